This design comes from an exercise in tuning for small area, a short achievable clock period and few clock cycles per item on the open sky130 flow, not from production work. At most, simulation tests tie the RTL to the original design; equivalence was not proved. The runs stand in the order in which they began. Some may have run side by side, so a run need not build on the results above it, and the first need not be the original design. Not every run is shown, and edits may drop behaviour that the tests do not exercise. Only the layout flow was run in runs 4, 5, 7 to 15, 17 and 19; the RTL was not checked for function there. Power and IR drop assume default switching activity.

### design/flow/constraint.sdc
create_clock -name core_clock -period 5.5 [get_ports {clk}]
set_input_delay 1.1000 -clock core_clock [delete_from_list [all_inputs] [get_ports {clk}]]
set_output_delay 1.1000 -clock core_clock [all_outputs]
set_load 0.01 [all_outputs]
### design/flow/design.v
`default_nettype none
package lru_pkg;
  localparam int KEY_SPACE_DEF  = 64;
  localparam int MAX_FRAMES_DEF = 8;
  localparam int              CFG_W     = 4;
  localparam logic [CFG_W-1:0] CFG_RESET = 4'd4;
endpackage
`default_nettype wire
`default_nettype none
module lru_ram #(
  parameter  int WIDTH = 8,
  parameter  int DEPTH = 64,
  localparam int AW    = $clog2(DEPTH)
) (
  input  wire logic             clk,
  input  wire logic             we,
  input  wire logic [AW-1:0]    wr_addr,
  input  wire logic [WIDTH-1:0] wr_data,
  input  wire logic [AW-1:0]    rd_addr,
  output logic      [WIDTH-1:0] rd_data_r
);
  logic [WIDTH-1:0] mem_r [DEPTH];
  always_ff @(posedge clk) begin
    if (we) begin
      mem_r[wr_addr] <= wr_data;
    end
    rd_data_r <= mem_r[rd_addr];
  end
endmodule
`default_nettype wire
`default_nettype none
module lru_ctrl #(
  parameter  int KEY_SPACE  = lru_pkg::KEY_SPACE_DEF,
  parameter  int MAX_FRAMES = lru_pkg::MAX_FRAMES_DEF,
  localparam int KW         = $clog2(KEY_SPACE),
  localparam int CW         = $clog2(MAX_FRAMES + 1)
) (
  input  wire logic                      clk,
  input  wire logic                      rst_n,
  input  wire logic                      in_valid,
  output logic                           in_ready,
  input  wire logic [KW-1:0]             in_key,
  input  wire logic [lru_pkg::CFG_W-1:0] frames_in_use,
  output logic                           res_valid,
  input  wire logic                      res_take,
  output logic                           res_hit,
  output logic                           res_evicted,
  output logic [KW-1:0]                  res_evicted_key,
  output logic [CW-1:0]                  res_occupancy
);
  localparam int         LW = (CW > lru_pkg::CFG_W) ? CW : lru_pkg::CFG_W;
  localparam logic [KW:0] KS = (KW + 1)'(KEY_SPACE);
  typedef enum logic [6:0] {
    S_IDLE  = 7'b0000001,
    S_LOOK  = 7'b0000010,
    S_EVICT = 7'b0000100,
    S_INS   = 7'b0001000,
    S_FIX   = 7'b0010000,
    S_LINK  = 7'b0100000,
    S_DONE  = 7'b1000000
  } state_t;
  state_t          state_r, state_nxt;
  logic [KW-1:0]   key_r, key_nxt;
  logic [KW-1:0]   head_r, head_nxt;
  logic [KW-1:0]   tail_r, tail_nxt;
  logic [KW-1:0]   p_r, p_nxt;
  logic [KW-1:0]   n_r, n_nxt;
  logic [CW-1:0]   count_r, count_nxt;
  logic            hit_r, hit_nxt;
  logic            ev_r, ev_nxt;
  logic [KW-1:0]   evk_r, evk_nxt;
  logic [KEY_SPACE-1:0] vld_r;
  logic            prev_we;
  logic [KW-1:0]   prev_waddr, prev_raddr;
  logic [KW:0]     prev_wdata, prev_rdata;
  logic            next_we;
  logic [KW-1:0]   next_waddr, next_raddr, next_wdata, next_rdata;
  logic [KW:0]     key_ext;
  logic [KW-1:0]   key_red;
  logic [LW-1:0]   lim_raw, lim;
  logic            present;
  logic            evict_now;
  lru_ram #(.WIDTH(KW + 1), .DEPTH(KEY_SPACE)) u_prev_ram (
    .clk       (clk),
    .we        (prev_we),
    .wr_addr   (prev_waddr),
    .wr_data   (prev_wdata),
    .rd_addr   (prev_raddr),
    .rd_data_r (prev_rdata)
  );
  lru_ram #(.WIDTH(KW), .DEPTH(KEY_SPACE)) u_next_ram (
    .clk       (clk),
    .we        (next_we),
    .wr_addr   (next_waddr),
    .wr_data   (next_wdata),
    .rd_addr   (next_raddr),
    .rd_data_r (next_rdata)
  );
  always_comb begin
    key_ext = {1'b0, in_key};
    if (key_ext >= KS) begin
      key_red = KW'(key_ext - KS);
    end else begin
      key_red = in_key;
    end
  end
  always_comb begin
    lim_raw = LW'(frames_in_use);
    if (lim_raw == '0) begin
      lim = LW'(1);
    end else if (lim_raw > LW'(MAX_FRAMES)) begin
      lim = LW'(MAX_FRAMES);
    end else begin
      lim = lim_raw;
    end
  end
  assign present   = vld_r[key_r] & prev_rdata[KW];
  assign evict_now = (LW'(count_r) >= lim) && (count_r != '0);
  always_comb begin
    state_nxt  = state_r;
    key_nxt    = key_r;
    head_nxt   = head_r;
    tail_nxt   = tail_r;
    p_nxt      = p_r;
    n_nxt      = n_r;
    count_nxt  = count_r;
    hit_nxt    = hit_r;
    ev_nxt     = ev_r;
    evk_nxt    = evk_r;
    prev_we    = 1'b0;
    prev_waddr = key_r;
    prev_wdata = {1'b1, key_r};
    prev_raddr = key_r;
    next_we    = 1'b0;
    next_waddr = key_r;
    next_wdata = head_r;
    next_raddr = key_r;
    case (state_r)
      S_IDLE: begin
        if (in_valid) begin
          key_nxt    = key_red;
          prev_raddr = key_red;
          next_raddr = key_red;
          state_nxt  = S_LOOK;
        end
      end
      S_LOOK: begin
        hit_nxt = present;
        ev_nxt  = 1'b0;
        evk_nxt = '0;
        p_nxt   = prev_rdata[KW-1:0];
        n_nxt   = next_rdata;
        if (present) begin
          if (key_r == head_r) begin
            state_nxt = S_DONE;
          end else begin
            next_we    = 1'b1;
            next_waddr = prev_rdata[KW-1:0];
            next_wdata = next_rdata;
            prev_we    = 1'b1;
            prev_waddr = head_r;
            prev_wdata = {1'b1, key_r};
            state_nxt  = S_LINK;
          end
        end else if (evict_now) begin
          prev_raddr = tail_r;
          state_nxt  = S_EVICT;
        end else begin
          state_nxt = S_INS;
        end
      end
      S_EVICT: begin
        ev_nxt     = 1'b1;
        evk_nxt    = tail_r;
        prev_we    = 1'b1;
        prev_waddr = tail_r;
        prev_wdata = {1'b0, {KW{1'b0}}};
        tail_nxt   = prev_rdata[KW-1:0];
        count_nxt  = CW'(count_r - 1'b1);
        state_nxt  = S_INS;
      end
      S_INS: begin
        if (count_r != '0) begin
          prev_we    = 1'b1;
          prev_waddr = head_r;
          prev_wdata = {1'b1, key_r};
          next_we    = 1'b1;
          next_waddr = key_r;
          next_wdata = head_r;
        end
        state_nxt = S_FIX;
      end
      S_FIX: begin
        prev_we    = 1'b1;
        prev_waddr = key_r;
        prev_wdata = {1'b1, {KW{1'b0}}};
        head_nxt   = key_r;
        if (count_r == '0) begin
          tail_nxt = key_r;
        end
        if (count_r < CW'(MAX_FRAMES)) begin
          count_nxt = CW'(count_r + 1'b1);
        end
        state_nxt = S_DONE;
      end
      S_LINK: begin
        next_we    = 1'b1;
        next_waddr = key_r;
        next_wdata = head_r;
        head_nxt   = key_r;
        if (key_r == tail_r) begin
          tail_nxt = p_r;
        end else begin
          prev_we    = 1'b1;
          prev_waddr = n_r;
          prev_wdata = {1'b1, p_r};
        end
        state_nxt = S_DONE;
      end
      S_DONE: begin
        if (res_take) begin
          state_nxt = S_IDLE;
        end
      end
      default: begin
        state_nxt = S_IDLE;
      end
    endcase
  end
  always_ff @(posedge clk) begin
    if (!rst_n) begin
      state_r <= S_IDLE;
      count_r <= '0;
      head_r  <= '0;
      tail_r  <= '0;
      vld_r   <= '0;
    end else begin
      state_r <= state_nxt;
      count_r <= count_nxt;
      head_r  <= head_nxt;
      tail_r  <= tail_nxt;
      if (prev_we) begin
        vld_r[prev_waddr] <= 1'b1;
      end
    end
  end
  always_ff @(posedge clk) begin
    key_r <= key_nxt;
    p_r   <= p_nxt;
    n_r   <= n_nxt;
    hit_r <= hit_nxt;
    ev_r  <= ev_nxt;
    evk_r <= evk_nxt;
  end
  assign in_ready        = (state_r == S_IDLE);
  assign res_valid       = (state_r == S_DONE);
  assign res_hit         = hit_r;
  assign res_evicted     = ev_r;
  assign res_evicted_key = evk_r;
  assign res_occupancy   = count_r;
endmodule
`default_nettype wire
`default_nettype none
module lru_page_reference_tracker_unit #(
  parameter  int KEY_SPACE  = lru_pkg::KEY_SPACE_DEF,
  parameter  int MAX_FRAMES = lru_pkg::MAX_FRAMES_DEF,
  localparam int KW         = $clog2(KEY_SPACE),
  localparam int CW         = $clog2(MAX_FRAMES + 1)
) (
  input  wire logic                      clk,
  input  wire logic                      rst_n,
  input  wire logic                      in_valid,
  output logic                           in_ready,
  input  wire logic [KW-1:0]             in_page_key,
  output logic                           out_valid,
  input  wire logic                      out_ready,
  output logic                           out_hit,
  output logic                           out_evicted,
  output logic [KW-1:0]                  out_evicted_key,
  output logic [CW-1:0]                  out_occupancy,
  input  wire logic                      cfg_valid,
  output logic                           cfg_ready,
  input  wire logic [lru_pkg::CFG_W-1:0] cfg_frames_in_use
);
  logic [lru_pkg::CFG_W-1:0] frames_r;
  logic             res_valid;
  logic             res_take;
  logic             res_hit;
  logic             res_evicted;
  logic [KW-1:0]    res_evicted_key;
  logic [CW-1:0]    res_occupancy;
  logic             out_valid_r;
  logic             hit_r;
  logic             evicted_r;
  logic [KW-1:0]    evicted_key_r;
  logic [CW-1:0]    occupancy_r;
  lru_ctrl #(
    .KEY_SPACE  (KEY_SPACE),
    .MAX_FRAMES (MAX_FRAMES)
  ) u_ctrl (
    .clk             (clk),
    .rst_n           (rst_n),
    .in_valid        (in_valid),
    .in_ready        (in_ready),
    .in_key          (in_page_key),
    .frames_in_use   (frames_r),
    .res_valid       (res_valid),
    .res_take        (res_take),
    .res_hit         (res_hit),
    .res_evicted     (res_evicted),
    .res_evicted_key (res_evicted_key),
    .res_occupancy   (res_occupancy)
  );
  assign cfg_ready = 1'b1;
  always_ff @(posedge clk) begin
    if (!rst_n) begin
      frames_r <= lru_pkg::CFG_RESET;
    end else if (cfg_valid) begin
      frames_r <= cfg_frames_in_use;
    end
  end
  assign res_take = res_valid && (!out_valid_r || out_ready);
  always_ff @(posedge clk) begin
    if (!rst_n) begin
      out_valid_r <= 1'b0;
    end else if (res_take) begin
      out_valid_r <= 1'b1;
    end else if (out_ready) begin
      out_valid_r <= 1'b0;
    end
  end
  always_ff @(posedge clk) begin
    if (res_take) begin
      hit_r         <= res_hit;
      evicted_r     <= res_evicted;
      evicted_key_r <= res_evicted_key;
      occupancy_r   <= res_occupancy;
    end
  end
  assign out_valid       = out_valid_r;
  assign out_hit         = hit_r;
  assign out_evicted     = evicted_r;
  assign out_evicted_key = evicted_key_r;
  assign out_occupancy   = occupancy_r;
endmodule
`default_nettype wire
### design/flow/run.sh
#!/bin/bash
# synth_recipe.tcl (not shown) runs the flow's synth.tcl, then flattens the netlist and writes it again
# the make line also repeats each setting of config.mk as NAME=value (left out here)
make -C /OpenROAD-flow-scripts/flow DESIGN_CONFIG=/design/flow/config.mk WORK_HOME=/design/flow/orfs CLKGATE_MAP_FILE= SYNTH_SCRIPT=/design/flow/synth_recipe.tcl finish
### design/flow/config.mk
export PLATFORM = sky130hd
export DESIGN_NAME = lru_page_reference_tracker_unit
export DESIGN_NICKNAME = lru_page_reference_tracker_unit
export VERILOG_FILES = /design/flow/design.v
export SDC_FILE = /design/flow/constraint.sdc
export NUM_CORES = 4
export LEC_CHECK = 0
export CAP_MARGIN = 20
export CORE_MARGIN = 2
export CORE_UTILIZATION = 40
export PLACE_DENSITY = 0.6
export SLEW_MARGIN = 20
==> flow_summary.toml, run 1 <==
[outcome]
outcome = "complete, no violations"

[global_route]
overflow = 0
grt_pass1_wl_mm = 159
grt_pass1_vias = 25100
grt_use_total_pct = 20.3
antenna_found_initial = 0
grt_max_degree = 139

[routing]
drtIter0Drc = 2540
viasPerCell = 5.65
avgRoutedWirePerCell_um = 23.5
ant_nets = 0
dr_total_vias = 25400
drt_pass1_iterations = 7
drt_wl_total_mm = 106
drc_errors = 0

[worst_hold_path]
hp-class = "flop to flop"

[power_and_ir_drop]
power_per_cell_area_nw_per_um2 = 427
swShare_pct = 31.0
p_leak_nw = 15.7
p_clk_share_pct = 33.9
p_seq_share_pct = 43.1
power.internal_mw = 13.6
p_switching_mw = 6.12
ir_drop_mv = 0.325
total_power_mw = 19.7
combPwrFrac_pct = 23.0

[placed_design]
dpl-instance-area_sq_um = 43000
place_hpwl_mm = 67.4
port_buffers = 28
dp_slack_ns = 0.200
gp_congestion = 0.922

[synth]
synth_ff_type = "edfxtp_1"
yosys.area.top_type = "edfxtp_1"
synthMuxAreaShare_pct = 8.36
yosys-top-cells-area = "edfxtp_1, dfxtp_1, nand2_1, mux2i_1, mux2_2"
synth-seq-cells = 975
synthAdderAreaFrac_pct = 0.327
synth_edf_count = 864
postSynth.asyncResetShare_pct = 0
synth_fp_nets = 3026
ys.warnings.count = 4
ys_seq_area_share_pct = 69.4
synth_xor_area_share_pct = 0.453
synth_compound_area_share_pct = 6.87
synth_simple_gate_area_share_pct = 12.4
syn_area_per_cell_sq_um = 13.5
synth_cells = 3001
synth_comb_area_leader = "simple AND/OR/NAND/NOR gates"
synth_area_sq_um = 40600
synth_top_area_share_pct = 63.9
synthDistinctLibCells = 79

[timing]
finalClockSkew_ns = 0.0420
final_max_slew_viol_count = 0
period_needed_ns = 5.28
fmax_mhz = 189
slew_headroom_pct = 26.9
rsz0062_at_grt = "true"
period_share_pct = 96.0
fin_ws_ns = 0.218
hold_violations = 0
holdWs_ns = 0.418
worstMarginPinSlew_ns = 1.09
tns_ns = 0
final-setup-viol-count = 0

[worst_setup_path]
arrival_ns = 5.60
cp_max_fo = 17
cp-start-kind = "flop"
crit_type = "flop to flop"
crit_path_end_kind = "flop"
rrSetupSlack_ns = 0.22
cp.required_ns = 5.81

[floorplan]
die_w_um = 323
row_count = 116
core_area_sq_um = 100000
dieHeight_um = 323
ios = 30
initial_core_util_pct = 40.4
die-area_sq_um = 104000

[finish]
layout_common_cells = "edfxtp_1, nand2_1, nand3_1"
final_cell_area_sq_um = 46200
nNetsFinal = 3075
final_common_cell = "edfxtp_1"
area_delta_synth_final_pct = 13.9
layout-drive-gt1-share_pct = 14.0
diodes = 0

[cts]
cts_buffer_depth = 3
ctsHoldBuffers = 0
cts.sinks = 975
h-tree-depth = 3
cts_setup_buffers = 0
cts-root-buf = "clkbuf_16"
clkLatencyLatePin_ns = 0.69
numCtsBuffers = 101
cts_tree = "done"
clk_pin_slew_ns = 0.06

[flow_run]
max_cap_violations = 0
[per-stage QoR]
stage          util, %  std cells
6_report          46.0       4494
5_1_grt           46.0       4494
4_1_cts           46.0       4494
3_5_place_dp      42.8       4304
3_3_place_gp      42.8       4304
2_1_floorplan        -       3001
[path summary, 6_finish.rpt]
| path | startpoint | to | cells after the start |
|---|---|---|---|
| worst max-delay path | u_ctrl.key_r[3] | u_ctrl.u_prev_ram.mem_r[44][5] | 10 |
| worst min-delay path | u_ctrl.evk_r[2] | evicted_key_r[2] | 0 |
| worst max register to register | u_ctrl.key_r[3] | u_ctrl.u_prev_ram.mem_r[44][5] | 10 |
| worst min register to register | u_ctrl.evk_r[2] | evicted_key_r[2] | 0 |
[metal layers]
metal / routed length (um) / share of wire [%] / track usage, %
met5: 0 / 0 / 0
met3: 6930 / 6.5 / 2.91
met4: 3010 / 2.8 / 6.75
met2: 49400 / 47 / 32.4
met1: 46400 / 44 / 28.6
[critical path: stages, from the launching register on]
cell,delay (ns)
dfxtp_1,0.94
nor2b_1,0.63
nand2_1,0.13
and3_2,0.31
nor2_4,0.33
inv_2,0.16
o21a_1,0.22
o22ai_2,0.57
nor2b_1,0.54
nand2b_1,0.41
nor2_1,0.65
[kinds of logic after synthesis]
family | after synthesis
and+or+nand+nor | 1116
DFF | 975
AOI/OAI and AO/OA | 372
muxes | 291
buffers and inverters | 215
xor gates and xnor gates | 21
adders and majority gates | 10
other | 1
[state kept, by name, indices dropped and copies added (netlist names), 4 cells and up]
name / flops
frames_r: 4
evicted_key_r: 6
u_ctrl.vld_r: 64
u_ctrl.tail_r: 6
u_ctrl.count_r: 4
u_ctrl.n_r: 6
u_ctrl.u_prev_ram.rd_data_r: 7
u_ctrl.head_r: 6
u_ctrl.p_r: 6
u_ctrl.state_r: 7
u_ctrl.key_r: 6
u_ctrl.u_next_ram.rd_data_r: 6
u_ctrl.u_next_ram.mem_r: 384
u_ctrl.evk_r: 6
u_ctrl.u_prev_ram.mem_r: 448
occupancy_r: 4
[layout make-up]
class | instances | area (sq um)
clock buffers | 127 | 2680
clock inverters | 63 | 577
fillers | 8837 | 54200
inverters | 25 | 96.3
multi-input cells | 1811 | 11800
flip-flops and latches | 975 | 28200
well taps | 1357 | 1700
repair buffers | 136 | 1250
[cells in the mapped netlist, types with 10 or more instances]
cell type / n
mux4_2: 28
a211oi_1: 10
edfxtp_1: 864
buf_1: 15
and3_1: 31
nor2_1: 157
nand3_1: 214
xnor2_1: 17
inv_1: 22
o22a_1: 12
o21ai_0: 38
nor3_1: 34
clkbuf_1: 131
nor4_1: 11
a31oi_1: 35
a22oi_1: 20
dfxtp_1: 111
nand4_1: 22
a21oi_1: 34
and2_1: 18
nor2b_1: 50
mux2_2: 105
a22o_1: 10
o22ai_1: 27
nand2_1: 532
o21a_1: 13
a311oi_1: 60
buf_2: 37
a41oi_1: 27
a221oi_1: 16
mux2i_1: 158
[power groups by stage]
stage | logic [mW] | clock network [mW] | registers, mW
finish | 4.55 | 6.68 | 8.50
global route | 4.87 | 7.11 | 8.50
CTS | 4.53 | 6.81 | 8.49
detailed placement | 4.52 | 0 | 8.65
global placement | 4.44 | 0 | 8.64
floorplan | 2.94 | 0 | 8.57
[repair_timing]
item,4_1_cts,5_1_grt
endpoints found under the hold margin,0,0
setup endpoints to repair,0,20
resized for setup,0,1
Testbench counts, summed over its fixed seeds: cycles 72,290, items 16,384.
==> run 2, diff against run 1 <==
==> design/flow/design.v (replaced) <==
`default_nettype none
package lru_pkg;
  localparam int KEY_SPACE_DEF  = 64;
  localparam int MAX_FRAMES_DEF = 8;
  localparam int              CFG_W     = 4;
  localparam logic [CFG_W-1:0] CFG_RESET = 4'd4;
endpackage
`default_nettype wire
`default_nettype none
`default_nettype wire
`default_nettype none
module lru_ctrl #(
  parameter  int KEY_SPACE  = lru_pkg::KEY_SPACE_DEF,
  parameter  int MAX_FRAMES = lru_pkg::MAX_FRAMES_DEF,
  localparam int KW         = $clog2(KEY_SPACE),
  localparam int CW         = $clog2(MAX_FRAMES + 1)
) (
  input  wire logic                      clk,
  input  wire logic                      rst_n,
  input  wire logic                      accept,
  input  wire logic [KW-1:0]             in_key,
  input  wire logic [CW-1:0]             lim,
  output logic                           res_hit,
  output logic                           res_evicted,
  output logic [KW-1:0]                  res_evicted_key,
  output logic [CW-1:0]                  occupancy
);
  logic [KW-1:0]         list_r [MAX_FRAMES];
  logic [CW-1:0]         count_r;
  logic [MAX_FRAMES-1:0] vld;
  logic [MAX_FRAMES-1:0] match;
  logic [MAX_FRAMES-1:0] shift;
  logic                  hit;
  logic                  full;
  logic [KW-1:0]         tail_key;
  always_comb begin
    for (int i = 0; i < MAX_FRAMES; i++) begin
      vld[i]   = (count_r > CW'(i));
      match[i] = vld[i] && (list_r[i] == in_key);
    end
  end
  always_comb begin
    shift[0] = 1'b1;
    for (int i = 1; i < MAX_FRAMES; i++) begin
      shift[i] = shift[i-1] & ~match[i-1];
    end
  end
  assign hit  = |match;
  assign full = (count_r >= lim);
  always_comb begin
    tail_key = '0;
    for (int i = 0; i < MAX_FRAMES; i++) begin
      if (count_r == CW'(i + 1)) tail_key = list_r[i];
    end
  end
  always_ff @(posedge clk) begin
    if (accept) begin
      list_r[0] <= in_key;
      for (int i = 1; i < MAX_FRAMES; i++) begin
        if (shift[i]) list_r[i] <= list_r[i-1];
      end
      res_hit         <= hit;
      res_evicted     <= ~hit & full;
      res_evicted_key <= (~hit & full) ? tail_key : '0;
    end
  end
  always_ff @(posedge clk) begin
    if (!rst_n) begin
      count_r <= '0;
    end else if (accept && !hit && !full) begin
      count_r <= CW'(count_r + 1'b1);
    end
  end
  assign occupancy = count_r;
endmodule
`default_nettype wire
`default_nettype none
module lru_page_reference_tracker_unit #(
  parameter  int KEY_SPACE  = lru_pkg::KEY_SPACE_DEF,
  parameter  int MAX_FRAMES = lru_pkg::MAX_FRAMES_DEF,
  localparam int KW         = $clog2(KEY_SPACE),
  localparam int CW         = $clog2(MAX_FRAMES + 1)
) (
  input  wire logic                      clk,
  input  wire logic                      rst_n,
  input  wire logic                      in_valid,
  output logic                           in_ready,
  input  wire logic [KW-1:0]             in_page_key,
  output logic                           out_valid,
  input  wire logic                      out_ready,
  output logic                           out_hit,
  output logic                           out_evicted,
  output logic [KW-1:0]                  out_evicted_key,
  output logic [CW-1:0]                  out_occupancy,
  input  wire logic                      cfg_valid,
  output logic                           cfg_ready,
  input  wire logic [lru_pkg::CFG_W-1:0] cfg_frames_in_use
);
  logic [CW-1:0] lim_r;
  logic [CW-1:0] lim_wr;
  logic          out_valid_r;
  logic          accept;
  always_comb begin
    if (cfg_frames_in_use == '0) begin
      lim_wr = CW'(1);
    end else if (cfg_frames_in_use > lru_pkg::CFG_W'(MAX_FRAMES)) begin
      lim_wr = CW'(MAX_FRAMES);
    end else begin
      lim_wr = CW'(cfg_frames_in_use);
    end
  end
  assign cfg_ready = 1'b1;
  always_ff @(posedge clk) begin
    if (!rst_n) begin
      lim_r <= CW'(lru_pkg::CFG_RESET);
    end else if (cfg_valid) begin
      lim_r <= lim_wr;
    end
  end
  assign in_ready = !out_valid_r || out_ready;
  assign accept   = in_valid && in_ready;
  lru_ctrl #(
    .KEY_SPACE  (KEY_SPACE),
    .MAX_FRAMES (MAX_FRAMES)
  ) u_ctrl (
    .clk             (clk),
    .rst_n           (rst_n),
    .accept          (accept),
    .in_key          (in_page_key),
    .lim             (lim_r),
    .res_hit         (out_hit),
    .res_evicted     (out_evicted),
    .res_evicted_key (out_evicted_key),
    .occupancy       (out_occupancy)
  );
  always_ff @(posedge clk) begin
    if (!rst_n) begin
      out_valid_r <= 1'b0;
    end else if (accept) begin
      out_valid_r <= 1'b1;
    end else if (out_ready) begin
      out_valid_r <= 1'b0;
    end
  end
  assign out_valid = out_valid_r;
endmodule
`default_nettype wire
==> run 2 against run 1 <==
Sequential share of layout area fell by 15 points. Clock power down 93%. Design area decreased by 91%. Utilization up 2.3 points. Total power shrank 94%. Clock skew shrank 0.034 ns. First-iteration DRC count decreased by 92%. Via count decreased by 91%. Global-route usage fell by 2.4 points. Synthesized area decreased by 91%. Critical path type is now primary input to flop. Critical endpoint is now u_ctrl.list_r[5][4]. Highest routed layer unchanged.
==> flow_summary.toml, run 2 <==
[outcome]
outcome = "complete, no violations"

[finish]
layout_common_cells = "edfxtp_1, clkdlybuf4s50_1, xnor2_1"
final_common_cell = "edfxtp_1"
diodes = 0
layout-drive-gt1-share_pct = 7.38
stdcell_count = 430
top_register = "u_ctrl.list_r"
post-route-util_pct = 48.3
largest_register_ff_count = 48
final_cell_area_sq_um = 4010
largestRegisters = "u_ctrl.list_r: 48 flops, u_ctrl.res_evicted_key: 6 flops"
area_delta_synth_final_pct = 15.5
nNetsFinal = 343

[worst_setup_path]
slowest_delay_ns = 0.87
cp_num_buf_inv = 2
r2r-start = "u_ctrl.count_r[1]"
cp-start-kind = "primary input"
crit_chain = "clkdlybuf4s50_1 > xnor2_1 > nand4_1 > a2111oi_2 > nor3_1 > buf_4 > and2_1 > nor2b_1"
rrSetupSlack_ns = 2.30
slowest_stage = "clkdlybuf4s50_1"
startpoint = "in_page_key[5]"
crit_family = "buffers and inverters"
r2r-end = "u_ctrl.list_r[7][4]"
cp.required_ns = 5.56
crit_type = "primary input to flop"
endpoint = "u_ctrl.list_r[5][4]"
arrival_ns = 3.72
crit_path_end_kind = "flop"
crit_cells = 8
cp_max_fo = 9
reg2reg_depth = 9

[power_and_ir_drop]
ir_drop_mv = 0.197
power_per_cell_area_nw_per_um2 = 307
total_power_mw = 1.23
p_leak_nw = 1.45

[cts]
clkLatencyLatePin_ns = 0.36
h-tree-depth = 3
cts-root-buf = "clkbuf_8"
cts.sinks = 65
cts_tree = "done"
cts_buffer_depth = 2
cts_setup_buffers = 0
cts-resized-gates = 0
ctsHoldBuffers = 0
numCtsBuffers = 9
clk_pin_slew_ns = 0.07

[timing]
period_share_pct = 66.5
rsz0062_at_grt = "false"
fmax_mhz = 273
final_max_slew_viol_count = 0
tns_ns = 0
fin_ws_ns = 1.84
finalClockSkew_ns = 0.00793
slew_headroom_pct = 43.5
worstMarginPinSlew_ns = 0.839
final-setup-viol-count = 0
holdWs_ns = 0.493
hold_violations = 0
period_needed_ns = 3.66

[synth]
ys.warnings.count = 3
synthMuxAreaShare_pct = 1.73
synth_edf_count = 56
synth_compound_area_share_pct = 9.66
ys_seq_area_share_pct = 53.6
yosys-top-cells-area = "edfxtp_1, xnor2_1, xor2_1, dfxtp_1, ha_1"
synth_cells = 298
postSynth.asyncResetShare_pct = 0
synth_area_sq_um = 3470
synthDistinctLibCells = 43
syn_area_per_cell_sq_um = 11.7
synth_simple_gate_area_share_pct = 15.8
synthAdderAreaFrac_pct = 2.88
synth.most_common_cell = "edfxtp_1"
synth_ff_type = "edfxtp_1"
synth_comb_area_leader = "simple AND/OR/NAND/NOR gates"
netlist_top_cells_count = "edfxtp_1, xnor2_1, nand2_1, xor2_1, nor2_1"
synth_fp_nets = 321
synth_xor_area_share_pct = 12.1
yosys.area.top_type = "edfxtp_1"
synth_top_area_share_pct = 48.4
synth-seq-cells = 65

[global_route]
overflow = 0
grt_pass1_wl_mm = 12.7
grt_pass1_vias = 2323
grt_max_degree = 24
antenna_found_initial = 0
grt_use_total_pct = 17.9

[floorplan]
core_area_sq_um = 8300
ios = 30
dieHeight_um = 97.2
initial_core_util_pct = 41.8
die-area_sq_um = 9440
die_w_um = 97.2
row_count = 33

[routing]
drt_wl_total_mm = 8.03
drtIter0Drc = 215
avgRoutedWirePerCell_um = 18.7
drt_pass1_iterations = 5
ant_nets = 0
viasPerCell = 5.46
drc_errors = 0
dr_total_vias = 2348

[placed_design]
place_hpwl_mm = 5.83
gp_congestion = 0.876
dpl-instance-area_sq_um = 3790
dp_slack_ns = 1.50
port_buffers = 28
dp.cells = 414

[worst_hold_path]
hp-class = "flop to flop"

[flow_run]
max_cap_violations = 0
==> run 2: cell count changes after synthesis, sizes merged, moves of 105 or more <==
cell    previous run  this run
nand3            214         2
edfxtp           864        56
nor2             159        17
mux2             105         0
mux2i            158         6
nand2            533        23
clkbuf           131         8
==> run 2: cell families (layout without fill, tap and decap cells) <==
logic type | after synthesis | after routing
flops | 65 | 65
other cells | 1 | 1
compound gates | 46 | 46
buf+inv | 28 | 55
simple gates | 96 | 96
xor+xnor | 48 | 48
fa+ha+maj | 8 | 8
mux | 6 | 6
==> run 2: worst register-to-register path, delay by kind of cell, from the launching register on <==
kind	cells	cell delay (ns)
buffers and inverters	2	0.34
DFF	1	0.40
adders and majority gates	1	0.55
and+or+nand+nor	6	1.56
==> run 2: how the worst min path moves through the flow <==
stage                              from             endpoint  cells after the start
floorplan           u_ctrl.list_r[2][3]  u_ctrl.list_r[3][3]                      0
global placement    u_ctrl.list_r[0][4]  u_ctrl.list_r[1][4]                      0
detailed placement  u_ctrl.list_r[0][3]  u_ctrl.list_r[1][3]                      0
CTS                 u_ctrl.list_r[0][3]  u_ctrl.list_r[1][3]                      0
global route        u_ctrl.list_r[0][3]  u_ctrl.list_r[1][3]                      0
finish              u_ctrl.list_r[0][3]  u_ctrl.list_r[1][3]                      0
==> run 2: layout make-up <==
cell class,count,area (sq um)
clock buffer,9,124
clock inverter,7,93.8
fill,748,4290
inverter,10,37.5
multi-input combinational,205,1480
sequential,65,1860
tap,105,131
timing repair buffer,29,288
==> run 2: routing by layer <==
metal | wire length [um] | share of wire (%) | vias to the layer above | track usage [%]
li1 | - | - | 1126 | -
met1 | 3470 | 43 | 1131 | 23.8
met2 | 3880 | 48 | 81 | 27.7
met3 | 537 | 6.7 | 10 | 3.81
met4 | 137 | 1.7 | 0 | 9.10
met5 | 0 | 0 | - | 0
==> run 2: where the power goes <==
part,switching (mW),internal [mW],total (mW)
combinational,0.0956,0.0807,0.176
clock,0.195,0.255,0.450
sequential,0.0316,0.573,0.605
total,0.322,0.909,1.23
Testbench counts for the RTL of run 2, summed over its fixed seeds: cycles 16,512, items 16,384.
==> run 3, diff against run 2 <==
--- a/design/flow/config.mk
+++ b/design/flow/config.mk
@@ -5,8 +5,10 @@
 export SDC_FILE = /design/flow/constraint.sdc
 export NUM_CORES = 4
 export LEC_CHECK = 0
+export ABC_CLOCK_PERIOD_IN_PS = 2500
 export CAP_MARGIN = 20
 export CORE_MARGIN = 2
 export CORE_UTILIZATION = 40
 export PLACE_DENSITY = 0.6
+export SETUP_SLACK_MARGIN = 3
 export SLEW_MARGIN = 20
==> run 3 against run 2 <==
Design area is 6.4% higher. Critical path type is now primary input to output pin. Sequential share of layout area is 2.5 points lower. Highest routed layer unchanged. Utilization is 3.1 points higher. Setup slack better by 1.1 ns. Combinational power is 16% higher.
==> flow_summary.toml, run 3 <==
[outcome]
outcome = "complete, no violations"

[finish]
n_fill_cell = 738
diodes = 0
final_common_cell = "edfxtp_1"
layout_common_cells = "edfxtp_1, xnor2_1, nand2_1"
layout-drive-gt1-share_pct = 19.9
seq_area_sq_um = 1870
nNetsFinal = 354
area_delta_synth_final_pct = 23.0
final_cell_area_sq_um = 4270
post-route-util_pct = 51.4
stdcell_count = 441
largest_register_ff_count = 48
largestRegisters = "u_ctrl.list_r: 48 flops, u_ctrl.res_evicted_key: 6 flops"
top_register = "u_ctrl.list_r"
multi_input_area_sq_um = 1670

[flow_run]
max_cap_violations = 0

[power_and_ir_drop]
p_leak_nw = 1.55
ir_drop_mv = 0.143
power_per_cell_area_nw_per_um2 = 280
total_power_mw = 1.20

[timing]
period_needed_ns = 2.53
holdWs_ns = 0.512
slew_headroom_pct = 41.0
final-setup-viol-count = 0
hold_violations = 0
fin_ws_ns = 2.97
period_share_pct = 46.0
tns_ns = 0
final_max_slew_viol_count = 0
fmax_mhz = 395
worstMarginPinSlew_ns = 0.884
finalClockSkew_ns = 0.0117
rsz0062_at_grt = "true"

[synth]
synth_ff_type = "edfxtp_1"
netlist_top_cells_count = "edfxtp_1, xnor2_1, nand2_1, xor2_1, nor2_1"
synth_area_sq_um = 3470
synth_compound_area_share_pct = 9.66
synth_xor_area_share_pct = 12.1
synth_top_area_share_pct = 48.4
synth_edf_count = 56
synth_simple_gate_area_share_pct = 15.8
synthDistinctLibCells = 43
synth_cells = 298
synthMuxAreaShare_pct = 1.73
ys.warnings.count = 3
synth-seq-cells = 65
synthAdderAreaFrac_pct = 2.88
syn_area_per_cell_sq_um = 11.7
synth_comb_area_leader = "simple AND/OR/NAND/NOR gates"
synth_fp_nets = 321
yosys-top-cells-area = "edfxtp_1, xnor2_1, xor2_1, dfxtp_1, ha_1"
postSynth.asyncResetShare_pct = 0
ys_seq_area_share_pct = 53.6
yosys.area.top_type = "edfxtp_1"
synth.most_common_cell = "edfxtp_1"

[worst_setup_path]
r2r-start = "u_ctrl.count_r[1]"
cp_max_fo = 2
crit_family = "buffers and inverters"
crit_chain = "buf_6 > nand2b_4 > buf_6"
crit_path_end_kind = "output pin"
reg2reg_depth = 9
slowest_stage = "nand2b_4"
arrival_ns = 1.43
rrSetupSlack_ns = 3.13
crit_type = "primary input to output pin"
r2r-end = "u_ctrl.res_evicted_key[4]"
slowest_delay_ns = 0.13
cp.required_ns = 4.40
cp-start-kind = "primary input"
crit_path_frequent_cell = "buf_6"
cp_num_buf_inv = 2

[cts]
cts-root-buf = "clkbuf_8"
h-tree-depth = 3
numCtsBuffers = 9
cts_buffer_depth = 2
clk_pin_slew_ns = 0.07
clkLatencyLatePin_ns = 0.34
ctsHoldBuffers = 0
cts_tree = "done"
cts.sinks = 65

[global_route]
overflow = 0
grt_use_total_pct = 18.8
grt_pass1_vias = 2466
grt_pass1_wl_mm = 13.5
antenna_found_initial = 0
grt_max_degree = 24

[placed_design]
dp_slack_ns = 1.74
dpl-instance-area_sq_um = 3880
dp.cells = 413
gp_congestion = 0.908
port_buffers = 28
place_hpwl_mm = 6.01

[worst_hold_path]
hp-start = "u_ctrl.list_r[0][1]"
hold_end = "u_ctrl.list_r[1][1]"
whs_path_depth = 0
hp-class = "flop to flop"

[routing]
drtIter0Drc = 145
drt_wl_total_mm = 8.54
viasPerCell = 5.47
avgRoutedWirePerCell_um = 19.4
ant_nets = 0
dr_total_vias = 2411
drc_errors = 0
drt_pass1_iterations = 5

[floorplan]
ios = 30
row_count = 33
die_w_um = 97.2
initial_core_util_pct = 41.8
core_area_sq_um = 8300
dieHeight_um = 97.2
die-area_sq_um = 9440
## run 3: cell counts after synthesis
Identical to the previous run, type by type.
## run 3: power breakdown
group | switching, mW | internal, mW | total [mW] | leakage [nW]
Combinational | 0.109 | 0.0951 | 0.204 | 0.833
Clock | 0.182 | 0.204 | 0.386 | 0.0962
Sequential | 0.0334 | 0.573 | 0.607 | 0.622
Total | 0.325 | 0.872 | 1.20 | 1.55
## run 3: kinds of logic (layout without fill, tap and decap cells)
group	after synthesis	count (layout)
other	1	1
buffers and inverters	28	66
AO/OA/AOI/OAI	46	46
flip-flops	65	65
adder cells (fa/ha/maj)	8	8
multiplexers	6	6
AND/OR/NAND/NOR	96	96
XOR/XNOR	48	48
## run 3: per-layer routing
| layer | wire length (um) | track usage [%] | vias to the layer above | part of all wire [%] |
|---|---|---|---|---|
| li1 | - | - | 1149 | - |
| met1 | 3610 | 24.3 | 1153 | 42 |
| met2 | 4070 | 30.3 | 90 | 48 |
| met3 | 600 | 3.67 | 19 | 7.0 |
| met4 | 267 | 8.67 | 0 | 3.1 |
| met5 | 0 | 0 | - | 0 |
## run 3: layout make-up
class                           count  area share [%]
Clock buffer                        9            2.90
Clock inverter                      7            1.44
Inverter                           10           0.879
Multi-Input combinational cell    205            39.1
Sequential cell                    65            43.9
Tap cell                          105            3.08
Timing Repair Buffer               40            8.73
## run 3: timing repair
action	CTS	global route
endpoints found under the setup margin	59	30
pin swaps	4	9
setup buffers	3	9
gates resized for setup	58	15
## run 3: worst max-delay path by stage
stage	from	to	slack, ns	depth (start not counted)
floorplan	in_page_key[1]	u_ctrl.list_r[7][0]	2.84	7
global placement	in_page_key[4]	u_ctrl.list_r[7][0]	1.83	6
detailed placement	in_page_key[4]	u_ctrl.list_r[7][0]	1.74	6
CTS	out_ready	in_ready	2.97	3
global route	out_ready	in_ready	2.96	3
finish	out_ready	in_ready	2.97	3
==> run 4, diff against run 3 <==
--- a/design/flow/design.v
+++ b/design/flow/design.v
@@ -17,8 +17,8 @@
 ) (
   input  wire logic                      clk,
   input  wire logic                      rst_n,
-  input  wire logic                      accept,
-  input  wire logic [KW-1:0]             in_key,
+  input  wire logic                      step,
+  input  wire logic [KW-1:0]             key,
   input  wire logic [CW-1:0]             lim,
   output logic                           res_hit,
   output logic                           res_evicted,
@@ -36,7 +36,7 @@
   always_comb begin
     for (int i = 0; i < MAX_FRAMES; i++) begin
       vld[i]   = (count_r > CW'(i));
-      match[i] = vld[i] && (list_r[i] == in_key);
+      match[i] = vld[i] && (list_r[i] == key);
     end
   end
   always_comb begin
@@ -54,8 +54,8 @@
     end
   end
   always_ff @(posedge clk) begin
-    if (accept) begin
-      list_r[0] <= in_key;
+    if (step) begin
+      list_r[0] <= key;
       for (int i = 1; i < MAX_FRAMES; i++) begin
         if (shift[i]) list_r[i] <= list_r[i-1];
       end
@@ -67,7 +67,7 @@
   always_ff @(posedge clk) begin
     if (!rst_n) begin
       count_r <= '0;
-    end else if (accept && !hit && !full) begin
+    end else if (step && !hit && !full) begin
       count_r <= CW'(count_r + 1'b1);
     end
   end
@@ -100,6 +100,9 @@
   logic [CW-1:0] lim_wr;
   logic          out_valid_r;
   logic          accept;
+  logic          step;
+  logic          q0_v, q1_v;
+  logic [KW-1:0] q0_key, q1_key;
   always_comb begin
     if (cfg_frames_in_use == '0) begin
       lim_wr = CW'(1);
@@ -117,16 +120,36 @@
       lim_r <= lim_wr;
     end
   end
-  assign in_ready = !out_valid_r || out_ready;
-  assign accept   = in_valid && in_ready;
+  assign in_ready = !q1_v;
+  assign accept   = in_valid && !q1_v;
+  assign step     = q0_v && (!out_valid_r || out_ready);
+  always_ff @(posedge clk) begin
+    if (!rst_n) begin
+      q0_v <= 1'b0;
+      q1_v <= 1'b0;
+    end else begin
+      if (!q0_v || step) begin
+        q0_v <= q1_v || accept;
+      end
+      q1_v <= q0_v && !step && (q1_v || accept);
+    end
+  end
+  always_ff @(posedge clk) begin
+    if (!q0_v || step) begin
+      q0_key <= q1_v ? q1_key : in_page_key;
+    end
+    if (!q1_v) begin
+      q1_key <= in_page_key;
+    end
+  end
   lru_ctrl #(
     .KEY_SPACE  (KEY_SPACE),
     .MAX_FRAMES (MAX_FRAMES)
   ) u_ctrl (
     .clk             (clk),
     .rst_n           (rst_n),
-    .accept          (accept),
-    .in_key          (in_page_key),
+    .step            (step),
+    .key             (q0_key),
     .lim             (lim_r),
     .res_hit         (out_hit),
     .res_evicted     (out_evicted),
@@ -136,7 +159,7 @@
   always_ff @(posedge clk) begin
     if (!rst_n) begin
       out_valid_r <= 1'b0;
-    end else if (accept) begin
+    end else if (step) begin
       out_valid_r <= 1'b1;
     end else if (out_ready) begin
       out_valid_r <= 1'b0;
==> run 4 against run 3 <==
Register-to-register slack got worse by 0.06 ns. Non-clock buffer count rose by 19. Highest routed layer unchanged. Total power rose by 5.5%. Clock-buffer cell count did not move. First-iteration DRC count rose by 50%. Synthesized area rose by 14%. Setup slack improved by 0.098 ns. Hold slack got worse by 0.032 ns. Largest power group unchanged. Combinational power fell by 21%. Fmax rose by 4.0%. Sequential power rose by 15%. Critical path depth rose by 2.
==> flow_summary.toml, run 4 <==
[worst_setup_path]
slowest_stage = "a2111oi_1"
cp-start-kind = "flop"
crit_chain = "xor2_1 > a2111oi_1 > nand4_1 > and3_4 > and2b_2"
arrival_ns = 2.54
r2r-end = "u_ctrl.list_r[6][4]"
reg2reg_depth = 5
cp.required_ns = 5.60
crit_path_end_kind = "flop"
rrSetupSlack_ns = 3.07
r2r-start = "q0_key[2]"
cp_max_fo = 7
crit_type = "flop to flop"
slowest_delay_ns = 0.58

[synth]
synthDistinctLibCells = 58
synth_fp_nets = 356
syn_area_per_cell_sq_um = 11.9
synth_edf_count = 62
ys.warnings.count = 3
synth_ff_type = "edfxtp_1"
postSynth.asyncResetShare_pct = 0
ys_seq_area_share_pct = 55.8
synth_top_area_share_pct = 47.2
synth_area_sq_um = 3950
synth.most_common_cell = "edfxtp_1"
synth_cells = 333
yosys.area.top_type = "edfxtp_1"
synth-seq-cells = 79
yosys-top-cells-area = "edfxtp_1, dfxtp_1, xnor2_1, xor2_1, nand2_1"
netlist_top_cells_count = "edfxtp_1, nand2_1, xnor2_1"

[power_and_ir_drop]
power.internal_mw = 0.925
combPwrFrac_pct = 12.7
ir_drop_mv = 0.162
p_switching_mw = 0.338
p_leak_nw = 1.70
total_power_mw = 1.26
p_seq_share_pct = 55.4
swShare_pct = 26.8
p_clk_share_pct = 31.8
power_per_cell_area_nw_per_um2 = 264

[finish]
area_delta_synth_final_pct = 21.0
final_cell_area_sq_um = 4780
nNetsFinal = 403
multi_input_area_sq_um = 1650
final_common_cell = "edfxtp_1"
diodes = 0
largest_register_ff_count = 48
seq_area_sq_um = 2220
layout_common_cells = "edfxtp_1, nand2_1, buf_4"
layout-drive-gt1-share_pct = 23.4
top_register = "u_ctrl.list_r"
n_fill_cell = 873

[timing]
final-setup-viol-count = 0
finalClockSkew_ns = 0.0161
worstMarginPinSlew_ns = 0.828
tns_ns = 0
period_needed_ns = 2.43
rsz0062_at_grt = "false"
slew_headroom_pct = 44.8
hold_violations = 0
final_max_slew_viol_count = 0
fmax_mhz = 411
period_share_pct = 44.3

[cts]
cts-root-buf = "clkbuf_8"
cts_buffer_depth = 2
cts.sinks = 79
clk_pin_slew_ns = 0.09
clkLatencyLatePin_ns = 0.36
h-tree-depth = 3
cts_tree = "done"
numCtsBuffers = 9

[worst_hold_path]
whs_path_depth = 1
hold_end = "q1_key[2]"
hp-class = "flop to flop"
hp-start = "q1_key[2]"

[floorplan]
die-area_sq_um = 10700
core_area_sq_um = 9680
die_w_um = 103
row_count = 36
ios = 30
dieHeight_um = 103
initial_core_util_pct = 40.8

[routing]
avgRoutedWirePerCell_um = 17.1
drtIter0Drc = 217
ant_nets = 0
dr_total_vias = 2630
drc_errors = 0
viasPerCell = 5.08
drt_pass1_iterations = 4
drt_wl_total_mm = 8.88

[placed_design]
place_hpwl_mm = 6.03
port_buffers = 28
dpl-instance-area_sq_um = 4250
gp_congestion = 0.834

[global_route]
overflow = 0
grt_use_total_pct = 17.4
grt_pass1_wl_mm = 13.5
grt_pass1_vias = 2511
grt_max_degree = 26
antenna_found_initial = 0

[flow_run]
max_cap_violations = 0

[outcome]
outcome = "complete, no violations"
-- run 4: worst max-delay path by stage --
| stage | startpoint | endpoint | slack, ns | cells after the start |
|---|---|---|---|---|
| after CTS | u_ctrl.count_r[2] | out_occupancy[2] | 2.93 | 1 |
| after detailed placement | out_ready | u_ctrl.list_r[6][2] | 2.31 | 6 |
| after global placement | out_ready | u_ctrl.list_r[4][5] | 2.37 | 6 |
| after global routing | u_ctrl.count_r[0] | u_ctrl.res_evicted_key[2] | 2.98 | 9 |
| after floorplan | out_ready | u_ctrl.list_r[4][0] | 3.02 | 5 |
| final | q0_key[2] | u_ctrl.list_r[6][4] | 3.07 | 5 |
-- run 4: per-layer routing --
metal  wire length (um)  track usage (%)  up-vias
met5                  0                0        -
met4                172             6.38        0
met3                497             3.36       16
met2               4300             28.6       89
met1               3910             22.8     1245
li1                   -                -     1280
-- run 4: kinds of logic after synthesis --
family                   count (synthesis)  share of synthesized area, %
AND/OR/NAND/NOR                        101                          13.1
flip-flops                              79                          55.8
AO/OA/AOI/OAI                           53                          9.48
XOR/XNOR                                48                          11.0
buffers and inverters                   32                          4.98
multiplexers                            11                          2.98
adder cells (fa/ha/maj)                  8                          2.54
other                                    1                        0.0950
-- run 4: what timing repair did --
action	4_1_cts	5_1_grt
setup buffers	9	22
endpoints found under the setup margin	47	32
gates resized for setup	18	10
hold buffers	0	0
pin swaps	2	3
-- run 4: through the flow --
step / worst slack (ns) / hold WS, ns / util, % / std cells
final: 3.07 / 0.479 / 49.3 / 518
after global routing: 2.98 / 0.502 / 49.3 / 518
after CTS: 2.93 / 0.487 / 46.9 / 496
after detailed placement: 2.31 / 0.466 / 43.9 / 471
after global placement: 2.37 / 0.459 / 43.9 / 471
after floorplan: 3.02 / 0.446 / - / 333
-- run 4: power groups by stage --
| stage | Sequential (mW) | Combinational [mW] | Clock [mW] |
|---|---|---|---|
| 2_1_floorplan | 0.704 | 0.102 | 0 |
| 3_3_place_gp | 0.723 | 0.121 | 0 |
| 3_5_place_dp | 0.724 | 0.123 | 0 |
| 4_1_cts | 0.706 | 0.136 | 0.410 |
| 5_1_grt | 0.704 | 0.176 | 0.433 |
| 6_report | 0.701 | 0.161 | 0.402 |
-- run 4: cell type report --
cell class	count	area share [%]
Clock buffer	9	2.59
Sequential cell	79	46.4
Tap cell	133	3.48
Clock inverter	7	1.15
Multi-Input combinational cell	222	34.5
Timing Repair Buffer	59	11.1
Inverter	9	0.707
-- run 4: worst max-delay path: cells and delay by family, from the launching register on --
kind / cells / cell delay (ns)
and+or+nand+nor: 3 / 0.86
AOI/OAI and AO/OA: 1 / 0.58
DFF: 1 / 0.55
xor gates and xnor gates: 1 / 0.20
==> run 5, diff against run 4 <==
--- a/design/flow/config.mk
+++ b/design/flow/config.mk
@@ -5,10 +5,10 @@
 export SDC_FILE = /design/flow/constraint.sdc
 export NUM_CORES = 4
 export LEC_CHECK = 0
-export ABC_CLOCK_PERIOD_IN_PS = 2500
+export ABC_CLOCK_PERIOD_IN_PS = 1500
 export CAP_MARGIN = 20
 export CORE_MARGIN = 2
 export CORE_UTILIZATION = 40
 export PLACE_DENSITY = 0.6
-export SETUP_SLACK_MARGIN = 3
+export SETUP_SLACK_MARGIN = 4
 export SLEW_MARGIN = 20
==> run 5 against run 4 <==
Combinational power up 32%. Sequential share of layout area down 5.3 points. Setup slack better by 0.30 ns. Critical endpoint is now u_ctrl.res_evicted_key[2]. Clock power up 8.2%. Still clean on timing, DRC and antenna. Sequential power about the same. Critical path depth up 3.
==> flow_summary.toml, run 5 <==
[power_and_ir_drop]
total_power_mw = 1.35
ir_drop_mv = 0.158
p_leak_nw = 2.00
power_per_cell_area_nw_per_um2 = 249

[worst_hold_path]
whs_path_depth = 1
hp-class = "flop to flop"

[synth]
synth.most_common_cell = "edfxtp_1"
synth-seq-cells = 79
ys.warnings.count = 3
netlist_top_cells_count = "edfxtp_1, nand2_1, xnor2_1"
synth_edf_count = 62
synth_fp_nets = 356
postSynth.asyncResetShare_pct = 0
synth_top_area_share_pct = 47.2
syn_area_per_cell_sq_um = 11.9
ys_seq_area_share_pct = 55.8
synth_area_sq_um = 3950
yosys.area.top_type = "edfxtp_1"
yosys-top-cells-area = "edfxtp_1, dfxtp_1, xnor2_1, xor2_1, nand2_1"
synth_cells = 333
synthDistinctLibCells = 58
synth_ff_type = "edfxtp_1"

[timing]
period_share_pct = 38.8
holdWs_ns = 0.476
hold_violations = 0
finalClockSkew_ns = 0.0112
period_needed_ns = 2.13
final_max_slew_viol_count = 0
final-setup-viol-count = 0
rsz0062_at_grt = "true"
tns_ns = 0
fmax_mhz = 469

[global_route]
grt_use_total_pct = 19.3
antenna_found_initial = 0
overflow = 0
grt_pass1_wl_mm = 14.9
grt_pass1_vias = 2731
grt_max_degree = 26

[placed_design]
port_buffers = 28
gp_congestion = 0.863
dp.cells = 471
place_hpwl_mm = 6.17

[finish]
top_register = "u_ctrl.list_r"
multi_input_area_sq_um = 1980
diodes = 0
post-route-util_pct = 55.9
layout_common_cells = "edfxtp_1, buf_4, nand2_1"
final_common_cell = "edfxtp_1"
area_delta_synth_final_pct = 37.1
largest_register_ff_count = 48
stdcell_count = 541
layout-drive-gt1-share_pct = 41.9
n_fill_cell = 793
nNetsFinal = 426
seq_area_sq_um = 2220

[worst_setup_path]
startpoint = "q0_key[1]"
r2r-start = "q0_key[1]"
cp_max_fo = 8
crit_type = "flop to flop"
cp.required_ns = 5.74
rrSetupSlack_ns = 3.37
endpoint = "u_ctrl.res_evicted_key[2]"
slowest_delay_ns = 0.47
crit_path_end_kind = "flop"
r2r-end = "u_ctrl.res_evicted_key[2]"
cp-start-kind = "flop"
arrival_ns = 2.37
slowest_stage = "or3_4"
crit_chain = "buf_12 > xnor2_4 > nand4_1 > a2111oi_4 > buf_4 > or2_4 > or3_4 > a21oi_2"
reg2reg_depth = 8

[cts]
clkLatencyLatePin_ns = 0.37
cts_buffer_depth = 2
clk_pin_slew_ns = 0.10
cts-root-buf = "clkbuf_8"
numCtsBuffers = 9
h-tree-depth = 3
ctsHoldBuffers = 0
cts_tree = "done"
cts.sinks = 79

[floorplan]
die-area_sq_um = 10700
initial_core_util_pct = 40.8
row_count = 36
die_w_um = 103
dieHeight_um = 103
ios = 30
core_area_sq_um = 9680

[routing]
drt_pass1_iterations = 4
ant_nets = 0
drt_wl_total_mm = 9.66
dr_total_vias = 2819
viasPerCell = 5.21
avgRoutedWirePerCell_um = 17.8
drtIter0Drc = 164
drc_errors = 0

[flow_run]
max_cap_violations = 0

[outcome]
outcome = "complete, no violations"
## run 5: changes by cell type in the layout (fill, tap and decap cells not counted), moves of 5 or more
| cell | change |
|---|---|
| xor2_1 | -6 |
| buf_2 | +8 |
| xor2_2 | +5 |
| buf_12 | +6 |
| clkdlybuf4s50_1 | -26 |
| buf_6 | +21 |
| dlygate4sd2_1 | +11 |
| xnor2_1 | -9 |
| mux2_2 | -6 |
| xnor2_2 | +7 |
| mux2_4 | +6 |
## run 5: worst min-delay path by stage
stage	end	startpoint
after floorplan	q1_key[0]	q1_key[0]
after global placement	q1_key[2]	q1_key[2]
after detailed placement	q1_key[0]	q1_key[0]
after CTS	q1_key[3]	q1_key[3]
after global routing	q1_key[3]	q1_key[3]
final	q1_key[3]	q1_key[3]
## run 5: critical path, delay by kind of cell, from the launching register on
kind | cells | cell delay (ns)
compound gates | 2 | 0.20
xor+xnor | 1 | 0.12
buf+inv | 2 | 0.34
flops | 1 | 0.43
simple gates | 3 | 0.89
## run 5: area by class of cell
class | instances | share of cell area [%]
clock inverter | 7 | 1.27
clock buffer | 9 | 2.29
sequential | 79 | 41.1
tap | 133 | 3.08
timing repair buffer | 82 | 14.9
inverter | 9 | 0.833
multi-input combinational | 222 | 36.6
## run 5: power by group
part / internal [mW] / total (mW) / switching, mW
logic: 0.110 / 0.212 / 0.102
clock network: 0.180 / 0.435 / 0.255
registers: 0.672 / 0.699 / 0.0263
total: 0.962 / 1.35 / 0.384
## run 5: repair_timing
| action | CTS | global route |
|---|---|---|
| cloned | 1 | 0 |
| setup buffers | 44 | 9 |
| resized for setup | 143 | 24 |
| setup endpoints to repair | 101 | 84 |
| pin swaps | 25 | 10 |
## run 5: metrics by stage
stage	cell area, sq um	setup WS, ns
6_report	5410	3.37
2_1_floorplan	4090	3.14
5_1_grt	5410	3.25
4_1_cts	5240	3.37
3_3_place_gp	4340	2.44
3_5_place_dp	4340	2.40
## run 5: cells by family (layout without fill, tap and decap cells)
kind of cell | Yosys count | count (layout) | share of synthesized area, %
simple gates | 101 | 101 | 13.1
flops | 79 | 79 | 55.8
compound gates | 53 | 53 | 9.48
xor+xnor | 48 | 48 | 11.0
buf+inv | 32 | 107 | 4.98
mux | 11 | 11 | 2.98
fa+ha+maj | 8 | 8 | 2.54
other cells | 1 | 1 | 0.0950
## run 5: per-layer routing
metal / share of wire, % / track usage [%] / wire, um / up-vias
met5: 0 / 0 / 0 / -
met4: 2.3 / 7.29 / 219 / 0
li1: - / - / - / 1332
met2: 51 / 32.4 / 4970 / 99
met1: 40 / 24.1 / 3910 / 1372
met3: 5.8 / 4.84 / 560 / 16
==> run 6, diff against run 5 <==
==> design/flow/design.v: back to that of run 2 <==
==> run 6 against run 5 <==
Wire length shrank 7.3%. Setup slack lost 0.40 ns. Fmax shrank 16%. Via count shrank 9.7%. Register-to-register slack lost 0.28 ns. Non-clock buffer count shrank 5. Synthesized area shrank 12%. Sequential share of layout area shrank 2.4 points. Cell count shrank 12%.
==> flow_summary.toml, run 6 <==
[synth]
synth_edf_count = 56
netlist_top_cells_count = "edfxtp_1, xnor2_1, nand2_1, xor2_1, nor2_1"
synth_top_area_share_pct = 48.4
ys_seq_area_share_pct = 53.6
postSynth.asyncResetShare_pct = 0
synth_ff_type = "edfxtp_1"
synth-seq-cells = 65
synth_area_sq_um = 3470
yosys-top-cells-area = "edfxtp_1, xnor2_1, xor2_1, dfxtp_1, ha_1"
ys.warnings.count = 3
synth.most_common_cell = "edfxtp_1"
synthDistinctLibCells = 43
synth_fp_nets = 321
synth_cells = 298
syn_area_per_cell_sq_um = 11.7
yosys.area.top_type = "edfxtp_1"

[cts]
cts.sinks = 65
clkLatencyLatePin_ns = 0.35
numCtsBuffers = 9
ctsHoldBuffers = 0
cts-root-buf = "clkbuf_8"
clk_pin_slew_ns = 0.07
h-tree-depth = 3
cts_buffer_depth = 2
cts_tree = "done"

[finish]
nNetsFinal = 391
layout-drive-gt1-share_pct = 37.9
largestRegisters = "u_ctrl.list_r: 48 flops, u_ctrl.res_evicted_key: 6 flops"
largest_register_ff_count = 48
diodes = 0
layout_common_cells = "edfxtp_1, buf_6, buf_4"
top_register = "u_ctrl.list_r"
area_delta_synth_final_pct = 39.9
final_common_cell = "edfxtp_1"

[timing]
fmax_mhz = 395
worstMarginPinSlew_ns = 0.893
hold_violations = 0
period_share_pct = 46.0
final-setup-viol-count = 0
final_max_slew_viol_count = 0
slew_headroom_pct = 40.3
tns_ns = 0
rsz0062_at_grt = "true"
period_needed_ns = 2.53
finalClockSkew_ns = 0.0106
holdWs_ns = 0.516

[power_and_ir_drop]
power_per_cell_area_nw_per_um2 = 256
ir_drop_mv = 0.139
p_leak_nw = 1.85
total_power_mw = 1.25

[worst_hold_path]
whs_path_depth = 0
hp-class = "flop to flop"

[global_route]
grt_max_degree = 24
grt_use_total_pct = 19.1
overflow = 0
grt_pass1_wl_mm = 13.8
grt_pass1_vias = 2568
antenna_found_initial = 0

[worst_setup_path]
cp.required_ns = 4.40
crit_type = "primary input to output pin"
reg2reg_depth = 8
crit_path_end_kind = "output pin"
cp-start-kind = "primary input"
cp_max_fo = 2
arrival_ns = 1.43

[floorplan]
row_count = 33
dieHeight_um = 97.2
die-area_sq_um = 9440
initial_core_util_pct = 41.8
die_w_um = 97.2
ios = 30
core_area_sq_um = 8300

[placed_design]
gp_congestion = 0.861
place_hpwl_mm = 6.05
port_buffers = 28

[routing]
viasPerCell = 5.34
drtIter0Drc = 171
drc_errors = 0
drt_wl_total_mm = 8.95
ant_nets = 0
dr_total_vias = 2545
avgRoutedWirePerCell_um = 18.8
drt_pass1_iterations = 4

[flow_run]
max_cap_violations = 0

[outcome]
outcome = "complete, no violations"
[run 6: final cells by class]
type                       instances  area (sq um)
multi-input combinational        205          1860
tap                              105           131
fill                             658          3440
clock inverter                     6          60.1
sequential                        65          1880
clock buffer                       9           124
inverter                          10          41.3
timing repair buffer              77           762
[run 6: metal layers]
layer	wire, um	GRT usage [%]
met1	3880	24.4
met2	4380	31.4
met3	403	4.03
met4	283	8.02
met5	0	0
[run 6: worst paths after layout]
path / from / end / slack, ns
max reg2reg: u_ctrl.count_r[1] / u_ctrl.res_evicted_key[1] / 3.09
min reg2reg: u_ctrl.list_r[1][1] / u_ctrl.list_r[2][1] / 0.52
min: u_ctrl.list_r[1][1] / u_ctrl.list_r[2][1] / 0.52
max: out_ready / in_ready / 2.97
[run 6: power breakdown]
group          leakage (nW)  total (mW)  internal, mW  switching, mW
Sequential            0.622       0.607         0.573         0.0337
Clock                0.0909       0.383         0.204          0.180
Combinational          1.14       0.256         0.128          0.128
[run 6: logic make-up after synthesis]
kind of cell	Yosys count	share of synthesized area [%]
flops	65	53.6
compound gates	46	9.66
mux	6	1.73
xor+xnor	48	12.1
simple gates	96	15.8
buf+inv	28	4.07
other cells	1	0.108
fa+ha+maj	8	2.88
[run 6: worst max-delay path, stage by stage]
cell,delay [ns]
buf_6,0.09
nand2b_4,0.13
buf_6,0.11
[run 6: timing repair]
action	4_1_cts	5_1_grt
gates resized for setup	152	40
setup endpoints to repair	93	85
pin swaps	16	12
setup buffers	33	16
[run 6: per-stage QoR]
step                util (%)  instances  setup WS (ns)  area [sq um]
finish                  58.5        477           2.97          4860
CTS                     54.7        461           2.97          4540
global route            58.5        477           2.96          4860
global placement        47.7        413           1.82          3960
detailed placement      47.7        413           1.81          3960
floorplan                  -        298           2.84          3730
Testbench counts for the RTL of run 6, summed over its fixed seeds: cycles 16,512, items 16,384.
==> run 7, diff against run 6 <==
==> design/flow/design.v: back to that of run 4 <==
==> design/flow/config.mk (replaced) <==
export PLATFORM = sky130hd
export DESIGN_NAME = lru_page_reference_tracker_unit
export DESIGN_NICKNAME = lru_page_reference_tracker_unit
export VERILOG_FILES = /design/flow/design.v
export SDC_FILE = /design/flow/constraint.sdc
export NUM_CORES = 4
export LEC_CHECK = 0
export ABC_CLOCK_PERIOD_IN_PS = 2000
export CAP_MARGIN = 20
export CORE_MARGIN = 2
export CORE_UTILIZATION = 65
export CTS_CLUSTER_DIAMETER = 300
export CTS_CLUSTER_SIZE = 100
export PLACE_DENSITY = 0.75
export SETUP_SLACK_MARGIN = 3.5
export SLEW_MARGIN = 20
==> run 7 against run 6 <==
Still clean. Die area fell by 29%. Wire length rose by 39%. Total power rose by 12%. Sequential power rose by 15%. Setup slack improved by 0.20 ns. Cell count did not move. Critical endpoint is now u_ctrl.list_r[6][0]. Largest cell class unchanged.
==> flow_summary.toml, run 7 <==
[cts]
cts-root-buf = "clkbuf_8"
cts.sinks = 79
clkLatencyLatePin_ns = 0.37
clk_pin_slew_ns = 0.10
h-tree-depth = 3
cts_buffer_depth = 2
ctsHoldBuffers = 0
numCtsBuffers = 9
cts_tree = "done"

[routing]
avgRoutedWirePerCell_um = 26.0
ant_nets = 0
drtIter0Drc = 432
drc_errors = 0
drt_pass1_iterations = 7
drt_wl_total_mm = 12.4
viasPerCell = 6.59
dr_total_vias = 3145

[floorplan]
die_w_um = 81.9
die-area_sq_um = 6710
row_count = 28
dieHeight_um = 81.9
ios = 30
initial_core_util_pct = 67.1
core_area_sq_um = 5890

[worst_setup_path]
arrival_ns = 2.45
cp-start-kind = "flop"
cp_max_fo = 6
crit_type = "flop to flop"
cp.required_ns = 5.62
crit_path_end_kind = "flop"

[timing]
final_max_slew_viol_count = 0
holdWs_ns = 0.487
fin_ws_ns = 3.17
tns_ns = 0
final-setup-viol-count = 0
period_share_pct = 42.4
hold_violations = 0
slew_headroom_pct = 59.2
period_needed_ns = 2.33
finalClockSkew_ns = 0.0117
rsz0062_at_grt = "true"
fmax_mhz = 428
worstMarginPinSlew_ns = 0.611

[global_route]
grt_pass1_vias = 2990
overflow = 0
grt_max_degree = 26
grt_pass1_wl_mm = 16.5
antenna_found_initial = 0
grt_use_total_pct = 34.8

[synth]
synth_edf_count = 62
synthDistinctLibCells = 58
netlist_top_cells_count = "edfxtp_1, nand2_1, xnor2_1"
synth_fp_nets = 356
yosys-top-cells-area = "edfxtp_1, dfxtp_1, xnor2_1, xor2_1, nand2_1"
synth_area_sq_um = 3950
synth_ff_type = "edfxtp_1"
synth-seq-cells = 79
syn_area_per_cell_sq_um = 11.9
synth_cells = 333
synth.most_common_cell = "edfxtp_1"
ys.warnings.count = 3
postSynth.asyncResetShare_pct = 0
synth_top_area_share_pct = 47.2
yosys.area.top_type = "edfxtp_1"
ys_seq_area_share_pct = 55.8

[placed_design]
dp_slack_ns = 2.42
gp_congestion = 0.873
dpl-instance-area_sq_um = 4250
dp.cells = 413
port_buffers = 28
place_hpwl_mm = 5.99

[finish]
nNetsFinal = 420
stdcell_count = 477
layout_common_cells = "edfxtp_1, nand2_1, buf_4"
layout-drive-gt1-share_pct = 38.8
area_delta_synth_final_pct = 30.4
post-route-util_pct = 87.4
diodes = 0
final_cell_area_sq_um = 5150
final_common_cell = "edfxtp_1"
top_register = "u_ctrl.list_r"
largest_register_ff_count = 48

[outcome]
outcome = "complete, no violations"

[power_and_ir_drop]
ir_drop_mv = 0.259
p_leak_nw = 1.90
total_power_mw = 1.39
power_per_cell_area_nw_per_um2 = 270

[flow_run]
max_cap_violations = 0

[worst_hold_path]
hp-class = "flop to flop"
-- run 7: path summary, 6_finish.rpt --
path | depth (start not counted) | end | start | slack (ns)
max | 9 | u_ctrl.list_r[6][0] | q0_key[4] | 3.17
min | 1 | q1_key[1] | q1_key[1] | 0.49
max reg2reg | 9 | u_ctrl.list_r[6][0] | q0_key[4] | 3.17
min reg2reg | 1 | q1_key[1] | q1_key[1] | 0.49
-- run 7: kinds of logic after synthesis --
family	Yosys count	synth area share, %
adders and majority gates	8	2.54
xor gates and xnor gates	48	11.0
other	1	0.0950
buffers and inverters	32	4.98
AOI/OAI and AO/OA	53	9.48
muxes	11	2.98
and+or+nand+nor	101	13.1
DFF	79	55.8
-- run 7: critical path, cell delays in order (launching register included) --
cell and delay (ns):
edfxtp_1 0.39, buf_6 0.15, buf_6 0.12, xnor2_1 0.19
nand4_1 0.27, nor4_4 0.32, nor3_4 0.09, buf_6 0.14
and3_4 0.18, and2b_2 0.25
-- run 7: per-layer routing --
metal	global-route usage (%)	vias up	share of wire, %
li1	-	1311	-
met1	42.8	1499	34
met5	0	-	0
met3	5.93	78	9.8
met2	59.1	257	50
met4	18.0	0	6.6
-- run 7: final cells by class --
type	instances	area, sq um
Tap cell	75	93.8
Fill cell	249	739
Clock inverter	7	87.6
Multi-Input combinational cell	222	1870
Timing Repair Buffer	76	713
Sequential cell	79	2220
Inverter	9	38.8
Clock buffer	9	124
-- run 7: where the power goes --
group | total (mW) | leakage (nW) | internal [mW] | switching (mW)
Clock | 0.475 | 0.108 | 0.220 | 0.255
Sequential | 0.700 | 0.733 | 0.672 | 0.0279
Combinational | 0.215 | 1.06 | 0.101 | 0.114
Total | 1.39 | 1.90 | 0.994 | 0.397
-- run 7: what timing repair did --
| action | CTS | global route |
|---|---|---|
| pin swaps | 23 | 11 |
| setup buffers | 45 | 3 |
| gates resized for setup | 109 | 23 |
| setup endpoints to repair | 82 | 63 |
==> run 8, diff against run 7 <==
--- a/design/flow/config.mk
+++ b/design/flow/config.mk
@@ -9,8 +9,6 @@
 export CAP_MARGIN = 20
 export CORE_MARGIN = 2
 export CORE_UTILIZATION = 65
-export CTS_CLUSTER_DIAMETER = 300
-export CTS_CLUSTER_SIZE = 100
 export PLACE_DENSITY = 0.75
 export SETUP_SLACK_MARGIN = 3.5
 export SLEW_MARGIN = 20
==> run 8 against run 7 <==
Clock skew unchanged. Via count unchanged. Wire length stayed put. First-iteration DRC count stayed put. Sequential share of layout area unchanged. Critical path type unchanged.
==> flow_summary.toml, run 8 <==
[floorplan]
ios = 30
initial_core_util_pct = 67.1
die_w_um = 81.9
core_area_sq_um = 5890
die-area_sq_um = 6710
dieHeight_um = 81.9
row_count = 28

[finish]
layout_common_cells = "edfxtp_1, nand2_1, buf_4"
seq_area_sq_um = 2220
layout-drive-gt1-share_pct = 38.8
area_delta_synth_final_pct = 30.4
top_register = "u_ctrl.list_r"
multi_input_area_sq_um = 1870
n_fill_cell = 249
diodes = 0
largest_register_ff_count = 48
final_common_cell = "edfxtp_1"
stdcell_count = 477
nNetsFinal = 420

[timing]
period_share_pct = 42.4
hold_violations = 0
worstMarginPinSlew_ns = 0.611
slew_headroom_pct = 59.2
final-setup-viol-count = 0
tns_ns = 0
final_max_slew_viol_count = 0
period_needed_ns = 2.33
finalClockSkew_ns = 0.0117
fmax_mhz = 428
rsz0062_at_grt = "true"

[worst_hold_path]
whs_path_depth = 1
hp-class = "flop to flop"
hold_end = "q1_key[1]"
hp-start = "q1_key[1]"

[synth]
syn_area_per_cell_sq_um = 11.9
synth-seq-cells = 79
netlist_top_cells_count = "edfxtp_1, nand2_1, xnor2_1"
yosys.area.top_type = "edfxtp_1"
synth_top_area_share_pct = 47.2
synth_ff_type = "edfxtp_1"
ys.warnings.count = 3
ys_seq_area_share_pct = 55.8
synth_edf_count = 62
yosys-top-cells-area = "edfxtp_1, dfxtp_1, xnor2_1, xor2_1, nand2_1"
synth_fp_nets = 356
postSynth.asyncResetShare_pct = 0
synthDistinctLibCells = 58
synth_area_sq_um = 3950
synth_cells = 333
synth.most_common_cell = "edfxtp_1"

[worst_setup_path]
rrSetupSlack_ns = 3.17
crit_path_end_kind = "flop"
slowest_delay_ns = 0.39
cp-start-kind = "flop"
reg2reg_depth = 9
cp.required_ns = 5.62
arrival_ns = 2.45
crit_chain = "buf_6 > buf_6 > xnor2_1 > nand4_1 > nor4_4 > nor3_4 > buf_6 > and3_4 > and2b_2"
crit_path_frequent_cell = "buf_6"
slowest_stage = "edfxtp_1"
cp_max_fo = 6
r2r-start = "q0_key[4]"
r2r-end = "u_ctrl.list_r[6][0]"
crit_type = "flop to flop"

[routing]
dr_total_vias = 3145
drc_errors = 0
ant_nets = 0
drt_pass1_iterations = 7
avgRoutedWirePerCell_um = 26.0
viasPerCell = 6.59
drtIter0Drc = 432
drt_wl_total_mm = 12.4

[global_route]
grt_pass1_vias = 2990
antenna_found_initial = 0
overflow = 0
grt_use_total_pct = 34.8
grt_max_degree = 26
grt_pass1_wl_mm = 16.5

[placed_design]
gp_congestion = 0.873
place_hpwl_mm = 5.99
port_buffers = 28
dp.cells = 413

[cts]
cts.sinks = 79
ctsHoldBuffers = 0
cts_tree = "done"
numCtsBuffers = 9
cts_buffer_depth = 2
h-tree-depth = 3
cts-root-buf = "clkbuf_8"
clkLatencyLatePin_ns = 0.37
clk_pin_slew_ns = 0.10

[power_and_ir_drop]
p_leak_nw = 1.90
ir_drop_mv = 0.259
power_per_cell_area_nw_per_um2 = 270

[outcome]
outcome = "complete, no violations"

[flow_run]
max_cap_violations = 0
-- run 8: cell counts after synthesis --
No cell type changed its count.
-- run 8: worst max-delay path by stage --
| stage | start | to | depth (start not counted) |
|---|---|---|---|
| 2_1_floorplan | out_ready | u_ctrl.list_r[6][0] | 5 |
| 3_3_place_gp | out_ready | u_ctrl.list_r[7][0] | 6 |
| 3_5_place_dp | out_ready | u_ctrl.list_r[6][0] | 6 |
| 4_1_cts | q0_key[1] | u_ctrl.list_r[6][0] | 8 |
| 5_1_grt | q0_key[4] | u_ctrl.list_r[6][0] | 9 |
| 6_report | q0_key[4] | u_ctrl.list_r[6][0] | 9 |
-- run 8: per-stage QoR --
| step | setup WS (ns) | total power [mW] | hold WS [ns] | util (%) | area, sq um |
|---|---|---|---|---|---|
| after floorplan | 3.14 | 0.813 | 0.446 | - | 4050 |
| after global placement | 2.47 | 0.850 | 0.455 | 72.2 | 4250 |
| after detailed placement | 2.42 | 0.855 | 0.465 | 72.2 | 4250 |
| after CTS | 3.38 | 1.34 | 0.486 | 85.2 | 5020 |
| after global routing | 3.13 | 1.42 | 0.516 | 87.4 | 5150 |
| final | 3.17 | 1.39 | 0.487 | 87.4 | 5150 |
-- run 8: logic make-up after synthesis --
logic type | after synthesis | synth area share [%]
compound gates | 53 | 9.48
xor+xnor | 48 | 11.0
other cells | 1 | 0.0950
buf+inv | 32 | 4.98
simple gates | 101 | 13.1
mux | 11 | 2.98
fa+ha+maj | 8 | 2.54
flops | 79 | 55.8
-- run 8: area by class of cell --
cell class / count / area share [%]
timing repair buffer: 76 / 13.9
sequential: 79 / 43.2
clock buffer: 9 / 2.41
clock inverter: 7 / 1.70
tap: 75 / 1.82
multi-input combinational: 222 / 36.3
inverter: 9 / 0.754
-- run 8: repair_timing --
action,4_1_cts,5_1_grt
resized for setup,109,23
setup buffers,45,3
endpoints found under the setup margin,82,63
pin swaps,23,11
-- run 8: per-layer routing --
metal  track usage [%]  part of all wire [%]  vias to the layer above
li1                  -                     -                     1311
met1              42.8                    34                     1499
met2              59.1                    50                      257
met3              5.93                   9.8                       78
met4              18.0                   6.6                        0
met5                 0                     0                        -
-- run 8: report_power, final --
group	total, mW	switching, mW	internal (mW)
combinational	0.215	0.114	0.101
sequential	0.700	0.0279	0.672
clock	0.475	0.255	0.220
total	1.39	0.397	0.994
-- run 8: critical path, delay by kind of cell (launching register included) --
kind	cells	cell delay [ns]
xor gates and xnor gates	1	0.19
buffers and inverters	3	0.41
DFF	1	0.39
and+or+nand+nor	5	1.11
==> run 9, diff against run 8 <==
--- a/design/flow/design.v
+++ b/design/flow/design.v
@@ -17,9 +17,12 @@
 ) (
   input  wire logic                      clk,
   input  wire logic                      rst_n,
-  input  wire logic                      step,
-  input  wire logic [KW-1:0]             key,
+  input  wire logic                      in_valid,
+  output logic                           in_ready,
+  input  wire logic [KW-1:0]             in_key,
   input  wire logic [CW-1:0]             lim,
+  input  wire logic                      res_free,
+  output logic                           step,
   output logic                           res_hit,
   output logic                           res_evicted,
   output logic [KW-1:0]                  res_evicted_key,
@@ -27,26 +30,56 @@
 );
   logic [KW-1:0]         list_r [MAX_FRAMES];
   logic [CW-1:0]         count_r;
-  logic [MAX_FRAMES-1:0] vld;
-  logic [MAX_FRAMES-1:0] match;
+  logic                  q0_v, q1_v;
+  logic [KW-1:0]         q0_key, q1_key;
+  logic [MAX_FRAMES-1:0] m_r;
+  logic                  load0;
+  logic [KW-1:0]         nkey;
   logic [MAX_FRAMES-1:0] shift;
+  logic [MAX_FRAMES-1:0] move;
   logic                  hit;
   logic                  full;
+  logic                  grow;
+  logic [CW-1:0]         count_nxt;
   logic [KW-1:0]         tail_key;
-  always_comb begin
-    for (int i = 0; i < MAX_FRAMES; i++) begin
-      vld[i]   = (count_r > CW'(i));
-      match[i] = vld[i] && (list_r[i] == key);
+  logic [MAX_FRAMES-1:0] eq;
+  logic                  eq_head;
+  logic [MAX_FRAMES-1:0] m_nxt;
+  assign in_ready = !q1_v;
+  assign step     = q0_v && res_free;
+  assign load0    = !q0_v || step;
+  assign nkey     = q1_v ? q1_key : in_key;
+  always_ff @(posedge clk) begin
+    if (!rst_n) begin
+      q0_v <= 1'b0;
+      q1_v <= 1'b0;
+    end else begin
+      if (load0) begin
+        q0_v <= q1_v || in_valid;
+      end
+      q1_v <= q0_v && !step && (q1_v || in_valid);
+    end
+  end
+  always_ff @(posedge clk) begin
+    if (load0) begin
+      q0_key <= nkey;
+      m_r    <= m_nxt;
+    end
+    if (!q1_v) begin
+      q1_key <= in_key;
     end
   end
   always_comb begin
     shift[0] = 1'b1;
     for (int i = 1; i < MAX_FRAMES; i++) begin
-      shift[i] = shift[i-1] & ~match[i-1];
+      shift[i] = shift[i-1] & ~m_r[i-1];
     end
   end
-  assign hit  = |match;
-  assign full = (count_r >= lim);
+  assign move      = {MAX_FRAMES{step}} & shift;
+  assign hit       = |m_r;
+  assign full      = (count_r >= lim);
+  assign grow      = step && !hit && !full;
+  assign count_nxt = grow ? CW'(count_r + 1'b1) : count_r;
   always_comb begin
     tail_key = '0;
     for (int i = 0; i < MAX_FRAMES; i++) begin
@@ -54,11 +87,13 @@
     end
   end
   always_ff @(posedge clk) begin
+    if (move[0]) begin
+      list_r[0] <= q0_key;
+    end
+    for (int i = 1; i < MAX_FRAMES; i++) begin
+      if (move[i]) list_r[i] <= list_r[i-1];
+    end
     if (step) begin
-      list_r[0] <= key;
-      for (int i = 1; i < MAX_FRAMES; i++) begin
-        if (shift[i]) list_r[i] <= list_r[i-1];
-      end
       res_hit         <= hit;
       res_evicted     <= ~hit & full;
       res_evicted_key <= (~hit & full) ? tail_key : '0;
@@ -67,8 +102,20 @@
   always_ff @(posedge clk) begin
     if (!rst_n) begin
       count_r <= '0;
-    end else if (step && !hit && !full) begin
-      count_r <= CW'(count_r + 1'b1);
+    end else begin
+      count_r <= count_nxt;
+    end
+  end
+  always_comb begin
+    for (int i = 0; i < MAX_FRAMES; i++) begin
+      eq[i] = (list_r[i] == nkey);
+    end
+    eq_head = (q0_key == nkey);
+  end
+  always_comb begin
+    m_nxt[0] = (step ? eq_head : eq[0]) && (count_nxt != '0);
+    for (int i = 1; i < MAX_FRAMES; i++) begin
+      m_nxt[i] = (move[i] ? eq[i-1] : eq[i]) && (count_nxt > CW'(i));
     end
   end
   assign occupancy = count_r;
@@ -99,10 +146,7 @@
   logic [CW-1:0] lim_r;
   logic [CW-1:0] lim_wr;
   logic          out_valid_r;
-  logic          accept;
   logic          step;
-  logic          q0_v, q1_v;
-  logic [KW-1:0] q0_key, q1_key;
   always_comb begin
     if (cfg_frames_in_use == '0) begin
       lim_wr = CW'(1);
@@ -120,37 +164,18 @@
       lim_r <= lim_wr;
     end
   end
-  assign in_ready = !q1_v;
-  assign accept   = in_valid && !q1_v;
-  assign step     = q0_v && (!out_valid_r || out_ready);
-  always_ff @(posedge clk) begin
-    if (!rst_n) begin
-      q0_v <= 1'b0;
-      q1_v <= 1'b0;
-    end else begin
-      if (!q0_v || step) begin
-        q0_v <= q1_v || accept;
-      end
-      q1_v <= q0_v && !step && (q1_v || accept);
-    end
-  end
-  always_ff @(posedge clk) begin
-    if (!q0_v || step) begin
-      q0_key <= q1_v ? q1_key : in_page_key;
-    end
-    if (!q1_v) begin
-      q1_key <= in_page_key;
-    end
-  end
   lru_ctrl #(
     .KEY_SPACE  (KEY_SPACE),
     .MAX_FRAMES (MAX_FRAMES)
   ) u_ctrl (
     .clk             (clk),
     .rst_n           (rst_n),
+    .in_valid        (in_valid),
+    .in_ready        (in_ready),
+    .in_key          (in_page_key),
+    .lim             (lim_r),
+    .res_free        (!out_valid_r || out_ready),
     .step            (step),
-    .key             (q0_key),
-    .lim             (lim_r),
     .res_hit         (out_hit),
     .res_evicted     (out_evicted),
     .res_evicted_key (out_evicted_key),
--- a/design/flow/config.mk
+++ b/design/flow/config.mk
@@ -5,10 +5,9 @@
 export SDC_FILE = /design/flow/constraint.sdc
 export NUM_CORES = 4
 export LEC_CHECK = 0
-export ABC_CLOCK_PERIOD_IN_PS = 2000
 export CAP_MARGIN = 20
 export CORE_MARGIN = 2
-export CORE_UTILIZATION = 65
-export PLACE_DENSITY = 0.75
+export CORE_UTILIZATION = 40
+export PLACE_DENSITY = 0.6
 export SETUP_SLACK_MARGIN = 3.5
 export SLEW_MARGIN = 20
==> run 9 against run 8 <==
Sequential power rose by about 10%. First-iteration DRC count fell by 53%. Register-to-register slack got worse by 0.05 ns. Wire length fell by 15%. Clock-buffer cell count did not move. Critical endpoint is now u_ctrl.m_r[2]. Critical path type is now primary input to flop. Clock power fell by 2%. Hold slack got worse by 0.0095 ns. Combinational power rose by 13%. Utilization fell by 31 points. Clock skew barely moved. Flip-flop and latch count rose by 8. Fmax fell by 2.5%.
==> flow_summary.toml, run 9 <==
[synth]
synth_comb_area_leader = "XOR/XNOR gates"
yosys-top-cells-area = "edfxtp_1, xnor2_1, dfxtp_1, xor2_1, mux2i_4"
synth_cells = 339
ys.warnings.count = 3
syn_area_per_cell_sq_um = 12.6
synth_edf_count = 70
synth_ff_type = "edfxtp_1"
netlist_top_cells_count = "edfxtp_1, xnor2_1, nor2_1"
synthAdderAreaFrac_pct = 2.33
synth-seq-cells = 87
synthDistinctLibCells = 50
synth_simple_gate_area_share_pct = 10.4
synth_xor_area_share_pct = 11.6
postSynth.asyncResetShare_pct = 0
ys_seq_area_share_pct = 57.0
synthMuxAreaShare_pct = 4.09
synth_area_sq_um = 4290
synth_fp_nets = 362
synth_compound_area_share_pct = 11.4
synth.most_common_cell = "edfxtp_1"
synth_top_area_share_pct = 49.0
yosys.area.top_type = "edfxtp_1"

[global_route]
grt_pass1_vias = 3133
antenna_found_initial = 0
grt_pass1_wl_mm = 16.9
grt_use_total_pct = 19.5
overflow = 0
grt_max_degree = 19

[placed_design]
place_hpwl_mm = 7.03
port_buffers = 28
gp_congestion = 0.812

[worst_hold_path]
hp-start = "u_ctrl.q0_key[1]"
hold_end = "u_ctrl.list_r[0][1]"
whs_path_depth = 0
hp-class = "flop to flop"

[power_and_ir_drop]
p_seq_share_pct = 52.1
swShare_pct = 26.5
total_power_mw = 1.48
power_per_cell_area_nw_per_um2 = 252
combPwrFrac_pct = 16.5
power.internal_mw = 1.09
p_clk_share_pct = 31.5
ir_drop_mv = 0.147
p_switching_mw = 0.392
p_leak_nw = 2.10

[worst_setup_path]
r2r-end = "u_ctrl.m_r[1]"
reg2reg_depth = 9
arrival_ns = 2.59
cp_max_fo = 5
startpoint = "in_page_key[0]"
rrSetupSlack_ns = 3.12
r2r-start = "u_ctrl.m_r[3]"
crit_path_end_kind = "flop"
crit_type = "primary input to flop"
cp-start-kind = "primary input"
cp.required_ns = 5.70

[floorplan]
core_area_sq_um = 10400
ios = 30
die_w_um = 108
row_count = 37
die-area_sq_um = 11600
initial_core_util_pct = 41.3
dieHeight_um = 108

[cts]
cts_buffer_depth = 2
cts-root-buf = "clkbuf_8"
clkLatencyLatePin_ns = 0.36
cts_tree = "done"
cts.sinks = 87
clk_pin_slew_ns = 0.10
h-tree-depth = 3
numCtsBuffers = 9

[timing]
tns_ns = 0
fmax_mhz = 418
final_max_slew_viol_count = 0
rsz0062_at_grt = "true"
finalClockSkew_ns = 0.0112
period_needed_ns = 2.39
final-setup-viol-count = 0
period_share_pct = 43.5
hold_violations = 0

[finish]
layout-drive-gt1-share_pct = 40.7
largest_register_ff_count = 48
largestRegisters = "u_ctrl.list_r: 48 flops, u_ctrl.m_r: 8 flops"
diodes = 0
final_common_cell = "edfxtp_1"
nNetsFinal = 453
layout_common_cells = "edfxtp_1, buf_4, xnor2_1"
top_register = "u_ctrl.list_r"
area_delta_synth_final_pct = 36.8

[routing]
dr_wl_met2_mm = 5.22
drtIter0Drc = 203
dr_total_vias = 3031
maxUsedRoutingLayer = "met4"
viasPerCell = 5.31
ant_nets = 0
met3_length_um = 334
avgRoutedWirePerCell_um = 18.5
drt_wl_total_mm = 10.6
met1Wirelength_mm = 4.76
drc_errors = 0
drt_pass1_iterations = 6

[outcome]
outcome = "complete, no violations"

[flow_run]
max_cap_violations = 0
## run 9: cell types whose count changed after synthesis, sizes merged, moves of 6 or more
cell,change
a221oi,+9
buf,-8
o32ai,+6
inv,+9
xnor2,+13
a222oi,+6
nor2b,+9
nand2,-19
a21oi,-13
a211oi,-7
edfxtp,+8
o21ai,+6
a221o,+6
## run 9: per-layer routing
layer  track usage (%)  up-vias
met2              32.4       65
met3              2.36       20
met1              26.1     1497
met5                 0        -
li1                  -     1449
met4              7.42        0
## run 9: worst max path at each step
stage                         end  cells after the start  slack [ns]
floorplan           u_ctrl.m_r[2]                      6        3.02
global placement    u_ctrl.m_r[5]                      6        2.20
detailed placement  u_ctrl.m_r[5]                      6        2.15
CTS                 u_ctrl.m_r[4]                      9        3.06
global route        u_ctrl.m_r[4]                      7        3.03
finish              u_ctrl.m_r[2]                      8        3.11
## run 9: critical path, stage by stage
cell     delay [ns]
buf_6          0.09
mux2i_4        0.20
buf_12         0.17
xnor2_2        0.07
nor4_2         0.31
nand3_1        0.16
mux2_4         0.31
a31oi_4        0.17
## run 9: cell type report
type	count	area [sq um]
Tap cell	136	170
Multi-Input combinational cell	222	2100
Clock buffer	9	124
Clock inverter	7	80.1
Timing Repair Buffer	92	836
Sequential cell	87	2470
Inverter	18	91.3
Fill cell	866	4500
## run 9: metrics by stage
stage / cell area (sq um) / setup slack [ns] / hold slack, ns / utilization (%) / cells
after floorplan: 4390 / 3.02 / 0.449 / - / 339
after global placement: 4780 / 2.20 / 0.455 / 46.1 / 492
after detailed placement: 4780 / 2.15 / 0.458 / 46.1 / 492
after CTS: 5730 / 3.06 / 0.479 / 55.2 / 564
after global routing: 5870 / 3.03 / 0.499 / 56.6 / 571
final: 5870 / 3.11 / 0.477 / 56.6 / 571
## run 9: cell families (layout without fill, tap and decap cells)
kind of cell / Yosys count / count (layout)
compound gates: 61 / 61
fa+ha+maj: 8 / 8
mux: 11 / 11
flops: 87 / 87
xor+xnor: 57 / 57
buf+inv: 30 / 126
other cells: 1 / 1
simple gates: 84 / 84
## run 9: what timing repair did
action                     in CTS  in global routing
setup buffers                  55                  7
hold buffers                    0                  0
gates resized for setup       167                 18
gates cloned                    1                  0
hold endpoints to repair        0                  0
setup endpoints to repair     110                 43
pin swaps                      33                 17
## run 9: power groups by stage
stage               combinational (mW)  clock, mW  sequential, mW
global route                     0.261      0.505           0.774
floorplan                        0.114          0           0.780
detailed placement               0.163          0           0.787
CTS                              0.229      0.472           0.769
global placement                 0.161          0           0.786
finish                           0.243      0.466           0.770
==> run 10, diff against run 9 <==
--- a/design/flow/config.mk
+++ b/design/flow/config.mk
@@ -5,9 +5,10 @@
 export SDC_FILE = /design/flow/constraint.sdc
 export NUM_CORES = 4
 export LEC_CHECK = 0
+export ABC_CLOCK_PERIOD_IN_PS = 2500
 export CAP_MARGIN = 20
 export CORE_MARGIN = 2
 export CORE_UTILIZATION = 40
 export PLACE_DENSITY = 0.6
-export SETUP_SLACK_MARGIN = 3.5
+export SETUP_SLACK_MARGIN = 3
 export SLEW_MARGIN = 20
==> run 10 against run 9 <==
Combinational power shrank 17%. Largest power group unchanged. Sequential share of layout area grew 3.3 points. Clock skew shrank 0.00085 ns. Still clean.
==> flow_summary.toml, run 10 <==
[finish]
nNetsFinal = 430
layout-drive-gt1-share_pct = 24.5
area_delta_synth_final_pct = 26.6
largest_register_ff_count = 48
final_common_cell = "edfxtp_1"
diodes = 0
largestRegisters = "u_ctrl.list_r: 48 flops, u_ctrl.m_r: 8 flops"
layout_common_cells = "edfxtp_1, xnor2_1, buf_4"
top_register = "u_ctrl.list_r"

[global_route]
grt_max_degree = 19
grt_pass1_wl_mm = 15.3
antenna_found_initial = 0
overflow = 0
grt_pass1_vias = 2944
grt_use_total_pct = 17.6

[routing]
drt_pass1_iterations = 5
drc_errors = 0
drt_wl_total_mm = 9.69
drtIter0Drc = 235
avgRoutedWirePerCell_um = 17.7
dr_total_vias = 2968
viasPerCell = 5.42
ant_nets = 0

[flow_run]
max_cap_violations = 0

[synth]
synth-seq-cells = 87
yosys.area.top_type = "edfxtp_1"
synth_ff_type = "edfxtp_1"
ys_seq_area_share_pct = 57.0
syn_area_per_cell_sq_um = 12.6
ys.warnings.count = 3
netlist_top_cells_count = "edfxtp_1, xnor2_1, nor2_1"
synth_edf_count = 70
synth_area_sq_um = 4290
postSynth.asyncResetShare_pct = 0
synth.most_common_cell = "edfxtp_1"
synth_top_area_share_pct = 49.0
synth_fp_nets = 362
synth_cells = 339
synthDistinctLibCells = 50
yosys-top-cells-area = "edfxtp_1, xnor2_1, dfxtp_1, xor2_1, mux2i_4"

[worst_hold_path]
hp-class = "flop to flop"

[placed_design]
gp_congestion = 0.843
port_buffers = 28
place_hpwl_mm = 6.71

[floorplan]
die-area_sq_um = 11600
ios = 30
row_count = 37
die_w_um = 108
dieHeight_um = 108
initial_core_util_pct = 41.3
core_area_sq_um = 10400

[timing]
holdWs_ns = 0.483
worstMarginPinSlew_ns = 0.771
period_share_pct = 45.9
finalClockSkew_ns = 0.0104
rsz0062_at_grt = "true"
period_needed_ns = 2.52
final-setup-viol-count = 0
fmax_mhz = 396
slew_headroom_pct = 48.4
tns_ns = 0
final_max_slew_viol_count = 0
hold_violations = 0

[cts]
cts_tree = "done"
cts_buffer_depth = 2
clk_pin_slew_ns = 0.08
cts-root-buf = "clkbuf_8"
clkLatencyLatePin_ns = 0.35
cts.sinks = 87
numCtsBuffers = 9
h-tree-depth = 3
ctsHoldBuffers = 0

[power_and_ir_drop]
ir_drop_mv = 0.149
total_power_mw = 1.43
p_leak_nw = 1.94
power_per_cell_area_nw_per_um2 = 264

[worst_setup_path]
cp.required_ns = 5.71
crit_path_end_kind = "flop"
crit_chain = "dlygate4sd2_1 > mux2i_4 > buf_12 > buf_4 > xor2_1 > nand3_1 > or3_1 > a21oi_2"
cp-start-kind = "primary input"
cp_max_fo = 7
arrival_ns = 2.73
rrSetupSlack_ns = 3.02
slowest_stage = "or3_1"
crit_type = "primary input to flop"
slowest_delay_ns = 0.41

[outcome]
outcome = "complete, no violations"
## run 10: cell counts after synthesis
No cell type changed its count.
## run 10: metrics by stage
step                      worst slack [ns]  util (%)  instance area, sq um  cells
after floorplan                       3.01         -                  4310    339
after global placement                2.18      45.3                  4700    492
after detailed placement              2.14      45.3                  4700    492
after CTS                             2.95      51.2                  5310    540
after global routing                  2.92      52.3                  5430    548
final                                 2.98      52.3                  5430    548
## run 10: where the power goes
| part | leakage, nW | switching (mW) | internal [mW] |
|---|---|---|---|
| Sequential | 0.831 | 0.0240 | 0.743 |
| Clock | 0.102 | 0.226 | 0.239 |
| Combinational | 1.00 | 0.102 | 0.0986 |
## run 10: kinds of logic after synthesis
logic type / after synthesis / synth area share, %
flip-flops: 87 / 57.0
AND/OR/NAND/NOR: 84 / 10.4
AO/OA/AOI/OAI: 61 / 11.4
XOR/XNOR: 57 / 11.6
buffers and inverters: 30 / 3.09
multiplexers: 11 / 4.09
adder cells (fa/ha/maj): 8 / 2.33
other: 1 / 0.0875
## run 10: worst paths after layout
| kind | startpoint | to | depth (start not counted) |
|---|---|---|---|
| worst max-delay path | in_page_key[3] | u_ctrl.m_r[7] | 8 |
| worst max register to register | u_ctrl.count_r[0] | u_ctrl.m_r[7] | 9 |
| worst min-delay path | u_ctrl.q0_key[1] | u_ctrl.list_r[0][1] | 0 |
| worst min register to register | u_ctrl.q0_key[1] | u_ctrl.list_r[0][1] | 0 |
## run 10: cell type report
cell class	instances	area, sq um
Sequential cell	87	2460
Clock inverter	4	52.6
Clock buffer	12	156
Tap cell	136	170
Inverter	18	72.6
Timing Repair Buffer	69	638
Multi-Input combinational cell	222	1880
Fill cell	905	4940
## run 10: critical path: cells and delay by family
kind	cells	cell delay [ns]
AOI/OAI and AO/OA	1	0.14
xor gates and xnor gates	1	0.22
and+or+nand+nor	2	0.58
muxes	1	0.17
buffers and inverters	3	0.51
## run 10: repair_timing
item	in CTS	in global routing
pin swaps	17	13
setup endpoints to repair	33	11
setup buffers	32	8
resized for setup	36	16
## run 10: routing by layer
metal  global-route usage (%)  up-vias  wire length, um
met3                     4.42       14              619
met1                     23.4     1448             4050
met5                        0        -                0
li1                         -     1397                -
met2                     28.8      109             4880
met4                     4.67        0              143
==> run 11, diff against run 10 <==
--- a/design/flow/design.v
+++ b/design/flow/design.v
@@ -45,6 +45,8 @@
   logic [MAX_FRAMES-1:0] eq;
   logic                  eq_head;
   logic [MAX_FRAMES-1:0] m_nxt;
+  logic [MAX_FRAMES-1:0] vld;
+  logic [MAX_FRAMES-1:0] vld_nxt;
   assign in_ready = !q1_v;
   assign step     = q0_v && res_free;
   assign load0    = !q0_v || step;
@@ -113,9 +115,18 @@
     eq_head = (q0_key == nkey);
   end
   always_comb begin
-    m_nxt[0] = (step ? eq_head : eq[0]) && (count_nxt != '0);
-    for (int i = 1; i < MAX_FRAMES; i++) begin
-      m_nxt[i] = (move[i] ? eq[i-1] : eq[i]) && (count_nxt > CW'(i));
+    for (int i = 0; i < MAX_FRAMES; i++) begin
+      vld[i] = (count_r > CW'(i));
+    end
+    vld_nxt[0] = vld[0] | grow;
+    for (int i = 1; i < MAX_FRAMES; i++) begin
+      vld_nxt[i] = vld[i] | (vld[i-1] & grow);
+    end
+  end
+  always_comb begin
+    m_nxt[0] = (step ? eq_head : eq[0]) && vld_nxt[0];
+    for (int i = 1; i < MAX_FRAMES; i++) begin
+      m_nxt[i] = (move[i] ? eq[i-1] : eq[i]) && vld_nxt[i];
     end
   end
   assign occupancy = count_r;
--- a/design/flow/config.mk
+++ b/design/flow/config.mk
@@ -5,10 +5,9 @@
 export SDC_FILE = /design/flow/constraint.sdc
 export NUM_CORES = 4
 export LEC_CHECK = 0
-export ABC_CLOCK_PERIOD_IN_PS = 2500
 export CAP_MARGIN = 20
 export CORE_MARGIN = 2
 export CORE_UTILIZATION = 40
 export PLACE_DENSITY = 0.6
-export SETUP_SLACK_MARGIN = 3
+export SETUP_SLACK_MARGIN = 3.5
 export SLEW_MARGIN = 20
==> run 11 against run 10 <==
Total power up 0.90%. Largest power group unchanged. Cell count up 14%. Critical endpoint is now u_ctrl.m_r[1]. Flip-flop and latch count unchanged. Largest cell class unchanged. Critical path depth fell by 1. Design area rose by 11%. Clock power fell by 6.7%. Clock skew increased by 0.00061 ns. Fmax rose by 16%. Hold slack lost 0.0073 ns. Register-to-register slack better by 0.37 ns. Setup slack gained 0.35 ns. Clock-buffer cell count down 1.
==> flow_summary.toml, run 11 <==
[routing]
drt_pass1_iterations = 5
ant_nets = 0
dr_total_vias = 3397
drc_errors = 0
drt_wl_total_mm = 11.7
drtIter0Drc = 139
viasPerCell = 5.44
avgRoutedWirePerCell_um = 18.8

[power_and_ir_drop]
power.internal_mw = 1.07
swShare_pct = 26.2
power_per_cell_area_nw_per_um2 = 239
p_seq_share_pct = 52.9
ir_drop_mv = 0.139
p_clk_share_pct = 30.0
p_switching_mw = 0.379
combPwrFrac_pct = 17.0
p_leak_nw = 2.15

[synth]
postSynth.asyncResetShare_pct = 0
synth_ff_type = "edfxtp_1"
ys.warnings.count = 3
syn_area_per_cell_sq_um = 11.3
synth.most_common_cell = "edfxtp_1"
synth_edf_count = 70
yosys-top-cells-area = "edfxtp_1, xnor2_1, dfxtp_1, nand2_1, a21oi_1"
synth_fp_nets = 417
netlist_top_cells_count = "edfxtp_1, xnor2_1, nand2_1"
synth_top_area_share_pct = 47.3
synthDistinctLibCells = 56
synth-seq-cells = 87
yosys.area.top_type = "edfxtp_1"
synth_cells = 394
ys_seq_area_share_pct = 55.0
synth_area_sq_um = 4440

[timing]
rsz0062_at_grt = "true"
finalClockSkew_ns = 0.0110
hold_violations = 0
fmax_mhz = 460
slew_headroom_pct = 41.9
period_needed_ns = 2.18
period_share_pct = 39.5
worstMarginPinSlew_ns = 0.869
tns_ns = 0
final_max_slew_viol_count = 0
final-setup-viol-count = 0

[global_route]
grt_pass1_wl_mm = 17.8
grt_pass1_vias = 3266
grt_use_total_pct = 20.4
antenna_found_initial = 0
grt_max_degree = 23
overflow = 0

[placed_design]
place_hpwl_mm = 7.25
gp_congestion = 0.848
dp.cells = 545
port_buffers = 28

[cts]
h-tree-depth = 3
cts_buffer_depth = 2
ctsHoldBuffers = 0
clk_pin_slew_ns = 0.08
numCtsBuffers = 9
cts-root-buf = "clkbuf_8"
cts.sinks = 87
clkLatencyLatePin_ns = 0.37
cts_tree = "done"

[worst_setup_path]
rrSetupSlack_ns = 3.39
cp-start-kind = "primary input"
cp.required_ns = 5.70
startpoint = "in_page_key[1]"
reg2reg_depth = 9
crit_path_end_kind = "flop"
r2r-end = "u_ctrl.res_evicted_key[0]"
crit_type = "primary input to flop"
cp_max_fo = 5
r2r-start = "u_ctrl.count_r[1]"
arrival_ns = 2.37

[finish]
nNetsFinal = 502
post-route-util_pct = 55.8
final_common_cell = "edfxtp_1"
layout-drive-gt1-share_pct = 38.2
largestRegisters = "u_ctrl.list_r: 48 flops, u_ctrl.m_r: 8 flops"
diodes = 0
layout_common_cells = "edfxtp_1, buf_4, xnor2_1"
area_delta_synth_final_pct = 36.1
stdcell_count = 624
largest_register_ff_count = 48
top_register = "u_ctrl.list_r"

[floorplan]
ios = 30
die-area_sq_um = 12000
dieHeight_um = 109
initial_core_util_pct = 41.0
core_area_sq_um = 10800
die_w_um = 109
row_count = 38

[worst_hold_path]
whs_path_depth = 0
hp-class = "flop to flop"
hold_end = "u_ctrl.list_r[0][2]"
hp-start = "u_ctrl.q0_key[2]"

[outcome]
outcome = "complete, no violations"

[flow_run]
max_cap_violations = 0
-- run 11: logic make-up after synthesis --
group                    count (synthesis)  synth area share (%)
AND/OR/NAND/NOR                        126                  15.1
flip-flops                              87                  55.0
AO/OA/AOI/OAI                           68                  10.4
XOR/XNOR                                54                  10.8
buffers and inverters                   42                  4.08
adder cells (fa/ha/maj)                  8                  2.25
multiplexers                             8                  2.36
other                                    1                0.0844
-- run 11: cell type report --
class | count | area, sq um
well taps | 140 | 175
clock inverters | 5 | 48.8
repair buffers | 95 | 802
multi-input cells | 265 | 2330
fillers | 923 | 4790
inverters | 21 | 97.6
clock buffers | 11 | 131
flip-flops and latches | 87 | 2460
-- run 11: critical path: stages --
cell and delay, ns:
buf_6 0.09, mux2i_4 0.18, buf_6 0.19, xnor2_4 0.09, nor4_4 0.33, nand3_1 0.14
a221oi_2 0.24
-- run 11: layer usage --
metal	share of wire (%)	wire length (um)	vias to the layer above	GRT usage, %
met5	0	0	-	0
met4	2.2	258	0	7.59
met3	5.8	681	27	3.91
met2	50	5840	119	33.3
met1	42	4950	1645	27.0
li1	-	-	1606	-
-- run 11: through the flow --
| stage | worst slack [ns] | power [mW] | hold WS (ns) | cell area, sq um |
|---|---|---|---|---|
| global placement | 2.45 | 0.939 | 0.452 | 4930 |
| detailed placement | 2.41 | 0.941 | 0.460 | 4930 |
| floorplan | 3.16 | 0.890 | 0.448 | 4580 |
| finish | 3.32 | 1.45 | 0.476 | 6050 |
| global route | 3.29 | 1.50 | 0.495 | 6050 |
| CTS | 3.34 | 1.42 | 0.479 | 5680 |
-- run 11: power groups by stage --
stage / combinational, mW / sequential (mW) / clock [mW]
5_1_grt: 0.263 / 0.769 / 0.468
2_1_floorplan: 0.114 / 0.776 / 0
3_5_place_dp: 0.158 / 0.783 / 0
4_1_cts: 0.213 / 0.764 / 0.441
6_report: 0.246 / 0.765 / 0.434
3_3_place_gp: 0.157 / 0.782 / 0
-- run 11: timing repair --
item / CTS / global route
setup buffers: 43 / 17
pin swaps: 27 / 28
gates resized for setup: 148 / 53
cloned: 3 / 0
endpoints found under the hold margin: 0 / 0
setup endpoints to repair: 106 / 47
-- run 11: worst max-delay path by stage --
stage                                to  slack (ns)
after floorplan           u_ctrl.m_r[7]        3.16
after global placement    u_ctrl.m_r[1]        2.45
after detailed placement  u_ctrl.m_r[1]        2.41
after CTS                 u_ctrl.m_r[7]        3.34
after global routing      u_ctrl.m_r[1]        3.29
final                     u_ctrl.m_r[1]        3.32
==> run 12, diff against run 11 <==
==> design/flow/design.v: back to that of run 4 <==
==> run 12 against run 11 <==
Combinational power is 21% lower. Cell count is 14% lower. Setup slack worse by 0.023 ns. First-iteration DRC count is 45% higher. Synthesized area is 11% lower. Critical endpoint is now u_ctrl.list_r[6][1]. Largest cell class unchanged. Highest routed layer unchanged.
==> flow_summary.toml, run 12 <==
[outcome]
outcome = "complete, no violations"

[timing]
hold_violations = 0
worstMarginPinSlew_ns = 0.566
rsz0062_at_grt = "true"
fmax_mhz = 455
finalClockSkew_ns = 0.0120
final-setup-viol-count = 0
final_max_slew_viol_count = 0
tns_ns = 0
period_needed_ns = 2.20
period_share_pct = 40.0
slew_headroom_pct = 62.2

[global_route]
overflow = 0
antenna_found_initial = 0
grt_pass1_vias = 2631
grt_pass1_wl_mm = 14.3
grt_use_total_pct = 18.3
grt_max_degree = 26

[power_and_ir_drop]
power_per_cell_area_nw_per_um2 = 261
ir_drop_mv = 0.132
p_leak_nw = 1.88
total_power_mw = 1.35

[worst_setup_path]
reg2reg_depth = 8
crit_chain = "buf_12 > buf_8 > xor2_4 > a2111oi_4 > nor3_4 > buf_6 > and3_4 > and2b_2"
cp.required_ns = 5.62
rrSetupSlack_ns = 3.30
crit_family = "simple AND/OR/NAND/NOR gates"
r2r-start = "q0_key[4]"
cp_max_fo = 6
r2r-end = "u_ctrl.list_r[6][1]"
crit_path_end_kind = "flop"
arrival_ns = 2.32
slowest_delay_ns = 0.45
crit_type = "flop to flop"
slowest_stage = "a2111oi_4"
cp_num_buf_inv = 3
cp-start-kind = "flop"

[flow_run]
max_cap_violations = 0

[finish]
n_fill_cell = 840
layout_common_cells = "edfxtp_1, buf_4, nand2_1"
largest_register_ff_count = 48
layout-drive-gt1-share_pct = 36.7
diodes = 0
nNetsFinal = 421
area_delta_synth_final_pct = 31.1
final_common_cell = "edfxtp_1"
top_register = "u_ctrl.list_r"

[worst_hold_path]
hp-class = "flop to flop"
whs_path_depth = 1
hold_end = "q1_key[5]"
hp-start = "q1_key[5]"

[synth]
synth_top_area_share_pct = 47.2
ys_seq_area_share_pct = 55.8
synth-seq-cells = 79
synth_cells = 333
yosys-top-cells-area = "edfxtp_1, dfxtp_1, xnor2_1, xor2_1, nand2_1"
yosys.area.top_type = "edfxtp_1"
netlist_top_cells_count = "edfxtp_1, nand2_1, xnor2_1"
synth_edf_count = 62
synth_ff_type = "edfxtp_1"
syn_area_per_cell_sq_um = 11.9
synth_fp_nets = 356
synth.most_common_cell = "edfxtp_1"
synth_area_sq_um = 3950
postSynth.asyncResetShare_pct = 0
ys.warnings.count = 3
synthDistinctLibCells = 58

[routing]
drc_errors = 0
drtIter0Drc = 201
ant_nets = 0
drt_wl_total_mm = 9.24
met1Wirelength_mm = 3.88
dr_total_vias = 2767
drt_pass1_iterations = 5
met3_length_um = 510
viasPerCell = 5.16
avgRoutedWirePerCell_um = 17.2
dr_wl_met2_mm = 4.68
maxUsedRoutingLayer = "met4"

[cts]
clkLatencyLatePin_ns = 0.37
cts_buffer_depth = 2
numCtsBuffers = 9
cts.sinks = 79
h-tree-depth = 3
cts_tree = "done"
cts-root-buf = "clkbuf_8"
clk_pin_slew_ns = 0.09

[floorplan]
die-area_sq_um = 10700
die_w_um = 103
ios = 30
core_area_sq_um = 9680
dieHeight_um = 103
initial_core_util_pct = 40.8
row_count = 36

[placed_design]
port_buffers = 28
gp_congestion = 0.798
place_hpwl_mm = 6.07
-- run 12: cell count changes after synthesis, moves of 4 or more --
cell      previous run  this run
nand3b_1             4         0
xnor2_1             47        25
nor2b_1              8         4
o21ai_0             10         4
inv_1               18         7
xor2_1               6        21
buf_6                1         7
edfxtp_1            70        62
nor2_1              24        18
mux2_2               0         6
nor2_2               0         5
nand3_1             19        10
-- run 12: stage by stage --
step	util (%)	worst slack (ns)	std cells	hold slack (ns)	cell area (sq um)
floorplan	-	3.14	333	0.446	4050
CTS	51.0	3.29	524	0.482	4940
global route	53.4	3.21	536	0.503	5180
global placement	44.7	2.43	471	0.458	4320
detailed placement	44.7	2.39	471	0.460	4320
finish	53.4	3.30	536	0.482	5180
-- run 12: area by class of cell --
cell class,count,area (sq um),area share (%)
Multi-Input combinational cell,222,1810,34.9
Tap cell,133,166,3.21
Inverter,9,38.8,0.749
Clock buffer,9,124,2.39
Timing Repair Buffer,77,734,14.2
Sequential cell,79,2220,42.9
Clock inverter,7,83.8,1.62
-- run 12: power breakdown --
part	total (mW)	switching (mW)	internal, mW	leakage, nW
sequential	0.697	0.0247	0.672	0.733
clock	0.460	0.241	0.218	0.103
combinational	0.195	0.0930	0.102	1.05
-- run 12: timing repair --
item                       CTS  global route
resized for setup           85            34
setup endpoints to repair   82            64
pin swaps                   15            21
hold endpoints to repair     0             0
setup buffers               37            12
hold buffers                 0             0
-- run 12: cells by family (layout without fill, tap and decap cells) --
group           count (synthesis)  in the layout  share of synthesized area, %
xor+xnor                       48             48                          11.0
mux                            11             11                          2.98
simple gates                  101            101                          13.1
compound gates                 53             53                          9.48
buf+inv                        32            102                          4.98
other cells                     1              1                        0.0950
fa+ha+maj                       8              8                          2.54
flops                          79             79                          55.8
-- run 12: how the worst max path moves through the flow --
stage | from | to | depth (start not counted)
after floorplan | out_ready | u_ctrl.list_r[6][0] | 5
after global placement | out_ready | u_ctrl.list_r[6][2] | 6
after detailed placement | out_ready | u_ctrl.list_r[7][4] | 6
after CTS | q0_key[0] | u_ctrl.list_r[6][1] | 9
after global routing | q0_key[3] | u_ctrl.list_r[6][1] | 8
final | q0_key[4] | u_ctrl.list_r[6][1] | 8
-- run 12: routing by layer --
metal	track usage [%]	vias up
met1	22.9	1362
li1	-	1317
met2	31.9	74
met5	0	-
met4	6.78	0
met3	2.89	14
-- run 12: worst register-to-register path: stages, from the launching register on --
cell and delay (ns):
edfxtp_1 0.43, buf_12 0.16, buf_8 0.12, xor2_4 0.15, a2111oi_4 0.45, nor3_4 0.09, buf_6 0.14, and3_4 0.17
and2b_2 0.25
==> run 13, diff against run 12 <==
--- a/design/flow/design.v
+++ b/design/flow/design.v
@@ -17,8 +17,8 @@
 ) (
   input  wire logic                      clk,
   input  wire logic                      rst_n,
-  input  wire logic                      step,
-  input  wire logic [KW-1:0]             key,
+  input  wire logic                      accept,
+  input  wire logic [KW-1:0]             in_key,
   input  wire logic [CW-1:0]             lim,
   output logic                           res_hit,
   output logic                           res_evicted,
@@ -36,7 +36,7 @@
   always_comb begin
     for (int i = 0; i < MAX_FRAMES; i++) begin
       vld[i]   = (count_r > CW'(i));
-      match[i] = vld[i] && (list_r[i] == key);
+      match[i] = vld[i] && (list_r[i] == in_key);
     end
   end
   always_comb begin
@@ -50,24 +50,24 @@
   always_comb begin
     tail_key = '0;
     for (int i = 0; i < MAX_FRAMES; i++) begin
-      if (count_r == CW'(i + 1)) tail_key = list_r[i];
+      tail_key = tail_key | ({KW{count_r == CW'(i + 1)}} & list_r[i]);
     end
   end
   always_ff @(posedge clk) begin
-    if (step) begin
-      list_r[0] <= key;
+    if (accept) begin
+      list_r[0] <= in_key;
       for (int i = 1; i < MAX_FRAMES; i++) begin
         if (shift[i]) list_r[i] <= list_r[i-1];
       end
       res_hit         <= hit;
       res_evicted     <= ~hit & full;
-      res_evicted_key <= (~hit & full) ? tail_key : '0;
+      res_evicted_key <= {KW{~hit & full}} & tail_key;
     end
   end
   always_ff @(posedge clk) begin
     if (!rst_n) begin
       count_r <= '0;
-    end else if (step && !hit && !full) begin
+    end else if (accept && !hit && !full) begin
       count_r <= CW'(count_r + 1'b1);
     end
   end
@@ -100,9 +100,6 @@
   logic [CW-1:0] lim_wr;
   logic          out_valid_r;
   logic          accept;
-  logic          step;
-  logic          q0_v, q1_v;
-  logic [KW-1:0] q0_key, q1_key;
   always_comb begin
     if (cfg_frames_in_use == '0) begin
       lim_wr = CW'(1);
@@ -120,36 +117,16 @@
       lim_r <= lim_wr;
     end
   end
-  assign in_ready = !q1_v;
-  assign accept   = in_valid && !q1_v;
-  assign step     = q0_v && (!out_valid_r || out_ready);
-  always_ff @(posedge clk) begin
-    if (!rst_n) begin
-      q0_v <= 1'b0;
-      q1_v <= 1'b0;
-    end else begin
-      if (!q0_v || step) begin
-        q0_v <= q1_v || accept;
-      end
-      q1_v <= q0_v && !step && (q1_v || accept);
-    end
-  end
-  always_ff @(posedge clk) begin
-    if (!q0_v || step) begin
-      q0_key <= q1_v ? q1_key : in_page_key;
-    end
-    if (!q1_v) begin
-      q1_key <= in_page_key;
-    end
-  end
+  assign in_ready = !out_valid_r || out_ready;
+  assign accept   = in_valid && in_ready;
   lru_ctrl #(
     .KEY_SPACE  (KEY_SPACE),
     .MAX_FRAMES (MAX_FRAMES)
   ) u_ctrl (
     .clk             (clk),
     .rst_n           (rst_n),
-    .step            (step),
-    .key             (q0_key),
+    .accept          (accept),
+    .in_key          (in_page_key),
     .lim             (lim_r),
     .res_hit         (out_hit),
     .res_evicted     (out_evicted),
@@ -159,7 +136,7 @@
   always_ff @(posedge clk) begin
     if (!rst_n) begin
       out_valid_r <= 1'b0;
-    end else if (step) begin
+    end else if (accept) begin
       out_valid_r <= 1'b1;
     end else if (out_ready) begin
       out_valid_r <= 1'b0;
--- a/design/flow/config.mk
+++ b/design/flow/config.mk
@@ -9,5 +9,5 @@
 export CORE_MARGIN = 2
 export CORE_UTILIZATION = 40
 export PLACE_DENSITY = 0.6
-export SETUP_SLACK_MARGIN = 3.5
+export SETUP_SLACK_MARGIN = 3
 export SLEW_MARGIN = 20
==> run 13 against run 12 <==
Non-clock buffer count down 35. Flip-flop and latch count down 14. Global-route usage up 2.1 points. Clock skew up 0.0019 ns. Clock power down 13%.
==> flow_summary.toml, run 13 <==
[cts]
cts-root-buf = "clkbuf_8"
h-tree-depth = 3
cts.sinks = 65
cts_tree = "done"
cts_buffer_depth = 2
clk_pin_slew_ns = 0.07
clkLatencyLatePin_ns = 0.34
numCtsBuffers = 9
ctsHoldBuffers = 0

[timing]
finalClockSkew_ns = 0.0139
fmax_mhz = 395
hold_violations = 0
slew_headroom_pct = 42.4
holdWs_ns = 0.513
tns_ns = 0
final_max_slew_viol_count = 0
fin_ws_ns = 2.97
final-setup-viol-count = 0
worstMarginPinSlew_ns = 0.857
rsz0062_at_grt = "true"
period_needed_ns = 2.53
period_share_pct = 46.1

[outcome]
outcome = "complete, no violations"

[worst_setup_path]
rrSetupSlack_ns = 3.09
r2r-start = "u_ctrl.count_r[1]"
reg2reg_depth = 8
cp_max_fo = 2
cp.required_ns = 4.40
crit_path_end_kind = "output pin"
cp-start-kind = "primary input"
crit_type = "primary input to output pin"
r2r-end = "u_ctrl.res_evicted_key[1]"
arrival_ns = 1.43

[synth]
ys.warnings.count = 3
netlist_top_cells_count = "edfxtp_1, xnor2_1, xor2_1"
synthDistinctLibCells = 50
synth_comb_area_leader = "XOR/XNOR gates"
synth_xor_area_share_pct = 12.5
synth_compound_area_share_pct = 10.5
synth-seq-cells = 65
synth_cells = 269
postSynth.asyncResetShare_pct = 0
synth_simple_gate_area_share_pct = 11.8
synthAdderAreaFrac_pct = 2.97
syn_area_per_cell_sq_um = 12.5
ys_seq_area_share_pct = 55.3
synth_ff_type = "edfxtp_1"
synth_fp_nets = 292
synth.most_common_cell = "edfxtp_1"
yosys-top-cells-area = "edfxtp_1, xnor2_1, dfxtp_1, xor2_1, ha_1"
synth_edf_count = 56
yosys.area.top_type = "edfxtp_1"
synth_area_sq_um = 3370
synth_top_area_share_pct = 49.9
synthMuxAreaShare_pct = 2.38

[worst_hold_path]
hp-class = "flop to flop"
hold_end = "u_ctrl.list_r[5][4]"
whs_path_depth = 0
hp-start = "u_ctrl.list_r[4][4]"

[finish]
diodes = 0
top_register = "u_ctrl.list_r"
final_common_cell = "edfxtp_1"
final_cell_area_sq_um = 4210
area_delta_synth_final_pct = 25.0
nNetsFinal = 328
layout_common_cells = "edfxtp_1, xnor2_1, clkdlybuf4s50_1"
largestRegisters = "u_ctrl.list_r: 48 flops, u_ctrl.res_evicted_key: 6 flops"
layout-drive-gt1-share_pct = 24.9
largest_register_ff_count = 48

[placed_design]
dpl-instance-area_sq_um = 3810
place_hpwl_mm = 5.85
port_buffers = 28
gp_congestion = 0.864
dp_slack_ns = 1.63

[routing]
drc_errors = 0
avgRoutedWirePerCell_um = 20.8
viasPerCell = 5.75
ant_nets = 0
drtIter0Drc = 227
drt_wl_total_mm = 8.61
dr_total_vias = 2381
drt_pass1_iterations = 8

[power_and_ir_drop]
power_per_cell_area_nw_per_um2 = 283
p_leak_nw = 1.45
total_power_mw = 1.19
ir_drop_mv = 0.180

[global_route]
grt_pass1_wl_mm = 13.3
overflow = 0
grt_pass1_vias = 2330
grt_max_degree = 16
grt_use_total_pct = 20.4
antenna_found_initial = 0

[floorplan]
dieHeight_um = 95.8
core_area_sq_um = 8180
row_count = 33
die_w_um = 95.8
die-area_sq_um = 9170
initial_core_util_pct = 41.2
ios = 30

[flow_run]
max_cap_violations = 0
-- run 13: cell types whose count changed after synthesis, moves of 5 or more --
cell	previous run	this run
nand3_1	10	2
a222oi_1	0	5
dfxtp_1	17	9
nor2_2	5	0
edfxtp_1	62	56
a21oi_1	18	5
nand2_1	30	15
mux2_2	6	0
nor2_1	18	11
a221oi_1	0	5
a211oi_1	8	1
-- run 13: final cells by class --
| class | count | area [sq um] |
|---|---|---|
| well taps | 105 | 131 |
| fillers | 738 | 3970 |
| clock buffers | 9 | 124 |
| repair buffers | 42 | 405 |
| clock inverters | 6 | 67.6 |
| inverters | 12 | 45.0 |
| multi-input cells | 175 | 1560 |
| flip-flops and latches | 65 | 1870 |
-- run 13: routing by layer --
metal,global-route usage [%],vias up,routed length [um]
li1,-,1072,-
met1,29.1,1187,3790
met2,31.3,108,4090
met3,3.92,14,585
met4,6.79,0,136
met5,0,-,0
-- run 13: critical path, stage by stage --
cell and delay [ns]:
buf_6 0.09, nand2b_4 0.13, buf_6 0.11
-- run 13: worst max path at each step --
stage | cells past startpoint | end | from | slack, ns
after floorplan | 8 | u_ctrl.res_evicted_key[3] | in_page_key[2] | 2.72
after global placement | 7 | u_ctrl.res_evicted_key[4] | in_page_key[4] | 1.67
after detailed placement | 7 | u_ctrl.res_evicted_key[2] | in_page_key[2] | 1.63
after CTS | 3 | in_ready | out_ready | 2.97
after global routing | 7 | u_ctrl.res_evicted_key[1] | in_page_key[5] | 2.96
final | 3 | in_ready | out_ready | 2.97
-- run 13: per-stage QoR --
step                      util, %  instances
after detailed placement     46.6        386
after global placement       46.5        385
after floorplan                 -        269
final                        51.5        414
after CTS                    51.0        411
after global routing         51.5        414
-- run 13: where the power goes --
part,leakage [nW],switching (mW),internal (mW),total [mW]
sequential,0.621,0.0340,0.574,0.608
clock,0.0917,0.191,0.208,0.399
combinational,0.737,0.0961,0.0900,0.186
total,1.45,0.321,0.872,1.19
-- run 13: cell families (layout without fill, tap and decap cells) --
kind of cell,Yosys count,after routing
AOI/OAI and AO/OA,42,42
other,1,1
and+or+nand+nor,68,68
muxes,8,8
buffers and inverters,29,69
adders and majority gates,8,8
xor gates and xnor gates,48,48
DFF,65,65
-- run 13: repair_timing --
action                     CTS  global route
setup endpoints to repair   59            37
gates resized for setup     69             3
gates cloned                 0             0
setup buffers               10             3
pin swaps                    9             4
==> run 14, diff against run 13 <==
==> design/flow/flow/run.sh (new file) <==
#!/bin/bash
# The standard layout, with the port buffers that ORFS inserts before global
# placement made from a plain buffer cell (timing repair still resizes them).
set -euo pipefail
export BUFFER_PORTS_ARGS="-buffer_cell sky130_fd_sc_hd__buf_2"
bash standard.sh > standard_flow.log 2>&1
==> design/flow/standard.sh (new file) <==
#!/bin/bash
# synth_recipe.tcl (not shown) runs the flow's synth.tcl, then flattens the netlist and writes it again
# the make line also repeats each setting of config.mk as NAME=value (left out here)
make -C /OpenROAD-flow-scripts/flow DESIGN_CONFIG=/design/flow/config.mk WORK_HOME=/design/flow/orfs CLKGATE_MAP_FILE= SYNTH_SCRIPT=/design/flow/synth_recipe.tcl "${@:-finish}"
removed: design/flow/run.sh
==> run 14 against run 13 <==
Still clean. Clock skew shrank 0.0063 ns. Clock power grew about 10%. Synthesized area is the same. Largest cell class unchanged.
==> flow_summary.toml, run 14 <==
[finish]
layout_common_cells = "edfxtp_1, xnor2_1, buf_2"
area_delta_synth_final_pct = 25.5
diodes = 0
top_register = "u_ctrl.list_r"
nNetsFinal = 326
largestRegisters = "u_ctrl.list_r: 48 flops, u_ctrl.res_evicted_key: 6 flops"
layout-drive-gt1-share_pct = 32.8
final_common_cell = "edfxtp_1"
largest_register_ff_count = 48

[routing]
viasPerCell = 5.53
drc_errors = 0
drt_pass1_iterations = 5
ant_nets = 0
drt_wl_total_mm = 8.16
dr_total_vias = 2283
avgRoutedWirePerCell_um = 19.8
drtIter0Drc = 218

[synth]
synth_edf_count = 56
ys_seq_area_share_pct = 55.3
yosys-top-cells-area = "edfxtp_1, xnor2_1, dfxtp_1, xor2_1, ha_1"
yosys.area.top_type = "edfxtp_1"
postSynth.asyncResetShare_pct = 0
netlist_top_cells_count = "edfxtp_1, xnor2_1, xor2_1"
synth_fp_nets = 292
synthDistinctLibCells = 50
ys.warnings.count = 3
synth_area_sq_um = 3370
synth_top_area_share_pct = 49.9
syn_area_per_cell_sq_um = 12.5
synth_ff_type = "edfxtp_1"
synth_cells = 269
synth-seq-cells = 65
synth.most_common_cell = "edfxtp_1"

[worst_setup_path]
crit_chain = "buf_6 > nand2b_4 > buf_6"
crit_path_frequent_cell = "buf_6"
crit_family = "buffers and inverters"
crit_type = "primary input to output pin"
cp-start-kind = "primary input"
crit_path_end_kind = "output pin"
rrSetupSlack_ns = 3.09
arrival_ns = 1.44
slowest_delay_ns = 0.14
cp_max_fo = 3
slowest_stage = "nand2b_4"
cp_num_buf_inv = 2
cp.required_ns = 4.40

[global_route]
overflow = 0
grt_pass1_wl_mm = 12.3
grt_use_total_pct = 18.9
antenna_found_initial = 0
grt_pass1_vias = 2198
grt_max_degree = 26

[power_and_ir_drop]
p_switching_mw = 0.315
p_clk_share_pct = 35.6
p_seq_share_pct = 49.5
power_per_cell_area_nw_per_um2 = 292
ir_drop_mv = 0.186
p_leak_nw = 1.50
total_power_mw = 1.23
combPwrFrac_pct = 14.8
swShare_pct = 25.6
power.internal_mw = 0.917

[timing]
rsz0062_at_grt = "true"
hold_violations = 0
period_share_pct = 46.2
tns_ns = 0
final_max_slew_viol_count = 0
worstMarginPinSlew_ns = 1.06
fin_ws_ns = 2.96
final-setup-viol-count = 0
fmax_mhz = 394
slew_headroom_pct = 29.0
holdWs_ns = 0.505
finalClockSkew_ns = 0.00757
period_needed_ns = 2.54

[cts]
cts_tree = "done"
cts-root-buf = "clkbuf_8"
numCtsBuffers = 9
h-tree-depth = 3
cts_buffer_depth = 2
clkLatencyLatePin_ns = 0.35
clk_pin_slew_ns = 0.07
ctsHoldBuffers = 0
cts.sinks = 65

[placed_design]
port_buffers = 28
gp_congestion = 0.899
place_hpwl_mm = 5.90
dp_slack_ns = 2.24

[flow_run]
max_cap_violations = 0

[floorplan]
initial_core_util_pct = 41.2
row_count = 33
dieHeight_um = 95.8
ios = 30
core_area_sq_um = 8180
die-area_sq_um = 9170
die_w_um = 95.8

[worst_hold_path]
hp-class = "flop to flop"

[outcome]
outcome = "complete, no violations"
[run 14: final cells by class]
class | count | area, sq um
clock buffer | 11 | 131
clock inverter | 5 | 80.1
fill | 708 | 3950
inverter | 12 | 45.0
multi-input combinational | 175 | 1630
sequential | 65 | 1860
tap | 105 | 131
timing repair buffer | 40 | 340
[run 14: logic make-up after synthesis]
family / synth area share (%)
XOR/XNOR: 12.5
AND/OR/NAND/NOR: 11.8
AO/OA/AOI/OAI: 10.5
adder cells (fa/ha/maj): 2.97
buffers and inverters: 4.46
other: 0.111
multiplexers: 2.38
flip-flops: 55.3
[run 14: path summary, 6_finish.rpt]
path | from | endpoint | cells past startpoint
setup / recovery | out_ready | in_ready | 3
hold / removal | u_ctrl.list_r[2][1] | u_ctrl.list_r[3][1] | 0
setup reg to reg | u_ctrl.count_r[1] | u_ctrl.res_evicted_key[1] | 8
hold reg to reg | u_ctrl.list_r[2][1] | u_ctrl.list_r[3][1] | 0
[run 14: layer usage]
metal	wire, um	global-route usage, %	vias up	part of all wire [%]
li1	-	-	1061	-
met1	3650	26.4	1123	45
met2	3870	28.9	83	47
met3	417	3.52	16	5.1
met4	223	8.57	0	2.7
met5	0	0	-	0
[run 14: timing repair]
action                                  in CTS  in global routing
gates resized for setup                     32                 13
pin swaps                                    9                  7
endpoints found under the setup margin      38                 31
gates cloned                                 0                  2
setup buffers                                3                  6
[run 14: power by group through the flow]
stage | clock, mW | sequential [mW] | combinational, mW
final | 0.439 | 0.611 | 0.183
after global routing | 0.462 | 0.614 | 0.198
after CTS | 0.442 | 0.609 | 0.170
after detailed placement | 0 | 0.617 | 0.152
after global placement | 0 | 0.616 | 0.152
after floorplan | 0 | 0.609 | 0.118
[run 14: per-stage QoR]
step,cells,cell area (sq um),utilization (%)
2_1_floorplan,269,3550,-
3_3_place_gp,386,3670,44.9
3_5_place_dp,386,3670,44.9
4_1_cts,405,4060,49.6
5_1_grt,413,4230,51.7
6_report,413,4230,51.7
==> run 15, diff against run 14 <==
==> design/flow/run.sh (new file) <==
#!/bin/bash
# synth_recipe.tcl (not shown) runs the flow's synth.tcl, then flattens the netlist and writes it again
# the make line also repeats each setting of config.mk as NAME=value (left out here)
make -C /OpenROAD-flow-scripts/flow DESIGN_CONFIG=/design/flow/config.mk WORK_HOME=/design/flow/orfs CLKGATE_MAP_FILE= SYNTH_SCRIPT=/design/flow/synth_recipe.tcl finish
--- a/design/flow/config.mk
+++ b/design/flow/config.mk
@@ -8,6 +8,7 @@
 export CAP_MARGIN = 20
 export CORE_MARGIN = 2
 export CORE_UTILIZATION = 40
+export CTS_BUF_LIST = sky130_fd_sc_hd__clkbuf_4 sky130_fd_sc_hd__clkbuf_8
 export PLACE_DENSITY = 0.6
 export SETUP_SLACK_MARGIN = 3
 export SLEW_MARGIN = 20
removed: design/flow/flow/run.sh
removed: design/flow/standard.sh
==> run 15 against run 14 <==
Critical path type unchanged. Largest power group unchanged. Wire length grew 5.5%. Utilization is 0.20 points lower. Clock-buffer cell count fell by 2. Clock skew up 0.0063 ns. Cell count is 0.24% higher. Flip-flop and latch count unchanged.
==> flow_summary.toml, run 15 <==
[finish]
top_register = "u_ctrl.list_r"
diodes = 0
layout-drive-gt1-share_pct = 24.9
stdcell_count = 414
largestRegisters = "u_ctrl.list_r: 48 flops, u_ctrl.res_evicted_key: 6 flops"
layout_common_cells = "edfxtp_1, xnor2_1, clkdlybuf4s50_1"
nNetsFinal = 328
area_delta_synth_final_pct = 25.0
largest_register_ff_count = 48
final_common_cell = "edfxtp_1"
post-route-util_pct = 51.5

[routing]
drt_wl_total_mm = 8.61
drc_errors = 0
avgRoutedWirePerCell_um = 20.8
dr_total_vias = 2381
viasPerCell = 5.75
drt_pass1_iterations = 8
drtIter0Drc = 227
ant_nets = 0

[worst_setup_path]
arrival_ns = 1.43
crit_family = "buffers and inverters"
crit_path_end_kind = "output pin"
cp_num_buf_inv = 2
crit_type = "primary input to output pin"
cp.required_ns = 4.40
slowest_stage = "nand2b_4"
crit_path_frequent_cell = "buf_6"
rrSetupSlack_ns = 3.09
cp-start-kind = "primary input"
slowest_delay_ns = 0.13
crit_chain = "buf_6 > nand2b_4 > buf_6"
cp_max_fo = 2

[synth]
postSynth.asyncResetShare_pct = 0
synth_edf_count = 56
ys_seq_area_share_pct = 55.3
synth_top_area_share_pct = 49.9
synth-seq-cells = 65
synth_fp_nets = 292
ys.warnings.count = 3
netlist_top_cells_count = "edfxtp_1, xnor2_1, xor2_1"
synth_area_sq_um = 3370
yosys.area.top_type = "edfxtp_1"
synthDistinctLibCells = 50
synth.most_common_cell = "edfxtp_1"
yosys-top-cells-area = "edfxtp_1, xnor2_1, dfxtp_1, xor2_1, ha_1"
syn_area_per_cell_sq_um = 12.5
synth_ff_type = "edfxtp_1"
synth_cells = 269

[power_and_ir_drop]
p_leak_nw = 1.45
power_per_cell_area_nw_per_um2 = 283
ir_drop_mv = 0.180

[timing]
rsz0062_at_grt = "true"
slew_headroom_pct = 42.4
worstMarginPinSlew_ns = 0.857
period_share_pct = 46.1
period_needed_ns = 2.53
hold_violations = 0
final-setup-viol-count = 0
final_max_slew_viol_count = 0
fmax_mhz = 395
finalClockSkew_ns = 0.0139
tns_ns = 0

[global_route]
antenna_found_initial = 0
grt_max_degree = 16
grt_pass1_wl_mm = 13.3
grt_use_total_pct = 20.4
grt_pass1_vias = 2330
overflow = 0

[placed_design]
port_buffers = 28
gp_congestion = 0.864
dp.cells = 386
place_hpwl_mm = 5.85

[cts]
h-tree-depth = 3
clk_pin_slew_ns = 0.07
cts_tree = "done"
cts-root-buf = "clkbuf_8"
cts_buffer_depth = 2
numCtsBuffers = 9
cts.sinks = 65
clkLatencyLatePin_ns = 0.34

[floorplan]
dieHeight_um = 95.8
row_count = 33
die_w_um = 95.8
initial_core_util_pct = 41.2
die-area_sq_um = 9170
ios = 30
core_area_sq_um = 8180

[outcome]
outcome = "complete, no violations"

[flow_run]
max_cap_violations = 0

[worst_hold_path]
hp-class = "flop to flop"
## run 15: cell counts after synthesis
Identical to the previous run, type by type.
## run 15: kinds of logic (layout without fill, tap and decap cells)
| logic type | count (synthesis) | after routing | share of synthesized area [%] |
|---|---|---|---|
| and+or+nand+nor | 68 | 68 | 11.8 |
| DFF | 65 | 65 | 55.3 |
| other | 1 | 1 | 0.111 |
| AOI/OAI and AO/OA | 42 | 42 | 10.5 |
| muxes | 8 | 8 | 2.38 |
| adders and majority gates | 8 | 8 | 2.97 |
| buffers and inverters | 29 | 69 | 4.46 |
| xor gates and xnor gates | 48 | 48 | 12.5 |
## run 15: layout make-up
| type | instances | area (sq um) |
|---|---|---|
| multi-input combinational | 175 | 1560 |
| sequential | 65 | 1870 |
| fill | 738 | 3970 |
| clock inverter | 6 | 67.6 |
| clock buffer | 9 | 124 |
| tap | 105 | 131 |
| timing repair buffer | 42 | 405 |
| inverter | 12 | 45.0 |
## run 15: final timing paths
kind / depth (start not counted) / start / to
max: 3 / out_ready / in_ready
min: 0 / u_ctrl.list_r[4][4] / u_ctrl.list_r[5][4]
max reg2reg: 8 / u_ctrl.count_r[1] / u_ctrl.res_evicted_key[1]
min reg2reg: 0 / u_ctrl.list_r[4][4] / u_ctrl.list_r[5][4]
## run 15: through the flow
stage	cell area [sq um]	setup slack (ns)	hold WS (ns)	power, mW
2_1_floorplan	3550	2.72	0.470	0.727
3_3_place_gp	3800	1.67	0.479	0.780
5_1_grt	4210	2.96	0.530	1.24
4_1_cts	4170	2.97	0.505	1.20
3_5_place_dp	3810	1.63	0.487	0.781
6_report	4210	2.97	0.513	1.19
## run 15: where the power goes
group          internal [mW]  switching [mW]
Sequential             0.574          0.0340
Clock                  0.208           0.191
Combinational         0.0900          0.0961
Total                  0.872           0.321
## run 15: repair_timing
item | in CTS | in global routing
resized for setup | 69 | 3
hold buffers | 0 | 0
gates cloned | 0 | 0
setup buffers | 10 | 3
endpoints found under the setup margin | 59 | 37
pin swaps | 9 | 4
## run 15: per-layer routing
| metal | routed length, um | track usage, % | part of all wire [%] | vias up |
|---|---|---|---|---|
| met2 | 4090 | 31.3 | 48 | 108 |
| li1 | - | - | - | 1072 |
| met5 | 0 | 0 | 0 | - |
| met4 | 136 | 6.79 | 1.6 | 0 |
| met3 | 585 | 3.92 | 6.8 | 14 |
| met1 | 3790 | 29.1 | 44 | 1187 |
==> run 16, diff against run 15 <==
--- a/design/flow/design.v
+++ b/design/flow/design.v
@@ -19,7 +19,7 @@
   input  wire logic                      rst_n,
   input  wire logic                      accept,
   input  wire logic [KW-1:0]             in_key,
-  input  wire logic [CW-1:0]             lim,
+  input  wire logic [$clog2(MAX_FRAMES)-1:0] limm1,
   output logic                           res_hit,
   output logic                           res_evicted,
   output logic [KW-1:0]                  res_evicted_key,
@@ -46,7 +46,7 @@
     end
   end
   assign hit  = |match;
-  assign full = (count_r >= lim);
+  assign full = (count_r > CW'(limm1));
   always_comb begin
     tail_key = '0;
     for (int i = 0; i < MAX_FRAMES; i++) begin
@@ -96,25 +96,26 @@
   output logic                           cfg_ready,
   input  wire logic [lru_pkg::CFG_W-1:0] cfg_frames_in_use
 );
-  logic [CW-1:0] lim_r;
-  logic [CW-1:0] lim_wr;
+  localparam int LW = $clog2(MAX_FRAMES);
+  logic [LW-1:0] limm1_r;
+  logic [LW-1:0] limm1_wr;
   logic          out_valid_r;
   logic          accept;
   always_comb begin
     if (cfg_frames_in_use == '0) begin
-      lim_wr = CW'(1);
+      limm1_wr = '0;
     end else if (cfg_frames_in_use > lru_pkg::CFG_W'(MAX_FRAMES)) begin
-      lim_wr = CW'(MAX_FRAMES);
+      limm1_wr = LW'(MAX_FRAMES - 1);
     end else begin
-      lim_wr = CW'(cfg_frames_in_use);
+      limm1_wr = LW'(cfg_frames_in_use - 1'b1);
     end
   end
   assign cfg_ready = 1'b1;
   always_ff @(posedge clk) begin
     if (!rst_n) begin
-      lim_r <= CW'(lru_pkg::CFG_RESET);
+      limm1_r <= LW'(lru_pkg::CFG_RESET - 1'b1);
     end else if (cfg_valid) begin
-      lim_r <= lim_wr;
+      limm1_r <= limm1_wr;
     end
   end
   assign in_ready = !out_valid_r || out_ready;
@@ -127,7 +128,7 @@
     .rst_n           (rst_n),
     .accept          (accept),
     .in_key          (in_page_key),
-    .lim             (lim_r),
+    .limm1           (limm1_r),
     .res_hit         (out_hit),
     .res_evicted     (out_evicted),
     .res_evicted_key (out_evicted_key),
--- a/design/flow/config.mk
+++ b/design/flow/config.mk
@@ -8,7 +8,6 @@
 export CAP_MARGIN = 20
 export CORE_MARGIN = 2
 export CORE_UTILIZATION = 40
-export CTS_BUF_LIST = sky130_fd_sc_hd__clkbuf_4 sky130_fd_sc_hd__clkbuf_8
 export PLACE_DENSITY = 0.6
 export SETUP_SLACK_MARGIN = 3
 export SLEW_MARGIN = 20
==> run 16 against run 15 <==
Combinational power rose by 8%. Cell count fell by 0.48%. Setup slack got worse by 0.055 ns. Utilization rose by 0.95 points. Register-to-register slack got worse by 0.06 ns. Clock skew fell by 0.0026 ns. Synthesized area fell by 0.33%. Non-clock buffer count rose by 1. Sequential share of layout area fell by 1.4 points. Hold slack got worse by 0.020 ns.
==> flow_summary.toml, run 16 <==
[outcome]
outcome = "complete, no violations"

[global_route]
grt_use_total_pct = 20.1
overflow = 0
grt_pass1_vias = 2355
grt_max_degree = 15
grt_pass1_wl_mm = 13.1
antenna_found_initial = 0

[cts]
numCtsBuffers = 9
clkLatencyLatePin_ns = 0.35
h-tree-depth = 3
cts_buffer_depth = 2
cts.sinks = 64
cts-root-buf = "clkbuf_8"
cts_tree = "done"
clk_pin_slew_ns = 0.07

[worst_setup_path]
slowest_stage = "or4b_4"
slowest_delay_ns = 0.63
crit_family = "simple AND/OR/NAND/NOR gates"
crit_path_frequent_cell = "buf_12"
crit_chain = "buf_12 > buf_12 > xnor2_1 > nand4_1 > o22ai_2 > a41o_2 > or4b_4 > a21oi_4"
arrival_ns = 2.78
crit_type = "primary input to flop"
cp.required_ns = 5.69
crit_path_end_kind = "flop"
cp-start-kind = "primary input"
cp_num_buf_inv = 2
cp_max_fo = 7

[placed_design]
port_buffers = 28
place_hpwl_mm = 5.94
gp_congestion = 0.906
dpl-instance-area_sq_um = 3740

[synth]
yosys.area.top_type = "edfxtp_1"
synth-seq-cells = 64
yosys-top-cells-area = "edfxtp_1, xor2_1, xnor2_1, dfxtp_1, ha_1"
synth_area_sq_um = 3360
synth.most_common_cell = "edfxtp_1"
synth_cells = 266
synthDistinctLibCells = 51
postSynth.asyncResetShare_pct = 0
ys.warnings.count = 3
synth_fp_nets = 289
synth_edf_count = 56
netlist_top_cells_count = "edfxtp_1, xor2_1, xnor2_1"
ys_seq_area_share_pct = 54.9
syn_area_per_cell_sq_um = 12.6
synth_ff_type = "edfxtp_1"
synth_top_area_share_pct = 50.1

[timing]
fmax_mhz = 386
finalClockSkew_ns = 0.0114
final_max_slew_viol_count = 0
period_needed_ns = 2.59
final-setup-viol-count = 0
period_share_pct = 47.1
holdWs_ns = 0.492
worstMarginPinSlew_ns = 0.934
rsz0062_at_grt = "true"
tns_ns = 0
slew_headroom_pct = 37.2
hold_violations = 0

[floorplan]
die-area_sq_um = 9140
row_count = 33
die_w_um = 95.6
core_area_sq_um = 8180
initial_core_util_pct = 41.1
dieHeight_um = 95.6
ios = 30

[finish]
layout_common_cells = "edfxtp_1, xnor2_1, clkdlybuf4s50_1"
largest_register_ff_count = 48
layout-drive-gt1-share_pct = 29.6
area_delta_synth_final_pct = 27.7
final_cell_area_sq_um = 4290
largestRegisters = "u_ctrl.list_r: 48 flops, u_ctrl.res_evicted_key: 6 flops, u_ctrl.count_r: 4 flops"
nNetsFinal = 327
top_register = "u_ctrl.list_r"
diodes = 0
n_fill_cell = 702
final_common_cell = "edfxtp_1"

[power_and_ir_drop]
p_clk_share_pct = 31.6
total_power_mw = 1.18
p_seq_share_pct = 51.4
ir_drop_mv = 0.188
power.internal_mw = 0.864
p_leak_nw = 1.51
combPwrFrac_pct = 17.0
swShare_pct = 26.5
power_per_cell_area_nw_per_um2 = 274
p_switching_mw = 0.311

[routing]
dr_total_vias = 2375
avgRoutedWirePerCell_um = 20.5
drtIter0Drc = 194
drc_errors = 0
ant_nets = 0
drt_wl_total_mm = 8.43
drt_pass1_iterations = 5
viasPerCell = 5.76

[flow_run]
max_cap_violations = 0

[worst_hold_path]
hp-class = "flop to flop"
-- run 16: logic make-up after synthesis --
kind of cell | after synthesis | synth area share, %
flops | 64 | 54.9
other cells | 1 | 0.112
buf+inv | 32 | 5.55
compound gates | 50 | 11.3
xor+xnor | 48 | 12.5
mux | 11 | 3.58
fa+ha+maj | 8 | 2.98
simple gates | 52 | 9.13
-- run 16: final cells by class --
type	instances	area, sq um	share of cell area (%)
clock inverters	5	50.0	1.17
inverters	16	60.1	1.40
multi-input cells	170	1560	36.4
flip-flops and latches	64	1850	43.1
clock buffers	9	124	2.89
well taps	105	131	3.06
repair buffers	43	510	11.9
-- run 16: through the flow --
| stage | util [%] | setup WS, ns | std cells |
|---|---|---|---|
| after detailed placement | 45.7 | 1.72 | 384 |
| final | 52.4 | 2.91 | 412 |
| after global placement | 45.7 | 1.70 | 384 |
| after global routing | 52.4 | 2.89 | 412 |
| after floorplan | - | 2.68 | 266 |
| after CTS | 50.9 | 2.91 | 405 |
-- run 16: worst paths after layout --
path | startpoint | to | slack (ns) | depth (start not counted)
max | in_page_key[5] | u_ctrl.res_evicted_key[1] | 2.91 | 8
min | u_ctrl.list_r[2][1] | u_ctrl.list_r[3][1] | 0.49 | 0
max reg2reg | u_ctrl.count_r[0] | u_ctrl.res_evicted_key[1] | 3.03 | 8
min reg2reg | u_ctrl.list_r[2][1] | u_ctrl.list_r[3][1] | 0.49 | 0
-- run 16: worst reg2reg max path: cells and delay by family, from the launching register on --
| kind | cells | cell delay (ns) |
|---|---|---|
| buf+inv | 1 | 0.13 |
| flops | 1 | 0.38 |
| fa+ha+maj | 1 | 0.22 |
| simple gates | 2 | 0.69 |
| compound gates | 4 | 0.91 |
-- run 16: routing by layer --
metal	global-route usage [%]	part of all wire, %	vias to the layer above
met2	29.0	46	126
met4	10.4	3.4	0
li1	-	-	1065
met1	28.0	44	1156
met3	4.90	7.0	28
met5	0	0	-
-- run 16: timing repair --
item                       4_1_cts  5_1_grt
setup buffers                    5        7
hold buffers                     0        0
pin swaps                        6       12
gates resized for setup         78       17
cloned                           2        0
setup endpoints to repair       58       36
hold endpoints to repair         0        0
-- run 16: power by group through the flow --
stage | Clock [mW] | Combinational, mW | Sequential, mW
2_1_floorplan | 0 | 0.120 | 0.600
3_3_place_gp | 0 | 0.167 | 0.610
3_5_place_dp | 0 | 0.166 | 0.610
4_1_cts | 0.377 | 0.188 | 0.602
5_1_grt | 0.397 | 0.215 | 0.608
6_report | 0.372 | 0.200 | 0.604
Testbench counts for the RTL of run 16, summed over its fixed seeds: cycles 16,512, items 16,384.
==> run 17, diff against run 16 <==
==> design/flow/design.v: back to that of run 4 <==
--- a/design/flow/config.mk
+++ b/design/flow/config.mk
@@ -9,5 +9,6 @@
 export CORE_MARGIN = 2
 export CORE_UTILIZATION = 40
 export PLACE_DENSITY = 0.6
-export SETUP_SLACK_MARGIN = 3
+export SETUP_SLACK_MARGIN = 3.5
 export SLEW_MARGIN = 20
+export TNS_END_PERCENT = 0
==> run 17 against run 16 <==
First-iteration DRC count down 6.7%. Via count up 12%. Design area up 16%. Still clean on timing, DRC and antenna. Sequential power up 16%. Flip-flop and latch count up 15. Setup slack better by 0.37 ns. Largest power group unchanged.
==> flow_summary.toml, run 17 <==
[outcome]
outcome = "complete, no violations"

[cts]
cts_buffer_depth = 2
cts-root-buf = "clkbuf_8"
numCtsBuffers = 9
clkLatencyLatePin_ns = 0.36
cts_tree = "done"
clk_pin_slew_ns = 0.09
h-tree-depth = 3
cts.sinks = 79
ctsHoldBuffers = 0

[routing]
viasPerCell = 5.09
drt_wl_total_mm = 9.28
drt_pass1_iterations = 4
dr_total_vias = 2654
avgRoutedWirePerCell_um = 17.8
ant_nets = 0
drc_errors = 0
drtIter0Drc = 181

[global_route]
antenna_found_initial = 0
grt_max_degree = 26
grt_use_total_pct = 18.1
overflow = 0
grt_pass1_vias = 2603
grt_pass1_wl_mm = 14.2

[floorplan]
dieHeight_um = 103
die-area_sq_um = 10700
die_w_um = 103
row_count = 36
ios = 30
initial_core_util_pct = 40.8
core_area_sq_um = 9680

[timing]
slew_headroom_pct = 49.8
rsz0062_at_grt = "true"
tns_ns = 0
final-setup-viol-count = 0
worstMarginPinSlew_ns = 0.751
final_max_slew_viol_count = 0
fmax_mhz = 450
fin_ws_ns = 3.28
period_needed_ns = 2.22
finalClockSkew_ns = 0.0144
hold_violations = 0
period_share_pct = 40.4

[power_and_ir_drop]
power_per_cell_area_nw_per_um2 = 269
p_leak_nw = 1.77
ir_drop_mv = 0.179

[synth]
synth_ff_type = "edfxtp_1"
synth-seq-cells = 79
yosys.area.top_type = "edfxtp_1"
ys_seq_area_share_pct = 55.8
ys.warnings.count = 3
synth.most_common_cell = "edfxtp_1"
synth_area_sq_um = 3950
synth_edf_count = 62
synth_top_area_share_pct = 47.2
synth_cells = 333
yosys-top-cells-area = "edfxtp_1, dfxtp_1, xnor2_1, xor2_1, nand2_1"
syn_area_per_cell_sq_um = 11.9
postSynth.asyncResetShare_pct = 0
synthDistinctLibCells = 58
synth_fp_nets = 356
netlist_top_cells_count = "edfxtp_1, nand2_1, xnor2_1"

[worst_setup_path]
cp_max_fo = 7
slowest_delay_ns = 0.55
arrival_ns = 2.34
crit_type = "flop to flop"
cp-start-kind = "flop"
slowest_stage = "edfxtp_1"
cp_num_buf_inv = 1
cp.required_ns = 5.62
crit_path_end_kind = "flop"
crit_chain = "buf_4 > xnor2_1 > nand4_1 > or4_1 > nand4_4 > or3_4 > nor2_2"
crit_family = "simple AND/OR/NAND/NOR gates"

[finish]
nNetsFinal = 406
final_cell_area_sq_um = 4970
seq_area_sq_um = 2220
multi_input_area_sq_um = 1760
layout-drive-gt1-share_pct = 27.6
layout_common_cells = "edfxtp_1, nand2_1, xnor2_1"
n_fill_cell = 871
area_delta_synth_final_pct = 26.0
stdcell_count = 521
largest_register_ff_count = 48
top_register = "u_ctrl.list_r"
diodes = 0
final_common_cell = "edfxtp_1"

[flow_run]
max_cap_violations = 0

[placed_design]
dp.cells = 471
dp_slack_ns = 2.43
gp_congestion = 0.803
dpl-instance-area_sq_um = 4270
place_hpwl_mm = 6.09
port_buffers = 28

[worst_hold_path]
hp-class = "flop to flop"
-- run 17: path summary, 6_finish.rpt --
check	endpoint	start	depth (start not counted)	slack [ns]
worst max register to register	u_ctrl.res_evicted_key[4]	q0_key[1]	7	3.28
worst max-delay path	u_ctrl.res_evicted_key[4]	q0_key[1]	7	3.28
worst min-delay path	q1_key[2]	q1_key[2]	1	0.48
worst min register to register	q1_key[2]	q1_key[2]	1	0.48
-- run 17: stage by stage --
stage / total power [mW] / utilization [%] / hold WS [ns]
after global placement: 0.847 / 44.1 / 0.457
after detailed placement: 0.849 / 44.1 / 0.457
after CTS: 1.33 / 49.6 / 0.485
after floorplan: 0.807 / - / 0.446
after global routing: 1.39 / 51.3 / 0.504
final: 1.34 / 51.3 / 0.482
-- run 17: area by class of cell --
type | instances | share of cell area [%]
clock buffer | 9 | 2.49
clock inverter | 7 | 1.74
inverter | 9 | 0.679
multi-input combinational | 222 | 35.3
sequential | 79 | 44.7
tap | 133 | 3.35
timing repair buffer | 62 | 11.8
-- run 17: logic make-up after synthesis --
| kind of cell | share of synthesized area [%] |
|---|---|
| xor gates and xnor gates | 11.0 |
| muxes | 2.98 |
| buffers and inverters | 4.98 |
| AOI/OAI and AO/OA | 9.48 |
| and+or+nand+nor | 13.1 |
| other | 0.0950 |
| adders and majority gates | 2.54 |
| DFF | 55.8 |
-- run 17: routing by layer --
metal / track usage (%) / up-vias / part of all wire [%]
met5: 0 / - / 0
met1: 23.1 / 1268 / 43
met3: 3.83 / 15 / 4.7
met2: 30.2 / 89 / 50
met4: 6.78 / 0 / 1.9
li1: - / 1282 / -
-- run 17: repair_timing --
item                       CTS  global route
gates resized for setup     39            26
setup buffers               30             4
setup endpoints to repair   82            82
pin swaps                    7            13
cloned                       0             0
-- run 17: power breakdown --
| group | switching (mW) | internal [mW] | total [mW] |
|---|---|---|---|
| logic | 0.0900 | 0.0872 | 0.177 |
| clock network | 0.243 | 0.220 | 0.463 |
| registers | 0.0262 | 0.672 | 0.698 |
==> run 18, diff against run 17 <==
==> design/flow/design.v: back to that of run 16 <==
==> design/flow/flow/run.sh (new file) <==
#!/bin/bash
# The standard layout, with ORFS's power recovery (downsizing of gates off the
# critical paths) enabled after global routing.
set -euo pipefail
export RECOVER_POWER=100
bash standard.sh > standard_flow.log 2>&1
==> design/flow/standard.sh (new file) <==
#!/bin/bash
# synth_recipe.tcl (not shown) runs the flow's synth.tcl, then flattens the netlist and writes it again
# the make line also repeats each setting of config.mk as NAME=value (left out here)
make -C /OpenROAD-flow-scripts/flow DESIGN_CONFIG=/design/flow/config.mk WORK_HOME=/design/flow/orfs CLKGATE_MAP_FILE= SYNTH_SCRIPT=/design/flow/synth_recipe.tcl "${@:-finish}"
--- a/design/flow/config.mk
+++ b/design/flow/config.mk
@@ -9,6 +9,5 @@
 export CORE_MARGIN = 2
 export CORE_UTILIZATION = 40
 export PLACE_DENSITY = 0.6
-export SETUP_SLACK_MARGIN = 3.5
+export SETUP_SLACK_MARGIN = 3
 export SLEW_MARGIN = 20
-export TNS_END_PERCENT = 0
removed: design/flow/run.sh
==> run 18 against run 17 <==
Sequential share of layout area grew 0.27 points. Hold slack gained 0.0092 ns. Total power shrank 14%. Clock power shrank about 20%. Highest routed layer unchanged.
==> flow_summary.toml, run 18 <==
[cts]
clkLatencyLatePin_ns = 0.35
h-tree-depth = 3
ctsHoldBuffers = 0
cts_tree = "done"
cts_buffer_depth = 2
cts-root-buf = "clkbuf_8"
cts.sinks = 64
numCtsBuffers = 9
clk_pin_slew_ns = 0.07

[finish]
area_delta_synth_final_pct = 22.4
nNetsFinal = 327
seq_area_sq_um = 1850
final_common_cell = "edfxtp_1"
largestRegisters = "u_ctrl.list_r: 48 flops, u_ctrl.res_evicted_key: 6 flops, u_ctrl.count_r: 4 flops"
largest_register_ff_count = 48
layout-drive-gt1-share_pct = 22.1
layout_common_cells = "edfxtp_1, xnor2_1, xor2_1"
n_fill_cell = 731
diodes = 0
top_register = "u_ctrl.list_r"
multi_input_area_sq_um = 1480

[timing]
fmax_mhz = 294
final-setup-viol-count = 0
rsz0062_at_grt = "true"
period_share_pct = 61.9
slew_headroom_pct = 26.7
fin_ws_ns = 2.09
final_max_slew_viol_count = 0
finalClockSkew_ns = 0.0106
period_needed_ns = 3.41
hold_violations = 0
tns_ns = 0
worstMarginPinSlew_ns = 1.09

[routing]
drt_wl_total_mm = 8.56
ant_nets = 0
viasPerCell = 5.75
drt_pass1_iterations = 6
avgRoutedWirePerCell_um = 20.8
drc_errors = 0
dr_total_vias = 2370
drtIter0Drc = 230

[worst_setup_path]
arrival_ns = 3.47
crit_family = "compound AO/OA/AOI/OAI gates"
cp-start-kind = "primary input"
cp.required_ns = 5.56
reg2reg_depth = 7
crit_type = "primary input to flop"
r2r-start = "u_ctrl.count_r[0]"
slowest_stage = "a2111oi_0"
crit_path_end_kind = "flop"
r2r-end = "u_ctrl.res_evicted_key[1]"
rrSetupSlack_ns = 2.66
crit_chain = "clkbuf_1 > xor2_2 > a2111oi_0 > nand3_1 > nand2_1 > or4b_1 > a21oi_1"
cp_num_buf_inv = 1
slowest_delay_ns = 0.82
cp_max_fo = 9

[synth]
syn_area_per_cell_sq_um = 12.6
synth_ff_type = "edfxtp_1"
yosys-top-cells-area = "edfxtp_1, xor2_1, xnor2_1, dfxtp_1, ha_1"
yosys.area.top_type = "edfxtp_1"
synth-seq-cells = 64
synth_cells = 266
synth_fp_nets = 289
synth.most_common_cell = "edfxtp_1"
synth_top_area_share_pct = 50.1
netlist_top_cells_count = "edfxtp_1, xor2_1, xnor2_1"
synthDistinctLibCells = 51
synth_edf_count = 56
ys.warnings.count = 3
synth_area_sq_um = 3360
ys_seq_area_share_pct = 54.9
postSynth.asyncResetShare_pct = 0

[floorplan]
row_count = 33
initial_core_util_pct = 41.1
ios = 30
die_w_um = 95.6
core_area_sq_um = 8180
dieHeight_um = 95.6
die-area_sq_um = 9140

[placed_design]
port_buffers = 28
dp_slack_ns = 1.72
place_hpwl_mm = 5.94
gp_congestion = 0.906

[global_route]
overflow = 0
grt_pass1_vias = 2355
grt_max_degree = 15
antenna_found_initial = 0
grt_pass1_wl_mm = 13.1
grt_use_total_pct = 20.1

[outcome]
outcome = "complete, no violations"

[power_and_ir_drop]
power_per_cell_area_nw_per_um2 = 281
ir_drop_mv = 0.187
p_leak_nw = 1.47

[worst_hold_path]
hold_end = "u_ctrl.list_r[3][1]"
hp-start = "u_ctrl.list_r[2][1]"
hp-class = "flop to flop"
whs_path_depth = 0

[flow_run]
max_cap_violations = 0
-- run 18: changes by cell type after synthesis, moves of 5 or more --
cell / before / now
a211oi_1: 8 / 0
a21oi_1: 18 / 10
a221oi_1: 0 / 5
a222oi_1: 0 / 6
a22o_1: 0 / 5
clkbuf_1: 10 / 4
dfxtp_1: 17 / 8
edfxtp_1: 62 / 56
inv_1: 7 / 15
nand2_1: 30 / 11
nand3_1: 10 / 1
nor2_1: 18 / 7
-- run 18: per-stage QoR --
step | area, sq um | std cells | util [%] | hold slack (ns) | power (mW)
4_1_cts | 4160 | 405 | 50.9 | 0.500 | 1.17
2_1_floorplan | 3480 | 266 | - | 0.465 | 0.720
6_report | 4110 | 412 | 50.3 | 0.491 | 1.16
5_1_grt | 4110 | 412 | 50.3 | 0.529 | 1.20
3_5_place_dp | 3740 | 384 | 45.7 | 0.482 | 0.776
3_3_place_gp | 3740 | 384 | 45.7 | 0.477 | 0.777
-- run 18: cells by family after synthesis --
family | synth area share [%]
multiplexers | 3.58
AND/OR/NAND/NOR | 9.13
XOR/XNOR | 12.5
other | 0.112
adder cells (fa/ha/maj) | 2.98
buffers and inverters | 5.55
AO/OA/AOI/OAI | 11.3
flip-flops | 54.9
-- run 18: area by class of cell --
type                    count  share of cell area [%]
clock buffers               9                    3.01
flip-flops and latches     64                    44.9
clock inverters             5                    1.22
multi-input cells         170                    36.0
repair buffers             43                    10.2
inverters                  16                    1.46
well taps                 105                    3.20
-- run 18: how the worst max path moves through the flow --
stage	start	to	slack [ns]	cells after the start
detailed placement	in_page_key[3]	u_ctrl.list_r[6][5]	1.72	7
CTS	in_page_key[4]	u_ctrl.res_evicted_key[1]	2.91	7
floorplan	in_page_key[2]	u_ctrl.res_evicted_key[0]	2.68	8
global route	in_page_key[3]	u_ctrl.res_evicted_key[1]	1.91	7
global placement	in_page_key[3]	u_ctrl.list_r[6][5]	1.70	7
finish	in_page_key[3]	u_ctrl.res_evicted_key[1]	2.09	7
-- run 18: metal layers --
| layer | vias to the layer above | GRT usage, % | share of wire [%] |
|---|---|---|---|
| met4 | 0 | 10.4 | 3.0 |
| met2 | 116 | 29.0 | 46 |
| met5 | - | 0 | 0 |
| li1 | 1057 | - | - |
| met1 | 1174 | 28.0 | 44 |
| met3 | 23 | 4.90 | 7.0 |
-- run 18: report_power, final --
group / switching (mW) / internal, mW / total [mW]
clock network: 0.171 / 0.200 / 0.371
logic: 0.0981 / 0.0831 / 0.181
registers: 0.0364 / 0.567 / 0.604
total: 0.306 / 0.850 / 1.16
-- run 18: what timing repair did --
item	in CTS	in global routing
pin swaps	6	12
endpoints found under the setup margin	58	36
gates cloned	2	0
setup buffers	5	7
resized for setup	78	17
Testbench counts for the RTL of run 18, summed over its fixed seeds: cycles 16,512, items 16,384.
==> run 19, diff against run 18 <==
--- a/design/flow/design.v
+++ b/design/flow/design.v
@@ -33,6 +33,9 @@
   logic                  hit;
   logic                  full;
   logic [KW-1:0]         tail_key;
+  logic                  hit_r;
+  logic                  full_r;
+  logic [KW-1:0]         tail_r;
   always_comb begin
     for (int i = 0; i < MAX_FRAMES; i++) begin
       vld[i]   = (count_r > CW'(i));
@@ -59,9 +62,9 @@
       for (int i = 1; i < MAX_FRAMES; i++) begin
         if (shift[i]) list_r[i] <= list_r[i-1];
       end
-      res_hit         <= hit;
-      res_evicted     <= ~hit & full;
-      res_evicted_key <= {KW{~hit & full}} & tail_key;
+      hit_r           <= hit;
+      full_r          <= full;
+      tail_r          <= tail_key;
     end
   end
   always_ff @(posedge clk) begin
@@ -71,7 +74,10 @@
       count_r <= CW'(count_r + 1'b1);
     end
   end
-  assign occupancy = count_r;
+  assign res_hit         = hit_r;
+  assign res_evicted     = ~hit_r & full_r;
+  assign res_evicted_key = {KW{~hit_r & full_r}} & tail_r;
+  assign occupancy       = count_r;
 endmodule
 `default_nettype wire
 `default_nettype none
==> design/flow/run.sh (new file) <==
#!/bin/bash
# synth_recipe.tcl (not shown) runs the flow's synth.tcl, then flattens the netlist and writes it again
# the make line also repeats each setting of config.mk as NAME=value (left out here)
make -C /OpenROAD-flow-scripts/flow DESIGN_CONFIG=/design/flow/config.mk WORK_HOME=/design/flow/orfs CLKGATE_MAP_FILE= SYNTH_SCRIPT=/design/flow/synth_recipe.tcl finish
--- a/design/flow/config.mk
+++ b/design/flow/config.mk
@@ -11,3 +11,4 @@
 export PLACE_DENSITY = 0.6
 export SETUP_SLACK_MARGIN = 3
 export SLEW_MARGIN = 20
+export TNS_END_PERCENT = 0
removed: design/flow/flow/run.sh
removed: design/flow/standard.sh
==> run 19 against run 18 <==
Die area increased by 1.4%. Total power decreased by 0.93%. Critical path depth decreased by 4. Design area decreased by 3.1%. Hold slack improved by 0.021 ns. Utilization decreased by 1.8 points. Critical path type is now flop to output pin. Largest cell class unchanged. Largest power group unchanged.
==> flow_summary.toml, run 19 <==
[cts]
cts-root-buf = "clkbuf_8"
cts_tree = "done"
clkLatencyLatePin_ns = 0.34
cts_buffer_depth = 2
cts.sinks = 64
ctsHoldBuffers = 0
clk_pin_slew_ns = 0.07
h-tree-depth = 3
numCtsBuffers = 9

[worst_setup_path]
cp.required_ns = 4.40
crit_type = "flop to output pin"
slowest_stage = "clkdlybuf4s50_1"
arrival_ns = 1.62
cp_num_buf_inv = 1
slowest_delay_ns = 0.52
cp-start-kind = "flop"
crit_family = "buffers and inverters"
crit_chain = "nor2b_4 > and2_1 > clkdlybuf4s50_1"
cp_max_fo = 7
crit_path_end_kind = "output pin"

[floorplan]
ios = 30
die_w_um = 96.3
row_count = 33
initial_core_util_pct = 41.4
dieHeight_um = 96.3
die-area_sq_um = 9270
core_area_sq_um = 8220

[synth]
ys.warnings.count = 3
netlist_top_cells_count = "edfxtp_1, xnor2_1, xor2_1"
synthAdderAreaFrac_pct = 2.94
yosys.area.top_type = "edfxtp_1"
synth-seq-cells = 64
synth_area_sq_um = 3410
synth_edf_count = 56
synth_compound_area_share_pct = 10.3
synthMuxAreaShare_pct = 2.06
ys_seq_area_share_pct = 54.1
synth_comb_area_leader = "XOR/XNOR gates"
synth.most_common_cell = "edfxtp_1"
synth_ff_type = "edfxtp_1"
postSynth.asyncResetShare_pct = 0
synth_cells = 271
synth_xor_area_share_pct = 13.7
synth_top_area_share_pct = 49.4
synthDistinctLibCells = 48
yosys-top-cells-area = "edfxtp_1, xnor2_1, xor2_1, dfxtp_1, ha_1"
syn_area_per_cell_sq_um = 12.6
synth_fp_nets = 294
synth_simple_gate_area_share_pct = 12.4

[finish]
largest_register_ff_count = 48
largestRegisters = "u_ctrl.list_r: 48 flops, u_ctrl.tail_r: 6 flops, u_ctrl.count_r: 4 flops"
nNetsFinal = 322
final_cell_area_sq_um = 3980
seq_area_sq_um = 1840
layout_common_cells = "edfxtp_1, xor2_1, xnor2_1"
final_common_cell = "edfxtp_1"
layout-drive-gt1-share_pct = 15.5
n_fill_cell = 730
diodes = 0
multi_input_area_sq_um = 1460
area_delta_synth_final_pct = 16.9
top_register = "u_ctrl.list_r"
stdcell_count = 409

[placed_design]
place_hpwl_mm = 5.92
dpl-instance-area_sq_um = 3750
gp_congestion = 0.846
port_buffers = 28
dp.cells = 392

[timing]
rsz0062_at_grt = "true"
fmax_mhz = 368
finalClockSkew_ns = 0.00810
tns_ns = 0
hold_violations = 0
worstMarginPinSlew_ns = 0.788
final-setup-viol-count = 0
final_max_slew_viol_count = 0
slew_headroom_pct = 47.0
period_needed_ns = 2.72
holdWs_ns = 0.512
period_share_pct = 49.4

[routing]
ant_nets = 0
drt_pass1_iterations = 4
drt_wl_total_mm = 7.63
viasPerCell = 5.38
drtIter0Drc = 154
dr_total_vias = 2202
drc_errors = 0
avgRoutedWirePerCell_um = 18.7

[flow_run]
max_cap_violations = 0

[power_and_ir_drop]
ir_drop_mv = 0.163
p_leak_nw = 1.43
total_power_mw = 1.15
power_per_cell_area_nw_per_um2 = 288

[global_route]
grt_max_degree = 23
antenna_found_initial = 0
overflow = 0
grt_pass1_wl_mm = 12.0
grt_pass1_vias = 2198
grt_use_total_pct = 18.2

[outcome]
outcome = "complete, no violations"

[worst_hold_path]
hp-class = "flop to flop"
-- run 19: cell count changes in the layout (fill, tap and decap cells not counted), moves of 5 or more --
cell | before | now
clkdlybuf4s50_1 | 5 | 18
clkbuf_1 | 8 | 0
mux2_2 | 8 | 0
and2_1 | 0 | 7
or4_1 | 0 | 5
dlygate4sd3_1 | 14 | 0
clkdlybuf4s15_2 | 0 | 6
buf_4 | 9 | 2
-- run 19: what timing repair did --
| action | in CTS | in global routing |
|---|---|---|
| setup buffers | 1 | 0 |
| resized for setup | 32 | 1 |
| pin swaps | 0 | 0 |
| hold endpoints to repair | 0 | 0 |
| gates cloned | 0 | 0 |
| endpoints found under the setup margin | 58 | 46 |
-- run 19: where the power goes --
part	switching [mW]	leakage, nW	internal (mW)
Combinational	0.0881	0.727	0.0723
Clock	0.176	0.0901	0.204
Sequential	0.0334	0.611	0.571
Total	0.298	1.43	0.847
-- run 19: kinds of logic after synthesis --
logic type      after synthesis
compound gates               50
xor+xnor                     48
fa+ha+maj                     8
buf+inv                      27
flops                        64
mux                           7
other cells                   1
simple gates                 66
-- run 19: worst paths after layout --
path	start	endpoint	slack [ns]	cells after the start
max	u_ctrl.hit_r	out_evicted_key[3]	2.78	3
max reg2reg	u_ctrl.count_r[0]	u_ctrl.list_r[7][3]	3.03	8
min reg2reg	u_ctrl.list_r[1][5]	u_ctrl.list_r[2][5]	0.51	0
min	u_ctrl.list_r[1][5]	u_ctrl.list_r[2][5]	0.51	0
-- run 19: layout make-up --
cell class	count	share of cell area (%)
inverters	14	1.32
clock inverters	7	1.57
flip-flops and latches	64	46.3
multi-input cells	180	36.8
well taps	105	3.30
clock buffers	9	3.11
repair buffers	30	7.64
-- run 19: through the flow --
step,setup WS [ns],utilization [%]
after global routing,2.70,48.5
after detailed placement,1.87,45.7
after global placement,1.94,45.7
after CTS,2.75,48.4
final,2.78,48.5
after floorplan,2.94,-
-- run 19: metal layers --
metal	routed length [um]	track usage [%]	vias to the layer above	share of wire [%]
li1	-	-	1048	-
met1	3400	24.1	1081	45
met2	3640	28.8	63	48
met3	461	4.23	10	6.0
met4	126	7.26	0	1.7
met5	0	0	-	0
==> run 20, diff against run 19 <==
--- a/design/flow/design.v
+++ b/design/flow/design.v
@@ -33,9 +33,6 @@
   logic                  hit;
   logic                  full;
   logic [KW-1:0]         tail_key;
-  logic                  hit_r;
-  logic                  full_r;
-  logic [KW-1:0]         tail_r;
   always_comb begin
     for (int i = 0; i < MAX_FRAMES; i++) begin
       vld[i]   = (count_r > CW'(i));
@@ -62,9 +59,9 @@
       for (int i = 1; i < MAX_FRAMES; i++) begin
         if (shift[i]) list_r[i] <= list_r[i-1];
       end
-      hit_r           <= hit;
-      full_r          <= full;
-      tail_r          <= tail_key;
+      res_hit         <= hit;
+      res_evicted     <= ~hit & full;
+      res_evicted_key <= {KW{~hit & full}} & tail_key;
     end
   end
   always_ff @(posedge clk) begin
@@ -74,10 +71,7 @@
       count_r <= CW'(count_r + 1'b1);
     end
   end
-  assign res_hit         = hit_r;
-  assign res_evicted     = ~hit_r & full_r;
-  assign res_evicted_key = {KW{~hit_r & full_r}} & tail_r;
-  assign occupancy       = count_r;
+  assign occupancy = count_r;
 endmodule
 `default_nettype wire
 `default_nettype none
==> run 20 against run 19 <==
Hold slack lost 0.012 ns. Global-route usage grew 0.82 points. Synthesized area shrank 1.4%. Non-clock buffer count grew 11. Clock-buffer cell count grew 1. First-iteration DRC count grew 17%. Utilization grew 2.8 points. Clock skew is essentially flat. Setup slack gained 0.084 ns. Synthesized cell count shrank 1.8%. Combinational power grew 17%. Largest cell class unchanged.
==> flow_summary.toml, run 20 <==
[timing]
slew_headroom_pct = 45.3
finalClockSkew_ns = 0.00840
final-setup-viol-count = 0
fin_ws_ns = 2.87
period_needed_ns = 2.63
rsz0062_at_grt = "true"
tns_ns = 0
worstMarginPinSlew_ns = 0.815
hold_violations = 0
fmax_mhz = 380
final_max_slew_viol_count = 0
period_share_pct = 47.9

[synth]
synth_ff_type = "edfxtp_1"
syn_area_per_cell_sq_um = 12.6
synth-seq-cells = 64
postSynth.asyncResetShare_pct = 0
ys.warnings.count = 3
ys_seq_area_share_pct = 54.9
synth_area_sq_um = 3360
synth_cells = 266
yosys.area.top_type = "edfxtp_1"
synth.most_common_cell = "edfxtp_1"
synthDistinctLibCells = 51
synth_edf_count = 56
synth_fp_nets = 289
synth_top_area_share_pct = 50.1
yosys-top-cells-area = "edfxtp_1, xor2_1, xnor2_1, dfxtp_1, ha_1"
netlist_top_cells_count = "edfxtp_1, xor2_1, xnor2_1"

[routing]
dr_total_vias = 2285
drc_errors = 0
ant_nets = 0
viasPerCell = 5.55
drtIter0Drc = 180
drt_wl_total_mm = 8.12
avgRoutedWirePerCell_um = 19.7
drt_pass1_iterations = 5

[power_and_ir_drop]
p_clk_share_pct = 37.6
combPwrFrac_pct = 14.8
p_leak_nw = 1.50
p_seq_share_pct = 47.6
power.internal_mw = 0.957
p_switching_mw = 0.307
swShare_pct = 24.3
power_per_cell_area_nw_per_um2 = 301
ir_drop_mv = 0.197

[worst_setup_path]
cp_max_fo = 7
crit_type = "primary input to flop"
cp-start-kind = "primary input"
arrival_ns = 2.83
crit_path_end_kind = "flop"
cp.required_ns = 5.70
slowest_delay_ns = 0.64
cp_num_buf_inv = 1
crit_family = "simple AND/OR/NAND/NOR gates"
crit_chain = "buf_12 > xor2_1 > nor4_1 > and4_4 > or3_4 > or4b_4 > a21oi_2"
slowest_stage = "or4b_4"

[cts]
numCtsBuffers = 9
clkLatencyLatePin_ns = 0.35
ctsHoldBuffers = 0
h-tree-depth = 3
cts_tree = "done"
cts-root-buf = "clkbuf_8"
clk_pin_slew_ns = 0.06
cts.sinks = 64
cts_buffer_depth = 2

[global_route]
antenna_found_initial = 0
overflow = 0
grt_pass1_wl_mm = 12.4
grt_use_met1_pct = 26.2
grt.busiest_layer = "met2"
grt_use_total_pct = 19.0
met2_usage_pct = 29.6
grt_use_met3_pct = 5.45
grt_pass1_vias = 2241
grt_max_degree = 23

[placed_design]
dpl-instance-area_sq_um = 3710
gp_congestion = 0.932
dp_slack_ns = 1.75
port_buffers = 28
place_hpwl_mm = 5.82
dp.cells = 384

[outcome]
outcome = "complete, no violations"

[floorplan]
die-area_sq_um = 9140
core_area_sq_um = 8180
ios = 30
row_count = 33
initial_core_util_pct = 41.1
dieHeight_um = 95.6
die_w_um = 95.6

[finish]
nNetsFinal = 325
layout-drive-gt1-share_pct = 25.4
area_delta_synth_final_pct = 24.9
post-route-util_pct = 51.3
final_common_cell = "edfxtp_1"
largestRegisters = "u_ctrl.list_r: 48 flops, u_ctrl.res_evicted_key: 6 flops, u_ctrl.count_r: 4 flops"
final_cell_area_sq_um = 4190
diodes = 0
top_register = "u_ctrl.list_r"
stdcell_count = 412
layout_common_cells = "edfxtp_1, xnor2_1, xor2_1"
largest_register_ff_count = 48

[worst_hold_path]
hp-class = "flop to flop"

[flow_run]
max_cap_violations = 0
run 20: final cells by class:
cell class | count | area (sq um)
timing repair buffer | 41 | 457
tap | 105 | 131
fill | 729 | 3980
inverter | 16 | 60.1
multi-input combinational | 170 | 1470
clock buffer | 10 | 128
sequential | 64 | 1840
clock inverter | 6 | 108
run 20: final timing paths:
path / startpoint / endpoint / slack (ns) / cells past startpoint
worst max-delay path: in_page_key[4] / u_ctrl.res_evicted_key[2] / 2.87 / 7
worst min-delay path: u_ctrl.list_r[4][3] / u_ctrl.list_r[5][3] / 0.50 / 0
worst max register to register: u_ctrl.count_r[2] / u_ctrl.res_evicted_key[2] / 2.98 / 7
worst min register to register: u_ctrl.list_r[4][3] / u_ctrl.list_r[5][3] / 0.50 / 0
run 20: timing repair:
action | in CTS | in global routing
setup endpoints to repair | 58 | 53
resized for setup | 47 | 29
setup buffers | 2 | 8
pin swaps | 0 | 5
cloned | 0 | 2
run 20: cells by family (layout without fill, tap and decap cells):
logic type,count (synthesis),count (layout),share of synthesized area [%]
AOI/OAI and AO/OA,50,50,11.3
muxes,11,11,3.58
buffers and inverters,32,73,5.55
xor gates and xnor gates,48,48,12.5
and+or+nand+nor,52,52,9.13
adders and majority gates,8,8,2.98
DFF,64,64,54.9
other,1,1,0.112
run 20: power groups by stage:
stage / logic, mW / clock network, mW / registers (mW)
after floorplan: 0.116 / 0 / 0.599
after global placement: 0.164 / 0 / 0.609
after detailed placement: 0.164 / 0 / 0.609
after CTS: 0.167 / 0.482 / 0.599
after global routing: 0.204 / 0.503 / 0.606
final: 0.187 / 0.475 / 0.601
run 20: per-stage QoR:
stage	power (mW)	hold slack, ns
after floorplan	0.716	0.465
after global placement	0.773	0.483
after detailed placement	0.772	0.484
after CTS	1.25	0.499
after global routing	1.31	0.514
final	1.26	0.500
run 20: layer usage:
layer,routed length [um],vias to the layer above
met4,67,0
li1,-,1060
met1,3700,1141
met5,0,-
met2,3840,77
met3,511,7
run 20: worst register-to-register path: stages, from the launching register on:
cell     delay (ns)
dfxtp_1        0.37
buf_4          0.25
nor2_2         0.23
o21ai_0        0.13
and4_4         0.18
or3_4          0.40
or4b_4         0.64
a21oi_2        0.17
Testbench counts for the RTL of run 20, summed over its fixed seeds: cycles 16,512, items 16,384.
==> run 21, diff against run 20 <==
==> design/flow/flow/run.sh (new file) <==
#!/bin/bash
# The standard layout (standard.sh) with two changes to buffering:
# the port buffers ORFS inserts before global placement use a small plain
# buffer cell, and clock tree synthesis builds its tree from clkbuf_4 cells under
# a clkbuf_8 root (the tree is otherwise built as ORFS builds it).
set -euo pipefail
export BUFFER_PORTS_ARGS="-buffer_cell sky130_fd_sc_hd__buf_1"
export CTS_ARGS="-sink_clustering_enable -repair_clock_nets -buf_list sky130_fd_sc_hd__clkbuf_4 -root_buf sky130_fd_sc_hd__clkbuf_8"
bash standard.sh > standard_flow.log 2>&1
==> design/flow/standard.sh (new file) <==
#!/bin/bash
# synth_recipe.tcl (not shown) runs the flow's synth.tcl, then flattens the netlist and writes it again
# the make line also repeats each setting of config.mk as NAME=value (left out here)
make -C /OpenROAD-flow-scripts/flow DESIGN_CONFIG=/design/flow/config.mk WORK_HOME=/design/flow/orfs CLKGATE_MAP_FILE= SYNTH_SCRIPT=/design/flow/synth_recipe.tcl "${@:-finish}"
--- a/design/flow/config.mk
+++ b/design/flow/config.mk
@@ -11,4 +11,3 @@
 export PLACE_DENSITY = 0.6
 export SETUP_SLACK_MARGIN = 3
 export SLEW_MARGIN = 20
-export TNS_END_PERCENT = 0
removed: design/flow/run.sh
==> run 21 against run 20 <==
Sequential power about the same. Clock skew grew 0.0014 ns. Largest cell class unchanged. Hold slack better by 0.0018 ns. Critical endpoint is now u_ctrl.res_evicted_key[1]. Cell count decreased by 0.24%. Fmax grew 3.1%. Combinational power about the same. Utilization decreased by 1.2 points. Wire length fell by 2.3%. Synthesized area is the same. Non-clock buffer count decreased by 1. Die area unchanged. Via count barely moved. Critical path type unchanged. Still clean.
==> flow_summary.toml, run 21 <==
[synth]
ys_seq_area_share_pct = 54.9
postSynth.asyncResetShare_pct = 0
synth_top_area_share_pct = 50.1
synth_edf_count = 56
synth.most_common_cell = "edfxtp_1"
netlist_top_cells_count = "edfxtp_1, xor2_1, xnor2_1"
ys.warnings.count = 3
synthDistinctLibCells = 51
synth_ff_type = "edfxtp_1"
synth_area_sq_um = 3360
synth_cells = 266
synth-seq-cells = 64
synth_fp_nets = 289
yosys.area.top_type = "edfxtp_1"
syn_area_per_cell_sq_um = 12.6
yosys-top-cells-area = "edfxtp_1, xor2_1, xnor2_1, dfxtp_1, ha_1"

[timing]
period_needed_ns = 2.55
period_share_pct = 46.4
fmax_mhz = 392
final_max_slew_viol_count = 0
finalClockSkew_ns = 0.00980
tns_ns = 0
slew_headroom_pct = 45.2
rsz0062_at_grt = "true"
holdWs_ns = 0.501
worstMarginPinSlew_ns = 0.815
final-setup-viol-count = 0
hold_violations = 0

[outcome]
outcome = "complete, no violations"

[worst_setup_path]
crit_path_end_kind = "flop"
crit_chain = "buf_12 > xor2_2 > nor4_2 > and4_4 > or3_4 > or4b_4 > a21oi_4"
cp.required_ns = 5.70
arrival_ns = 2.76
slowest_stage = "or4b_4"
slowest_delay_ns = 0.60
cp-start-kind = "primary input"
crit_family = "simple AND/OR/NAND/NOR gates"
crit_type = "primary input to flop"
rrSetupSlack_ns = 3.01
cp_max_fo = 9
cp_num_buf_inv = 1

[floorplan]
die-area_sq_um = 9140
core_area_sq_um = 8180
initial_core_util_pct = 41.1
die_w_um = 95.6
dieHeight_um = 95.6
ios = 30
row_count = 33

[finish]
largestRegisters = "u_ctrl.list_r: 48 flops, u_ctrl.res_evicted_key: 6 flops, u_ctrl.count_r: 4 flops"
post-route-util_pct = 50.1
nNetsFinal = 324
diodes = 0
final_common_cell = "edfxtp_1"
area_delta_synth_final_pct = 22.0
layout-drive-gt1-share_pct = 28.1
largest_register_ff_count = 48
top_register = "u_ctrl.list_r"
layout_common_cells = "edfxtp_1, xnor2_1, buf_1"

[global_route]
overflow = 0
grt_pass1_wl_mm = 12.2
grt_pass1_vias = 2209
antenna_found_initial = 0
grt_max_degree = 29
grt_use_total_pct = 19.0

[routing]
ant_nets = 0
met3_length_um = 451
drt_pass1_iterations = 7
maxUsedRoutingLayer = "met4"
drtIter0Drc = 255
drt_wl_total_mm = 7.93
avgRoutedWirePerCell_um = 19.3
viasPerCell = 5.55
dr_wl_met2_mm = 3.78
dr_total_vias = 2283
drc_errors = 0
met1Wirelength_mm = 3.56

[placed_design]
port_buffers = 28
gp_congestion = 0.881
place_hpwl_mm = 5.85

[cts]
cts.sinks = 64
h-tree-depth = 3
ctsHoldBuffers = 0
cts-root-buf = "clkbuf_8"
clk_pin_slew_ns = 0.07
numCtsBuffers = 9
cts_tree = "done"
cts_buffer_depth = 2
clkLatencyLatePin_ns = 0.36

[power_and_ir_drop]
total_power_mw = 1.14
power_per_cell_area_nw_per_um2 = 277
ir_drop_mv = 0.188
p_leak_nw = 1.44

[worst_hold_path]
hp-class = "flop to flop"

[flow_run]
max_cap_violations = 0
[run 21: cell counts after synthesis]
Identical to the previous run, type by type.
[run 21: final timing paths]
| path | from | endpoint | cells past startpoint |
|---|---|---|---|
| worst max register to register | u_ctrl.count_r[1] | u_ctrl.res_evicted_key[1] | 8 |
| worst min register to register | u_ctrl.list_r[2][1] | u_ctrl.list_r[3][1] | 0 |
| worst max-delay path | in_page_key[1] | u_ctrl.res_evicted_key[1] | 7 |
| worst min-delay path | u_ctrl.list_r[2][1] | u_ctrl.list_r[3][1] | 0 |
[run 21: cell families after synthesis]
kind of cell,Yosys count,synth area share (%)
compound gates,50,11.3
xor+xnor,48,12.5
fa+ha+maj,8,2.98
buf+inv,32,5.55
flops,64,54.9
mux,11,3.58
other cells,1,0.112
simple gates,52,9.13
[run 21: worst register-to-register path: cells and delay by family, from the launching register on]
kind	cells	cell delay (ns)
AOI/OAI and AO/OA	4	0.86
adders and majority gates	1	0.25
buffers and inverters	1	0.15
DFF	1	0.39
and+or+nand+nor	2	0.70
[run 21: area by class of cell]
class | count | area (sq um)
inverter | 16 | 60.1
sequential | 64 | 1840
tap | 105 | 131
fill | 733 | 4080
timing repair buffer | 40 | 324
clock buffer | 9 | 124
clock inverter | 7 | 42.5
multi-input combinational | 170 | 1570
[run 21: power breakdown]
group	internal (mW)	total (mW)	switching, mW	leakage, nW
Sequential	0.567	0.602	0.0347	0.611
Clock	0.163	0.350	0.187	0.0926
Combinational	0.0833	0.184	0.101	0.736
Total	0.814	1.14	0.322	1.44
[run 21: routing by layer]
metal	vias to the layer above	global-route usage [%]
met4	0	6.90
li1	1060	-
met3	14	6.01
met1	1131	25.5
met5	-	0
met2	78	29.0
[run 21: timing repair]
action,in CTS,in global routing
setup endpoints to repair,49,34
pin swaps,3,8
gates cloned,1,0
setup buffers,7,3
gates resized for setup,42,15
[run 21: stage by stage]
step | cells | worst slack, ns | cell area (sq um)
2_1_floorplan | 266 | 2.68 | 3480
3_3_place_gp | 384 | 2.06 | 3560
3_5_place_dp | 384 | 2.04 | 3560
4_1_cts | 408 | 2.93 | 3990
5_1_grt | 411 | 2.91 | 4100
6_report | 411 | 2.95 | 4100
==> run 22, diff against run 21 <==
--- a/design/flow/design.v
+++ b/design/flow/design.v
@@ -17,8 +17,8 @@
 ) (
   input  wire logic                      clk,
   input  wire logic                      rst_n,
-  input  wire logic                      accept,
-  input  wire logic [KW-1:0]             in_key,
+  input  wire logic                      step,
+  input  wire logic [KW-1:0]             key,
   input  wire logic [$clog2(MAX_FRAMES)-1:0] limm1,
   output logic                           res_hit,
   output logic                           res_evicted,
@@ -36,7 +36,7 @@
   always_comb begin
     for (int i = 0; i < MAX_FRAMES; i++) begin
       vld[i]   = (count_r > CW'(i));
-      match[i] = vld[i] && (list_r[i] == in_key);
+      match[i] = vld[i] && (list_r[i] == key);
     end
   end
   always_comb begin
@@ -54,8 +54,8 @@
     end
   end
   always_ff @(posedge clk) begin
-    if (accept) begin
-      list_r[0] <= in_key;
+    if (step) begin
+      list_r[0] <= key;
       for (int i = 1; i < MAX_FRAMES; i++) begin
         if (shift[i]) list_r[i] <= list_r[i-1];
       end
@@ -67,7 +67,7 @@
   always_ff @(posedge clk) begin
     if (!rst_n) begin
       count_r <= '0;
-    end else if (accept && !hit && !full) begin
+    end else if (step && !hit && !full) begin
       count_r <= CW'(count_r + 1'b1);
     end
   end
@@ -101,6 +101,9 @@
   logic [LW-1:0] limm1_wr;
   logic          out_valid_r;
   logic          accept;
+  logic          step;
+  logic          q0_v, q1_v;
+  logic [KW-1:0] q0_key, q1_key;
   always_comb begin
     if (cfg_frames_in_use == '0) begin
       limm1_wr = '0;
@@ -118,16 +121,36 @@
       limm1_r <= limm1_wr;
     end
   end
-  assign in_ready = !out_valid_r || out_ready;
-  assign accept   = in_valid && in_ready;
+  assign in_ready = !q1_v;
+  assign accept   = in_valid && !q1_v;
+  assign step     = q0_v && (!out_valid_r || out_ready);
+  always_ff @(posedge clk) begin
+    if (!rst_n) begin
+      q0_v <= 1'b0;
+      q1_v <= 1'b0;
+    end else begin
+      if (!q0_v || step) begin
+        q0_v <= q1_v || accept;
+      end
+      q1_v <= q0_v && !step && (q1_v || accept);
+    end
+  end
+  always_ff @(posedge clk) begin
+    if (!q0_v || step) begin
+      q0_key <= q1_v ? q1_key : in_page_key;
+    end
+    if (!q1_v) begin
+      q1_key <= in_page_key;
+    end
+  end
   lru_ctrl #(
     .KEY_SPACE  (KEY_SPACE),
     .MAX_FRAMES (MAX_FRAMES)
   ) u_ctrl (
     .clk             (clk),
     .rst_n           (rst_n),
-    .accept          (accept),
-    .in_key          (in_page_key),
+    .step            (step),
+    .key             (q0_key),
     .limm1           (limm1_r),
     .res_hit         (out_hit),
     .res_evicted     (out_evicted),
@@ -137,7 +160,7 @@
   always_ff @(posedge clk) begin
     if (!rst_n) begin
       out_valid_r <= 1'b0;
-    end else if (accept) begin
+    end else if (step) begin
       out_valid_r <= 1'b1;
     end else if (out_ready) begin
       out_valid_r <= 1'b0;
==> design/flow/run.sh (new file) <==
#!/bin/bash
# synth_recipe.tcl (not shown) runs the flow's synth.tcl, then flattens the netlist and writes it again
# the make line also repeats each setting of config.mk as NAME=value (left out here)
make -C /OpenROAD-flow-scripts/flow DESIGN_CONFIG=/design/flow/config.mk WORK_HOME=/design/flow/orfs CLKGATE_MAP_FILE= SYNTH_SCRIPT=/design/flow/synth_recipe.tcl finish
--- a/design/flow/config.mk
+++ b/design/flow/config.mk
@@ -9,5 +9,6 @@
 export CORE_MARGIN = 2
 export CORE_UTILIZATION = 40
 export PLACE_DENSITY = 0.6
-export SETUP_SLACK_MARGIN = 3
+export SETUP_SLACK_MARGIN = 3.4
 export SLEW_MARGIN = 20
+export TNS_END_PERCENT = 0
removed: design/flow/flow/run.sh
removed: design/flow/standard.sh
==> run 22 against run 21 <==
Still clean on timing, DRC and antenna. Via count up 15%. Sequential share of layout area rose by 2.1 points. Design area rose by 14%. Cell count rose by 18%. Non-clock buffer count is 11 higher. Die area increased by 13%. Critical path type is now flop to flop. Critical endpoint is now u_ctrl.res_evicted_key[5].
==> flow_summary.toml, run 22 <==
[outcome]
outcome = "complete, no violations"

[routing]
viasPerCell = 5.39
drtIter0Drc = 248
drt_pass1_iterations = 5
dr_total_vias = 2619
avgRoutedWirePerCell_um = 18.9
drc_errors = 0
ant_nets = 0
drt_wl_total_mm = 9.19

[placed_design]
dp_slack_ns = 2.30
dpl-instance-area_sq_um = 4190
place_hpwl_mm = 6.24
dp.cells = 448
port_buffers = 28
gp_congestion = 0.863

[power_and_ir_drop]
p_switching_mw = 0.340
swShare_pct = 27.2
power_per_cell_area_nw_per_um2 = 269
ir_drop_mv = 0.154
p_seq_share_pct = 55.8
p_leak_nw = 1.67
total_power_mw = 1.25
combPwrFrac_pct = 11.5
power.internal_mw = 0.912
p_clk_share_pct = 32.7

[flow_run]
max_cap_violations = 0

[floorplan]
die-area_sq_um = 10400
dieHeight_um = 102
row_count = 35
die_w_um = 102
initial_core_util_pct = 41.2
core_area_sq_um = 9280
ios = 30

[worst_hold_path]
hp-class = "flop to flop"

[synth]
synth_area_sq_um = 3830
postSynth.asyncResetShare_pct = 0
synth.most_common_cell = "edfxtp_1"
yosys.area.top_type = "edfxtp_1"
synth-seq-cells = 78
synth_top_area_share_pct = 48.6
synth_ff_type = "edfxtp_1"
synth_fp_nets = 331
synth_cells = 308
ys.warnings.count = 3
ys_seq_area_share_pct = 57.0
syn_area_per_cell_sq_um = 12.4
synthDistinctLibCells = 53
netlist_top_cells_count = "edfxtp_1, xnor2_1, nor2_1"
synth_edf_count = 62
yosys-top-cells-area = "edfxtp_1, dfxtp_1, xnor2_1, xor2_1, mux2_2"

[cts]
cts.sinks = 78
cts_buffer_depth = 2
clkLatencyLatePin_ns = 0.37
h-tree-depth = 3
clk_pin_slew_ns = 0.09
cts_tree = "done"
cts-root-buf = "clkbuf_8"
numCtsBuffers = 9

[worst_setup_path]
arrival_ns = 2.49
startpoint = "q0_key[5]"
crit_cells = 7
cp.required_ns = 5.62
cp_num_buf_inv = 0
crit_chain = "xnor2_1 > nand4_1 > nor4_2 > a41oi_2 > nand3_4 > or2_4 > nor2_1"
crit_type = "flop to flop"
slowest_stage = "edfxtp_1"
slowest_delay_ns = 0.61
crit_path_end_kind = "flop"
r2r-start = "q0_key[5]"
cp_max_fo = 7
endpoint = "u_ctrl.res_evicted_key[5]"
cp-start-kind = "flop"
rrSetupSlack_ns = 3.12
reg2reg_depth = 7
crit_family = "simple AND/OR/NAND/NOR gates"
r2r-end = "u_ctrl.res_evicted_key[5]"

[finish]
layout_common_cells = "edfxtp_1, xnor2_1, buf_4"
layout-drive-gt1-share_pct = 24.6
stdcell_count = 486
final_common_cell = "edfxtp_1"
diodes = 0
final_cell_area_sq_um = 4660
largest_register_ff_count = 48
nNetsFinal = 375
n_fill_cell = 849
area_delta_synth_final_pct = 21.8
top_register = "u_ctrl.list_r"

[timing]
slew_headroom_pct = 49.7
final-setup-viol-count = 0
period_needed_ns = 2.38
period_share_pct = 43.2
rsz0062_at_grt = "true"
finalClockSkew_ns = 0.0136
final_max_slew_viol_count = 0
tns_ns = 0
fmax_mhz = 421
fin_ws_ns = 3.12
worstMarginPinSlew_ns = 0.750
hold_violations = 0

[global_route]
antenna_found_initial = 0
grt_use_total_pct = 18.3
grt_pass1_wl_mm = 13.8
overflow = 0
grt_max_degree = 32
grt_pass1_vias = 2443
[run 22: cell types whose count changed after synthesis, moves of 4 or more]
cell,previous run,this run
nor2_1,7,21
dfxtp_1,8,16
a21oi_1,10,16
edfxtp_1,56,62
xnor2_1,23,29
xor2_1,25,19
a222oi_1,6,2
[run 22: how the worst min path moves through the flow]
stage | start | to | cells past startpoint
after CTS | q1_key[1] | q1_key[1] | 1
after detailed placement | q1_key[1] | q1_key[1] | 1
after global routing | q1_key[2] | q1_key[2] | 1
final | q1_key[2] | q1_key[2] | 1
after floorplan | q1_key[0] | q1_key[0] | 1
after global placement | q1_key[0] | q1_key[0] | 1
[run 22: layout make-up]
class / count / area, sq um / area share [%]
multi-input combinational: 196 / 1600 / 34.3
timing repair buffer: 51 / 459 / 9.85
sequential: 78 / 2200 / 47.1
tap: 129 / 161 / 3.46
inverter: 16 / 63.8 / 1.37
clock buffer: 9 / 124 / 2.66
clock inverter: 7 / 61.3 / 1.31
[run 22: cell families after synthesis]
logic type,synth area share [%]
and+or+nand+nor,9.67
other,0.0979
xor gates and xnor gates,11.0
AOI/OAI and AO/OA,10.7
muxes,3.99
DFF,57.0
adders and majority gates,2.61
buffers and inverters,5.00
[run 22: power by group through the flow]
stage | Combinational [mW] | Clock (mW) | Sequential, mW
global route | 0.158 | 0.442 | 0.701
global placement | 0.113 | 0 | 0.717
floorplan | 0.0930 | 0 | 0.697
CTS | 0.126 | 0.418 | 0.701
finish | 0.144 | 0.410 | 0.699
detailed placement | 0.115 | 0 | 0.717
[run 22: worst reg2reg max path: stages, from the launching register on]
cell and delay [ns]:
edfxtp_1 0.61, xnor2_1 0.24, nand4_1 0.19, nor4_2 0.44, a41oi_2 0.15, nand3_4 0.21, or2_4 0.22, nor2_1 0.08
[run 22: what timing repair did]
| item | in CTS | in global routing |
|---|---|---|
| endpoints found under the setup margin | 68 | 68 |
| setup buffers | 10 | 12 |
| gates resized for setup | 25 | 14 |
| pin swaps | 1 | 1 |
| hold buffers | 0 | 0 |
[run 22: per-layer routing]
layer / GRT usage [%] / vias up / routed length [um]
met1: 23.4 / 1282 / 3970
li1: - / 1209 / -
met2: 29.3 / 109 / 4440
met4: 6.97 / 0 / 239
met5: 0 / - / 0
met3: 5.54 / 19 / 542
[run 22: through the flow]
step	hold WS [ns]	util, %
final	0.478	50.2
after global routing	0.494	50.2
after CTS	0.486	48.4
after detailed placement	0.463	45.1
after global placement	0.458	45.1
after floorplan	0.446	-
Testbench counts for the RTL of run 22, summed over its fixed seeds: cycles 16,576, items 16,384.
==> run 23, diff against run 22 <==
--- a/design/flow/design.v
+++ b/design/flow/design.v
@@ -17,8 +17,8 @@
 ) (
   input  wire logic                      clk,
   input  wire logic                      rst_n,
-  input  wire logic                      step,
-  input  wire logic [KW-1:0]             key,
+  input  wire logic                      accept,
+  input  wire logic [KW-1:0]             in_key,
   input  wire logic [$clog2(MAX_FRAMES)-1:0] limm1,
   output logic                           res_hit,
   output logic                           res_evicted,
@@ -34,9 +34,14 @@
   logic                  full;
   logic [KW-1:0]         tail_key;
   always_comb begin
+    vld = '0;
+    for (int n = 1; n <= MAX_FRAMES; n++) begin
+      if (count_r == CW'(n)) vld = MAX_FRAMES'((1 << n) - 1);
+    end
+  end
+  always_comb begin
     for (int i = 0; i < MAX_FRAMES; i++) begin
-      vld[i]   = (count_r > CW'(i));
-      match[i] = vld[i] && (list_r[i] == key);
+      match[i] = vld[i] && (list_r[i] == in_key);
     end
   end
   always_comb begin
@@ -46,7 +51,7 @@
     end
   end
   assign hit  = |match;
-  assign full = (count_r > CW'(limm1));
+  assign full = vld[limm1];
   always_comb begin
     tail_key = '0;
     for (int i = 0; i < MAX_FRAMES; i++) begin
@@ -54,8 +59,8 @@
     end
   end
   always_ff @(posedge clk) begin
-    if (step) begin
-      list_r[0] <= key;
+    if (accept) begin
+      list_r[0] <= in_key;
       for (int i = 1; i < MAX_FRAMES; i++) begin
         if (shift[i]) list_r[i] <= list_r[i-1];
       end
@@ -67,7 +72,7 @@
   always_ff @(posedge clk) begin
     if (!rst_n) begin
       count_r <= '0;
-    end else if (step && !hit && !full) begin
+    end else if (accept && !hit && !full) begin
       count_r <= CW'(count_r + 1'b1);
     end
   end
@@ -101,9 +106,6 @@
   logic [LW-1:0] limm1_wr;
   logic          out_valid_r;
   logic          accept;
-  logic          step;
-  logic          q0_v, q1_v;
-  logic [KW-1:0] q0_key, q1_key;
   always_comb begin
     if (cfg_frames_in_use == '0) begin
       limm1_wr = '0;
@@ -121,36 +123,16 @@
       limm1_r <= limm1_wr;
     end
   end
-  assign in_ready = !q1_v;
-  assign accept   = in_valid && !q1_v;
-  assign step     = q0_v && (!out_valid_r || out_ready);
-  always_ff @(posedge clk) begin
-    if (!rst_n) begin
-      q0_v <= 1'b0;
-      q1_v <= 1'b0;
-    end else begin
-      if (!q0_v || step) begin
-        q0_v <= q1_v || accept;
-      end
-      q1_v <= q0_v && !step && (q1_v || accept);
-    end
-  end
-  always_ff @(posedge clk) begin
-    if (!q0_v || step) begin
-      q0_key <= q1_v ? q1_key : in_page_key;
-    end
-    if (!q1_v) begin
-      q1_key <= in_page_key;
-    end
-  end
+  assign in_ready = !out_valid_r || out_ready;
+  assign accept   = in_valid && in_ready;
   lru_ctrl #(
     .KEY_SPACE  (KEY_SPACE),
     .MAX_FRAMES (MAX_FRAMES)
   ) u_ctrl (
     .clk             (clk),
     .rst_n           (rst_n),
-    .step            (step),
-    .key             (q0_key),
+    .accept          (accept),
+    .in_key          (in_page_key),
     .limm1           (limm1_r),
     .res_hit         (out_hit),
     .res_evicted     (out_evicted),
@@ -160,7 +142,7 @@
   always_ff @(posedge clk) begin
     if (!rst_n) begin
       out_valid_r <= 1'b0;
-    end else if (step) begin
+    end else if (accept) begin
       out_valid_r <= 1'b1;
     end else if (out_ready) begin
       out_valid_r <= 1'b0;
==> design/flow/flow/run.sh (new file) <==
#!/bin/bash
# The standard layout (standard.sh) with two changes to buffering:
# the port buffers ORFS inserts before global placement use a small plain
# buffer cell, and clock tree synthesis builds its tree from clkbuf_8 cells under
# a clkbuf_8 root, in clusters of up to 22 sinks and without dummy loads.
set -euo pipefail
export BUFFER_PORTS_ARGS="-buffer_cell sky130_fd_sc_hd__buf_1"
export CTS_ARGS="-sink_clustering_enable -repair_clock_nets -dont_use_dummy_load -sink_clustering_size 22 -sink_clustering_max_diameter 80 -buf_list sky130_fd_sc_hd__clkbuf_8 -root_buf sky130_fd_sc_hd__clkbuf_8"
bash standard.sh > standard_flow.log 2>&1
==> design/flow/standard.sh (new file) <==
#!/bin/bash
# synth_recipe.tcl (not shown) runs the flow's synth.tcl, then flattens the netlist and writes it again
# the make line also repeats each setting of config.mk as NAME=value (left out here)
make -C /OpenROAD-flow-scripts/flow DESIGN_CONFIG=/design/flow/config.mk WORK_HOME=/design/flow/orfs CLKGATE_MAP_FILE= SYNTH_SCRIPT=/design/flow/synth_recipe.tcl "${@:-finish}"
--- a/design/flow/config.mk
+++ b/design/flow/config.mk
@@ -9,6 +9,5 @@
 export CORE_MARGIN = 2
 export CORE_UTILIZATION = 40
 export PLACE_DENSITY = 0.6
-export SETUP_SLACK_MARGIN = 3.4
+export SETUP_SLACK_MARGIN = 3
 export SLEW_MARGIN = 20
-export TNS_END_PERCENT = 0
removed: design/flow/run.sh
==> run 23 against run 22 <==
Wire length grew 4.0%. Non-clock buffer count grew 14. Total power fell by 11%. Clock power shrank 26%. Setup slack got worse by 0.26 ns. Synthesized cell count decreased by 9.4%. Highest routed layer unchanged. Flip-flop and latch count is 14 lower. First-iteration DRC count grew 21%. Clock skew down 0.00073 ns. Largest power group unchanged.
==> flow_summary.toml, run 23 <==
[worst_setup_path]
cp.required_ns = 5.58
crit_family = "compound AO/OA/AOI/OAI gates"
crit_chain = "buf_12 > buf_4 > xor2_4 > a2111oi_4 > a311oi_2 > nor4b_4 > buf_4 > and3_4 > a21boi_1"
arrival_ns = 2.72
slowest_delay_ns = 0.41
crit_path_end_kind = "flop"
cp_num_buf_inv = 3
cp_max_fo = 7
crit_type = "primary input to flop"
crit_path_frequent_cell = "buf_4"
cp-start-kind = "primary input"
slowest_stage = "a2111oi_4"

[finish]
nNetsFinal = 357
layout_common_cells = "edfxtp_1, buf_4, buf_1"
largest_register_ff_count = 48
layout-drive-gt1-share_pct = 30.1
top_register = "u_ctrl.list_r"
n_fill_cell = 721
post-route-util_pct = 53.6
diodes = 0
final_common_cell = "edfxtp_1"
final_cell_area_sq_um = 4380
area_delta_synth_final_pct = 31.0
stdcell_count = 440
largestRegisters = "u_ctrl.list_r: 48 flops, u_ctrl.res_evicted_key: 6 flops, u_ctrl.count_r: 4 flops"

[timing]
rsz0062_at_grt = "true"
period_share_pct = 47.9
finalClockSkew_ns = 0.0128
hold_violations = 0
tns_ns = 0
final_max_slew_viol_count = 0
period_needed_ns = 2.63
fmax_mhz = 380
slew_headroom_pct = 39.3
worstMarginPinSlew_ns = 0.904
final-setup-viol-count = 0
fin_ws_ns = 2.87

[synth]
synthAdderAreaFrac_pct = 1.87
synth_top_area_share_pct = 50.3
ys.warnings.count = 3
synthDistinctLibCells = 58
ys_seq_area_share_pct = 55.0
synth_compound_area_share_pct = 14.8
yosys.area.top_type = "edfxtp_1"
synth_simple_gate_area_share_pct = 10.6
synth_edf_count = 56
synth_cells = 279
synth-seq-cells = 64
synth.most_common_cell = "edfxtp_1"
synth_area_sq_um = 3350
synth_comb_area_leader = "compound AO/OA/AOI/OAI gates"
synth_fp_nets = 299
synth_ff_type = "edfxtp_1"
postSynth.asyncResetShare_pct = 0
syn_area_per_cell_sq_um = 12.0
synthMuxAreaShare_pct = 0.598
synth_xor_area_share_pct = 12.6
netlist_top_cells_count = "edfxtp_1, xor2_1, xnor2_1"
yosys-top-cells-area = "edfxtp_1, xor2_1, xnor2_1, dfxtp_1, ha_1"

[cts]
cts_tree = "done"
h-tree-depth = 3
cts-root-buf = "clkbuf_8"
numCtsBuffers = 9
cts_buffer_depth = 2
ctsHoldBuffers = 0
cts.sinks = 64
clkLatencyLatePin_ns = 0.34
clk_pin_slew_ns = 0.07

[placed_design]
gp_congestion = 0.898
dpl-instance-area_sq_um = 3560
dp.cells = 394
dp_slack_ns = 1.84
port_buffers = 28
place_hpwl_mm = 6.17

[global_route]
grt_max_degree = 27
antenna_found_initial = 0
overflow = 0
grt_pass1_vias = 2446
grt_pass1_wl_mm = 14.3
grt_use_total_pct = 22.1

[routing]
drc_errors = 0
ant_nets = 0
dr_total_vias = 2609
viasPerCell = 5.93
drt_pass1_iterations = 5
drt_wl_total_mm = 9.55
avgRoutedWirePerCell_um = 21.7
drtIter0Drc = 300

[power_and_ir_drop]
p_seq_share_pct = 54.3
power_per_cell_area_nw_per_um2 = 254
power.internal_mw = 0.811
p_clk_share_pct = 27.1
p_leak_nw = 1.57
p_switching_mw = 0.301
swShare_pct = 27.1
combPwrFrac_pct = 18.5
ir_drop_mv = 0.148

[floorplan]
die-area_sq_um = 9110
initial_core_util_pct = 40.9
ios = 30
row_count = 33
core_area_sq_um = 8180
die_w_um = 95.5
dieHeight_um = 95.5

[flow_run]
max_cap_violations = 0

[outcome]
outcome = "complete, no violations"

[worst_hold_path]
hp-class = "flop to flop"
run 23: worst register-to-register path: cells and delay by family (launching register included):
kind / cells / cell delay [ns]
AO/OA/AOI/OAI: 3 / 0.62
adder cells (fa/ha/maj): 1 / 0.20
buffers and inverters: 2 / 0.27
flip-flops: 1 / 0.40
AND/OR/NAND/NOR: 3 / 0.77
run 23: repair_timing:
| action | in CTS | in global routing |
|---|---|---|
| setup endpoints to repair | 57 | 42 |
| gates cloned | 1 | 1 |
| setup buffers | 18 | 17 |
| gates resized for setup | 61 | 23 |
| pin swaps | 9 | 13 |
run 23: path summary, 6_finish.rpt:
check / end / start / slack [ns] / depth (start not counted)
setup / recovery: u_ctrl.res_evicted_key[1] / in_page_key[5] / 2.87 / 9
hold / removal: u_ctrl.list_r[3][1] / u_ctrl.list_r[2][1] / 0.51 / 0
setup reg to reg: u_ctrl.list_r[5][0] / u_ctrl.count_r[1] / 2.95 / 9
hold reg to reg: u_ctrl.list_r[3][1] / u_ctrl.list_r[2][1] / 0.51 / 0
run 23: metal layers:
layer / vias up / routed length (um) / GRT usage, %
li1: 1167 / - / -
met1: 1243 / 3890 / 29.8
met2: 163 / 4460 / 33.9
met3: 36 / 774 / 5.30
met4: 0 / 426 / 10.0
met5: - / 0 / 0
run 23: logic make-up (layout without fill, tap and decap cells):
logic type               after synthesis  after routing
AO/OA/AOI/OAI                         67             67
buffers and inverters                 29             85
flip-flops                            64             64
multiplexers                           2              2
AND/OR/NAND/NOR                       63             63
other                                  1              1
adder cells (fa/ha/maj)                5              5
XOR/XNOR                              48             48
run 23: metrics by stage:
stage | hold WS, ns | total power [mW]
final | 0.512 | 1.11
after global routing | 0.518 | 1.16
after global placement | 0.492 | 0.752
after CTS | 0.509 | 1.09
after floorplan | 0.470 | 0.712
after detailed placement | 0.491 | 0.754
run 23: power by group through the flow:
stage	clock network [mW]	registers [mW]	logic, mW
final	0.302	0.604	0.206
after global placement	0	0.609	0.144
after floorplan	0	0.598	0.114
after CTS	0.310	0.602	0.182
after detailed placement	0	0.609	0.145
after global routing	0.332	0.607	0.221
run 23: final cells by class:
class / count / area (sq um) / area share [%]
clock buffers: 9 / 124 / 2.83
inverters: 11 / 41.3 / 0.942
multi-input cells: 186 / 1690 / 38.7
flip-flops and latches: 64 / 1850 / 42.3
well taps: 105 / 131 / 3.00
repair buffers: 65 / 538 / 12.3
Testbench counts for the RTL of run 23, summed over its fixed seeds: cycles 16,512, items 16,384.
==> run 24, diff against run 23 <==
--- a/design/flow/config.mk
+++ b/design/flow/config.mk
@@ -7,7 +7,7 @@
 export LEC_CHECK = 0
 export CAP_MARGIN = 20
 export CORE_MARGIN = 2
-export CORE_UTILIZATION = 40
-export PLACE_DENSITY = 0.6
+export CORE_UTILIZATION = 55
+export PLACE_DENSITY = 0.7
 export SETUP_SLACK_MARGIN = 3
 export SLEW_MARGIN = 20
==> run 24 against run 23 <==
Clock power barely moved. Critical endpoint is now u_ctrl.count_r[2]. Cell count fell by 6.8%. Utilization rose by 21 points. Largest power group unchanged. Hold slack barely moved.
==> flow_summary.toml, run 24 <==
[synth]
synth_fp_nets = 299
synth-seq-cells = 64
netlist_top_cells_count = "edfxtp_1, xor2_1, xnor2_1"
synth.most_common_cell = "edfxtp_1"
syn_area_per_cell_sq_um = 12.0
synthMuxAreaShare_pct = 0.598
synth_simple_gate_area_share_pct = 10.6
synth_top_area_share_pct = 50.3
synth_edf_count = 56
ys.warnings.count = 3
synth_compound_area_share_pct = 14.8
synth_area_sq_um = 3350
synth_comb_area_leader = "compound AO/OA/AOI/OAI gates"
yosys-top-cells-area = "edfxtp_1, xor2_1, xnor2_1, dfxtp_1, ha_1"
synth_xor_area_share_pct = 12.6
synthAdderAreaFrac_pct = 1.87
yosys.area.top_type = "edfxtp_1"
synthDistinctLibCells = 58
postSynth.asyncResetShare_pct = 0
ys_seq_area_share_pct = 55.0
synth_ff_type = "edfxtp_1"
synth_cells = 279

[worst_hold_path]
whs_path_depth = 0
hp-class = "flop to flop"
hp-start = "u_ctrl.list_r[1][5]"

[worst_setup_path]
reg2reg_depth = 10
cp_max_fo = 8
slowest_stage = "or4_1"
crit_path_end_kind = "flop"
arrival_ns = 2.86
slowest_delay_ns = 0.44
crit_chain = "buf_12 > buf_4 > xnor2_1 > nand4_1 > nor4_4 > a41oi_1 > nand2_1 > or4_1 > a21boi_1"
r2r-start = "u_ctrl.count_r[0]"
cp.required_ns = 5.76
startpoint = "in_page_key[0]"
cp-start-kind = "primary input"
crit_type = "primary input to flop"

[floorplan]
ios = 30
die_w_um = 82.0
core_area_sq_um = 5890
initial_core_util_pct = 56.8
dieHeight_um = 82.0
row_count = 28
die-area_sq_um = 6720

[timing]
fmax_mhz = 384
hold_violations = 0
finalClockSkew_ns = 0.0190
final-setup-viol-count = 0
holdWs_ns = 0.512
rsz0062_at_grt = "true"
fin_ws_ns = 2.90
final_max_slew_viol_count = 0
period_needed_ns = 2.60
slew_headroom_pct = 57.6
period_share_pct = 47.3
worstMarginPinSlew_ns = 0.636
tns_ns = 0

[flow_run]
max_cap_violations = 0

[finish]
post-route-util_pct = 74.2
seq_area_sq_um = 1860
final_cell_area_sq_um = 4370
area_delta_synth_final_pct = 30.6
largest_register_ff_count = 48
layout-drive-gt1-share_pct = 30.4
nNetsFinal = 357
layout_common_cells = "edfxtp_1, buf_4, buf_1"
final_common_cell = "edfxtp_1"
multi_input_area_sq_um = 1700
n_fill_cell = 361
diodes = 0
top_register = "u_ctrl.list_r"
largestRegisters = "u_ctrl.list_r: 48 flops, u_ctrl.res_evicted_key: 6 flops, u_ctrl.count_r: 4 flops"

[placed_design]
gp_congestion = 0.982
port_buffers = 28
place_hpwl_mm = 5.71
dpl-instance-area_sq_um = 3520
dp_slack_ns = 1.90

[cts]
cts-root-buf = "clkbuf_8"
clkLatencyLatePin_ns = 0.35
cts_buffer_depth = 2
cts.sinks = 64
ctsHoldBuffers = 0
clk_pin_slew_ns = 0.08
h-tree-depth = 3
cts_tree = "done"
numCtsBuffers = 9

[global_route]
overflow = 0
grt_pass1_wl_mm = 13.7
antenna_found_initial = 0
grt_pass1_vias = 2473
grt_max_degree = 27
grt_use_total_pct = 29.0

[routing]
drt_wl_total_mm = 9.49
dr_total_vias = 2668
viasPerCell = 6.51
drtIter0Drc = 499
drt_pass1_iterations = 6
avgRoutedWirePerCell_um = 23.2
ant_nets = 0
drc_errors = 0

[power_and_ir_drop]
ir_drop_mv = 0.236
p_seq_share_pct = 53.9
power.internal_mw = 0.812
p_clk_share_pct = 27.1
p_leak_nw = 1.59
combPwrFrac_pct = 18.9
p_switching_mw = 0.307
power_per_cell_area_nw_per_um2 = 256
swShare_pct = 27.5

[outcome]
outcome = "complete, no violations"
-- run 24: cell families after synthesis --
logic type,after synthesis
flops,64
simple gates,63
mux,2
xor+xnor,48
fa+ha+maj,5
buf+inv,29
compound gates,67
other cells,1
-- run 24: repair_timing --
action                                  CTS  global route
endpoints found under the setup margin   56            41
pin swaps                                12            11
setup buffers                            18            17
gates resized for setup                  64            19
cloned                                    0             2
-- run 24: power by group through the flow --
stage	clock, mW	sequential [mW]	combinational, mW
floorplan	0	0.598	0.114
CTS	0.299	0.601	0.186
finish	0.303	0.603	0.212
detailed placement	0	0.607	0.144
global route	0.320	0.606	0.224
global placement	0	0.607	0.143
-- run 24: cell type report --
cell class              instances  area share, %
inverters                      11          0.945
well taps                      75           2.15
repair buffers                 65           12.7
clock buffers                   9           2.84
multi-input cells             186           38.8
flip-flops and latches         64           42.5
-- run 24: per-stage QoR --
| step | cells | total power [mW] |
|---|---|---|
| 2_1_floorplan | 279 | 0.712 |
| 3_3_place_gp | 364 | 0.750 |
| 3_5_place_dp | 364 | 0.751 |
| 4_1_cts | 391 | 1.09 |
| 5_1_grt | 410 | 1.15 |
| 6_report | 410 | 1.12 |
-- run 24: worst paths after layout --
path,end,slack (ns)
worst max-delay path,u_ctrl.count_r[2],2.90
worst min-delay path,u_ctrl.list_r[2][5],0.51
worst max register to register,u_ctrl.count_r[2],2.94
worst min register to register,u_ctrl.list_r[2][5],0.51
-- run 24: layer usage --
metal  vias to the layer above  global-route usage, %  part of all wire [%]
met5                         -                      0                     0
met4                         0                   13.5                   4.6
met3                        48                   7.36                   8.8
met2                       185                   44.3                    47
met1                      1270                   39.0                    40
li1                       1165                      -                     -
-- run 24: worst max-delay path: cells and delay by family --
family	cells	cell delay, ns
XOR/XNOR	1	0.14
AND/OR/NAND/NOR	4	0.89
buffers and inverters	2	0.26
AO/OA/AOI/OAI	2	0.46
==> run 25, diff against run 24 <==
--- a/design/flow/design.v
+++ b/design/flow/design.v
@@ -34,13 +34,8 @@
   logic                  full;
   logic [KW-1:0]         tail_key;
   always_comb begin
-    vld = '0;
-    for (int n = 1; n <= MAX_FRAMES; n++) begin
-      if (count_r == CW'(n)) vld = MAX_FRAMES'((1 << n) - 1);
-    end
-  end
-  always_comb begin
     for (int i = 0; i < MAX_FRAMES; i++) begin
+      vld[i]   = (count_r > CW'(i));
       match[i] = vld[i] && (list_r[i] == in_key);
     end
   end
@@ -51,7 +46,7 @@
     end
   end
   assign hit  = |match;
-  assign full = vld[limm1];
+  assign full = (count_r > CW'(limm1));
   always_comb begin
     tail_key = '0;
     for (int i = 0; i < MAX_FRAMES; i++) begin
--- a/design/flow/config.mk
+++ b/design/flow/config.mk
@@ -7,7 +7,7 @@
 export LEC_CHECK = 0
 export CAP_MARGIN = 20
 export CORE_MARGIN = 2
-export CORE_UTILIZATION = 55
-export PLACE_DENSITY = 0.7
+export CORE_UTILIZATION = 40
+export PLACE_DENSITY = 0.6
 export SETUP_SLACK_MARGIN = 3
 export SLEW_MARGIN = 20
==> run 25 against run 24 <==
Global-route usage decreased by 9.9 points. Wire length decreased by 15%. Flip-flop and latch count unchanged. Die area increased by 36%. Clock-buffer cell count unchanged. Design area decreased by 6.7%. Combinational power decreased by 13%. First-iteration DRC count decreased by 55%. Clock power decreased by 2%. Register-to-register slack improved by 0.05 ns. Critical path type unchanged. Largest power group unchanged.
==> flow_summary.toml, run 25 <==
[power_and_ir_drop]
swShare_pct = 26.5
combPwrFrac_pct = 17.1
p_leak_nw = 1.42
p_seq_share_pct = 55.6
p_clk_share_pct = 27.3
ir_drop_mv = 0.162
p_switching_mw = 0.287
power.internal_mw = 0.797
total_power_mw = 1.08
power_per_cell_area_nw_per_um2 = 266

[synth]
synth-seq-cells = 64
yosys.area.top_type = "edfxtp_1"
synth_ff_type = "edfxtp_1"
synth.most_common_cell = "edfxtp_1"
netlist_top_cells_count = "edfxtp_1, xor2_1, xnor2_1"
synth_area_sq_um = 3360
ys_seq_area_share_pct = 54.9
synth_cells = 266
yosys-top-cells-area = "edfxtp_1, xor2_1, xnor2_1, dfxtp_1, ha_1"
postSynth.asyncResetShare_pct = 0
syn_area_per_cell_sq_um = 12.6
ys.warnings.count = 3
synthDistinctLibCells = 51
synth_fp_nets = 289
synth_top_area_share_pct = 50.1
synth_edf_count = 56

[flow_run]
max_cap_violations = 0

[worst_hold_path]
hp-start = "u_ctrl.list_r[2][1]"
hp-class = "flop to flop"

[worst_setup_path]
cp_max_fo = 8
slowest_stage = "or4b_4"
slowest_delay_ns = 0.60
crit_chain = "buf_12 > xor2_2 > nor4_2 > and4_4 > or3_4 > or4b_4 > a21oi_4"
crit_path_end_kind = "flop"
startpoint = "in_page_key[5]"
cp-start-kind = "primary input"
cp.required_ns = 5.70
arrival_ns = 2.74
crit_type = "primary input to flop"
r2r-start = "u_ctrl.count_r[1]"

[finish]
layout-drive-gt1-share_pct = 27.8
final_cell_area_sq_um = 4080
final_common_cell = "edfxtp_1"
stdcell_count = 404
multi_input_area_sq_um = 1590
seq_area_sq_um = 1840
area_delta_synth_final_pct = 21.4
post-route-util_pct = 49.8
top_register = "u_ctrl.list_r"
nNetsFinal = 324
n_fill_cell = 740
largest_register_ff_count = 48
diodes = 0
layout_common_cells = "edfxtp_1, xnor2_1, buf_1"
largestRegisters = "u_ctrl.list_r: 48 flops, u_ctrl.res_evicted_key: 6 flops, u_ctrl.count_r: 4 flops"

[global_route]
grt.busiest_layer = "met2"
overflow = 0
grt_use_total_pct = 19.1
grt_pass1_wl_mm = 12.3
grt_use_met3_pct = 5.22
antenna_found_initial = 0
grt_max_degree = 29
met2_usage_pct = 29.3
grt_pass1_vias = 2219
grt_use_met1_pct = 25.3

[floorplan]
die_w_um = 95.6
initial_core_util_pct = 41.1
ios = 30
row_count = 33
die-area_sq_um = 9140
dieHeight_um = 95.6
core_area_sq_um = 8180

[timing]
fmax_mhz = 393
hold_violations = 0
holdWs_ns = 0.497
period_needed_ns = 2.55
tns_ns = 0
worstMarginPinSlew_ns = 0.822
finalClockSkew_ns = 0.0262
period_share_pct = 46.3
fin_ws_ns = 2.95
slew_headroom_pct = 44.8
final-setup-viol-count = 0
final_max_slew_viol_count = 0
rsz0062_at_grt = "true"

[routing]
viasPerCell = 5.56
drc_errors = 0
dr_total_vias = 2248
ant_nets = 0
drt_pass1_iterations = 4
drtIter0Drc = 224
avgRoutedWirePerCell_um = 19.9
drt_wl_total_mm = 8.05

[cts]
ctsHoldBuffers = 0
cts-root-buf = "clkbuf_8"
h-tree-depth = 3
numCtsBuffers = 9
cts.sinks = 64
clk_pin_slew_ns = 0.06
clkLatencyLatePin_ns = 0.36
cts_tree = "done"
cts_buffer_depth = 2

[placed_design]
dpl-instance-area_sq_um = 3560
dp.cells = 384
dp_slack_ns = 2.04
gp_congestion = 0.881
port_buffers = 28
place_hpwl_mm = 5.85

[outcome]
outcome = "complete, no violations"
==> run 25: cell count changes after synthesis, moves of 5 or more <==
cell and change:
nor2_1 -5, mux2_2 +8, buf_4 -6, buf_6 +7
o21ai_0 -6, nand2_1 -5
==> run 25: cells by family (layout without fill, tap and decap cells) <==
family / Yosys count / after routing / share of synthesized area (%)
AOI/OAI and AO/OA: 50 / 50 / 11.3
DFF: 64 / 64 / 54.9
adders and majority gates: 8 / 8 / 2.98
xor gates and xnor gates: 48 / 48 / 12.5
other: 1 / 1 / 0.112
buffers and inverters: 32 / 65 / 5.55
muxes: 11 / 11 / 3.58
and+or+nand+nor: 52 / 52 / 9.13
==> run 25: path summary, 6_finish.rpt <==
check                           cells after the start                        end  slack [ns]
worst min register to register                      0        u_ctrl.list_r[3][1]        0.50
worst max register to register                      8  u_ctrl.res_evicted_key[1]        2.99
worst max-delay path                                7  u_ctrl.res_evicted_key[1]        2.95
worst min-delay path                                0        u_ctrl.list_r[3][1]        0.50
==> run 25: per-layer routing <==
metal,vias to the layer above,routed length [um]
li1,1050,-
met2,72,3840
met4,0,185
met3,14,504
met5,-,0
met1,1112,3520
==> run 25: repair_timing <==
item | 4_1_cts | 5_1_grt
pin swaps | 6 | 2
resized for setup | 47 | 12
setup buffers | 7 | 2
gates cloned | 1 | 1
endpoints found under the setup margin | 49 | 28
==> run 25: critical path, delay by kind of cell <==
family / cells / cell delay, ns
compound gates: 1 / 0.18
xor+xnor: 1 / 0.16
buf+inv: 1 / 0.11
simple gates: 4 / 1.18
==> run 25: cell type report <==
type | count | area share, %
Sequential cell | 64 | 45.2
Inverter | 16 | 1.47
Clock buffer | 9 | 3.04
Timing Repair Buffer | 40 | 8.07
Multi-Input combinational cell | 170 | 39.0
Tap cell | 105 | 3.22
==> run 25: power by group through the flow <==
stage | Sequential (mW) | Clock [mW] | Combinational (mW)
floorplan | 0.600 | 0 | 0.120
global placement | 0.608 | 0 | 0.152
detailed placement | 0.609 | 0 | 0.153
CTS | 0.601 | 0.300 | 0.179
global route | 0.607 | 0.320 | 0.202
finish | 0.603 | 0.296 | 0.185
Testbench counts for the RTL of run 25, summed over its fixed seeds: cycles 16,512, items 16,384.
==> run 26, diff against run 25 <==
--- a/design/flow/design.v
+++ b/design/flow/design.v
@@ -33,6 +33,7 @@
   logic                  hit;
   logic                  full;
   logic [KW-1:0]         tail_key;
+  logic [KW-1:0]         tail_r;
   always_comb begin
     for (int i = 0; i < MAX_FRAMES; i++) begin
       vld[i]   = (count_r > CW'(i));
@@ -61,7 +62,7 @@
       end
       res_hit         <= hit;
       res_evicted     <= ~hit & full;
-      res_evicted_key <= {KW{~hit & full}} & tail_key;
+      tail_r          <= tail_key;
     end
   end
   always_ff @(posedge clk) begin
@@ -71,7 +72,8 @@
       count_r <= CW'(count_r + 1'b1);
     end
   end
-  assign occupancy = count_r;
+  assign res_evicted_key = {KW{res_evicted}} & tail_r;
+  assign occupancy       = count_r;
 endmodule
 `default_nettype wire
 `default_nettype none
==> run 26 against run 25 <==
Still clean on timing, DRC and antenna. Critical path depth shrank 4. Design area decreased by 4.7%. Clock power hardly changed. Sequential power grew 1%. Clock skew shrank 0.0056 ns. Die area fell by 1.0%. Wire length down 2.7%. Largest cell class unchanged.
==> flow_summary.toml, run 26 <==
[finish]
layout-drive-gt1-share_pct = 18.5
nNetsFinal = 340
layout_common_cells = "edfxtp_1, xor2_1, xnor2_1, buf_1, buf_4"
n_fill_cell = 747
largest_register_ff_count = 48
top_register = "u_ctrl.list_r"
stdcell_count = 419
area_delta_synth_final_pct = 16.9
final_common_cell = "edfxtp_1"
diodes = 0
largestRegisters = "u_ctrl.list_r: 48 flops, u_ctrl.tail_r: 6 flops, u_ctrl.count_r: 4 flops"

[worst_hold_path]
whs_path_depth = 0
hp-class = "flop to flop"
hp-start = "u_ctrl.list_r[1][2]"
hold_end = "u_ctrl.list_r[2][2]"

[routing]
viasPerCell = 5.45
drt_wl_total_mm = 7.83
avgRoutedWirePerCell_um = 18.7
drt_pass1_iterations = 4
dr_total_vias = 2283
ant_nets = 0
drtIter0Drc = 271
drc_errors = 0

[synth]
synth_ff_type = "edfxtp_1"
synthDistinctLibCells = 43
ys.warnings.count = 3
synth-seq-cells = 64
synth_area_sq_um = 3320
synth_cells = 277
synth_edf_count = 56
synth_fp_nets = 301
netlist_top_cells_count = "edfxtp_1, xor2_1, xnor2_1"
ys_seq_area_share_pct = 55.4
yosys-top-cells-area = "edfxtp_1, xor2_1, xnor2_1, dfxtp_1, ha_1"
syn_area_per_cell_sq_um = 12.0
synth_top_area_share_pct = 50.6
postSynth.asyncResetShare_pct = 0
synth.most_common_cell = "edfxtp_1"
yosys.area.top_type = "edfxtp_1"

[timing]
period_share_pct = 45.8
tns_ns = 0
slew_headroom_pct = 51.9
rsz0062_at_grt = "true"
worstMarginPinSlew_ns = 0.716
final-setup-viol-count = 0
period_needed_ns = 2.52
fmax_mhz = 397
hold_violations = 0
finalClockSkew_ns = 0.0207
final_max_slew_viol_count = 0

[global_route]
grt_use_total_pct = 18.8
grt_max_degree = 27
grt_pass1_wl_mm = 12.2
grt_pass1_vias = 2283
overflow = 0
antenna_found_initial = 0

[floorplan]
initial_core_util_pct = 40.8
die-area_sq_um = 9050
row_count = 33
ios = 30
die_w_um = 95.1
core_area_sq_um = 8130
dieHeight_um = 95.1

[cts]
cts_tree = "done"
h-tree-depth = 3
clk_pin_slew_ns = 0.07
cts-root-buf = "clkbuf_8"
clkLatencyLatePin_ns = 0.35
cts_buffer_depth = 2
cts.sinks = 64
ctsHoldBuffers = 0
numCtsBuffers = 9

[worst_setup_path]
slowest_delay_ns = 0.13
rrSetupSlack_ns = 3.10
crit_family = "buffers and inverters"
crit_chain = "buf_1 > nand2b_4 > buf_6"
crit_type = "primary input to output pin"
r2r-end = "u_ctrl.count_r[2]"
cp_num_buf_inv = 2
reg2reg_depth = 8
slowest_stage = "nand2b_4"
cp_max_fo = 2
cp.required_ns = 4.40
crit_path_end_kind = "output pin"
r2r-start = "u_ctrl.count_r[1]"
arrival_ns = 1.42
cp-start-kind = "primary input"

[flow_run]
max_cap_violations = 0

[power_and_ir_drop]
power_per_cell_area_nw_per_um2 = 276
p_leak_nw = 1.37
ir_drop_mv = 0.207

[placed_design]
port_buffers = 28
place_hpwl_mm = 5.92
dp.cells = 397
gp_congestion = 0.988

[outcome]
outcome = "complete, no violations"
## run 26: report_power, final
group / leakage [nW] / switching, mW / internal (mW)
Combinational: 0.690 / 0.0923 / 0.0707
Clock: 0.0647 / 0.153 / 0.145
Sequential: 0.613 / 0.0399 / 0.572
## run 26: logic make-up (layout without fill, tap and decap cells)
kind of cell	after synthesis	in the layout	share of synthesized area, %
simple gates	70	70	12.2
compound gates	52	52	10.5
flops	64	64	55.4
fa+ha+maj	9	9	3.39
buf+inv	27	64	3.80
other cells	1	1	0.113
mux	5	5	1.54
xor+xnor	49	49	12.9
## run 26: layout make-up
cell class / count / area (sq um) / share of cell area, %
Clock buffer: 9 / 124 / 3.19
Timing Repair Buffer: 41 / 233 / 5.99
Tap cell: 105 / 131 / 3.38
Inverter: 14 / 52.6 / 1.35
Sequential cell: 64 / 1850 / 47.6
Multi-Input combinational cell: 186 / 1500 / 38.5
## run 26: what timing repair did
| action | in CTS | in global routing |
|---|---|---|
| setup endpoints to repair | 44 | 36 |
| setup buffers | 4 | 9 |
| pin swaps | 2 | 7 |
| gates resized for setup | 24 | 17 |
## run 26: per-stage QoR
stage	total power [mW]	instance area, sq um	hold WS (ns)	util [%]	setup WS (ns)
6_report	1.07	3880	0.513	47.8	2.98
5_1_grt	1.12	3880	0.515	47.8	2.97
4_1_cts	1.07	3750	0.507	46.1	2.94
3_5_place_dp	0.763	3510	0.493	43.1	2.01
3_3_place_gp	0.763	3510	0.494	43.1	2.07
2_1_floorplan	0.718	3400	0.465	-	2.76
## run 26: routing by layer
| metal | GRT usage, % | share of wire, % | up-vias |
|---|---|---|---|
| met5 | 0 | 0 | - |
| li1 | - | - | 1083 |
| met4 | 11.2 | 3.5 | 0 |
| met1 | 23.5 | 42 | 1084 |
| met2 | 29.7 | 47 | 94 |
| met3 | 4.51 | 6.9 | 22 |
## run 26: how the worst max path moves through the flow
stage	startpoint	endpoint	depth (start not counted)
final	out_ready	in_ready	3
after global routing	out_ready	in_ready	3
after CTS	in_page_key[0]	u_ctrl.list_r[7][4]	7
after detailed placement	in_page_key[5]	u_ctrl.list_r[7][4]	7
after global placement	in_page_key[3]	u_ctrl.list_r[7][4]	7
after floorplan	in_page_key[3]	u_ctrl.list_r[6][0]	7
## run 26: worst register-to-register path, stage by stage (launching register included)
cell and delay (ns):
dfxtp_2 0.46, ha_1 0.28, nor2b_1 0.13, o21a_1 0.15
o21ai_0 0.39, and3_1 0.27, nand4_4 0.15, or3_1 0.34
a21boi_1 0.14
Testbench counts for the RTL of run 26, summed over its fixed seeds: cycles 16,512, items 16,384.
==> run 27, diff against run 26 <==
--- a/design/flow/config.mk
+++ b/design/flow/config.mk
@@ -9,5 +9,6 @@
 export CORE_MARGIN = 2
 export CORE_UTILIZATION = 40
 export PLACE_DENSITY = 0.6
-export SETUP_SLACK_MARGIN = 3
+export SETUP_SLACK_MARGIN = 2.95
 export SLEW_MARGIN = 20
+export TNS_END_PERCENT = 0
==> run 27 against run 26 <==
Still clean on timing, DRC and antenna. Cell count is 1.2% lower. Via count is 2.1% higher. Flip-flop and latch count stayed put. Fmax is 2.7% lower. Global-route usage is 0.11 points higher. Synthesized cell count stayed put. Utilization is 1.3 points lower. Design area is 2.6% lower. Sequential share of layout area is 1.2 points higher. Non-clock buffer count is 5 lower. First-iteration DRC count is 17% higher. Clock-buffer cell count stayed put.
==> flow_summary.toml, run 27 <==
[outcome]
outcome = "complete, no violations"

[finish]
multi_input_area_sq_um = 1450
largestRegisters = "u_ctrl.list_r: 48 flops, u_ctrl.tail_r: 6 flops, u_ctrl.count_r: 4 flops"
top_register = "u_ctrl.list_r"
nNetsFinal = 335
final_common_cell = "edfxtp_1"
diodes = 0
layout-drive-gt1-share_pct = 14.2
layout_common_cells = "edfxtp_1, xor2_1, buf_1"
seq_area_sq_um = 1840
largest_register_ff_count = 48
final_cell_area_sq_um = 3780
area_delta_synth_final_pct = 13.9
n_fill_cell = 735

[floorplan]
core_area_sq_um = 8130
die-area_sq_um = 9050
dieHeight_um = 95.1
row_count = 33
initial_core_util_pct = 40.8
die_w_um = 95.1
ios = 30

[power_and_ir_drop]
power_per_cell_area_nw_per_um2 = 281
combPwrFrac_pct = 14.9
p_clk_share_pct = 27.5
p_switching_mw = 0.280
p_leak_nw = 1.32
swShare_pct = 26.3
p_seq_share_pct = 57.5
power.internal_mw = 0.784
ir_drop_mv = 0.156

[cts]
ctsHoldBuffers = 0
cts_buffer_depth = 2
h-tree-depth = 3
numCtsBuffers = 9
cts-root-buf = "clkbuf_8"
cts.sinks = 64
clk_pin_slew_ns = 0.06
clkLatencyLatePin_ns = 0.35
cts_tree = "done"

[worst_setup_path]
cp.required_ns = 5.68
reg2reg_depth = 9
arrival_ns = 2.76
cp-start-kind = "primary input"
crit_type = "primary input to flop"
cp_max_fo = 9
crit_path_end_kind = "flop"

[timing]
worstMarginPinSlew_ns = 0.761
final_max_slew_viol_count = 0
rsz0062_at_grt = "true"
final-setup-viol-count = 0
finalClockSkew_ns = 0.0179
period_needed_ns = 2.59
fmax_mhz = 387
tns_ns = 0
slew_headroom_pct = 49.2
period_share_pct = 47.0
hold_violations = 0

[placed_design]
place_hpwl_mm = 5.90
port_buffers = 28
dpl-instance-area_sq_um = 3500
gp_congestion = 1.06

[global_route]
grt_max_degree = 27
grt_use_total_pct = 19.0
grt_pass1_wl_mm = 12.3
antenna_found_initial = 0
grt_pass1_vias = 2240
overflow = 0

[synth]
synth.most_common_cell = "edfxtp_1"
syn_area_per_cell_sq_um = 12.0
yosys-top-cells-area = "edfxtp_1, xor2_1, xnor2_1, dfxtp_1, ha_1"
postSynth.asyncResetShare_pct = 0
synth_fp_nets = 301
synthDistinctLibCells = 43
ys.warnings.count = 3
synth_top_area_share_pct = 50.6
synth-seq-cells = 64
netlist_top_cells_count = "edfxtp_1, xor2_1, xnor2_1"
synth_area_sq_um = 3320
synth_cells = 277
ys_seq_area_share_pct = 55.4
synth_edf_count = 56
synth_ff_type = "edfxtp_1"
yosys.area.top_type = "edfxtp_1"

[worst_hold_path]
whs_path_depth = 0
hp-class = "flop to flop"

[routing]
viasPerCell = 5.63
avgRoutedWirePerCell_um = 19.4
drt_wl_total_mm = 8.02
drt_pass1_iterations = 5
drc_errors = 0
ant_nets = 0
drtIter0Drc = 316
dr_total_vias = 2332

[flow_run]
max_cap_violations = 0
-- run 27: cell counts after synthesis --
No cell type changed its count.
-- run 27: logic make-up after synthesis --
logic type                 count (synthesis)  share of synthesized area (%)
buffers and inverters                     27                           3.80
xor gates and xnor gates                  49                           12.9
muxes                                      5                           1.54
DFF                                       64                           55.4
other                                      1                          0.113
and+or+nand+nor                           70                           12.2
AOI/OAI and AO/OA                         52                           10.5
adders and majority gates                  9                           3.39
-- run 27: area by class of cell --
type | count | share of cell area [%]
Inverter | 14 | 1.39
Sequential cell | 64 | 48.8
Clock buffer | 9 | 3.27
Tap cell | 105 | 3.47
Multi-Input combinational cell | 186 | 38.3
Timing Repair Buffer | 36 | 4.83
-- run 27: worst paths after layout --
path         slack [ns]             endpoint           startpoint
min                0.51  u_ctrl.list_r[2][0]  u_ctrl.list_r[1][0]
max reg2reg        3.03   u_ctrl.res_evicted    u_ctrl.count_r[1]
min reg2reg        0.51  u_ctrl.list_r[2][0]  u_ctrl.list_r[1][0]
max                2.91   u_ctrl.res_evicted       in_page_key[2]
-- run 27: worst max-delay path, stage by stage --
cell and delay [ns]:
buf_2 0.26, xor2_1 0.25, nor3_1 0.10, a21oi_2 0.24
nand2_1 0.14, or4_4 0.52, a21oi_2 0.15
-- run 27: per-stage QoR --
step | total power, mW | hold slack, ns | setup WS, ns | utilization (%) | instances
finish | 1.06 | 0.505 | 2.91 | 46.5 | 414
global route | 1.11 | 0.522 | 2.87 | 46.5 | 414
CTS | 1.06 | 0.499 | 2.92 | 45.4 | 410
detailed placement | 0.764 | 0.495 | 1.99 | 43.1 | 397
floorplan | 0.718 | 0.465 | 2.76 | - | 277
global placement | 0.763 | 0.493 | 2.10 | 43.1 | 397
-- run 27: layer usage --
| layer | global-route usage (%) | vias up | part of all wire [%] | routed length, um |
|---|---|---|---|---|
| li1 | - | 1076 | - | - |
| met1 | 25.6 | 1094 | 42 | 3370 |
| met2 | 28.3 | 122 | 45 | 3570 |
| met3 | 4.27 | 40 | 7.9 | 637 |
| met4 | 10.1 | 0 | 5.5 | 440 |
| met5 | 0 | - | 0 | 0 |
-- run 27: power groups by stage --
stage          clock, mW  combinational [mW]  sequential [mW]
4_1_cts            0.302               0.151            0.611
2_1_floorplan          0               0.112            0.606
3_3_place_gp           0               0.143            0.620
5_1_grt            0.320               0.175            0.616
3_5_place_dp           0               0.144            0.620
6_report           0.293               0.159            0.613
-- run 27: timing repair --
action | CTS | global route
pin swaps | 1 | 4
gates resized for setup | 12 | 16
setup endpoints to repair | 44 | 24
setup buffers | 4 | 4
endpoints found under the hold margin | 0 | 0
gates cloned | 0 | 0
==> run 28, diff against run 27 <==
--- a/design/flow/config.mk
+++ b/design/flow/config.mk
@@ -7,8 +7,8 @@
 export LEC_CHECK = 0
 export CAP_MARGIN = 20
 export CORE_MARGIN = 2
-export CORE_UTILIZATION = 40
-export PLACE_DENSITY = 0.6
-export SETUP_SLACK_MARGIN = 2.95
+export CORE_UTILIZATION = 50
+export PLACE_DENSITY = 0.7
+export SETUP_SLACK_MARGIN = 3
 export SLEW_MARGIN = 20
 export TNS_END_PERCENT = 0
==> run 28 against run 27 <==
Sequential power hardly changed. Design area is 1.2% higher. Critical path depth stayed put. Global-route usage is 3.0 points higher. Combinational power is 3% higher. Non-clock buffer count is 1 higher. Wire length is 6.9% lower. Cell count is 6.5% lower. Via count hardly changed. Critical endpoint is now u_ctrl.res_hit. Highest routed layer unchanged.
==> flow_summary.toml, run 28 <==
[worst_setup_path]
crit_family = "simple AND/OR/NAND/NOR gates"
reg2reg_depth = 5
slowest_stage = "or4_4"
cp_max_fo = 9
slowest_delay_ns = 0.55
cp_num_buf_inv = 1
cp-start-kind = "primary input"
crit_type = "primary input to flop"
crit_path_end_kind = "flop"
crit_cells = 7
cp.required_ns = 5.56
crit_chain = "clkbuf_4 > xnor2_1 > nand4_1 > nor4_4 > a21oi_2 > nand2_1 > or4_4"
arrival_ns = 2.58

[routing]
drc_errors = 0
viasPerCell = 6.02
dr_total_vias = 2331
drt_wl_total_mm = 7.46
drtIter0Drc = 371
ant_nets = 0
avgRoutedWirePerCell_um = 19.3
drt_pass1_iterations = 6

[synth]
yosys.area.top_type = "edfxtp_1"
synth-seq-cells = 64
yosys-top-cells-area = "edfxtp_1, xor2_1, xnor2_1, dfxtp_1, ha_1"
postSynth.asyncResetShare_pct = 0
synth_area_sq_um = 3320
synthDistinctLibCells = 43
synth.most_common_cell = "edfxtp_1"
ys_seq_area_share_pct = 55.4
synth_cells = 277
synth_edf_count = 56
synth_ff_type = "edfxtp_1"
netlist_top_cells_count = "edfxtp_1, xor2_1, xnor2_1"
syn_area_per_cell_sq_um = 12.0
ys.warnings.count = 3
synth_top_area_share_pct = 50.6
synth_fp_nets = 301

[timing]
rsz0062_at_grt = "true"
period_share_pct = 46.0
finalClockSkew_ns = 0.0187
fmax_mhz = 396
hold_violations = 0
slew_headroom_pct = 49.4
tns_ns = 0
final_max_slew_viol_count = 0
final-setup-viol-count = 0
worstMarginPinSlew_ns = 0.758
period_needed_ns = 2.53

[finish]
largest_register_ff_count = 48
layout_common_cells = "edfxtp_1, xor2_1, xnor2_1, buf_1, inv_1"
final_common_cell = "edfxtp_1"
post-route-util_pct = 60.0
n_fill_cell = 529
layout-drive-gt1-share_pct = 17.4
diodes = 0
top_register = "u_ctrl.list_r"
nNetsFinal = 336
final_cell_area_sq_um = 3830
largestRegisters = "u_ctrl.list_r: 48 flops, u_ctrl.tail_r: 6 flops, u_ctrl.count_r: 4 flops"
area_delta_synth_final_pct = 15.3

[worst_hold_path]
whs_path_depth = 0
hp-class = "flop to flop"

[cts]
cts_tree = "done"
clk_pin_slew_ns = 0.05
ctsHoldBuffers = 0
clkLatencyLatePin_ns = 0.34
cts_buffer_depth = 2
cts.sinks = 64
cts-root-buf = "clkbuf_8"
h-tree-depth = 3
numCtsBuffers = 9

[global_route]
grt_use_met1_pct = 28.3
grt_max_degree = 27
grt_use_met3_pct = 5.49
grt_pass1_wl_mm = 11.7
grt_use_total_pct = 21.9
overflow = 0
grt_pass1_vias = 2246
antenna_found_initial = 0
met2_usage_pct = 35.9
grt.busiest_layer = "met2"

[floorplan]
die-area_sq_um = 7310
core_area_sq_um = 6390
dieHeight_um = 85.5
initial_core_util_pct = 52.0
die_w_um = 85.5
ios = 30
row_count = 29

[flow_run]
max_cap_violations = 0

[placed_design]
dpl-instance-area_sq_um = 3470
place_hpwl_mm = 5.58
port_buffers = 28
gp_congestion = 1.04

[power_and_ir_drop]
ir_drop_mv = 0.171
power_per_cell_area_nw_per_um2 = 278
p_leak_nw = 1.35

[outcome]
outcome = "complete, no violations"
==> run 28: cell counts after synthesis <==
Identical to the previous run, type by type.
==> run 28: power by group <==
| part | switching [mW] | internal [mW] | total (mW) |
|---|---|---|---|
| combinational | 0.0930 | 0.0713 | 0.164 |
| sequential | 0.0399 | 0.573 | 0.613 |
| clock | 0.142 | 0.145 | 0.287 |
==> run 28: cell families (layout without fill, tap and decap cells) <==
logic type / after synthesis / count (layout) / share of synthesized area, %
xor gates and xnor gates: 49 / 49 / 12.9
DFF: 64 / 64 / 55.4
muxes: 5 / 5 / 1.54
AOI/OAI and AO/OA: 52 / 52 / 10.5
buffers and inverters: 27 / 60 / 3.80
and+or+nand+nor: 70 / 70 / 12.2
adders and majority gates: 9 / 9 / 3.39
other: 1 / 1 / 0.113
==> run 28: final timing paths <==
path | from | endpoint | slack [ns]
setup / recovery | in_page_key[4] | u_ctrl.res_hit | 2.97
hold / removal | u_ctrl.list_r[2][5] | u_ctrl.list_r[3][5] | 0.51
setup reg to reg | u_ctrl.count_r[2] | u_ctrl.res_hit | 3.10
hold reg to reg | u_ctrl.list_r[2][5] | u_ctrl.list_r[3][5] | 0.51
==> run 28: stage by stage <==
| stage | hold WS (ns) | setup slack [ns] | instances | total power, mW |
|---|---|---|---|---|
| after floorplan | 0.465 | 2.76 | 277 | 0.718 |
| after global placement | 0.492 | 2.11 | 369 | 0.759 |
| after detailed placement | 0.493 | 2.03 | 369 | 0.760 |
| after CTS | 0.505 | 2.94 | 382 | 1.05 |
| after global routing | 0.514 | 2.96 | 387 | 1.11 |
| final | 0.511 | 2.97 | 387 | 1.06 |
==> run 28: area by class of cell <==
cell class | instances | area (sq um) | area share (%)
Tap cell | 77 | 96.3 | 2.52
Multi-Input combinational cell | 186 | 1490 | 39.0
Sequential cell | 64 | 1850 | 48.2
Inverter | 14 | 52.6 | 1.37
Timing Repair Buffer | 37 | 218 | 5.69
Clock buffer | 9 | 124 | 3.24
==> run 28: repair_timing <==
item                                    CTS  global route
pin swaps                                 2             4
resized for setup                        18            29
setup buffers                             4             5
endpoints found under the setup margin   45            38
cloned                                    0             0
==> run 28: routing by layer <==
metal  share of wire (%)  up-vias  routed length, um
li1                    -     1073                  -
met1                  40     1087               3010
met2                  47      141               3480
met3                 9.5       30                712
met4                 3.4        0                256
met5                   0        -                  0
==> run 29, diff against run 28 <==
==> design/flow/run.sh (new file) <==
#!/bin/bash
# synth_recipe.tcl (not shown) runs the flow's synth.tcl, then flattens the netlist and writes it again
# the make line also repeats each setting of config.mk as NAME=value (left out here)
make -C /OpenROAD-flow-scripts/flow DESIGN_CONFIG=/design/flow/config.mk WORK_HOME=/design/flow/orfs CLKGATE_MAP_FILE= SYNTH_SCRIPT=/design/flow/synth_recipe.tcl finish
--- a/design/flow/config.mk
+++ b/design/flow/config.mk
@@ -7,8 +7,8 @@
 export LEC_CHECK = 0
 export CAP_MARGIN = 20
 export CORE_MARGIN = 2
-export CORE_UTILIZATION = 50
-export PLACE_DENSITY = 0.7
+export CORE_UTILIZATION = 40
+export PLACE_DENSITY = 0.6
 export SETUP_SLACK_MARGIN = 3
 export SLEW_MARGIN = 20
 export TNS_END_PERCENT = 0
removed: design/flow/flow/run.sh
removed: design/flow/standard.sh
==> run 29 against run 28 <==
Utilization is 11 points lower. Hold slack lost 0.0062 ns. Flip-flop and latch count unchanged. Largest cell class unchanged. Critical path type is now flop to output pin. Critical path depth is 5 lower. Synthesized cell count did not move. Cell count grew 8.3%. Critical endpoint is now out_occupancy[2].
==> flow_summary.toml, run 29 <==
[synth]
synth_area_sq_um = 3320
synth_top_area_share_pct = 50.6
yosys-top-cells-area = "edfxtp_1, xor2_1, xnor2_1, dfxtp_1, ha_1"
syn_area_per_cell_sq_um = 12.0
synth-seq-cells = 64
synth_cells = 277
synth_ff_type = "edfxtp_1"
synth_fp_nets = 301
ys.warnings.count = 3
synth.most_common_cell = "edfxtp_1"
synthDistinctLibCells = 43
netlist_top_cells_count = "edfxtp_1, xor2_1, xnor2_1"
yosys.area.top_type = "edfxtp_1"
ys_seq_area_share_pct = 55.4
synth_edf_count = 56
postSynth.asyncResetShare_pct = 0

[worst_setup_path]
crit_cells = 2
rrSetupSlack_ns = 3.04
r2r-end = "u_ctrl.res_evicted"
cp-start-kind = "flop"
endpoint = "out_occupancy[2]"
r2r-start = "u_ctrl.count_r[2]"
crit_chain = "buf_6 > clkdlybuf4s50_1"
slowest_stage = "clkdlybuf4s50_1"
crit_family = "buffers and inverters"
slowest_delay_ns = 0.58
cp.required_ns = 4.40
crit_path_end_kind = "output pin"
reg2reg_depth = 7
cp_max_fo = 26
startpoint = "u_ctrl.count_r[2]"
arrival_ns = 1.50
crit_type = "flop to output pin"
cp_num_buf_inv = 2

[placed_design]
place_hpwl_mm = 5.96
port_buffers = 28
gp_congestion = 0.965
dp.cells = 398

[timing]
rsz0062_at_grt = "true"
period_needed_ns = 2.60
fmax_mhz = 385
hold_violations = 0
holdWs_ns = 0.504
period_share_pct = 47.2
slew_headroom_pct = 45.4
final_max_slew_viol_count = 0
tns_ns = 0
worstMarginPinSlew_ns = 0.813
finalClockSkew_ns = 0.0101
final-setup-viol-count = 0

[cts]
clk_pin_slew_ns = 0.07
cts_buffer_depth = 2
numCtsBuffers = 9
h-tree-depth = 3
ctsHoldBuffers = 0
cts.sinks = 64
cts-root-buf = "clkbuf_8"
cts_tree = "done"
clkLatencyLatePin_ns = 0.35

[global_route]
overflow = 0
grt_max_degree = 27
grt_use_total_pct = 18.8
grt_pass1_wl_mm = 12.1
grt_pass1_vias = 2144
antenna_found_initial = 0

[routing]
drt_wl_total_mm = 8.01
ant_nets = 0
drt_pass1_iterations = 5
viasPerCell = 5.52
avgRoutedWirePerCell_um = 19.1
drtIter0Drc = 268
dr_total_vias = 2311
drc_errors = 0

[finish]
stdcell_count = 419
diodes = 0
largest_register_ff_count = 48
area_delta_synth_final_pct = 19.0
layout_common_cells = "edfxtp_1, xor2_1, xnor2_1"
largestRegisters = "u_ctrl.list_r: 48 flops, u_ctrl.tail_r: 6 flops, u_ctrl.count_r: 4 flops"
final_common_cell = "edfxtp_1"
n_fill_cell = 724
post-route-util_pct = 48.6
top_register = "u_ctrl.list_r"
layout-drive-gt1-share_pct = 15.9
nNetsFinal = 334

[outcome]
outcome = "complete, no violations"

[floorplan]
core_area_sq_um = 8130
ios = 30
die-area_sq_um = 9050
row_count = 33
dieHeight_um = 95.1
die_w_um = 95.1
initial_core_util_pct = 40.8

[power_and_ir_drop]
p_leak_nw = 1.41
power_per_cell_area_nw_per_um2 = 284
ir_drop_mv = 0.174

[worst_hold_path]
hp-class = "flop to flop"
whs_path_depth = 0

[flow_run]
max_cap_violations = 0
-- run 29: cell counts after synthesis --
No cell type changed its count.
-- run 29: per-stage QoR --
stage	worst slack [ns]	instance area [sq um]	power (mW)
2_1_floorplan	2.76	3400	0.718
3_3_place_gp	1.75	3690	0.779
4_1_cts	2.85	3880	1.12
6_report	2.90	3950	1.12
3_5_place_dp	1.69	3690	0.779
5_1_grt	2.86	3950	1.17
-- run 29: how the worst min path moves through the flow --
stage / from / end / slack, ns
floorplan: u_ctrl.list_r[4][4] / u_ctrl.list_r[5][4] / 0.47
global placement: u_ctrl.list_r[1][0] / u_ctrl.list_r[2][0] / 0.50
detailed placement: u_ctrl.list_r[1][2] / u_ctrl.list_r[2][2] / 0.50
CTS: u_ctrl.list_r[2][3] / u_ctrl.list_r[3][3] / 0.51
global route: u_ctrl.list_r[2][3] / u_ctrl.list_r[3][3] / 0.53
finish: u_ctrl.list_r[2][3] / u_ctrl.list_r[3][3] / 0.50
-- run 29: logic make-up after synthesis --
logic type,synth area share [%]
adder cells (fa/ha/maj),3.39
buffers and inverters,3.80
AO/OA/AOI/OAI,10.5
AND/OR/NAND/NOR,12.2
multiplexers,1.54
flip-flops,55.4
XOR/XNOR,12.9
other,0.113
-- run 29: power breakdown --
group          switching (mW)  internal (mW)
sequential             0.0383          0.572
combinational          0.0916         0.0798
clock                   0.184          0.158
-- run 29: what timing repair did --
action,CTS,global route
pin swaps,1,2
cloned,0,0
setup buffers,2,4
endpoints found under the setup margin,59,54
resized for setup,42,20
-- run 29: final cells by class --
cell class | instances | area (sq um) | share of cell area [%]
Sequential cell | 64 | 1850 | 46.7
Multi-Input combinational cell | 186 | 1450 | 36.6
Timing Repair Buffer | 35 | 315 | 7.97
Tap cell | 105 | 131 | 3.32
Clock buffer | 9 | 124 | 3.13
Inverter | 14 | 52.6 | 1.33
Clock inverter | 6 | 37.5 | 0.949
-- run 29: layer usage --
metal  vias up  global-route usage [%]  share of wire, %
met2       120                    29.2                48
met4         0                    9.54               3.1
li1       1079                       -                 -
met1      1092                    24.7                42
met5         -                       0                 0
met3        20                    3.87               6.8
==> run 30, diff against run 29 <==
==> design/flow/flow/run.sh (new file) <==
#!/bin/bash
# The standard layout (standard.sh) with two changes to buffering:
# the port buffers ORFS inserts before global placement use a small plain
# buffer cell, and clock tree synthesis builds its tree from clkbuf_8 cells under
# a clkbuf_8 root, in clusters of up to 22 sinks and without dummy loads.
set -euo pipefail
export BUFFER_PORTS_ARGS="-buffer_cell sky130_fd_sc_hd__buf_1"
export CTS_ARGS="-sink_clustering_enable -repair_clock_nets -dont_use_dummy_load -sink_clustering_size 22 -sink_clustering_max_diameter 80 -buf_list sky130_fd_sc_hd__clkbuf_8 -root_buf sky130_fd_sc_hd__clkbuf_8"
bash standard.sh > standard_flow.log 2>&1
==> design/flow/standard.sh (new file) <==
#!/bin/bash
# synth_recipe.tcl (not shown) runs the flow's synth.tcl, then flattens the netlist and writes it again
# the make line also repeats each setting of config.mk as NAME=value (left out here)
make -C /OpenROAD-flow-scripts/flow DESIGN_CONFIG=/design/flow/config.mk WORK_HOME=/design/flow/orfs CLKGATE_MAP_FILE= SYNTH_SCRIPT=/design/flow/synth_recipe.tcl "${@:-finish}"
--- a/design/flow/config.mk
+++ b/design/flow/config.mk
@@ -9,6 +9,6 @@
 export CORE_MARGIN = 2
 export CORE_UTILIZATION = 40
 export PLACE_DENSITY = 0.6
-export SETUP_SLACK_MARGIN = 3
+export SETUP_SLACK_MARGIN = 3.1
 export SLEW_MARGIN = 20
 export TNS_END_PERCENT = 0
removed: design/flow/run.sh
==> run 30 against run 29 <==
Cell count fell by 1.7%. Clock-buffer cell count did not move. Register-to-register slack improved by 0.13 ns. Critical path type is now primary input to flop. Largest power group unchanged.
==> flow_summary.toml, run 30 <==
[outcome]
outcome = "complete, no violations"

[timing]
fmax_mhz = 397
finalClockSkew_ns = 0.0174
worstMarginPinSlew_ns = 0.749
period_needed_ns = 2.52
holdWs_ns = 0.507
period_share_pct = 45.8
slew_headroom_pct = 49.7
final-setup-viol-count = 0
rsz0062_at_grt = "true"
final_max_slew_viol_count = 0
hold_violations = 0
tns_ns = 0

[cts]
cts_buffer_depth = 2
h-tree-depth = 3
cts_tree = "done"
numCtsBuffers = 9
cts-root-buf = "clkbuf_8"
cts.sinks = 64
clk_pin_slew_ns = 0.06
clkLatencyLatePin_ns = 0.35
ctsHoldBuffers = 0

[synth]
yosys-top-cells-area = "edfxtp_1, xor2_1, xnor2_1, dfxtp_1, ha_1"
synth_fp_nets = 301
netlist_top_cells_count = "edfxtp_1, xor2_1, xnor2_1"
ys.warnings.count = 3
yosys.area.top_type = "edfxtp_1"
postSynth.asyncResetShare_pct = 0
synth_ff_type = "edfxtp_1"
synth_top_area_share_pct = 50.6
synth-seq-cells = 64
synth.most_common_cell = "edfxtp_1"
synth_edf_count = 56
synth_area_sq_um = 3320
synthDistinctLibCells = 43
syn_area_per_cell_sq_um = 12.0
ys_seq_area_share_pct = 55.4
synth_cells = 277

[finish]
post-route-util_pct = 46.7
top_register = "u_ctrl.list_r"
layout_common_cells = "edfxtp_1, xor2_1, xnor2_1, buf_1, inv_1"
largest_register_ff_count = 48
final_cell_area_sq_um = 3800
layout-drive-gt1-share_pct = 15.6
final_common_cell = "edfxtp_1"
largestRegisters = "u_ctrl.list_r: 48 flops, u_ctrl.tail_r: 6 flops, u_ctrl.count_r: 4 flops"
n_fill_cell = 735
area_delta_synth_final_pct = 14.4
stdcell_count = 412
nNetsFinal = 333
diodes = 0

[worst_setup_path]
crit_type = "primary input to flop"
slowest_delay_ns = 0.53
slowest_stage = "or4_4"
reg2reg_depth = 8
cp.required_ns = 5.68
r2r-start = "u_ctrl.count_r[0]"
cp-start-kind = "primary input"
arrival_ns = 2.70
crit_chain = "clkbuf_4 > xor2_1 > nor3_1 > a21oi_2 > nand2_1 > or4_4 > a21oi_2"
startpoint = "in_page_key[2]"
endpoint = "u_ctrl.res_evicted"
crit_path_frequent_cell = "a21oi_2"
cp_max_fo = 9
r2r-end = "u_ctrl.res_evicted"
crit_path_end_kind = "flop"
rrSetupSlack_ns = 3.17

[global_route]
antenna_found_initial = 0
grt_max_degree = 27
met2_usage_pct = 28.8
overflow = 0
grt_pass1_vias = 2235
grt_pass1_wl_mm = 12.4
grt_use_met3_pct = 4.74
grt_use_total_pct = 19.0
grt_use_met1_pct = 25.4
grt.busiest_layer = "met2"

[placed_design]
dpl-instance-area_sq_um = 3500
dp.cells = 397
place_hpwl_mm = 5.90
gp_congestion = 1.06
port_buffers = 28

[worst_hold_path]
hp-class = "flop to flop"

[routing]
drt_pass1_iterations = 5
dr_total_vias = 2352
drt_wl_total_mm = 8.00
drc_errors = 0
viasPerCell = 5.71
drtIter0Drc = 292
avgRoutedWirePerCell_um = 19.4
ant_nets = 0

[flow_run]
max_cap_violations = 0

[floorplan]
row_count = 33
core_area_sq_um = 8130
die_w_um = 95.1
dieHeight_um = 95.1
initial_core_util_pct = 40.8
ios = 30
die-area_sq_um = 9050

[power_and_ir_drop]
p_leak_nw = 1.33
power_per_cell_area_nw_per_um2 = 281
ir_drop_mv = 0.156
==> run 30: cell types whose count changed in the layout (fill, tap and decap cells not counted), sizes merged <==
cell | before | now
buf | 12 | 32
clkbuf | 12 | 11
clkdlybuf4s50 | 19 | 0
clkinv | 4 | 0
clkinvlp | 2 | 0
dlymetal6s2s | 1 | 0
==> run 30: cells by family (layout without fill, tap and decap cells) <==
logic type	count (synthesis)	after routing	synth area share, %
compound gates	52	52	10.5
xor+xnor	49	49	12.9
fa+ha+maj	9	9	3.39
buf+inv	27	57	3.80
flops	64	64	55.4
mux	5	5	1.54
other cells	1	1	0.113
simple gates	70	70	12.2
==> run 30: final cells by class <==
cell class | count | area [sq um] | area share [%]
Sequential cell | 64 | 1850 | 48.7
Multi-Input combinational cell | 186 | 1460 | 38.5
Timing Repair Buffer | 34 | 180 | 4.74
Tap cell | 105 | 131 | 3.46
Clock buffer | 9 | 124 | 3.26
Inverter | 14 | 52.6 | 1.38
==> run 30: metrics by stage <==
stage	worst slack, ns	power [mW]
CTS	2.98	1.07
floorplan	2.76	0.718
detailed placement	1.99	0.764
global route	2.93	1.11
finish	2.98	1.07
global placement	2.10	0.763
==> run 30: worst min path at each step <==
stage                         from             endpoint  slack (ns)  depth (start not counted)
6_report       u_ctrl.list_r[1][0]  u_ctrl.list_r[2][0]        0.51                          0
5_1_grt        u_ctrl.list_r[2][3]  u_ctrl.list_r[3][3]        0.52                          0
4_1_cts        u_ctrl.list_r[2][3]  u_ctrl.list_r[3][3]        0.50                          0
3_5_place_dp   u_ctrl.list_r[1][0]  u_ctrl.list_r[2][0]        0.50                          0
3_3_place_gp   u_ctrl.list_r[2][3]  u_ctrl.list_r[3][3]        0.49                          0
2_1_floorplan  u_ctrl.list_r[4][4]  u_ctrl.list_r[5][4]        0.47                          0
==> run 30: power breakdown <==
part / total (mW) / internal, mW / switching [mW]
clock: 0.293 / 0.145 / 0.148
combinational: 0.159 / 0.0674 / 0.0919
sequential: 0.613 / 0.573 / 0.0405
total: 1.07 / 0.785 / 0.281
==> run 30: what timing repair did <==
item / in CTS / in global routing
pin swaps: 1 / 3
setup buffers: 4 / 2
resized for setup: 20 / 14
endpoints found under the setup margin: 51 / 42
==> run 30: critical path, delay by kind of cell <==
family | cells | cell delay (ns)
XOR/XNOR | 1 | 0.24
buffers and inverters | 1 | 0.21
AND/OR/NAND/NOR | 3 | 0.77
AO/OA/AOI/OAI | 2 | 0.38
==> run 30: per-layer routing <==
metal | vias up | share of wire, %
met3 | 29 | 8.5
met5 | - | 0
met4 | 0 | 4.1
met2 | 141 | 45
li1 | 1073 | -
met1 | 1109 | 42
==> run 31, diff against run 30 <==
--- a/design/flow/config.mk
+++ b/design/flow/config.mk
@@ -9,6 +9,6 @@
 export CORE_MARGIN = 2
 export CORE_UTILIZATION = 40
 export PLACE_DENSITY = 0.6
-export SETUP_SLACK_MARGIN = 3.1
+export SETUP_SLACK_MARGIN = 3
 export SLEW_MARGIN = 20
 export TNS_END_PERCENT = 0
==> run 31 against run 30 <==
Cell count stayed put. Non-clock buffer count unchanged. Hold slack did not move. Global-route usage is the same. Via count stayed put. Largest power group unchanged. Critical path depth unchanged. Still clean on timing, DRC and antenna. Clock skew unchanged. Fmax unchanged.
==> flow_summary.toml, run 31 <==
[outcome]
outcome = "complete, no violations"

[synth]
postSynth.asyncResetShare_pct = 0
yosys-top-cells-area = "edfxtp_1, xor2_1, xnor2_1, dfxtp_1, ha_1"
synth_top_area_share_pct = 50.6
yosys.area.top_type = "edfxtp_1"
synth.most_common_cell = "edfxtp_1"
synthDistinctLibCells = 43
syn_area_per_cell_sq_um = 12.0
synth_area_sq_um = 3320
synth_fp_nets = 301
ys.warnings.count = 3
ys_seq_area_share_pct = 55.4
netlist_top_cells_count = "edfxtp_1, xor2_1, xnor2_1"
synth_cells = 277
synth_ff_type = "edfxtp_1"
synth-seq-cells = 64
synth_edf_count = 56

[cts]
cts_buffer_depth = 2
cts.sinks = 64
clk_pin_slew_ns = 0.06
cts_tree = "done"
clkLatencyLatePin_ns = 0.35
numCtsBuffers = 9
ctsHoldBuffers = 0
h-tree-depth = 3
cts-root-buf = "clkbuf_8"

[finish]
top_register = "u_ctrl.list_r"
layout_common_cells = "edfxtp_1, xor2_1, xnor2_1, buf_1, inv_1"
stdcell_count = 412
largestRegisters = "u_ctrl.list_r: 48 flops, u_ctrl.tail_r: 6 flops, u_ctrl.count_r: 4 flops"
largest_register_ff_count = 48
final_common_cell = "edfxtp_1"
nNetsFinal = 333
diodes = 0
area_delta_synth_final_pct = 14.4
layout-drive-gt1-share_pct = 15.6
n_fill_cell = 735
final_cell_area_sq_um = 3800

[worst_setup_path]
startpoint = "in_page_key[2]"
cp_max_fo = 9
r2r-start = "u_ctrl.count_r[0]"
cp-start-kind = "primary input"
crit_path_end_kind = "flop"
crit_type = "primary input to flop"
arrival_ns = 2.70
cp.required_ns = 5.68

[floorplan]
initial_core_util_pct = 40.8
row_count = 33
die_w_um = 95.1
die-area_sq_um = 9050
ios = 30
core_area_sq_um = 8130
dieHeight_um = 95.1

[global_route]
grt_use_total_pct = 19.0
grt_pass1_vias = 2235
antenna_found_initial = 0
overflow = 0
grt_pass1_wl_mm = 12.4
grt_max_degree = 27

[routing]
avgRoutedWirePerCell_um = 19.4
drtIter0Drc = 292
ant_nets = 0
drt_wl_total_mm = 8.00
drt_pass1_iterations = 5
viasPerCell = 5.71
drc_errors = 0
dr_total_vias = 2352

[timing]
tns_ns = 0
rsz0062_at_grt = "true"
fmax_mhz = 397
final_max_slew_viol_count = 0
period_share_pct = 45.8
holdWs_ns = 0.507
period_needed_ns = 2.52
worstMarginPinSlew_ns = 0.749
finalClockSkew_ns = 0.0174
final-setup-viol-count = 0
slew_headroom_pct = 49.7
hold_violations = 0

[power_and_ir_drop]
power_per_cell_area_nw_per_um2 = 281
total_power_mw = 1.07
ir_drop_mv = 0.156
p_leak_nw = 1.33

[worst_hold_path]
hp-start = "u_ctrl.list_r[1][0]"
hp-class = "flop to flop"

[placed_design]
dp.cells = 397
dpl-instance-area_sq_um = 3500
gp_congestion = 1.06
place_hpwl_mm = 5.90
port_buffers = 28

[flow_run]
max_cap_violations = 0
==> run 31: what timing repair did <==
item                                   in CTS  in global routing
cloned                                      0                  0
gates resized for setup                    20                 14
setup buffers                               4                  2
pin swaps                                   1                  3
setup endpoints to repair                  44                 32
endpoints found under the hold margin       0                  0
==> run 31: worst paths after layout <==
kind | to | slack [ns] | depth (start not counted)
worst min register to register | u_ctrl.list_r[2][0] | 0.51 | 0
worst max register to register | u_ctrl.res_evicted | 3.17 | 8
worst max-delay path | u_ctrl.res_evicted | 2.98 | 7
worst min-delay path | u_ctrl.list_r[2][0] | 0.51 | 0
==> run 31: cells by family (layout without fill, tap and decap cells) <==
kind of cell | after synthesis | count (layout) | share of synthesized area (%)
mux | 5 | 5 | 1.54
simple gates | 70 | 70 | 12.2
xor+xnor | 49 | 49 | 12.9
compound gates | 52 | 52 | 10.5
flops | 64 | 64 | 55.4
buf+inv | 27 | 57 | 3.80
other cells | 1 | 1 | 0.113
fa+ha+maj | 9 | 9 | 3.39
==> run 31: worst max-delay path: stages <==
cell and delay [ns]:
clkbuf_4 0.21, xor2_1 0.24, nor3_1 0.10, a21oi_2 0.24, nand2_1 0.14, or4_4 0.53, a21oi_2 0.14
==> run 31: per-stage QoR <==
step                      worst slack [ns]  util (%)
final                                 2.98      46.7
after global routing                  2.93      46.7
after CTS                             2.98      45.7
after detailed placement              1.99      43.1
after global placement                2.10      43.1
after floorplan                       2.76         -
==> run 31: layout make-up <==
cell class	count	area [sq um]	share of cell area (%)
Clock buffer	9	124	3.26
Tap cell	105	131	3.46
Sequential cell	64	1850	48.7
Timing Repair Buffer	34	180	4.74
Inverter	14	52.6	1.38
Multi-Input combinational cell	186	1460	38.5
==> run 31: power by group <==
group / internal, mW / switching (mW) / leakage, nW
clock: 0.145 / 0.148 / 0.0647
sequential: 0.573 / 0.0405 / 0.613
combinational: 0.0674 / 0.0919 / 0.648
==> run 31: routing by layer <==
layer	track usage, %	share of wire (%)	vias to the layer above	routed length [um]
met5	0	0	-	0
met4	9.54	4.1	0	330
met1	25.4	42	1109	3360
met2	28.8	45	141	3640
met3	4.74	8.5	29	678
li1	-	-	1073	-
==> run 32, diff against run 31 <==
==> design/flow/flow/run.sh (replaced) <==
#!/bin/bash
# The standard layout (standard.sh) with two changes to buffering:
# the port buffers ORFS inserts before global placement use a small plain
# buffer cell, and clock tree synthesis builds its tree from clkbuf_16 cells under
# a clkbuf_16 root, in clusters of up to 32 sinks and without dummy loads.
set -euo pipefail
export BUFFER_PORTS_ARGS="-buffer_cell sky130_fd_sc_hd__buf_1"
export CTS_ARGS="-sink_clustering_enable -repair_clock_nets -dont_use_dummy_load -sink_clustering_size 32 -sink_clustering_max_diameter 150 -buf_list sky130_fd_sc_hd__clkbuf_16 -root_buf sky130_fd_sc_hd__clkbuf_16"
bash standard.sh > standard_flow.log 2>&1
==> run 32 against run 31 <==
Wire length up 0.45%. Clock-buffer cell count unchanged. Sequential power about the same. Still clean. Synthesized area unchanged. Largest cell class unchanged. Combinational power about the same. Highest routed layer unchanged. Sequential share of layout area down 1.8 points. Setup slack better by 0.0016 ns. Non-clock buffer count up 2. Die area unchanged. Design area up 3.7%. Critical path type is now primary input to output pin. Critical endpoint is now in_ready.
==> flow_summary.toml, run 32 <==
[synth]
ys.warnings.count = 3
postSynth.asyncResetShare_pct = 0
synth.most_common_cell = "edfxtp_1"
synth_cells = 277
yosys-top-cells-area = "edfxtp_1, xor2_1, xnor2_1, dfxtp_1, ha_1"
ys_seq_area_share_pct = 55.4
synth_edf_count = 56
yosys.area.top_type = "edfxtp_1"
netlist_top_cells_count = "edfxtp_1, xor2_1, xnor2_1"
synth_fp_nets = 301
synth_top_area_share_pct = 50.6
synth_ff_type = "edfxtp_1"
synthDistinctLibCells = 43
synth_area_sq_um = 3320
syn_area_per_cell_sq_um = 12.0
synth-seq-cells = 64

[power_and_ir_drop]
combPwrFrac_pct = 13.2
p_switching_mw = 0.299
power.internal_mw = 0.929
p_seq_share_pct = 50.1
swShare_pct = 24.4
p_leak_nw = 1.39
p_clk_share_pct = 36.7
ir_drop_mv = 0.172
power_per_cell_area_nw_per_um2 = 312

[worst_setup_path]
slowest_stage = "nand2b_4"
reg2reg_depth = 6
startpoint = "out_ready"
crit_chain = "buf_1 > nand2b_4 > buf_6"
slowest_delay_ns = 0.14
crit_family = "buffers and inverters"
r2r-end = "u_ctrl.res_evicted"
cp_max_fo = 3
rrSetupSlack_ns = 3.07
cp_num_buf_inv = 2
cp.required_ns = 4.40
crit_path_end_kind = "output pin"
r2r-start = "u_ctrl.count_r[2]"
cp-start-kind = "primary input"
crit_cells = 3
crit_type = "primary input to output pin"
arrival_ns = 1.42

[timing]
hold_violations = 0
holdWs_ns = 0.506
finalClockSkew_ns = 0.0140
tns_ns = 0
fin_ws_ns = 2.98
worstMarginPinSlew_ns = 0.767
rsz0062_at_grt = "true"
period_share_pct = 45.8
fmax_mhz = 397
final_max_slew_viol_count = 0
slew_headroom_pct = 48.5
period_needed_ns = 2.52
final-setup-viol-count = 0

[worst_hold_path]
hold_end = "u_ctrl.list_r[3][3]"
whs_path_depth = 0
hp-start = "u_ctrl.list_r[2][3]"
hp-class = "flop to flop"

[placed_design]
dp_slack_ns = 1.99
gp_congestion = 1.06
port_buffers = 28
dp.cells = 397
place_hpwl_mm = 5.90

[global_route]
overflow = 0
grt_use_total_pct = 19.2
grt_pass1_wl_mm = 12.5
grt_pass1_vias = 2243
grt_max_degree = 27
antenna_found_initial = 0

[finish]
diodes = 0
post-route-util_pct = 48.4
largest_register_ff_count = 48
nNetsFinal = 335
n_fill_cell = 726
layout_common_cells = "edfxtp_1, xor2_1, xnor2_1, buf_1, inv_1"
largestRegisters = "u_ctrl.list_r: 48 flops, u_ctrl.tail_r: 6 flops, u_ctrl.count_r: 4 flops"
area_delta_synth_final_pct = 18.6
stdcell_count = 414
layout-drive-gt1-share_pct = 15.5
top_register = "u_ctrl.list_r"
final_common_cell = "edfxtp_1"

[cts]
cts-root-buf = "clkbuf_16"
numCtsBuffers = 9
cts.sinks = 64
clk_pin_slew_ns = 0.05
cts_buffer_depth = 2
h-tree-depth = 3
clkLatencyLatePin_ns = 0.33
ctsHoldBuffers = 0
cts_tree = "done"

[floorplan]
die_w_um = 95.1
ios = 30
row_count = 33
dieHeight_um = 95.1
core_area_sq_um = 8130
die-area_sq_um = 9050
initial_core_util_pct = 40.8

[routing]
ant_nets = 0
drtIter0Drc = 355
drt_pass1_iterations = 5
drt_wl_total_mm = 8.04
dr_total_vias = 2394
viasPerCell = 5.78
avgRoutedWirePerCell_um = 19.4
drc_errors = 0

[flow_run]
max_cap_violations = 0

[outcome]
outcome = "complete, no violations"
-- run 32: power groups by stage --
stage          Sequential, mW  Combinational, mW  Clock, mW
2_1_floorplan           0.606              0.112          0
3_3_place_gp            0.620              0.143          0
3_5_place_dp            0.620              0.144          0
4_1_cts                 0.613              0.153      0.464
5_1_grt                 0.618              0.179      0.483
6_report                0.615              0.162      0.451
-- run 32: what timing repair did --
| item | 4_1_cts | 5_1_grt |
|---|---|---|
| setup buffers | 4 | 4 |
| gates resized for setup | 20 | 21 |
| pin swaps | 1 | 5 |
| setup endpoints to repair | 49 | 32 |
-- run 32: metal layers --
metal  vias to the layer above  GRT usage, %  wire [um]
met5                         -             0          0
met4                         0          8.57        338
met3                        36          5.61        808
met2                       162          29.2       3660
met1                      1118          25.5       3230
li1                       1078             -          -
-- run 32: area by class of cell --
cell class              count  area (sq um)  area share (%)
clock buffers               9           225            5.72
inverters                  14          52.6            1.33
multi-input cells         186          1460            37.1
flip-flops and latches     64          1850            46.9
well taps                 105           131            3.34
repair buffers             36           221            5.62
-- run 32: cells by family (layout without fill, tap and decap cells) --
family,count (synthesis),in the layout,synth area share (%)
XOR/XNOR,49,49,12.9
flip-flops,64,64,55.4
adder cells (fa/ha/maj),9,9,3.39
other,1,1,0.113
AND/OR/NAND/NOR,70,70,12.2
buffers and inverters,27,59,3.80
AO/OA/AOI/OAI,52,52,10.5
multiplexers,5,5,1.54
-- run 32: how the worst max path moves through the flow --
stage	slack, ns	end
floorplan	2.76	u_ctrl.list_r[6][0]
global placement	2.10	u_ctrl.list_r[7][4]
detailed placement	1.99	u_ctrl.list_r[7][4]
CTS	2.98	in_ready
global route	2.96	u_ctrl.res_evicted
finish	2.98	in_ready
-- run 32: per-stage QoR --
stage	area [sq um]	total power, mW
2_1_floorplan	3400	0.718
3_3_place_gp	3500	0.763
4_1_cts	3820	1.23
3_5_place_dp	3500	0.764
5_1_grt	3940	1.28
6_report	3940	1.23
==> run 33, diff against run 32 <==
--- a/design/flow/design.v
+++ b/design/flow/design.v
@@ -33,6 +33,7 @@
   logic                  hit;
   logic                  full;
   logic [KW-1:0]         tail_key;
+  logic                  full_r;
   logic [KW-1:0]         tail_r;
   always_comb begin
     for (int i = 0; i < MAX_FRAMES; i++) begin
@@ -61,7 +62,7 @@
         if (shift[i]) list_r[i] <= list_r[i-1];
       end
       res_hit         <= hit;
-      res_evicted     <= ~hit & full;
+      full_r          <= full;
       tail_r          <= tail_key;
     end
   end
@@ -72,6 +73,7 @@
       count_r <= CW'(count_r + 1'b1);
     end
   end
+  assign res_evicted     = ~res_hit & full_r;
   assign res_evicted_key = {KW{res_evicted}} & tail_r;
   assign occupancy       = count_r;
 endmodule
==> design/flow/flow/run.sh (replaced) <==
#!/bin/bash
# The standard layout (standard.sh) with two changes to buffering:
# the port buffers ORFS inserts before global placement use a small plain
# buffer cell, and clock tree synthesis builds its tree from clkbuf_8 cells under
# a clkbuf_8 root, in clusters of up to 22 sinks and without dummy loads.
set -euo pipefail
export BUFFER_PORTS_ARGS="-buffer_cell sky130_fd_sc_hd__buf_1"
export CTS_ARGS="-sink_clustering_enable -repair_clock_nets -dont_use_dummy_load -sink_clustering_size 22 -sink_clustering_max_diameter 80 -buf_list sky130_fd_sc_hd__clkbuf_8 -root_buf sky130_fd_sc_hd__clkbuf_8"
bash standard.sh > standard_flow.log 2>&1
==> run 33 against run 32 <==
Cell count fell by 2.7%. Utilization fell by 1.7 points. Fmax barely moved. Global-route usage fell by 1.8 points. Flip-flop and latch count did not move. Hold slack improved by 0.0036 ns. Sequential power fell by 1%. Largest cell class unchanged. Largest power group unchanged.
==> flow_summary.toml, run 33 <==
[synth]
synthDistinctLibCells = 56
ys.warnings.count = 3
synth_edf_count = 56
synth_area_sq_um = 3370
synth.most_common_cell = "edfxtp_1"
synth_top_area_share_pct = 49.8
netlist_top_cells_count = "edfxtp_1, xor2_1, inv_1, xnor2_1, nand2_1"
synth_ff_type = "edfxtp_1"
yosys.area.top_type = "edfxtp_1"
syn_area_per_cell_sq_um = 12.5
synth_fp_nets = 295
synth-seq-cells = 64
postSynth.asyncResetShare_pct = 0
yosys-top-cells-area = "edfxtp_1, xor2_1, dfxtp_1, xnor2_1, ha_1"
ys_seq_area_share_pct = 54.6
synth_cells = 271

[placed_design]
place_hpwl_mm = 5.61
dp.cells = 390
dp_slack_ns = 2.27
port_buffers = 28
gp_congestion = 0.880

[global_route]
grt_use_total_pct = 17.5
grt_pass1_vias = 2050
grt_max_degree = 24
overflow = 0
grt_pass1_wl_mm = 11.4
antenna_found_initial = 0

[finish]
final_common_cell = "edfxtp_1"
largest_register_ff_count = 48
layout_common_cells = "edfxtp_1, xor2_1, buf_1"
area_delta_synth_final_pct = 13.9
top_register = "u_ctrl.list_r"
n_fill_cell = 741
diodes = 0
largestRegisters = "u_ctrl.list_r: 48 flops, u_ctrl.tail_r: 6 flops, u_ctrl.count_r: 4 flops"
nNetsFinal = 324
post-route-util_pct = 46.8
stdcell_count = 403
layout-drive-gt1-share_pct = 17.4

[worst_setup_path]
r2r-start = "u_ctrl.count_r[1]"
rrSetupSlack_ns = 3.12
reg2reg_depth = 8
startpoint = "out_ready"
arrival_ns = 1.42
cp-start-kind = "primary input"
crit_path_end_kind = "output pin"
r2r-end = "u_ctrl.count_r[3]"
cp_max_fo = 3
crit_type = "primary input to output pin"
endpoint = "in_ready"
cp.required_ns = 4.40

[routing]
ant_nets = 0
drt_wl_total_mm = 7.57
dr_total_vias = 2259
avgRoutedWirePerCell_um = 18.8
viasPerCell = 5.61
drtIter0Drc = 438
drc_errors = 0
drt_pass1_iterations = 6

[power_and_ir_drop]
p_leak_nw = 1.39
ir_drop_mv = 0.177
power_per_cell_area_nw_per_um2 = 274

[cts]
ctsHoldBuffers = 0
cts_buffer_depth = 2
clk_pin_slew_ns = 0.06
numCtsBuffers = 9
cts_tree = "done"
h-tree-depth = 3
clkLatencyLatePin_ns = 0.34
cts-root-buf = "clkbuf_8"
cts.sinks = 64

[floorplan]
dieHeight_um = 95.9
initial_core_util_pct = 41.1
core_area_sq_um = 8220
row_count = 33
die_w_um = 95.9
die-area_sq_um = 9190
ios = 30

[worst_hold_path]
hp-class = "flop to flop"

[timing]
tns_ns = 0
hold_violations = 0
period_needed_ns = 2.52
fmax_mhz = 397
slew_headroom_pct = 53.9
rsz0062_at_grt = "true"
final-setup-viol-count = 0
final_max_slew_viol_count = 0
fin_ws_ns = 2.98
holdWs_ns = 0.509
period_share_pct = 45.8
finalClockSkew_ns = 0.0152
worstMarginPinSlew_ns = 0.690

[outcome]
outcome = "complete, no violations"

[flow_run]
max_cap_violations = 0
==> run 33: worst min path at each step <==
stage	from	end	slack [ns]	cells after the start
global placement	u_ctrl.list_r[2][2]	u_ctrl.list_r[3][2]	0.49	0
CTS	u_ctrl.list_r[2][2]	u_ctrl.list_r[3][2]	0.51	0
global route	u_ctrl.list_r[2][2]	u_ctrl.list_r[3][2]	0.52	0
finish	u_ctrl.list_r[2][2]	u_ctrl.list_r[3][2]	0.51	0
detailed placement	u_ctrl.list_r[1][1]	u_ctrl.list_r[2][1]	0.49	0
floorplan	u_ctrl.list_r[2][1]	u_ctrl.list_r[3][1]	0.47	0
==> run 33: area by class of cell <==
type	instances	area [sq um]	area share [%]
Timing Repair Buffer	32	165	4.30
Clock buffer	9	124	3.22
Inverter	15	56.3	1.47
Sequential cell	64	1850	48.1
Multi-Input combinational cell	178	1520	39.5
Tap cell	105	131	3.42
==> run 33: per-stage QoR <==
| step | instance area [sq um] | power, mW |
|---|---|---|
| detailed placement | 3520 | 0.747 |
| global route | 3840 | 1.10 |
| CTS | 3700 | 1.05 |
| finish | 3840 | 1.05 |
| global placement | 3520 | 0.746 |
| floorplan | 3390 | 0.704 |
==> run 33: what timing repair did <==
item,in CTS,in global routing
pin swaps,1,2
endpoints found under the setup margin,49,32
hold endpoints to repair,0,0
setup buffers,1,3
resized for setup,15,25
==> run 33: power breakdown <==
part	leakage (nW)	internal (mW)	switching, mW
Clock	0.0647	0.145	0.149
Combinational	0.712	0.0635	0.0885
Sequential	0.613	0.571	0.0360
Total	1.39	0.780	0.274
==> run 33: kinds of logic (layout without fill, tap and decap cells) <==
group | count (synthesis) | count (layout) | synth area share [%]
adders and majority gates | 9 | 9 | 3.34
and+or+nand+nor | 66 | 66 | 12.8
xor gates and xnor gates | 48 | 48 | 12.5
AOI/OAI and AO/OA | 47 | 47 | 10.0
buffers and inverters | 29 | 56 | 4.63
muxes | 7 | 7 | 2.11
other | 1 | 1 | 0.111
DFF | 64 | 64 | 54.6
==> run 33: routing by layer <==
layer	wire, um	track usage, %
met5	0	0
met4	168	6.79
met3	553	4.70
met2	3400	26.2
met1	3440	24.1
==> run 33: worst max-delay path, cell delays in order <==
cell and delay [ns]:
buf_1 0.07, nand2b_4 0.14, buf_6 0.12
Testbench counts for the RTL of run 33, summed over its fixed seeds: cycles 16,512, items 16,384.
==> run 34, diff against run 33 <==
--- a/design/flow/config.mk
+++ b/design/flow/config.mk
@@ -5,10 +5,10 @@
 export SDC_FILE = /design/flow/constraint.sdc
 export NUM_CORES = 4
 export LEC_CHECK = 0
-export CAP_MARGIN = 20
+export CAP_MARGIN = 5
 export CORE_MARGIN = 2
 export CORE_UTILIZATION = 40
 export PLACE_DENSITY = 0.6
 export SETUP_SLACK_MARGIN = 3
-export SLEW_MARGIN = 20
+export SLEW_MARGIN = 5
 export TNS_END_PERCENT = 0
==> run 34 against run 33 <==
Critical endpoint is now u_ctrl.list_r[6][5]. Non-clock buffer count fell by 3. Design area fell by 3.4%. Synthesized cell count did not move. Register-to-register slack got worse by 0.13 ns. Total power fell by 1.3%. Utilization fell by 1.6 points. Highest routed layer unchanged. Synthesized area did not move. Critical path type is now primary input to flop.
==> flow_summary.toml, run 34 <==
[finish]
layout-drive-gt1-share_pct = 12.5
n_fill_cell = 757
top_register = "u_ctrl.list_r"
largest_register_ff_count = 48
seq_area_sq_um = 1840
layout_common_cells = "edfxtp_1, xor2_1, buf_1"
multi_input_area_sq_um = 1440
final_common_cell = "edfxtp_1"
nNetsFinal = 321
largestRegisters = "u_ctrl.list_r: 48 flops, u_ctrl.tail_r: 6 flops, u_ctrl.count_r: 4 flops"
area_delta_synth_final_pct = 9.97
diodes = 0

[worst_hold_path]
hp-class = "flop to flop"

[synth]
ys.warnings.count = 3
synth_ff_type = "edfxtp_1"
synth_compound_area_share_pct = 10.0
synth-seq-cells = 64
synthAdderAreaFrac_pct = 3.34
postSynth.asyncResetShare_pct = 0
synthDistinctLibCells = 56
ys_seq_area_share_pct = 54.6
yosys-top-cells-area = "edfxtp_1, xor2_1, dfxtp_1, xnor2_1, ha_1"
synth.most_common_cell = "edfxtp_1"
synth_xor_area_share_pct = 12.5
synth_comb_area_leader = "simple AND/OR/NAND/NOR gates"
synth_cells = 271
netlist_top_cells_count = "edfxtp_1, xor2_1, inv_1, xnor2_1, nand2_1"
synth_simple_gate_area_share_pct = 12.8
syn_area_per_cell_sq_um = 12.5
synth_area_sq_um = 3370
synthMuxAreaShare_pct = 2.11
synth_edf_count = 56
synth_fp_nets = 295
synth_top_area_share_pct = 49.8
yosys.area.top_type = "edfxtp_1"

[timing]
final_max_slew_viol_count = 0
finalClockSkew_ns = 0.0150
slew_headroom_pct = 21.8
fin_ws_ns = 2.92
tns_ns = 0
fmax_mhz = 388
hold_violations = 0
rsz0062_at_grt = "true"
worstMarginPinSlew_ns = 1.16
period_needed_ns = 2.58
final-setup-viol-count = 0
holdWs_ns = 0.509
period_share_pct = 46.9

[placed_design]
port_buffers = 28
gp_congestion = 0.880
dp_slack_ns = 2.27
place_hpwl_mm = 5.61

[global_route]
antenna_found_initial = 0
overflow = 0
grt_pass1_vias = 2050
grt_pass1_wl_mm = 11.4
grt_use_total_pct = 17.5
grt_max_degree = 24

[worst_setup_path]
cp.required_ns = 5.53
crit_path_end_kind = "flop"
crit_type = "primary input to flop"
arrival_ns = 2.61
cp-start-kind = "primary input"
cp_max_fo = 9

[routing]
drtIter0Drc = 386
avgRoutedWirePerCell_um = 18.5
drc_errors = 0
dr_total_vias = 2178
drt_wl_total_mm = 7.41
viasPerCell = 5.45
ant_nets = 0
drt_pass1_iterations = 4

[cts]
cts-root-buf = "clkbuf_8"
cts.sinks = 64
h-tree-depth = 3
clk_pin_slew_ns = 0.06
numCtsBuffers = 9
cts_buffer_depth = 2
cts_tree = "done"
clkLatencyLatePin_ns = 0.34
ctsHoldBuffers = 0

[outcome]
outcome = "complete, no violations"

[floorplan]
row_count = 33
ios = 30
initial_core_util_pct = 41.1
dieHeight_um = 95.9
core_area_sq_um = 8220
die_w_um = 95.9
die-area_sq_um = 9190

[power_and_ir_drop]
p_leak_nw = 1.34
p_switching_mw = 0.268
power.internal_mw = 0.772
ir_drop_mv = 0.178
p_clk_share_pct = 28.4
p_seq_share_pct = 58.1
combPwrFrac_pct = 13.5
total_power_mw = 1.04
swShare_pct = 25.8
power_per_cell_area_nw_per_um2 = 280

[flow_run]
max_cap_violations = 0
## run 34: cell types whose count changed in the layout (fill, tap and decap cells not counted), moves of 2 or more
cell / delta
dfxtp_2: -2
dfxtp_1: +2
clkbuf_4: -6
buf_2: +6
xor2_1: +2
xnor2_2: -2
buf_4: -3
xnor2_1: +2
## run 34: cells by family (layout without fill, tap and decap cells)
group	Yosys count	count (layout)
and+or+nand+nor	66	66
DFF	64	64
xor gates and xnor gates	48	48
AOI/OAI and AO/OA	47	47
buffers and inverters	29	53
adders and majority gates	9	9
muxes	7	7
other	1	1
## run 34: per-layer routing
metal | share of wire (%) | GRT usage, %
met1 | 45 | 24.1
met2 | 45 | 26.2
met3 | 8.5 | 4.70
met4 | 1.8 | 6.79
met5 | 0 | 0
## run 34: final timing paths
check,from,endpoint,slack [ns],depth (start not counted)
max,in_page_key[5],u_ctrl.list_r[6][5],2.92,7
min,u_ctrl.list_r[2][2],u_ctrl.list_r[3][2],0.51,0
max reg2reg,u_ctrl.count_r[2],u_ctrl.list_r[6][5],2.99,5
min reg2reg,u_ctrl.list_r[2][2],u_ctrl.list_r[3][2],0.51,0
## run 34: layout make-up
cell class / instances / share of cell area [%]
Clock buffer: 9 / 3.34
Tap cell: 105 / 3.54
Timing Repair Buffer: 29 / 3.24
Multi-Input combinational cell: 178 / 38.7
Inverter: 15 / 1.52
Sequential cell: 64 / 49.7
## run 34: per-stage QoR
| stage | instance area (sq um) | utilization (%) | std cells |
|---|---|---|---|
| 2_1_floorplan | 3390 | - | 271 |
| 4_1_cts | 3700 | 45.0 | 400 |
| 6_report | 3710 | 45.2 | 400 |
| 3_3_place_gp | 3520 | 42.9 | 390 |
| 5_1_grt | 3710 | 45.2 | 400 |
| 3_5_place_dp | 3520 | 42.9 | 390 |
## run 34: worst max-delay path, cell delays in order
cell,delay (ns)
buf_2,0.22
xor2_1,0.27
nor4_4,0.09
a31oi_4,0.22
nand2b_4,0.11
nand3b_1,0.31
nor2b_4,0.28
## run 34: power by group through the flow
stage               clock network, mW  logic, mW  registers [mW]
floorplan                           0      0.103           0.601
global placement                    0      0.133           0.613
detailed placement                  0      0.134           0.613
CTS                             0.305      0.140           0.603
global route                    0.322      0.158           0.608
finish                          0.295      0.140           0.604
## run 34: timing repair
action	in CTS	in global routing
resized for setup	15	3
setup buffers	1	0
pin swaps	1	0
cloned	0	0
endpoints found under the hold margin	0	0
setup endpoints to repair	49	37
==> run 35, diff against run 34 <==
==> design/flow/design.v: back to that of run 22 <==
--- a/design/flow/config.mk
+++ b/design/flow/config.mk
@@ -5,10 +5,10 @@
 export SDC_FILE = /design/flow/constraint.sdc
 export NUM_CORES = 4
 export LEC_CHECK = 0
-export CAP_MARGIN = 5
+export CAP_MARGIN = 20
 export CORE_MARGIN = 2
 export CORE_UTILIZATION = 40
 export PLACE_DENSITY = 0.6
-export SETUP_SLACK_MARGIN = 3
-export SLEW_MARGIN = 5
+export SETUP_SLACK_MARGIN = 3.55
+export SLEW_MARGIN = 20
 export TNS_END_PERCENT = 0
==> run 35 against run 34 <==
Largest power group unchanged. Non-clock buffer count increased by 19. Critical endpoint is now u_ctrl.list_r[7][1]. Critical path depth unchanged. Highest routed layer unchanged. Clock power increased by 9.8%.
==> flow_summary.toml, run 35 <==
[timing]
finalClockSkew_ns = 0.0310
holdWs_ns = 0.477
worstMarginPinSlew_ns = 0.840
period_share_pct = 38.8
rsz0062_at_grt = "true"
final_max_slew_viol_count = 0
tns_ns = 0
slew_headroom_pct = 43.7
hold_violations = 0
period_needed_ns = 2.13
fmax_mhz = 468
final-setup-viol-count = 0

[worst_hold_path]
hold_end = "q1_key[2]"
hp-start = "q1_key[2]"
hp-class = "flop to flop"
whs_path_depth = 1

[synth]
yosys.area.top_type = "edfxtp_1"
synth_ff_type = "edfxtp_1"
postSynth.asyncResetShare_pct = 0
yosys-top-cells-area = "edfxtp_1, dfxtp_1, xnor2_1, xor2_1, mux2_2"
synth_cells = 308
synth_fp_nets = 331
ys.warnings.count = 3
ys_seq_area_share_pct = 57.0
synth_top_area_share_pct = 48.6
synthDistinctLibCells = 53
synth_area_sq_um = 3830
synth.most_common_cell = "edfxtp_1"
synth-seq-cells = 78
netlist_top_cells_count = "edfxtp_1, xnor2_1, nor2_1"
synth_edf_count = 62
syn_area_per_cell_sq_um = 12.4

[finish]
layout_common_cells = "edfxtp_1, xnor2_1, buf_1"
top_register = "u_ctrl.list_r"
final_common_cell = "edfxtp_1"
area_delta_synth_final_pct = 17.5
diodes = 0
nNetsFinal = 372
layout-drive-gt1-share_pct = 22.5
largest_register_ff_count = 48
n_fill_cell = 864

[power_and_ir_drop]
swShare_pct = 24.2
ir_drop_mv = 0.151
p_leak_nw = 1.56
p_clk_share_pct = 27.9
power.internal_mw = 0.878
p_switching_mw = 0.281
p_seq_share_pct = 59.8
power_per_cell_area_nw_per_um2 = 258
combPwrFrac_pct = 12.2

[flow_run]
max_cap_violations = 0

[worst_setup_path]
arrival_ns = 2.23
rrSetupSlack_ns = 3.37
slowest_delay_ns = 0.44
r2r-end = "u_ctrl.list_r[7][1]"
slowest_stage = "edfxtp_1"
r2r-start = "q0_key[2]"
reg2reg_depth = 7
cp.required_ns = 5.60
crit_chain = "buf_12 > xor2_1 > a2111oi_2 > a41oi_2 > nand2_2 > nor3_4 > and2_4"
cp-start-kind = "flop"
crit_path_end_kind = "flop"
crit_type = "flop to flop"
cp_max_fo = 8

[routing]
drc_errors = 0
viasPerCell = 5.36
dr_total_vias = 2550
drt_wl_total_mm = 8.63
drtIter0Drc = 144
avgRoutedWirePerCell_um = 18.1
drt_pass1_iterations = 4
ant_nets = 0

[global_route]
antenna_found_initial = 0
grt_use_total_pct = 17.7
grt_pass1_vias = 2533
grt_pass1_wl_mm = 13.6
grt_max_degree = 22
overflow = 0

[cts]
cts_buffer_depth = 2
clk_pin_slew_ns = 0.09
clkLatencyLatePin_ns = 0.36
cts_tree = "done"
cts.sinks = 78
cts-root-buf = "clkbuf_8"
h-tree-depth = 3
numCtsBuffers = 9

[floorplan]
die-area_sq_um = 10400
ios = 30
row_count = 35
dieHeight_um = 102
die_w_um = 102
core_area_sq_um = 9280
initial_core_util_pct = 41.2

[outcome]
outcome = "complete, no violations"

[placed_design]
gp_congestion = 0.907
place_hpwl_mm = 6.19
port_buffers = 28
==> run 35: worst max-delay path, delay by kind of cell, from the launching register on <==
kind | cells | cell delay (ns)
buffers and inverters | 1 | 0.17
flip-flops | 1 | 0.44
AO/OA/AOI/OAI | 2 | 0.66
AND/OR/NAND/NOR | 3 | 0.41
XOR/XNOR | 1 | 0.17
==> run 35: worst max path at each step <==
stage	cells past startpoint	endpoint	startpoint
after floorplan	5	u_ctrl.list_r[7][0]	out_ready
after global placement	6	u_ctrl.list_r[7][0]	out_ready
after CTS	8	u_ctrl.res_evicted_key[2]	q0_key[1]
final	7	u_ctrl.list_r[7][1]	q0_key[2]
after detailed placement	6	u_ctrl.list_r[7][1]	out_ready
after global routing	9	u_ctrl.list_r[7][1]	q0_key[1]
==> run 35: per-layer routing <==
| layer | global-route usage, % | vias to the layer above | wire length (um) |
|---|---|---|---|
| met5 | 0 | - | 0 |
| met4 | 6.67 | 0 | 248 |
| met3 | 4.10 | 22 | 635 |
| met2 | 28.9 | 106 | 4090 |
| met1 | 23.2 | 1229 | 3650 |
| li1 | - | 1193 | - |
==> run 35: kinds of logic (layout without fill, tap and decap cells) <==
| logic type | Yosys count | count (layout) | synth area share [%] |
|---|---|---|---|
| DFF | 78 | 78 | 57.0 |
| and+or+nand+nor | 70 | 70 | 9.67 |
| AOI/OAI and AO/OA | 55 | 55 | 10.7 |
| xor gates and xnor gates | 48 | 48 | 11.0 |
| buffers and inverters | 34 | 73 | 5.00 |
| muxes | 14 | 14 | 3.99 |
| adders and majority gates | 8 | 8 | 2.61 |
| other | 1 | 1 | 0.0979 |
==> run 35: what timing repair did <==
item,CTS,global route
cloned,1,0
hold buffers,0,0
pin swaps,5,6
setup buffers,14,3
resized for setup,26,6
endpoints found under the setup margin,67,68
==> run 35: area by class of cell <==
type                       instances  area (sq um)  area share [%]
clock buffer                       9           124            2.75
sequential                        78          2190            48.7
tap                              129           161            3.59
inverter                          16          60.1            1.33
timing repair buffer              48           359            7.98
multi-input combinational        196          1600            35.6
==> run 35: stage by stage <==
stage	power, mW	utilization [%]	instances	cell area (sq um)	setup slack [ns]
2_1_floorplan	0.790	-	308	3870	3.09
3_3_place_gp	0.818	43.3	449	4020	2.75
3_5_place_dp	0.821	43.3	449	4020	2.69
4_1_cts	1.17	47.8	473	4440	3.37
5_1_grt	1.20	48.5	476	4500	3.27
6_report	1.16	48.5	476	4500	3.37
==> run 35: power groups by stage <==
stage	combinational [mW]	clock (mW)	sequential (mW)
after floorplan	0.0930	0	0.697
after global placement	0.101	0	0.716
after detailed placement	0.104	0	0.716
after CTS	0.136	0.337	0.693
after global routing	0.156	0.350	0.696
final	0.142	0.324	0.693
Testbench counts for the RTL of run 35, summed over its fixed seeds: cycles 16,576, items 16,384.
==> run 36, diff against run 35 <==
--- a/design/flow/config.mk
+++ b/design/flow/config.mk
@@ -9,6 +9,6 @@
 export CORE_MARGIN = 2
 export CORE_UTILIZATION = 40
 export PLACE_DENSITY = 0.6
-export SETUP_SLACK_MARGIN = 3.55
+export SETUP_SLACK_MARGIN = 3.7
 export SLEW_MARGIN = 20
 export TNS_END_PERCENT = 0
==> run 36 against run 35 <==
Still clean on timing, DRC and antenna. Non-clock buffer count did not move. Register-to-register slack is essentially flat. Via count stayed put.
==> flow_summary.toml, run 36 <==
[global_route]
grt_use_met3_pct = 4.10
met2_usage_pct = 28.9
grt_use_met1_pct = 23.2
grt_pass1_vias = 2533
grt_pass1_wl_mm = 13.6
grt.busiest_layer = "met2"
grt_use_total_pct = 17.7
grt_max_degree = 22
antenna_found_initial = 0
overflow = 0

[routing]
ant_nets = 0
drc_errors = 0
drtIter0Drc = 144
avgRoutedWirePerCell_um = 18.1
drt_pass1_iterations = 4
drt_wl_total_mm = 8.63
viasPerCell = 5.36
dr_total_vias = 2550

[finish]
area_delta_synth_final_pct = 17.5
nNetsFinal = 372
layout-drive-gt1-share_pct = 22.5
post-route-util_pct = 48.5
final_common_cell = "edfxtp_1"
stdcell_count = 476
largest_register_ff_count = 48
layout_common_cells = "edfxtp_1, xnor2_1, buf_1"
top_register = "u_ctrl.list_r"
diodes = 0

[placed_design]
dp.cells = 449
place_hpwl_mm = 6.19
gp_congestion = 0.907
dp_slack_ns = 2.69
port_buffers = 28

[worst_setup_path]
slowest_delay_ns = 0.44
slowest_stage = "edfxtp_1"
cp.required_ns = 5.60
crit_family = "compound AO/OA/AOI/OAI gates"
cp_max_fo = 8
startpoint = "q0_key[2]"
crit_path_end_kind = "flop"
crit_chain = "buf_12 > xor2_1 > a2111oi_2 > a41oi_2 > nand2_2 > nor3_4 > and2_4"
arrival_ns = 2.23
crit_type = "flop to flop"
cp-start-kind = "flop"
cp_num_buf_inv = 1
r2r-start = "q0_key[2]"

[cts]
clk_pin_slew_ns = 0.09
cts_tree = "done"
clkLatencyLatePin_ns = 0.36
cts_buffer_depth = 2
cts.sinks = 78
cts-root-buf = "clkbuf_8"
numCtsBuffers = 9
h-tree-depth = 3

[timing]
period_share_pct = 38.8
final-setup-viol-count = 0
hold_violations = 0
period_needed_ns = 2.13
final_max_slew_viol_count = 0
fin_ws_ns = 3.37
finalClockSkew_ns = 0.0310
fmax_mhz = 468
worstMarginPinSlew_ns = 0.840
slew_headroom_pct = 43.7
tns_ns = 0
holdWs_ns = 0.477
rsz0062_at_grt = "true"

[synth]
synth_ff_type = "edfxtp_1"
synth-seq-cells = 78
yosys-top-cells-area = "edfxtp_1, dfxtp_1, xnor2_1, xor2_1, mux2_2"
synth_edf_count = 62
postSynth.asyncResetShare_pct = 0
synthDistinctLibCells = 53
yosys.area.top_type = "edfxtp_1"
synth.most_common_cell = "edfxtp_1"
netlist_top_cells_count = "edfxtp_1, xnor2_1, nor2_1"
syn_area_per_cell_sq_um = 12.4
synth_cells = 308
synth_area_sq_um = 3830
ys_seq_area_share_pct = 57.0
ys.warnings.count = 3
synth_fp_nets = 331
synth_top_area_share_pct = 48.6

[power_and_ir_drop]
power.internal_mw = 0.878
p_clk_share_pct = 27.9
ir_drop_mv = 0.151
p_seq_share_pct = 59.8
combPwrFrac_pct = 12.2
swShare_pct = 24.2
p_leak_nw = 1.56
p_switching_mw = 0.281
power_per_cell_area_nw_per_um2 = 258

[floorplan]
initial_core_util_pct = 41.2
row_count = 35
die-area_sq_um = 10400
die_w_um = 102
core_area_sq_um = 9280
dieHeight_um = 102
ios = 30

[outcome]
outcome = "complete, no violations"

[worst_hold_path]
hp-class = "flop to flop"
hp-start = "q1_key[2]"

[flow_run]
max_cap_violations = 0
run 36: metal layers:
metal  part of all wire (%)  vias up
li1                       -     1193
met1                     42     1229
met2                     47      106
met3                    7.4       22
met4                    2.9        0
met5                      0        -
run 36: path summary, 6_finish.rpt:
kind	to	slack [ns]	cells past startpoint
min	q1_key[2]	0.48	1
max	u_ctrl.list_r[7][1]	3.37	7
min reg2reg	q1_key[2]	0.48	1
max reg2reg	u_ctrl.list_r[7][1]	3.37	7
run 36: cell families after synthesis:
| kind of cell | count (synthesis) | synth area share [%] |
|---|---|---|
| XOR/XNOR | 48 | 11.0 |
| adder cells (fa/ha/maj) | 8 | 2.61 |
| buffers and inverters | 34 | 5.00 |
| other | 1 | 0.0979 |
| AND/OR/NAND/NOR | 70 | 9.67 |
| multiplexers | 14 | 3.99 |
| flip-flops | 78 | 57.0 |
| AO/OA/AOI/OAI | 55 | 10.7 |
run 36: final cells by class:
class / count / area [sq um]
Timing Repair Buffer: 48 / 359
Clock buffer: 9 / 124
Inverter: 16 / 60.1
Fill cell: 864 / 4780
Multi-Input combinational cell: 196 / 1600
Tap cell: 129 / 161
Sequential cell: 78 / 2190
run 36: repair_timing:
item	in CTS	in global routing
resized for setup	26	6
pin swaps	5	6
setup endpoints to repair	68	68
cloned	1	0
hold buffers	0	0
setup buffers	14	3
run 36: stage by stage:
| step | total power, mW | cell area, sq um |
|---|---|---|
| after floorplan | 0.790 | 3870 |
| after global placement | 0.818 | 4020 |
| after detailed placement | 0.821 | 4020 |
| after CTS | 1.17 | 4440 |
| after global routing | 1.20 | 4500 |
| final | 1.16 | 4500 |
run 36: power groups by stage:
stage | Sequential, mW | Combinational (mW) | Clock [mW]
after floorplan | 0.697 | 0.0930 | 0
after global placement | 0.716 | 0.101 | 0
after detailed placement | 0.716 | 0.104 | 0
after CTS | 0.693 | 0.136 | 0.337
after global routing | 0.696 | 0.156 | 0.350
final | 0.693 | 0.142 | 0.324
==> run 37, diff against run 36 <==
--- a/design/flow/config.mk
+++ b/design/flow/config.mk
@@ -9,6 +9,6 @@
 export CORE_MARGIN = 2
 export CORE_UTILIZATION = 40
 export PLACE_DENSITY = 0.6
-export SETUP_SLACK_MARGIN = 3.7
+export SETUP_SLACK_MARGIN = 3.4
 export SLEW_MARGIN = 20
 export TNS_END_PERCENT = 0
==> run 37 against run 36 <==
Cell count fell by 0.42%. Hold slack barely moved. Die area did not move. Sequential power about the same. Wire length shrank 0.16%. Synthesized cell count unchanged. Critical path depth is the same. Setup slack better by 0.0071 ns. Combinational power about the same. Clock power about the same. First-iteration DRC count grew 60%. Still clean on timing, DRC and antenna.
==> flow_summary.toml, run 37 <==
[worst_setup_path]
r2r-start = "q0_key[4]"
endpoint = "u_ctrl.res_evicted_key[1]"
cp.required_ns = 5.59
crit_type = "flop to flop"
cp-start-kind = "flop"
cp_max_fo = 7
startpoint = "q0_key[4]"
rrSetupSlack_ns = 3.37
crit_path_end_kind = "flop"
arrival_ns = 2.22
r2r-end = "u_ctrl.res_evicted_key[1]"
reg2reg_depth = 7

[routing]
drc_errors = 0
drt_pass1_iterations = 7
drtIter0Drc = 230
drt_wl_total_mm = 8.61
dr_total_vias = 2569
viasPerCell = 5.42
avgRoutedWirePerCell_um = 18.2
ant_nets = 0

[timing]
period_share_pct = 38.7
period_needed_ns = 2.13
worstMarginPinSlew_ns = 0.782
rsz0062_at_grt = "true"
finalClockSkew_ns = 0.0311
final_max_slew_viol_count = 0
hold_violations = 0
fin_ws_ns = 3.37
tns_ns = 0
slew_headroom_pct = 47.6
fmax_mhz = 470
final-setup-viol-count = 0

[synth]
synth-seq-cells = 78
yosys-top-cells-area = "edfxtp_1, dfxtp_1, xnor2_1, xor2_1, mux2_2"
synth_ff_type = "edfxtp_1"
synth_edf_count = 62
yosys.area.top_type = "edfxtp_1"
synth_top_area_share_pct = 48.6
syn_area_per_cell_sq_um = 12.4
synth.most_common_cell = "edfxtp_1"
synth_area_sq_um = 3830
synth_cells = 308
postSynth.asyncResetShare_pct = 0
synthDistinctLibCells = 53
netlist_top_cells_count = "edfxtp_1, xnor2_1, nor2_1"
synth_fp_nets = 331
ys_seq_area_share_pct = 57.0
ys.warnings.count = 3

[floorplan]
dieHeight_um = 102
row_count = 35
core_area_sq_um = 9280
ios = 30
initial_core_util_pct = 41.2
die_w_um = 102
die-area_sq_um = 10400

[outcome]
outcome = "complete, no violations"

[cts]
cts_buffer_depth = 2
cts_tree = "done"
clk_pin_slew_ns = 0.09
ctsHoldBuffers = 0
clkLatencyLatePin_ns = 0.37
cts-root-buf = "clkbuf_8"
cts.sinks = 78
h-tree-depth = 3
numCtsBuffers = 9

[finish]
area_delta_synth_final_pct = 16.9
top_register = "u_ctrl.list_r"
post-route-util_pct = 48.2
layout-drive-gt1-share_pct = 22.3
largest_register_ff_count = 48
nNetsFinal = 370
layout_common_cells = "edfxtp_1, xnor2_1, buf_1"
final_common_cell = "edfxtp_1"
diodes = 0

[placed_design]
place_hpwl_mm = 6.19
dp_slack_ns = 2.69
gp_congestion = 0.907
port_buffers = 28

[power_and_ir_drop]
total_power_mw = 1.16
combPwrFrac_pct = 12.2
p_switching_mw = 0.282
ir_drop_mv = 0.151
p_clk_share_pct = 28.0
swShare_pct = 24.3
power_per_cell_area_nw_per_um2 = 259
p_leak_nw = 1.54
p_seq_share_pct = 59.8
power.internal_mw = 0.877

[global_route]
grt_max_degree = 31
met2_usage_pct = 28.3
grt_use_met1_pct = 23.4
grt_use_total_pct = 17.5
antenna_found_initial = 0
grt_use_met3_pct = 3.76
grt.busiest_layer = "met2"
overflow = 0
grt_pass1_wl_mm = 13.4
grt_pass1_vias = 2507

[flow_run]
max_cap_violations = 0

[worst_hold_path]
hp-class = "flop to flop"
==> run 37: cell counts after synthesis <==
Identical to the previous run, type by type.
==> run 37: stage by stage <==
stage | hold slack, ns | area [sq um] | cells
after floorplan | 0.446 | 3870 | 308
after global placement | 0.457 | 4020 | 449
after detailed placement | 0.462 | 4020 | 449
after CTS | 0.484 | 4380 | 469
after global routing | 0.491 | 4480 | 474
final | 0.477 | 4480 | 474
==> run 37: timing repair <==
item / in CTS / in global routing
endpoints found under the setup margin: 57 / 55
pin swaps: 4 / 6
cloned: 0 / 1
setup buffers: 11 / 4
resized for setup: 24 / 9
==> run 37: kinds of logic (layout without fill, tap and decap cells) <==
| group | after synthesis | after routing | share of synthesized area (%) |
|---|---|---|---|
| DFF | 78 | 78 | 57.0 |
| and+or+nand+nor | 70 | 70 | 9.67 |
| AOI/OAI and AO/OA | 55 | 55 | 10.7 |
| xor gates and xnor gates | 48 | 48 | 11.0 |
| buffers and inverters | 34 | 71 | 5.00 |
| muxes | 14 | 14 | 3.99 |
| adders and majority gates | 8 | 8 | 2.61 |
| other | 1 | 1 | 0.0979 |
==> run 37: how the worst min path moves through the flow <==
stage               slack [ns]  depth (start not counted)        end  startpoint
finish                    0.48                          1  q1_key[2]   q1_key[2]
global route              0.49                          1  q1_key[2]   q1_key[2]
CTS                       0.48                          1  q1_key[2]   q1_key[2]
detailed placement        0.46                          1  q1_key[0]   q1_key[0]
global placement          0.46                          1  q1_key[3]   q1_key[3]
floorplan                 0.45                          1  q1_key[0]   q1_key[0]
==> run 37: critical path, cell delays in order (launching register included) <==
cell      delay, ns
edfxtp_1       0.44
buf_12         0.17
xor2_1         0.15
or4_1          0.53
nor3b_2        0.19
nand3_2        0.11
or2_4          0.19
nor2_1         0.06
==> run 37: power groups by stage <==
stage          clock network [mW]  registers [mW]  logic (mW)
6_report                    0.325           0.693       0.141
5_1_grt                     0.350           0.696       0.154
4_1_cts                     0.337           0.693       0.135
3_5_place_dp                    0           0.716       0.104
3_3_place_gp                    0           0.716       0.101
2_1_floorplan                   0           0.697      0.0930
==> run 37: cell type report <==
| class | count | area (sq um) |
|---|---|---|
| tap | 129 | 161 |
| timing repair buffer | 46 | 337 |
| clock buffer | 9 | 124 |
| fill | 862 | 4810 |
| inverter | 16 | 60.1 |
| sequential | 78 | 2190 |
| multi-input combinational | 196 | 1600 |
==> run 37: metal layers <==
layer / routed length (um) / vias up
met3: 593 / 17
met5: 0 / -
met2: 4170 / 113
met1: 3660 / 1245
met4: 188 / 0
li1: - / 1194
==> run 38, diff against run 37 <==
--- a/design/flow/config.mk
+++ b/design/flow/config.mk
@@ -5,10 +5,10 @@
 export SDC_FILE = /design/flow/constraint.sdc
 export NUM_CORES = 4
 export LEC_CHECK = 0
-export CAP_MARGIN = 20
+export CAP_MARGIN = 5
 export CORE_MARGIN = 2
 export CORE_UTILIZATION = 40
 export PLACE_DENSITY = 0.6
 export SETUP_SLACK_MARGIN = 3.4
-export SLEW_MARGIN = 20
+export SLEW_MARGIN = 5
 export TNS_END_PERCENT = 0
==> run 38 against run 37 <==
Fmax unchanged. Flip-flop and latch count did not move. First-iteration DRC count stayed put. Cell count did not move. Critical path type unchanged. Total power unchanged. Register-to-register slack barely moved. Design area is the same. Setup slack is the same. Clock-buffer cell count unchanged.
==> flow_summary.toml, run 38 <==
[outcome]
outcome = "complete, no violations"

[synth]
synth_top_area_share_pct = 48.6
synth_fp_nets = 331
synth_cells = 308
synth.most_common_cell = "edfxtp_1"
synth_area_sq_um = 3830
netlist_top_cells_count = "edfxtp_1, xnor2_1, nor2_1"
syn_area_per_cell_sq_um = 12.4
ys.warnings.count = 3
postSynth.asyncResetShare_pct = 0
yosys-top-cells-area = "edfxtp_1, dfxtp_1, xnor2_1, xor2_1, mux2_2"
synthDistinctLibCells = 53
synth_ff_type = "edfxtp_1"
yosys.area.top_type = "edfxtp_1"
ys_seq_area_share_pct = 57.0
synth-seq-cells = 78
synth_edf_count = 62

[floorplan]
initial_core_util_pct = 41.2
die_w_um = 102
core_area_sq_um = 9280
ios = 30
dieHeight_um = 102
die-area_sq_um = 10400
row_count = 35

[global_route]
grt_use_total_pct = 17.5
grt_pass1_wl_mm = 13.4
grt_pass1_vias = 2507
grt_max_degree = 31
overflow = 0
antenna_found_initial = 0

[finish]
n_fill_cell = 862
largest_register_ff_count = 48
multi_input_area_sq_um = 1600
final_common_cell = "edfxtp_1"
seq_area_sq_um = 2190
layout-drive-gt1-share_pct = 22.3
layout_common_cells = "edfxtp_1, xnor2_1, buf_1"
nNetsFinal = 370
diodes = 0
area_delta_synth_final_pct = 16.9
top_register = "u_ctrl.list_r"

[worst_hold_path]
hp-start = "q1_key[2]"
hold_end = "q1_key[2]"
hp-class = "flop to flop"
whs_path_depth = 1

[power_and_ir_drop]
ir_drop_mv = 0.151
total_power_mw = 1.16
p_leak_nw = 1.54
power_per_cell_area_nw_per_um2 = 259

[timing]
rsz0062_at_grt = "true"
final-setup-viol-count = 0
finalClockSkew_ns = 0.0311
final_max_slew_viol_count = 0
fmax_mhz = 470
tns_ns = 0
period_needed_ns = 2.13
worstMarginPinSlew_ns = 0.782
slew_headroom_pct = 47.6
period_share_pct = 38.7
hold_violations = 0

[worst_setup_path]
crit_type = "flop to flop"
cp_max_fo = 7
r2r-start = "q0_key[4]"
cp.required_ns = 5.59
arrival_ns = 2.22
startpoint = "q0_key[4]"
cp_num_buf_inv = 1
crit_chain = "buf_12 > xor2_1 > or4_1 > nor3b_2 > nand3_2 > or2_4 > nor2_1"
reg2reg_depth = 7
rrSetupSlack_ns = 3.37
crit_path_end_kind = "flop"
slowest_stage = "or4_1"
crit_family = "simple AND/OR/NAND/NOR gates"
slowest_delay_ns = 0.53
cp-start-kind = "flop"
r2r-end = "u_ctrl.res_evicted_key[1]"

[cts]
cts-root-buf = "clkbuf_8"
h-tree-depth = 3
numCtsBuffers = 9
clkLatencyLatePin_ns = 0.37
ctsHoldBuffers = 0
cts_buffer_depth = 2
clk_pin_slew_ns = 0.09
cts_tree = "done"
cts.sinks = 78

[placed_design]
place_hpwl_mm = 6.19
gp_congestion = 0.907
port_buffers = 28

[routing]
drt_pass1_iterations = 7
dr_total_vias = 2569
drc_errors = 0
avgRoutedWirePerCell_um = 18.2
viasPerCell = 5.42
drtIter0Drc = 230
drt_wl_total_mm = 8.61
ant_nets = 0

[flow_run]
max_cap_violations = 0
[run 38: cell counts in the layout (fill, tap and decap cells not counted)]
Identical to the previous run, type by type.
[run 38: kinds of logic (layout without fill, tap and decap cells)]
kind of cell	after synthesis	after routing	share of synthesized area (%)
DFF	78	78	57.0
AOI/OAI and AO/OA	55	55	10.7
xor gates and xnor gates	48	48	11.0
buffers and inverters	34	71	5.00
and+or+nand+nor	70	70	9.67
muxes	14	14	3.99
adders and majority gates	8	8	2.61
other	1	1	0.0979
[run 38: timing repair]
action                                  4_1_cts  5_1_grt
gates cloned                                  0        1
setup buffers                                11        4
pin swaps                                     4        6
endpoints found under the setup margin       57       55
resized for setup                            24        9
[run 38: layout make-up]
cell class / count / area share (%)
Multi-Input combinational cell: 196 / 35.8
Sequential cell: 78 / 49.0
Inverter: 16 / 1.34
Tap cell: 129 / 3.61
Timing Repair Buffer: 46 / 7.52
Clock buffer: 9 / 2.77
[run 38: worst max-delay path by stage]
stage | endpoint | slack [ns] | depth (start not counted)
after detailed placement | u_ctrl.list_r[7][1] | 2.69 | 6
final | u_ctrl.res_evicted_key[1] | 3.37 | 7
after CTS | u_ctrl.list_r[7][1] | 3.30 | 9
after global placement | u_ctrl.list_r[7][0] | 2.75 | 6
after global routing | u_ctrl.list_r[7][1] | 3.27 | 9
after floorplan | u_ctrl.list_r[7][0] | 3.09 | 5
[run 38: routing by layer]
layer	share of wire, %	GRT usage, %	up-vias
li1	-	-	1194
met1	43	23.4	1245
met2	48	28.3	113
met3	6.9	3.76	17
met4	2.2	6.26	0
met5	0	0	-
[run 38: where the power goes]
part / internal [mW] / switching, mW / total, mW
registers: 0.667 / 0.0262 / 0.693
logic: 0.0641 / 0.0768 / 0.141
clock network: 0.146 / 0.179 / 0.325
total: 0.877 / 0.282 / 1.16
[run 38: per-stage QoR]
step                instances  worst slack, ns  area (sq um)  hold slack [ns]  util, %
floorplan                 308             3.09          3870            0.446        -
global placement          449             2.75          4020            0.457     43.3
detailed placement        449             2.69          4020            0.462     43.3
CTS                       469             3.30          4380            0.484     47.2
global route              474             3.27          4480            0.491     48.2
finish                    474             3.37          4480            0.477     48.2
==> run 39, diff against run 38 <==
==> design/flow/config.mk (replaced) <==
export PLATFORM = sky130hd
export DESIGN_NAME = lru_page_reference_tracker_unit
export DESIGN_NICKNAME = lru_page_reference_tracker_unit
export VERILOG_FILES = /design/flow/design.v
export SDC_FILE = /design/flow/constraint.sdc
export NUM_CORES = 4
export LEC_CHECK = 0
export CAP_MARGIN = 20
export CORE_MARGIN = 2
export CORE_UTILIZATION = 55
export PLACE_DENSITY = 0.7
export SETUP_SLACK_MARGIN = 3.4
export SLEW_MARGIN = 20
export TNS_END_PERCENT = 0
==> run 39 against run 38 <==
Still clean. Cell count down 5.7%. Register-to-register slack worse by 0.06 ns. Sequential share of layout area down 1.2 points. Setup slack worse by 0.061 ns. Sequential power about the same. First-iteration DRC count up 67%. Critical path type unchanged. Highest routed layer unchanged.
==> flow_summary.toml, run 39 <==
[finish]
area_delta_synth_final_pct = 20.0
largest_register_ff_count = 48
nNetsFinal = 392
multi_input_area_sq_um = 1650
top_register = "u_ctrl.list_r"
stdcell_count = 447
post-route-util_pct = 68.0
diodes = 0
n_fill_cell = 491
final_common_cell = "edfxtp_1"
seq_area_sq_um = 2200
layout_common_cells = "edfxtp_1, buf_4, xnor2_1, buf_1, xor2_1"
layout-drive-gt1-share_pct = 28.3

[routing]
avgRoutedWirePerCell_um = 20.5
viasPerCell = 6.04
drtIter0Drc = 384
drc_errors = 0
ant_nets = 0
drt_wl_total_mm = 9.17
drt_pass1_iterations = 8
dr_total_vias = 2699

[global_route]
grt_pass1_vias = 2510
grt_max_degree = 26
grt_use_total_pct = 24.5
overflow = 0
grt_pass1_wl_mm = 13.6
antenna_found_initial = 0

[cts]
numCtsBuffers = 9
clkLatencyLatePin_ns = 0.36
ctsHoldBuffers = 0
cts.sinks = 78
h-tree-depth = 3
cts_tree = "done"
clk_pin_slew_ns = 0.09
cts_buffer_depth = 2
cts-root-buf = "clkbuf_8"

[timing]
hold_violations = 0
tns_ns = 0
slew_headroom_pct = 50.5
period_share_pct = 39.8
worstMarginPinSlew_ns = 0.739
period_needed_ns = 2.19
final-setup-viol-count = 0
fmax_mhz = 457
final_max_slew_viol_count = 0
fin_ws_ns = 3.31
finalClockSkew_ns = 0.0296
rsz0062_at_grt = "true"
holdWs_ns = 0.475

[worst_setup_path]
cp_max_fo = 4
endpoint = "u_ctrl.count_r[0]"
cp.required_ns = 5.76
rrSetupSlack_ns = 3.31
cp-start-kind = "flop"
crit_path_end_kind = "flop"
r2r-end = "u_ctrl.count_r[0]"
crit_type = "flop to flop"
arrival_ns = 2.44
reg2reg_depth = 9
r2r-start = "q0_key[4]"
startpoint = "q0_key[4]"

[synth]
syn_area_per_cell_sq_um = 12.4
synth-seq-cells = 78
synthDistinctLibCells = 53
synth_area_sq_um = 3830
synth_edf_count = 62
yosys.area.top_type = "edfxtp_1"
synth_cells = 308
synth_top_area_share_pct = 48.6
synth_fp_nets = 331
netlist_top_cells_count = "edfxtp_1, xnor2_1, nor2_1"
postSynth.asyncResetShare_pct = 0
synth_ff_type = "edfxtp_1"
ys.warnings.count = 3
yosys-top-cells-area = "edfxtp_1, dfxtp_1, xnor2_1, xor2_1, mux2_2"
synth.most_common_cell = "edfxtp_1"
ys_seq_area_share_pct = 57.0

[floorplan]
core_area_sq_um = 6760
ios = 30
die_w_um = 87.4
die-area_sq_um = 7640
row_count = 30
dieHeight_um = 87.4
initial_core_util_pct = 56.7

[power_and_ir_drop]
p_leak_nw = 1.65
power_per_cell_area_nw_per_um2 = 255
ir_drop_mv = 0.203

[flow_run]
max_cap_violations = 0

[placed_design]
port_buffers = 28
gp_congestion = 0.958
place_hpwl_mm = 5.89
dp_slack_ns = 2.71
dp.cells = 399

[outcome]
outcome = "complete, no violations"

[worst_hold_path]
hp-class = "flop to flop"
-- run 39: timing repair --
| item | in CTS | in global routing |
|---|---|---|
| pin swaps | 4 | 15 |
| setup buffers | 27 | 12 |
| gates resized for setup | 25 | 22 |
| gates cloned | 0 | 0 |
| setup endpoints to repair | 59 | 55 |
-- run 39: cell type report --
cell class,count,area share (%)
Inverter,16,1.39
Timing Repair Buffer,68,10.1
Sequential cell,78,47.8
Clock buffer,9,2.70
Tap cell,80,2.18
Multi-Input combinational cell,196,35.8
-- run 39: per-stage QoR --
stage | total power, mW | instance area [sq um]
after global placement | 0.816 | 3960
after global routing | 1.22 | 4600
after detailed placement | 0.819 | 3960
final | 1.17 | 4600
after CTS | 1.16 | 4410
after floorplan | 0.790 | 3870
-- run 39: cells by family (layout without fill, tap and decap cells) --
| group | count (synthesis) | in the layout | share of synthesized area [%] |
|---|---|---|---|
| other | 1 | 1 | 0.0979 |
| adder cells (fa/ha/maj) | 8 | 8 | 2.61 |
| AND/OR/NAND/NOR | 70 | 70 | 9.67 |
| flip-flops | 78 | 78 | 57.0 |
| AO/OA/AOI/OAI | 55 | 55 | 10.7 |
| multiplexers | 14 | 14 | 3.99 |
| XOR/XNOR | 48 | 48 | 11.0 |
| buffers and inverters | 34 | 93 | 5.00 |
-- run 39: per-layer routing --
layer  up-vias  track usage, %  part of all wire [%]
li1       1232               -                     -
met1      1289            32.2                    40
met2       140            39.2                    48
met3        38            4.55                   7.2
met4         0            11.6                   4.8
met5         -               0                     0
-- run 39: worst max-delay path, cell delays in order (launching register included) --
cell      delay, ns
edfxtp_1       0.51
buf_6          0.18
xnor2_1        0.11
nand4_1        0.17
nor4_4         0.06
a41oi_2        0.30
nand3_2        0.18
buf_4          0.20
nor2_2         0.17
mux2i_1        0.19
-- run 39: power breakdown --
part / switching (mW) / internal (mW)
clock network: 0.176 / 0.146
registers: 0.0265 / 0.666
logic: 0.0845 / 0.0750
-- run 39: worst min-delay path by stage --
| stage | from | endpoint | slack [ns] | cells after the start |
|---|---|---|---|---|
| 6_report | q1_key[3] | q1_key[3] | 0.47 | 1 |
| 2_1_floorplan | q1_key[0] | q1_key[0] | 0.45 | 1 |
| 4_1_cts | q1_key[3] | q1_key[3] | 0.48 | 1 |
| 3_3_place_gp | q1_key[4] | q1_key[4] | 0.45 | 1 |
| 3_5_place_dp | q1_key[0] | q1_key[0] | 0.46 | 1 |
| 5_1_grt | q1_key[2] | q1_key[2] | 0.49 | 1 |
==> run 40, diff against run 39 <==
--- a/design/flow/config.mk
+++ b/design/flow/config.mk
@@ -7,8 +7,8 @@
 export LEC_CHECK = 0
 export CAP_MARGIN = 20
 export CORE_MARGIN = 2
-export CORE_UTILIZATION = 55
-export PLACE_DENSITY = 0.7
+export CORE_UTILIZATION = 40
+export PLACE_DENSITY = 0.6
 export SETUP_SLACK_MARGIN = 3.4
 export SLEW_MARGIN = 20
-export TNS_END_PERCENT = 0
+export TNS_END_PERCENT = 5
==> run 40 against run 39 <==
Wire length shrank 4.4%. Largest power group unchanged. Critical path depth fell by 2. Non-clock buffer count shrank 16. Setup slack gained 0.059 ns. Highest routed layer unchanged. Still clean.
==> flow_summary.toml, run 40 <==
[synth]
postSynth.asyncResetShare_pct = 0
synth_fp_nets = 331
synth_edf_count = 62
synth_cells = 308
syn_area_per_cell_sq_um = 12.4
netlist_top_cells_count = "edfxtp_1, xnor2_1, nor2_1"
synth_ff_type = "edfxtp_1"
ys.warnings.count = 3
synth.most_common_cell = "edfxtp_1"
synth_area_sq_um = 3830
synthDistinctLibCells = 53
ys_seq_area_share_pct = 57.0
yosys-top-cells-area = "edfxtp_1, dfxtp_1, xnor2_1, xor2_1, mux2_2"
synth_top_area_share_pct = 48.6
synth-seq-cells = 78
yosys.area.top_type = "edfxtp_1"

[worst_setup_path]
cp.required_ns = 5.58
cp-start-kind = "flop"
slowest_delay_ns = 0.53
cp_num_buf_inv = 1
crit_path_end_kind = "flop"
crit_chain = "buf_12 > xor2_1 > or4_1 > nor3b_2 > nand3_2 > or2_4 > nor2_1"
cp_max_fo = 7
r2r-start = "q0_key[4]"
crit_family = "simple AND/OR/NAND/NOR gates"
crit_type = "flop to flop"
arrival_ns = 2.21
slowest_stage = "or4_1"
startpoint = "q0_key[4]"

[worst_hold_path]
hp-start = "q1_key[2]"
hp-class = "flop to flop"

[routing]
drt_wl_total_mm = 8.77
drc_errors = 0
dr_total_vias = 2540
ant_nets = 0
drt_pass1_iterations = 4
drtIter0Drc = 217
avgRoutedWirePerCell_um = 18.3
viasPerCell = 5.29

[timing]
final_max_slew_viol_count = 0
worstMarginPinSlew_ns = 0.762
period_share_pct = 38.7
period_needed_ns = 2.13
finalClockSkew_ns = 0.0317
rsz0062_at_grt = "true"
fmax_mhz = 469
final-setup-viol-count = 0
slew_headroom_pct = 48.9
hold_violations = 0
tns_ns = 0

[flow_run]
max_cap_violations = 0

[floorplan]
dieHeight_um = 102
row_count = 35
die_w_um = 102
core_area_sq_um = 9280
die-area_sq_um = 10400
initial_core_util_pct = 41.2
ios = 30

[finish]
final_common_cell = "edfxtp_1"
layout_common_cells = "edfxtp_1, buf_1, xnor2_1"
n_fill_cell = 862
diodes = 0
top_register = "u_ctrl.list_r"
area_delta_synth_final_pct = 18.6
layout-drive-gt1-share_pct = 23.6
nNetsFinal = 376
stdcell_count = 480
largest_register_ff_count = 48

[cts]
cts_tree = "done"
h-tree-depth = 3
cts-root-buf = "clkbuf_8"
clk_pin_slew_ns = 0.09
cts.sinks = 78
ctsHoldBuffers = 0
clkLatencyLatePin_ns = 0.36
cts_buffer_depth = 2
numCtsBuffers = 9

[placed_design]
gp_congestion = 0.907
place_hpwl_mm = 6.19
port_buffers = 28
dp.cells = 449

[power_and_ir_drop]
p_leak_nw = 1.59
power_per_cell_area_nw_per_um2 = 256
ir_drop_mv = 0.151

[outcome]
outcome = "complete, no violations"

[global_route]
overflow = 0
grt_max_degree = 22
grt_use_total_pct = 17.7
grt_pass1_vias = 2523
grt_pass1_wl_mm = 13.6
antenna_found_initial = 0
## run 40: cell counts after synthesis
No cell type changed its count.
## run 40: repair_timing
action	CTS	global route
setup buffers	13	8
setup endpoints to repair	57	55
hold endpoints to repair	0	0
pin swaps	5	7
gates resized for setup	26	8
gates cloned	1	0
## run 40: final timing paths
path / end / slack [ns] / cells after the start
worst min register to register: q1_key[2] / 0.48 / 1
worst max-delay path: u_ctrl.res_evicted_key[2] / 3.37 / 7
worst max register to register: u_ctrl.res_evicted_key[2] / 3.37 / 7
worst min-delay path: q1_key[2] / 0.48 / 1
## run 40: kinds of logic (layout without fill, tap and decap cells)
| group | count (synthesis) | after routing | share of synthesized area (%) |
|---|---|---|---|
| compound gates | 55 | 55 | 10.7 |
| xor+xnor | 48 | 48 | 11.0 |
| fa+ha+maj | 8 | 8 | 2.61 |
| buf+inv | 34 | 77 | 5.00 |
| flops | 78 | 78 | 57.0 |
| mux | 14 | 14 | 3.99 |
| other cells | 1 | 1 | 0.0979 |
| simple gates | 70 | 70 | 9.67 |
## run 40: worst register-to-register path, cell delays in order, from the launching register on
cell      delay, ns
edfxtp_1       0.45
buf_12         0.18
xor2_1         0.16
or4_1          0.53
nor3b_2        0.19
nand3_2        0.11
or2_4          0.18
nor2_1         0.06
## run 40: through the flow
step / util (%) / cell area [sq um] / total power [mW] / hold slack, ns / setup slack (ns)
5_1_grt: 48.9 / 4540 / 1.21 / 0.491 / 3.25
2_1_floorplan: - / 3870 / 0.790 / 0.446 / 3.09
3_5_place_dp: 43.3 / 4020 / 0.821 / 0.462 / 2.69
3_3_place_gp: 43.3 / 4020 / 0.818 / 0.457 / 2.75
4_1_cts: 47.7 / 4430 / 1.17 / 0.484 / 3.30
6_report: 48.9 / 4540 / 1.16 / 0.477 / 3.37
## run 40: area by class of cell
cell class,count,area [sq um],share of cell area (%)
tap,129,161,3.55
multi-input combinational,196,1610,35.5
timing repair buffer,52,393,8.65
inverter,16,60.1,1.32
clock buffer,9,124,2.73
sequential,78,2190,48.3
## run 40: power by group
part | internal [mW] | switching, mW | leakage, nW
clock | 0.146 | 0.176 | 0.0647
combinational | 0.0674 | 0.0777 | 0.799
sequential | 0.667 | 0.0264 | 0.723
## run 40: layer usage
layer,up-vias,track usage [%],wire length [um]
li1,1205,-,-
met1,1227,23.4,3780
met3,15,3.90,578
met4,0,6.67,194
met5,-,0,0
met2,93,28.8,4210

re-timing with driven ports:
How much do the figures lean on ideal ports? The routed layouts below were timed once more, with nothing changed but the port constraints.
Step 1, drivers: a clkbuf_16 drives clk and a buf_2 each remaining input, both assumed.
Step 2 times the ports against the registers' clock, not the clock port: input delays grow and output delays shrink by t, the midpoint of the rising clock arrivals with the driver on.
Three values: ideal, step 1, step 2; two values: the first two.
run | t (ns) | setup WS [ns] | hold slack, ns | worst setup path at the end | slew at the worst register clock pin (ns)
run 1 | 0.741 | 0.218 / 0.218 / 0.218 | 0.418 / 0.418 / 0.418 | register to register | 0.07 / 0.07
run 2 | 0.392 | 1.841 / 1.850 / 1.458 | 0.493 / 0.493 / 0.493 | input to register | 0.07 / 0.07
run 3 | 0.373 | 2.968 / 2.938 / 2.698 | 0.512 / 0.512 / 0.512 | input to register | 0.07 / 0.07
run 4 | 0.378 | 3.066 / 3.046 / 2.706 | 0.479 / 0.479 / 0.479 | input to register | 0.10 / 0.10
run 5 | 0.398 | 3.368 / 3.368 / 3.067 | 0.476 / 0.476 / 0.476 | input to register | 0.10 / 0.10
run 6 | 0.376 | 2.968 / 2.938 / 2.659 | 0.516 / 0.516 / 0.516 | input to register | 0.07 / 0.07
run 7 | 0.396 | 3.166 / 3.166 / 2.934 | 0.487 / 0.487 / 0.487 | input to register | 0.10 / 0.10
run 8 | 0.396 | 3.166 / 3.166 / 2.934 | 0.487 / 0.487 / 0.487 | input to register | 0.10 / 0.10
run 9 | 0.387 | 3.107 / 3.111 / 2.724 | 0.477 / 0.477 / 0.477 | input to register | 0.10 / 0.10
run 10 | 0.381 | 2.978 / 2.995 / 2.614 | 0.483 / 0.483 / 0.483 | input to register | 0.09 / 0.09
run 11 | 0.398 | 3.325 / 3.327 / 2.930 | 0.476 / 0.476 / 0.476 | input to register | 0.09 / 0.09
run 12 | 0.390 | 3.302 / 3.302 / 2.936 | 0.482 / 0.482 / 0.482 | input to register | 0.09 / 0.09
run 13 | 0.367 | 2.966 / 2.935 / 2.644 | 0.513 / 0.513 / 0.513 | input to register | 0.08 / 0.08
run 14 | 0.377 | 2.961 / 2.928 / 2.580 | 0.505 / 0.505 / 0.505 | input to register | 0.07 / 0.07
run 15 | 0.367 | 2.966 / 2.935 / 2.644 | 0.513 / 0.513 / 0.513 | input to register | 0.08 / 0.08
run 16 | 0.372 | 2.911 / 2.819 / 2.446 | 0.492 / 0.492 / 0.492 | input to register | 0.07 / 0.07
run 17 | 0.387 | 3.279 / 3.279 / 2.949 | 0.482 / 0.482 / 0.482 | input to register | 0.10 / 0.10
run 18 | 0.372 | 2.095 / 2.100 / 1.728 | 0.491 / 0.491 / 0.491 | input to register | 0.07 / 0.07
run 19 | 0.370 | 2.784 / 2.753 / 2.464 | 0.512 / 0.512 / 0.512 | input to register | 0.07 / 0.07
run 20 | 0.375 | 2.868 / 2.779 / 2.404 | 0.500 / 0.500 / 0.500 | input to register | 0.07 / 0.07
run 21 | 0.382 | 2.946 / 2.824 / 2.442 | 0.501 / 0.501 / 0.501 | input to register | 0.07 / 0.07
run 22 | 0.391 | 3.123 / 3.123 / 2.785 | 0.478 / 0.478 / 0.478 | input to register | 0.09 / 0.09
run 23 | 0.364 | 2.866 / 2.845 / 2.481 | 0.512 / 0.512 / 0.512 | input to register | 0.07 / 0.07
run 24 | 0.366 | 2.898 / 2.860 / 2.494 | 0.512 / 0.512 / 0.512 | input to register | 0.08 / 0.08
run 25 | 0.378 | 2.954 / 2.833 / 2.455 | 0.497 / 0.497 / 0.497 | input to register | 0.08 / 0.08
run 26 | 0.366 | 2.983 / 2.964 / 2.675 | 0.513 / 0.513 / 0.513 | input to register | 0.07 / 0.07
run 27 | 0.368 | 2.914 / 2.923 / 2.555 | 0.505 / 0.505 / 0.505 | input to register | 0.07 / 0.07
run 28 | 0.362 | 2.972 / 2.959 / 2.618 | 0.511 / 0.511 / 0.511 | input to register | 0.06 / 0.06
run 29 | 0.379 | 2.902 / 2.872 / 2.560 | 0.504 / 0.504 / 0.504 | input to register | 0.07 / 0.07
run 30 | 0.367 | 2.978 / 2.956 / 2.618 | 0.507 / 0.507 / 0.507 | input to register | 0.07 / 0.07
run 31 | 0.367 | 2.978 / 2.956 / 2.618 | 0.507 / 0.507 / 0.507 | input to register | 0.07 / 0.07
run 32 | 0.357 | 2.980 / 2.956 / 2.672 | 0.506 / 0.506 / 0.506 | input to register | 0.05 / 0.05
run 33 | 0.360 | 2.979 / 2.956 / 2.670 | 0.509 / 0.509 / 0.509 | input to register | 0.07 / 0.07
run 34 | 0.360 | 2.922 / 2.926 / 2.570 | 0.509 / 0.509 / 0.509 | input to register | 0.07 / 0.07
run 35 | 0.379 | 3.365 / 3.365 / 3.124 | 0.477 / 0.477 / 0.477 | input to register | 0.09 / 0.09
run 36 | 0.379 | 3.365 / 3.365 / 3.124 | 0.477 / 0.477 / 0.477 | input to register | 0.09 / 0.09
run 37 | 0.382 | 3.372 / 3.372 / 3.114 | 0.477 / 0.477 / 0.477 | input to register | 0.09 / 0.09
run 38 | 0.382 | 3.372 / 3.372 / 3.114 | 0.477 / 0.477 / 0.477 | input to register | 0.09 / 0.09
run 39 | 0.372 | 3.311 / 3.311 / 3.102 | 0.475 / 0.475 / 0.475 | input to register | 0.09 / 0.09
run 40 | 0.375 | 3.370 / 3.370 / 3.117 | 0.477 / 0.477 / 0.477 | input to register | 0.09 / 0.09
After both steps every run listed still meets setup and hold. For run 21, which loses most, drivers alone change the setup slack by -0.122 ns; drivers and shift together by -0.504 ns.
